Background: an optimization exercise with open tools, aiming at small area, a short achievable clock period and few clock cycles per item. Do not read the settings as production practice. Where RTL was checked, it was by simulation tests only, not by an equivalence proof against the original. The runs stand in the order in which they began. Some may have run side by side, so a run need not build on the results above it, and the first need not be the original design. Some runs may be left out. An edit can pass the tests and still lose a function that they never use. No functional check of the RTL was part of runs 2, 7 and 11. No activity file was given, so power comes from the tool's default toggle rates.

`flow/constraint.sdc`:
```
create_clock -name core_clock -period 10.0 [get_ports {clk}]
set_input_delay 2.0000 -clock core_clock [delete_from_list [all_inputs] [get_ports {clk}]]
set_output_delay 2.0000 -clock core_clock [all_outputs]
set_load 0.01 [all_outputs]
```
`flow/config.mk`:
```
export PLATFORM = sky130hd
export DESIGN_NAME = air_quality_index_classifier
export DESIGN_NICKNAME = air_quality_index_classifier
export VERILOG_FILES = /design/flow/design.v
export SDC_FILE = /design/flow/constraint.sdc
export NUM_CORES = 4
export LEC_CHECK = 0
export CAP_MARGIN = 20
export CORE_MARGIN = 2
export CORE_UTILIZATION = 40
export SLEW_MARGIN = 20
```
`flow/design.v`:
```
package aqic_pkg;
  localparam logic [1:0] SCHEME_ATMO  = 2'd0;
  localparam logic [1:0] SCHEME_CAQI  = 2'd1;
  localparam logic [1:0] SCHEME_US    = 2'd2;
  localparam logic [1:0] SCHEME_RESET = SCHEME_US;
endpackage
module aqic_band (
  input  logic        pollutant,
  input  logic [15:0] conc,
  input  logic [1:0]  scheme,
  output logic [7:0]  sel
);
  logic [4:0] us0, us1, at, cq;
  always_comb begin
    us0 = '0;
    if (conc > 16'd120) us0 = 5'd1;
    if (conc > 16'd354) us0 = 5'd2;
    if (conc > 16'd554) us0 = 5'd3;
    if (conc > 16'd1135) us0 = 5'd4;
    if (conc > 16'd1504) us0 = 5'd5;
    if (conc > 16'd1958) us0 = 5'd6;
    if (conc > 16'd2047) us0 = 5'd7;
    if (conc > 16'd2504) us0 = 5'd8;
    if (conc > 16'd2958) us0 = 5'd9;
    if (conc > 16'd3504) us0 = 5'd10;
    if (conc > 16'd4095) us0 = 5'd11;
    if (conc > 16'd5004) us0 = 5'd12;
    if (conc > 16'd6005) us0 = 5'd13;
    if (conc > 16'd6143) us0 = 5'd14;
    if (conc > 16'd8007) us0 = 5'd15;
    if (conc > 16'd8191) us0 = 5'd16;
    if (conc > 16'd10000) us0 = 5'd17;
  end
  always_comb begin
    us1 = '0;
    if (conc > 16'd377) us1 = 5'd1;
    if (conc > 16'd540) us1 = 5'd2;
    if (conc > 16'd805) us1 = 5'd3;
    if (conc > 16'd1172) us1 = 5'd4;
    if (conc > 16'd1540) us1 = 5'd5;
    if (conc > 16'd1805) us1 = 5'd6;
    if (conc > 16'd2047) us1 = 5'd7;
    if (conc > 16'd2540) us1 = 5'd8;
    if (conc > 16'd2787) us1 = 5'd9;
    if (conc > 16'd3343) us1 = 5'd10;
    if (conc > 16'd3550) us1 = 5'd11;
    if (conc > 16'd4016) us1 = 5'd12;
    if (conc > 16'd4095) us1 = 5'd13;
    if (conc > 16'd4250) us1 = 5'd14;
    if (conc > 16'd5050) us1 = 5'd15;
    if (conc > 16'd5504) us1 = 5'd16;
    if (conc > 16'd6050) us1 = 5'd17;
  end
  always_comb begin
    at = 5'd1;
    if (pollutant) begin
      if (conc > 16'd60) at = 5'd2;
      if (conc > 16'd130) at = 5'd3;
      if (conc > 16'd200) at = 5'd4;
      if (conc > 16'd270) at = 5'd5;
      if (conc > 16'd340) at = 5'd6;
      if (conc > 16'd410) at = 5'd7;
      if (conc > 16'd490) at = 5'd8;
      if (conc > 16'd640) at = 5'd9;
      if (conc > 16'd790) at = 5'd10;
    end else begin
      if (conc > 16'd110) at = 5'd2;
      if (conc > 16'd240) at = 5'd3;
      if (conc > 16'd360) at = 5'd4;
      if (conc > 16'd410) at = 5'd5;
      if (conc > 16'd470) at = 5'd6;
      if (conc > 16'd530) at = 5'd7;
      if (conc > 16'd580) at = 5'd8;
      if (conc > 16'd640) at = 5'd9;
      if (conc > 16'd690) at = 5'd10;
    end
  end
  always_comb begin
    cq = 5'd1;
    if (pollutant) begin
      if (conc > 16'd250) cq = 5'd2;
      if (conc > 16'd500) cq = 5'd3;
      if (conc > 16'd900) cq = 5'd4;
      if (conc > 16'd1800) cq = 5'd5;
    end else begin
      if (conc > 16'd150) cq = 5'd2;
      if (conc > 16'd300) cq = 5'd3;
      if (conc > 16'd550) cq = 5'd4;
      if (conc > 16'd1100) cq = 5'd5;
    end
    if (conc == 16'd0) cq = '0;
  end
  always_comb begin
    if (scheme == aqic_pkg::SCHEME_ATMO)      sel = {2'd0, pollutant, at};
    else if (scheme == aqic_pkg::SCHEME_CAQI) sel = {2'd1, pollutant, cq};
    else                                      sel = {2'd2, pollutant, pollutant ? us1 : us0};
  end
endmodule
module aqic_interp (
  input  logic [7:0]  sel,
  input  logic [10:0] x,
  output logic [9:0]  index_value,
  output logic [2:0]  category
);
  logic [11:0] m;
  logic [22:0] a;
  logic [22:0] prod;
  always_comb begin
    m = '0;
    a = '0;
    category = 3'd6;
    casez (sel)
      {2'd2, 1'b0, 5'd0}: begin m = 12'd3412; a = 23'd512; category = 3'd1; end   
      {2'd2, 1'b0, 5'd1}: begin m = 12'd1723; a = 23'd209312; category = 3'd2; end   
      {2'd2, 1'b0, 5'd2}: begin m = 12'd2017; a = 23'd111392; category = 3'd3; end   
      {2'd2, 1'b0, 5'd3}: begin m = 12'd423; a = 23'd1002232; category = 3'd4; end   
      {2'd2, 1'b0, 5'd4}: begin m = 12'd423; a = 23'd1002208; category = 3'd4; end   
      {2'd2, 1'b0, 5'd5}: begin m = 12'd812; a = 23'd424536; category = 3'd5; end   
      {2'd2, 1'b0, 5'd6}: begin m = 12'd818; a = 23'd412672; category = 3'd5; end   
      {2'd2, 1'b0, 5'd7}: begin m = 12'd812; a = 23'd2087408; category = 3'd5; end   
      {2'd2, 1'b0, 5'd8}: begin m = 12'd812; a = 23'd2094712; category = 3'd6; end   
      {2'd2, 1'b0, 5'd9}: begin m = 12'd812; a = 23'd2094608; category = 3'd6; end   
      {2'd2, 1'b0, 5'd10}: begin m = 12'd541; a = 23'd2496768; category = 3'd6; end   
      {2'd2, 1'b0, 5'd11}: begin m = 12'd541; a = 23'd3604772; category = 3'd6; end   
      {2'd2, 1'b0, 5'd12}: begin m = 12'd819; a = 23'd3359722; category = 3'd6; end   
      {2'd2, 1'b0, 5'd13}: begin m = 12'd818; a = 23'd3360768; category = 3'd6; end   
      {2'd2, 1'b0, 5'd14}: begin m = 12'd819; a = 23'd5035794; category = 3'd6; end   
      {2'd2, 1'b0, 5'd15}: begin m = 12'd818; a = 23'd5036544; category = 3'd6; end   
      {2'd2, 1'b0, 5'd16}: begin m = 12'd819; a = 23'd6711868; category = 3'd6; end   
      {2'd2, 1'b0, 5'd17}: begin m = 12'd0; a = 23'd8200192; category = 3'd6; end   
      {2'd2, 1'b1, 5'd0}: begin m = 12'd758; a = 23'd168; category = 3'd1; end   
      {2'd2, 1'b1, 5'd1}: begin m = 12'd758; a = 23'd320; category = 3'd1; end   
      {2'd2, 1'b1, 5'd2}: begin m = 12'd402; a = 23'd200312; category = 3'd2; end   
      {2'd2, 1'b1, 5'd3}: begin m = 12'd402; a = 23'd200240; category = 3'd2; end   
      {2'd2, 1'b1, 5'd4}: begin m = 12'd402; a = 23'd200160; category = 3'd2; end   
      {2'd2, 1'b1, 5'd5}: begin m = 12'd402; a = 23'd207912; category = 3'd3; end   
      {2'd2, 1'b1, 5'd6}: begin m = 12'd402; a = 23'd207872; category = 3'd3; end   
      {2'd2, 1'b1, 5'd7}: begin m = 12'd402; a = 23'd1031056; category = 3'd3; end   
      {2'd2, 1'b1, 5'd8}: begin m = 12'd398; a = 23'd1040800; category = 3'd4; end   
      {2'd2, 1'b1, 5'd9}: begin m = 12'd398; a = 23'd1040704; category = 3'd4; end   
      {2'd2, 1'b1, 5'd10}: begin m = 12'd398; a = 23'd1040608; category = 3'd4; end   
      {2'd2, 1'b1, 5'd11}: begin m = 12'd1160; a = 23'd8291776; category = 3'd5; end   
      {2'd2, 1'b1, 5'd12}: begin m = 12'd1155; a = 23'd8301760; category = 3'd5; end   
      {2'd2, 1'b1, 5'd13}: begin m = 12'd1160; a = 23'd2278960; category = 3'd5; end   
      {2'd2, 1'b1, 5'd14}: begin m = 12'd1015; a = 23'd2308496; category = 3'd6; end   
      {2'd2, 1'b1, 5'd15}: begin m = 12'd812; a = 23'd2509536; category = 3'd6; end   
      {2'd2, 1'b1, 5'd16}: begin m = 12'd812; a = 23'd2509440; category = 3'd6; end   
      {2'd2, 1'b1, 5'd17}: begin m = 12'd0; a = 23'd8200192; category = 3'd6; end   
      {2'd0, 1'b?, 5'd1}: begin m = 12'd0; a = 23'd8192; category = 3'd0; end   
      {2'd0, 1'b?, 5'd2}: begin m = 12'd0; a = 23'd16384; category = 3'd0; end   
      {2'd0, 1'b?, 5'd3}: begin m = 12'd0; a = 23'd24576; category = 3'd1; end   
      {2'd0, 1'b?, 5'd4}: begin m = 12'd0; a = 23'd32768; category = 3'd1; end   
      {2'd0, 1'b?, 5'd5}: begin m = 12'd0; a = 23'd40960; category = 3'd2; end   
      {2'd0, 1'b?, 5'd6}: begin m = 12'd0; a = 23'd49152; category = 3'd3; end   
      {2'd0, 1'b?, 5'd7}: begin m = 12'd0; a = 23'd57344; category = 3'd3; end   
      {2'd0, 1'b?, 5'd8}: begin m = 12'd0; a = 23'd65536; category = 3'd4; end   
      {2'd0, 1'b?, 5'd9}: begin m = 12'd0; a = 23'd73728; category = 3'd4; end   
      {2'd0, 1'b?, 5'd10}: begin m = 12'd0; a = 23'd81920; category = 3'd5; end   
      {2'd1, 1'b?, 5'd0}: begin m = 12'd0; a = 23'd0; category = 3'd1; end   
      {2'd1, 1'b?, 5'd1}: begin m = 12'd0; a = 23'd204800; category = 3'd1; end   
      {2'd1, 1'b?, 5'd2}: begin m = 12'd0; a = 23'd409600; category = 3'd2; end   
      {2'd1, 1'b?, 5'd3}: begin m = 12'd0; a = 23'd614400; category = 3'd3; end   
      {2'd1, 1'b?, 5'd4}: begin m = 12'd0; a = 23'd819200; category = 3'd4; end   
      {2'd1, 1'b?, 5'd5}: begin m = 12'd0; a = 23'd1228800; category = 3'd5; end   
      default: ;
    endcase
  end
  assign prod = 23'(x) * 23'(m) + 23'(a);
  assign index_value = prod[22:13];
endmodule
module air_quality_index_classifier (
  input  logic        clk,
  input  logic        rst_n,
  input  logic        in_valid,
  output logic        in_ready,
  input  logic        in_pollutant,
  input  logic [15:0] in_concentration_tenths,
  output logic        out_valid,
  input  logic        out_ready,
  output logic [9:0]  out_index_value,
  output logic [2:0]  out_category,
  input  logic        cfg_valid,
  output logic        cfg_ready,
  input  logic [1:0]  cfg_index_scheme
);
  logic        adv;
  logic [1:0]  scheme_r;
  logic        va_r, out_valid_r;
  logic [7:0]  sel_nxt, sel_r;
  logic [10:0] x_r;
  logic [9:0]  idx_nxt;
  logic [2:0]  cat_nxt;
  logic [9:0]  out_idx_r;
  logic [2:0]  out_cat_r;
  assign adv       = !out_valid_r || out_ready;
  assign in_ready  = adv;
  assign cfg_ready = 1'b1;
  always_ff @(posedge clk) begin
    if (!rst_n) begin
      scheme_r    <= aqic_pkg::SCHEME_RESET;
      va_r        <= 1'b0;
      out_valid_r <= 1'b0;
    end else begin
      if (cfg_valid) scheme_r <= cfg_index_scheme;
      if (adv) begin
        va_r        <= in_valid;
        out_valid_r <= va_r;
      end
    end
  end
  aqic_band u_band (
    .pollutant (in_pollutant),
    .conc      (in_concentration_tenths),
    .scheme    (scheme_r),
    .sel       (sel_nxt)
  );
  aqic_interp u_interp (
    .sel         (sel_r),
    .x           (x_r),
    .index_value (idx_nxt),
    .category    (cat_nxt)
  );
  always_ff @(posedge clk) begin
    if (adv) begin
      sel_r     <= sel_nxt;
      x_r       <= in_concentration_tenths[10:0];
      out_idx_r <= idx_nxt;
      out_cat_r <= cat_nxt;
    end
  end
  assign out_valid       = out_valid_r;
  assign out_index_value = out_idx_r;
  assign out_category    = out_cat_r;
endmodule
```
`flow/run.sh`:
```
#!/bin/bash
# synth_recipe.tcl (not shown) runs the flow's synth.tcl, then flattens the netlist and writes it again
# the make line also repeats each setting of config.mk as NAME=value (left out here)
make -C /OpenROAD-flow-scripts/flow DESIGN_CONFIG=/design/flow/config.mk WORK_HOME=/design/flow/orfs CLKGATE_MAP_FILE= SYNTH_SCRIPT=/design/flow/synth_recipe.tcl finish
```
==> notes.md, run 1 <==
========================================================================================================
Synth async-reset ratio                                                                               0%
Number of iterations in the first detailed-routing pass                                                6
Portion of the clock cycle consumed by the worst path in the final layout                          82.8%
Crit. End Element                                                                               register
Synth-to-layout area growth                                                                        7.67%
Initial antenna violation count                                                                        0
Last weighted congestion value of the routability-driven placer                                    0.987
Clock buffer count from CTS                                                                            5
DRC                                                                                                    0
Insertion delay to the later sink of the worst-skew pair                                          290 ps
Final core utilization                                                                             43.6%
Number of distinct standard cells referenced by the synthesized netlist                               88
Area of the mapped netlist                                                                      9440 µm²
Crit path kind                                                                                reg -> reg
Core Footprint                                                                                23,300 µm²
Mean number of vias per cell                                                                        6.12
Die footprint                                                                                 24,800 µm²
Worst min-delay path class                                                                    reg -> reg
Vertical die dimension                                                                            158 µm
Die Width                                                                                         158 µm
Post-CTS clock slew at the launch and capture registers of the worst setup and hold paths          60 ps
Crit Path Max Fanout                                                                                  17
Number of maximum-capacitance violations                                                               0
Critical path data arrival time                                                                  8320 ps
Number of slew-limit violations in the final report                                                    0
Number of warnings reported in the yosys synthesis log                                                 3
Clock tree buffer depth                                                                                2
Unrepaired setup endpoints after global routing                                                       no
Number of global-route vias before repair                                                          9,098
Area used by multi-input combinational logic                                                    7380 µm²
Setup Viol. Count Final                                                                                0
Worst vdd rail ir drop                                                                         0.0713 mV
Post-cts resize count                                                                                  0
Number of enable-type register cells in the synthesized netlist                                       32
Flip-flop and latch count after synthesis                                                             36
CTS tree                                                                                           built
Cell-by-cell trace of the critical path                                                     nor3b_2 -> nand2_1 -> a211oi_1 -> a221o_1 -> nor2_1 -> nand3_1 -> nand2_1 -> fa_1 -> fa_1 -> inv_1 -> fa_1 -> fa_1 -> inv_1 -> fa_1 -> inv_1 -> ha_1 -> or4_1 -> a21oi_1 -> a211oi_1 -> o2111a_1 -> or3_4 -> a2111oi_2 -> nor4bb_1
Estimated wirelength of the detail-placed design                                                 22.6 mm
Area used by sequential logic in the layout                                                     1040 µm²
Boundary pin count                                                                                    40
Initial Util                                                                                       40.5%
Proportion of layout cells with a drive suffix above 1                                             4.85%
Final period demand of the worst path                                                            8280 ps
Drt first-iter violations                                                                          1,271
Buffer type at the clock tree root                                                             clkbuf_16
Pin count of the biggest net entering global routing                                                  37
Crit-path max cell delay                                                                          820 ps
Final total negative setup slack                                                                    0 ps
Quantity of I/O buffers inserted on ports                                                             38
Setup ws final                                                                                   1720 ps
Worst slack after detailed placement                                                             1870 ps
Critical path required time                                                                    10,040 ps
H-Tree Level Count                                                                                     2
Average cell area after synthesis                                                               7.55 µm²
Num Clock Sinks                                                                                       36
Routed len/inst                                                                                  19.9 µm
GRT Residual Overflow                                                                                  0
Pin slew with the least headroom to its limit                                                     987 ps
Worst max-slew margin expressed relative to the limit                                              33.9%
FILL cells                                                                                         2,426
Total GRT Usage                                                                                    25.4%
Post-route clock skew                                                                            12.3 ps
Setup bufs post-CTS                                                                                    0
Dominant cell type by count on the critical path                                                    fa_1
Most used flip-flop cell after synthesis                                                        edfxtp_1
Number of cells produced by synthesis                                                              1,250
Final antenna diode count                                                                              0
P_leak                                                                                           4.32 nW
Result of the run                                                                           finished clean
Achievable frequency                                                                             121 MHz
Final instance area                                                                           10,200 µm²
Wire length of the first global-routing pass                                                     50.0 mm
Nets@finish                                                                                        1,400
Vias                                                                                               9,397
Endpoints failing hold                                                                                 0
Share of synthesized area occupied by flip-flops and latches                                       11.0%
Placed standard-cell area                                                                       9990 µm²
Syn_nets                                                                                           1,434
Cell Pwr Density                                                                              125 nW/µm²
Count of standard-cell rows                                                                           56
Critical path's slowest cell                                                                     nor3b_2
Worst R2R Setup Slack                                                                            1720 ps
Hold buffer count at CTS                                                                               0
Final ANT Viol Nets                                                                                    0
Final wirelength                                                                                 30.5 mm
Startpoint type of the worst setup path                                                         register
========================================================================================================
## final timing paths
path         startpoint      endpoint  cells past startpoint
min reg2reg        va_r   out_valid_r                      2
max            sel_r[6]  out_idx_r[9]                     23
min                va_r   out_valid_r                      2
max reg2reg    sel_r[6]  out_idx_r[9]                     23
## state kept, by name (all words and copies together), names as in the netlist
signal       count
x_r             11
out_idx_r       10
sel_r            8
out_cat_r        3
scheme_r         2
out_valid_r      1
va_r             1
## synthesized netlist by cell type, drive strengths merged (11+ instances only)
cell type | instances | area share, %
o211ai | 18 | 1.4
nand3 | 30 | 1.6
nor2b | 22 | 1.5
or2 | 12 | 0.80
o31ai | 11 | 0.87
a21o | 11 | 0.87
clkbuf | 65 | 2.6
a21oi | 74 | 3.9
and2 | 45 | 3.0
buf | 35 | 1.8
a31oi | 17 | 1.3
o22ai | 14 | 0.99
nor3 | 44 | 2.3
edfxtp | 32 | 10
ha | 52 | 6.9
fa | 108 | 23
nand2 | 144 | 5.7
nand2b | 19 | 1.3
and3 | 12 | 0.80
inv | 167 | 6.6
nor2 | 79 | 3.2
o21ai | 66 | 3.5
or4 | 13 | 1.0
## kinds of logic (layout without fill, tap and decap cells)
group	Yosys count	count (layout)	synth area share, %
simple gates	472	472	25.5
mux	5	5	0.543
xor+xnor	11	11	1.02
fa+ha+maj	160	160	29.8
other cells	1	1	0.0397
flops	36	36	11.0
buf+inv	268	235	11.1
compound gates	297	297	21.0
## layout by cell type, fill, tap and decap left out, types with 4 or more instances in the layout
| cell | n |
|---|---|
| edfxtp_1 | 32 |
| a31oi_1 | 16 |
| a22oi_1 | 6 |
| nand3_1 | 29 |
| buf_4 | 21 |
| nand2_1 | 144 |
| a21o_1 | 11 |
| ha_1 | 52 |
| clkbuf_16 | 5 |
| inv_1 | 167 |
| a21oi_1 | 74 |
| nand4_1 | 10 |
| o221a_2 | 4 |
| dfxtp_1 | 4 |
| a21boi_0 | 5 |
| nor2b_1 | 22 |
| o2111ai_1 | 4 |
| xnor2_1 | 10 |
| a32oi_1 | 5 |
| nor2_1 | 78 |
| o22ai_1 | 13 |
| o31a_1 | 4 |
| or3_1 | 8 |
| clkdlybuf4s50_1 | 38 |
| and2_1 | 43 |
| o211ai_1 | 18 |
| nand2b_1 | 18 |
| o31ai_1 | 11 |
| mux2i_1 | 4 |
| or2_2 | 10 |
| or4_1 | 13 |
| fa_1 | 108 |
| a311o_1 | 5 |
| and3_1 | 12 |
| o21ai_0 | 65 |
| a2111oi_0 | 4 |
| nor4_1 | 9 |
| nor3_1 | 44 |
| a211oi_1 | 9 |
## stage by stage
step	power, mW	instances	hold WS, ps
6_report	1.27	1536	457
5_1_grt	1.42	1536	484
4_1_cts	1.28	1536	465
3_5_place_dp	1.08	1528	462
3_3_place_gp	1.08	1528	456
2_1_floorplan	0.850	1250	434
## per-layer routing
metal	up-vias	GRT usage (%)	routed length, µm
met4	0	9.22	1170
met5	-	0	0
met3	93	2.76	2610
li1	4220	-	-
met1	4504	34.9	12600
met2	580	41.6	14200
## power by group
group / leakage [nW] / internal, mW / switching (mW)
registers: 0.372 / 0.207 / 0.0350
logic: 3.86 / 0.344 / 0.496
clock network: 0.0804 / 0.119 / 0.0687
## layout make-up
class	instances	area share [%]
Clock buffer	5	1.23
Clock inverter	3	0.455
Inverter	168	6.20
Multi-Input combinational cell	946	72.6
Sequential cell	36	10.2
Tap cell	319	3.93
Timing Repair Buffer	59	5.29
## critical path, delay by kind of cell, from the launching register on
| family | cells | cell delay [ps] |
|---|---|---|
| adders and majority gates | 6 | 2720 |
| DFF | 1 | 660 |
| and+or+nand+nor | 8 | 2820 |
| AOI/OAI and AO/OA | 6 | 1680 |
| buffers and inverters | 3 | 140 |
Testbench counts, summed over its fixed seeds: cycles 8,072, items 8,000.
==> run 2, diff against run 1 <==
--- a/flow/design.v
+++ b/flow/design.v
@@ -100,9 +100,6 @@
   input  logic [7:0]  sel,
-  input  logic [10:0] x,
-  output logic [9:0]  index_value,
+  output logic [11:0] m,
+  output logic [22:0] a,
   output logic [2:0]  category
 );
-  logic [11:0] m;
-  logic [22:0] a;
-  logic [22:0] prod;
   always_comb begin
@@ -167,4 +164,2 @@
   end
-  assign prod = 23'(x) * 23'(m) + 23'(a);
-  assign index_value = prod[22:13];
 endmodule
@@ -187,7 +182,9 @@
   logic [1:0]  scheme_r;
-  logic        va_r, out_valid_r;
+  logic        va_r, vb_r, out_valid_r;
   logic [7:0]  sel_nxt, sel_r;
-  logic [10:0] x_r;
-  logic [9:0]  idx_nxt;
-  logic [2:0]  cat_nxt;
+  logic [10:0] x_a_r, x_b_r;
+  logic [11:0] m_nxt, m_r;
+  logic [22:0] a_nxt, a_r;
+  logic [2:0]  cat_nxt, cat_r;
+  logic [22:0] prod;
   logic [9:0]  out_idx_r;
@@ -201,2 +198,3 @@
       va_r        <= 1'b0;
+      vb_r        <= 1'b0;
       out_valid_r <= 1'b0;
@@ -206,3 +204,4 @@
         va_r        <= in_valid;
-        out_valid_r <= va_r;
+        vb_r        <= va_r;
+        out_valid_r <= vb_r;
       end
@@ -217,7 +216,8 @@
   aqic_interp u_interp (
-    .sel         (sel_r),
-    .x           (x_r),
-    .index_value (idx_nxt),
-    .category    (cat_nxt)
+    .sel      (sel_r),
+    .m        (m_nxt),
+    .a        (a_nxt),
+    .category (cat_nxt)
   );
+  assign prod = 23'(x_b_r) * 23'(m_r) + 23'(a_r);
   always_ff @(posedge clk) begin
@@ -225,5 +225,9 @@
       sel_r     <= sel_nxt;
-      x_r       <= in_concentration_tenths[10:0];
-      out_idx_r <= idx_nxt;
-      out_cat_r <= cat_nxt;
+      x_a_r     <= in_concentration_tenths[10:0];
+      m_r       <= m_nxt;
+      a_r       <= a_nxt;
+      cat_r     <= cat_nxt;
+      x_b_r     <= x_a_r;
+      out_idx_r <= prod[22:13];
+      out_cat_r <= cat_r;
     end
--- a/flow/config.mk
+++ b/flow/config.mk
@@ -10,2 +10,3 @@
 export CORE_UTILIZATION = 40
+export SETUP_SLACK_MARGIN = 5
 export SLEW_MARGIN = 20
==> notes.md, run 2 <==
========================================================================================================
Result of the run                                                                           finished clean
Synth-to-layout area growth                                                                        13.9%
Final total negative setup slack                                                                    0 ps
Crit-path max cell delay                                                                          530 ps
Initial Util                                                                                       40.4%
Leading post-synthesis cells by cell area                                                   edfxtp_1, fa_1, nand2_1
Final wirelength                                                                                 32.6 mm
Number of cells produced by synthesis                                                              1,317
Number of slew-limit violations in the final report                                                    0
Crit path kind                                                                                reg -> reg
Final period demand of the worst path                                                            5480 ps
Insertion delay to the later sink of the worst-skew pair                                          350 ps
Critical path's slowest cell                                                                        fa_1
Crit Path Max Fanout                                                                                   4
Portion of the clock cycle consumed by the worst path in the final layout                          54.8%
Number of warnings reported in the yosys synthesis log                                                 3
Share of the synthesized area in the top cell type                                                 22.2%
Initial antenna violation count                                                                        0
P_leak                                                                                           5.27 nW
Number of distinct standard cells referenced by the synthesized netlist                               87
Critical R2R Launch                                                                             x_b_r[2]
Syn_nets                                                                                           1,501
Startpoint type of the worst setup path                                                         register
Total GRT Usage                                                                                    23.3%
Placed standard-cell area                                                                     11,400 µm²
Unrepaired setup endpoints after global routing                                                      yes
Flip-flop and latch count after synthesis                                                             85
Cell Pwr Density                                                                              158 nW/µm²
Final antenna diode count                                                                              0
Die Width                                                                                         169 µm
Max FFs per register                                                                                  22
Most instantiated library cell after synthesis                                                   nand2_1
Synth async-reset ratio                                                                               0%
Nets@finish                                                                                        1,527
Achievable frequency                                                                             182 MHz
Wire length of the first global-routing pass                                                     52.9 mm
Quantity of I/O buffers inserted on ports                                                             38
H-Tree Level Count                                                                                     3
Proportion of layout cells with a drive suffix above 1                                             10.5%
Count of standard-cell rows                                                                           60
Largest registers ranked by flip-flop count                                                 a_r x22, m_r x12
Final ANT Viol Nets                                                                                    0
Launch point of the critical path                                                               x_b_r[2]
Final core utilization                                                                             46.0%
Worst min-delay path class                                                                    reg -> reg
DRC                                                                                                    0
Drt first-iter violations                                                                          1,228
Clock tree buffer depth                                                                                2
Final instance area                                                                           12,300 µm²
Number of enable-type register cells in the synthesized netlist                                       80
Share of synthesized area occupied by flip-flops and latches                                       23.1%
Critical path required time                                                                    10,090 ps
Pin slew with the least headroom to its limit                                                    1100 ps
Clock buffer count from CTS                                                                            9
Pin count of the biggest net entering global routing                                                  68
Area of the mapped netlist                                                                    10,800 µm²
Estimated wirelength of the detail-placed design                                                 23.3 mm
Library cell with the largest summed area after synthesis                                       edfxtp_1
Most used flip-flop cell after synthesis                                                        edfxtp_1
CTS tree                                                                                           built
Post-route clock skew                                                                            7.89 ps
Largest register by flop count                                                                       a_r
Worst max-slew margin expressed relative to the limit                                              26.3%
Dominant cell type by count on the critical path                                                    fa_1
Worst vdd rail ir drop                                                                         0.0837 mV
Crit. End Element                                                                               register
GRT Residual Overflow                                                                                  0
Setup Viol. Count Final                                                                                0
Die footprint                                                                                 28,400 µm²
Most used cells in the layout excluding fill and tap cells                                  nand2_1, inv_1, fa_1
Cell-by-cell trace of the critical path                                                     buf_6 -> nand2_4 -> fa_1 -> fa_1 -> inv_2 -> fa_1 -> inv_1 -> fa_1 -> inv_1 -> fa_1 -> ha_2 -> or3_4 -> nor3_4 -> a31oi_4 -> nor4_4 -> o31ai_4 -> o41a_1 -> buf_4 -> a21oi_2 -> xnor2_1
Number of maximum-capacitance violations                                                               0
Last weighted congestion value of the routability-driven placer                                    0.971
Vertical die dimension                                                                            169 µm
Number of iterations in the first detailed-routing pass                                                6
Boundary pin count                                                                                    40
Most common library cell in the layout ignoring fill and taps                                    nand2_1
Post-CTS clock slew at the launch and capture registers of the worst setup and hold paths          60 ps
Vias                                                                                               9,954
Post-route insts no fill                                                                           1,689
Post-placement cell count                                                                          1,619
Synth cell count leaders                                                                    nand2_1, inv_1, fa_1
Average cell area after synthesis                                                               8.23 µm²
Critical path data arrival time                                                                  5580 ps
Num Clock Sinks                                                                                       85
Mean number of vias per cell                                                                        5.89
Number of global-route vias before repair                                                          9,699
Source of the worst hold timing path                                                            x_a_r[5]
Endpoints failing hold                                                                                 0
Buffer type at the clock tree root                                                             clkbuf_16
Core Footprint                                                                                26,800 µm²
Routed len/inst                                                                                  19.3 µm
========================================================================================================
run 2: changes by cell type in the layout (fill, tap and decap cells not counted), moves of 9 or more:
| cell | delta |
|---|---|
| nor2b_1 | -12 |
| nand2b_1 | -9 |
| buf_4 | +42 |
| or4_1 | -11 |
| o22ai_1 | +14 |
| nor3_1 | -20 |
| nand2_1 | +36 |
| and2_1 | +13 |
| o21a_1 | +12 |
| edfxtp_1 | +48 |
run 2: logic make-up after synthesis:
group | after synthesis | synth area share, %
flip-flops | 85 | 23.1
AND/OR/NAND/NOR | 476 | 21.3
AO/OA/AOI/OAI | 308 | 18.7
other | 1 | 0.0346
buffers and inverters | 271 | 9.54
XOR/XNOR | 10 | 0.808
multiplexers | 5 | 0.462
adder cells (fa/ha/maj) | 161 | 26.1
run 2: final cells by class:
cell class	count	area, µm²
inverter	177	664
fill	2574	14500
multi-input combinational	961	7500
tap	341	427
clock inverter	6	62.6
sequential	85	2500
clock buffer	10	229
timing repair buffer	109	953
run 2: metrics by stage:
step | hold WS, ps | power (mW) | worst slack (ps)
6_report | 418 | 1.95 | 4520
3_5_place_dp | 405 | 1.46 | 4040
4_1_cts | 419 | 1.89 | 4370
2_1_floorplan | 400 | 1.22 | 4610
5_1_grt | 425 | 2.13 | 4370
3_3_place_gp | 401 | 1.44 | 4130
run 2: repair_timing:
item | in CTS | in global routing
gates resized for setup | 25 | 23
pin swaps | 28 | 18
hold buffers | 0 | 0
setup buffers | 49 | 5
setup endpoints to repair | 9 | 12
run 2: power by group:
part / switching (mW) / internal, mW
clock: 0.144 / 0.193
combinational: 0.621 / 0.486
sequential: 0.0328 / 0.469
total: 0.798 / 1.15
run 2: worst paths after layout:
check	slack, ps	cells past startpoint	end
worst max-delay path	4520	20	out_idx_r[8]
worst min-delay path	420	0	x_b_r[5]
worst max register to register	4520	20	out_idx_r[8]
worst min register to register	420	0	x_b_r[5]
run 2: metal layers:
layer,vias to the layer above,track usage (%),wire length (µm),part of all wire (%)
met5,-,0,0,0
met4,0,6.26,811,2.5
met3,77,5.31,3150,9.7
met2,536,36.6,14600,45
met1,4779,32.4,14000,43
li1,4562,-,-,-
run 2: worst max-delay path: cells and delay by family (launching register included):
family,cells,cell delay (ps)
compound gates,4,750
xor+xnor,1,70
fa+ha+maj,6,2580
buf+inv,5,480
flops,1,470
simple gates,4,860
==> run 3, diff against run 2 <==
==> flow/design.v (replaced) <==
package aqic_pkg;
  localparam logic [1:0] SCHEME_ATMO  = 2'd0;
  localparam logic [1:0] SCHEME_CAQI  = 2'd1;
  localparam logic [1:0] SCHEME_US    = 2'd2;
  localparam logic [1:0] SCHEME_RESET = SCHEME_US;
endpackage
module aqic_band (
  input  logic        pollutant,
  input  logic [15:0] conc,
  input  logic [1:0]  scheme,
  output logic [7:0]  sel
);
  logic [4:0] us0, us1, at, cq;
  always_comb begin
    us0 = '0;
    if (conc > 16'd120) us0 = 5'd1;
    if (conc > 16'd354) us0 = 5'd2;
    if (conc > 16'd554) us0 = 5'd3;
    if (conc > 16'd1023) us0 = 5'd4;
    if (conc > 16'd1504) us0 = 5'd5;
    if (conc > 16'd1958) us0 = 5'd6;
    if (conc > 16'd2047) us0 = 5'd7;
    if (conc > 16'd2504) us0 = 5'd8;
    if (conc > 16'd2958) us0 = 5'd9;
    if (conc > 16'd3071) us0 = 5'd10;
    if (conc > 16'd3504) us0 = 5'd11;
    if (conc > 16'd4095) us0 = 5'd12;
    if (conc > 16'd5004) us0 = 5'd13;
    if (conc > 16'd5119) us0 = 5'd14;
    if (conc > 16'd6143) us0 = 5'd15;
    if (conc > 16'd7167) us0 = 5'd16;
    if (conc > 16'd8191) us0 = 5'd17;
    if (conc > 16'd9215) us0 = 5'd18;
    if (conc > 16'd10000) us0 = 5'd19;
  end
  always_comb begin
    us1 = '0;
    if (conc > 16'd377) us1 = 5'd1;
    if (conc > 16'd540) us1 = 5'd2;
    if (conc > 16'd805) us1 = 5'd3;
    if (conc > 16'd1023) us1 = 5'd4;
    if (conc > 16'd1540) us1 = 5'd5;
    if (conc > 16'd1805) us1 = 5'd6;
    if (conc > 16'd2047) us1 = 5'd7;
    if (conc > 16'd2540) us1 = 5'd8;
    if (conc > 16'd2787) us1 = 5'd9;
    if (conc > 16'd3071) us1 = 5'd10;
    if (conc > 16'd3343) us1 = 5'd11;
    if (conc > 16'd3550) us1 = 5'd12;
    if (conc > 16'd4016) us1 = 5'd13;
    if (conc > 16'd4095) us1 = 5'd14;
    if (conc > 16'd4250) us1 = 5'd15;
    if (conc > 16'd5050) us1 = 5'd16;
    if (conc > 16'd5119) us1 = 5'd17;
    if (conc > 16'd5615) us1 = 5'd18;
    if (conc > 16'd6050) us1 = 5'd19;
  end
  always_comb begin
    at = 5'd1;
    if (pollutant) begin
      if (conc > 16'd60) at = 5'd2;
      if (conc > 16'd130) at = 5'd3;
      if (conc > 16'd200) at = 5'd4;
      if (conc > 16'd270) at = 5'd5;
      if (conc > 16'd340) at = 5'd6;
      if (conc > 16'd410) at = 5'd7;
      if (conc > 16'd490) at = 5'd8;
      if (conc > 16'd640) at = 5'd9;
      if (conc > 16'd790) at = 5'd10;
    end else begin
      if (conc > 16'd110) at = 5'd2;
      if (conc > 16'd240) at = 5'd3;
      if (conc > 16'd360) at = 5'd4;
      if (conc > 16'd410) at = 5'd5;
      if (conc > 16'd470) at = 5'd6;
      if (conc > 16'd530) at = 5'd7;
      if (conc > 16'd580) at = 5'd8;
      if (conc > 16'd640) at = 5'd9;
      if (conc > 16'd690) at = 5'd10;
    end
  end
  always_comb begin
    cq = 5'd1;
    if (pollutant) begin
      if (conc > 16'd250) cq = 5'd2;
      if (conc > 16'd500) cq = 5'd3;
      if (conc > 16'd900) cq = 5'd4;
      if (conc > 16'd1800) cq = 5'd5;
    end else begin
      if (conc > 16'd150) cq = 5'd2;
      if (conc > 16'd300) cq = 5'd3;
      if (conc > 16'd550) cq = 5'd4;
      if (conc > 16'd1100) cq = 5'd5;
    end
    if (conc == 16'd0) cq = '0;
  end
  always_comb begin
    if (scheme == aqic_pkg::SCHEME_ATMO)      sel = {2'd0, pollutant, at};
    else if (scheme == aqic_pkg::SCHEME_CAQI) sel = {2'd1, pollutant, cq};
    else                                      sel = {2'd2, pollutant, pollutant ? us1 : us0};
  end
endmodule
module aqic_interp (
  input  logic [7:0]  sel,
  output logic [20:0] dig,
  output logic [21:0] a,
  output logic [2:0]  category
);
  always_comb begin
    dig = '0;
    a = '0;
    category = 3'd6;
    casez (sel)
      {2'd2, 1'b0, 5'd0}: begin dig = 21'h69248; a = 22'h2aad00; category = 3'd1; end   
      {2'd2, 1'b0, 5'd1}: begin dig = 21'h15a2d; a = 22'h2c44d0; category = 3'd2; end   
      {2'd2, 1'b0, 5'd2}: begin dig = 21'h10181; a = 22'h2b8590; category = 3'd3; end   
      {2'd2, 1'b0, 5'd3}: begin dig = 21'h2b95; a = 22'h32517c; category = 3'd4; end   
      {2'd2, 1'b0, 5'd4}: begin dig = 21'h2b95; a = 22'h359f70; category = 3'd4; end   
      {2'd2, 1'b0, 5'd5}: begin dig = 21'hd368; a = 22'h34412c; category = 3'd5; end   
      {2'd2, 1'b0, 5'd6}: begin dig = 21'hd34e; a = 22'h343600; category = 3'd5; end   
      {2'd2, 1'b0, 5'd7}: begin dig = 21'hd368; a = 22'h3a98f8; category = 3'd5; end   
      {2'd2, 1'b0, 5'd8}: begin dig = 21'hd368; a = 22'h3aa73c; category = 3'd6; end   
      {2'd2, 1'b0, 5'd9}: begin dig = 21'hd368; a = 22'h3aa720; category = 3'd6; end   
      {2'd2, 1'b0, 5'd10}: begin dig = 21'hd368; a = 22'hff00; category = 3'd6; end   
      {2'd2, 1'b0, 5'd11}: begin dig = 21'he0a9; a = 22'h1f280; category = 3'd6; end   
      {2'd2, 1'b0, 5'd12}: begin dig = 21'he0a9; a = 22'h62c92; category = 3'd6; end   
      {2'd2, 1'b0, 5'd13}: begin dig = 21'hd368; a = 22'h45a80; category = 3'd6; end   
      {2'd2, 1'b0, 5'd14}: begin dig = 21'hd34d; a = 22'hab2be; category = 3'd6; end   
      {2'd2, 1'b0, 5'd15}: begin dig = 21'hd34d; a = 22'h111789; category = 3'd6; end   
      {2'd2, 1'b0, 5'd16}: begin dig = 21'hd34d; a = 22'h177c53; category = 3'd6; end   
      {2'd2, 1'b0, 5'd17}: begin dig = 21'hd34d; a = 22'h1de11e; category = 3'd6; end   
      {2'd2, 1'b0, 5'd18}: begin dig = 21'hd34d; a = 22'h244600; category = 3'd6; end   
      {2'd2, 1'b0, 5'd19}: begin dig = 21'h0; a = 22'h293c00; category = 3'd6; end   
      {2'd2, 1'b1, 5'd0}: begin dig = 21'hd156; a = 22'h2aac54; category = 3'd1; end   
      {2'd2, 1'b1, 5'd1}: begin dig = 21'hd156; a = 22'h2aaca0; category = 3'd1; end   
      {2'd2, 1'b1, 5'd2}: begin dig = 21'h2c4e; a = 22'h2c333c; category = 3'd2; end   
      {2'd2, 1'b1, 5'd3}: begin dig = 21'h2c4e; a = 22'h2c3320; category = 3'd2; end   
      {2'd2, 1'b1, 5'd4}: begin dig = 21'h2c4e; a = 22'h2f56f0; category = 3'd2; end   
      {2'd2, 1'b1, 5'd5}: begin dig = 21'h2c4e; a = 22'h2f6614; category = 3'd3; end   
      {2'd2, 1'b1, 5'd6}: begin dig = 21'h2c4e; a = 22'h2f6600; category = 3'd3; end   
      {2'd2, 1'b1, 5'd7}: begin dig = 21'h2c4e; a = 22'h3289c8; category = 3'd3; end   
      {2'd2, 1'b1, 5'd8}: begin dig = 21'h2c46; a = 22'h329cd0; category = 3'd4; end   
      {2'd2, 1'b1, 5'd9}: begin dig = 21'h2c46; a = 22'h329ca0; category = 3'd4; end   
      {2'd2, 1'b1, 5'd10}: begin dig = 21'h2c46; a = 22'h35b8a0; category = 3'd4; end   
      {2'd2, 1'b1, 5'd11}: begin dig = 21'h2c46; a = 22'h35b870; category = 3'd4; end   
      {2'd2, 1'b1, 5'd12}: begin dig = 21'h9c70; a = 22'h32fee0; category = 3'd5; end   
      {2'd2, 1'b1, 5'd13}: begin dig = 21'h9c0d; a = 22'h330860; category = 3'd5; end   
      {2'd2, 1'b1, 5'd14}: begin dig = 21'h9c70; a = 22'h3c0f18; category = 3'd5; end   
      {2'd2, 1'b1, 5'd15}: begin dig = 21'h8155; a = 22'h3c48c8; category = 3'd6; end   
      {2'd2, 1'b1, 5'd16}: begin dig = 21'hd389; a = 22'h3ddec0; category = 3'd6; end   
      {2'd2, 1'b1, 5'd17}: begin dig = 21'hd368; a = 22'h42968; category = 3'd6; end   
      {2'd2, 1'b1, 5'd18}: begin dig = 21'hd368; a = 22'h42940; category = 3'd6; end   
      {2'd2, 1'b1, 5'd19}: begin dig = 21'h0; a = 22'h293c00; category = 3'd6; end   
      {2'd0, 1'b?, 5'd1}: begin dig = 21'h0; a = 22'h2abc00; category = 3'd0; end   
      {2'd0, 1'b?, 5'd2}: begin dig = 21'h0; a = 22'h2acc00; category = 3'd0; end   
      {2'd0, 1'b?, 5'd3}: begin dig = 21'h0; a = 22'h2adc00; category = 3'd1; end   
      {2'd0, 1'b?, 5'd4}: begin dig = 21'h0; a = 22'h2aec00; category = 3'd1; end   
      {2'd0, 1'b?, 5'd5}: begin dig = 21'h0; a = 22'h2afc00; category = 3'd2; end   
      {2'd0, 1'b?, 5'd6}: begin dig = 21'h0; a = 22'h2b0c00; category = 3'd3; end   
      {2'd0, 1'b?, 5'd7}: begin dig = 21'h0; a = 22'h2b1c00; category = 3'd3; end   
      {2'd0, 1'b?, 5'd8}: begin dig = 21'h0; a = 22'h2b2c00; category = 3'd4; end   
      {2'd0, 1'b?, 5'd9}: begin dig = 21'h0; a = 22'h2b3c00; category = 3'd4; end   
      {2'd0, 1'b?, 5'd10}: begin dig = 21'h0; a = 22'h2b4c00; category = 3'd5; end   
      {2'd1, 1'b?, 5'd0}: begin dig = 21'h0; a = 22'h2aac00; category = 3'd1; end   
      {2'd1, 1'b?, 5'd1}: begin dig = 21'h0; a = 22'h2c3c00; category = 3'd1; end   
      {2'd1, 1'b?, 5'd2}: begin dig = 21'h0; a = 22'h2dcc00; category = 3'd2; end   
      {2'd1, 1'b?, 5'd3}: begin dig = 21'h0; a = 22'h2f5c00; category = 3'd3; end   
      {2'd1, 1'b?, 5'd4}: begin dig = 21'h0; a = 22'h30ec00; category = 3'd4; end   
      {2'd1, 1'b?, 5'd5}: begin dig = 21'h0; a = 22'h340c00; category = 3'd5; end   
      default: ;
    endcase
  end
endmodule
module aqic_mul (
  input  logic [9:0] x,
  input  logic [20:0] dig,
  input  logic [21:0] a,
  output logic [9:0]  index_value
);
  logic pp0_0;
  logic pp0_1;
  logic pp0_2;
  logic pp0_3;
  logic pp0_4;
  logic pp0_5;
  logic pp0_6;
  logic pp0_7;
  logic pp0_8;
  logic pp0_9;
  logic pp0_10;
  logic nn0;
  logic pp1_0;
  logic pp1_1;
  logic pp1_2;
  logic pp1_3;
  logic pp1_4;
  logic pp1_5;
  logic pp1_6;
  logic pp1_7;
  logic pp1_8;
  logic pp1_9;
  logic pp1_10;
  logic nn1;
  logic pp2_0;
  logic pp2_1;
  logic pp2_2;
  logic pp2_3;
  logic pp2_4;
  logic pp2_5;
  logic pp2_6;
  logic pp2_7;
  logic pp2_8;
  logic pp2_9;
  logic pp2_10;
  logic nn2;
  logic pp3_0;
  logic pp3_1;
  logic pp3_2;
  logic pp3_3;
  logic pp3_4;
  logic pp3_5;
  logic pp3_6;
  logic pp3_7;
  logic pp3_8;
  logic pp3_9;
  logic pp3_10;
  logic nn3;
  logic pp4_0;
  logic pp4_1;
  logic pp4_2;
  logic pp4_3;
  logic pp4_4;
  logic pp4_5;
  logic pp4_6;
  logic pp4_7;
  logic pp4_8;
  logic pp4_9;
  logic pp4_10;
  logic nn4;
  logic pp5_0;
  logic pp5_1;
  logic pp5_2;
  logic pp5_3;
  logic pp5_4;
  logic pp5_5;
  logic pp5_6;
  logic pp5_7;
  logic pp5_8;
  logic pp5_9;
  logic pp5_10;
  logic nn5;
  logic pp6_0;
  logic pp6_1;
  logic pp6_2;
  logic pp6_3;
  logic pp6_4;
  logic pp6_5;
  logic pp6_6;
  logic pp6_7;
  logic pp6_8;
  logic pp6_9;
  logic pp6_10;
  logic nn6;
  logic hs1;
  logic hc2;
  logic hs3;
  logic hc4;
  logic fs5;
  logic fc6;
  logic hs7;
  logic hc8;
  logic fs9;
  logic fc10;
  logic hs11;
  logic hc12;
  logic fs13;
  logic fc14;
  logic fs15;
  logic fc16;
  logic fs17;
  logic fc18;
  logic hs19;
  logic hc20;
  logic fs21;
  logic fc22;
  logic hs23;
  logic hc24;
  logic hs25;
  logic hc26;
  logic hs27;
  logic hc28;
  logic fs29;
  logic fc30;
  logic hs31;
  logic hc32;
  logic fs33;
  logic fc34;
  logic hs35;
  logic hc36;
  logic fs37;
  logic fc38;
  logic fs39;
  logic fc40;
  logic fs41;
  logic fc42;
  logic fs43;
  logic fc44;
  logic fs45;
  logic fc46;
  logic fs47;
  logic fc48;
  logic fs49;
  logic fc50;
  logic fs51;
  logic fc52;
  logic fs53;
  logic fc54;
  logic fs55;
  logic fc56;
  logic fs57;
  logic fc58;
  logic fs59;
  logic fc60;
  logic fs61;
  logic fc62;
  logic fs63;
  logic fc64;
  logic fs65;
  logic fc66;
  logic fs67;
  logic fc68;
  logic fs69;
  logic fc70;
  logic fs71;
  logic fc72;
  logic fs73;
  logic fc74;
  logic hs75;
  logic hc76;
  logic fs77;
  logic fc78;
  logic hs79;
  logic hc80;
  logic hs81;
  logic hc82;
  logic hs83;
  logic hc84;
  logic fs85;
  logic fc86;
  logic fs87;
  logic fc88;
  logic fs89;
  logic fc90;
  logic fs91;
  logic fc92;
  logic fs93;
  logic fc94;
  logic fs95;
  logic fc96;
  logic fs97;
  logic fc98;
  logic fs99;
  logic fc100;
  logic fs101;
  logic fc102;
  logic fs103;
  logic fc104;
  logic fs105;
  logic fc106;
  logic fs107;
  logic fc108;
  logic fs109;
  logic fc110;
  logic fs111;
  logic fc112;
  logic fs113;
  logic fc114;
  logic fs115;
  logic fc116;
  logic fs117;
  logic fc118;
  logic hs119;
  logic hc120;
  logic hs121;
  logic hc122;
  logic fs123;
  logic fc124;
  logic fs125;
  logic fc126;
  logic fs127;
  logic fc128;
  logic fs129;
  logic fc130;
  logic fs131;
  logic fc132;
  logic fs133;
  logic fc134;
  logic fs135;
  logic fc136;
  logic fs137;
  logic fc138;
  logic fs139;
  logic fc140;
  logic fs141;
  logic fc142;
  logic fs143;
  logic fc144;
  logic fs145;
  logic fc146;
  logic fs147;
  logic fc148;
  logic fs149;
  logic fc150;
  logic fs151;
  logic fc152;
  logic fs153;
  logic fc154;
  logic fs155;
  logic fc156;
  logic fs157;
  logic fc158;
  logic fs159;
  logic fc160;
  logic fs161;
  logic fc162;
  logic g0_0;
  logic p0_0;
  logic g0_1;
  logic p0_1;
  logic g0_2;
  logic p0_2;
  logic g0_3;
  logic p0_3;
  logic g0_4;
  logic p0_4;
  logic g0_5;
  logic p0_5;
  logic g0_6;
  logic p0_6;
  logic g0_7;
  logic p0_7;
  logic g0_8;
  logic p0_8;
  logic g0_9;
  logic p0_9;
  logic g0_10;
  logic p0_10;
  logic g0_11;
  logic p0_11;
  logic g0_12;
  logic p0_12;
  logic g0_13;
  logic p0_13;
  logic g0_14;
  logic p0_14;
  logic g0_15;
  logic p0_15;
  logic g0_16;
  logic p0_16;
  logic g0_17;
  logic p0_17;
  logic g0_18;
  logic p0_18;
  logic g0_19;
  logic p0_19;
  logic g0_20;
  logic p0_20;
  logic g0_21;
  logic p0_21;
  logic g0_22;
  logic p0_22;
  logic g1_0;
  logic p1_0;
  logic g1_1;
  logic p1_1;
  logic g1_2;
  logic p1_2;
  logic g1_3;
  logic p1_3;
  logic g1_4;
  logic p1_4;
  logic g1_5;
  logic p1_5;
  logic g1_6;
  logic p1_6;
  logic g1_7;
  logic p1_7;
  logic g1_8;
  logic p1_8;
  logic g1_9;
  logic p1_9;
  logic g1_10;
  logic p1_10;
  logic g1_11;
  logic p1_11;
  logic g1_12;
  logic p1_12;
  logic g1_13;
  logic p1_13;
  logic g1_14;
  logic p1_14;
  logic g1_15;
  logic p1_15;
  logic g1_16;
  logic p1_16;
  logic g1_17;
  logic p1_17;
  logic g1_18;
  logic p1_18;
  logic g1_19;
  logic p1_19;
  logic g1_20;
  logic p1_20;
  logic g1_21;
  logic p1_21;
  logic g1_22;
  logic p1_22;
  logic g2_0;
  logic p2_0;
  logic g2_1;
  logic p2_1;
  logic g2_2;
  logic p2_2;
  logic g2_3;
  logic p2_3;
  logic g2_4;
  logic p2_4;
  logic g2_5;
  logic p2_5;
  logic g2_6;
  logic p2_6;
  logic g2_7;
  logic p2_7;
  logic g2_8;
  logic p2_8;
  logic g2_9;
  logic p2_9;
  logic g2_10;
  logic p2_10;
  logic g2_11;
  logic p2_11;
  logic g2_12;
  logic p2_12;
  logic g2_13;
  logic p2_13;
  logic g2_14;
  logic p2_14;
  logic g2_15;
  logic p2_15;
  logic g2_16;
  logic p2_16;
  logic g2_17;
  logic p2_17;
  logic g2_18;
  logic p2_18;
  logic g2_19;
  logic p2_19;
  logic g2_20;
  logic p2_20;
  logic g2_21;
  logic p2_21;
  logic g2_22;
  logic p2_22;
  logic g3_0;
  logic p3_0;
  logic g3_1;
  logic p3_1;
  logic g3_2;
  logic p3_2;
  logic g3_3;
  logic p3_3;
  logic g3_4;
  logic p3_4;
  logic g3_5;
  logic p3_5;
  logic g3_6;
  logic p3_6;
  logic g3_7;
  logic p3_7;
  logic g3_8;
  logic p3_8;
  logic g3_9;
  logic p3_9;
  logic g3_10;
  logic p3_10;
  logic g3_11;
  logic p3_11;
  logic g3_12;
  logic p3_12;
  logic g3_13;
  logic p3_13;
  logic g3_14;
  logic p3_14;
  logic g3_15;
  logic p3_15;
  logic g3_16;
  logic p3_16;
  logic g3_17;
  logic p3_17;
  logic g3_18;
  logic p3_18;
  logic g3_19;
  logic p3_19;
  logic g3_20;
  logic p3_20;
  logic g3_21;
  logic p3_21;
  logic g3_22;
  logic p3_22;
  logic g4_0;
  logic p4_0;
  logic g4_1;
  logic p4_1;
  logic g4_2;
  logic p4_2;
  logic g4_3;
  logic p4_3;
  logic g4_4;
  logic p4_4;
  logic g4_5;
  logic p4_5;
  logic g4_6;
  logic p4_6;
  logic g4_7;
  logic p4_7;
  logic g4_8;
  logic p4_8;
  logic g4_9;
  logic p4_9;
  logic g4_10;
  logic p4_10;
  logic g4_11;
  logic p4_11;
  logic g4_12;
  logic p4_12;
  logic g4_13;
  logic p4_13;
  logic g4_14;
  logic p4_14;
  logic g4_15;
  logic p4_15;
  logic g4_16;
  logic p4_16;
  logic g4_17;
  logic p4_17;
  logic g4_18;
  logic p4_18;
  logic g4_19;
  logic p4_19;
  logic g4_20;
  logic p4_20;
  logic g4_21;
  logic p4_21;
  logic g4_22;
  logic p4_22;
  logic g5_0;
  logic p5_0;
  logic g5_1;
  logic p5_1;
  logic g5_2;
  logic p5_2;
  logic g5_3;
  logic p5_3;
  logic g5_4;
  logic p5_4;
  logic g5_5;
  logic p5_5;
  logic g5_6;
  logic p5_6;
  logic g5_7;
  logic p5_7;
  logic g5_8;
  logic p5_8;
  logic g5_9;
  logic p5_9;
  logic g5_10;
  logic p5_10;
  logic g5_11;
  logic p5_11;
  logic g5_12;
  logic p5_12;
  logic g5_13;
  logic p5_13;
  logic g5_14;
  logic p5_14;
  logic g5_15;
  logic p5_15;
  logic g5_16;
  logic p5_16;
  logic g5_17;
  logic p5_17;
  logic g5_18;
  logic p5_18;
  logic g5_19;
  logic p5_19;
  logic g5_20;
  logic p5_20;
  logic g5_21;
  logic p5_21;
  logic g5_22;
  logic p5_22;
  assign pp0_0 = ((dig[0] & x[0]) | (dig[1] & 1'b0)) ^ dig[2];
  assign pp0_1 = ((dig[0] & x[1]) | (dig[1] & x[0])) ^ dig[2];
  assign pp0_2 = ((dig[0] & x[2]) | (dig[1] & x[1])) ^ dig[2];
  assign pp0_3 = ((dig[0] & x[3]) | (dig[1] & x[2])) ^ dig[2];
  assign pp0_4 = ((dig[0] & x[4]) | (dig[1] & x[3])) ^ dig[2];
  assign pp0_5 = ((dig[0] & x[5]) | (dig[1] & x[4])) ^ dig[2];
  assign pp0_6 = ((dig[0] & x[6]) | (dig[1] & x[5])) ^ dig[2];
  assign pp0_7 = ((dig[0] & x[7]) | (dig[1] & x[6])) ^ dig[2];
  assign pp0_8 = ((dig[0] & x[8]) | (dig[1] & x[7])) ^ dig[2];
  assign pp0_9 = ((dig[0] & x[9]) | (dig[1] & x[8])) ^ dig[2];
  assign pp0_10 = ((dig[0] & 1'b0) | (dig[1] & x[9])) ^ dig[2];
  assign nn0 = ~dig[2];
  assign pp1_0 = ((dig[3] & x[0]) | (dig[4] & 1'b0)) ^ dig[5];
  assign pp1_1 = ((dig[3] & x[1]) | (dig[4] & x[0])) ^ dig[5];
  assign pp1_2 = ((dig[3] & x[2]) | (dig[4] & x[1])) ^ dig[5];
  assign pp1_3 = ((dig[3] & x[3]) | (dig[4] & x[2])) ^ dig[5];
  assign pp1_4 = ((dig[3] & x[4]) | (dig[4] & x[3])) ^ dig[5];
  assign pp1_5 = ((dig[3] & x[5]) | (dig[4] & x[4])) ^ dig[5];
  assign pp1_6 = ((dig[3] & x[6]) | (dig[4] & x[5])) ^ dig[5];
  assign pp1_7 = ((dig[3] & x[7]) | (dig[4] & x[6])) ^ dig[5];
  assign pp1_8 = ((dig[3] & x[8]) | (dig[4] & x[7])) ^ dig[5];
  assign pp1_9 = ((dig[3] & x[9]) | (dig[4] & x[8])) ^ dig[5];
  assign pp1_10 = ((dig[3] & 1'b0) | (dig[4] & x[9])) ^ dig[5];
  assign nn1 = ~dig[5];
  assign pp2_0 = ((dig[6] & x[0]) | (dig[7] & 1'b0)) ^ dig[8];
  assign pp2_1 = ((dig[6] & x[1]) | (dig[7] & x[0])) ^ dig[8];
  assign pp2_2 = ((dig[6] & x[2]) | (dig[7] & x[1])) ^ dig[8];
  assign pp2_3 = ((dig[6] & x[3]) | (dig[7] & x[2])) ^ dig[8];
  assign pp2_4 = ((dig[6] & x[4]) | (dig[7] & x[3])) ^ dig[8];
  assign pp2_5 = ((dig[6] & x[5]) | (dig[7] & x[4])) ^ dig[8];
  assign pp2_6 = ((dig[6] & x[6]) | (dig[7] & x[5])) ^ dig[8];
  assign pp2_7 = ((dig[6] & x[7]) | (dig[7] & x[6])) ^ dig[8];
  assign pp2_8 = ((dig[6] & x[8]) | (dig[7] & x[7])) ^ dig[8];
  assign pp2_9 = ((dig[6] & x[9]) | (dig[7] & x[8])) ^ dig[8];
  assign pp2_10 = ((dig[6] & 1'b0) | (dig[7] & x[9])) ^ dig[8];
  assign nn2 = ~dig[8];
  assign pp3_0 = ((dig[9] & x[0]) | (dig[10] & 1'b0)) ^ dig[11];
  assign pp3_1 = ((dig[9] & x[1]) | (dig[10] & x[0])) ^ dig[11];
  assign pp3_2 = ((dig[9] & x[2]) | (dig[10] & x[1])) ^ dig[11];
  assign pp3_3 = ((dig[9] & x[3]) | (dig[10] & x[2])) ^ dig[11];
  assign pp3_4 = ((dig[9] & x[4]) | (dig[10] & x[3])) ^ dig[11];
  assign pp3_5 = ((dig[9] & x[5]) | (dig[10] & x[4])) ^ dig[11];
  assign pp3_6 = ((dig[9] & x[6]) | (dig[10] & x[5])) ^ dig[11];
  assign pp3_7 = ((dig[9] & x[7]) | (dig[10] & x[6])) ^ dig[11];
  assign pp3_8 = ((dig[9] & x[8]) | (dig[10] & x[7])) ^ dig[11];
  assign pp3_9 = ((dig[9] & x[9]) | (dig[10] & x[8])) ^ dig[11];
  assign pp3_10 = ((dig[9] & 1'b0) | (dig[10] & x[9])) ^ dig[11];
  assign nn3 = ~dig[11];
  assign pp4_0 = ((dig[12] & x[0]) | (dig[13] & 1'b0)) ^ dig[14];
  assign pp4_1 = ((dig[12] & x[1]) | (dig[13] & x[0])) ^ dig[14];
  assign pp4_2 = ((dig[12] & x[2]) | (dig[13] & x[1])) ^ dig[14];
  assign pp4_3 = ((dig[12] & x[3]) | (dig[13] & x[2])) ^ dig[14];
  assign pp4_4 = ((dig[12] & x[4]) | (dig[13] & x[3])) ^ dig[14];
  assign pp4_5 = ((dig[12] & x[5]) | (dig[13] & x[4])) ^ dig[14];
  assign pp4_6 = ((dig[12] & x[6]) | (dig[13] & x[5])) ^ dig[14];
  assign pp4_7 = ((dig[12] & x[7]) | (dig[13] & x[6])) ^ dig[14];
  assign pp4_8 = ((dig[12] & x[8]) | (dig[13] & x[7])) ^ dig[14];
  assign pp4_9 = ((dig[12] & x[9]) | (dig[13] & x[8])) ^ dig[14];
  assign pp4_10 = ((dig[12] & 1'b0) | (dig[13] & x[9])) ^ dig[14];
  assign nn4 = ~dig[14];
  assign pp5_0 = ((dig[15] & x[0]) | (dig[16] & 1'b0)) ^ dig[17];
  assign pp5_1 = ((dig[15] & x[1]) | (dig[16] & x[0])) ^ dig[17];
  assign pp5_2 = ((dig[15] & x[2]) | (dig[16] & x[1])) ^ dig[17];
  assign pp5_3 = ((dig[15] & x[3]) | (dig[16] & x[2])) ^ dig[17];
  assign pp5_4 = ((dig[15] & x[4]) | (dig[16] & x[3])) ^ dig[17];
  assign pp5_5 = ((dig[15] & x[5]) | (dig[16] & x[4])) ^ dig[17];
  assign pp5_6 = ((dig[15] & x[6]) | (dig[16] & x[5])) ^ dig[17];
  assign pp5_7 = ((dig[15] & x[7]) | (dig[16] & x[6])) ^ dig[17];
  assign pp5_8 = ((dig[15] & x[8]) | (dig[16] & x[7])) ^ dig[17];
  assign pp5_9 = ((dig[15] & x[9]) | (dig[16] & x[8])) ^ dig[17];
  assign pp5_10 = ((dig[15] & 1'b0) | (dig[16] & x[9])) ^ dig[17];
  assign nn5 = ~dig[17];
  assign pp6_0 = ((dig[18] & x[0]) | (dig[19] & 1'b0)) ^ dig[20];
  assign pp6_1 = ((dig[18] & x[1]) | (dig[19] & x[0])) ^ dig[20];
  assign pp6_2 = ((dig[18] & x[2]) | (dig[19] & x[1])) ^ dig[20];
  assign pp6_3 = ((dig[18] & x[3]) | (dig[19] & x[2])) ^ dig[20];
  assign pp6_4 = ((dig[18] & x[4]) | (dig[19] & x[3])) ^ dig[20];
  assign pp6_5 = ((dig[18] & x[5]) | (dig[19] & x[4])) ^ dig[20];
  assign pp6_6 = ((dig[18] & x[6]) | (dig[19] & x[5])) ^ dig[20];
  assign pp6_7 = ((dig[18] & x[7]) | (dig[19] & x[6])) ^ dig[20];
  assign pp6_8 = ((dig[18] & x[8]) | (dig[19] & x[7])) ^ dig[20];
  assign pp6_9 = ((dig[18] & x[9]) | (dig[19] & x[8])) ^ dig[20];
  assign pp6_10 = ((dig[18] & 1'b0) | (dig[19] & x[9])) ^ dig[20];
  assign nn6 = ~dig[20];
  assign hs1 = pp0_8 ^ pp1_6;
  assign hc2 = pp0_8 & pp1_6;
  assign hs3 = pp0_9 ^ pp1_7;
  assign hc4 = pp0_9 & pp1_7;
  assign fs5 = pp0_10 ^ pp1_8 ^ pp2_6;
  assign fc6 = (pp0_10 & pp1_8) | (pp0_10 & pp2_6) | (pp1_8 & pp2_6);
  assign hs7 = pp3_4 ^ pp4_2;
  assign hc8 = pp3_4 & pp4_2;
  assign fs9 = nn0 ^ pp1_9 ^ pp2_7;
  assign fc10 = (nn0 & pp1_9) | (nn0 & pp2_7) | (pp1_9 & pp2_7);
  assign hs11 = pp3_5 ^ pp4_3;
  assign hc12 = pp3_5 & pp4_3;
  assign fs13 = pp1_10 ^ pp2_8 ^ pp3_6;
  assign fc14 = (pp1_10 & pp2_8) | (pp1_10 & pp3_6) | (pp2_8 & pp3_6);
  assign fs15 = pp4_4 ^ pp5_2 ^ pp6_0;
  assign fc16 = (pp4_4 & pp5_2) | (pp4_4 & pp6_0) | (pp5_2 & pp6_0);
  assign fs17 = nn1 ^ pp2_9 ^ pp3_7;
  assign fc18 = (nn1 & pp2_9) | (nn1 & pp3_7) | (pp2_9 & pp3_7);
  assign hs19 = pp4_5 ^ pp5_3;
  assign hc20 = pp4_5 & pp5_3;
  assign fs21 = pp2_10 ^ pp3_8 ^ pp4_6;
  assign fc22 = (pp2_10 & pp3_8) | (pp2_10 & pp4_6) | (pp3_8 & pp4_6);
  assign hs23 = nn2 ^ pp3_9;
  assign hc24 = nn2 & pp3_9;
  assign hs25 = pp0_4 ^ pp1_2;
  assign hc26 = pp0_4 & pp1_2;
  assign hs27 = pp0_5 ^ pp1_3;
  assign hc28 = pp0_5 & pp1_3;
  assign fs29 = pp0_6 ^ pp1_4 ^ pp2_2;
  assign fc30 = (pp0_6 & pp1_4) | (pp0_6 & pp2_2) | (pp1_4 & pp2_2);
  assign hs31 = pp3_0 ^ dig[11];
  assign hc32 = pp3_0 & dig[11];
  assign fs33 = pp0_7 ^ pp1_5 ^ pp2_3;
  assign fc34 = (pp0_7 & pp1_5) | (pp0_7 & pp2_3) | (pp1_5 & pp2_3);
  assign hs35 = pp3_1 ^ a[6];
  assign hc36 = pp3_1 & a[6];
  assign fs37 = hs1 ^ pp2_4 ^ pp3_2;
  assign fc38 = (hs1 & pp2_4) | (hs1 & pp3_2) | (pp2_4 & pp3_2);
  assign fs39 = pp4_0 ^ dig[14] ^ a[7];
  assign fc40 = (pp4_0 & dig[14]) | (pp4_0 & a[7]) | (dig[14] & a[7]);
  assign fs41 = hc2 ^ hs3 ^ pp2_5;
  assign fc42 = (hc2 & hs3) | (hc2 & pp2_5) | (hs3 & pp2_5);
  assign fs43 = pp3_3 ^ pp4_1 ^ a[8];
  assign fc44 = (pp3_3 & pp4_1) | (pp3_3 & a[8]) | (pp4_1 & a[8]);
  assign fs45 = hc4 ^ fs5 ^ hs7;
  assign fc46 = (hc4 & fs5) | (hc4 & hs7) | (fs5 & hs7);
  assign fs47 = pp5_0 ^ dig[17] ^ a[9];
  assign fc48 = (pp5_0 & dig[17]) | (pp5_0 & a[9]) | (dig[17] & a[9]);
  assign fs49 = fc6 ^ hc8 ^ fs9;
  assign fc50 = (fc6 & hc8) | (fc6 & fs9) | (hc8 & fs9);
  assign fs51 = hs11 ^ pp5_1 ^ a[10];
  assign fc52 = (hs11 & pp5_1) | (hs11 & a[10]) | (pp5_1 & a[10]);
  assign fs53 = fc10 ^ hc12 ^ fs13;
  assign fc54 = (fc10 & hc12) | (fc10 & fs13) | (hc12 & fs13);
  assign fs55 = fs15 ^ dig[20] ^ a[11];
  assign fc56 = (fs15 & dig[20]) | (fs15 & a[11]) | (dig[20] & a[11]);
  assign fs57 = fc14 ^ fc16 ^ fs17;
  assign fc58 = (fc14 & fc16) | (fc14 & fs17) | (fc16 & fs17);
  assign fs59 = hs19 ^ pp6_1 ^ a[12];
  assign fc60 = (hs19 & pp6_1) | (hs19 & a[12]) | (pp6_1 & a[12]);
  assign fs61 = fc18 ^ hc20 ^ fs21;
  assign fc62 = (fc18 & hc20) | (fc18 & fs21) | (hc20 & fs21);
  assign fs63 = pp5_4 ^ pp6_2 ^ a[13];
  assign fc64 = (pp5_4 & pp6_2) | (pp5_4 & a[13]) | (pp6_2 & a[13]);
  assign fs65 = fc22 ^ hs23 ^ pp4_7;
  assign fc66 = (fc22 & hs23) | (fc22 & pp4_7) | (hs23 & pp4_7);
  assign fs67 = pp5_5 ^ pp6_3 ^ a[14];
  assign fc68 = (pp5_5 & pp6_3) | (pp5_5 & a[14]) | (pp6_3 & a[14]);
  assign fs69 = hc24 ^ pp3_10 ^ pp4_8;
  assign fc70 = (hc24 & pp3_10) | (hc24 & pp4_8) | (pp3_10 & pp4_8);
  assign fs71 = pp5_6 ^ pp6_4 ^ a[15];
  assign fc72 = (pp5_6 & pp6_4) | (pp5_6 & a[15]) | (pp6_4 & a[15]);
  assign fs73 = nn3 ^ pp4_9 ^ pp5_7;
  assign fc74 = (nn3 & pp4_9) | (nn3 & pp5_7) | (pp4_9 & pp5_7);
  assign hs75 = pp6_5 ^ a[16];
  assign hc76 = pp6_5 & a[16];
  assign fs77 = pp4_10 ^ pp5_8 ^ pp6_6;
  assign fc78 = (pp4_10 & pp5_8) | (pp4_10 & pp6_6) | (pp5_8 & pp6_6);
  assign hs79 = nn4 ^ pp5_9;
  assign hc80 = nn4 & pp5_9;
  assign hs81 = pp0_2 ^ pp1_0;
  assign hc82 = pp0_2 & pp1_0;
  assign hs83 = pp0_3 ^ pp1_1;
  assign hc84 = pp0_3 & pp1_1;
  assign fs85 = hs25 ^ pp2_0 ^ dig[8];
  assign fc86 = (hs25 & pp2_0) | (hs25 & dig[8]) | (pp2_0 & dig[8]);
  assign fs87 = hc26 ^ hs27 ^ pp2_1;
  assign fc88 = (hc26 & hs27) | (hc26 & pp2_1) | (hs27 & pp2_1);
  assign fs89 = hc28 ^ fs29 ^ hs31;
  assign fc90 = (hc28 & fs29) | (hc28 & hs31) | (fs29 & hs31);
  assign fs91 = fc30 ^ hc32 ^ fs33;
  assign fc92 = (fc30 & hc32) | (fc30 & fs33) | (hc32 & fs33);
  assign fs93 = fc34 ^ hc36 ^ fs37;
  assign fc94 = (fc34 & hc36) | (fc34 & fs37) | (hc36 & fs37);
  assign fs95 = fc38 ^ fc40 ^ fs41;
  assign fc96 = (fc38 & fc40) | (fc38 & fs41) | (fc40 & fs41);
  assign fs97 = fc42 ^ fc44 ^ fs45;
  assign fc98 = (fc42 & fc44) | (fc42 & fs45) | (fc44 & fs45);
  assign fs99 = fc46 ^ fc48 ^ fs49;
  assign fc100 = (fc46 & fc48) | (fc46 & fs49) | (fc48 & fs49);
  assign fs101 = fc50 ^ fc52 ^ fs53;
  assign fc102 = (fc50 & fc52) | (fc50 & fs53) | (fc52 & fs53);
  assign fs103 = fc54 ^ fc56 ^ fs57;
  assign fc104 = (fc54 & fc56) | (fc54 & fs57) | (fc56 & fs57);
  assign fs105 = fc58 ^ fc60 ^ fs61;
  assign fc106 = (fc58 & fc60) | (fc58 & fs61) | (fc60 & fs61);
  assign fs107 = fc62 ^ fc64 ^ fs65;
  assign fc108 = (fc62 & fc64) | (fc62 & fs65) | (fc64 & fs65);
  assign fs109 = fc66 ^ fc68 ^ fs69;
  assign fc110 = (fc66 & fc68) | (fc66 & fs69) | (fc68 & fs69);
  assign fs111 = fc70 ^ fc72 ^ fs73;
  assign fc112 = (fc70 & fc72) | (fc70 & fs73) | (fc72 & fs73);
  assign fs113 = fc74 ^ hc76 ^ fs77;
  assign fc114 = (fc74 & hc76) | (fc74 & fs77) | (hc76 & fs77);
  assign fs115 = fc78 ^ hs79 ^ pp6_7;
  assign fc116 = (fc78 & hs79) | (fc78 & pp6_7) | (hs79 & pp6_7);
  assign fs117 = hc80 ^ pp5_10 ^ pp6_8;
  assign fc118 = (hc80 & pp5_10) | (hc80 & pp6_8) | (pp5_10 & pp6_8);
  assign hs119 = nn5 ^ pp6_9;
  assign hc120 = nn5 & pp6_9;
  assign hs121 = hs81 ^ dig[5];
  assign hc122 = hs81 & dig[5];
  assign fs123 = hc82 ^ hs83 ^ a[2];
  assign fc124 = (hc82 & hs83) | (hc82 & a[2]) | (hs83 & a[2]);
  assign fs125 = hc84 ^ fs85 ^ a[3];
  assign fc126 = (hc84 & fs85) | (hc84 & a[3]) | (fs85 & a[3]);
  assign fs127 = fc86 ^ fs87 ^ a[4];
  assign fc128 = (fc86 & fs87) | (fc86 & a[4]) | (fs87 & a[4]);
  assign fs129 = fc88 ^ fs89 ^ a[5];
  assign fc130 = (fc88 & fs89) | (fc88 & a[5]) | (fs89 & a[5]);
  assign fs131 = fc90 ^ fs91 ^ hs35;
  assign fc132 = (fc90 & fs91) | (fc90 & hs35) | (fs91 & hs35);
  assign fs133 = fc92 ^ fs93 ^ fs39;
  assign fc134 = (fc92 & fs93) | (fc92 & fs39) | (fs93 & fs39);
  assign fs135 = fc94 ^ fs95 ^ fs43;
  assign fc136 = (fc94 & fs95) | (fc94 & fs43) | (fs95 & fs43);
  assign fs137 = fc96 ^ fs97 ^ fs47;
  assign fc138 = (fc96 & fs97) | (fc96 & fs47) | (fs97 & fs47);
  assign fs139 = fc98 ^ fs99 ^ fs51;
  assign fc140 = (fc98 & fs99) | (fc98 & fs51) | (fs99 & fs51);
  assign fs141 = fc100 ^ fs101 ^ fs55;
  assign fc142 = (fc100 & fs101) | (fc100 & fs55) | (fs101 & fs55);
  assign fs143 = fc102 ^ fs103 ^ fs59;
  assign fc144 = (fc102 & fs103) | (fc102 & fs59) | (fs103 & fs59);
  assign fs145 = fc104 ^ fs105 ^ fs63;
  assign fc146 = (fc104 & fs105) | (fc104 & fs63) | (fs105 & fs63);
  assign fs147 = fc106 ^ fs107 ^ fs67;
  assign fc148 = (fc106 & fs107) | (fc106 & fs67) | (fs107 & fs67);
  assign fs149 = fc108 ^ fs109 ^ fs71;
  assign fc150 = (fc108 & fs109) | (fc108 & fs71) | (fs109 & fs71);
  assign fs151 = fc110 ^ fs111 ^ hs75;
  assign fc152 = (fc110 & fs111) | (fc110 & hs75) | (fs111 & hs75);
  assign fs153 = fc112 ^ fs113 ^ a[17];
  assign fc154 = (fc112 & fs113) | (fc112 & a[17]) | (fs113 & a[17]);
  assign fs155 = fc114 ^ fs115 ^ a[18];
  assign fc156 = (fc114 & fs115) | (fc114 & a[18]) | (fs115 & a[18]);
  assign fs157 = fc116 ^ fs117 ^ a[19];
  assign fc158 = (fc116 & fs117) | (fc116 & a[19]) | (fs117 & a[19]);
  assign fs159 = fc118 ^ hs119 ^ a[20];
  assign fc160 = (fc118 & hs119) | (fc118 & a[20]) | (hs119 & a[20]);
  assign fs161 = hc120 ^ pp6_10 ^ a[21];
  assign fc162 = (hc120 & pp6_10) | (hc120 & a[21]) | (pp6_10 & a[21]);
  assign g0_0 = (pp0_0 & dig[2]);
  assign p0_0 = (pp0_0 ^ dig[2]);
  assign g0_1 = (pp0_1 & a[0]);
  assign p0_1 = (pp0_1 ^ a[0]);
  assign g0_2 = (hs121 & a[1]);
  assign p0_2 = (hs121 ^ a[1]);
  assign g0_3 = (hc122 & fs123);
  assign p0_3 = (hc122 ^ fs123);
  assign g0_4 = (fc124 & fs125);
  assign p0_4 = (fc124 ^ fs125);
  assign g0_5 = (fc126 & fs127);
  assign p0_5 = (fc126 ^ fs127);
  assign g0_6 = (fc128 & fs129);
  assign p0_6 = (fc128 ^ fs129);
  assign g0_7 = (fc130 & fs131);
  assign p0_7 = (fc130 ^ fs131);
  assign g0_8 = (fc132 & fs133);
  assign p0_8 = (fc132 ^ fs133);
  assign g0_9 = (fc134 & fs135);
  assign p0_9 = (fc134 ^ fs135);
  assign g0_10 = (fc136 & fs137);
  assign p0_10 = (fc136 ^ fs137);
  assign g0_11 = (fc138 & fs139);
  assign p0_11 = (fc138 ^ fs139);
  assign g0_12 = (fc140 & fs141);
  assign p0_12 = (fc140 ^ fs141);
  assign g0_13 = (fc142 & fs143);
  assign p0_13 = (fc142 ^ fs143);
  assign g0_14 = (fc144 & fs145);
  assign p0_14 = (fc144 ^ fs145);
  assign g0_15 = (fc146 & fs147);
  assign p0_15 = (fc146 ^ fs147);
  assign g0_16 = (fc148 & fs149);
  assign p0_16 = (fc148 ^ fs149);
  assign g0_17 = (fc150 & fs151);
  assign p0_17 = (fc150 ^ fs151);
  assign g0_18 = (fc152 & fs153);
  assign p0_18 = (fc152 ^ fs153);
  assign g0_19 = (fc154 & fs155);
  assign p0_19 = (fc154 ^ fs155);
  assign g0_20 = (fc156 & fs157);
  assign p0_20 = (fc156 ^ fs157);
  assign g0_21 = (fc158 & fs159);
  assign p0_21 = (fc158 ^ fs159);
  assign g0_22 = (fc160 & fs161);
  assign p0_22 = (fc160 ^ fs161);
  assign g1_0 = g0_0;
  assign p1_0 = p0_0;
  assign g1_1 = g0_1 | (p0_1 & g0_0);
  assign p1_1 = p0_1 & p0_0;
  assign g1_2 = g0_2 | (p0_2 & g0_1);
  assign p1_2 = p0_2 & p0_1;
  assign g1_3 = g0_3 | (p0_3 & g0_2);
  assign p1_3 = p0_3 & p0_2;
  assign g1_4 = g0_4 | (p0_4 & g0_3);
  assign p1_4 = p0_4 & p0_3;
  assign g1_5 = g0_5 | (p0_5 & g0_4);
  assign p1_5 = p0_5 & p0_4;
  assign g1_6 = g0_6 | (p0_6 & g0_5);
  assign p1_6 = p0_6 & p0_5;
  assign g1_7 = g0_7 | (p0_7 & g0_6);
  assign p1_7 = p0_7 & p0_6;
  assign g1_8 = g0_8 | (p0_8 & g0_7);
  assign p1_8 = p0_8 & p0_7;
  assign g1_9 = g0_9 | (p0_9 & g0_8);
  assign p1_9 = p0_9 & p0_8;
  assign g1_10 = g0_10 | (p0_10 & g0_9);
  assign p1_10 = p0_10 & p0_9;
  assign g1_11 = g0_11 | (p0_11 & g0_10);
  assign p1_11 = p0_11 & p0_10;
  assign g1_12 = g0_12 | (p0_12 & g0_11);
  assign p1_12 = p0_12 & p0_11;
  assign g1_13 = g0_13 | (p0_13 & g0_12);
  assign p1_13 = p0_13 & p0_12;
  assign g1_14 = g0_14 | (p0_14 & g0_13);
  assign p1_14 = p0_14 & p0_13;
  assign g1_15 = g0_15 | (p0_15 & g0_14);
  assign p1_15 = p0_15 & p0_14;
  assign g1_16 = g0_16 | (p0_16 & g0_15);
  assign p1_16 = p0_16 & p0_15;
  assign g1_17 = g0_17 | (p0_17 & g0_16);
  assign p1_17 = p0_17 & p0_16;
  assign g1_18 = g0_18 | (p0_18 & g0_17);
  assign p1_18 = p0_18 & p0_17;
  assign g1_19 = g0_19 | (p0_19 & g0_18);
  assign p1_19 = p0_19 & p0_18;
  assign g1_20 = g0_20 | (p0_20 & g0_19);
  assign p1_20 = p0_20 & p0_19;
  assign g1_21 = g0_21 | (p0_21 & g0_20);
  assign p1_21 = p0_21 & p0_20;
  assign g1_22 = g0_22 | (p0_22 & g0_21);
  assign p1_22 = p0_22 & p0_21;
  assign g2_0 = g1_0;
  assign p2_0 = p1_0;
  assign g2_1 = g1_1;
  assign p2_1 = p1_1;
  assign g2_2 = g1_2 | (p1_2 & g1_0);
  assign p2_2 = p1_2 & p1_0;
  assign g2_3 = g1_3 | (p1_3 & g1_1);
  assign p2_3 = p1_3 & p1_1;
  assign g2_4 = g1_4 | (p1_4 & g1_2);
  assign p2_4 = p1_4 & p1_2;
  assign g2_5 = g1_5 | (p1_5 & g1_3);
  assign p2_5 = p1_5 & p1_3;
  assign g2_6 = g1_6 | (p1_6 & g1_4);
  assign p2_6 = p1_6 & p1_4;
  assign g2_7 = g1_7 | (p1_7 & g1_5);
  assign p2_7 = p1_7 & p1_5;
  assign g2_8 = g1_8 | (p1_8 & g1_6);
  assign p2_8 = p1_8 & p1_6;
  assign g2_9 = g1_9 | (p1_9 & g1_7);
  assign p2_9 = p1_9 & p1_7;
  assign g2_10 = g1_10 | (p1_10 & g1_8);
  assign p2_10 = p1_10 & p1_8;
  assign g2_11 = g1_11 | (p1_11 & g1_9);
  assign p2_11 = p1_11 & p1_9;
  assign g2_12 = g1_12 | (p1_12 & g1_10);
  assign p2_12 = p1_12 & p1_10;
  assign g2_13 = g1_13 | (p1_13 & g1_11);
  assign p2_13 = p1_13 & p1_11;
  assign g2_14 = g1_14 | (p1_14 & g1_12);
  assign p2_14 = p1_14 & p1_12;
  assign g2_15 = g1_15 | (p1_15 & g1_13);
  assign p2_15 = p1_15 & p1_13;
  assign g2_16 = g1_16 | (p1_16 & g1_14);
  assign p2_16 = p1_16 & p1_14;
  assign g2_17 = g1_17 | (p1_17 & g1_15);
  assign p2_17 = p1_17 & p1_15;
  assign g2_18 = g1_18 | (p1_18 & g1_16);
  assign p2_18 = p1_18 & p1_16;
  assign g2_19 = g1_19 | (p1_19 & g1_17);
  assign p2_19 = p1_19 & p1_17;
  assign g2_20 = g1_20 | (p1_20 & g1_18);
  assign p2_20 = p1_20 & p1_18;
  assign g2_21 = g1_21 | (p1_21 & g1_19);
  assign p2_21 = p1_21 & p1_19;
  assign g2_22 = g1_22 | (p1_22 & g1_20);
  assign p2_22 = p1_22 & p1_20;
  assign g3_0 = g2_0;
  assign p3_0 = p2_0;
  assign g3_1 = g2_1;
  assign p3_1 = p2_1;
  assign g3_2 = g2_2;
  assign p3_2 = p2_2;
  assign g3_3 = g2_3;
  assign p3_3 = p2_3;
  assign g3_4 = g2_4 | (p2_4 & g2_0);
  assign p3_4 = p2_4 & p2_0;
  assign g3_5 = g2_5 | (p2_5 & g2_1);
  assign p3_5 = p2_5 & p2_1;
  assign g3_6 = g2_6 | (p2_6 & g2_2);
  assign p3_6 = p2_6 & p2_2;
  assign g3_7 = g2_7 | (p2_7 & g2_3);
  assign p3_7 = p2_7 & p2_3;
  assign g3_8 = g2_8 | (p2_8 & g2_4);
  assign p3_8 = p2_8 & p2_4;
  assign g3_9 = g2_9 | (p2_9 & g2_5);
  assign p3_9 = p2_9 & p2_5;
  assign g3_10 = g2_10 | (p2_10 & g2_6);
  assign p3_10 = p2_10 & p2_6;
  assign g3_11 = g2_11 | (p2_11 & g2_7);
  assign p3_11 = p2_11 & p2_7;
  assign g3_12 = g2_12 | (p2_12 & g2_8);
  assign p3_12 = p2_12 & p2_8;
  assign g3_13 = g2_13 | (p2_13 & g2_9);
  assign p3_13 = p2_13 & p2_9;
  assign g3_14 = g2_14 | (p2_14 & g2_10);
  assign p3_14 = p2_14 & p2_10;
  assign g3_15 = g2_15 | (p2_15 & g2_11);
  assign p3_15 = p2_15 & p2_11;
  assign g3_16 = g2_16 | (p2_16 & g2_12);
  assign p3_16 = p2_16 & p2_12;
  assign g3_17 = g2_17 | (p2_17 & g2_13);
  assign p3_17 = p2_17 & p2_13;
  assign g3_18 = g2_18 | (p2_18 & g2_14);
  assign p3_18 = p2_18 & p2_14;
  assign g3_19 = g2_19 | (p2_19 & g2_15);
  assign p3_19 = p2_19 & p2_15;
  assign g3_20 = g2_20 | (p2_20 & g2_16);
  assign p3_20 = p2_20 & p2_16;
  assign g3_21 = g2_21 | (p2_21 & g2_17);
  assign p3_21 = p2_21 & p2_17;
  assign g3_22 = g2_22 | (p2_22 & g2_18);
  assign p3_22 = p2_22 & p2_18;
  assign g4_0 = g3_0;
  assign p4_0 = p3_0;
  assign g4_1 = g3_1;
  assign p4_1 = p3_1;
  assign g4_2 = g3_2;
  assign p4_2 = p3_2;
  assign g4_3 = g3_3;
  assign p4_3 = p3_3;
  assign g4_4 = g3_4;
  assign p4_4 = p3_4;
  assign g4_5 = g3_5;
  assign p4_5 = p3_5;
  assign g4_6 = g3_6;
  assign p4_6 = p3_6;
  assign g4_7 = g3_7;
  assign p4_7 = p3_7;
  assign g4_8 = g3_8 | (p3_8 & g3_0);
  assign p4_8 = p3_8 & p3_0;
  assign g4_9 = g3_9 | (p3_9 & g3_1);
  assign p4_9 = p3_9 & p3_1;
  assign g4_10 = g3_10 | (p3_10 & g3_2);
  assign p4_10 = p3_10 & p3_2;
  assign g4_11 = g3_11 | (p3_11 & g3_3);
  assign p4_11 = p3_11 & p3_3;
  assign g4_12 = g3_12 | (p3_12 & g3_4);
  assign p4_12 = p3_12 & p3_4;
  assign g4_13 = g3_13 | (p3_13 & g3_5);
  assign p4_13 = p3_13 & p3_5;
  assign g4_14 = g3_14 | (p3_14 & g3_6);
  assign p4_14 = p3_14 & p3_6;
  assign g4_15 = g3_15 | (p3_15 & g3_7);
  assign p4_15 = p3_15 & p3_7;
  assign g4_16 = g3_16 | (p3_16 & g3_8);
  assign p4_16 = p3_16 & p3_8;
  assign g4_17 = g3_17 | (p3_17 & g3_9);
  assign p4_17 = p3_17 & p3_9;
  assign g4_18 = g3_18 | (p3_18 & g3_10);
  assign p4_18 = p3_18 & p3_10;
  assign g4_19 = g3_19 | (p3_19 & g3_11);
  assign p4_19 = p3_19 & p3_11;
  assign g4_20 = g3_20 | (p3_20 & g3_12);
  assign p4_20 = p3_20 & p3_12;
  assign g4_21 = g3_21 | (p3_21 & g3_13);
  assign p4_21 = p3_21 & p3_13;
  assign g4_22 = g3_22 | (p3_22 & g3_14);
  assign p4_22 = p3_22 & p3_14;
  assign g5_0 = g4_0;
  assign p5_0 = p4_0;
  assign g5_1 = g4_1;
  assign p5_1 = p4_1;
  assign g5_2 = g4_2;
  assign p5_2 = p4_2;
  assign g5_3 = g4_3;
  assign p5_3 = p4_3;
  assign g5_4 = g4_4;
  assign p5_4 = p4_4;
  assign g5_5 = g4_5;
  assign p5_5 = p4_5;
  assign g5_6 = g4_6;
  assign p5_6 = p4_6;
  assign g5_7 = g4_7;
  assign p5_7 = p4_7;
  assign g5_8 = g4_8;
  assign p5_8 = p4_8;
  assign g5_9 = g4_9;
  assign p5_9 = p4_9;
  assign g5_10 = g4_10;
  assign p5_10 = p4_10;
  assign g5_11 = g4_11;
  assign p5_11 = p4_11;
  assign g5_12 = g4_12;
  assign p5_12 = p4_12;
  assign g5_13 = g4_13;
  assign p5_13 = p4_13;
  assign g5_14 = g4_14;
  assign p5_14 = p4_14;
  assign g5_15 = g4_15;
  assign p5_15 = p4_15;
  assign g5_16 = g4_16 | (p4_16 & g4_0);
  assign p5_16 = p4_16 & p4_0;
  assign g5_17 = g4_17 | (p4_17 & g4_1);
  assign p5_17 = p4_17 & p4_1;
  assign g5_18 = g4_18 | (p4_18 & g4_2);
  assign p5_18 = p4_18 & p4_2;
  assign g5_19 = g4_19 | (p4_19 & g4_3);
  assign p5_19 = p4_19 & p4_3;
  assign g5_20 = g4_20 | (p4_20 & g4_4);
  assign p5_20 = p4_20 & p4_4;
  assign g5_21 = g4_21 | (p4_21 & g4_5);
  assign p5_21 = p4_21 & p4_5;
  assign g5_22 = g4_22 | (p4_22 & g4_6);
  assign p5_22 = p4_22 & p4_6;
  assign index_value[0] = p0_13 ^ g5_12;
  assign index_value[1] = p0_14 ^ g5_13;
  assign index_value[2] = p0_15 ^ g5_14;
  assign index_value[3] = p0_16 ^ g5_15;
  assign index_value[4] = p0_17 ^ g5_16;
  assign index_value[5] = p0_18 ^ g5_17;
  assign index_value[6] = p0_19 ^ g5_18;
  assign index_value[7] = p0_20 ^ g5_19;
  assign index_value[8] = p0_21 ^ g5_20;
  assign index_value[9] = p0_22 ^ g5_21;
endmodule
module air_quality_index_classifier (
  input  logic        clk,
  input  logic        rst_n,
  input  logic        in_valid,
  output logic        in_ready,
  input  logic        in_pollutant,
  input  logic [15:0] in_concentration_tenths,
  output logic        out_valid,
  input  logic        out_ready,
  output logic [9:0]  out_index_value,
  output logic [2:0]  out_category,
  input  logic        cfg_valid,
  output logic        cfg_ready,
  input  logic [1:0]  cfg_index_scheme
);
  logic        adv;
  logic [1:0]  scheme_r;
  logic        va_r, vb_r, out_valid_r;
  logic [7:0]  sel_nxt, sel_r;
  logic [9:0] x_a_r, x_b_r;
  logic [20:0] dig_nxt, dig_r;
  logic [21:0] a_nxt, a_r;
  logic [2:0]  cat_nxt, cat_r;
  logic [9:0]  idx_nxt;
  logic [9:0]  out_idx_r;
  logic [2:0]  out_cat_r;
  assign adv       = !out_valid_r || out_ready;
  assign in_ready  = adv;
  assign cfg_ready = 1'b1;
  always_ff @(posedge clk) begin
    if (!rst_n) begin
      scheme_r    <= aqic_pkg::SCHEME_RESET;
      va_r        <= 1'b0;
      vb_r        <= 1'b0;
      out_valid_r <= 1'b0;
    end else begin
      if (cfg_valid) scheme_r <= cfg_index_scheme;
      if (adv) begin
        va_r        <= in_valid;
        vb_r        <= va_r;
        out_valid_r <= vb_r;
      end
    end
  end
  aqic_band u_band (
    .pollutant (in_pollutant),
    .conc      (in_concentration_tenths),
    .scheme    (scheme_r),
    .sel       (sel_nxt)
  );
  aqic_interp u_interp (
    .sel      (sel_r),
    .dig      (dig_nxt),
    .a        (a_nxt),
    .category (cat_nxt)
  );
  aqic_mul u_mul (
    .x           (x_b_r),
    .dig         (dig_r),
    .a           (a_r),
    .index_value (idx_nxt)
  );
  always_ff @(posedge clk) begin
    if (adv) begin
      sel_r     <= sel_nxt;
      x_a_r     <= in_concentration_tenths[9:0];
      dig_r     <= dig_nxt;
      a_r       <= a_nxt;
      cat_r     <= cat_nxt;
      x_b_r     <= x_a_r;
      out_idx_r <= idx_nxt;
      out_cat_r <= cat_r;
    end
  end
  assign out_valid       = out_valid_r;
  assign out_index_value = out_idx_r;
  assign out_category    = out_cat_r;
endmodule
==> notes.md, run 3 <==
========================================================================================================
GRT Residual Overflow                                                                                  0
DRC                                                                                                    0
Routed len/inst                                                                                  21.8 µm
Flip-flop and latch count after synthesis                                                             89
Critical path required time                                                                    10,100 ps
H-Tree Level Count                                                                                     3
End point of the critical path                                                              out_idx_r[9]
Crit. End Element                                                                               register
Pin slew with the least headroom to its limit                                                    1070 ps
CTS tree                                                                                           built
Fraction of power consumed by combinational cells                                                  72.3%
Initial Util                                                                                       40.5%
Mean number of vias per cell                                                                        6.30
Critical R2R Launch                                                                             x_b_r[8]
Vias                                                                                              10,200
Synth cell count leaders                                                                    nand2_1, inv_1, nor2_1
Switching part of the total power                                                                  45.0%
Count of standard-cell rows                                                                           59
Crit Path Max Fanout                                                                                   7
Achievable frequency                                                                             204 MHz
Clock tree buffer depth                                                                                2
Global-route track usage on met2                                                                   38.8%
Insertion delay to the later sink of the worst-skew pair                                          360 ps
Worst max-slew margin expressed relative to the limit                                              28.4%
Initial antenna violation count                                                                        0
Final ANT Viol Nets                                                                                    0
Number of iterations in the first detailed-routing pass                                                8
Final wirelength                                                                                 35.2 mm
Crit path kind                                                                                reg -> reg
Number of warnings reported in the yosys synthesis log                                                 3
Cell-by-cell trace of the critical path                                                     a22oi_2 -> xnor2_1 -> fa_1 -> inv_1 -> fa_1 -> fa_1 -> inv_1 -> fa_1 -> ha_1 -> a211o_1 -> a21oi_1 -> nand2_1 -> o211ai_1 -> buf_4 -> a21boi_4 -> a21o_1 -> a311o_1
Synth-to-layout area growth                                                                        12.1%
Library cell with the largest summed area after synthesis                                       edfxtp_1
Crit-path max cell delay                                                                          550 ps
Last weighted congestion value of the routability-driven placer                                    0.994
Unrepaired setup endpoints after global routing                                                      yes
Buffer type at the clock tree root                                                             clkbuf_16
Share of the synthesized area in the top cell type                                                 24.0%
Average cell area after synthesis                                                               8.26 µm²
Power spent charging and discharging nets                                                        1.59 mW
Syn_nets                                                                                           1,390
Worst min-delay path class                                                                    reg -> reg
Estimated wirelength of the detail-placed design                                                 24.1 mm
Number of distinct standard cells referenced by the synthesized netlist                               87
Most instantiated library cell after synthesis                                                   nand2_1
Max FFs per register                                                                                  22
Share of power burned in registers                                                                 17.7%
Boundary pin count                                                                                    40
Leading post-synthesis cells by cell area                                                   edfxtp_1, fa_1, xnor2_1
Most used flip-flop cell after synthesis                                                        edfxtp_1
Quantity of I/O buffers inserted on ports                                                             38
Final period demand of the worst path                                                            4900 ps
Number of enable-type register cells in the synthesized netlist                                       84
Number of cells produced by synthesis                                                              1,270
Number of global-route vias before repair                                                          9,735
Final antenna diode count                                                                              0
Dominant cell type by count on the critical path                                                    fa_1
Die Width                                                                                         166 µm
Wire length of the first global-routing pass                                                     55.6 mm
Number of maximum-capacitance violations                                                               0
Core Footprint                                                                                25,900 µm²
Area of the mapped netlist                                                                    10,500 µm²
Final total negative setup slack                                                                    0 ps
Worst vdd rail ir drop                                                                          0.711 mV
Setup Viol. Count Final                                                                                0
Largest register by flop count                                                                       a_r
Clock buffer count from CTS                                                                            9
Total GRT Usage                                                                                    25.3%
Num Clock Sinks                                                                                       89
Portion of the clock cycle consumed by the worst path in the final layout                          49.0%
Post-route insts no fill                                                                           1,616
Pin count of the biggest net entering global routing                                                  69
Critical path's slowest cell                                                                        fa_1
Drt first-iter violations                                                                          1,297
Worst R2R Setup Slack                                                                            5100 ps
Largest registers ranked by flip-flop count                                                 a_r x22, dig_r x18
Most used cells in the layout excluding fill and tap cells                                  nand2_1, inv_1, nor2_1
Cell Pwr Density                                                                              300 nW/µm²
Share of power burned in the clock network                                                         10.0%
Startpoint type of the worst setup path                                                         register
Die footprint                                                                                 27,500 µm²
Internal power                                                                                   1.94 mW
Launch point of the critical path                                                               x_b_r[8]
Area used by multi-input combinational logic                                                    7150 µm²
Post-route clock skew                                                                            17.0 ps
Worst Reg-to-Reg Cells                                                                                17
Synth async-reset ratio                                                                               0%
Area used by sequential logic in the layout                                                     2620 µm²
Endpoints failing hold                                                                                 0
RR Endpoint                                                                                 out_idx_r[9]
Most utilized layer in the global route result                                                      met2
Fraction of met1 tracks used by global routing                                                     35.6%
Result of the run                                                                           finished clean
Nets@finish                                                                                        1,397
Most common library cell in the layout ignoring fill and taps                                    nand2_1
Vertical die dimension                                                                            166 µm
Number of slew-limit violations in the final report                                                    0
Proportion of layout cells with a drive suffix above 1                                             9.99%
Share of synthesized area occupied by flip-flops and latches                                       25.0%
FILL cells                                                                                         2,510
Post-placement cell count                                                                          1,551
Critical path data arrival time                                                                  5000 ps
P_leak                                                                                           4.60 nW
Post-CTS clock slew at the launch and capture registers of the worst setup and hold paths          70 ps
Met3 usage                                                                                         5.10%
========================================================================================================
## run 3: cell count changes after synthesis, moves of 9 or more
| cell | previous run | this run |
|---|---|---|
| inv_1 | 174 | 97 |
| xnor2_1 | 6 | 64 |
| a211oi_1 | 6 | 15 |
| fa_1 | 108 | 60 |
| and2_1 | 61 | 11 |
| nand2_1 | 183 | 125 |
| ha_1 | 52 | 36 |
| o21ai_0 | 64 | 77 |
| buf_2 | 4 | 14 |
| a22oi_1 | 7 | 63 |
## run 3: cells by family after synthesis
kind of cell    count (synthesis)  synth area share (%)
xor+xnor                       73                  6.10
fa+ha+maj                      96                  15.7
simple gates                  410                  19.9
buf+inv                       210                  7.90
compound gates                383                  24.6
other cells                     1                0.0358
flops                          89                  25.0
mux                             8                 0.775
## run 3: worst max-delay path: cells and delay by family, from the launching register on
kind	cells	cell delay, ps
flip-flops	1	540
adder cells (fa/ha/maj)	5	2260
AO/OA/AOI/OAI	7	1400
AND/OR/NAND/NOR	1	70
buffers and inverters	3	270
XOR/XNOR	1	110
## run 3: metrics by stage
stage	setup WS [ps]	hold WS, ps	area [µm²]	power, mW	utilization, %
final	5100	418	11800	3.53	45.4
after global routing	4920	426	11800	3.90	45.4
after CTS	4950	419	11600	3.34	44.8
after detailed placement	4380	406	11000	2.91	42.4
after global placement	4370	401	11000	2.84	42.4
after floorplan	5070	400	10500	2.38	-
## run 3: timing repair
action,in CTS,in global routing
gates cloned,1,0
setup buffers,40,9
hold buffers,0,0
gates resized for setup,7,21
pin swaps,1,7
setup endpoints to repair,5,9
## run 3: worst min path at each step
stage                               to  startpoint  cells after the start  slack (ps)
after floorplan           out_cat_r[0]    cat_r[0]                      0         400
after global placement    out_cat_r[2]    cat_r[2]                      0         400
after detailed placement      x_b_r[5]    x_a_r[5]                      0         410
after CTS                     x_b_r[6]    x_a_r[6]                      0         420
after global routing          x_b_r[5]    x_a_r[5]                      0         430
final                         x_b_r[6]    x_a_r[6]                      0         420
## run 3: cell type report
type / instances / share of cell area (%)
Sequential cell: 89 / 22.3
Clock inverter: 6 / 0.628
Inverter: 100 / 3.20
Clock buffer: 9 / 1.91
Multi-Input combinational cell: 972 / 60.8
Timing Repair Buffer: 105 / 7.58
Tap cell: 335 / 3.56
## run 3: power by group through the flow
stage | clock [mW] | sequential, mW | combinational [mW]
after floorplan | 0 | 0.611 | 1.77
after global placement | 0 | 0.657 | 2.19
after detailed placement | 0 | 0.659 | 2.25
after CTS | 0.362 | 0.624 | 2.35
after global routing | 0.377 | 0.633 | 2.89
final | 0.352 | 0.625 | 2.55
## run 3: metal layers
metal  vias to the layer above  share of wire [%]  wire length, µm
met5                         -                  0                0
met4                         0                3.2             1140
met3                        94                9.9             3480
met2                       658                 44            15600
met1                      4814                 43            15100
li1                       4620                  -                -
Testbench counts for the RTL of run 3, summed over its fixed seeds: cycles 8,096, items 8,000.
==> run 4, diff against run 3 <==
--- a/flow/config.mk
+++ b/flow/config.mk
@@ -7,2 +7,3 @@
 export LEC_CHECK = 0
+export ABC_AREA = 1
 export CAP_MARGIN = 20
==> notes.md, run 4 <==
========================================================================================================
Count of standard-cell rows                                                                           58
Most common library cell in the layout ignoring fill and taps                                      inv_1
Post-Route M1 WL                                                                                 14.9 mm
Final total negative setup slack                                                                    0 ps
Critical path required time                                                                      8000 ps
DRC                                                                                                    0
Endpoints failing hold                                                                                 0
Initial antenna violation count                                                                        0
Max FFs per register                                                                                  22
Final antenna diode count                                                                              0
Pin slew with the least headroom to its limit                                                     944 ps
Most used cells in the layout excluding fill and tap cells                                  inv_1, nand2_1, nor2_1
Startpoint type of the worst setup path                                                        input pin
Unrepaired setup endpoints after global routing                                                      yes
Clock buffer count from CTS                                                                            9
Final instance area                                                                           11,500 µm²
Largest register by flop count                                                                       a_r
Worst R2R Setup Slack                                                                            5110 ps
Die footprint                                                                                 26,700 µm²
Proportion of layout cells with a drive suffix above 1                                             8.01%
Cell Pwr Density                                                                              330 nW/µm²
Number of enable-type register cells in the synthesized netlist                                       84
Synth cell count leaders                                                                    inv_1, nand2_1, nor2_1
Crit path kind                                                                                 in -> out
Vertical die dimension                                                                            164 µm
Crit. End Element                                                                           primary output
P_leak                                                                                           5.45 nW
Setup Viol. Count Final                                                                                0
Critical R2R Launch                                                                             x_b_r[6]
Drt first-iter violations                                                                          1,036
Worst hold path stage count                                                                            0
Syn_nets                                                                                           1,526
Placed standard-cell area                                                                     10,800 µm²
Topmost layer with routed signal wires                                                              met4
Share of the synthesized area in the top cell type                                                 24.8%
Worst max-slew margin expressed relative to the limit                                              37.0%
Quantity of I/O buffers inserted on ports                                                             38
Most used flip-flop cell after synthesis                                                        edfxtp_1
Boundary pin count                                                                                    40
Flip-flop and latch count after synthesis                                                             89
Clock tree buffer depth                                                                                2
Mean number of vias per cell                                                                        5.68
Crit-path max cell delay                                                                          440 ps
Number of global-route vias before repair                                                          9,893
End point of the critical path                                                                  in_ready
Worst Reg-to-Reg Cells                                                                                21
Wire length of the first global-routing pass                                                     55.0 mm
GRT Residual Overflow                                                                                  0
Number of warnings reported in the yosys synthesis log                                                 3
Synth-to-layout area growth                                                                        13.4%
Met2 WL                                                                                          16.5 mm
Initial Util                                                                                       40.5%
Post-route clock skew                                                                            18.3 ps
Post-CTS clock slew at the launch and capture registers of the worst setup and hold paths          80 ps
Vias                                                                                              10,200
Critical path's slowest cell                                                                clkdlybuf4s50_1
FILL cells                                                                                         2,602
Routed len/inst                                                                                  20.0 µm
Insertion delay to the later sink of the worst-skew pair                                          350 ps
Library cell with the largest summed area after synthesis                                       edfxtp_1
Last weighted congestion value of the routability-driven placer                                     1.03
Average cell area after synthesis                                                               7.24 µm²
Total GRT Usage                                                                                    27.0%
Final wirelength                                                                                 35.8 mm
Number of maximum-capacitance violations                                                               0
Launch point of the critical path                                                              out_ready
Final ANT Viol Nets                                                                                    0
Critical path data arrival time                                                                  2920 ps
Leading post-synthesis cells by cell area                                                   edfxtp_1, fa_1, inv_1
Nets@finish                                                                                        1,575
Number of slew-limit violations in the final report                                                    0
Core Footprint                                                                                25,100 µm²
H-Tree Level Count                                                                                     3
RR Endpoint                                                                                 out_idx_r[8]
Crit Path Max Fanout                                                                                   2
Portion of the clock cycle consumed by the worst path in the final layout                          49.2%
Achievable frequency                                                                             203 MHz
CTS tree                                                                                           built
Synth async-reset ratio                                                                               0%
Worst vdd rail ir drop                                                                          0.590 mV
Hold WS                                                                                           410 ps
Worst min-delay path class                                                                    reg -> reg
Largest registers ranked by flip-flop count                                                 a_r x22, dig_r x18
Final period demand of the worst path                                                            4920 ps
Area of the mapped netlist                                                                    10,200 µm²
Die Width                                                                                         164 µm
Estimated wirelength of the detail-placed design                                                 28.3 mm
Buffer type at the clock tree root                                                             clkbuf_16
Share of synthesized area occupied by flip-flops and latches                                       25.8%
Result of the run                                                                           finished clean
Number of iterations in the first detailed-routing pass                                                6
Number of distinct standard cells referenced by the synthesized netlist                               51
Number of cells produced by synthesis                                                              1,406
Num Clock Sinks                                                                                       89
Cell-by-cell trace of the critical path                                                     clkdlybuf4s50_1 -> nor2_4 -> clkinvlp_4 -> clkdlybuf4s15_1
Wire length on met3                                                                              2.66 mm
Pin count of the biggest net entering global routing                                                  73
Most instantiated library cell after synthesis                                                     inv_1
========================================================================================================
run 4: changes by cell type after synthesis, sizes merged, moves of 15 or more:
cell / before / now
nand2: 125 / 213
a21oi: 73 / 54
xor2: 9 / 71
nor2: 90 / 214
inv: 98 / 275
nand4: 19 / 36
or3: 15 / 0
clkbuf: 81 / 17
nand3: 25 / 53
xnor2: 64 / 3
nor2b: 15 / 0
a22oi: 63 / 0
o22ai: 22 / 62
run 4: worst max-delay path: cells and delay by family:
kind | cells | cell delay [ps]
buf+inv | 3 | 790
simple gates | 1 | 130
run 4: cell families (layout without fill, tap and decap cells):
logic type	after synthesis	after routing	synth area share [%]
other	1	1	0.0368
AO/OA/AOI/OAI	238	238	13.7
AND/OR/NAND/NOR	586	586	25.5
flip-flops	89	89	25.8
buffers and inverters	322	376	12.4
adder cells (fa/ha/maj)	96	96	16.2
XOR/XNOR	74	74	6.37
run 4: final cells by class:
class                      instances  area [µm²]  area share (%)
inverter                         290        1130            9.82
sequential                        89        2620            22.7
clock buffer                       9         225            1.95
multi-input combinational        995        6400            55.5
timing repair buffer              70         643            5.57
clock inverter                     7        98.8           0.857
tap                              330         413            3.58
run 4: power by group:
group / switching, mW / leakage, nW / internal (mW) / total [mW]
sequential: 0.0521 / 0.965 / 0.611 / 0.663
combinational: 1.55 / 4.33 / 1.22 / 2.78
clock: 0.154 / 0.157 / 0.221 / 0.375
total: 1.76 / 5.45 / 2.06 / 3.81
run 4: how the worst min path moves through the flow:
| stage | startpoint | endpoint | slack, ps |
|---|---|---|---|
| 6_report | x_a_r[6] | x_b_r[6] | 410 |
| 5_1_grt | x_a_r[7] | x_b_r[7] | 430 |
| 4_1_cts | x_a_r[0] | x_b_r[0] | 410 |
| 3_5_place_dp | x_a_r[3] | x_b_r[3] | 400 |
| 3_3_place_gp | cat_r[2] | out_cat_r[2] | 400 |
| 2_1_floorplan | cat_r[0] | out_cat_r[0] | 400 |
run 4: through the flow:
| step | setup WS [ps] | utilization [%] | total power, mW | cells |
|---|---|---|---|---|
| 2_1_floorplan | 4860 | - | 2.54 | 1406 |
| 3_3_place_gp | 4520 | 43.1 | 3.06 | 1743 |
| 3_5_place_dp | 4500 | 43.1 | 3.13 | 1743 |
| 4_1_cts | 4990 | 45.0 | 3.64 | 1773 |
| 5_1_grt | 4870 | 46.0 | 4.25 | 1790 |
| 6_report | 5080 | 46.0 | 3.81 | 1790 |
run 4: per-layer routing:
layer	vias up	track usage, %
met3	125	4.34
met2	539	44.8
met5	-	0
li1	4752	-
met1	4748	34.2
met4	0	13.4
run 4: timing repair:
action	4_1_cts	5_1_grt
setup buffers	14	17
endpoints found under the hold margin	0	0
pin swaps	3	14
gates resized for setup	13	29
setup endpoints to repair	7	9
hold buffers	0	0
==> run 5, diff against run 4 <==
--- a/flow/design.v
+++ b/flow/design.v
@@ -104,5 +104,6 @@
   input  logic [7:0]  sel,
-  output logic [20:0] dig,
+  output logic [17:0] dig,
   output logic [21:0] a,
-  output logic [2:0]  category
+  output logic [2:0] category,
+  output logic [0:0] dbl
 );
@@ -112,59 +113,60 @@
     category = 3'd6;
+    dbl = '0;
     casez (sel)
-      {2'd2, 1'b0, 5'd0}: begin dig = 21'h69248; a = 22'h2aad00; category = 3'd1; end   
-      {2'd2, 1'b0, 5'd1}: begin dig = 21'h15a2d; a = 22'h2c44d0; category = 3'd2; end   
-      {2'd2, 1'b0, 5'd2}: begin dig = 21'h10181; a = 22'h2b8590; category = 3'd3; end   
-      {2'd2, 1'b0, 5'd3}: begin dig = 21'h2b95; a = 22'h32517c; category = 3'd4; end   
-      {2'd2, 1'b0, 5'd4}: begin dig = 21'h2b95; a = 22'h359f70; category = 3'd4; end   
-      {2'd2, 1'b0, 5'd5}: begin dig = 21'hd368; a = 22'h34412c; category = 3'd5; end   
-      {2'd2, 1'b0, 5'd6}: begin dig = 21'hd34e; a = 22'h343600; category = 3'd5; end   
-      {2'd2, 1'b0, 5'd7}: begin dig = 21'hd368; a = 22'h3a98f8; category = 3'd5; end   
-      {2'd2, 1'b0, 5'd8}: begin dig = 21'hd368; a = 22'h3aa73c; category = 3'd6; end   
-      {2'd2, 1'b0, 5'd9}: begin dig = 21'hd368; a = 22'h3aa720; category = 3'd6; end   
-      {2'd2, 1'b0, 5'd10}: begin dig = 21'hd368; a = 22'hff00; category = 3'd6; end   
-      {2'd2, 1'b0, 5'd11}: begin dig = 21'he0a9; a = 22'h1f280; category = 3'd6; end   
-      {2'd2, 1'b0, 5'd12}: begin dig = 21'he0a9; a = 22'h62c92; category = 3'd6; end   
-      {2'd2, 1'b0, 5'd13}: begin dig = 21'hd368; a = 22'h45a80; category = 3'd6; end   
-      {2'd2, 1'b0, 5'd14}: begin dig = 21'hd34d; a = 22'hab2be; category = 3'd6; end   
-      {2'd2, 1'b0, 5'd15}: begin dig = 21'hd34d; a = 22'h111789; category = 3'd6; end   
-      {2'd2, 1'b0, 5'd16}: begin dig = 21'hd34d; a = 22'h177c53; category = 3'd6; end   
-      {2'd2, 1'b0, 5'd17}: begin dig = 21'hd34d; a = 22'h1de11e; category = 3'd6; end   
-      {2'd2, 1'b0, 5'd18}: begin dig = 21'hd34d; a = 22'h244600; category = 3'd6; end   
-      {2'd2, 1'b0, 5'd19}: begin dig = 21'h0; a = 22'h293c00; category = 3'd6; end   
-      {2'd2, 1'b1, 5'd0}: begin dig = 21'hd156; a = 22'h2aac54; category = 3'd1; end   
-      {2'd2, 1'b1, 5'd1}: begin dig = 21'hd156; a = 22'h2aaca0; category = 3'd1; end   
-      {2'd2, 1'b1, 5'd2}: begin dig = 21'h2c4e; a = 22'h2c333c; category = 3'd2; end   
-      {2'd2, 1'b1, 5'd3}: begin dig = 21'h2c4e; a = 22'h2c3320; category = 3'd2; end   
-      {2'd2, 1'b1, 5'd4}: begin dig = 21'h2c4e; a = 22'h2f56f0; category = 3'd2; end   
-      {2'd2, 1'b1, 5'd5}: begin dig = 21'h2c4e; a = 22'h2f6614; category = 3'd3; end   
-      {2'd2, 1'b1, 5'd6}: begin dig = 21'h2c4e; a = 22'h2f6600; category = 3'd3; end   
-      {2'd2, 1'b1, 5'd7}: begin dig = 21'h2c4e; a = 22'h3289c8; category = 3'd3; end   
-      {2'd2, 1'b1, 5'd8}: begin dig = 21'h2c46; a = 22'h329cd0; category = 3'd4; end   
-      {2'd2, 1'b1, 5'd9}: begin dig = 21'h2c46; a = 22'h329ca0; category = 3'd4; end   
-      {2'd2, 1'b1, 5'd10}: begin dig = 21'h2c46; a = 22'h35b8a0; category = 3'd4; end   
-      {2'd2, 1'b1, 5'd11}: begin dig = 21'h2c46; a = 22'h35b870; category = 3'd4; end   
-      {2'd2, 1'b1, 5'd12}: begin dig = 21'h9c70; a = 22'h32fee0; category = 3'd5; end   
-      {2'd2, 1'b1, 5'd13}: begin dig = 21'h9c0d; a = 22'h330860; category = 3'd5; end   
-      {2'd2, 1'b1, 5'd14}: begin dig = 21'h9c70; a = 22'h3c0f18; category = 3'd5; end   
-      {2'd2, 1'b1, 5'd15}: begin dig = 21'h8155; a = 22'h3c48c8; category = 3'd6; end   
-      {2'd2, 1'b1, 5'd16}: begin dig = 21'hd389; a = 22'h3ddec0; category = 3'd6; end   
-      {2'd2, 1'b1, 5'd17}: begin dig = 21'hd368; a = 22'h42968; category = 3'd6; end   
-      {2'd2, 1'b1, 5'd18}: begin dig = 21'hd368; a = 22'h42940; category = 3'd6; end   
-      {2'd2, 1'b1, 5'd19}: begin dig = 21'h0; a = 22'h293c00; category = 3'd6; end   
-      {2'd0, 1'b?, 5'd1}: begin dig = 21'h0; a = 22'h2abc00; category = 3'd0; end   
-      {2'd0, 1'b?, 5'd2}: begin dig = 21'h0; a = 22'h2acc00; category = 3'd0; end   
-      {2'd0, 1'b?, 5'd3}: begin dig = 21'h0; a = 22'h2adc00; category = 3'd1; end   
-      {2'd0, 1'b?, 5'd4}: begin dig = 21'h0; a = 22'h2aec00; category = 3'd1; end   
-      {2'd0, 1'b?, 5'd5}: begin dig = 21'h0; a = 22'h2afc00; category = 3'd2; end   
-      {2'd0, 1'b?, 5'd6}: begin dig = 21'h0; a = 22'h2b0c00; category = 3'd3; end   
-      {2'd0, 1'b?, 5'd7}: begin dig = 21'h0; a = 22'h2b1c00; category = 3'd3; end   
-      {2'd0, 1'b?, 5'd8}: begin dig = 21'h0; a = 22'h2b2c00; category = 3'd4; end   
-      {2'd0, 1'b?, 5'd9}: begin dig = 21'h0; a = 22'h2b3c00; category = 3'd4; end   
-      {2'd0, 1'b?, 5'd10}: begin dig = 21'h0; a = 22'h2b4c00; category = 3'd5; end   
-      {2'd1, 1'b?, 5'd0}: begin dig = 21'h0; a = 22'h2aac00; category = 3'd1; end   
-      {2'd1, 1'b?, 5'd1}: begin dig = 21'h0; a = 22'h2c3c00; category = 3'd1; end   
-      {2'd1, 1'b?, 5'd2}: begin dig = 21'h0; a = 22'h2dcc00; category = 3'd2; end   
-      {2'd1, 1'b?, 5'd3}: begin dig = 21'h0; a = 22'h2f5c00; category = 3'd3; end   
-      {2'd1, 1'b?, 5'd4}: begin dig = 21'h0; a = 22'h30ec00; category = 3'd4; end   
-      {2'd1, 1'b?, 5'd5}: begin dig = 21'h0; a = 22'h340c00; category = 3'd5; end   
+      {2'd2, 1'b0, 5'd0}: begin dig = 18'h15b6e; a = 22'h2aad00; category = 3'd1; dbl = 1'b1; end   
+      {2'd2, 1'b0, 5'd1}: begin dig = 18'h15a2d; a = 22'h2c44d0; category = 3'd2; dbl = 1'b0; end   
+      {2'd2, 1'b0, 5'd2}: begin dig = 18'h10181; a = 22'h2b8590; category = 3'd3; dbl = 1'b0; end   
+      {2'd2, 1'b0, 5'd3}: begin dig = 18'h2b95; a = 22'h32517c; category = 3'd4; dbl = 1'b0; end   
+      {2'd2, 1'b0, 5'd4}: begin dig = 18'h2b95; a = 22'h359f70; category = 3'd4; dbl = 1'b0; end   
+      {2'd2, 1'b0, 5'd5}: begin dig = 18'hd368; a = 22'h34412c; category = 3'd5; dbl = 1'b0; end   
+      {2'd2, 1'b0, 5'd6}: begin dig = 18'hd34e; a = 22'h343600; category = 3'd5; dbl = 1'b0; end   
+      {2'd2, 1'b0, 5'd7}: begin dig = 18'hd368; a = 22'h3a98f8; category = 3'd5; dbl = 1'b0; end   
+      {2'd2, 1'b0, 5'd8}: begin dig = 18'hd368; a = 22'h3aa73c; category = 3'd6; dbl = 1'b0; end   
+      {2'd2, 1'b0, 5'd9}: begin dig = 18'hd368; a = 22'h3aa720; category = 3'd6; dbl = 1'b0; end   
+      {2'd2, 1'b0, 5'd10}: begin dig = 18'hd368; a = 22'hff00; category = 3'd6; dbl = 1'b0; end   
+      {2'd2, 1'b0, 5'd11}: begin dig = 18'he0a9; a = 22'h1f280; category = 3'd6; dbl = 1'b0; end   
+      {2'd2, 1'b0, 5'd12}: begin dig = 18'he0a9; a = 22'h62c92; category = 3'd6; dbl = 1'b0; end   
+      {2'd2, 1'b0, 5'd13}: begin dig = 18'hd368; a = 22'h45a80; category = 3'd6; dbl = 1'b0; end   
+      {2'd2, 1'b0, 5'd14}: begin dig = 18'hd34d; a = 22'hab2be; category = 3'd6; dbl = 1'b0; end   
+      {2'd2, 1'b0, 5'd15}: begin dig = 18'hd34d; a = 22'h111789; category = 3'd6; dbl = 1'b0; end   
+      {2'd2, 1'b0, 5'd16}: begin dig = 18'hd34d; a = 22'h177c53; category = 3'd6; dbl = 1'b0; end   
+      {2'd2, 1'b0, 5'd17}: begin dig = 18'hd34d; a = 22'h1de11e; category = 3'd6; dbl = 1'b0; end   
+      {2'd2, 1'b0, 5'd18}: begin dig = 18'hd34d; a = 22'h244600; category = 3'd6; dbl = 1'b0; end   
+      {2'd2, 1'b0, 5'd19}: begin dig = 18'h0; a = 22'h293c00; category = 3'd6; dbl = 1'b0; end   
+      {2'd2, 1'b1, 5'd0}: begin dig = 18'hd156; a = 22'h2aac54; category = 3'd1; dbl = 1'b0; end   
+      {2'd2, 1'b1, 5'd1}: begin dig = 18'hd156; a = 22'h2aaca0; category = 3'd1; dbl = 1'b0; end   
+      {2'd2, 1'b1, 5'd2}: begin dig = 18'h2c4e; a = 22'h2c333c; category = 3'd2; dbl = 1'b0; end   
+      {2'd2, 1'b1, 5'd3}: begin dig = 18'h2c4e; a = 22'h2c3320; category = 3'd2; dbl = 1'b0; end   
+      {2'd2, 1'b1, 5'd4}: begin dig = 18'h2c4e; a = 22'h2f56f0; category = 3'd2; dbl = 1'b0; end   
+      {2'd2, 1'b1, 5'd5}: begin dig = 18'h2c4e; a = 22'h2f6614; category = 3'd3; dbl = 1'b0; end   
+      {2'd2, 1'b1, 5'd6}: begin dig = 18'h2c4e; a = 22'h2f6600; category = 3'd3; dbl = 1'b0; end   
+      {2'd2, 1'b1, 5'd7}: begin dig = 18'h2c4e; a = 22'h3289c8; category = 3'd3; dbl = 1'b0; end   
+      {2'd2, 1'b1, 5'd8}: begin dig = 18'h2c46; a = 22'h329cd0; category = 3'd4; dbl = 1'b0; end   
+      {2'd2, 1'b1, 5'd9}: begin dig = 18'h2c46; a = 22'h329ca0; category = 3'd4; dbl = 1'b0; end   
+      {2'd2, 1'b1, 5'd10}: begin dig = 18'h2c46; a = 22'h35b8a0; category = 3'd4; dbl = 1'b0; end   
+      {2'd2, 1'b1, 5'd11}: begin dig = 18'h2c46; a = 22'h35b870; category = 3'd4; dbl = 1'b0; end   
+      {2'd2, 1'b1, 5'd12}: begin dig = 18'h9c70; a = 22'h32fee0; category = 3'd5; dbl = 1'b0; end   
+      {2'd2, 1'b1, 5'd13}: begin dig = 18'h9c0d; a = 22'h330860; category = 3'd5; dbl = 1'b0; end   
+      {2'd2, 1'b1, 5'd14}: begin dig = 18'h9c70; a = 22'h3c0f18; category = 3'd5; dbl = 1'b0; end   
+      {2'd2, 1'b1, 5'd15}: begin dig = 18'h8155; a = 22'h3c48c8; category = 3'd6; dbl = 1'b0; end   
+      {2'd2, 1'b1, 5'd16}: begin dig = 18'hd389; a = 22'h3ddec0; category = 3'd6; dbl = 1'b0; end   
+      {2'd2, 1'b1, 5'd17}: begin dig = 18'hd368; a = 22'h42968; category = 3'd6; dbl = 1'b0; end   
+      {2'd2, 1'b1, 5'd18}: begin dig = 18'hd368; a = 22'h42940; category = 3'd6; dbl = 1'b0; end   
+      {2'd2, 1'b1, 5'd19}: begin dig = 18'h0; a = 22'h293c00; category = 3'd6; dbl = 1'b0; end   
+      {2'd0, 1'b?, 5'd1}: begin dig = 18'h0; a = 22'h2abc00; category = 3'd0; dbl = 1'b0; end   
+      {2'd0, 1'b?, 5'd2}: begin dig = 18'h0; a = 22'h2acc00; category = 3'd0; dbl = 1'b0; end   
+      {2'd0, 1'b?, 5'd3}: begin dig = 18'h0; a = 22'h2adc00; category = 3'd1; dbl = 1'b0; end   
+      {2'd0, 1'b?, 5'd4}: begin dig = 18'h0; a = 22'h2aec00; category = 3'd1; dbl = 1'b0; end   
+      {2'd0, 1'b?, 5'd5}: begin dig = 18'h0; a = 22'h2afc00; category = 3'd2; dbl = 1'b0; end   
+      {2'd0, 1'b?, 5'd6}: begin dig = 18'h0; a = 22'h2b0c00; category = 3'd3; dbl = 1'b0; end   
+      {2'd0, 1'b?, 5'd7}: begin dig = 18'h0; a = 22'h2b1c00; category = 3'd3; dbl = 1'b0; end   
+      {2'd0, 1'b?, 5'd8}: begin dig = 18'h0; a = 22'h2b2c00; category = 3'd4; dbl = 1'b0; end   
+      {2'd0, 1'b?, 5'd9}: begin dig = 18'h0; a = 22'h2b3c00; category = 3'd4; dbl = 1'b0; end   
+      {2'd0, 1'b?, 5'd10}: begin dig = 18'h0; a = 22'h2b4c00; category = 3'd5; dbl = 1'b0; end   
+      {2'd1, 1'b?, 5'd0}: begin dig = 18'h0; a = 22'h2aac00; category = 3'd1; dbl = 1'b0; end   
+      {2'd1, 1'b?, 5'd1}: begin dig = 18'h0; a = 22'h2c3c00; category = 3'd1; dbl = 1'b0; end   
+      {2'd1, 1'b?, 5'd2}: begin dig = 18'h0; a = 22'h2dcc00; category = 3'd2; dbl = 1'b0; end   
+      {2'd1, 1'b?, 5'd3}: begin dig = 18'h0; a = 22'h2f5c00; category = 3'd3; dbl = 1'b0; end   
+      {2'd1, 1'b?, 5'd4}: begin dig = 18'h0; a = 22'h30ec00; category = 3'd4; dbl = 1'b0; end   
+      {2'd1, 1'b?, 5'd5}: begin dig = 18'h0; a = 22'h340c00; category = 3'd5; dbl = 1'b0; end   
       default: ;
@@ -175,3 +177,3 @@
   input  logic [9:0] x,
-  input  logic [20:0] dig,
+  input  logic [17:0] dig,
   input  logic [21:0] a,
@@ -251,14 +253,2 @@
   logic nn5;
-  logic pp6_0;
-  logic pp6_1;
-  logic pp6_2;
-  logic pp6_3;
-  logic pp6_4;
-  logic pp6_5;
-  logic pp6_6;
-  logic pp6_7;
-  logic pp6_8;
-  logic pp6_9;
-  logic pp6_10;
-  logic nn6;
   logic hs1;
@@ -277,6 +267,6 @@
   logic fc14;
-  logic fs15;
-  logic fc16;
-  logic fs17;
-  logic fc18;
+  logic hs15;
+  logic hc16;
+  logic hs17;
+  logic hc18;
   logic hs19;
@@ -287,4 +277,4 @@
   logic hc24;
-  logic hs25;
-  logic hc26;
+  logic fs25;
+  logic fc26;
   logic hs27;
@@ -293,8 +283,8 @@
   logic fc30;
-  logic hs31;
-  logic hc32;
+  logic fs31;
+  logic fc32;
   logic fs33;
   logic fc34;
-  logic hs35;
-  logic hc36;
+  logic fs35;
+  logic fc36;
   logic fs37;
@@ -321,12 +311,12 @@
   logic fc58;
-  logic fs59;
-  logic fc60;
+  logic hs59;
+  logic hc60;
   logic fs61;
   logic fc62;
-  logic fs63;
-  logic fc64;
-  logic fs65;
-  logic fc66;
-  logic fs67;
-  logic fc68;
+  logic hs63;
+  logic hc64;
+  logic hs65;
+  logic hc66;
+  logic hs67;
+  logic hc68;
   logic fs69;
@@ -337,12 +327,12 @@
   logic fc74;
-  logic hs75;
-  logic hc76;
+  logic fs75;
+  logic fc76;
   logic fs77;
   logic fc78;
-  logic hs79;
-  logic hc80;
-  logic hs81;
-  logic hc82;
-  logic hs83;
-  logic hc84;
+  logic fs79;
+  logic fc80;
+  logic fs81;
+  logic fc82;
+  logic fs83;
+  logic fc84;
   logic fs85;
@@ -361,6 +351,6 @@
   logic fc98;
-  logic fs99;
-  logic fc100;
-  logic fs101;
-  logic fc102;
+  logic hs99;
+  logic hc100;
+  logic hs101;
+  logic hc102;
   logic fs103;
@@ -381,6 +371,6 @@
   logic fc118;
-  logic hs119;
-  logic hc120;
-  logic hs121;
-  logic hc122;
+  logic fs119;
+  logic fc120;
+  logic fs121;
+  logic fc122;
   logic fs123;
@@ -401,26 +391,4 @@
   logic fc138;
-  logic fs139;
-  logic fc140;
-  logic fs141;
-  logic fc142;
-  logic fs143;
-  logic fc144;
-  logic fs145;
-  logic fc146;
-  logic fs147;
-  logic fc148;
-  logic fs149;
-  logic fc150;
-  logic fs151;
-  logic fc152;
-  logic fs153;
-  logic fc154;
-  logic fs155;
-  logic fc156;
-  logic fs157;
-  logic fc158;
-  logic fs159;
-  logic fc160;
-  logic fs161;
-  logic fc162;
+  logic hs139;
+  logic hc140;
   logic g0_0;
@@ -773,14 +741,2 @@
   assign nn5 = ~dig[17];
-  assign pp6_0 = ((dig[18] & x[0]) | (dig[19] & 1'b0)) ^ dig[20];
-  assign pp6_1 = ((dig[18] & x[1]) | (dig[19] & x[0])) ^ dig[20];
-  assign pp6_2 = ((dig[18] & x[2]) | (dig[19] & x[1])) ^ dig[20];
-  assign pp6_3 = ((dig[18] & x[3]) | (dig[19] & x[2])) ^ dig[20];
-  assign pp6_4 = ((dig[18] & x[4]) | (dig[19] & x[3])) ^ dig[20];
-  assign pp6_5 = ((dig[18] & x[5]) | (dig[19] & x[4])) ^ dig[20];
-  assign pp6_6 = ((dig[18] & x[6]) | (dig[19] & x[5])) ^ dig[20];
-  assign pp6_7 = ((dig[18] & x[7]) | (dig[19] & x[6])) ^ dig[20];
-  assign pp6_8 = ((dig[18] & x[8]) | (dig[19] & x[7])) ^ dig[20];
-  assign pp6_9 = ((dig[18] & x[9]) | (dig[19] & x[8])) ^ dig[20];
-  assign pp6_10 = ((dig[18] & 1'b0) | (dig[19] & x[9])) ^ dig[20];
-  assign nn6 = ~dig[20];
   assign hs1 = pp0_8 ^ pp1_6;
@@ -799,150 +755,128 @@
   assign fc14 = (pp1_10 & pp2_8) | (pp1_10 & pp3_6) | (pp2_8 & pp3_6);
-  assign fs15 = pp4_4 ^ pp5_2 ^ pp6_0;
-  assign fc16 = (pp4_4 & pp5_2) | (pp4_4 & pp6_0) | (pp5_2 & pp6_0);
-  assign fs17 = nn1 ^ pp2_9 ^ pp3_7;
-  assign fc18 = (nn1 & pp2_9) | (nn1 & pp3_7) | (pp2_9 & pp3_7);
-  assign hs19 = pp4_5 ^ pp5_3;
-  assign hc20 = pp4_5 & pp5_3;
-  assign fs21 = pp2_10 ^ pp3_8 ^ pp4_6;
-  assign fc22 = (pp2_10 & pp3_8) | (pp2_10 & pp4_6) | (pp3_8 & pp4_6);
-  assign hs23 = nn2 ^ pp3_9;
-  assign hc24 = nn2 & pp3_9;
-  assign hs25 = pp0_4 ^ pp1_2;
-  assign hc26 = pp0_4 & pp1_2;
-  assign hs27 = pp0_5 ^ pp1_3;
-  assign hc28 = pp0_5 & pp1_3;
-  assign fs29 = pp0_6 ^ pp1_4 ^ pp2_2;
-  assign fc30 = (pp0_6 & pp1_4) | (pp0_6 & pp2_2) | (pp1_4 & pp2_2);
-  assign hs31 = pp3_0 ^ dig[11];
-  assign hc32 = pp3_0 & dig[11];
-  assign fs33 = pp0_7 ^ pp1_5 ^ pp2_3;
-  assign fc34 = (pp0_7 & pp1_5) | (pp0_7 & pp2_3) | (pp1_5 & pp2_3);
-  assign hs35 = pp3_1 ^ a[6];
-  assign hc36 = pp3_1 & a[6];
-  assign fs37 = hs1 ^ pp2_4 ^ pp3_2;
-  assign fc38 = (hs1 & pp2_4) | (hs1 & pp3_2) | (pp2_4 & pp3_2);
-  assign fs39 = pp4_0 ^ dig[14] ^ a[7];
-  assign fc40 = (pp4_0 & dig[14]) | (pp4_0 & a[7]) | (dig[14] & a[7]);
-  assign fs41 = hc2 ^ hs3 ^ pp2_5;
-  assign fc42 = (hc2 & hs3) | (hc2 & pp2_5) | (hs3 & pp2_5);
-  assign fs43 = pp3_3 ^ pp4_1 ^ a[8];
-  assign fc44 = (pp3_3 & pp4_1) | (pp3_3 & a[8]) | (pp4_1 & a[8]);
-  assign fs45 = hc4 ^ fs5 ^ hs7;
-  assign fc46 = (hc4 & fs5) | (hc4 & hs7) | (fs5 & hs7);
-  assign fs47 = pp5_0 ^ dig[17] ^ a[9];
-  assign fc48 = (pp5_0 & dig[17]) | (pp5_0 & a[9]) | (dig[17] & a[9]);
-  assign fs49 = fc6 ^ hc8 ^ fs9;
-  assign fc50 = (fc6 & hc8) | (fc6 & fs9) | (hc8 & fs9);
-  assign fs51 = hs11 ^ pp5_1 ^ a[10];
-  assign fc52 = (hs11 & pp5_1) | (hs11 & a[10]) | (pp5_1 & a[10]);
-  assign fs53 = fc10 ^ hc12 ^ fs13;
-  assign fc54 = (fc10 & hc12) | (fc10 & fs13) | (hc12 & fs13);
-  assign fs55 = fs15 ^ dig[20] ^ a[11];
-  assign fc56 = (fs15 & dig[20]) | (fs15 & a[11]) | (dig[20] & a[11]);
-  assign fs57 = fc14 ^ fc16 ^ fs17;
-  assign fc58 = (fc14 & fc16) | (fc14 & fs17) | (fc16 & fs17);
-  assign fs59 = hs19 ^ pp6_1 ^ a[12];
-  assign fc60 = (hs19 & pp6_1) | (hs19 & a[12]) | (pp6_1 & a[12]);
-  assign fs61 = fc18 ^ hc20 ^ fs21;
-  assign fc62 = (fc18 & hc20) | (fc18 & fs21) | (hc20 & fs21);
-  assign fs63 = pp5_4 ^ pp6_2 ^ a[13];
-  assign fc64 = (pp5_4 & pp6_2) | (pp5_4 & a[13]) | (pp6_2 & a[13]);
-  assign fs65 = fc22 ^ hs23 ^ pp4_7;
-  assign fc66 = (fc22 & hs23) | (fc22 & pp4_7) | (hs23 & pp4_7);
-  assign fs67 = pp5_5 ^ pp6_3 ^ a[14];
-  assign fc68 = (pp5_5 & pp6_3) | (pp5_5 & a[14]) | (pp6_3 & a[14]);
-  assign fs69 = hc24 ^ pp3_10 ^ pp4_8;
-  assign fc70 = (hc24 & pp3_10) | (hc24 & pp4_8) | (pp3_10 & pp4_8);
-  assign fs71 = pp5_6 ^ pp6_4 ^ a[15];
-  assign fc72 = (pp5_6 & pp6_4) | (pp5_6 & a[15]) | (pp6_4 & a[15]);
-  assign fs73 = nn3 ^ pp4_9 ^ pp5_7;
-  assign fc74 = (nn3 & pp4_9) | (nn3 & pp5_7) | (pp4_9 & pp5_7);
-  assign hs75 = pp6_5 ^ a[16];
-  assign hc76 = pp6_5 & a[16];
-  assign fs77 = pp4_10 ^ pp5_8 ^ pp6_6;
-  assign fc78 = (pp4_10 & pp5_8) | (pp4_10 & pp6_6) | (pp5_8 & pp6_6);
-  assign hs79 = nn4 ^ pp5_9;
-  assign hc80 = nn4 & pp5_9;
-  assign hs81 = pp0_2 ^ pp1_0;
-  assign hc82 = pp0_2 & pp1_0;
-  assign hs83 = pp0_3 ^ pp1_1;
-  assign hc84 = pp0_3 & pp1_1;
-  assign fs85 = hs25 ^ pp2_0 ^ dig[8];
-  assign fc86 = (hs25 & pp2_0) | (hs25 & dig[8]) | (pp2_0 & dig[8]);
-  assign fs87 = hc26 ^ hs27 ^ pp2_1;
-  assign fc88 = (hc26 & hs27) | (hc26 & pp2_1) | (hs27 & pp2_1);
-  assign fs89 = hc28 ^ fs29 ^ hs31;
-  assign fc90 = (hc28 & fs29) | (hc28 & hs31) | (fs29 & hs31);
-  assign fs91 = fc30 ^ hc32 ^ fs33;
-  assign fc92 = (fc30 & hc32) | (fc30 & fs33) | (hc32 & fs33);
-  assign fs93 = fc34 ^ hc36 ^ fs37;
-  assign fc94 = (fc34 & hc36) | (fc34 & fs37) | (hc36 & fs37);
-  assign fs95 = fc38 ^ fc40 ^ fs41;
-  assign fc96 = (fc38 & fc40) | (fc38 & fs41) | (fc40 & fs41);
-  assign fs97 = fc42 ^ fc44 ^ fs45;
-  assign fc98 = (fc42 & fc44) | (fc42 & fs45) | (fc44 & fs45);
-  assign fs99 = fc46 ^ fc48 ^ fs49;
-  assign fc100 = (fc46 & fc48) | (fc46 & fs49) | (fc48 & fs49);
-  assign fs101 = fc50 ^ fc52 ^ fs53;
-  assign fc102 = (fc50 & fc52) | (fc50 & fs53) | (fc52 & fs53);
-  assign fs103 = fc54 ^ fc56 ^ fs57;
-  assign fc104 = (fc54 & fc56) | (fc54 & fs57) | (fc56 & fs57);
-  assign fs105 = fc58 ^ fc60 ^ fs61;
-  assign fc106 = (fc58 & fc60) | (fc58 & fs61) | (fc60 & fs61);
-  assign fs107 = fc62 ^ fc64 ^ fs65;
-  assign fc108 = (fc62 & fc64) | (fc62 & fs65) | (fc64 & fs65);
-  assign fs109 = fc66 ^ fc68 ^ fs69;
-  assign fc110 = (fc66 & fc68) | (fc66 & fs69) | (fc68 & fs69);
-  assign fs111 = fc70 ^ fc72 ^ fs73;
-  assign fc112 = (fc70 & fc72) | (fc70 & fs73) | (fc72 & fs73);
-  assign fs113 = fc74 ^ hc76 ^ fs77;
-  assign fc114 = (fc74 & hc76) | (fc74 & fs77) | (hc76 & fs77);
-  assign fs115 = fc78 ^ hs79 ^ pp6_7;
-  assign fc116 = (fc78 & hs79) | (fc78 & pp6_7) | (hs79 & pp6_7);
-  assign fs117 = hc80 ^ pp5_10 ^ pp6_8;
-  assign fc118 = (hc80 & pp5_10) | (hc80 & pp6_8) | (pp5_10 & pp6_8);
-  assign hs119 = nn5 ^ pp6_9;
-  assign hc120 = nn5 & pp6_9;
-  assign hs121 = hs81 ^ dig[5];
-  assign hc122 = hs81 & dig[5];
-  assign fs123 = hc82 ^ hs83 ^ a[2];
-  assign fc124 = (hc82 & hs83) | (hc82 & a[2]) | (hs83 & a[2]);
-  assign fs125 = hc84 ^ fs85 ^ a[3];
-  assign fc126 = (hc84 & fs85) | (hc84 & a[3]) | (fs85 & a[3]);
-  assign fs127 = fc86 ^ fs87 ^ a[4];
-  assign fc128 = (fc86 & fs87) | (fc86 & a[4]) | (fs87 & a[4]);
-  assign fs129 = fc88 ^ fs89 ^ a[5];
-  assign fc130 = (fc88 & fs89) | (fc88 & a[5]) | (fs89 & a[5]);
-  assign fs131 = fc90 ^ fs91 ^ hs35;
-  assign fc132 = (fc90 & fs91) | (fc90 & hs35) | (fs91 & hs35);
-  assign fs133 = fc92 ^ fs93 ^ fs39;
-  assign fc134 = (fc92 & fs93) | (fc92 & fs39) | (fs93 & fs39);
-  assign fs135 = fc94 ^ fs95 ^ fs43;
-  assign fc136 = (fc94 & fs95) | (fc94 & fs43) | (fs95 & fs43);
-  assign fs137 = fc96 ^ fs97 ^ fs47;
-  assign fc138 = (fc96 & fs97) | (fc96 & fs47) | (fs97 & fs47);
-  assign fs139 = fc98 ^ fs99 ^ fs51;
-  assign fc140 = (fc98 & fs99) | (fc98 & fs51) | (fs99 & fs51);
-  assign fs141 = fc100 ^ fs101 ^ fs55;
-  assign fc142 = (fc100 & fs101) | (fc100 & fs55) | (fs101 & fs55);
-  assign fs143 = fc102 ^ fs103 ^ fs59;
-  assign fc144 = (fc102 & fs103) | (fc102 & fs59) | (fs103 & fs59);
-  assign fs145 = fc104 ^ fs105 ^ fs63;
-  assign fc146 = (fc104 & fs105) | (fc104 & fs63) | (fs105 & fs63);
-  assign fs147 = fc106 ^ fs107 ^ fs67;
-  assign fc148 = (fc106 & fs107) | (fc106 & fs67) | (fs107 & fs67);
-  assign fs149 = fc108 ^ fs109 ^ fs71;
-  assign fc150 = (fc108 & fs109) | (fc108 & fs71) | (fs109 & fs71);
-  assign fs151 = fc110 ^ fs111 ^ hs75;
-  assign fc152 = (fc110 & fs111) | (fc110 & hs75) | (fs111 & hs75);
-  assign fs153 = fc112 ^ fs113 ^ a[17];
-  assign fc154 = (fc112 & fs113) | (fc112 & a[17]) | (fs113 & a[17]);
-  assign fs155 = fc114 ^ fs115 ^ a[18];
-  assign fc156 = (fc114 & fs115) | (fc114 & a[18]) | (fs115 & a[18]);
-  assign fs157 = fc116 ^ fs117 ^ a[19];
-  assign fc158 = (fc116 & fs117) | (fc116 & a[19]) | (fs117 & a[19]);
-  assign fs159 = fc118 ^ hs119 ^ a[20];
-  assign fc160 = (fc118 & hs119) | (fc118 & a[20]) | (hs119 & a[20]);
-  assign fs161 = hc120 ^ pp6_10 ^ a[21];
-  assign fc162 = (hc120 & pp6_10) | (hc120 & a[21]) | (pp6_10 & a[21]);
+  assign hs15 = nn1 ^ pp2_9;
+  assign hc16 = nn1 & pp2_9;
+  assign hs17 = pp0_4 ^ pp1_2;
+  assign hc18 = pp0_4 & pp1_2;
+  assign hs19 = pp0_5 ^ pp1_3;
+  assign hc20 = pp0_5 & pp1_3;
+  assign fs21 = pp0_6 ^ pp1_4 ^ pp2_2;
+  assign fc22 = (pp0_6 & pp1_4) | (pp0_6 & pp2_2) | (pp1_4 & pp2_2);
+  assign hs23 = pp3_0 ^ dig[11];
+  assign hc24 = pp3_0 & dig[11];
+  assign fs25 = pp0_7 ^ pp1_5 ^ pp2_3;
+  assign fc26 = (pp0_7 & pp1_5) | (pp0_7 & pp2_3) | (pp1_5 & pp2_3);
+  assign hs27 = pp3_1 ^ a[6];
+  assign hc28 = pp3_1 & a[6];
+  assign fs29 = hs1 ^ pp2_4 ^ pp3_2;
+  assign fc30 = (hs1 & pp2_4) | (hs1 & pp3_2) | (pp2_4 & pp3_2);
+  assign fs31 = pp4_0 ^ dig[14] ^ a[7];
+  assign fc32 = (pp4_0 & dig[14]) | (pp4_0 & a[7]) | (dig[14] & a[7]);
+  assign fs33 = hc2 ^ hs3 ^ pp2_5;
+  assign fc34 = (hc2 & hs3) | (hc2 & pp2_5) | (hs3 & pp2_5);
+  assign fs35 = pp3_3 ^ pp4_1 ^ a[8];
+  assign fc36 = (pp3_3 & pp4_1) | (pp3_3 & a[8]) | (pp4_1 & a[8]);
+  assign fs37 = hc4 ^ fs5 ^ hs7;
+  assign fc38 = (hc4 & fs5) | (hc4 & hs7) | (fs5 & hs7);
+  assign fs39 = pp5_0 ^ dig[17] ^ a[9];
+  assign fc40 = (pp5_0 & dig[17]) | (pp5_0 & a[9]) | (dig[17] & a[9]);
+  assign fs41 = fc6 ^ hc8 ^ fs9;
+  assign fc42 = (fc6 & hc8) | (fc6 & fs9) | (hc8 & fs9);
+  assign fs43 = hs11 ^ pp5_1 ^ a[10];
+  assign fc44 = (hs11 & pp5_1) | (hs11 & a[10]) | (pp5_1 & a[10]);
+  assign fs45 = fc10 ^ hc12 ^ fs13;
+  assign fc46 = (fc10 & hc12) | (fc10 & fs13) | (hc12 & fs13);
+  assign fs47 = pp4_4 ^ pp5_2 ^ a[11];
+  assign fc48 = (pp4_4 & pp5_2) | (pp4_4 & a[11]) | (pp5_2 & a[11]);
+  assign fs49 = fc14 ^ hs15 ^ pp3_7;
+  assign fc50 = (fc14 & hs15) | (fc14 & pp3_7) | (hs15 & pp3_7);
+  assign fs51 = pp4_5 ^ pp5_3 ^ a[12];
+  assign fc52 = (pp4_5 & pp5_3) | (pp4_5 & a[12]) | (pp5_3 & a[12]);
+  assign fs53 = hc16 ^ pp2_10 ^ pp3_8;
+  assign fc54 = (hc16 & pp2_10) | (hc16 & pp3_8) | (pp2_10 & pp3_8);
+  assign fs55 = pp4_6 ^ pp5_4 ^ a[13];
+  assign fc56 = (pp4_6 & pp5_4) | (pp4_6 & a[13]) | (pp5_4 & a[13]);
+  assign fs57 = nn2 ^ pp3_9 ^ pp4_7;
+  assign fc58 = (nn2 & pp3_9) | (nn2 & pp4_7) | (pp3_9 & pp4_7);
+  assign hs59 = pp5_5 ^ a[14];
+  assign hc60 = pp5_5 & a[14];
+  assign fs61 = pp3_10 ^ pp4_8 ^ pp5_6;
+  assign fc62 = (pp3_10 & pp4_8) | (pp3_10 & pp5_6) | (pp4_8 & pp5_6);
+  assign hs63 = nn3 ^ pp4_9;
+  assign hc64 = nn3 & pp4_9;
+  assign hs65 = pp0_2 ^ pp1_0;
+  assign hc66 = pp0_2 & pp1_0;
+  assign hs67 = pp0_3 ^ pp1_1;
+  assign hc68 = pp0_3 & pp1_1;
+  assign fs69 = hs17 ^ pp2_0 ^ dig[8];
+  assign fc70 = (hs17 & pp2_0) | (hs17 & dig[8]) | (pp2_0 & dig[8]);
+  assign fs71 = hc18 ^ hs19 ^ pp2_1;
+  assign fc72 = (hc18 & hs19) | (hc18 & pp2_1) | (hs19 & pp2_1);
+  assign fs73 = hc20 ^ fs21 ^ hs23;
+  assign fc74 = (hc20 & fs21) | (hc20 & hs23) | (fs21 & hs23);
+  assign fs75 = fc22 ^ hc24 ^ fs25;
+  assign fc76 = (fc22 & hc24) | (fc22 & fs25) | (hc24 & fs25);
+  assign fs77 = fc26 ^ hc28 ^ fs29;
+  assign fc78 = (fc26 & hc28) | (fc26 & fs29) | (hc28 & fs29);
+  assign fs79 = fc30 ^ fc32 ^ fs33;
+  assign fc80 = (fc30 & fc32) | (fc30 & fs33) | (fc32 & fs33);
+  assign fs81 = fc34 ^ fc36 ^ fs37;
+  assign fc82 = (fc34 & fc36) | (fc34 & fs37) | (fc36 & fs37);
+  assign fs83 = fc38 ^ fc40 ^ fs41;
+  assign fc84 = (fc38 & fc40) | (fc38 & fs41) | (fc40 & fs41);
+  assign fs85 = fc42 ^ fc44 ^ fs45;
+  assign fc86 = (fc42 & fc44) | (fc42 & fs45) | (fc44 & fs45);
+  assign fs87 = fc46 ^ fc48 ^ fs49;
+  assign fc88 = (fc46 & fc48) | (fc46 & fs49) | (fc48 & fs49);
+  assign fs89 = fc50 ^ fc52 ^ fs53;
+  assign fc90 = (fc50 & fc52) | (fc50 & fs53) | (fc52 & fs53);
+  assign fs91 = fc54 ^ fc56 ^ fs57;
+  assign fc92 = (fc54 & fc56) | (fc54 & fs57) | (fc56 & fs57);
+  assign fs93 = fc58 ^ hc60 ^ fs61;
+  assign fc94 = (fc58 & hc60) | (fc58 & fs61) | (hc60 & fs61);
+  assign fs95 = fc62 ^ hs63 ^ pp5_7;
+  assign fc96 = (fc62 & hs63) | (fc62 & pp5_7) | (hs63 & pp5_7);
+  assign fs97 = hc64 ^ pp4_10 ^ pp5_8;
+  assign fc98 = (hc64 & pp4_10) | (hc64 & pp5_8) | (pp4_10 & pp5_8);
+  assign hs99 = nn4 ^ pp5_9;
+  assign hc100 = nn4 & pp5_9;
+  assign hs101 = hs65 ^ dig[5];
+  assign hc102 = hs65 & dig[5];
+  assign fs103 = hc66 ^ hs67 ^ a[2];
+  assign fc104 = (hc66 & hs67) | (hc66 & a[2]) | (hs67 & a[2]);
+  assign fs105 = hc68 ^ fs69 ^ a[3];
+  assign fc106 = (hc68 & fs69) | (hc68 & a[3]) | (fs69 & a[3]);
+  assign fs107 = fc70 ^ fs71 ^ a[4];
+  assign fc108 = (fc70 & fs71) | (fc70 & a[4]) | (fs71 & a[4]);
+  assign fs109 = fc72 ^ fs73 ^ a[5];
+  assign fc110 = (fc72 & fs73) | (fc72 & a[5]) | (fs73 & a[5]);
+  assign fs111 = fc74 ^ fs75 ^ hs27;
+  assign fc112 = (fc74 & fs75) | (fc74 & hs27) | (fs75 & hs27);
+  assign fs113 = fc76 ^ fs77 ^ fs31;
+  assign fc114 = (fc76 & fs77) | (fc76 & fs31) | (fs77 & fs31);
+  assign fs115 = fc78 ^ fs79 ^ fs35;
+  assign fc116 = (fc78 & fs79) | (fc78 & fs35) | (fs79 & fs35);
+  assign fs117 = fc80 ^ fs81 ^ fs39;
+  assign fc118 = (fc80 & fs81) | (fc80 & fs39) | (fs81 & fs39);
+  assign fs119 = fc82 ^ fs83 ^ fs43;
+  assign fc120 = (fc82 & fs83) | (fc82 & fs43) | (fs83 & fs43);
+  assign fs121 = fc84 ^ fs85 ^ fs47;
+  assign fc122 = (fc84 & fs85) | (fc84 & fs47) | (fs85 & fs47);
+  assign fs123 = fc86 ^ fs87 ^ fs51;
+  assign fc124 = (fc86 & fs87) | (fc86 & fs51) | (fs87 & fs51);
+  assign fs125 = fc88 ^ fs89 ^ fs55;
+  assign fc126 = (fc88 & fs89) | (fc88 & fs55) | (fs89 & fs55);
+  assign fs127 = fc90 ^ fs91 ^ hs59;
+  assign fc128 = (fc90 & fs91) | (fc90 & hs59) | (fs91 & hs59);
+  assign fs129 = fc92 ^ fs93 ^ a[15];
+  assign fc130 = (fc92 & fs93) | (fc92 & a[15]) | (fs93 & a[15]);
+  assign fs131 = fc94 ^ fs95 ^ a[16];
+  assign fc132 = (fc94 & fs95) | (fc94 & a[16]) | (fs95 & a[16]);
+  assign fs133 = fc96 ^ fs97 ^ a[17];
+  assign fc134 = (fc96 & fs97) | (fc96 & a[17]) | (fs97 & a[17]);
+  assign fs135 = fc98 ^ hs99 ^ a[18];
+  assign fc136 = (fc98 & hs99) | (fc98 & a[18]) | (hs99 & a[18]);
+  assign fs137 = hc100 ^ pp5_10 ^ a[19];
+  assign fc138 = (hc100 & pp5_10) | (hc100 & a[19]) | (pp5_10 & a[19]);
+  assign hs139 = nn5 ^ a[20];
+  assign hc140 = nn5 & a[20];
   assign g0_0 = (pp0_0 & dig[2]);
@@ -951,44 +885,44 @@
   assign p0_1 = (pp0_1 ^ a[0]);
-  assign g0_2 = (hs121 & a[1]);
-  assign p0_2 = (hs121 ^ a[1]);
-  assign g0_3 = (hc122 & fs123);
-  assign p0_3 = (hc122 ^ fs123);
-  assign g0_4 = (fc124 & fs125);
-  assign p0_4 = (fc124 ^ fs125);
-  assign g0_5 = (fc126 & fs127);
-  assign p0_5 = (fc126 ^ fs127);
-  assign g0_6 = (fc128 & fs129);
-  assign p0_6 = (fc128 ^ fs129);
-  assign g0_7 = (fc130 & fs131);
-  assign p0_7 = (fc130 ^ fs131);
-  assign g0_8 = (fc132 & fs133);
-  assign p0_8 = (fc132 ^ fs133);
-  assign g0_9 = (fc134 & fs135);
-  assign p0_9 = (fc134 ^ fs135);
-  assign g0_10 = (fc136 & fs137);
-  assign p0_10 = (fc136 ^ fs137);
-  assign g0_11 = (fc138 & fs139);
-  assign p0_11 = (fc138 ^ fs139);
-  assign g0_12 = (fc140 & fs141);
-  assign p0_12 = (fc140 ^ fs141);
-  assign g0_13 = (fc142 & fs143);
-  assign p0_13 = (fc142 ^ fs143);
-  assign g0_14 = (fc144 & fs145);
-  assign p0_14 = (fc144 ^ fs145);
-  assign g0_15 = (fc146 & fs147);
-  assign p0_15 = (fc146 ^ fs147);
-  assign g0_16 = (fc148 & fs149);
-  assign p0_16 = (fc148 ^ fs149);
-  assign g0_17 = (fc150 & fs151);
-  assign p0_17 = (fc150 ^ fs151);
-  assign g0_18 = (fc152 & fs153);
-  assign p0_18 = (fc152 ^ fs153);
-  assign g0_19 = (fc154 & fs155);
-  assign p0_19 = (fc154 ^ fs155);
-  assign g0_20 = (fc156 & fs157);
-  assign p0_20 = (fc156 ^ fs157);
-  assign g0_21 = (fc158 & fs159);
-  assign p0_21 = (fc158 ^ fs159);
-  assign g0_22 = (fc160 & fs161);
-  assign p0_22 = (fc160 ^ fs161);
+  assign g0_2 = (hs101 & a[1]);
+  assign p0_2 = (hs101 ^ a[1]);
+  assign g0_3 = (hc102 & fs103);
+  assign p0_3 = (hc102 ^ fs103);
+  assign g0_4 = (fc104 & fs105);
+  assign p0_4 = (fc104 ^ fs105);
+  assign g0_5 = (fc106 & fs107);
+  assign p0_5 = (fc106 ^ fs107);
+  assign g0_6 = (fc108 & fs109);
+  assign p0_6 = (fc108 ^ fs109);
+  assign g0_7 = (fc110 & fs111);
+  assign p0_7 = (fc110 ^ fs111);
+  assign g0_8 = (fc112 & fs113);
+  assign p0_8 = (fc112 ^ fs113);
+  assign g0_9 = (fc114 & fs115);
+  assign p0_9 = (fc114 ^ fs115);
+  assign g0_10 = (fc116 & fs117);
+  assign p0_10 = (fc116 ^ fs117);
+  assign g0_11 = (fc118 & fs119);
+  assign p0_11 = (fc118 ^ fs119);
+  assign g0_12 = (fc120 & fs121);
+  assign p0_12 = (fc120 ^ fs121);
+  assign g0_13 = (fc122 & fs123);
+  assign p0_13 = (fc122 ^ fs123);
+  assign g0_14 = (fc124 & fs125);
+  assign p0_14 = (fc124 ^ fs125);
+  assign g0_15 = (fc126 & fs127);
+  assign p0_15 = (fc126 ^ fs127);
+  assign g0_16 = (fc128 & fs129);
+  assign p0_16 = (fc128 ^ fs129);
+  assign g0_17 = (fc130 & fs131);
+  assign p0_17 = (fc130 ^ fs131);
+  assign g0_18 = (fc132 & fs133);
+  assign p0_18 = (fc132 ^ fs133);
+  assign g0_19 = (fc134 & fs135);
+  assign p0_19 = (fc134 ^ fs135);
+  assign g0_20 = (fc136 & fs137);
+  assign p0_20 = (fc136 ^ fs137);
+  assign g0_21 = (fc138 & hs139);
+  assign p0_21 = (fc138 ^ hs139);
+  assign g0_22 = (hc140 & a[21]);
+  assign p0_22 = (hc140 ^ a[21]);
   assign g1_0 = g0_0;
@@ -1254,5 +1188,6 @@
   logic [9:0] x_a_r, x_b_r;
-  logic [20:0] dig_nxt, dig_r;
+  logic [17:0] dig_nxt, dig_r;
   logic [21:0] a_nxt, a_r;
   logic [2:0]  cat_nxt, cat_r;
+  logic        dbl;
   logic [9:0]  idx_nxt;
@@ -1288,3 +1223,4 @@
     .a        (a_nxt),
-    .category (cat_nxt)
+    .category (cat_nxt),
+    .dbl      (dbl)
   );
@@ -1303,3 +1239,3 @@
       cat_r     <= cat_nxt;
-      x_b_r     <= x_a_r;
+      x_b_r     <= dbl ? {x_a_r[8:0], 1'b0} : x_a_r;
       out_idx_r <= idx_nxt;
==> notes.md, run 5 <==
========================================================================================================
Library cell with the largest summed area after synthesis                                       edfxtp_1
Startpoint type of the worst setup path                                                        input pin
Average cell area after synthesis                                                               7.14 µm²
Hold buffer count at CTS                                                                               0
Drt first-iter violations                                                                          1,176
Most instantiated library cell after synthesis                                                     inv_1
Vertical die dimension                                                                            161 µm
FILL cells                                                                                         2,520
Die Width                                                                                         161 µm
Number of warnings reported in the yosys synthesis log                                                 3
Source of the worst hold timing path                                                            cat_r[1]
Crit. End Element                                                                           primary output
Number of enable-type register cells in the synthesized netlist                                       83
P_leak                                                                                           5.38 nW
Total GRT Usage                                                                                    28.2%
Pin slew with the least headroom to its limit                                                     889 ps
Critical path required time                                                                      8000 ps
Portion of the clock cycle consumed by the worst path in the final layout                          49.2%
Count of standard-cell rows                                                                           57
Synth-to-layout area growth                                                                        13.8%
Pin count of the biggest net entering global routing                                                  65
Final period demand of the worst path                                                            4920 ps
Estimated wirelength of the detail-placed design                                                 29.0 mm
Core Footprint                                                                                24,300 µm²
Kind of cell with the highest combined delay on the critical path                           buffers and inverters
Placed standard-cell area                                                                     10,600 µm²
Sum of buffers and inverters on the critical path                                                      4
Final antenna diode count                                                                              0
Initial Util                                                                                       40.6%
Max FFs per register                                                                                  22
Number of cells produced by synthesis                                                              1,383
Endpoints failing hold                                                                                 0
Routed len/inst                                                                                  20.6 µm
Critical path data arrival time                                                                  2920 ps
Most used cells in the layout excluding fill and tap cells                                  inv_1, nand2_1, nor2_1
Initial antenna violation count                                                                        0
Share of synthesized area occupied by flip-flops and latches                                       26.2%
Final wirelength                                                                                 36.4 mm
CTS tree                                                                                           built
Cell Pwr Density                                                                              327 nW/µm²
Post-placement cell count                                                                          1,720
Area of the mapped netlist                                                                      9880 µm²
Cell-by-cell trace of the critical path                                                     dlygate4sd2_1 -> nor2_4 -> clkinvlp_4 -> buf_12 -> clkdlybuf4s15_2
Worst R2R Setup Slack                                                                            5090 ps
Nets@finish                                                                                        1,543
Area used by sequential logic in the layout                                                     2590 µm²
Result of the run                                                                           finished clean
Crit Path Max Fanout                                                                                  12
Critical R2R Launch                                                                             x_b_r[8]
Final ANT Viol Nets                                                                                    0
Quantity of I/O buffers inserted on ports                                                             38
Number of iterations in the first detailed-routing pass                                                6
Wire length of the first global-routing pass                                                     56.4 mm
Proportion of layout cells with a drive suffix above 1                                             8.21%
DRC                                                                                                    0
Syn_nets                                                                                           1,494
Mean number of vias per cell                                                                        5.71
GRT Residual Overflow                                                                                  0
Unrepaired setup endpoints after global routing                                                      yes
Die footprint                                                                                 26,000 µm²
Buffer type at the clock tree root                                                             clkbuf_16
Last weighted congestion value of the routability-driven placer                                     1.02
Largest registers ranked by flip-flop count                                                 a_r x22, dig_r x17
Share of the synthesized area in the top cell type                                                 25.2%
Most used flip-flop cell after synthesis                                                        edfxtp_1
Critical path's slowest cell                                                                dlygate4sd2_1
Insertion delay to the later sink of the worst-skew pair                                          350 ps
Flip-flop and latch count after synthesis                                                             88
Number of maximum-capacitance violations                                                               0
Synth cell count leaders                                                                    inv_1, nand2_1, nor2_1
Worst min-delay path class                                                                    reg -> reg
Num Clock Sinks                                                                                       88
Post-route insts no fill                                                                           1,761
Number of slew-limit violations in the final report                                                    0
Area used by multi-input combinational logic                                                    6230 µm²
Crit-path max cell delay                                                                          250 ps
Leading post-synthesis cells by cell area                                                   edfxtp_1, fa_1, inv_1
Largest register by flop count                                                                       a_r
H-Tree Level Count                                                                                     3
Post-route clock skew                                                                            17.1 ps
Final instance area                                                                           11,200 µm²
Synth async-reset ratio                                                                               0%
Setup Viol. Count Final                                                                                0
Boundary pin count                                                                                    40
Post-CTS clock slew at the launch and capture registers of the worst setup and hold paths          80 ps
Worst max-slew margin expressed relative to the limit                                              40.1%
Vias                                                                                              10,100
Hold WS                                                                                           431 ps
Number of distinct standard cells referenced by the synthesized netlist                               51
Launch point of the critical path                                                              out_ready
Final total negative setup slack                                                                    0 ps
Number of global-route vias before repair                                                          9,702
Worst vdd rail ir drop                                                                          0.592 mV
Clock tree buffer depth                                                                                2
Most common library cell in the layout ignoring fill and taps                                      inv_1
Crit path kind                                                                                 in -> out
Clock buffer count from CTS                                                                            9
Achievable frequency                                                                             203 MHz
========================================================================================================
==> run 5: worst paths after layout <==
path / end / depth (start not counted)
worst max-delay path: in_ready / 5
worst max register to register: out_idx_r[7] / 20
worst min register to register: out_cat_r[1] / 0
worst min-delay path: out_cat_r[1] / 0
==> run 5: final cells by class <==
cell class | count | share of cell area [%]
clock inverters | 7 | 0.646
inverters | 276 | 9.56
clock buffers | 9 | 2.00
well taps | 324 | 3.61
flip-flops and latches | 88 | 23.1
multi-input cells | 990 | 55.5
repair buffers | 67 | 5.66
==> run 5: kinds of logic after synthesis <==
| family | after synthesis | share of synthesized area, % |
|---|---|---|
| buf+inv | 305 | 12.0 |
| fa+ha+maj | 87 | 14.9 |
| simple gates | 607 | 27.4 |
| other cells | 1 | 0.0380 |
| flops | 88 | 26.2 |
| xor+xnor | 63 | 5.59 |
| compound gates | 232 | 13.8 |
==> run 5: report_power, final <==
part | internal (mW) | switching, mW | leakage (nW)
logic | 1.19 | 1.50 | 4.29
clock network | 0.177 | 0.168 | 0.143
registers | 0.597 | 0.0541 | 0.954
total | 1.96 | 1.72 | 5.38
==> run 5: repair_timing <==
| item | 4_1_cts | 5_1_grt |
|---|---|---|
| setup buffers | 15 | 9 |
| pin swaps | 3 | 17 |
| endpoints found under the setup margin | 7 | 7 |
| cloned | 1 | 0 |
| gates resized for setup | 19 | 24 |
==> run 5: routing by layer <==
| metal | wire (µm) | share of wire [%] | GRT usage (%) |
|---|---|---|---|
| met5 | 0 | 0 | 0 |
| met2 | 15600 | 43 | 42.8 |
| met3 | 3010 | 8.3 | 4.60 |
| met4 | 1320 | 3.6 | 8.89 |
| met1 | 16400 | 45 | 41.0 |
==> run 5: per-stage QoR <==
step / setup slack, ps / total power, mW / utilization (%)
final: 5080 / 3.68 / 46.2
after CTS: 5010 / 3.49 / 45.5
after floorplan: 4870 / 2.40 / -
after detailed placement: 4450 / 2.99 / 43.4
after global placement: 4470 / 2.94 / 43.4
after global routing: 4870 / 4.10 / 46.2
Testbench counts for the RTL of run 5, summed over its fixed seeds: cycles 8,096, items 8,000.
==> run 6, diff against run 5 <==
--- a/flow/config.mk
+++ b/flow/config.mk
@@ -10,3 +10,4 @@
 export CORE_MARGIN = 2
-export CORE_UTILIZATION = 40
+export CORE_UTILIZATION = 65
+export PLACE_DENSITY = 0.75
 export SETUP_SLACK_MARGIN = 5
==> notes.md, run 6 <==
========================================================================================================
Result of the run                                                                           finished clean
Hold Crit Endpoint                                                                          out_cat_r[1]
Most used flip-flop cell after synthesis                                                        edfxtp_1
Proportion of layout cells with a drive suffix above 1                                             8.66%
Achievable frequency                                                                             180 MHz
Synthesized-area fraction occupied by and/or/nand/nor cells                                        27.4%
Cell-by-cell trace of the critical path                                                     clkinvlp_4 -> o22ai_4 -> xor2_2 -> fa_1 -> inv_2 -> fa_2 -> fa_1 -> fa_1 -> ha_1 -> nand2_2 -> nor2_4 -> nand4_1 -> o21ai_2 -> nand3_2 -> nand2_4 -> a21oi_4 -> o21ai_2 -> a31oi_1 -> xor2_1
Cell Pwr Density                                                                              400 nW/µm²
GRT Residual Overflow                                                                                  0
Critical path required time                                                                    10,110 ps
Dominant cell type by count on the critical path                                                    fa_1
Worst min-delay path class                                                                    reg -> reg
Share of the synthesized area in the top cell type                                                 25.2%
Most used cells in the layout excluding fill and tap cells                                  inv_1, nand2_1, nor2_1
Wire length of the first global-routing pass                                                     53.1 mm
Share of synthesized area occupied by flip-flops and latches                                       26.2%
Boundary pin count                                                                                    40
Largest register by flop count                                                                       a_r
Number of enable-type register cells in the synthesized netlist                                       83
Nets@finish                                                                                        1,550
Final total negative setup slack                                                                    0 ps
Unrepaired setup endpoints after global routing                                                      yes
Core Footprint                                                                                15,000 µm²
Number of maximum-capacitance violations                                                               0
Internal power                                                                                   2.14 mW
Share of power burned in registers                                                                 14.8%
Crit. End Element                                                                               register
Critical path's slowest cell                                                                        fa_1
Switching part of the total power                                                                  51.7%
Placed standard-cell area                                                                     10,400 µm²
Number of slew-limit violations in the final report                                                    0
Critical path data arrival time                                                                  5680 ps
Largest family of logic cells by synthesized area                                           simple AND/OR/NAND/NOR gates
Flip-flop and latch count after synthesis                                                             88
Pin slew with the least headroom to its limit                                                     930 ps
Hold buffer count at CTS                                                                               0
Final wirelength                                                                                 37.5 mm
Number of cells produced by synthesis                                                              1,383
Tot Pwr                                                                                          4.44 mW
Launch point of the critical path                                                               dig_r[7]
Crit path kind                                                                                reg -> reg
Hold WS                                                                                           423 ps
Die Width                                                                                         127 µm
Area fraction in compound gates after synthesis                                                    13.8%
Most common library cell in the layout ignoring fill and taps                                      inv_1
Mean number of vias per cell                                                                        6.73
Portion of the clock cycle consumed by the worst path in the final layout                          55.7%
Post-route clock skew                                                                            10.8 ps
Insertion delay to the later sink of the worst-skew pair                                          360 ps
Total GRT Usage                                                                                    42.4%
Most instantiated library cell after synthesis                                                     inv_1
CTS tree                                                                                           built
Initial Util                                                                                       65.7%
Final ANT Viol Nets                                                                                    0
Clock tree buffer depth                                                                                2
Leading post-synthesis cells by cell area                                                   edfxtp_1, fa_1, inv_1
Routed len/inst                                                                                  23.0 µm
XOR/XNOR Fraction of Synth Area                                                                    5.59%
Final instance area                                                                           11,100 µm²
Synth async-reset ratio                                                                               0%
Fraction of the mapped netlist area in adder cells                                                 14.9%
Count of standard-cell rows                                                                           45
P_leak                                                                                           5.41 nW
Last weighted congestion value of the routability-driven placer                                     1.12
Number of distinct standard cells referenced by the synthesized netlist                               51
Worst R2R Setup Slack                                                                            4430 ps
Share of power burned in the clock network                                                          8.5%
Largest registers ranked by flip-flop count                                                 a_r x22, dig_r x17
Setup Viol. Count Final                                                                                0
Final period demand of the worst path                                                            5570 ps
Number of global-route vias before repair                                                         10,100
Worst hold path stage count                                                                            0
Quantity of I/O buffers inserted on ports                                                             38
Worst vdd rail ir drop                                                                          0.639 mV
Synth cell count leaders                                                                    inv_1, nand2_1, nor2_1
Buffer type at the clock tree root                                                             clkbuf_16
Average cell area after synthesis                                                               7.14 µm²
Vias                                                                                              11,000
Worst Reg-to-Reg Cells                                                                                19
Fraction of power consumed by combinational cells                                                  76.7%
Die footprint                                                                                 16,200 µm²
Synth-to-layout area growth                                                                        12.4%
Power spent charging and discharging nets                                                        2.30 mW
Estimated wirelength of the detail-placed design                                                 25.2 mm
RR Endpoint                                                                                 out_idx_r[7]
Source of the worst hold timing path                                                            cat_r[1]
Crit Path Max Fanout                                                                                   6
Number of warnings reported in the yosys synthesis log                                                 3
Endpoints failing hold                                                                                 0
Drt first-iter violations                                                                          2,122
Clock buffer count from CTS                                                                            9
H-Tree Level Count                                                                                     3
DRC                                                                                                    0
Startpoint type of the worst setup path                                                         register
Num Clock Sinks                                                                                       88
Crit-path max cell delay                                                                          590 ps
Number of iterations in the first detailed-routing pass                                                7
Library cell with the largest summed area after synthesis                                       edfxtp_1
Worst max-slew margin expressed relative to the limit                                              38.0%
Initial antenna violation count                                                                        0
Vertical die dimension                                                                            127 µm
Pin count of the biggest net entering global routing                                                  73
Max FFs per register                                                                                  22
Syn_nets                                                                                           1,494
Critical R2R Launch                                                                             dig_r[7]
Post-CTS clock slew at the launch and capture registers of the worst setup and hold paths          70 ps
Multiplexer share of the synthesized area                                                             0%
Area of the mapped netlist                                                                      9880 µm²
Final antenna diode count                                                                              0
========================================================================================================
run 6: changes by cell type in the layout (fill, tap and decap cells not counted), moves of 2 or more:
| cell | delta |
|---|---|
| buf_4 | +9 |
| bufinv_16 | +2 |
| clkinv_1 | -3 |
| clkinvlp_4 | +2 |
| inv_8 | -2 |
| o22ai_1 | +2 |
| o22ai_2 | -2 |
| xor2_1 | +3 |
| xor2_2 | -3 |
run 6: layer usage:
layer	vias to the layer above	GRT usage, %	share of wire, %
met5	-	0	0
met4	0	25.7	9.3
met3	330	9.42	13
met2	1078	69.6	44
met1	4878	51.0	33
li1	4695	-	-
run 6: what timing repair did:
| item | 4_1_cts | 5_1_grt |
|---|---|---|
| setup buffers | 16 | 18 |
| gates resized for setup | 14 | 31 |
| endpoints found under the hold margin | 0 | 0 |
| pin swaps | 2 | 13 |
| endpoints found under the setup margin | 6 | 9 |
run 6: layout make-up:
class | instances | area, µm²
clock buffer | 9 | 225
clock inverter | 7 | 101
multi-input combinational | 990 | 6220
inverter | 276 | 1080
sequential | 88 | 2590
tap | 188 | 235
fill | 1095 | 3930
timing repair buffer | 74 | 648
run 6: cells by family (layout without fill, tap and decap cells):
| logic type | Yosys count | after routing |
|---|---|---|
| AOI/OAI and AO/OA | 232 | 232 |
| xor gates and xnor gates | 63 | 63 |
| adders and majority gates | 87 | 87 |
| buffers and inverters | 305 | 366 |
| DFF | 88 | 88 |
| other | 1 | 1 |
| and+or+nand+nor | 607 | 607 |
run 6: critical path: cells and delay by family (launching register included):
| kind | cells | cell delay, ps |
|---|---|---|
| flops | 1 | 430 |
| simple gates | 5 | 620 |
| compound gates | 5 | 1010 |
| xor+xnor | 2 | 500 |
| buf+inv | 2 | 300 |
| fa+ha+maj | 5 | 2430 |
run 6: worst max-delay path by stage:
stage                   endpoint  slack [ps]  cells after the start
global route        out_idx_r[7]        4370                     19
CTS                 out_idx_r[7]        5000                     19
finish              out_idx_r[7]        4430                     19
floorplan               in_ready        4870                      2
detailed placement      in_ready        4460                      4
global placement        in_ready        4510                      4
run 6: metrics by stage:
| stage | setup slack (ps) | util [%] | cells |
|---|---|---|---|
| final | 4430 | 73.9 | 1632 |
| after global routing | 4370 | 73.9 | 1632 |
| after global placement | 4510 | 69.0 | 1582 |
| after CTS | 5000 | 72.1 | 1614 |
| after floorplan | 4870 | - | 1383 |
| after detailed placement | 4460 | 69.0 | 1582 |
run 6: power groups by stage:
stage | clock (mW) | sequential [mW] | combinational [mW]
final | 0.377 | 0.656 | 3.41
after global routing | 0.387 | 0.660 | 3.61
after CTS | 0.370 | 0.650 | 2.41
after detailed placement | 0 | 0.662 | 2.35
after global placement | 0 | 0.656 | 2.19
after floorplan | 0 | 0.643 | 1.76
==> run 7, diff against run 6 <==
--- a/flow/design.v
+++ b/flow/design.v
@@ -179,3 +179,5 @@
   input  logic [21:0] a,
-  output logic [9:0]  index_value
+  output logic [9:0]  ra,
+  output logic [9:0]  rb,
+  output logic        cin
 );
@@ -439,4 +441,2 @@
   logic p0_22;
-  logic g1_0;
-  logic p1_0;
   logic g1_1;
@@ -485,6 +485,2 @@
   logic p1_22;
-  logic g2_0;
-  logic p2_0;
-  logic g2_1;
-  logic p2_1;
   logic g2_2;
@@ -531,10 +527,2 @@
   logic p2_22;
-  logic g3_0;
-  logic p3_0;
-  logic g3_1;
-  logic p3_1;
-  logic g3_2;
-  logic p3_2;
-  logic g3_3;
-  logic p3_3;
   logic g3_4;
@@ -577,18 +565,2 @@
   logic p3_22;
-  logic g4_0;
-  logic p4_0;
-  logic g4_1;
-  logic p4_1;
-  logic g4_2;
-  logic p4_2;
-  logic g4_3;
-  logic p4_3;
-  logic g4_4;
-  logic p4_4;
-  logic g4_5;
-  logic p4_5;
-  logic g4_6;
-  logic p4_6;
-  logic g4_7;
-  logic p4_7;
   logic g4_8;
@@ -623,34 +595,2 @@
   logic p4_22;
-  logic g5_0;
-  logic p5_0;
-  logic g5_1;
-  logic p5_1;
-  logic g5_2;
-  logic p5_2;
-  logic g5_3;
-  logic p5_3;
-  logic g5_4;
-  logic p5_4;
-  logic g5_5;
-  logic p5_5;
-  logic g5_6;
-  logic p5_6;
-  logic g5_7;
-  logic p5_7;
-  logic g5_8;
-  logic p5_8;
-  logic g5_9;
-  logic p5_9;
-  logic g5_10;
-  logic p5_10;
-  logic g5_11;
-  logic p5_11;
-  logic g5_12;
-  logic p5_12;
-  logic g5_13;
-  logic p5_13;
-  logic g5_14;
-  logic p5_14;
-  logic g5_15;
-  logic p5_15;
   logic g5_16;
@@ -927,4 +867,2 @@
   assign p0_22 = (hc140 ^ a[21]);
-  assign g1_0 = g0_0;
-  assign p1_0 = p0_0;
   assign g1_1 = g0_1 | (p0_1 & g0_0);
@@ -973,8 +911,4 @@
   assign p1_22 = p0_22 & p0_21;
-  assign g2_0 = g1_0;
-  assign p2_0 = p1_0;
-  assign g2_1 = g1_1;
-  assign p2_1 = p1_1;
-  assign g2_2 = g1_2 | (p1_2 & g1_0);
-  assign p2_2 = p1_2 & p1_0;
+  assign g2_2 = g1_2 | (p1_2 & g0_0);
+  assign p2_2 = p1_2 & p0_0;
   assign g2_3 = g1_3 | (p1_3 & g1_1);
@@ -1019,14 +953,6 @@
   assign p2_22 = p1_22 & p1_20;
-  assign g3_0 = g2_0;
-  assign p3_0 = p2_0;
-  assign g3_1 = g2_1;
-  assign p3_1 = p2_1;
-  assign g3_2 = g2_2;
-  assign p3_2 = p2_2;
-  assign g3_3 = g2_3;
-  assign p3_3 = p2_3;
-  assign g3_4 = g2_4 | (p2_4 & g2_0);
-  assign p3_4 = p2_4 & p2_0;
-  assign g3_5 = g2_5 | (p2_5 & g2_1);
-  assign p3_5 = p2_5 & p2_1;
+  assign g3_4 = g2_4 | (p2_4 & g0_0);
+  assign p3_4 = p2_4 & p0_0;
+  assign g3_5 = g2_5 | (p2_5 & g1_1);
+  assign p3_5 = p2_5 & p1_1;
   assign g3_6 = g2_6 | (p2_6 & g2_2);
@@ -1065,26 +991,10 @@
   assign p3_22 = p2_22 & p2_18;
-  assign g4_0 = g3_0;
-  assign p4_0 = p3_0;
-  assign g4_1 = g3_1;
-  assign p4_1 = p3_1;
-  assign g4_2 = g3_2;
-  assign p4_2 = p3_2;
-  assign g4_3 = g3_3;
-  assign p4_3 = p3_3;
-  assign g4_4 = g3_4;
-  assign p4_4 = p3_4;
-  assign g4_5 = g3_5;
-  assign p4_5 = p3_5;
-  assign g4_6 = g3_6;
-  assign p4_6 = p3_6;
-  assign g4_7 = g3_7;
-  assign p4_7 = p3_7;
-  assign g4_8 = g3_8 | (p3_8 & g3_0);
-  assign p4_8 = p3_8 & p3_0;
-  assign g4_9 = g3_9 | (p3_9 & g3_1);
-  assign p4_9 = p3_9 & p3_1;
-  assign g4_10 = g3_10 | (p3_10 & g3_2);
-  assign p4_10 = p3_10 & p3_2;
-  assign g4_11 = g3_11 | (p3_11 & g3_3);
-  assign p4_11 = p3_11 & p3_3;
+  assign g4_8 = g3_8 | (p3_8 & g0_0);
+  assign p4_8 = p3_8 & p0_0;
+  assign g4_9 = g3_9 | (p3_9 & g1_1);
+  assign p4_9 = p3_9 & p1_1;
+  assign g4_10 = g3_10 | (p3_10 & g2_2);
+  assign p4_10 = p3_10 & p2_2;
+  assign g4_11 = g3_11 | (p3_11 & g2_3);
+  assign p4_11 = p3_11 & p2_3;
   assign g4_12 = g3_12 | (p3_12 & g3_4);
@@ -1111,58 +1021,37 @@
   assign p4_22 = p3_22 & p3_14;
-  assign g5_0 = g4_0;
-  assign p5_0 = p4_0;
-  assign g5_1 = g4_1;
-  assign p5_1 = p4_1;
-  assign g5_2 = g4_2;
-  assign p5_2 = p4_2;
-  assign g5_3 = g4_3;
-  assign p5_3 = p4_3;
-  assign g5_4 = g4_4;
-  assign p5_4 = p4_4;
-  assign g5_5 = g4_5;
-  assign p5_5 = p4_5;
-  assign g5_6 = g4_6;
-  assign p5_6 = p4_6;
-  assign g5_7 = g4_7;
-  assign p5_7 = p4_7;
-  assign g5_8 = g4_8;
-  assign p5_8 = p4_8;
-  assign g5_9 = g4_9;
-  assign p5_9 = p4_9;
-  assign g5_10 = g4_10;
-  assign p5_10 = p4_10;
-  assign g5_11 = g4_11;
-  assign p5_11 = p4_11;
-  assign g5_12 = g4_12;
-  assign p5_12 = p4_12;
-  assign g5_13 = g4_13;
-  assign p5_13 = p4_13;
-  assign g5_14 = g4_14;
-  assign p5_14 = p4_14;
-  assign g5_15 = g4_15;
-  assign p5_15 = p4_15;
-  assign g5_16 = g4_16 | (p4_16 & g4_0);
-  assign p5_16 = p4_16 & p4_0;
-  assign g5_17 = g4_17 | (p4_17 & g4_1);
-  assign p5_17 = p4_17 & p4_1;
-  assign g5_18 = g4_18 | (p4_18 & g4_2);
-  assign p5_18 = p4_18 & p4_2;
-  assign g5_19 = g4_19 | (p4_19 & g4_3);
-  assign p5_19 = p4_19 & p4_3;
-  assign g5_20 = g4_20 | (p4_20 & g4_4);
-  assign p5_20 = p4_20 & p4_4;
-  assign g5_21 = g4_21 | (p4_21 & g4_5);
-  assign p5_21 = p4_21 & p4_5;
-  assign g5_22 = g4_22 | (p4_22 & g4_6);
-  assign p5_22 = p4_22 & p4_6;
-  assign index_value[0] = p0_13 ^ g5_12;
-  assign index_value[1] = p0_14 ^ g5_13;
-  assign index_value[2] = p0_15 ^ g5_14;
-  assign index_value[3] = p0_16 ^ g5_15;
-  assign index_value[4] = p0_17 ^ g5_16;
-  assign index_value[5] = p0_18 ^ g5_17;
-  assign index_value[6] = p0_19 ^ g5_18;
-  assign index_value[7] = p0_20 ^ g5_19;
-  assign index_value[8] = p0_21 ^ g5_20;
-  assign index_value[9] = p0_22 ^ g5_21;
+  assign g5_16 = g4_16 | (p4_16 & g0_0);
+  assign p5_16 = p4_16 & p0_0;
+  assign g5_17 = g4_17 | (p4_17 & g1_1);
+  assign p5_17 = p4_17 & p1_1;
+  assign g5_18 = g4_18 | (p4_18 & g2_2);
+  assign p5_18 = p4_18 & p2_2;
+  assign g5_19 = g4_19 | (p4_19 & g2_3);
+  assign p5_19 = p4_19 & p2_3;
+  assign g5_20 = g4_20 | (p4_20 & g3_4);
+  assign p5_20 = p4_20 & p3_4;
+  assign g5_21 = g4_21 | (p4_21 & g3_5);
+  assign p5_21 = p4_21 & p3_5;
+  assign g5_22 = g4_22 | (p4_22 & g3_6);
+  assign p5_22 = p4_22 & p3_6;
+  assign ra[0] = fc122;
+  assign rb[0] = fs123;
+  assign ra[1] = fc124;
+  assign rb[1] = fs125;
+  assign ra[2] = fc126;
+  assign rb[2] = fs127;
+  assign ra[3] = fc128;
+  assign rb[3] = fs129;
+  assign ra[4] = fc130;
+  assign rb[4] = fs131;
+  assign ra[5] = fc132;
+  assign rb[5] = fs133;
+  assign ra[6] = fc134;
+  assign rb[6] = fs135;
+  assign ra[7] = fc136;
+  assign rb[7] = fs137;
+  assign ra[8] = fc138;
+  assign rb[8] = hs139;
+  assign ra[9] = hc140;
+  assign rb[9] = a[21];
+  assign cin = g4_12;
 endmodule
@@ -1185,11 +1074,12 @@
   logic [1:0]  scheme_r;
-  logic        va_r, vb_r, out_valid_r;
+  logic        va_r, out_valid_r;
   logic [7:0]  sel_nxt, sel_r;
-  logic [9:0] x_a_r, x_b_r;
-  logic [17:0] dig_nxt, dig_r;
-  logic [21:0] a_nxt, a_r;
-  logic [2:0]  cat_nxt, cat_r;
+  logic [9:0] x_a_r;
+  logic [17:0] dig_nxt;
+  logic [21:0] a_nxt;
+  logic [2:0]  cat_nxt;
   logic        dbl;
-  logic [9:0]  idx_nxt;
-  logic [9:0]  out_idx_r;
+  logic [9:0] x_m;
+  logic [9:0]  ra_nxt, rb_nxt, ra_r, rb_r;
+  logic        cin_nxt, cin_r;
   logic [2:0]  out_cat_r;
@@ -1202,3 +1092,2 @@
       va_r        <= 1'b0;
-      vb_r        <= 1'b0;
       out_valid_r <= 1'b0;
@@ -1208,4 +1097,3 @@
         va_r        <= in_valid;
-        vb_r        <= va_r;
-        out_valid_r <= vb_r;
+        out_valid_r <= va_r;
       end
@@ -1226,7 +1114,10 @@
   );
+  assign x_m = dbl ? {x_a_r[8:0], 1'b0} : x_a_r;
   aqic_mul u_mul (
-    .x           (x_b_r),
-    .dig         (dig_r),
-    .a           (a_r),
-    .index_value (idx_nxt)
+    .x   (x_m),
+    .dig (dig_nxt),
+    .a   (a_nxt),
+    .ra  (ra_nxt),
+    .rb  (rb_nxt),
+    .cin (cin_nxt)
   );
@@ -1236,8 +1127,6 @@
       x_a_r     <= in_concentration_tenths[9:0];
-      dig_r     <= dig_nxt;
-      a_r       <= a_nxt;
-      cat_r     <= cat_nxt;
-      x_b_r     <= dbl ? {x_a_r[8:0], 1'b0} : x_a_r;
-      out_idx_r <= idx_nxt;
-      out_cat_r <= cat_r;
+      ra_r      <= ra_nxt;
+      rb_r      <= rb_nxt;
+      cin_r     <= cin_nxt;
+      out_cat_r <= cat_nxt;
     end
@@ -1245,3 +1134,3 @@
   assign out_valid       = out_valid_r;
-  assign out_index_value = out_idx_r;
+  assign out_index_value = ra_r + rb_r + 10'(cin_r);
   assign out_category    = out_cat_r;
--- a/flow/config.mk
+++ b/flow/config.mk
@@ -10,4 +10,3 @@
 export CORE_MARGIN = 2
-export CORE_UTILIZATION = 65
-export PLACE_DENSITY = 0.75
+export CORE_UTILIZATION = 40
 export SETUP_SLACK_MARGIN = 5
==> notes.md, run 7 <==
========================================================================================================
Quantity of I/O buffers inserted on ports                                                             38
Routed len/inst                                                                                  21.9 µm
Vias                                                                                              10,000
Share of synthesized area occupied by flip-flops and latches                                       15.1%
Nets@finish                                                                                        1,529
DRC                                                                                                    0
Library cell with the largest summed area after synthesis                                       edfxtp_1
Die footprint                                                                                 23,500 µm²
Dominant cell type by count on the critical path                                                   inv_2
Initial antenna violation count                                                                        0
Pin count of the biggest net entering global routing                                                  23
Achievable frequency                                                                             194 MHz
Post-CTS clock slew at the launch and capture registers of the worst setup and hold paths          60 ps
Share of the synthesized area in the top cell type                                                 14.2%
Largest registers ranked by flip-flop count                                                 ra_r x10, rb_r x10, x_a_r x10
Sum of buffers and inverters on the critical path                                                      9
Post-placement cell count                                                                          1,600
Most used flip-flop cell after synthesis                                                        edfxtp_1
Number of global-route vias before repair                                                          9,807
Most common library cell in the layout ignoring fill and taps                                      inv_1
Final wirelength                                                                                 37.1 mm
Final instance area                                                                           11,000 µm²
Crit path kind                                                                                reg -> reg
Leading post-synthesis cells by cell area                                                   edfxtp_1, fa_1, inv_1
Initial Util                                                                                       40.8%
Worst max-slew margin expressed relative to the limit                                              51.0%
Synth async-reset ratio                                                                               0%
Post-route insts no fill                                                                           1,697
Share of power burned in the clock network                                                          6.3%
Final total negative setup slack                                                                    0 ps
Most used cells in the layout excluding fill and tap cells                                  inv_1, nand2_1, nor2_1
Final antenna diode count                                                                              0
Number of cells produced by synthesis                                                              1,302
Cell Pwr Density                                                                              228 nW/µm²
Number of enable-type register cells in the synthesized netlist                                       42
Insertion delay to the later sink of the worst-skew pair                                          290 ps
Number of iterations in the first detailed-routing pass                                                7
Wire length of the first global-routing pass                                                     57.0 mm
Critical path's slowest cell                                                                        fa_1
P_leak                                                                                           5.44 nW
Mean number of vias per cell                                                                        5.90
Startpoint type of the worst setup path                                                         register
Core Footprint                                                                                21,800 µm²
Clock buffer count from CTS                                                                            5
Switching part of the total power                                                                  47.2%
Fraction of power consumed by combinational cells                                                  80.7%
Critical path required time                                                                    10,140 ps
Buffer type at the clock tree root                                                             clkbuf_16
Average cell area after synthesis                                                               6.84 µm²
Hold buffer count at CTS                                                                               0
Last weighted congestion value of the routability-driven placer                                     1.09
Die Width                                                                                         153 µm
Placed standard-cell area                                                                       9560 µm²
Result of the run                                                                           finished clean
Endpoints failing hold                                                                                 0
Most instantiated library cell after synthesis                                                     inv_1
Tot Pwr                                                                                          2.51 mW
Share of power burned in registers                                                                 13.0%
Total GRT Usage                                                                                    31.3%
Post-route clock skew                                                                            5.06 ps
Number of slew-limit violations in the final report                                                    0
Flip-flop and latch count after synthesis                                                             46
Count of standard-cell rows                                                                           54
Setup Viol. Count Final                                                                                0
Unrepaired setup endpoints after global routing                                                      yes
Number of maximum-capacitance violations                                                               0
GRT Residual Overflow                                                                                  0
Number of warnings reported in the yosys synthesis log                                                 3
Boundary pin count                                                                                    40
CTS tree                                                                                           built
Estimated wirelength of the detail-placed design                                                 29.2 mm
Final ANT Viol Nets                                                                                    0
Power spent charging and discharging nets                                                        1.18 mW
Critical path data arrival time                                                                  5300 ps
Worst min-delay path class                                                                    reg -> reg
Crit Path Max Fanout                                                                                   5
Syn_nets                                                                                           1,415
Portion of the clock cycle consumed by the worst path in the final layout                          51.7%
Crit-path max cell delay                                                                          510 ps
Internal power                                                                                   1.33 mW
Vertical die dimension                                                                            153 µm
Number of distinct standard cells referenced by the synthesized netlist                               71
Num Clock Sinks                                                                                       46
H-Tree Level Count                                                                                     2
Final period demand of the worst path                                                            5170 ps
Worst vdd rail ir drop                                                                          0.266 mV
Drt first-iter violations                                                                          1,392
Synth cell count leaders                                                                    inv_1, nand2_1, nor2_1
Clock tree buffer depth                                                                                2
Proportion of layout cells with a drive suffix above 1                                             22.0%
Area of the mapped netlist                                                                      8900 µm²
Pin slew with the least headroom to its limit                                                     729 ps
Kind of cell with the highest combined delay on the critical path                            adder cells
Crit. End Element                                                                               register
Synth-to-layout area growth                                                                        23.5%
========================================================================================================
## run 7: repair_timing
| action | in CTS | in global routing |
|---|---|---|
| setup buffers | 53 | 33 |
| hold endpoints to repair | 0 | 0 |
| setup endpoints to repair | 4 | 7 |
| gates cloned | 2 | 1 |
| gates resized for setup | 76 | 78 |
| pin swaps | 38 | 45 |
## run 7: power groups by stage
stage	clock [mW]	combinational [mW]	sequential, mW
global route	0.169	2.30	0.333
CTS	0.163	1.86	0.325
global placement	0	1.65	0.327
finish	0.157	2.03	0.326
floorplan	0	1.21	0.325
detailed placement	0	1.68	0.329
## run 7: layout make-up
| cell class | instances | area, µm² |
|---|---|---|
| clock buffers | 6 | 129 |
| clock inverters | 2 | 8.76 |
| fillers | 2175 | 10800 |
| inverters | 276 | 1090 |
| multi-input cells | 956 | 6890 |
| flip-flops and latches | 46 | 1340 |
| well taps | 280 | 350 |
| repair buffers | 130 | 1180 |
| repair inverters | 1 | 7.51 |
## run 7: per-layer routing
layer  track usage [%]  wire [µm]  vias to the layer above
li1                  -          -                     4540
met1              37.4      14000                     4659
met2              54.0      17700                      615
met3              5.16       2950                      193
met4              16.3       2530                        0
met5                 0          0                        -
## run 7: stage by stage
stage                     hold WS, ps  utilization, %  setup WS [ps]
after CTS                         452            47.8           4870
after global placement            457            43.8           4270
after detailed placement          443            43.8           4250
after floorplan                   429               -           5010
final                             451            50.4           4830
after global routing              479            50.4           4610
## run 7: final timing paths
| check | from | endpoint | slack (ps) | cells past startpoint |
|---|---|---|---|---|
| setup / recovery | sel_r[2] | cin_r | 4830 | 27 |
| hold reg to reg | va_r | va_r | 450 | 2 |
| hold / removal | va_r | va_r | 450 | 2 |
| setup reg to reg | sel_r[2] | cin_r | 4830 | 27 |
## run 7: worst reg2reg max path, cell delays in order (launching register included)
cell      delay, ps
edfxtp_1        460
nor2_1          150
inv_2           110
nor2_1          200
inv_2           120
a21oi_4         250
inv_2           110
nand2_4         100
inv_2            50
nand3_4          60
inv_2            50
nand2_4          70
nor4_4           40
buf_6           140
buf_12          130
o22ai_4         120
xor2_2          180
fa_2            470
fa_1            510
inv_1            50
fa_1            480
inv_1            50
fa_1            470
ha_4            290
nand2_2          60
nor3_2          100
nand4_1         130
o211ai_2         90
## run 7: cells by family (layout without fill, tap and decap cells)
group	after synthesis	in the layout	share of synthesized area [%]
xor gates and xnor gates	60	60	5.90
muxes	2	2	0.281
other	1	1	0.0421
AOI/OAI and AO/OA	239	239	17.0
adders and majority gates	89	89	17.0
buffers and inverters	300	415	13.3
and+or+nand+nor	565	565	31.5
DFF	46	46	15.1
==> run 8, diff against run 7 <==
==> flow/design.v: back to that of run 5 <==
--- a/flow/config.mk
+++ b/flow/config.mk
@@ -13 +13,2 @@
 export SLEW_MARGIN = 20
+export TNS_END_PERCENT = 0
==> notes.md, run 8 <==
========================================================================================================
Result of the run                                                                           finished clean
Mean number of vias per cell                                                                        5.71
Initial Util                                                                                       40.6%
Largest registers ranked by flip-flop count                                                 a_r x22, dig_r x17
P_leak                                                                                           5.37 nW
Source of the worst hold timing path                                                            cat_r[1]
Pin slew with the least headroom to its limit                                                     869 ps
Tot Pwr                                                                                          3.68 mW
Worst slack after detailed placement                                                             4450 ps
Share of power burned in registers                                                                 17.7%
Die Width                                                                                         161 µm
Worst hold path stage count                                                                            0
DRC                                                                                                    0
Final ANT Viol Nets                                                                                    0
Achievable frequency                                                                             203 MHz
Unrepaired setup endpoints after global routing                                                      yes
Setup ws final                                                                                   5080 ps
Max FFs per register                                                                                  22
Core Footprint                                                                                24,300 µm²
Initial antenna violation count                                                                        0
Crit-path max cell delay                                                                          250 ps
Total GRT Usage                                                                                    28.1%
Crit. End Element                                                                           primary output
Average cell area after synthesis                                                               7.14 µm²
Final total negative setup slack                                                                    0 ps
Worst max-slew margin expressed relative to the limit                                              41.4%
Last weighted congestion value of the routability-driven placer                                     1.02
Portion of the clock cycle consumed by the worst path in the final layout                          49.2%
Leading post-synthesis cells by cell area                                                   edfxtp_1, fa_1, inv_1
Vias                                                                                              10,000
Share of synthesized area occupied by flip-flops and latches                                       26.2%
Path length in cells of the critical path                                                              5
Pin count of the biggest net entering global routing                                                  65
Most instantiated library cell after synthesis                                                     inv_1
Synth async-reset ratio                                                                               0%
Wire length of the first global-routing pass                                                     56.3 mm
Clock buffer count from CTS                                                                            9
Share of power burned in the clock network                                                          9.4%
Number of enable-type register cells in the synthesized netlist                                       83
Fraction of power consumed by combinational cells                                                  73.0%
H-Tree Level Count                                                                                     3
Placed standard-cell area                                                                     10,600 µm²
Final period demand of the worst path                                                            4920 ps
Number of global-route vias before repair                                                          9,667
Insertion delay to the later sink of the worst-skew pair                                          350 ps
Sum of buffers and inverters on the critical path                                                      4
Cell Pwr Density                                                                              330 nW/µm²
Boundary pin count                                                                                    40
Hold buffer count at CTS                                                                               0
Vertical die dimension                                                                            161 µm
Crit path kind                                                                                 in -> out
Number of maximum-capacitance violations                                                               0
Buffer type at the clock tree root                                                             clkbuf_16
GRT Residual Overflow                                                                                  0
Share of the synthesized area in the top cell type                                                 25.2%
Most common library cell in the layout ignoring fill and taps                                      inv_1
Critical path required time                                                                      8000 ps
Area of the mapped netlist                                                                      9880 µm²
Final core utilization                                                                             45.9%
Post-route clock skew                                                                            18.6 ps
Endpoints failing hold                                                                                 0
Count of standard-cell rows                                                                           57
Setup Viol. Count Final                                                                                0
Worst vdd rail ir drop                                                                          0.570 mV
Final instance area                                                                           11,200 µm²
Crit Path Max Fanout                                                                                  12
Clock tree buffer depth                                                                                2
Number of slew-limit violations in the final report                                                    0
Library cell with the largest summed area after synthesis                                       edfxtp_1
Post-CTS clock slew at the launch and capture registers of the worst setup and hold paths          70 ps
Number of distinct standard cells referenced by the synthesized netlist                               51
Quantity of I/O buffers inserted on ports                                                             38
Estimated wirelength of the detail-placed design                                                 29.0 mm
Final antenna diode count                                                                              0
Kind of cell with the highest combined delay on the critical path                           buffers and inverters
Routed len/inst                                                                                  20.6 µm
Proportion of layout cells with a drive suffix above 1                                             7.46%
Startpoint type of the worst setup path                                                        input pin
CTS tree                                                                                           built
Synth-to-layout area growth                                                                        13.1%
Synth cell count leaders                                                                    inv_1, nand2_1, nor2_1
Worst min-delay path class                                                                    reg -> reg
Num Clock Sinks                                                                                       88
Launch point of the critical path                                                              out_ready
Drt first-iter violations                                                                          1,126
Syn_nets                                                                                           1,494
Number of cells produced by synthesis                                                              1,383
Switching part of the total power                                                                  47.3%
Power spent charging and discharging nets                                                        1.74 mW
Number of iterations in the first detailed-routing pass                                                6
Cell-by-cell trace of the critical path                                                     dlygate4sd2_1 -> nor2_4 -> clkinvlp_4 -> buf_12 -> clkdlybuf4s15_2
Largest register by flop count                                                                       a_r
Worst Reg-to-Reg Cells                                                                                20
Nets@finish                                                                                        1,541
Flip-flop and latch count after synthesis                                                             88
Critical path's slowest cell                                                                dlygate4sd2_1
Internal power                                                                                   1.94 mW
Critical path data arrival time                                                                  2920 ps
Number of warnings reported in the yosys synthesis log                                                 3
Most used cells in the layout excluding fill and tap cells                                  inv_1, nand2_1, nor2_1
Most used flip-flop cell after synthesis                                                        edfxtp_1
Critical R2R Launch                                                                             x_b_r[8]
Die footprint                                                                                 26,000 µm²
Final wirelength                                                                                 36.3 mm
========================================================================================================
run 8: cell types whose count changed after synthesis, sizes merged, moves of 8 or more:
cell    before  now
clkinv       3   14
nor2       206  217
inv        273  262
edfxtp      42   83
clkbuf       7   17
nand2      197  227
nor3        38   46
nor4        30   21
run 8: layer usage:
metal	track usage, %	part of all wire [%]	vias to the layer above
met4	8.52	2.9	0
met1	41.0	45	4771
li1	-	-	4657
met3	4.57	8.6	78
met2	42.7	43	534
met5	0	0	-
run 8: what timing repair did:
item,CTS,global route
setup endpoints to repair,7,8
pin swaps,1,12
setup buffers,8,14
cloned,1,0
resized for setup,17,17
run 8: path summary, 6_finish.rpt:
kind                                      to  slack [ps]
worst max-delay path                in_ready        5080
worst min-delay path            out_cat_r[1]         430
worst max register to register  out_idx_r[7]        5100
worst min register to register  out_cat_r[1]         430
run 8: final cells by class:
cell class	instances	area, µm²
fill	2521	13100
timing repair buffer	65	621
tap	324	405
sequential	88	2590
multi-input combinational	990	6180
clock buffer	9	225
inverter	276	1070
clock inverter	7	72.6
run 8: power by group through the flow:
stage / sequential (mW) / combinational [mW] / clock [mW]
2_1_floorplan: 0.643 / 1.76 / 0
3_3_place_gp: 0.663 / 2.28 / 0
3_5_place_dp: 0.665 / 2.32 / 0
4_1_cts: 0.656 / 2.40 / 0.355
5_1_grt: 0.660 / 3.07 / 0.369
6_report: 0.650 / 2.69 / 0.344
run 8: kinds of logic (layout without fill, tap and decap cells):
family / after synthesis / in the layout / share of synthesized area (%)
xor+xnor: 63 / 63 / 5.59
other cells: 1 / 1 / 0.0380
simple gates: 607 / 607 / 27.4
compound gates: 232 / 232 / 13.8
buf+inv: 305 / 357 / 12.0
fa+ha+maj: 87 / 87 / 14.9
flops: 88 / 88 / 26.2
run 8: stage by stage:
step,hold WS [ps],cells
global placement,402,1720
CTS,433,1745
global route,455,1759
detailed placement,416,1720
floorplan,400,1383
finish,430,1759
Testbench counts for the RTL of run 8, summed over its fixed seeds: cycles 8,096, items 8,000.
==> run 9, diff against run 8 <==
--- a/flow/design.v
+++ b/flow/design.v
@@ -179,3 +179,6 @@
   input  logic [21:0] a,
-  output logic [9:0]  index_value
+  output logic [9:0]  ra,
+  output logic [9:0]  rb,
+  output logic [4:0]  lg,
+  output logic [4:0]  lp
 );
@@ -439,4 +442,2 @@
   logic p0_22;
-  logic g1_0;
-  logic p1_0;
   logic g1_1;
@@ -485,6 +486,2 @@
   logic p1_22;
-  logic g2_0;
-  logic p2_0;
-  logic g2_1;
-  logic p2_1;
   logic g2_2;
@@ -531,10 +528,2 @@
   logic p2_22;
-  logic g3_0;
-  logic p3_0;
-  logic g3_1;
-  logic p3_1;
-  logic g3_2;
-  logic p3_2;
-  logic g3_3;
-  logic p3_3;
   logic g3_4;
@@ -577,18 +566,2 @@
   logic p3_22;
-  logic g4_0;
-  logic p4_0;
-  logic g4_1;
-  logic p4_1;
-  logic g4_2;
-  logic p4_2;
-  logic g4_3;
-  logic p4_3;
-  logic g4_4;
-  logic p4_4;
-  logic g4_5;
-  logic p4_5;
-  logic g4_6;
-  logic p4_6;
-  logic g4_7;
-  logic p4_7;
   logic g4_8;
@@ -623,34 +596,2 @@
   logic p4_22;
-  logic g5_0;
-  logic p5_0;
-  logic g5_1;
-  logic p5_1;
-  logic g5_2;
-  logic p5_2;
-  logic g5_3;
-  logic p5_3;
-  logic g5_4;
-  logic p5_4;
-  logic g5_5;
-  logic p5_5;
-  logic g5_6;
-  logic p5_6;
-  logic g5_7;
-  logic p5_7;
-  logic g5_8;
-  logic p5_8;
-  logic g5_9;
-  logic p5_9;
-  logic g5_10;
-  logic p5_10;
-  logic g5_11;
-  logic p5_11;
-  logic g5_12;
-  logic p5_12;
-  logic g5_13;
-  logic p5_13;
-  logic g5_14;
-  logic p5_14;
-  logic g5_15;
-  logic p5_15;
   logic g5_16;
@@ -927,4 +868,2 @@
   assign p0_22 = (hc140 ^ a[21]);
-  assign g1_0 = g0_0;
-  assign p1_0 = p0_0;
   assign g1_1 = g0_1 | (p0_1 & g0_0);
@@ -973,8 +912,4 @@
   assign p1_22 = p0_22 & p0_21;
-  assign g2_0 = g1_0;
-  assign p2_0 = p1_0;
-  assign g2_1 = g1_1;
-  assign p2_1 = p1_1;
-  assign g2_2 = g1_2 | (p1_2 & g1_0);
-  assign p2_2 = p1_2 & p1_0;
+  assign g2_2 = g1_2 | (p1_2 & g0_0);
+  assign p2_2 = p1_2 & p0_0;
   assign g2_3 = g1_3 | (p1_3 & g1_1);
@@ -1019,14 +954,6 @@
   assign p2_22 = p1_22 & p1_20;
-  assign g3_0 = g2_0;
-  assign p3_0 = p2_0;
-  assign g3_1 = g2_1;
-  assign p3_1 = p2_1;
-  assign g3_2 = g2_2;
-  assign p3_2 = p2_2;
-  assign g3_3 = g2_3;
-  assign p3_3 = p2_3;
-  assign g3_4 = g2_4 | (p2_4 & g2_0);
-  assign p3_4 = p2_4 & p2_0;
-  assign g3_5 = g2_5 | (p2_5 & g2_1);
-  assign p3_5 = p2_5 & p2_1;
+  assign g3_4 = g2_4 | (p2_4 & g0_0);
+  assign p3_4 = p2_4 & p0_0;
+  assign g3_5 = g2_5 | (p2_5 & g1_1);
+  assign p3_5 = p2_5 & p1_1;
   assign g3_6 = g2_6 | (p2_6 & g2_2);
@@ -1065,26 +992,10 @@
   assign p3_22 = p2_22 & p2_18;
-  assign g4_0 = g3_0;
-  assign p4_0 = p3_0;
-  assign g4_1 = g3_1;
-  assign p4_1 = p3_1;
-  assign g4_2 = g3_2;
-  assign p4_2 = p3_2;
-  assign g4_3 = g3_3;
-  assign p4_3 = p3_3;
-  assign g4_4 = g3_4;
-  assign p4_4 = p3_4;
-  assign g4_5 = g3_5;
-  assign p4_5 = p3_5;
-  assign g4_6 = g3_6;
-  assign p4_6 = p3_6;
-  assign g4_7 = g3_7;
-  assign p4_7 = p3_7;
-  assign g4_8 = g3_8 | (p3_8 & g3_0);
-  assign p4_8 = p3_8 & p3_0;
-  assign g4_9 = g3_9 | (p3_9 & g3_1);
-  assign p4_9 = p3_9 & p3_1;
-  assign g4_10 = g3_10 | (p3_10 & g3_2);
-  assign p4_10 = p3_10 & p3_2;
-  assign g4_11 = g3_11 | (p3_11 & g3_3);
-  assign p4_11 = p3_11 & p3_3;
+  assign g4_8 = g3_8 | (p3_8 & g0_0);
+  assign p4_8 = p3_8 & p0_0;
+  assign g4_9 = g3_9 | (p3_9 & g1_1);
+  assign p4_9 = p3_9 & p1_1;
+  assign g4_10 = g3_10 | (p3_10 & g2_2);
+  assign p4_10 = p3_10 & p2_2;
+  assign g4_11 = g3_11 | (p3_11 & g2_3);
+  assign p4_11 = p3_11 & p2_3;
   assign g4_12 = g3_12 | (p3_12 & g3_4);
@@ -1111,58 +1022,53 @@
   assign p4_22 = p3_22 & p3_14;
-  assign g5_0 = g4_0;
-  assign p5_0 = p4_0;
-  assign g5_1 = g4_1;
-  assign p5_1 = p4_1;
-  assign g5_2 = g4_2;
-  assign p5_2 = p4_2;
-  assign g5_3 = g4_3;
-  assign p5_3 = p4_3;
-  assign g5_4 = g4_4;
-  assign p5_4 = p4_4;
-  assign g5_5 = g4_5;
-  assign p5_5 = p4_5;
-  assign g5_6 = g4_6;
-  assign p5_6 = p4_6;
-  assign g5_7 = g4_7;
-  assign p5_7 = p4_7;
-  assign g5_8 = g4_8;
-  assign p5_8 = p4_8;
-  assign g5_9 = g4_9;
-  assign p5_9 = p4_9;
-  assign g5_10 = g4_10;
-  assign p5_10 = p4_10;
-  assign g5_11 = g4_11;
-  assign p5_11 = p4_11;
-  assign g5_12 = g4_12;
-  assign p5_12 = p4_12;
-  assign g5_13 = g4_13;
-  assign p5_13 = p4_13;
-  assign g5_14 = g4_14;
-  assign p5_14 = p4_14;
-  assign g5_15 = g4_15;
-  assign p5_15 = p4_15;
-  assign g5_16 = g4_16 | (p4_16 & g4_0);
-  assign p5_16 = p4_16 & p4_0;
-  assign g5_17 = g4_17 | (p4_17 & g4_1);
-  assign p5_17 = p4_17 & p4_1;
-  assign g5_18 = g4_18 | (p4_18 & g4_2);
-  assign p5_18 = p4_18 & p4_2;
-  assign g5_19 = g4_19 | (p4_19 & g4_3);
-  assign p5_19 = p4_19 & p4_3;
-  assign g5_20 = g4_20 | (p4_20 & g4_4);
-  assign p5_20 = p4_20 & p4_4;
-  assign g5_21 = g4_21 | (p4_21 & g4_5);
-  assign p5_21 = p4_21 & p4_5;
-  assign g5_22 = g4_22 | (p4_22 & g4_6);
-  assign p5_22 = p4_22 & p4_6;
-  assign index_value[0] = p0_13 ^ g5_12;
-  assign index_value[1] = p0_14 ^ g5_13;
-  assign index_value[2] = p0_15 ^ g5_14;
-  assign index_value[3] = p0_16 ^ g5_15;
-  assign index_value[4] = p0_17 ^ g5_16;
-  assign index_value[5] = p0_18 ^ g5_17;
-  assign index_value[6] = p0_19 ^ g5_18;
-  assign index_value[7] = p0_20 ^ g5_19;
-  assign index_value[8] = p0_21 ^ g5_20;
-  assign index_value[9] = p0_22 ^ g5_21;
+  assign g5_16 = g4_16 | (p4_16 & g0_0);
+  assign p5_16 = p4_16 & p0_0;
+  assign g5_17 = g4_17 | (p4_17 & g1_1);
+  assign p5_17 = p4_17 & p1_1;
+  assign g5_18 = g4_18 | (p4_18 & g2_2);
+  assign p5_18 = p4_18 & p2_2;
+  assign g5_19 = g4_19 | (p4_19 & g2_3);
+  assign p5_19 = p4_19 & p2_3;
+  assign g5_20 = g4_20 | (p4_20 & g3_4);
+  assign p5_20 = p4_20 & p3_4;
+  assign g5_21 = g4_21 | (p4_21 & g3_5);
+  assign p5_21 = p4_21 & p3_5;
+  assign g5_22 = g4_22 | (p4_22 & g3_6);
+  assign p5_22 = p4_22 & p3_6;
+  assign ra[0] = fc122;
+  assign rb[0] = fs123;
+  assign ra[1] = fc124;
+  assign rb[1] = fs125;
+  assign ra[2] = fc126;
+  assign rb[2] = fs127;
+  assign ra[3] = fc128;
+  assign rb[3] = fs129;
+  assign ra[4] = fc130;
+  assign rb[4] = fs131;
+  assign ra[5] = fc132;
+  assign rb[5] = fs133;
+  assign ra[6] = fc134;
+  assign rb[6] = fs135;
+  assign ra[7] = fc136;
+  assign rb[7] = fs137;
+  assign ra[8] = fc138;
+  assign rb[8] = hs139;
+  assign ra[9] = hc140;
+  assign rb[9] = a[21];
+  assign lg[0] = (g0_2 | (p0_2 & (g0_1 | (p0_1 & g0_0))));
+  assign lp[0] = (p0_2 & (p0_1 & p0_0));
+  assign lg[1] = (g0_5 | (p0_5 & (g0_4 | (p0_4 & g0_3))));
+  assign lp[1] = (p0_5 & (p0_4 & p0_3));
+  assign lg[2] = (g0_8 | (p0_8 & (g0_7 | (p0_7 & g0_6))));
+  assign lp[2] = (p0_8 & (p0_7 & p0_6));
+  assign lg[3] = (g0_11 | (p0_11 & (g0_10 | (p0_10 & g0_9))));
+  assign lp[3] = (p0_11 & (p0_10 & p0_9));
+  assign lg[4] = g0_12;
+  assign lp[4] = p0_12;
+endmodule
+module aqic_cin (
+  input  logic [4:0] lg,
+  input  logic [4:0] lp,
+  output logic       cin
+);
+  assign cin = (lg[4] | (lp[4] & (lg[3] | (lp[3] & (lg[2] | (lp[2] & (lg[1] | (lp[1] & lg[0]))))))));
 endmodule
@@ -1185,11 +1091,13 @@
   logic [1:0]  scheme_r;
-  logic        va_r, vb_r, out_valid_r;
+  logic        va_r, out_valid_r;
   logic [7:0]  sel_nxt, sel_r;
-  logic [9:0] x_a_r, x_b_r;
-  logic [17:0] dig_nxt, dig_r;
-  logic [21:0] a_nxt, a_r;
-  logic [2:0]  cat_nxt, cat_r;
+  logic [9:0] x_a_r;
+  logic [17:0] dig_nxt;
+  logic [21:0] a_nxt;
+  logic [2:0]  cat_nxt;
   logic        dbl;
-  logic [9:0]  idx_nxt;
-  logic [9:0]  out_idx_r;
+  logic [9:0] x_m;
+  logic [9:0]  ra_nxt, rb_nxt, ra_r, rb_r;
+  logic [4:0]  lg_nxt, lp_nxt, lg_r, lp_r;
+  logic        cin;
   logic [2:0]  out_cat_r;
@@ -1202,3 +1110,2 @@
       va_r        <= 1'b0;
-      vb_r        <= 1'b0;
       out_valid_r <= 1'b0;
@@ -1208,4 +1115,3 @@
         va_r        <= in_valid;
-        vb_r        <= va_r;
-        out_valid_r <= vb_r;
+        out_valid_r <= va_r;
       end
@@ -1226,7 +1132,16 @@
   );
+  assign x_m = dbl ? {x_a_r[8:0], 1'b0} : x_a_r;
   aqic_mul u_mul (
-    .x           (x_b_r),
-    .dig         (dig_r),
-    .a           (a_r),
-    .index_value (idx_nxt)
+    .x   (x_m),
+    .dig (dig_nxt),
+    .a   (a_nxt),
+    .ra  (ra_nxt),
+    .rb  (rb_nxt),
+    .lg  (lg_nxt),
+    .lp  (lp_nxt)
+  );
+  aqic_cin u_cin (
+    .lg  (lg_r),
+    .lp  (lp_r),
+    .cin (cin)
   );
@@ -1236,8 +1151,7 @@
       x_a_r     <= in_concentration_tenths[9:0];
-      dig_r     <= dig_nxt;
-      a_r       <= a_nxt;
-      cat_r     <= cat_nxt;
-      x_b_r     <= dbl ? {x_a_r[8:0], 1'b0} : x_a_r;
-      out_idx_r <= idx_nxt;
-      out_cat_r <= cat_r;
+      ra_r      <= ra_nxt;
+      rb_r      <= rb_nxt;
+      lg_r      <= lg_nxt;
+      lp_r      <= lp_nxt;
+      out_cat_r <= cat_nxt;
     end
@@ -1245,3 +1159,3 @@
   assign out_valid       = out_valid_r;
-  assign out_index_value = out_idx_r;
+  assign out_index_value = ra_r + rb_r + 10'(cin);
   assign out_category    = out_cat_r;
==> notes.md, run 9 <==
========================================================================================================
Estimated wirelength of the detail-placed design                                                 27.4 mm
Critical path required time                                                                    10,070 ps
Nets@finish                                                                                        1,508
Worst Reg-to-Reg Cells                                                                                23
Cell Pwr Density                                                                              198 nW/µm²
Mean number of vias per cell                                                                        5.73
Average cell area after synthesis                                                               6.76 µm²
Most used cells in the layout excluding fill and tap cells                                  inv_1, nor2_1, nand2_1
Quantity of I/O buffers inserted on ports                                                             38
Most common library cell in the layout ignoring fill and taps                                      inv_1
Proportion of layout cells with a drive suffix above 1                                             12.8%
Setup Viol. Count Final                                                                                0
Worst vdd rail ir drop                                                                          0.122 mV
Die Width                                                                                         154 µm
Boundary pin count                                                                                    40
Worst hold path stage count                                                                            2
Number of iterations in the first detailed-routing pass                                                5
Final wirelength                                                                                 33.7 mm
Insertion delay to the later sink of the worst-skew pair                                          320 ps
Flip-flop and latch count after synthesis                                                             54
Hold WS                                                                                           455 ps
Core Footprint                                                                                22,000 µm²
Count of standard-cell rows                                                                           54
Synth async-reset ratio                                                                               0%
Number of maximum-capacitance violations                                                               0
Startpoint type of the worst setup path                                                         register
Hold buffer count at CTS                                                                               0
H-Tree Level Count                                                                                     2
Wire length on met3                                                                              2.55 mm
Number of distinct standard cells referenced by the synthesized netlist                               62
Final ANT Viol Nets                                                                                    0
Syn_nets                                                                                           1,442
Worst min-delay path class                                                                    reg -> reg
Vias                                                                                               9,602
Crit Path Max Fanout                                                                                   8
CTS tree                                                                                           built
Placed standard-cell area                                                                       9610 µm²
Vertical die dimension                                                                            154 µm
Library cell with the largest summed area after synthesis                                       edfxtp_1
Drt first-iter violations                                                                            914
Post-CTS clock slew at the launch and capture registers of the worst setup and hold paths          80 ps
Final total negative setup slack                                                                    0 ps
Number of global-route vias before repair                                                          9,332
Number of enable-type register cells in the synthesized netlist                                       50
Final instance area                                                                           10,200 µm²
Initial antenna violation count                                                                        0
Number of cells produced by synthesis                                                              1,329
Pin count of the biggest net entering global routing                                                  27
Clock tree buffer depth                                                                                2
Synth-to-layout area growth                                                                        14.0%
Number of warnings reported in the yosys synthesis log                                                 3
Area of the mapped netlist                                                                      8990 µm²
Critical path data arrival time                                                                  5170 ps
Topmost layer with routed signal wires                                                              met4
DRC                                                                                                    0
FILL cells                                                                                         2,304
GRT Residual Overflow                                                                                  0
Die footprint                                                                                 23,700 µm²
Worst R2R Setup Slack                                                                            4900 ps
Source of the worst hold timing path                                                                va_r
Largest registers ranked by flip-flop count                                                 ra_r x10, rb_r x10, x_a_r x10
Final period demand of the worst path                                                            5100 ps
Total GRT Usage                                                                                    28.5%
Post-route clock skew                                                                            15.2 ps
Buffer type at the clock tree root                                                             clkbuf_16
Portion of the clock cycle consumed by the worst path in the final layout                          51.0%
Post-route insts no fill                                                                           1,676
Post-placement cell count                                                                          1,626
Num Clock Sinks                                                                                       54
Number of slew-limit violations in the final report                                                    0
Most used flip-flop cell after synthesis                                                        edfxtp_1
Critical R2R Launch                                                                             sel_r[6]
RR Endpoint                                                                                      lg_r[3]
Synth cell count leaders                                                                    inv_1, nor2_1, nand2_1
Share of synthesized area occupied by flip-flops and latches                                       17.6%
Achievable frequency                                                                             196 MHz
Initial Util                                                                                       40.9%
Worst max-slew margin expressed relative to the limit                                              51.2%
Clock buffer count from CTS                                                                            5
Final core utilization                                                                             46.7%
Result of the run                                                                           finished clean
Final antenna diode count                                                                              0
Post-Route M1 WL                                                                                 14.0 mm
Unrepaired setup endpoints after global routing                                                      yes
P_leak                                                                                           5.07 nW
Crit. End Element                                                                               register
Last weighted congestion value of the routability-driven placer                                    0.995
Crit path kind                                                                                reg -> reg
Routed len/inst                                                                                  20.1 µm
Wire length of the first global-routing pass                                                     52.1 mm
Share of the synthesized area in the top cell type                                                 16.7%
Most instantiated library cell after synthesis                                                     inv_1
Leading post-synthesis cells by cell area                                                   edfxtp_1, fa_1, inv_1
Endpoints failing hold                                                                                 0
Pin slew with the least headroom to its limit                                                     729 ps
Hold Crit Endpoint                                                                                  va_r
Met2 WL                                                                                          15.4 mm
========================================================================================================
run 9: cell types whose count changed in the layout (fill, tap and decap cells not counted), moves of 7 or more:
cell,before,now
a21oi_1,50,43
buf_4,25,47
nand2_1,220,184
o21ai_0,68,52
xor2_1,60,51
inv_1,247,237
nor2_4,10,19
nor2_2,9,20
inv_2,10,36
edfxtp_1,83,50
nor2_1,197,184
run 9: worst max path at each step:
stage          startpoint  endpoint  slack, ps  cells past startpoint
3_5_place_dp    out_ready  in_ready       4130                      5
2_1_floorplan   out_ready  in_ready       5060                      2
5_1_grt          sel_r[6]   lg_r[3]       4700                     24
6_report         sel_r[6]   lg_r[3]       4900                     23
4_1_cts          sel_r[4]   lg_r[3]       4790                     21
3_3_place_gp    out_ready  in_ready       4150                      5
run 9: report_power, final:
part | switching, mW | leakage [nW] | internal [mW]
sequential | 0.0229 | 0.572 | 0.367
clock | 0.0901 | 0.0759 | 0.0957
combinational | 0.826 | 4.43 | 0.623
total | 0.939 | 5.07 | 1.09
run 9: kinds of logic after synthesis:
kind of cell | count (synthesis) | share of synthesized area, %
AND/OR/NAND/NOR | 595 | 31.2
buffers and inverters | 315 | 14.0
AO/OA/AOI/OAI | 215 | 14.5
adder cells (fa/ha/maj) | 89 | 16.8
XOR/XNOR | 60 | 5.85
flip-flops | 54 | 17.6
other | 1 | 0.0417
run 9: routing by layer:
layer | GRT usage [%] | up-vias
met3 | 4.48 | 124
met2 | 47.3 | 496
li1 | - | 4491
met5 | 0 | -
met1 | 36.4 | 4491
met4 | 13.6 | 0
run 9: repair_timing:
item | 4_1_cts | 5_1_grt
cloned | 1 | 0
setup buffers | 13 | 28
pin swaps | 8 | 19
gates resized for setup | 26 | 38
endpoints found under the setup margin | 13 | 15
run 9: critical path, stage by stage (launching register included):
cell	delay [ps]
edfxtp_1	400
nor2_2	170
inv_4	60
nor3_4	290
inv_4	140
nor2_4	210
nor2_1	90
inv_2	100
nor2_1	60
inv_2	100
nor2_1	60
nand4_1	150
inv_2	80
o22ai_1	160
xor2_1	240
fa_1	440
fa_1	480
fa_1	500
inv_1	50
fa_1	490
inv_1	40
ha_1	280
a21oi_1	160
o21bai_1	80
run 9: stage by stage:
stage | worst slack (ps) | power, mW
after floorplan | 5060 | 1.42
after global placement | 4150 | 1.81
after detailed placement | 4130 | 1.84
after CTS | 4790 | 2.04
after global routing | 4700 | 2.28
final | 4900 | 2.03
run 9: final cells by class:
class / instances / area [µm²] / area share (%)
timing repair buffer: 88 / 781 / 7.62
clock inverter: 3 / 28.8 / 0.281
multi-input combinational: 960 / 6270 / 61.2
sequential: 54 / 1580 / 15.4
clock buffer: 5 / 125 / 1.22
tap: 280 / 350 / 3.42
inverter: 286 / 1110 / 10.8
Testbench counts for the RTL of run 9, summed over its fixed seeds: cycles 8,072, items 8,000.
==> run 10, diff against run 9 <==
--- a/flow/design.v
+++ b/flow/design.v
@@ -14,3 +14,3 @@
   always_comb begin
-    us0 = '0;
+    us0 = 5'd0;
     if (conc > 16'd120) us0 = 5'd1;
@@ -36,3 +36,3 @@
   always_comb begin
-    us1 = '0;
+    us1 = 5'd0;
     if (conc > 16'd377) us1 = 5'd1;
@@ -94,3 +94,3 @@
     end
-    if (conc == 16'd0) cq = '0;
+    if (conc == 16'd0) cq = 5'd0;
   end
@@ -105,3 +105,3 @@
   output logic [17:0] dig,
-  output logic [21:0] a,
+  output logic [22:0] a,
   output logic [2:0] category,
@@ -115,58 +115,58 @@
     casez (sel)
-      {2'd2, 1'b0, 5'd0}: begin dig = 18'h15b6e; a = 22'h2aad00; category = 3'd1; dbl = 1'b1; end   
-      {2'd2, 1'b0, 5'd1}: begin dig = 18'h15a2d; a = 22'h2c44d0; category = 3'd2; dbl = 1'b0; end   
-      {2'd2, 1'b0, 5'd2}: begin dig = 18'h10181; a = 22'h2b8590; category = 3'd3; dbl = 1'b0; end   
-      {2'd2, 1'b0, 5'd3}: begin dig = 18'h2b95; a = 22'h32517c; category = 3'd4; dbl = 1'b0; end   
-      {2'd2, 1'b0, 5'd4}: begin dig = 18'h2b95; a = 22'h359f70; category = 3'd4; dbl = 1'b0; end   
-      {2'd2, 1'b0, 5'd5}: begin dig = 18'hd368; a = 22'h34412c; category = 3'd5; dbl = 1'b0; end   
-      {2'd2, 1'b0, 5'd6}: begin dig = 18'hd34e; a = 22'h343600; category = 3'd5; dbl = 1'b0; end   
-      {2'd2, 1'b0, 5'd7}: begin dig = 18'hd368; a = 22'h3a98f8; category = 3'd5; dbl = 1'b0; end   
-      {2'd2, 1'b0, 5'd8}: begin dig = 18'hd368; a = 22'h3aa73c; category = 3'd6; dbl = 1'b0; end   
-      {2'd2, 1'b0, 5'd9}: begin dig = 18'hd368; a = 22'h3aa720; category = 3'd6; dbl = 1'b0; end   
-      {2'd2, 1'b0, 5'd10}: begin dig = 18'hd368; a = 22'hff00; category = 3'd6; dbl = 1'b0; end   
-      {2'd2, 1'b0, 5'd11}: begin dig = 18'he0a9; a = 22'h1f280; category = 3'd6; dbl = 1'b0; end   
-      {2'd2, 1'b0, 5'd12}: begin dig = 18'he0a9; a = 22'h62c92; category = 3'd6; dbl = 1'b0; end   
-      {2'd2, 1'b0, 5'd13}: begin dig = 18'hd368; a = 22'h45a80; category = 3'd6; dbl = 1'b0; end   
-      {2'd2, 1'b0, 5'd14}: begin dig = 18'hd34d; a = 22'hab2be; category = 3'd6; dbl = 1'b0; end   
-      {2'd2, 1'b0, 5'd15}: begin dig = 18'hd34d; a = 22'h111789; category = 3'd6; dbl = 1'b0; end   
-      {2'd2, 1'b0, 5'd16}: begin dig = 18'hd34d; a = 22'h177c53; category = 3'd6; dbl = 1'b0; end   
-      {2'd2, 1'b0, 5'd17}: begin dig = 18'hd34d; a = 22'h1de11e; category = 3'd6; dbl = 1'b0; end   
-      {2'd2, 1'b0, 5'd18}: begin dig = 18'hd34d; a = 22'h244600; category = 3'd6; dbl = 1'b0; end   
-      {2'd2, 1'b0, 5'd19}: begin dig = 18'h0; a = 22'h293c00; category = 3'd6; dbl = 1'b0; end   
-      {2'd2, 1'b1, 5'd0}: begin dig = 18'hd156; a = 22'h2aac54; category = 3'd1; dbl = 1'b0; end   
-      {2'd2, 1'b1, 5'd1}: begin dig = 18'hd156; a = 22'h2aaca0; category = 3'd1; dbl = 1'b0; end   
-      {2'd2, 1'b1, 5'd2}: begin dig = 18'h2c4e; a = 22'h2c333c; category = 3'd2; dbl = 1'b0; end   
-      {2'd2, 1'b1, 5'd3}: begin dig = 18'h2c4e; a = 22'h2c3320; category = 3'd2; dbl = 1'b0; end   
-      {2'd2, 1'b1, 5'd4}: begin dig = 18'h2c4e; a = 22'h2f56f0; category = 3'd2; dbl = 1'b0; end   
-      {2'd2, 1'b1, 5'd5}: begin dig = 18'h2c4e; a = 22'h2f6614; category = 3'd3; dbl = 1'b0; end   
-      {2'd2, 1'b1, 5'd6}: begin dig = 18'h2c4e; a = 22'h2f6600; category = 3'd3; dbl = 1'b0; end   
-      {2'd2, 1'b1, 5'd7}: begin dig = 18'h2c4e; a = 22'h3289c8; category = 3'd3; dbl = 1'b0; end   
-      {2'd2, 1'b1, 5'd8}: begin dig = 18'h2c46; a = 22'h329cd0; category = 3'd4; dbl = 1'b0; end   
-      {2'd2, 1'b1, 5'd9}: begin dig = 18'h2c46; a = 22'h329ca0; category = 3'd4; dbl = 1'b0; end   
-      {2'd2, 1'b1, 5'd10}: begin dig = 18'h2c46; a = 22'h35b8a0; category = 3'd4; dbl = 1'b0; end   
-      {2'd2, 1'b1, 5'd11}: begin dig = 18'h2c46; a = 22'h35b870; category = 3'd4; dbl = 1'b0; end   
-      {2'd2, 1'b1, 5'd12}: begin dig = 18'h9c70; a = 22'h32fee0; category = 3'd5; dbl = 1'b0; end   
-      {2'd2, 1'b1, 5'd13}: begin dig = 18'h9c0d; a = 22'h330860; category = 3'd5; dbl = 1'b0; end   
-      {2'd2, 1'b1, 5'd14}: begin dig = 18'h9c70; a = 22'h3c0f18; category = 3'd5; dbl = 1'b0; end   
-      {2'd2, 1'b1, 5'd15}: begin dig = 18'h8155; a = 22'h3c48c8; category = 3'd6; dbl = 1'b0; end   
-      {2'd2, 1'b1, 5'd16}: begin dig = 18'hd389; a = 22'h3ddec0; category = 3'd6; dbl = 1'b0; end   
-      {2'd2, 1'b1, 5'd17}: begin dig = 18'hd368; a = 22'h42968; category = 3'd6; dbl = 1'b0; end   
-      {2'd2, 1'b1, 5'd18}: begin dig = 18'hd368; a = 22'h42940; category = 3'd6; dbl = 1'b0; end   
-      {2'd2, 1'b1, 5'd19}: begin dig = 18'h0; a = 22'h293c00; category = 3'd6; dbl = 1'b0; end   
-      {2'd0, 1'b?, 5'd1}: begin dig = 18'h0; a = 22'h2abc00; category = 3'd0; dbl = 1'b0; end   
-      {2'd0, 1'b?, 5'd2}: begin dig = 18'h0; a = 22'h2acc00; category = 3'd0; dbl = 1'b0; end   
-      {2'd0, 1'b?, 5'd3}: begin dig = 18'h0; a = 22'h2adc00; category = 3'd1; dbl = 1'b0; end   
-      {2'd0, 1'b?, 5'd4}: begin dig = 18'h0; a = 22'h2aec00; category = 3'd1; dbl = 1'b0; end   
-      {2'd0, 1'b?, 5'd5}: begin dig = 18'h0; a = 22'h2afc00; category = 3'd2; dbl = 1'b0; end   
-      {2'd0, 1'b?, 5'd6}: begin dig = 18'h0; a = 22'h2b0c00; category = 3'd3; dbl = 1'b0; end   
-      {2'd0, 1'b?, 5'd7}: begin dig = 18'h0; a = 22'h2b1c00; category = 3'd3; dbl = 1'b0; end   
-      {2'd0, 1'b?, 5'd8}: begin dig = 18'h0; a = 22'h2b2c00; category = 3'd4; dbl = 1'b0; end   
-      {2'd0, 1'b?, 5'd9}: begin dig = 18'h0; a = 22'h2b3c00; category = 3'd4; dbl = 1'b0; end   
-      {2'd0, 1'b?, 5'd10}: begin dig = 18'h0; a = 22'h2b4c00; category = 3'd5; dbl = 1'b0; end   
-      {2'd1, 1'b?, 5'd0}: begin dig = 18'h0; a = 22'h2aac00; category = 3'd1; dbl = 1'b0; end   
-      {2'd1, 1'b?, 5'd1}: begin dig = 18'h0; a = 22'h2c3c00; category = 3'd1; dbl = 1'b0; end   
-      {2'd1, 1'b?, 5'd2}: begin dig = 18'h0; a = 22'h2dcc00; category = 3'd2; dbl = 1'b0; end   
-      {2'd1, 1'b?, 5'd3}: begin dig = 18'h0; a = 22'h2f5c00; category = 3'd3; dbl = 1'b0; end   
-      {2'd1, 1'b?, 5'd4}: begin dig = 18'h0; a = 22'h30ec00; category = 3'd4; dbl = 1'b0; end   
-      {2'd1, 1'b?, 5'd5}: begin dig = 18'h0; a = 22'h340c00; category = 3'd5; dbl = 1'b0; end   
+      {2'd2, 1'b0, 5'd0}: begin dig = 18'h15b6e; a = 23'h755b55; category = 3'd1; dbl = 1'b1; end   
+      {2'd2, 1'b0, 5'd1}: begin dig = 18'h15a2d; a = 23'h790ae5; category = 3'd2; dbl = 1'b0; end   
+      {2'd2, 1'b0, 5'd2}: begin dig = 18'h10181; a = 23'h13330; category = 3'd3; dbl = 1'b0; end   
+      {2'd2, 1'b0, 5'd3}: begin dig = 18'h2b95; a = 23'hcc349; category = 3'd4; dbl = 1'b0; end   
+      {2'd2, 1'b0, 5'd4}: begin dig = 18'h2b95; a = 23'h135f31; category = 3'd4; dbl = 1'b0; end   
+      {2'd2, 1'b0, 5'd5}: begin dig = 18'hd368; a = 23'ha8b6c; category = 3'd5; dbl = 1'b0; end   
+      {2'd2, 1'b0, 5'd6}: begin dig = 18'hd34e; a = 23'ha8d11; category = 3'd5; dbl = 1'b0; end   
+      {2'd2, 1'b0, 5'd7}: begin dig = 18'hd368; a = 23'h173b04; category = 3'd5; dbl = 1'b0; end   
+      {2'd2, 1'b0, 5'd8}: begin dig = 18'hd368; a = 23'h17578c; category = 3'd6; dbl = 1'b0; end   
+      {2'd2, 1'b0, 5'd9}: begin dig = 18'hd368; a = 23'h175754; category = 3'd6; dbl = 1'b0; end   
+      {2'd2, 1'b0, 5'd10}: begin dig = 18'hd368; a = 23'h240714; category = 3'd6; dbl = 1'b0; end   
+      {2'd2, 1'b0, 5'd11}: begin dig = 18'he0a9; a = 23'h266e04; category = 3'd6; dbl = 1'b0; end   
+      {2'd2, 1'b0, 5'd12}: begin dig = 18'he0a9; a = 23'h2ee228; category = 3'd6; dbl = 1'b0; end   
+      {2'd2, 1'b0, 5'd13}: begin dig = 18'hd368; a = 23'h2abe14; category = 3'd6; dbl = 1'b0; end   
+      {2'd2, 1'b0, 5'd14}: begin dig = 18'hd34d; a = 23'h37868d; category = 3'd6; dbl = 1'b0; end   
+      {2'd2, 1'b0, 5'd15}: begin dig = 18'hd34d; a = 23'h445023; category = 3'd6; dbl = 1'b0; end   
+      {2'd2, 1'b0, 5'd16}: begin dig = 18'hd34d; a = 23'h5119b7; category = 3'd6; dbl = 1'b0; end   
+      {2'd2, 1'b0, 5'd17}: begin dig = 18'hd34d; a = 23'h5de34d; category = 3'd6; dbl = 1'b0; end   
+      {2'd2, 1'b0, 5'd18}: begin dig = 18'hd34d; a = 23'h6aad11; category = 3'd6; dbl = 1'b0; end   
+      {2'd2, 1'b0, 5'd19}: begin dig = 18'h0; a = 23'h7d2000; category = 3'd6; dbl = 1'b0; end   
+      {2'd2, 1'b1, 5'd0}: begin dig = 18'hd156; a = 23'h7779b9; category = 3'd1; dbl = 1'b0; end   
+      {2'd2, 1'b1, 5'd1}: begin dig = 18'hd156; a = 23'h777a51; category = 3'd1; dbl = 1'b0; end   
+      {2'd2, 1'b1, 5'd2}: begin dig = 18'h2c4e; a = 23'h106b9; category = 3'd2; dbl = 1'b0; end   
+      {2'd2, 1'b1, 5'd3}: begin dig = 18'h2c4e; a = 23'h10681; category = 3'd2; dbl = 1'b0; end   
+      {2'd2, 1'b1, 5'd4}: begin dig = 18'h2c4e; a = 23'h74e21; category = 3'd2; dbl = 1'b0; end   
+      {2'd2, 1'b1, 5'd5}: begin dig = 18'h2c4e; a = 23'h76c69; category = 3'd3; dbl = 1'b0; end   
+      {2'd2, 1'b1, 5'd6}: begin dig = 18'h2c4e; a = 23'h76c41; category = 3'd3; dbl = 1'b0; end   
+      {2'd2, 1'b1, 5'd7}: begin dig = 18'h2c4e; a = 23'hdb3d1; category = 3'd3; dbl = 1'b0; end   
+      {2'd2, 1'b1, 5'd8}: begin dig = 18'h2c46; a = 23'hdd9e1; category = 3'd4; dbl = 1'b0; end   
+      {2'd2, 1'b1, 5'd9}: begin dig = 18'h2c46; a = 23'hdd981; category = 3'd4; dbl = 1'b0; end   
+      {2'd2, 1'b1, 5'd10}: begin dig = 18'h2c46; a = 23'h141181; category = 3'd4; dbl = 1'b0; end   
+      {2'd2, 1'b1, 5'd11}: begin dig = 18'h2c46; a = 23'h141121; category = 3'd4; dbl = 1'b0; end   
+      {2'd2, 1'b1, 5'd12}: begin dig = 18'h9c70; a = 23'he8604; category = 3'd5; dbl = 1'b0; end   
+      {2'd2, 1'b1, 5'd13}: begin dig = 18'h9c0d; a = 23'heb101; category = 3'd5; dbl = 1'b0; end   
+      {2'd2, 1'b1, 5'd14}: begin dig = 18'h9c70; a = 23'h20a674; category = 3'd5; dbl = 1'b0; end   
+      {2'd2, 1'b1, 5'd15}: begin dig = 18'h8155; a = 23'h22b1a1; category = 3'd6; dbl = 1'b0; end   
+      {2'd2, 1'b1, 5'd16}: begin dig = 18'hd389; a = 23'h1de690; category = 3'd6; dbl = 1'b0; end   
+      {2'd2, 1'b1, 5'd17}: begin dig = 18'hd368; a = 23'h2a5be4; category = 3'd6; dbl = 1'b0; end   
+      {2'd2, 1'b1, 5'd18}: begin dig = 18'hd368; a = 23'h2a5b94; category = 3'd6; dbl = 1'b0; end   
+      {2'd2, 1'b1, 5'd19}: begin dig = 18'h0; a = 23'h7d2000; category = 3'd6; dbl = 1'b0; end   
+      {2'd0, 1'b?, 5'd1}: begin dig = 18'h0; a = 23'h2000; category = 3'd0; dbl = 1'b0; end   
+      {2'd0, 1'b?, 5'd2}: begin dig = 18'h0; a = 23'h4000; category = 3'd0; dbl = 1'b0; end   
+      {2'd0, 1'b?, 5'd3}: begin dig = 18'h0; a = 23'h6000; category = 3'd1; dbl = 1'b0; end   
+      {2'd0, 1'b?, 5'd4}: begin dig = 18'h0; a = 23'h8000; category = 3'd1; dbl = 1'b0; end   
+      {2'd0, 1'b?, 5'd5}: begin dig = 18'h0; a = 23'ha000; category = 3'd2; dbl = 1'b0; end   
+      {2'd0, 1'b?, 5'd6}: begin dig = 18'h0; a = 23'hc000; category = 3'd3; dbl = 1'b0; end   
+      {2'd0, 1'b?, 5'd7}: begin dig = 18'h0; a = 23'he000; category = 3'd3; dbl = 1'b0; end   
+      {2'd0, 1'b?, 5'd8}: begin dig = 18'h0; a = 23'h10000; category = 3'd4; dbl = 1'b0; end   
+      {2'd0, 1'b?, 5'd9}: begin dig = 18'h0; a = 23'h12000; category = 3'd4; dbl = 1'b0; end   
+      {2'd0, 1'b?, 5'd10}: begin dig = 18'h0; a = 23'h14000; category = 3'd5; dbl = 1'b0; end   
+      {2'd1, 1'b?, 5'd0}: begin dig = 18'h0; a = 23'h0; category = 3'd1; dbl = 1'b0; end   
+      {2'd1, 1'b?, 5'd1}: begin dig = 18'h0; a = 23'h32000; category = 3'd1; dbl = 1'b0; end   
+      {2'd1, 1'b?, 5'd2}: begin dig = 18'h0; a = 23'h64000; category = 3'd2; dbl = 1'b0; end   
+      {2'd1, 1'b?, 5'd3}: begin dig = 18'h0; a = 23'h96000; category = 3'd3; dbl = 1'b0; end   
+      {2'd1, 1'b?, 5'd4}: begin dig = 18'h0; a = 23'hc8000; category = 3'd4; dbl = 1'b0; end   
+      {2'd1, 1'b?, 5'd5}: begin dig = 18'h0; a = 23'h12c000; category = 3'd5; dbl = 1'b0; end   
       default: ;
@@ -178,3 +178,3 @@
   input  logic [17:0] dig,
-  input  logic [21:0] a,
+  input  logic [22:0] a,
   output logic [9:0]  ra,
@@ -195,3 +195,2 @@
   logic pp0_10;
-  logic nn0;
   logic pp1_0;
@@ -207,3 +206,2 @@
   logic pp1_10;
-  logic nn1;
   logic pp2_0;
@@ -219,3 +217,2 @@
   logic pp2_10;
-  logic nn2;
   logic pp3_0;
@@ -231,3 +228,2 @@
   logic pp3_10;
-  logic nn3;
   logic pp4_0;
@@ -243,3 +239,2 @@
   logic pp4_10;
-  logic nn4;
   logic pp5_0;
@@ -255,3 +250,2 @@
   logic pp5_10;
-  logic nn5;
   logic hs1;
@@ -260,4 +254,4 @@
   logic hc4;
-  logic fs5;
-  logic fc6;
+  logic hs5;
+  logic hc6;
   logic hs7;
@@ -266,20 +260,20 @@
   logic fc10;
-  logic hs11;
-  logic hc12;
-  logic fs13;
-  logic fc14;
-  logic hs15;
-  logic hc16;
-  logic hs17;
-  logic hc18;
-  logic hs19;
-  logic hc20;
+  logic fs11;
+  logic fc12;
+  logic hs13;
+  logic hc14;
+  logic fs15;
+  logic fc16;
+  logic fs17;
+  logic fc18;
+  logic fs19;
+  logic fc20;
   logic fs21;
   logic fc22;
-  logic hs23;
-  logic hc24;
+  logic fs23;
+  logic fc24;
   logic fs25;
   logic fc26;
-  logic hs27;
-  logic hc28;
+  logic fs27;
+  logic fc28;
   logic fs29;
@@ -292,10 +286,10 @@
   logic fc36;
-  logic fs37;
-  logic fc38;
+  logic hs37;
+  logic hc38;
   logic fs39;
   logic fc40;
-  logic fs41;
-  logic fc42;
-  logic fs43;
-  logic fc44;
+  logic hs41;
+  logic hc42;
+  logic hs43;
+  logic hc44;
   logic fs45;
@@ -314,18 +308,18 @@
   logic fc58;
-  logic hs59;
-  logic hc60;
+  logic fs59;
+  logic fc60;
   logic fs61;
   logic fc62;
-  logic hs63;
-  logic hc64;
-  logic hs65;
-  logic hc66;
-  logic hs67;
-  logic hc68;
+  logic fs63;
+  logic fc64;
+  logic fs65;
+  logic fc66;
+  logic fs67;
+  logic fc68;
   logic fs69;
   logic fc70;
-  logic fs71;
-  logic fc72;
-  logic fs73;
-  logic fc74;
+  logic hs71;
+  logic hc72;
+  logic hs73;
+  logic hc74;
   logic fs75;
@@ -354,6 +348,6 @@
   logic fc98;
-  logic hs99;
-  logic hc100;
-  logic hs101;
-  logic hc102;
+  logic fs99;
+  logic fc100;
+  logic fs101;
+  logic fc102;
   logic fs103;
@@ -364,34 +358,4 @@
   logic fc108;
-  logic fs109;
-  logic fc110;
-  logic fs111;
-  logic fc112;
-  logic fs113;
-  logic fc114;
-  logic fs115;
-  logic fc116;
-  logic fs117;
-  logic fc118;
-  logic fs119;
-  logic fc120;
-  logic fs121;
-  logic fc122;
-  logic fs123;
-  logic fc124;
-  logic fs125;
-  logic fc126;
-  logic fs127;
-  logic fc128;
-  logic fs129;
-  logic fc130;
-  logic fs131;
-  logic fc132;
-  logic fs133;
-  logic fc134;
-  logic fs135;
-  logic fc136;
-  logic fs137;
-  logic fc138;
-  logic hs139;
-  logic hc140;
+  logic hs109;
+  logic hc110;
   logic g0_0;
@@ -621,3 +585,2 @@
   assign pp0_10 = ((dig[0] & 1'b0) | (dig[1] & x[9])) ^ dig[2];
-  assign nn0 = ~dig[2];
   assign pp1_0 = ((dig[3] & x[0]) | (dig[4] & 1'b0)) ^ dig[5];
@@ -633,3 +596,2 @@
   assign pp1_10 = ((dig[3] & 1'b0) | (dig[4] & x[9])) ^ dig[5];
-  assign nn1 = ~dig[5];
   assign pp2_0 = ((dig[6] & x[0]) | (dig[7] & 1'b0)) ^ dig[8];
@@ -645,3 +607,2 @@
   assign pp2_10 = ((dig[6] & 1'b0) | (dig[7] & x[9])) ^ dig[8];
-  assign nn2 = ~dig[8];
   assign pp3_0 = ((dig[9] & x[0]) | (dig[10] & 1'b0)) ^ dig[11];
@@ -657,3 +618,2 @@
   assign pp3_10 = ((dig[9] & 1'b0) | (dig[10] & x[9])) ^ dig[11];
-  assign nn3 = ~dig[11];
   assign pp4_0 = ((dig[12] & x[0]) | (dig[13] & 1'b0)) ^ dig[14];
@@ -669,3 +629,2 @@
   assign pp4_10 = ((dig[12] & 1'b0) | (dig[13] & x[9])) ^ dig[14];
-  assign nn4 = ~dig[14];
   assign pp5_0 = ((dig[15] & x[0]) | (dig[16] & 1'b0)) ^ dig[17];
@@ -681,189 +640,158 @@
   assign pp5_10 = ((dig[15] & 1'b0) | (dig[16] & x[9])) ^ dig[17];
-  assign nn5 = ~dig[17];
-  assign hs1 = pp0_8 ^ pp1_6;
-  assign hc2 = pp0_8 & pp1_6;
-  assign hs3 = pp0_9 ^ pp1_7;
-  assign hc4 = pp0_9 & pp1_7;
-  assign fs5 = pp0_10 ^ pp1_8 ^ pp2_6;
-  assign fc6 = (pp0_10 & pp1_8) | (pp0_10 & pp2_6) | (pp1_8 & pp2_6);
-  assign hs7 = pp3_4 ^ pp4_2;
-  assign hc8 = pp3_4 & pp4_2;
-  assign fs9 = nn0 ^ pp1_9 ^ pp2_7;
-  assign fc10 = (nn0 & pp1_9) | (nn0 & pp2_7) | (pp1_9 & pp2_7);
-  assign hs11 = pp3_5 ^ pp4_3;
-  assign hc12 = pp3_5 & pp4_3;
-  assign fs13 = pp1_10 ^ pp2_8 ^ pp3_6;
-  assign fc14 = (pp1_10 & pp2_8) | (pp1_10 & pp3_6) | (pp2_8 & pp3_6);
-  assign hs15 = nn1 ^ pp2_9;
-  assign hc16 = nn1 & pp2_9;
-  assign hs17 = pp0_4 ^ pp1_2;
-  assign hc18 = pp0_4 & pp1_2;
-  assign hs19 = pp0_5 ^ pp1_3;
-  assign hc20 = pp0_5 & pp1_3;
-  assign fs21 = pp0_6 ^ pp1_4 ^ pp2_2;
-  assign fc22 = (pp0_6 & pp1_4) | (pp0_6 & pp2_2) | (pp1_4 & pp2_2);
-  assign hs23 = pp3_0 ^ dig[11];
-  assign hc24 = pp3_0 & dig[11];
-  assign fs25 = pp0_7 ^ pp1_5 ^ pp2_3;
-  assign fc26 = (pp0_7 & pp1_5) | (pp0_7 & pp2_3) | (pp1_5 & pp2_3);
-  assign hs27 = pp3_1 ^ a[6];
-  assign hc28 = pp3_1 & a[6];
-  assign fs29 = hs1 ^ pp2_4 ^ pp3_2;
-  assign fc30 = (hs1 & pp2_4) | (hs1 & pp3_2) | (pp2_4 & pp3_2);
-  assign fs31 = pp4_0 ^ dig[14] ^ a[7];
-  assign fc32 = (pp4_0 & dig[14]) | (pp4_0 & a[7]) | (dig[14] & a[7]);
-  assign fs33 = hc2 ^ hs3 ^ pp2_5;
-  assign fc34 = (hc2 & hs3) | (hc2 & pp2_5) | (hs3 & pp2_5);
-  assign fs35 = pp3_3 ^ pp4_1 ^ a[8];
-  assign fc36 = (pp3_3 & pp4_1) | (pp3_3 & a[8]) | (pp4_1 & a[8]);
-  assign fs37 = hc4 ^ fs5 ^ hs7;
-  assign fc38 = (hc4 & fs5) | (hc4 & hs7) | (fs5 & hs7);
-  assign fs39 = pp5_0 ^ dig[17] ^ a[9];
-  assign fc40 = (pp5_0 & dig[17]) | (pp5_0 & a[9]) | (dig[17] & a[9]);
-  assign fs41 = fc6 ^ hc8 ^ fs9;
-  assign fc42 = (fc6 & hc8) | (fc6 & fs9) | (hc8 & fs9);
-  assign fs43 = hs11 ^ pp5_1 ^ a[10];
-  assign fc44 = (hs11 & pp5_1) | (hs11 & a[10]) | (pp5_1 & a[10]);
-  assign fs45 = fc10 ^ hc12 ^ fs13;
-  assign fc46 = (fc10 & hc12) | (fc10 & fs13) | (hc12 & fs13);
-  assign fs47 = pp4_4 ^ pp5_2 ^ a[11];
-  assign fc48 = (pp4_4 & pp5_2) | (pp4_4 & a[11]) | (pp5_2 & a[11]);
-  assign fs49 = fc14 ^ hs15 ^ pp3_7;
-  assign fc50 = (fc14 & hs15) | (fc14 & pp3_7) | (hs15 & pp3_7);
-  assign fs51 = pp4_5 ^ pp5_3 ^ a[12];
-  assign fc52 = (pp4_5 & pp5_3) | (pp4_5 & a[12]) | (pp5_3 & a[12]);
-  assign fs53 = hc16 ^ pp2_10 ^ pp3_8;
-  assign fc54 = (hc16 & pp2_10) | (hc16 & pp3_8) | (pp2_10 & pp3_8);
-  assign fs55 = pp4_6 ^ pp5_4 ^ a[13];
-  assign fc56 = (pp4_6 & pp5_4) | (pp4_6 & a[13]) | (pp5_4 & a[13]);
-  assign fs57 = nn2 ^ pp3_9 ^ pp4_7;
-  assign fc58 = (nn2 & pp3_9) | (nn2 & pp4_7) | (pp3_9 & pp4_7);
-  assign hs59 = pp5_5 ^ a[14];
-  assign hc60 = pp5_5 & a[14];
-  assign fs61 = pp3_10 ^ pp4_8 ^ pp5_6;
-  assign fc62 = (pp3_10 & pp4_8) | (pp3_10 & pp5_6) | (pp4_8 & pp5_6);
-  assign hs63 = nn3 ^ pp4_9;
-  assign hc64 = nn3 & pp4_9;
-  assign hs65 = pp0_2 ^ pp1_0;
-  assign hc66 = pp0_2 & pp1_0;
-  assign hs67 = pp0_3 ^ pp1_1;
-  assign hc68 = pp0_3 & pp1_1;
-  assign fs69 = hs17 ^ pp2_0 ^ dig[8];
-  assign fc70 = (hs17 & pp2_0) | (hs17 & dig[8]) | (pp2_0 & dig[8]);
-  assign fs71 = hc18 ^ hs19 ^ pp2_1;
-  assign fc72 = (hc18 & hs19) | (hc18 & pp2_1) | (hs19 & pp2_1);
-  assign fs73 = hc20 ^ fs21 ^ hs23;
-  assign fc74 = (hc20 & fs21) | (hc20 & hs23) | (fs21 & hs23);
-  assign fs75 = fc22 ^ hc24 ^ fs25;
-  assign fc76 = (fc22 & hc24) | (fc22 & fs25) | (hc24 & fs25);
-  assign fs77 = fc26 ^ hc28 ^ fs29;
-  assign fc78 = (fc26 & hc28) | (fc26 & fs29) | (hc28 & fs29);
-  assign fs79 = fc30 ^ fc32 ^ fs33;
-  assign fc80 = (fc30 & fc32) | (fc30 & fs33) | (fc32 & fs33);
-  assign fs81 = fc34 ^ fc36 ^ fs37;
-  assign fc82 = (fc34 & fc36) | (fc34 & fs37) | (fc36 & fs37);
-  assign fs83 = fc38 ^ fc40 ^ fs41;
-  assign fc84 = (fc38 & fc40) | (fc38 & fs41) | (fc40 & fs41);
-  assign fs85 = fc42 ^ fc44 ^ fs45;
-  assign fc86 = (fc42 & fc44) | (fc42 & fs45) | (fc44 & fs45);
-  assign fs87 = fc46 ^ fc48 ^ fs49;
-  assign fc88 = (fc46 & fc48) | (fc46 & fs49) | (fc48 & fs49);
-  assign fs89 = fc50 ^ fc52 ^ fs53;
-  assign fc90 = (fc50 & fc52) | (fc50 & fs53) | (fc52 & fs53);
-  assign fs91 = fc54 ^ fc56 ^ fs57;
-  assign fc92 = (fc54 & fc56) | (fc54 & fs57) | (fc56 & fs57);
-  assign fs93 = fc58 ^ hc60 ^ fs61;
-  assign fc94 = (fc58 & hc60) | (fc58 & fs61) | (hc60 & fs61);
-  assign fs95 = fc62 ^ hs63 ^ pp5_7;
-  assign fc96 = (fc62 & hs63) | (fc62 & pp5_7) | (hs63 & pp5_7);
-  assign fs97 = hc64 ^ pp4_10 ^ pp5_8;
-  assign fc98 = (hc64 & pp4_10) | (hc64 & pp5_8) | (pp4_10 & pp5_8);
-  assign hs99 = nn4 ^ pp5_9;
-  assign hc100 = nn4 & pp5_9;
-  assign hs101 = hs65 ^ dig[5];
-  assign hc102 = hs65 & dig[5];
-  assign fs103 = hc66 ^ hs67 ^ a[2];
-  assign fc104 = (hc66 & hs67) | (hc66 & a[2]) | (hs67 & a[2]);
-  assign fs105 = hc68 ^ fs69 ^ a[3];
-  assign fc106 = (hc68 & fs69) | (hc68 & a[3]) | (fs69 & a[3]);
-  assign fs107 = fc70 ^ fs71 ^ a[4];
-  assign fc108 = (fc70 & fs71) | (fc70 & a[4]) | (fs71 & a[4]);
-  assign fs109 = fc72 ^ fs73 ^ a[5];
-  assign fc110 = (fc72 & fs73) | (fc72 & a[5]) | (fs73 & a[5]);
-  assign fs111 = fc74 ^ fs75 ^ hs27;
-  assign fc112 = (fc74 & fs75) | (fc74 & hs27) | (fs75 & hs27);
-  assign fs113 = fc76 ^ fs77 ^ fs31;
-  assign fc114 = (fc76 & fs77) | (fc76 & fs31) | (fs77 & fs31);
-  assign fs115 = fc78 ^ fs79 ^ fs35;
-  assign fc116 = (fc78 & fs79) | (fc78 & fs35) | (fs79 & fs35);
-  assign fs117 = fc80 ^ fs81 ^ fs39;
-  assign fc118 = (fc80 & fs81) | (fc80 & fs39) | (fs81 & fs39);
-  assign fs119 = fc82 ^ fs83 ^ fs43;
-  assign fc120 = (fc82 & fs83) | (fc82 & fs43) | (fs83 & fs43);
-  assign fs121 = fc84 ^ fs85 ^ fs47;
-  assign fc122 = (fc84 & fs85) | (fc84 & fs47) | (fs85 & fs47);
-  assign fs123 = fc86 ^ fs87 ^ fs51;
-  assign fc124 = (fc86 & fs87) | (fc86 & fs51) | (fs87 & fs51);
-  assign fs125 = fc88 ^ fs89 ^ fs55;
-  assign fc126 = (fc88 & fs89) | (fc88 & fs55) | (fs89 & fs55);
-  assign fs127 = fc90 ^ fs91 ^ hs59;
-  assign fc128 = (fc90 & fs91) | (fc90 & hs59) | (fs91 & hs59);
-  assign fs129 = fc92 ^ fs93 ^ a[15];
-  assign fc130 = (fc92 & fs93) | (fc92 & a[15]) | (fs93 & a[15]);
-  assign fs131 = fc94 ^ fs95 ^ a[16];
-  assign fc132 = (fc94 & fs95) | (fc94 & a[16]) | (fs95 & a[16]);
-  assign fs133 = fc96 ^ fs97 ^ a[17];
-  assign fc134 = (fc96 & fs97) | (fc96 & a[17]) | (fs97 & a[17]);
-  assign fs135 = fc98 ^ hs99 ^ a[18];
-  assign fc136 = (fc98 & hs99) | (fc98 & a[18]) | (hs99 & a[18]);
-  assign fs137 = hc100 ^ pp5_10 ^ a[19];
-  assign fc138 = (hc100 & pp5_10) | (hc100 & a[19]) | (pp5_10 & a[19]);
-  assign hs139 = nn5 ^ a[20];
-  assign hc140 = nn5 & a[20];
-  assign g0_0 = (pp0_0 & dig[2]);
-  assign p0_0 = (pp0_0 ^ dig[2]);
-  assign g0_1 = (pp0_1 & a[0]);
-  assign p0_1 = (pp0_1 ^ a[0]);
-  assign g0_2 = (hs101 & a[1]);
-  assign p0_2 = (hs101 ^ a[1]);
-  assign g0_3 = (hc102 & fs103);
-  assign p0_3 = (hc102 ^ fs103);
-  assign g0_4 = (fc104 & fs105);
-  assign p0_4 = (fc104 ^ fs105);
-  assign g0_5 = (fc106 & fs107);
-  assign p0_5 = (fc106 ^ fs107);
-  assign g0_6 = (fc108 & fs109);
-  assign p0_6 = (fc108 ^ fs109);
-  assign g0_7 = (fc110 & fs111);
-  assign p0_7 = (fc110 ^ fs111);
-  assign g0_8 = (fc112 & fs113);
-  assign p0_8 = (fc112 ^ fs113);
-  assign g0_9 = (fc114 & fs115);
-  assign p0_9 = (fc114 ^ fs115);
-  assign g0_10 = (fc116 & fs117);
-  assign p0_10 = (fc116 ^ fs117);
-  assign g0_11 = (fc118 & fs119);
-  assign p0_11 = (fc118 ^ fs119);
-  assign g0_12 = (fc120 & fs121);
-  assign p0_12 = (fc120 ^ fs121);
-  assign g0_13 = (fc122 & fs123);
-  assign p0_13 = (fc122 ^ fs123);
-  assign g0_14 = (fc124 & fs125);
-  assign p0_14 = (fc124 ^ fs125);
-  assign g0_15 = (fc126 & fs127);
-  assign p0_15 = (fc126 ^ fs127);
-  assign g0_16 = (fc128 & fs129);
-  assign p0_16 = (fc128 ^ fs129);
-  assign g0_17 = (fc130 & fs131);
-  assign p0_17 = (fc130 ^ fs131);
-  assign g0_18 = (fc132 & fs133);
-  assign p0_18 = (fc132 ^ fs133);
-  assign g0_19 = (fc134 & fs135);
-  assign p0_19 = (fc134 ^ fs135);
-  assign g0_20 = (fc136 & fs137);
-  assign p0_20 = (fc136 ^ fs137);
-  assign g0_21 = (fc138 & hs139);
-  assign p0_21 = (fc138 ^ hs139);
-  assign g0_22 = (hc140 & a[21]);
-  assign p0_22 = (hc140 ^ a[21]);
+  assign hs1 = pp0_10 ^ pp1_8;
+  assign hc2 = pp0_10 & pp1_8;
+  assign hs3 = pp1_9 ^ pp2_7;
+  assign hc4 = pp1_9 & pp2_7;
+  assign hs5 = pp1_10 ^ pp2_8;
+  assign hc6 = pp1_10 & pp2_8;
+  assign hs7 = pp0_6 ^ pp1_4;
+  assign hc8 = pp0_6 & pp1_4;
+  assign fs9 = pp0_7 ^ pp1_5 ^ pp2_3;
+  assign fc10 = (pp0_7 & pp1_5) | (pp0_7 & pp2_3) | (pp1_5 & pp2_3);
+  assign fs11 = pp0_8 ^ pp1_6 ^ pp2_4;
+  assign fc12 = (pp0_8 & pp1_6) | (pp0_8 & pp2_4) | (pp1_6 & pp2_4);
+  assign hs13 = pp3_2 ^ pp4_0;
+  assign hc14 = pp3_2 & pp4_0;
+  assign fs15 = pp0_9 ^ pp1_7 ^ pp2_5;
+  assign fc16 = (pp0_9 & pp1_7) | (pp0_9 & pp2_5) | (pp1_7 & pp2_5);
+  assign fs17 = pp3_3 ^ pp4_1 ^ a[9];
+  assign fc18 = (pp3_3 & pp4_1) | (pp3_3 & a[9]) | (pp4_1 & a[9]);
+  assign fs19 = hs1 ^ pp2_6 ^ pp3_4;
+  assign fc20 = (hs1 & pp2_6) | (hs1 & pp3_4) | (pp2_6 & pp3_4);
+  assign fs21 = pp4_2 ^ pp5_0 ^ a[10];
+  assign fc22 = (pp4_2 & pp5_0) | (pp4_2 & a[10]) | (pp5_0 & a[10]);
+  assign fs23 = hc2 ^ hs3 ^ pp3_5;
+  assign fc24 = (hc2 & hs3) | (hc2 & pp3_5) | (hs3 & pp3_5);
+  assign fs25 = pp4_3 ^ pp5_1 ^ a[11];
+  assign fc26 = (pp4_3 & pp5_1) | (pp4_3 & a[11]) | (pp5_1 & a[11]);
+  assign fs27 = hc4 ^ hs5 ^ pp3_6;
+  assign fc28 = (hc4 & hs5) | (hc4 & pp3_6) | (hs5 & pp3_6);
+  assign fs29 = pp4_4 ^ pp5_2 ^ a[12];
+  assign fc30 = (pp4_4 & pp5_2) | (pp4_4 & a[12]) | (pp5_2 & a[12]);
+  assign fs31 = hc6 ^ pp2_9 ^ pp3_7;
+  assign fc32 = (hc6 & pp2_9) | (hc6 & pp3_7) | (pp2_9 & pp3_7);
+  assign fs33 = pp4_5 ^ pp5_3 ^ a[13];
+  assign fc34 = (pp4_5 & pp5_3) | (pp4_5 & a[13]) | (pp5_3 & a[13]);
+  assign fs35 = pp2_10 ^ pp3_8 ^ pp4_6;
+  assign fc36 = (pp2_10 & pp3_8) | (pp2_10 & pp4_6) | (pp3_8 & pp4_6);
+  assign hs37 = pp5_4 ^ a[14];
+  assign hc38 = pp5_4 & a[14];
+  assign fs39 = pp3_9 ^ pp4_7 ^ pp5_5;
+  assign fc40 = (pp3_9 & pp4_7) | (pp3_9 & pp5_5) | (pp4_7 & pp5_5);
+  assign hs41 = pp3_10 ^ pp4_8;
+  assign hc42 = pp3_10 & pp4_8;
+  assign hs43 = pp0_4 ^ pp1_2;
+  assign hc44 = pp0_4 & pp1_2;
+  assign fs45 = pp0_5 ^ pp1_3 ^ pp2_1;
+  assign fc46 = (pp0_5 & pp1_3) | (pp0_5 & pp2_1) | (pp1_3 & pp2_1);
+  assign fs47 = hs7 ^ pp2_2 ^ pp3_0;
+  assign fc48 = (hs7 & pp2_2) | (hs7 & pp3_0) | (pp2_2 & pp3_0);
+  assign fs49 = hc8 ^ fs9 ^ pp3_1;
+  assign fc50 = (hc8 & fs9) | (hc8 & pp3_1) | (fs9 & pp3_1);
+  assign fs51 = fc10 ^ fs11 ^ hs13;
+  assign fc52 = (fc10 & fs11) | (fc10 & hs13) | (fs11 & hs13);
+  assign fs53 = fc12 ^ hc14 ^ fs15;
+  assign fc54 = (fc12 & hc14) | (fc12 & fs15) | (hc14 & fs15);
+  assign fs55 = fc16 ^ fc18 ^ fs19;
+  assign fc56 = (fc16 & fc18) | (fc16 & fs19) | (fc18 & fs19);
+  assign fs57 = fc20 ^ fc22 ^ fs23;
+  assign fc58 = (fc20 & fc22) | (fc20 & fs23) | (fc22 & fs23);
+  assign fs59 = fc24 ^ fc26 ^ fs27;
+  assign fc60 = (fc24 & fc26) | (fc24 & fs27) | (fc26 & fs27);
+  assign fs61 = fc28 ^ fc30 ^ fs31;
+  assign fc62 = (fc28 & fc30) | (fc28 & fs31) | (fc30 & fs31);
+  assign fs63 = fc32 ^ fc34 ^ fs35;
+  assign fc64 = (fc32 & fc34) | (fc32 & fs35) | (fc34 & fs35);
+  assign fs65 = fc36 ^ hc38 ^ fs39;
+  assign fc66 = (fc36 & hc38) | (fc36 & fs39) | (hc38 & fs39);
+  assign fs67 = fc40 ^ hs41 ^ pp5_6;
+  assign fc68 = (fc40 & hs41) | (fc40 & pp5_6) | (hs41 & pp5_6);
+  assign fs69 = hc42 ^ pp4_9 ^ pp5_7;
+  assign fc70 = (hc42 & pp4_9) | (hc42 & pp5_7) | (pp4_9 & pp5_7);
+  assign hs71 = pp4_10 ^ pp5_8;
+  assign hc72 = pp4_10 & pp5_8;
+  assign hs73 = pp0_2 ^ pp1_0;
+  assign hc74 = pp0_2 & pp1_0;
+  assign fs75 = pp0_3 ^ pp1_1 ^ a[3];
+  assign fc76 = (pp0_3 & pp1_1) | (pp0_3 & a[3]) | (pp1_1 & a[3]);
+  assign fs77 = hs43 ^ pp2_0 ^ a[4];
+  assign fc78 = (hs43 & pp2_0) | (hs43 & a[4]) | (pp2_0 & a[4]);
+  assign fs79 = hc44 ^ fs45 ^ a[5];
+  assign fc80 = (hc44 & fs45) | (hc44 & a[5]) | (fs45 & a[5]);
+  assign fs81 = fc46 ^ fs47 ^ a[6];
+  assign fc82 = (fc46 & fs47) | (fc46 & a[6]) | (fs47 & a[6]);
+  assign fs83 = fc48 ^ fs49 ^ a[7];
+  assign fc84 = (fc48 & fs49) | (fc48 & a[7]) | (fs49 & a[7]);
+  assign fs85 = fc50 ^ fs51 ^ a[8];
+  assign fc86 = (fc50 & fs51) | (fc50 & a[8]) | (fs51 & a[8]);
+  assign fs87 = fc52 ^ fs53 ^ fs17;
+  assign fc88 = (fc52 & fs53) | (fc52 & fs17) | (fs53 & fs17);
+  assign fs89 = fc54 ^ fs55 ^ fs21;
+  assign fc90 = (fc54 & fs55) | (fc54 & fs21) | (fs55 & fs21);
+  assign fs91 = fc56 ^ fs57 ^ fs25;
+  assign fc92 = (fc56 & fs57) | (fc56 & fs25) | (fs57 & fs25);
+  assign fs93 = fc58 ^ fs59 ^ fs29;
+  assign fc94 = (fc58 & fs59) | (fc58 & fs29) | (fs59 & fs29);
+  assign fs95 = fc60 ^ fs61 ^ fs33;
+  assign fc96 = (fc60 & fs61) | (fc60 & fs33) | (fs61 & fs33);
+  assign fs97 = fc62 ^ fs63 ^ hs37;
+  assign fc98 = (fc62 & fs63) | (fc62 & hs37) | (fs63 & hs37);
+  assign fs99 = fc64 ^ fs65 ^ a[15];
+  assign fc100 = (fc64 & fs65) | (fc64 & a[15]) | (fs65 & a[15]);
+  assign fs101 = fc66 ^ fs67 ^ a[16];
+  assign fc102 = (fc66 & fs67) | (fc66 & a[16]) | (fs67 & a[16]);
+  assign fs103 = fc68 ^ fs69 ^ a[17];
+  assign fc104 = (fc68 & fs69) | (fc68 & a[17]) | (fs69 & a[17]);
+  assign fs105 = fc70 ^ hs71 ^ a[18];
+  assign fc106 = (fc70 & hs71) | (fc70 & a[18]) | (hs71 & a[18]);
+  assign fs107 = hc72 ^ pp5_9 ^ a[19];
+  assign fc108 = (hc72 & pp5_9) | (hc72 & a[19]) | (pp5_9 & a[19]);
+  assign hs109 = pp5_10 ^ a[20];
+  assign hc110 = pp5_10 & a[20];
+  assign g0_0 = (pp0_0 & a[0]);
+  assign p0_0 = (pp0_0 ^ a[0]);
+  assign g0_1 = (pp0_1 & a[1]);
+  assign p0_1 = (pp0_1 ^ a[1]);
+  assign g0_2 = (hs73 & a[2]);
+  assign p0_2 = (hs73 ^ a[2]);
+  assign g0_3 = (hc74 & fs75);
+  assign p0_3 = (hc74 ^ fs75);
+  assign g0_4 = (fc76 & fs77);
+  assign p0_4 = (fc76 ^ fs77);
+  assign g0_5 = (fc78 & fs79);
+  assign p0_5 = (fc78 ^ fs79);
+  assign g0_6 = (fc80 & fs81);
+  assign p0_6 = (fc80 ^ fs81);
+  assign g0_7 = (fc82 & fs83);
+  assign p0_7 = (fc82 ^ fs83);
+  assign g0_8 = (fc84 & fs85);
+  assign p0_8 = (fc84 ^ fs85);
+  assign g0_9 = (fc86 & fs87);
+  assign p0_9 = (fc86 ^ fs87);
+  assign g0_10 = (fc88 & fs89);
+  assign p0_10 = (fc88 ^ fs89);
+  assign g0_11 = (fc90 & fs91);
+  assign p0_11 = (fc90 ^ fs91);
+  assign g0_12 = (fc92 & fs93);
+  assign p0_12 = (fc92 ^ fs93);
+  assign g0_13 = (fc94 & fs95);
+  assign p0_13 = (fc94 ^ fs95);
+  assign g0_14 = (fc96 & fs97);
+  assign p0_14 = (fc96 ^ fs97);
+  assign g0_15 = (fc98 & fs99);
+  assign p0_15 = (fc98 ^ fs99);
+  assign g0_16 = (fc100 & fs101);
+  assign p0_16 = (fc100 ^ fs101);
+  assign g0_17 = (fc102 & fs103);
+  assign p0_17 = (fc102 ^ fs103);
+  assign g0_18 = (fc104 & fs105);
+  assign p0_18 = (fc104 ^ fs105);
+  assign g0_19 = (fc106 & fs107);
+  assign p0_19 = (fc106 ^ fs107);
+  assign g0_20 = (fc108 & hs109);
+  assign p0_20 = (fc108 ^ hs109);
+  assign g0_21 = (hc110 & a[21]);
+  assign p0_21 = (hc110 ^ a[21]);
+  assign g0_22 = 1'b0;
+  assign p0_22 = a[22];
   assign g1_1 = g0_1 | (p0_1 & g0_0);
@@ -1036,22 +964,22 @@
   assign p5_22 = p4_22 & p3_6;
-  assign ra[0] = fc122;
-  assign rb[0] = fs123;
-  assign ra[1] = fc124;
-  assign rb[1] = fs125;
-  assign ra[2] = fc126;
-  assign rb[2] = fs127;
-  assign ra[3] = fc128;
-  assign rb[3] = fs129;
-  assign ra[4] = fc130;
-  assign rb[4] = fs131;
-  assign ra[5] = fc132;
-  assign rb[5] = fs133;
-  assign ra[6] = fc134;
-  assign rb[6] = fs135;
-  assign ra[7] = fc136;
-  assign rb[7] = fs137;
-  assign ra[8] = fc138;
-  assign rb[8] = hs139;
-  assign ra[9] = hc140;
-  assign rb[9] = a[21];
+  assign ra[0] = fc94;
+  assign rb[0] = fs95;
+  assign ra[1] = fc96;
+  assign rb[1] = fs97;
+  assign ra[2] = fc98;
+  assign rb[2] = fs99;
+  assign ra[3] = fc100;
+  assign rb[3] = fs101;
+  assign ra[4] = fc102;
+  assign rb[4] = fs103;
+  assign ra[5] = fc104;
+  assign rb[5] = fs105;
+  assign ra[6] = fc106;
+  assign rb[6] = fs107;
+  assign ra[7] = fc108;
+  assign rb[7] = hs109;
+  assign ra[8] = hc110;
+  assign rb[8] = a[21];
+  assign ra[9] = a[22];
+  assign rb[9] = 1'b0;
   assign lg[0] = (g0_2 | (p0_2 & (g0_1 | (p0_1 & g0_0))));
@@ -1095,3 +1023,3 @@
   logic [17:0] dig_nxt;
-  logic [21:0] a_nxt;
+  logic [22:0] a_nxt;
   logic [2:0]  cat_nxt;
==> notes.md, run 10 <==
========================================================================================================
Vias                                                                                               9,577
Hold buffer count at CTS                                                                               0
Crit Path Max Fanout                                                                                   4
Number of cells produced by synthesis                                                              1,251
Critical path required time                                                                      8000 ps
GRT Residual Overflow                                                                                  0
Fraction of power consumed by combinational cells                                                  71.3%
P_leak                                                                                           4.52 nW
Portion of the clock cycle consumed by the worst path in the final layout                          50.4%
Number of global-route vias before repair                                                          9,205
Critical path's slowest cell                                                                clkdlybuf4s50_1
DRC                                                                                                    0
Buffer type at the clock tree root                                                             clkbuf_16
Number of iterations in the first detailed-routing pass                                                7
Path length in cells of the critical path                                                              4
Power spent charging and discharging nets                                                       0.908 mW
Crit-path max cell delay                                                                          440 ps
Crit. End Element                                                                           primary output
Vertical die dimension                                                                            150 µm
Worst Reg-to-Reg Cells                                                                                20
Wire length of the first global-routing pass                                                     54.2 mm
Initial antenna violation count                                                                        0
Core Footprint                                                                                21,000 µm²
Insertion delay to the later sink of the worst-skew pair                                          310 ps
Startpoint type of the worst setup path                                                        input pin
Drt first-iter violations                                                                          1,198
Cell-by-cell trace of the critical path                                                     clkdlybuf4s50_1 -> nor2_4 -> clkinvlp_4 -> dlygate4sd2_1
Share of power burned in the clock network                                                          9.5%
Number of warnings reported in the yosys synthesis log                                                 3
Flip-flop and latch count after synthesis                                                             53
Final core utilization                                                                             46.1%
Sum of buffers and inverters on the critical path                                                      3
Kind of cell with the highest combined delay on the critical path                           buffers and inverters
Switching part of the total power                                                                  46.7%
Die Width                                                                                         150 µm
Crit path kind                                                                                 in -> out
Proportion of layout cells with a drive suffix above 1                                             12.4%
Most used flip-flop cell after synthesis                                                        edfxtp_1
Most common library cell in the layout ignoring fill and taps                                      inv_1
Synth-to-layout area growth                                                                        13.7%
Pin slew with the least headroom to its limit                                                     936 ps
Num Clock Sinks                                                                                       53
Largest registers ranked by flip-flop count                                                 ra_r x10, x_a_r x10, rb_r x9
Worst vdd rail ir drop                                                                          0.159 mV
Nets@finish                                                                                        1,408
Final total negative setup slack                                                                    0 ps
Area used by multi-input combinational logic                                                    6050 µm²
Die footprint                                                                                 22,400 µm²
Mean number of vias per cell                                                                        6.05
Final period demand of the worst path                                                            5040 ps
Average cell area after synthesis                                                               6.80 µm²
CTS tree                                                                                           built
Worst R2R Setup Slack                                                                            5020 ps
Number of slew-limit violations in the final report                                                    0
Routed len/inst                                                                                  22.7 µm
Achievable frequency                                                                             198 MHz
Hold WS                                                                                           459 ps
Boundary pin count                                                                                    40
Library cell with the largest summed area after synthesis                                       edfxtp_1
Share of power burned in registers                                                                 19.1%
Internal power                                                                                   1.04 mW
Worst max-slew margin expressed relative to the limit                                              37.0%
Post-route clock skew                                                                            8.81 ps
RR Endpoint                                                                                      lg_r[3]
Last weighted congestion value of the routability-driven placer                                     1.03
Unrepaired setup endpoints after global routing                                                      yes
Synth async-reset ratio                                                                               0%
Count of standard-cell rows                                                                           53
FILL cells                                                                                         2,212
Quantity of I/O buffers inserted on ports                                                             38
Critical path data arrival time                                                                  3040 ps
Leading post-synthesis cells by cell area                                                   edfxtp_1, fa_1, inv_1
Source of the worst hold timing path                                                                va_r
Most used cells in the layout excluding fill and tap cells                                  inv_1, nand2_1, nor2_1
Area of the mapped netlist                                                                      8500 µm²
Endpoints failing hold                                                                                 0
Pin count of the biggest net entering global routing                                                  50
Initial Util                                                                                       40.6%
Worst min-delay path class                                                                    reg -> reg
Clock tree buffer depth                                                                                2
Final wirelength                                                                                 36.0 mm
Syn_nets                                                                                           1,352
Critical R2R Launch                                                                             sel_r[1]
Synth cell count leaders                                                                    inv_1, nand2_1, nor2_1
Launch point of the critical path                                                              out_ready
Cell Pwr Density                                                                              201 nW/µm²
Share of the synthesized area in the top cell type                                                 17.3%
Number of distinct standard cells referenced by the synthesized netlist                               64
Final ANT Viol Nets                                                                                    0
Post-CTS clock slew at the launch and capture registers of the worst setup and hold paths          70 ps
Estimated wirelength of the detail-placed design                                                 28.5 mm
H-Tree Level Count                                                                                     2
Share of synthesized area occupied by flip-flops and latches                                       18.3%
Final antenna diode count                                                                              0
Area used by sequential logic in the layout                                                     1550 µm²
End point of the critical path                                                                  in_ready
Number of maximum-capacitance violations                                                               0
Setup Viol. Count Final                                                                                0
Total GRT Usage                                                                                    32.1%
Clock buffer count from CTS                                                                            5
Number of enable-type register cells in the synthesized netlist                                       49
Result of the run                                                                           finished clean
========================================================================================================
==> run 10: area by class of cell <==
cell class	count	area share [%]
Timing Repair Buffer	76	6.98
Multi-Input combinational cell	941	62.6
Clock buffer	5	1.29
Clock inverter	3	0.272
Sequential cell	53	16.0
Tap cell	275	3.56
Inverter	230	9.22
==> run 10: how the worst min path moves through the flow <==
stage	depth (start not counted)	end	slack [ps]
detailed placement	2	va_r	450
global route	2	va_r	470
finish	2	va_r	460
CTS	2	va_r	460
floorplan	2	va_r	420
global placement	2	va_r	430
==> run 10: power by group through the flow <==
| stage | registers [mW] | clock network (mW) | logic [mW] |
|---|---|---|---|
| final | 0.372 | 0.186 | 1.39 |
| after global routing | 0.378 | 0.197 | 1.59 |
| after CTS | 0.372 | 0.189 | 1.37 |
| after detailed placement | 0.377 | 0 | 1.32 |
| after global placement | 0.375 | 0 | 1.30 |
| after floorplan | 0.371 | 0 | 0.927 |
==> run 10: cell families after synthesis <==
kind of cell	Yosys count	share of synthesized area [%]
compound gates	234	16.4
xor+xnor	59	6.08
fa+ha+maj	77	15.4
buf+inv	257	12.2
flops	53	18.3
mux	2	0.236
other cells	1	0.0441
simple gates	568	31.5
==> run 10: timing repair <==
item | CTS | global route
setup endpoints to repair | 14 | 18
gates resized for setup | 27 | 38
setup buffers | 13 | 20
pin swaps | 14 | 19
==> run 10: worst min-delay path, cell delays in order, from the launching register on <==
cell and delay [ps]:
dfxtp_1 320, inv_1 50, a21oi_1 50
==> run 10: metal layers <==
metal | vias to the layer above | wire (µm) | GRT usage (%)
li1 | 4295 | - | -
met1 | 4467 | 13400 | 37.2
met2 | 630 | 17100 | 55.2
met3 | 185 | 2510 | 4.63
met4 | 0 | 2920 | 21.3
met5 | - | 0 | 0
==> run 10: per-stage QoR <==
step / cell area [µm²] / cells / setup WS [ps] / power [mW]
finish: 9670 / 1583 / 4960 / 1.95
global route: 9670 / 1583 / 4760 / 2.17
CTS: 9390 / 1563 / 4870 / 1.93
detailed placement: 9100 / 1542 / 4560 / 1.69
global placement: 9100 / 1542 / 4460 / 1.68
floorplan: 8500 / 1251 / 5030 / 1.30
Testbench counts for the RTL of run 10, summed over its fixed seeds: cycles 8,072, items 8,000.
==> run 11, diff against run 10 <==
--- a/flow/design.v
+++ b/flow/design.v
@@ -181,4 +181,4 @@
   output logic [9:0]  rb,
-  output logic [4:0]  lg,
-  output logic [4:0]  lp
+  output logic [2:0]  lg,
+  output logic [2:0]  lp
 );
@@ -984,19 +984,15 @@
   assign rb[9] = 1'b0;
-  assign lg[0] = (g0_2 | (p0_2 & (g0_1 | (p0_1 & g0_0))));
-  assign lp[0] = (p0_2 & (p0_1 & p0_0));
-  assign lg[1] = (g0_5 | (p0_5 & (g0_4 | (p0_4 & g0_3))));
-  assign lp[1] = (p0_5 & (p0_4 & p0_3));
-  assign lg[2] = (g0_8 | (p0_8 & (g0_7 | (p0_7 & g0_6))));
-  assign lp[2] = (p0_8 & (p0_7 & p0_6));
-  assign lg[3] = (g0_11 | (p0_11 & (g0_10 | (p0_10 & g0_9))));
-  assign lp[3] = (p0_11 & (p0_10 & p0_9));
-  assign lg[4] = g0_12;
-  assign lp[4] = p0_12;
+  assign lg[0] = (g0_4 | (p0_4 & (g0_3 | (p0_3 & (g0_2 | (p0_2 & (g0_1 | (p0_1 & g0_0))))))));
+  assign lp[0] = (p0_4 & (p0_3 & (p0_2 & (p0_1 & p0_0))));
+  assign lg[1] = (g0_9 | (p0_9 & (g0_8 | (p0_8 & (g0_7 | (p0_7 & (g0_6 | (p0_6 & g0_5))))))));
+  assign lp[1] = (p0_9 & (p0_8 & (p0_7 & (p0_6 & p0_5))));
+  assign lg[2] = (g0_12 | (p0_12 & (g0_11 | (p0_11 & g0_10))));
+  assign lp[2] = (p0_12 & (p0_11 & p0_10));
 endmodule
 module aqic_cin (
-  input  logic [4:0] lg,
-  input  logic [4:0] lp,
+  input  logic [2:0] lg,
+  input  logic [2:0] lp,
   output logic       cin
 );
-  assign cin = (lg[4] | (lp[4] & (lg[3] | (lp[3] & (lg[2] | (lp[2] & (lg[1] | (lp[1] & lg[0]))))))));
+  assign cin = (lg[2] | (lp[2] & (lg[1] | (lp[1] & lg[0]))));
 endmodule
@@ -1028,3 +1024,3 @@
   logic [9:0]  ra_nxt, rb_nxt, ra_r, rb_r;
-  logic [4:0]  lg_nxt, lp_nxt, lg_r, lp_r;
+  logic [2:0]  lg_nxt, lp_nxt, lg_r, lp_r;
   logic        cin;
==> notes.md, run 11 <==
========================================================================================================
Synth-to-layout area growth                                                                        14.5%
Last weighted congestion value of the routability-driven placer                                     1.10
Post-route insts no fill                                                                           1,582
GRT Residual Overflow                                                                                  0
Post-placement cell count                                                                          1,544
Worst vdd rail ir drop                                                                          0.146 mV
Buffer type at the clock tree root                                                             clkbuf_16
Crit Path Max Fanout                                                                                  11
Mean number of vias per cell                                                                        5.87
XOR/XNOR Fraction of Synth Area                                                                    6.16%
Final period demand of the worst path                                                            5170 ps
Internal power                                                                                  0.992 mW
Most used cells in the layout excluding fill and tap cells                                  inv_1, nand2_1, nor2_1
Sum of buffers and inverters on the critical path                                                      2
Post-CTS clock slew at the launch and capture registers of the worst setup and hold paths          70 ps
Largest registers ranked by flip-flop count                                                 ra_r x10, x_a_r x10, rb_r x9
Number of enable-type register cells in the synthesized netlist                                       45
Pin count of the biggest net entering global routing                                                  47
Die footprint                                                                                 22,100 µm²
Share of synthesized area occupied by flip-flops and latches                                       17.1%
Number of warnings reported in the yosys synthesis log                                                 3
Number of cells produced by synthesis                                                              1,256
Flip-flop and latch count after synthesis                                                             49
Cell-by-cell trace of the critical path                                                     clkdlybuf4s50_1 -> nand2_1 -> inv_1 -> nor2_2 -> o22ai_1 -> a31oi_1 -> o21ai_0 -> nand2_1 -> nand2_1 -> nand2_1 -> nand2_1 -> nand2_1 -> nand2_1 -> a21oi_1 -> nand2_1
Share of power burned in registers                                                                 17.8%
Most instantiated library cell after synthesis                                                     inv_1
Total GRT Usage                                                                                    31.4%
Crit path kind                                                                                 in -> reg
Post-route clock skew                                                                            6.44 ps
Clock buffer count from CTS                                                                            5
DRC                                                                                                    0
Worst R2R Setup Slack                                                                            4980 ps
Nets@finish                                                                                        1,412
Final wirelength                                                                                 34.3 mm
Core Footprint                                                                                20,400 µm²
Synthesized-area fraction occupied by and/or/nand/nor cells                                        31.4%
Count of standard-cell rows                                                                           52
Vias                                                                                               9,287
Wire length of the first global-routing pass                                                     52.5 mm
Drt first-iter violations                                                                            991
Hold buffer count at CTS                                                                               0
Unrepaired setup endpoints after global routing                                                      yes
Synth async-reset ratio                                                                               0%
FILL cells                                                                                         2,155
Result of the run                                                                           finished clean
Largest family of logic cells by synthesized area                                           simple AND/OR/NAND/NOR gates
Library cell with the largest summed area after synthesis                                       edfxtp_1
Source of the worst hold timing path                                                                va_r
Final ANT Viol Nets                                                                                    0
Synth cell count leaders                                                                    inv_1, nand2_1, nor2_1
Power spent charging and discharging nets                                                       0.889 mW
Number of iterations in the first detailed-routing pass                                                9
Average cell area after synthesis                                                               6.68 µm²
Worst min-delay path class                                                                    reg -> reg
Initial Util                                                                                       41.1%
Final total negative setup slack                                                                    0 ps
Fraction of power consumed by combinational cells                                                  72.8%
Portion of the clock cycle consumed by the worst path in the final layout                          51.7%
Setup Viol. Count Final                                                                                0
Critical R2R Launch                                                                             sel_r[0]
Leading post-synthesis cells by cell area                                                   edfxtp_1, fa_1, inv_1
Number of slew-limit violations in the final report                                                    0
Vertical die dimension                                                                            149 µm
Crit-path max cell delay                                                                          750 ps
Estimated wirelength of the detail-placed design                                                 27.3 mm
H-Tree Level Count                                                                                     2
Boundary pin count                                                                                    40
Critical path's slowest cell                                                                clkdlybuf4s50_1
Worst hold path stage count                                                                            2
Number of distinct standard cells referenced by the synthesized netlist                               64
Worst Reg-to-Reg Cells                                                                                19
Number of global-route vias before repair                                                          9,044
Achievable frequency                                                                             193 MHz
Launch point of the critical path                                                           in_concentration_tenths[2]
Clock tree buffer depth                                                                                2
Multiplexer share of the synthesized area                                                         0.239%
Most used flip-flop cell after synthesis                                                        edfxtp_1
Number of maximum-capacitance violations                                                               0
Area fraction in compound gates after synthesis                                                    16.9%
Hold Crit Endpoint                                                                                  va_r
Critical path data arrival time                                                                  5230 ps
CTS tree                                                                                           built
Crit. End Element                                                                               register
Cell Pwr Density                                                                              196 nW/µm²
RR Endpoint                                                                                      lg_r[2]
Final antenna diode count                                                                              0
Num Clock Sinks                                                                                       49
Share of power burned in the clock network                                                          9.5%
Quantity of I/O buffers inserted on ports                                                             38
Critical path required time                                                                    10,060 ps
Most common library cell in the layout ignoring fill and taps                                      inv_1
Routed len/inst                                                                                  21.7 µm
Startpoint type of the worst setup path                                                        input pin
Die Width                                                                                         149 µm
Syn_nets                                                                                           1,357
Worst max-slew margin expressed relative to the limit                                              41.9%
Kind of cell with the highest combined delay on the critical path                           simple AND/OR/NAND/NOR gates
Proportion of layout cells with a drive suffix above 1                                             12.3%
Fraction of the mapped netlist area in adder cells                                                 15.6%
Switching part of the total power                                                                  47.3%
P_leak                                                                                           4.53 nW
Dominant cell type by count on the critical path                                                 nand2_1
Share of the synthesized area in the top cell type                                                 16.1%
Insertion delay to the later sink of the worst-skew pair                                          310 ps
Initial antenna violation count                                                                        0
Endpoints failing hold                                                                                 0
Area of the mapped netlist                                                                      8390 µm²
Pin slew with the least headroom to its limit                                                     864 ps
========================================================================================================
[run 11: metal layers]
| metal | GRT usage [%] | wire length (µm) | vias up |
|---|---|---|---|
| met1 | 36.1 | 12400 | 4317 |
| li1 | - | - | 4287 |
| met5 | 0 | 0 | - |
| met2 | 55.4 | 16700 | 525 |
| met4 | 18.9 | 2690 | 0 |
| met3 | 4.43 | 2390 | 158 |
[run 11: what timing repair did]
action,CTS,global route
setup buffers,8,22
endpoints found under the setup margin,11,13
gates resized for setup,15,51
pin swaps,6,13
[run 11: through the flow]
step | setup WS (ps) | util, % | cell area (µm²) | total power, mW | hold slack (ps)
global placement | 4410 | 44.0 | 9000 | 1.62 | 452
finish | 4830 | 47.0 | 9600 | 1.88 | 473
detailed placement | 4520 | 44.0 | 9000 | 1.65 | 464
CTS | 4870 | 45.2 | 9240 | 1.86 | 476
global route | 4740 | 47.0 | 9600 | 2.11 | 501
floorplan | 5000 | - | 8390 | 1.26 | 429
[run 11: worst max-delay path by stage]
| stage | slack (ps) | depth (start not counted) | to |
|---|---|---|---|
| floorplan | 5000 | 2 | in_ready |
| global placement | 4410 | 11 | sel_r[1] |
| detailed placement | 4520 | 15 | sel_r[0] |
| CTS | 4870 | 25 | lg_r[2] |
| global route | 4740 | 26 | lg_r[2] |
| finish | 4830 | 15 | sel_r[0] |
[run 11: kinds of logic (layout without fill, tap and decap cells)]
group,count (synthesis),in the layout
DFF,49,49
other,1,1
muxes,2,2
xor gates and xnor gates,59,59
adders and majority gates,77,77
buffers and inverters,267,323
and+or+nand+nor,568,568
AOI/OAI and AO/OA,233,233
[run 11: tightest hold or removal path: stages, from the launching register on]
cell,delay [ps]
dfxtp_1,310
inv_1,60
a21oi_1,60
[run 11: area by class of cell]
type | count | area, µm² | area share, %
inverters | 243 | 931 | 9.69
flip-flops and latches | 49 | 1430 | 14.9
multi-input cells | 940 | 6100 | 63.5
clock buffers | 5 | 125 | 1.30
well taps | 270 | 338 | 3.52
repair buffers | 72 | 653 | 6.80
clock inverters | 3 | 25.0 | 0.261
[run 11: power by group through the flow]
stage	combinational, mW	sequential (mW)	clock, mW
global route	1.58	0.340	0.187
floorplan	0.930	0.333	0
CTS	1.35	0.334	0.182
detailed placement	1.31	0.338	0
global placement	1.29	0.337	0
finish	1.37	0.334	0.178
==> run 12, diff against run 11 <==
--- a/flow/design.v
+++ b/flow/design.v
@@ -181,4 +181,4 @@
   output logic [9:0]  rb,
-  output logic [2:0]  lg,
-  output logic [2:0]  lp
+  output logic [4:0]  lg,
+  output logic [4:0]  lp
 );
@@ -984,15 +984,19 @@
   assign rb[9] = 1'b0;
-  assign lg[0] = (g0_4 | (p0_4 & (g0_3 | (p0_3 & (g0_2 | (p0_2 & (g0_1 | (p0_1 & g0_0))))))));
-  assign lp[0] = (p0_4 & (p0_3 & (p0_2 & (p0_1 & p0_0))));
-  assign lg[1] = (g0_9 | (p0_9 & (g0_8 | (p0_8 & (g0_7 | (p0_7 & (g0_6 | (p0_6 & g0_5))))))));
-  assign lp[1] = (p0_9 & (p0_8 & (p0_7 & (p0_6 & p0_5))));
-  assign lg[2] = (g0_12 | (p0_12 & (g0_11 | (p0_11 & g0_10))));
-  assign lp[2] = (p0_12 & (p0_11 & p0_10));
+  assign lg[0] = (g0_2 | (p0_2 & (g0_1 | (p0_1 & g0_0))));
+  assign lp[0] = (p0_2 & (p0_1 & p0_0));
+  assign lg[1] = (g0_5 | (p0_5 & (g0_4 | (p0_4 & g0_3))));
+  assign lp[1] = (p0_5 & (p0_4 & p0_3));
+  assign lg[2] = (g0_8 | (p0_8 & (g0_7 | (p0_7 & g0_6))));
+  assign lp[2] = (p0_8 & (p0_7 & p0_6));
+  assign lg[3] = (g0_11 | (p0_11 & (g0_10 | (p0_10 & g0_9))));
+  assign lp[3] = (p0_11 & (p0_10 & p0_9));
+  assign lg[4] = g0_12;
+  assign lp[4] = p0_12;
 endmodule
 module aqic_cin (
-  input  logic [2:0] lg,
-  input  logic [2:0] lp,
+  input  logic [4:0] lg,
+  input  logic [4:0] lp,
   output logic       cin
 );
-  assign cin = (lg[2] | (lp[2] & (lg[1] | (lp[1] & lg[0]))));
+  assign cin = (lg[4] | (lp[4] & (lg[3] | (lp[3] & (lg[2] | (lp[2] & (lg[1] | (lp[1] & lg[0]))))))));
 endmodule
@@ -1024,3 +1028,3 @@
   logic [9:0]  ra_nxt, rb_nxt, ra_r, rb_r;
-  logic [2:0]  lg_nxt, lp_nxt, lg_r, lp_r;
+  logic [4:0]  lg_nxt, lp_nxt, lg_r, lp_r;
   logic        cin;
--- a/flow/config.mk
+++ b/flow/config.mk
@@ -10,3 +10,3 @@
 export CORE_MARGIN = 2
-export CORE_UTILIZATION = 40
+export CORE_UTILIZATION = 55
 export SETUP_SLACK_MARGIN = 5
==> notes.md, run 12 <==
========================================================================================================
Die footprint                                                                                 16,500 µm²
Critical path required time                                                                      8000 ps
Initial Util                                                                                       56.1%
Hold Crit Endpoint                                                                                  va_r
Startpoint type of the worst setup path                                                        input pin
Hold buffer count at CTS                                                                               0
Initial antenna violation count                                                                        0
Cell Pwr Density                                                                              201 nW/µm²
Crit path kind                                                                                 in -> out
Dominant cell type by count on the critical path                                            clkdlybuf4s50_1
Crit. End Element                                                                           primary output
Result of the run                                                                           finished clean
Final total negative setup slack                                                                    0 ps
Most common library cell in the layout ignoring fill and taps                                    nand2_1
Worst slack after detailed placement                                                             3590 ps
Number of warnings reported in the yosys synthesis log                                                 3
Most used cells in the layout excluding fill and tap cells                                  nand2_1, inv_1, nor2_1
Die Width                                                                                         128 µm
Vertical die dimension                                                                            128 µm
Last weighted congestion value of the routability-driven placer                                     1.06
Worst max-slew margin expressed relative to the limit                                              32.7%
Post-placement cell count                                                                          1,451
Count of standard-cell rows                                                                           45
Routed len/inst                                                                                  20.7 µm
Clock buffer count from CTS                                                                            5
Share of synthesized area occupied by flip-flops and latches                                       18.3%
Critical R2R Launch                                                                             sel_r[6]
Hold WS                                                                                           448 ps
Number of iterations in the first detailed-routing pass                                               10
Drt first-iter violations                                                                          1,716
Flip-flop and latch count after synthesis                                                             53
Core Footprint                                                                                15,100 µm²
Pin slew with the least headroom to its limit                                                    1000 ps
Largest registers ranked by flip-flop count                                                 ra_r x10, x_a_r x10, rb_r x9
Fraction of the mapped netlist area in adder cells                                                 15.4%
Clock tree buffer depth                                                                                2
Fraction of met1 tracks used by global routing                                                     46.7%
Met3 usage                                                                                         8.01%
Setup Viol. Count Final                                                                                0
Area of the mapped netlist                                                                      8500 µm²
Final period demand of the worst path                                                            5140 ps
Critical path data arrival time                                                                  3140 ps
Cell-by-cell trace of the critical path                                                     clkdlybuf4s50_1 -> nor2_4 -> clkinvlp_4 -> clkdlybuf4s50_1
Switching part of the total power                                                                  46.5%
Internal power                                                                                   1.02 mW
Global-route track usage on met2                                                                   60.6%
Leading post-synthesis cells by cell area                                                   edfxtp_1, fa_1, inv_1
Insertion delay to the later sink of the worst-skew pair                                          310 ps
Power spent charging and discharging nets                                                       0.887 mW
Proportion of layout cells with a drive suffix above 1                                             11.9%
Fraction of power consumed by combinational cells                                                  71.3%
Setup ws final                                                                                   4860 ps
H-Tree Level Count                                                                                     2
Share of power burned in the clock network                                                          9.2%
Synth-to-layout area growth                                                                        11.8%
Wire length of the first global-routing pass                                                     47.4 mm
Pin count of the biggest net entering global routing                                                  26
Quantity of I/O buffers inserted on ports                                                             38
Share of the synthesized area in the top cell type                                                 17.3%
XOR/XNOR Fraction of Synth Area                                                                    6.08%
Synth cell count leaders                                                                    inv_1, nand2_1, nor2_1
Critical path's slowest cell                                                                clkdlybuf4s50_1
Unrepaired setup endpoints after global routing                                                      yes
Sum of buffers and inverters on the critical path                                                      3
Number of cells produced by synthesis                                                              1,251
Worst Reg-to-Reg Cells                                                                                25
Portion of the clock cycle consumed by the worst path in the final layout                          51.4%
Worst R2R Setup Slack                                                                            4890 ps
Worst hold path stage count                                                                            2
Average cell area after synthesis                                                               6.80 µm²
Num Clock Sinks                                                                                       53
Most used flip-flop cell after synthesis                                                        edfxtp_1
Achievable frequency                                                                             195 MHz
Number of global-route vias before repair                                                          8,853
Library cell with the largest summed area after synthesis                                       edfxtp_1
Final ANT Viol Nets                                                                                    0
Source of the worst hold timing path                                                                va_r
Crit Path Max Fanout                                                                                   2
CTS tree                                                                                           built
Synth async-reset ratio                                                                               0%
Nets@finish                                                                                        1,406
Kind of cell with the highest combined delay on the critical path                           buffers and inverters
Number of maximum-capacitance violations                                                               0
Post-route clock skew                                                                            9.00 ps
P_leak                                                                                           4.50 nW
Final core utilization                                                                             62.8%
Number of slew-limit violations in the final report                                                    0
Estimated wirelength of the detail-placed design                                                 23.3 mm
Synthesized-area fraction occupied by and/or/nand/nor cells                                        31.5%
Syn_nets                                                                                           1,352
RR Endpoint                                                                                      lg_r[3]
Largest family of logic cells by synthesized area                                           simple AND/OR/NAND/NOR gates
Worst min-delay path class                                                                    reg -> reg
GRT Residual Overflow                                                                                  0
Most utilized layer in the global route result                                                      met2
Crit-path max cell delay                                                                          520 ps
Final wirelength                                                                                 30.9 mm
Post-CTS clock slew at the launch and capture registers of the worst setup and hold paths          70 ps
Share of power burned in registers                                                                 19.5%
Total GRT Usage                                                                                    37.2%
Buffer type at the clock tree root                                                             clkbuf_16
Vias                                                                                               9,534
Post-route insts no fill                                                                           1,494
Worst vdd rail ir drop                                                                          0.193 mV
Number of enable-type register cells in the synthesized netlist                                       49
Area fraction in compound gates after synthesis                                                    16.4%
Endpoints failing hold                                                                                 0
Final antenna diode count                                                                              0
Multiplexer share of the synthesized area                                                         0.236%
DRC                                                                                                    0
Number of distinct standard cells referenced by the synthesized netlist                               64
Mean number of vias per cell                                                                        6.38
Boundary pin count                                                                                    40
========================================================================================================
## run 12: changes by cell type after synthesis, moves of 4 or more
cell and change:
xor2_1 -6, nand3_1 -6, inv_1 -9, nor3_1 +13, o31ai_1 -4, o21ai_0 +4, a31oi_1 +5, nor3_2 +7
xnor2_1 +6, edfxtp_1 +4, nor2_1 -15
## run 12: worst max path at each step
stage | cells after the start | to | slack [ps] | start
2_1_floorplan | 2 | in_ready | 5030 | out_ready
3_3_place_gp | 4 | in_ready | 3620 | out_ready
3_5_place_dp | 4 | in_ready | 3590 | out_ready
4_1_cts | 19 | out_index_value[9] | 4850 | lp_r[1]
5_1_grt | 19 | out_index_value[9] | 4720 | lp_r[1]
6_report | 4 | in_ready | 4860 | out_ready
## run 12: final cells by class
cell class / instances / area [µm²]
Multi-Input combinational cell: 941 / 6050
Fill cell: 1333 / 5640
Sequential cell: 53 / 1550
Inverter: 230 / 881
Timing Repair Buffer: 72 / 636
Tap cell: 188 / 235
Clock buffer: 6 / 129
Clock inverter: 2 / 13.8
Timing Repair inverter: 2 / 12.5
## run 12: timing repair
item | CTS | global route
endpoints found under the setup margin | 13 | 15
setup buffers | 11 | 22
cloned | 2 | 0
resized for setup | 23 | 33
pin swaps | 10 | 15
## run 12: through the flow
step | area (µm²) | power, mW
after floorplan | 8500 | 1.30
after global placement | 8960 | 1.63
after detailed placement | 8960 | 1.67
after CTS | 9220 | 1.87
after global routing | 9500 | 2.12
final | 9500 | 1.91
## run 12: layer usage
layer	wire [µm]	up-vias
met2	13600	795
li1	-	4291
met5	0	-
met1	11400	4250
met3	3780	198
met4	2030	0
## run 12: cells by family after synthesis
family          after synthesis
compound gates              234
xor+xnor                     59
fa+ha+maj                    77
buf+inv                     257
flops                        53
mux                           2
other cells                   1
simple gates                568
## run 12: worst register-to-register path, delay by kind of cell (launching register included)
kind | cells | cell delay [ps]
adder cells (fa/ha/maj) | 5 | 1930
flip-flops | 1 | 400
AND/OR/NAND/NOR | 7 | 1110
buffers and inverters | 10 | 1110
AO/OA/AOI/OAI | 3 | 330
## run 12: power groups by stage
stage                     Sequential, mW  Combinational, mW  Clock (mW)
after floorplan                    0.371              0.927           0
after global placement             0.373               1.25           0
after detailed placement           0.376               1.29           0
after CTS                          0.372               1.33       0.176
after global routing               0.377               1.56       0.186
final                              0.372               1.36       0.176
Testbench counts for the RTL of run 12, summed over its fixed seeds: cycles 8,072, items 8,000.
==> run 13, diff against run 12 <==
--- a/flow/config.mk
+++ b/flow/config.mk
@@ -10,3 +10,5 @@
 export CORE_MARGIN = 2
-export CORE_UTILIZATION = 55
+export CORE_UTILIZATION = 40
+export GPL_ROUTABILITY_DRIVEN = 0
+export GPL_TIMING_DRIVEN = 1
 export SETUP_SLACK_MARGIN = 5
==> notes.md, run 13 <==
========================================================================================================
Result of the run                                                                           finished clean
Critical R2R Launch                                                                             sel_r[6]
Routed len/inst                                                                                  19.2 µm
Hold Crit Endpoint                                                                                  va_r
Final total negative setup slack                                                                    0 ps
P_leak                                                                                           4.55 nW
Worst min-delay path class                                                                    reg -> reg
Setup Viol. Count Final                                                                                0
Insertion delay to the later sink of the worst-skew pair                                          310 ps
Clock tree buffer depth                                                                                2
Share of synthesized area occupied by flip-flops and latches                                       18.3%
Estimated wirelength of the detail-placed design                                                 23.1 mm
Portion of the clock cycle consumed by the worst path in the final layout                          51.1%
GRT Residual Overflow                                                                                  0
DRC                                                                                                    0
Number of warnings reported in the yosys synthesis log                                                 3
Number of distinct standard cells referenced by the synthesized netlist                               64
Fraction of power consumed by combinational cells                                                  71.9%
Critical path data arrival time                                                                  5160 ps
Worst max-slew margin expressed relative to the limit                                              51.2%
Average cell area after synthesis                                                               6.80 µm²
Num Clock Sinks                                                                                       53
Critical path's slowest cell                                                                clkdlybuf4s50_1
Syn_nets                                                                                           1,352
Number of enable-type register cells in the synthesized netlist                                       49
Final period demand of the worst path                                                            5110 ps
Synth async-reset ratio                                                                               0%
Leading post-synthesis cells by cell area                                                   edfxtp_1, fa_1, inv_1
Vias                                                                                               9,631
Crit-path max cell delay                                                                          870 ps
FILL cells                                                                                         2,177
Source of the worst hold timing path                                                                va_r
Post-route clock skew                                                                            7.89 ps
Pin slew with the least headroom to its limit                                                     725 ps
Drt first-iter violations                                                                          1,941
CTS tree                                                                                           built
Switching part of the total power                                                                  46.6%
Power spent charging and discharging nets                                                       0.917 mW
Clock buffer count from CTS                                                                            5
Flip-flop and latch count after synthesis                                                             53
Die Width                                                                                         150 µm
Buffer type at the clock tree root                                                             clkbuf_16
Library cell with the largest summed area after synthesis                                       edfxtp_1
Largest registers ranked by flip-flop count                                                 ra_r x10, x_a_r x10, rb_r x9
Number of maximum-capacitance violations                                                               0
H-Tree Level Count                                                                                     2
Core Footprint                                                                                21,000 µm²
Final antenna diode count                                                                              0
Startpoint type of the worst setup path                                                        input pin
Worst R2R Setup Slack                                                                            4980 ps
Most common library cell in the layout ignoring fill and taps                                    nand2_1
Crit Path Max Fanout                                                                                  12
Nets@finish                                                                                        1,407
Critical path required time                                                                    10,050 ps
Crit. End Element                                                                               register
Number of iterations in the first detailed-routing pass                                               13
Share of power burned in the clock network                                                          9.3%
Post-CTS clock slew at the launch and capture registers of the worst setup and hold paths          70 ps
Count of standard-cell rows                                                                           53
Endpoints failing hold                                                                                 0
Number of slew-limit violations in the final report                                                    0
Path length in cells of the critical path                                                             14
Kind of cell with the highest combined delay on the critical path                           simple AND/OR/NAND/NOR gates
Die footprint                                                                                 22,400 µm²
Boundary pin count                                                                                    40
Final ANT Viol Nets                                                                                    0
Share of the synthesized area in the top cell type                                                 17.3%
Final wirelength                                                                                 30.3 mm
Synth-to-layout area growth                                                                        14.4%
Proportion of layout cells with a drive suffix above 1                                             12.5%
Crit path kind                                                                                 in -> reg
Synth cell count leaders                                                                    inv_1, nand2_1, nor2_1
Share of power burned in registers                                                                 18.8%
Number of cells produced by synthesis                                                              1,251
RR Endpoint                                                                                      lg_r[2]
Cell Pwr Density                                                                              202 nW/µm²
Achievable frequency                                                                             196 MHz
Quantity of I/O buffers inserted on ports                                                             38
Cell-by-cell trace of the critical path                                                     clkdlybuf4s50_1 -> nand2_1 -> nor2_1 -> nand2_1 -> o41ai_1 -> o21ai_0 -> nand2_1 -> nand2_1 -> nand2_1 -> nand2_1 -> nand2_1 -> a21oi_1 -> o21ai_0 -> nand3_1
Pin count of the biggest net entering global routing                                                  26
Initial antenna violation count                                                                        0
Total GRT Usage                                                                                    26.9%
Sum of buffers and inverters on the critical path                                                      1
Dominant cell type by count on the critical path                                                 nand2_1
Initial Util                                                                                       40.6%
Worst Reg-to-Reg Cells                                                                                24
Internal power                                                                                   1.05 mW
Most used flip-flop cell after synthesis                                                        edfxtp_1
Tot Pwr                                                                                          1.97 mW
Most used cells in the layout excluding fill and tap cells                                  nand2_1, inv_1, nor2_1
Wire length of the first global-routing pass                                                     47.1 mm
Worst vdd rail ir drop                                                                          0.133 mV
Worst hold path stage count                                                                            2
Unrepaired setup endpoints after global routing                                                      yes
Area of the mapped netlist                                                                      8500 µm²
Number of global-route vias before repair                                                          8,764
Vertical die dimension                                                                            150 µm
Mean number of vias per cell                                                                        6.09
========================================================================================================
## run 13: tightest hold or removal path, cell delays in order (launching register included)
cell	delay, ps
dfxtp_1	310
inv_1	50
a21oi_1	50
## run 13: through the flow
step	instance area [µm²]	instances	util (%)	setup WS (ps)	hold slack [ps]
finish	9720	1582	46.4	4890	447
global route	9720	1582	46.4	4760	474
CTS	9430	1562	45.0	4900	451
detailed placement	9100	1542	43.4	4180	441
global placement	9100	1542	43.4	4190	439
floorplan	8500	1251	-	5030	423
## run 13: worst max path at each step
stage | from | to | slack, ps
global route | sel_r[7] | lg_r[3] | 4760
CTS | lg_r[0] | out_index_value[8] | 4900
global placement | out_ready | in_ready | 4190
finish | in_concentration_tenths[9] | sel_r[1] | 4890
detailed placement | out_ready | in_ready | 4180
floorplan | out_ready | in_ready | 5030
## run 13: layer usage
metal | part of all wire, % | GRT usage (%) | routed length, µm
met1 | 37 | 34.1 | 11100
met2 | 45 | 44.2 | 13600
met3 | 11 | 5.37 | 3470
met4 | 7.0 | 12.2 | 2120
met5 | 0 | 0 | 0
## run 13: repair_timing
item / CTS / global route
setup buffers: 11 / 20
setup endpoints to repair: 12 / 16
gates resized for setup: 33 / 36
hold buffers: 0 / 0
cloned: 1 / 0
pin swaps: 13 / 20
## run 13: logic make-up after synthesis
logic type / count (synthesis) / share of synthesized area [%]
compound gates: 234 / 16.4
xor+xnor: 59 / 6.08
fa+ha+maj: 77 / 15.4
buf+inv: 257 / 12.2
flops: 53 / 18.3
mux: 2 / 0.236
other cells: 1 / 0.0441
simple gates: 568 / 31.5
## run 13: cell type report
cell class / count / area, µm² / area share (%)
clock buffers: 5 / 125 / 1.29
repair buffers: 75 / 739 / 7.61
inverters: 230 / 885 / 9.10
well taps: 275 / 344 / 3.54
clock inverters: 3 / 25.0 / 0.257
flip-flops and latches: 53 / 1550 / 16.0
multi-input cells: 941 / 6050 / 62.3
## run 13: power groups by stage
stage                     Clock (mW)  Sequential [mW]  Combinational (mW)
after floorplan                    0            0.371               0.927
after global placement             0            0.374                1.30
after detailed placement           0            0.375                1.33
after CTS                      0.186            0.370                1.37
after global routing           0.195            0.376                1.63
final                          0.183            0.369                1.41
==> run 14, diff against run 13 <==
--- a/flow/design.v
+++ b/flow/design.v
@@ -10,3 +10,3 @@
   input  logic [1:0]  scheme,
-  output logic [7:0]  sel
+  output logic [5:0]  sel
 );
@@ -97,5 +97,5 @@
   always_comb begin
-    if (scheme == aqic_pkg::SCHEME_ATMO)      sel = {2'd0, pollutant, at};
-    else if (scheme == aqic_pkg::SCHEME_CAQI) sel = {2'd1, pollutant, cq};
-    else                                      sel = {2'd2, pollutant, pollutant ? us1 : us0};
+    if (scheme == aqic_pkg::SCHEME_ATMO)      sel = {pollutant, at};
+    else if (scheme == aqic_pkg::SCHEME_CAQI) sel = {pollutant, cq};
+    else                                      sel = {pollutant, pollutant ? us1 : us0};
   end
@@ -103,3 +103,4 @@
 module aqic_interp (
-  input  logic [7:0]  sel,
+  input  logic [5:0]  sel,
+  input  logic [1:0]  scheme,
   output logic [17:0] dig,
@@ -114,3 +115,3 @@
     dbl = '0;
-    casez (sel)
+    casez ({(scheme == aqic_pkg::SCHEME_ATMO) ? 2'd0 : (scheme == aqic_pkg::SCHEME_CAQI) ? 2'd1 : 2'd2, sel})
       {2'd2, 1'b0, 5'd0}: begin dig = 18'h15b6e; a = 23'h755b55; category = 3'd1; dbl = 1'b1; end   
@@ -1020,3 +1021,3 @@
   logic        va_r, out_valid_r;
-  logic [7:0]  sel_nxt, sel_r;
+  logic [5:0]  sel_nxt, sel_r;
   logic [9:0] x_a_r;
@@ -1055,2 +1056,3 @@
     .sel      (sel_r),
+    .scheme   (scheme_r),
     .dig      (dig_nxt),
--- a/flow/config.mk
+++ b/flow/config.mk
@@ -11,4 +11,2 @@
 export CORE_UTILIZATION = 40
-export GPL_ROUTABILITY_DRIVEN = 0
-export GPL_TIMING_DRIVEN = 1
 export SETUP_SLACK_MARGIN = 5
==> notes.md, run 14 <==
========================================================================================================
Result of the run                                                                           finished clean
Final antenna diode count                                                                              0
Most used flip-flop cell after synthesis                                                        edfxtp_1
Largest registers ranked by flip-flop count                                                 ra_r x10, x_a_r x10, rb_r x9
Number of enable-type register cells in the synthesized netlist                                       47
Post-CTS clock slew at the launch and capture registers of the worst setup and hold paths          80 ps
Clock buffer count from CTS                                                                            5
Boundary pin count                                                                                    40
Worst min-delay path class                                                                    reg -> reg
GRT Residual Overflow                                                                                  0
Number of slew-limit violations in the final report                                                    0
H-Tree Level Count                                                                                     2
Die Width                                                                                         149 µm
Num Clock Sinks                                                                                       51
Post-placement cell count                                                                          1,544
Endpoints failing hold                                                                                 0
Core Footprint                                                                                20,400 µm²
Critical path data arrival time                                                                  5180 ps
Vertical die dimension                                                                            149 µm
Number of warnings reported in the yosys synthesis log                                                 3
Worst hold path stage count                                                                            2
Synth-to-layout area growth                                                                        13.1%
Pin count of the biggest net entering global routing                                                  49
Estimated wirelength of the detail-placed design                                                 27.0 mm
Number of distinct standard cells referenced by the synthesized netlist                               58
Pin slew with the least headroom to its limit                                                    1020 ps
Number of maximum-capacitance violations                                                               0
Count of standard-cell rows                                                                           52
Nets@finish                                                                                        1,406
Achievable frequency                                                                             195 MHz
Worst max-slew margin expressed relative to the limit                                              31.3%
Number of global-route vias before repair                                                          8,922
Portion of the clock cycle consumed by the worst path in the final layout                          51.2%
Die footprint                                                                                 22,100 µm²
Share of synthesized area occupied by flip-flops and latches                                       17.9%
FILL cells                                                                                         2,169
P_leak                                                                                           4.35 nW
Average cell area after synthesis                                                               6.64 µm²
Launch point of the critical path                                                               sel_r[0]
Clock tree buffer depth                                                                                2
Vias                                                                                               9,205
Routed len/inst                                                                                  21.0 µm
Total GRT Usage                                                                                    30.0%
Crit. End Element                                                                               register
Crit Path Max Fanout                                                                                   6
Insertion delay to the later sink of the worst-skew pair                                          310 ps
Final period demand of the worst path                                                            5120 ps
Wire length of the first global-routing pass                                                     50.8 mm
Quantity of I/O buffers inserted on ports                                                             38
Setup Viol. Count Final                                                                                0
Post-route insts no fill                                                                           1,576
Most instantiated library cell after synthesis                                                    nor2_1
Cell Pwr Density                                                                              184 nW/µm²
CTS tree                                                                                           built
Drt first-iter violations                                                                            854
Synth cell count leaders                                                                    nor2_1, inv_1, nand2_1
Number of iterations in the first detailed-routing pass                                                6
Final instance area                                                                             9440 µm²
DRC                                                                                                    0
Final wirelength                                                                                 33.1 mm
Post-route clock skew                                                                            18.5 ps
Number of cells produced by synthesis                                                              1,258
Last weighted congestion value of the routability-driven placer                                     1.03
Area of the mapped netlist                                                                      8350 µm²
Initial antenna violation count                                                                        0
Synth async-reset ratio                                                                               0%
Startpoint type of the worst setup path                                                         register
Source of the worst hold timing path                                                                va_r
Most used cells in the layout excluding fill and tap cells                                  inv_1, nor2_1, nand2_1
Buffer type at the clock tree root                                                             clkbuf_16
Mean number of vias per cell                                                                        5.84
Worst vdd rail ir drop                                                                          0.109 mV
Share of the synthesized area in the top cell type                                                 16.9%
Proportion of layout cells with a drive suffix above 1                                             10.3%
Leading post-synthesis cells by cell area                                                   edfxtp_1, fa_1, nor2_1
Hold buffer count at CTS                                                                               0
Critical path required time                                                                    10,070 ps
Final total negative setup slack                                                                    0 ps
Crit path kind                                                                                reg -> reg
Final ANT Viol Nets                                                                                    0
Most common library cell in the layout ignoring fill and taps                                      inv_1
Unrepaired setup endpoints after global routing                                                      yes
Flip-flop and latch count after synthesis                                                             51
Placed standard-cell area                                                                       8990 µm²
Initial Util                                                                                       41.0%
Critical R2R Launch                                                                             sel_r[0]
Syn_nets                                                                                           1,359
Library cell with the largest summed area after synthesis                                       edfxtp_1
Worst Reg-to-Reg Cells                                                                                26
========================================================================================================
run 14: final cells by class:
type                       count  area [µm²]  share of cell area (%)
tap                          270         338                    3.58
inverter                     234         888                    9.41
timing repair buffer          71         617                    6.53
clock inverter                 3        26.3                   0.278
sequential                    51        1490                    15.8
multi-input combinational    942        5960                    63.1
clock buffer                   5         125                    1.32
run 14: critical path, stage by stage (launching register included):
cell and delay (ps):
edfxtp_1 490, inv_2 110, nor2_1 50, inv_2 70, nor2_1 80, inv_2 130
nor2_1 110, nor2_1 140, inv_2 90, nor3_4 140, inv_2 60, nor2_4 150
inv_2 80, nor2_4 150, nand2_2 90, nor4_4 230, o22ai_1 150, xnor2_1 160
ha_1 280, inv_1 50, fa_1 560, fa_1 440, fa_1 520, inv_1 40
ha_1 280, a21oi_1 150, o21bai_1 70
run 14: per-layer routing:
metal / vias up / wire length (µm) / GRT usage (%)
met5: - / 0 / 0
met4: 0 / 1740 / 14.0
met3: 111 / 2510 / 4.26
met2: 482 / 15400 / 49.7
met1: 4330 / 13500 / 38.7
li1: 4282 / - / -
run 14: path summary, 6_finish.rpt:
path,end,slack [ps]
setup / recovery,lg_r[3],4880
hold / removal,va_r,450
setup reg to reg,lg_r[3],4880
hold reg to reg,va_r,450
run 14: where the power goes:
part	total, mW	internal [mW]	switching, mW
Sequential	0.349	0.328	0.0205
Clock	0.184	0.0954	0.0887
Combinational	1.20	0.525	0.679
run 14: cell families (layout without fill, tap and decap cells):
| family | count (synthesis) | count (layout) | share of synthesized area (%) |
|---|---|---|---|
| and+or+nand+nor | 567 | 567 | 30.8 |
| AOI/OAI and AO/OA | 237 | 237 | 16.9 |
| xor gates and xnor gates | 59 | 59 | 6.19 |
| other | 1 | 1 | 0.0449 |
| muxes | 1 | 1 | 0.120 |
| buffers and inverters | 265 | 313 | 12.4 |
| DFF | 51 | 51 | 17.9 |
| adders and majority gates | 77 | 77 | 15.7 |
run 14: stage by stage:
| step | util (%) | worst slack (ps) | total power, mW | hold slack (ps) |
|---|---|---|---|---|
| 2_1_floorplan | - | 5100 | 1.17 | 429 |
| 3_3_place_gp | 44.2 | 4390 | 1.49 | 439 |
| 3_5_place_dp | 44.2 | 4360 | 1.52 | 441 |
| 4_1_cts | 45.4 | 4750 | 1.73 | 454 |
| 5_1_grt | 46.4 | 4610 | 1.94 | 497 |
| 6_report | 46.4 | 4880 | 1.74 | 454 |
run 14: what timing repair did:
item | CTS | global route
setup buffers | 8 | 16
pin swaps | 12 | 18
gates resized for setup | 30 | 19
endpoints found under the setup margin | 17 | 22
Testbench counts for the RTL of run 14, summed over its fixed seeds: cycles 8,072, items 8,000.

port drivers added, routing unchanged:
No port has a modelled driver above. Below, the same layouts with a new extraction and two added sets of constraints. Step 1 (the two cells are an assumption about what drives the block):
set clk [get_ports {clk}]
set_driving_cell -lib_cell sky130_fd_sc_hd__clkbuf_16 $clk
set_driving_cell -lib_cell sky130_fd_sc_hd__buf_2 [delete_from_list [all_inputs] $clk]
Step 2 adds t to the input delays and takes it off the output delays; t is the mean of the earliest and latest rising clock arrival at the registers after step 1. Input paths then give back, and output paths get back, about the clock's delay inside the block. a / b / c = no drivers / after step 1 / after step 2; a / b = the first two.
| run | shift t [ns] | slack for setup (ns) | clock arrival spread, ns | worst data-port slew with drivers (ns) | cell pins on the clock port's net |
|---|---|---|---|---|---|
| run 1 | 0.328 | 1.722 / 1.722 / 1.722 | 0.013 / 0.012 | 0.03 | 1 |
| run 2 | 0.383 | 4.516 / 4.516 / 4.516 | 0.008 / 0.008 | 0.03 | 1 |
| run 3 | 0.398 | 5.098 / 5.098 / 4.809 | 0.017 / 0.017 | 0.03 | 1 |
| run 4 | 0.393 | 5.080 / 5.060 / 4.795 | 0.019 / 0.019 | 0.04 | 1 |
| run 5 | 0.394 | 5.084 / 5.067 / 4.780 | 0.017 / 0.017 | 0.03 | 1 |
| run 6 | 0.402 | 4.431 / 4.431 / 4.431 | 0.011 / 0.011 | 0.04 | 1 |
| run 7 | 0.335 | 4.834 / 4.834 / 4.779 | 0.005 / 0.005 | 0.04 | 1 |
| run 8 | 0.395 | 5.085 / 5.067 / 4.796 | 0.019 / 0.019 | 0.03 | 1 |
| run 9 | 0.356 | 4.897 / 4.897 / 4.702 | 0.015 / 0.015 | 0.03 | 1 |
| run 10 | 0.349 | 4.959 / 4.935 / 4.633 | 0.009 / 0.009 | 0.05 | 1 |
| run 11 | 0.350 | 4.828 / 4.852 / 4.502 | 0.006 / 0.007 | 0.04 | 1 |
| run 12 | 0.348 | 4.862 / 4.839 / 4.649 | 0.009 / 0.009 | 0.04 | 1 |
| run 13 | 0.343 | 4.886 / 4.881 / 4.562 | 0.008 / 0.009 | 0.04 | 1 |
| run 14 | 0.349 | 4.881 / 4.858 / 4.568 | 0.019 / 0.018 | 0.04 | 1 |
After both steps every run listed still meets setup and hold.
